This design comes from an exercise in tuning for small area and a short achievable clock period on the open sky130 flow, not from production work.
Where RTL was checked, it was by simulation tests only, not by an equivalence proof against the original.
The runs stand in the order in which they began. Some may have run side by side, so a run need not build on the results above it, and the first need not be the original design.
The series may have gaps, and a smaller design here may also do less where the tests do not look.
Only the layout flow was run in runs 1 to 6, 31, 35, 42 and 43; the RTL was not checked for function there.

File: flow/design.v
`timescale 1ns/1ps
`default_nettype none
module frame_sequencer (
	input  logic        clk,
	input  logic        rst_n,
	input  logic        start,
	input  logic        data_out_rd,
	input  logic [10:0] ip_total,
	output logic        ctrl_load,
	output logic        ctrl_busy,
	output logic        ctrl_advance,
	output logic        ctrl_pop,
	output logic [12:0] hdr_sel,
	output logic        pay_phase,
	output logic        sop,
	output logic        eop,
	output logic        data_out_rdy,
	output logic [1:0]  be_out
);
	localparam logic [8:0] BOUNDARY_IDX = 9'(13);
	logic       state;
	logic [8:0] word_idx;
	logic [10:0] last_sum;
	logic       last_word;
	logic       tail_only;
	assign ctrl_load    = !state && start;
	assign ctrl_busy    = state;
	assign ctrl_advance = state && data_out_rd;
	assign last_sum  = ip_total + 11'd13;
	assign last_word = (word_idx == last_sum[10:2]);
	assign tail_only = (ip_total[1] == ip_total[0]);
	assign pay_phase = (word_idx >= BOUNDARY_IDX);
	assign ctrl_pop  = ctrl_advance && pay_phase && !(last_word && tail_only);
	always_comb begin
		for (int k = 0; k < 13; k++)
			hdr_sel[k] = (word_idx == 9'(k));
	end
	always_ff @(posedge clk or negedge rst_n) begin
		if (!rst_n)
			state <= 1'b0;
		else if (ctrl_load)
			state <= 1'b1;
		else if (ctrl_advance && last_word)
			state <= 1'b0;
	end
	always_ff @(posedge clk) begin
		if (ctrl_load)
			word_idx <= '0;
		else if (ctrl_advance)
			word_idx <= word_idx + 9'd1;
	end
	assign sop          = state && (word_idx == '0);
	assign eop          = state && last_word;
	assign be_out       = eop ? {~ip_total[1], ip_total[0]} : 2'b00;
	assign data_out_rdy = state;
endmodule
`default_nettype wire
`timescale 1ns/1ps
`default_nettype none
module header_builder (
	input  logic        clk,
	input  logic        ctrl_load,
	input  logic        ctrl_advance,
	input  logic [12:0] hdr_sel,
	input  logic [47:0] mac_dst_addr,
	input  logic [47:0] mac_src_addr,
	input  logic [7:0]  ip_dsf,
	input  logic [15:0] ip_id,
	input  logic [2:0]  ip_flags,
	input  logic [12:0] ip_frag_offset,
	input  logic [7:0]  ip_ttl,
	input  logic [31:0] ip_src_addr,
	input  logic [31:0] ip_dst_addr,
	input  logic [15:0] tcp_src_port,
	input  logic [15:0] tcp_dst_port,
	input  logic [31:0] tcp_seq_num,
	input  logic [31:0] tcp_ack_num,
	input  logic [5:0]  tcp_flags,
	input  logic [15:0] tcp_window,
	input  logic [15:0] payload_len,
	input  logic [15:0] payload_sum,
	input  logic [15:0] carry,
	output logic [10:0] ip_total,
	output logic [15:0] hdr_hi,
	output logic [15:0] hdr_lo
);
	localparam logic [15:0] ETHERTYPE = 16'h0800;
	localparam logic [7:0]  IP_PROTO  = 8'd6;
	localparam logic [15:0] TCP_LEN_ADJ = 16'hFFFF - 16'(20 + 20)
		+ 16'(20) + 16'(8'd6);
	logic [47:0] mac_dst_r;
	logic [47:0] mac_src_r;
	logic [7:0]  ip_dsf_r;
	logic [15:0] ip_id_r;
	logic [2:0]  ip_flags_r;
	logic [12:0] ip_frag_r;
	logic [7:0]  ip_ttl_r;
	logic [31:0] ip_src_r;
	logic [31:0] ip_dst_r;
	logic [10:0] ip_total_r;
	logic [15:0] tcp_sport_r;
	logic [15:0] tcp_dport_r;
	logic [31:0] tcp_seq_r;
	logic [31:0] tcp_ack_r;
	logic [5:0]  tcp_flags_r;
	logic [15:0] tcp_window_r;
	logic [15:0] ip_acc;
	logic [15:0] tcp_acc;
	always_ff @(posedge clk) begin
		if (ctrl_load) begin
			mac_dst_r    <= mac_dst_addr;
			mac_src_r    <= mac_src_addr;
			ip_dsf_r     <= ip_dsf;
			ip_id_r      <= ip_id;
			ip_flags_r   <= ip_flags;
			ip_frag_r    <= ip_frag_offset;
			ip_ttl_r     <= ip_ttl;
			ip_src_r     <= ip_src_addr;
			ip_dst_r     <= ip_dst_addr;
			ip_total_r   <= 11'(payload_len + 16'(20 + 20));
			tcp_sport_r  <= tcp_src_port;
			tcp_dport_r  <= tcp_dst_port;
			tcp_seq_r    <= tcp_seq_num;
			tcp_ack_r    <= tcp_ack_num;
			tcp_flags_r  <= tcp_flags;
			tcp_window_r <= tcp_window;
		end
	end
	assign ip_total = ip_total_r;
	always_comb begin
		hdr_hi = ({16{hdr_sel[0]}}  & mac_dst_r[47:32])
		       | ({16{hdr_sel[1]}}  & mac_dst_r[15:0])
		       | ({16{hdr_sel[2]}}  & mac_src_r[31:16])
		       | ({16{hdr_sel[3]}}  & ETHERTYPE)
		       | ({16{hdr_sel[4]}}  & {5'd0, ip_total_r})
		       | ({16{hdr_sel[5]}}  & {ip_flags_r, ip_frag_r})
		       | ({16{hdr_sel[6]}}  & ~ip_acc)
		       | ({16{hdr_sel[7]}}  & ip_src_r[15:0])
		       | ({16{hdr_sel[8]}}  & ip_dst_r[15:0])
		       | ({16{hdr_sel[9]}}  & tcp_dport_r)
		       | ({16{hdr_sel[10]}} & tcp_seq_r[15:0])
		       | ({16{hdr_sel[11]}} & tcp_ack_r[15:0])
		       | ({16{hdr_sel[12]}} & tcp_window_r);
		hdr_lo = ({16{hdr_sel[0]}}  & mac_dst_r[31:16])
		       | ({16{hdr_sel[1]}}  & mac_src_r[47:32])
		       | ({16{hdr_sel[2]}}  & mac_src_r[15:0])
		       | ({16{hdr_sel[3]}}  & {8'h45, ip_dsf_r})
		       | ({16{hdr_sel[4]}}  & ip_id_r)
		       | ({16{hdr_sel[5]}}  & {ip_ttl_r, IP_PROTO})
		       | ({16{hdr_sel[6]}}  & ip_src_r[31:16])
		       | ({16{hdr_sel[7]}}  & ip_dst_r[31:16])
		       | ({16{hdr_sel[8]}}  & tcp_sport_r)
		       | ({16{hdr_sel[9]}}  & tcp_seq_r[31:16])
		       | ({16{hdr_sel[10]}} & tcp_ack_r[31:16])
		       | ({16{hdr_sel[11]}} & {4'd5, 6'd0, tcp_flags_r})
		       | ({16{hdr_sel[12]}} & ~tcp_acc);
	end
	function automatic logic [15:0] oc_add3(input logic [15:0] x, input logic [15:0] y,
	                                        input logic [15:0] z);
		logic [15:0] s, c, g, p, gg, pp, gn, pn, r;
		s = x ^ y ^ z;
		c = (x & y) | (x & z) | (y & z);
		c = {c[14:0], c[15]};
		g = s & c;
		p = s ^ c;
		gg = g;
		pp = p;
		for (int lv = 0; lv < 4; lv++) begin
			gn = gg;
			pn = pp;
			for (int i = 0; i < 16; i++) begin
				if (i >= (1 << lv)) begin
					gn[i] = gg[i] | (pp[i] & gg[i - (1 << lv)]);
					pn[i] = pp[i] & pp[i - (1 << lv)];
				end
			end
			gg = gn;
			pp = pn;
		end
		r[0] = p[0] ^ gg[15];
		for (int i = 1; i < 16; i++)
			r[i] = p[i] ^ (gg[i-1] | (pp[i-1] & gg[15]));
		oc_add3 = r;
	endfunction
	logic [15:0] ip_a, ip_b;
	logic [15:0] tcp_a, tcp_b;
	assign ip_a = ({16{hdr_sel[0]}} & ip_src_r[31:16])
	            | ({16{hdr_sel[1]}} & ip_dst_r[31:16])
	            | ({16{hdr_sel[4] | hdr_sel[5]}} & hdr_hi);
	assign ip_b = ({16{hdr_sel[0]}} & ip_src_r[15:0])
	            | ({16{hdr_sel[1]}} & ip_dst_r[15:0])
	            | ({16{hdr_sel[3] | hdr_sel[4] | hdr_sel[5]}} & hdr_lo);
	assign tcp_a = ({16{hdr_sel[0]}} & tcp_window_r)
	             | ({16{hdr_sel[4] | (|hdr_sel[11:7])}} & hdr_hi);
	assign tcp_b = ({16{hdr_sel[0]}} & carry)
	             | ({16{hdr_sel[4]}} & TCP_LEN_ADJ)
	             | ({16{|hdr_sel[11:6]}} & hdr_lo);
	always_ff @(posedge clk) begin
		if (ctrl_load) begin
			ip_acc  <= '0;
			tcp_acc <= payload_sum;
		end else if (ctrl_advance) begin
			ip_acc  <= oc_add3(ip_acc, ip_a, ip_b);
			tcp_acc <= oc_add3(tcp_acc, tcp_a, tcp_b);
		end
	end
endmodule
`default_nettype wire
`timescale 1ns/1ps
`default_nettype none
module payload_aligner (
	input  logic        clk,
	input  logic        ctrl_load,
	input  logic        ctrl_pop,
	input  logic        pay_phase,
	input  logic [15:0] tcp_urgent_ptr,
	input  logic [15:0] hdr_hi,
	input  logic [15:0] hdr_lo,
	input  logic [31:0] data_in,
	output logic [15:0] carry,
	output logic [31:0] data_out
);
	always_ff @(posedge clk) begin
		if (ctrl_load)
			carry <= tcp_urgent_ptr;
		else if (ctrl_pop)
			carry <= data_in[15:0];
	end
	assign data_out[31:16] = hdr_hi | (pay_phase ? carry : 16'h0000);
	assign data_out[15:0]  = hdr_lo | (pay_phase ? data_in[31:16] : 16'h0000);
endmodule
`default_nettype wire
`timescale 1ns/1ps
`default_nettype none
module frame_tx_top (
	input  logic        clk,
	input  logic        rst_n,
	input  logic        start,
	input  logic [47:0]   mac_dst_addr,
	input  logic [47:0]   mac_src_addr,
	input  logic [7:0]  ip_dsf,
	input  logic [15:0]       ip_id,
	input  logic [2:0]  ip_flags,
	input  logic [12:0] ip_frag_offset,
	input  logic [7:0]  ip_ttl,
	input  logic [31:0]    ip_src_addr,
	input  logic [31:0]    ip_dst_addr,
	input  logic [15:0]       tcp_src_port,
	input  logic [15:0]       tcp_dst_port,
	input  logic [31:0]    tcp_seq_num,
	input  logic [31:0]    tcp_ack_num,
	input  logic [5:0]  tcp_flags,
	input  logic [15:0]       tcp_window,
	input  logic [15:0]       tcp_urgent_ptr,
	input  logic [15:0]        payload_len,
	input  logic [15:0]       payload_sum,
	output logic [31:0]       data_out,
	output logic [1:0]         be_out,
	output logic        data_out_rdy,
	input  logic        data_out_rd,
	output logic        sop,
	output logic        eop,
	input  logic [31:0]       data_in,
	output logic        data_in_rd,
	output logic        busy
);
	logic        ctrl_load;
	logic        ctrl_advance;
	logic        ctrl_pop;
	logic [12:0] hdr_sel;
	logic        pay_phase;
	logic [10:0] ip_total;
	logic [15:0] hdr_hi;
	logic [15:0] hdr_lo;
	logic [15:0] carry;
	frame_sequencer u_seq (
		.clk          (clk),
		.rst_n        (rst_n),
		.start        (start),
		.data_out_rd  (data_out_rd),
		.ip_total     (ip_total),
		.ctrl_load    (ctrl_load),
		.ctrl_busy    (busy),
		.ctrl_advance (ctrl_advance),
		.ctrl_pop     (ctrl_pop),
		.hdr_sel      (hdr_sel),
		.pay_phase    (pay_phase),
		.sop          (sop),
		.eop          (eop),
		.data_out_rdy (data_out_rdy),
		.be_out       (be_out)
	);
	assign data_in_rd = ctrl_pop;
	header_builder u_hdr (
		.clk            (clk),
		.ctrl_load      (ctrl_load),
		.ctrl_advance   (ctrl_advance),
		.hdr_sel        (hdr_sel),
		.mac_dst_addr   (mac_dst_addr),
		.mac_src_addr   (mac_src_addr),
		.ip_dsf         (ip_dsf),
		.ip_id          (ip_id),
		.ip_flags       (ip_flags),
		.ip_frag_offset (ip_frag_offset),
		.ip_ttl         (ip_ttl),
		.ip_src_addr    (ip_src_addr),
		.ip_dst_addr    (ip_dst_addr),
		.tcp_src_port   (tcp_src_port),
		.tcp_dst_port   (tcp_dst_port),
		.tcp_seq_num    (tcp_seq_num),
		.tcp_ack_num    (tcp_ack_num),
		.tcp_flags      (tcp_flags),
		.tcp_window     (tcp_window),
		.payload_len    (payload_len),
		.payload_sum    (payload_sum),
		.carry          (carry),
		.ip_total       (ip_total),
		.hdr_hi         (hdr_hi),
		.hdr_lo         (hdr_lo)
	);
	payload_aligner u_align (
		.clk            (clk),
		.ctrl_load      (ctrl_load),
		.ctrl_pop       (ctrl_pop),
		.pay_phase      (pay_phase),
		.tcp_urgent_ptr (tcp_urgent_ptr),
		.hdr_hi         (hdr_hi),
		.hdr_lo         (hdr_lo),
		.data_in        (data_in),
		.carry          (carry),
		.data_out       (data_out)
	);
endmodule
`default_nettype wire
File: flow/run.sh
#!/bin/bash
# synth_recipe.tcl (not shown) runs the flow's synth.tcl, then flattens the netlist and writes it again
# the make line also repeats each setting of config.mk as NAME=value (left out here)
make -C /OpenROAD-flow-scripts/flow DESIGN_CONFIG=/design/flow/config.mk WORK_HOME=/design/flow/orfs CLKGATE_MAP_FILE= SYNTH_SCRIPT=/design/flow/synth_recipe.tcl finish
File: flow/config.mk
export PLATFORM = sky130hd
export DESIGN_NAME = frame_tx_top
export DESIGN_NICKNAME = frame_tx_top
export VERILOG_FILES = /design/flow/design.v
export SDC_FILE = /design/flow/constraint.sdc
export NUM_CORES = 4
export LEC_CHECK = 0
export CAP_MARGIN = 20
export CORE_MARGIN = 2
export CORE_UTILIZATION = 40
export SLEW_MARGIN = 20
File: flow/constraint.sdc
create_clock -name core_clock -period 10.0 [get_ports {clk}]
set_input_delay 2.0000 -clock core_clock [delete_from_list [all_inputs] [get_ports {clk}]]
set_output_delay 2.0000 -clock core_clock [all_outputs]
set_load 0.01 [all_outputs]
==> results.yml, run 1 <==
clock_network:
  cts.clk_slew.worst_paths_ns: 0.06
  cts_made_buffers: 44
  cts_hold_buf: 0
  cts_sinks: 395
  cts_buffer_depth: 3
  clock_latency_ns: 0.59
  clockRootBuffer: "clkbuf_16"
  cts_setup_buffers: 0
  h-tree-depth: 2
  cts_tree: "done"
  postCtsResizedCells: 0
floorplanning:
  coreArea_mm2: 0.0464
  die_area_mm2: 0.0486
  die_x_um: 220
  rows: 79
  die_h_um: 220
  ios: 449
  start_util: 0.404
placement:
  io_buffers: 443
  gp_congestion: 0.911
  dp_hpwl_mm: 53.0
  place_area_mm2: 0.0238
critical_path:
  cp.arrival_ns: 7.51
  path_max_fanout: 24
  crit_required_ns: 10.33
  cp-end-kind: "flip-flop"
  crit_chain: "buf_4, inv_1, nand2_1, nor2_4, buf_4, a22oi_1, nand2_1, nor3_1, o21ai_0, fa_1, ha_1, a21oi_1, o21ai_0, a221oi_2, a21oi_1, a221oi_2, o21bai_1, a2111o_1, o221a_2"
  startpoint_type: "flip-flop"
  cp_slowest_cell: "dfxtp_1"
  slowest_delay_ns: 0.77
  crit_type: "reg -> reg"
global_routing:
  grt_max_degree: 89
  grt_pass1_wl_mm: 98.4
  grt-ovfl-total: 0
  grtUsageTotal: 0.286
  antenna_found_initial: 17
  grt_pass1_vias: 14600
finish:
  multiInputGateArea_mm2: 0.00656
  syn_to_final_growth_pct: 34.7
  drive_above_1_share: 0.0640
  fillers: 3924
  post-route-cell-area_mm2: 0.0252
  regArea_mm2: 0.0116
  nets: 2404
run_status:
  status: "complete, no violations"
synth:
  synth_area_leaders: "edfxtp_1 59%, nand2_1 4.0%, fa_1 3.6%"
  synth_cell_types: 77
  synth.largest_area_cell: "edfxtp_1"
  ys_seq_elements: 395
  synth_area_per_cell_um2: 12.7
  yosysTopAreaCellShare: 0.592
  yosysMostFrequentCell: "edfxtp_1"
  synth_common_cells: "369 x edfxtp_1, 198 x nand2_1, 87 x a22oi_1"
  async_flop_share: 0.00253
  ys_seq_area_frac: 0.620
  synth_ff_type: "edfxtp_1"
  synth_cells: 1475
  synth_edf_count: 369
  syn_area_mm2: 0.0187
  ys.warnings.count: 3
timing:
  slew_violations: 0
  fin_crit_sh: 0.718
  fin_tns_setup_ns: 0
  final.setup_skew_ns: 0.0192
  slew_headroom: 0.156
  worst_slew_pin_slew_ns: 1.26
  finalCriticalPeriod_ns: 7.18
  rsz0062_at_grt: "false"
  setup_viol: 0
  hold_ws_ns: 0.458
  fmax_mhz: 139
  hold_viol: 0
min_path:
  hp-class: "reg -> reg"
detailed_routing:
  wire_per_inst_um: 27.5
  antenna_left: 0
  dr_total_vias: 14800
  drt_iter0_drc: 1607
  dr.pass1.iters: 8
  viasPerCell: 5.77
  wirelength_mm: 70.7
  post-route-drc-count: 0
run:
  maxCapViolCount: 0
==> path summary, 6_finish.rpt <==
path,start,endpoint,slack [ns],depth (start not counted)
setup / recovery,u_seq.word_idx[3],u_hdr.tcp_acc[9],2.82,19
hold / removal,u_hdr.ip_acc[2],u_hdr.ip_acc[2],0.46,2
setup reg to reg,u_seq.word_idx[3],u_hdr.tcp_acc[9],2.82,19
hold reg to reg,u_hdr.ip_acc[2],u_hdr.ip_acc[2],0.46,2
max in group asynchronous,rst_n,u_seq.state,8.30,1
min in group asynchronous,rst_n,u_seq.state,1.58,1
==> per-layer routing <==
metal / track usage / vias to the layer above / share of wire
met5: 0 / - / 0.0015
met4: 0.0828 / 14 / 0.022
met3: 0.0757 / 109 / 0.10
met2: 0.447 / 752 / 0.46
met1: 0.394 / 7361 / 0.41
li1: - / 6596 / -
==> cells by family (layout without fill, tap and decap cells) <==
| kind of cell | count (synthesis) | after routing | synth area share |
|---|---|---|---|
| AOI/OAI and AO/OA | 421 | 421 | 0.162 |
| adders and majority gates | 72 | 72 | 0.0617 |
| buffers and inverters | 136 | 614 | 0.0323 |
| xor gates and xnor gates | 43 | 43 | 0.0201 |
| DFF | 395 | 395 | 0.620 |
| and+or+nand+nor | 398 | 398 | 0.0977 |
| muxes | 10 | 10 | 0.00615 |
| other | 0 | 9 | 0 |
==> area by class of cell <==
cell class,count,share of cell area
Antenna cell,9,0.000893
Clock buffer,55,0.0453
Clock inverter,22,0.00824
Inverter,61,0.00938
Multi-Input combinational cell,944,0.260
Sequential cell,395,0.460
Tap cell,607,0.0301
Timing Repair Buffer,476,0.186
==> layout by cell type (no fill, tap or decap), types with 26 or more instances in the layout <==
cell type | netlist | routed
xnor2_1 | 27 | 27
edfxtp_1 | 369 | 369
a22oi_1 | 87 | 87
inv_1 | 58 | 58
a21oi_1 | 69 | 69
ha_1 | 38 | 38
nor2_1 | 81 | 78
o21ai_0 | 58 | 58
clkdlybuf4s50_1 | 0 | 443
a22o_1 | 32 | 32
buf_4 | 6 | 33
and3_1 | 26 | 26
fa_1 | 34 | 34
a221oi_1 | 39 | 39
clkbuf_16 | 0 | 44
nand2_1 | 198 | 198
==> per-stage QoR <==
stage / std cells / worst slack, ns / util
after detailed placement: 2483 / 3.06 / 0.514
after global placement: 2483 / 3.09 / 0.514
final: 2569 / 2.82 / 0.544
after floorplan: 1475 / 2.69 / -
after global routing: 2566 / 2.63 / 0.544
after CTS: 2560 / 3.04 / 0.544
==> critical path: cells and delay by family (launching register included) <==
kind	cells	cell delay, ns
buffers and inverters	3	0.91
AO/OA/AOI/OAI	10	2.95
adder cells (fa/ha/maj)	2	0.87
AND/OR/NAND/NOR	4	1.40
flip-flops	1	0.77
==> registers in the layout (all words and copies together) (netlist names) <==
name / flops
u_hdr.mac_dst_r: 48
u_hdr.ip_dsf_r: 8
u_hdr.tcp_dport_r: 16
u_hdr.ip_dst_r: 32
u_hdr.tcp_ack_r: 32
u_hdr.mac_src_r: 48
u_hdr.ip_src_r: 32
u_hdr.ip_total_r: 11
u_hdr.tcp_seq_r: 32
u_hdr.tcp_window_r: 16
u_hdr.tcp_sport_r: 16
u_hdr.tcp_acc: 16
u_align.carry: 16
u_seq.word_idx: 9
u_hdr.ip_ttl_r: 8
u_hdr.ip_frag_r: 13
u_hdr.tcp_flags_r: 6
u_hdr.ip_id_r: 16
u_hdr.ip_flags_r: 3
u_hdr.ip_acc: 16
u_seq.state: 1
Power of run 1 is not shown: the default activity estimate is doubtful for this run.
==> run 2: changes to the inputs <==
--- a/flow/config.mk
+++ b/flow/config.mk
@@ -8,4 +8,5 @@
 export CAP_MARGIN = 20
 export CORE_MARGIN = 2
 export CORE_UTILIZATION = 40
+export SETUP_SLACK_MARGIN = 5
 export SLEW_MARGIN = 20
==> run 2 against run 1 <==
Still clean. Die area unchanged. Clock skew decreased by 0.0070 ns. Synthesized area unchanged. Wire length increased by 13%. Synthesized cell count unchanged. First-iteration DRC count increased by 22%. Non-clock buffer count increased by 197. Worst hold slack improved by 0.0020 ns. Cell area increased by 16%. Final cell count increased by 7.8%. Count of clock-buffer cells in the layout decreased by 3. Critical endpoint unchanged. Highest routed layer unchanged.
==> results.yml, run 2 <==
run_status:
  status: "complete, no violations"
synth:
  synth_area_leaders: "edfxtp_1 59%, nand2_1 4.0%, fa_1 3.6%"
  async_flop_share: 0.00253
  syn_area_mm2: 0.0187
  synth_ff_type: "edfxtp_1"
  synth_common_cells: "369 x edfxtp_1, 198 x nand2_1, 87 x a22oi_1"
  synth_cell_types: 77
  synth.largest_area_cell: "edfxtp_1"
  synth_edf_count: 369
  ys_seq_elements: 395
  synth_area_per_cell_um2: 12.7
  ys_seq_area_frac: 0.620
  ys.warnings.count: 3
  yosysMostFrequentCell: "edfxtp_1"
  synth_cells: 1475
  yosysTopAreaCellShare: 0.592
finish:
  nets: 2603
  syn_to_final_growth_pct: 55.6
  mostFrequentLayoutCells: "406 x clkdlybuf4s50_1, 369 x edfxtp_1, 181 x nand2_1, 154 x buf_4, 81 x a22oi_1"
  final_common_cell: "clkdlybuf4s50_1"
  drive_above_1_share: 0.272
  reg_top3: "u_hdr.mac_dst_r x48, u_hdr.mac_src_r x48"
detailed_routing:
  dr.pass1.iters: 6
  post-route-drc-count: 0
  antenna_left: 0
  dr_total_vias: 16100
  drt_iter0_drc: 1956
  wire_per_inst_um: 28.7
  viasPerCell: 5.82
  wirelength_mm: 79.6
placement:
  dp_hpwl_mm: 52.0
  gp_congestion: 0.894
  io_buffers: 443
timing:
  fmax_mhz: 191
  final.setup_skew_ns: 0.0122
  slew_headroom: 0.169
  rsz0062_at_grt: "true"
  fin_crit_sh: 0.522
  setup_viol: 0
  hold_viol: 0
  fin_tns_setup_ns: 0
  finalCriticalPeriod_ns: 5.22
  slew_violations: 0
  worst_slew_pin_slew_ns: 1.25
min_path:
  hp-class: "reg -> reg"
floorplanning:
  ios: 449
  rows: 79
  die_h_um: 220
  start_util: 0.404
  die_x_um: 220
  die_area_mm2: 0.0486
  coreArea_mm2: 0.0464
critical_path:
  crit_family: "compound AO/OA/AOI/OAI gates"
  cp.arrival_ns: 5.57
  crit_type: "reg -> reg"
  crit_required_ns: 10.35
  slowest_delay_ns: 0.62
  path_max_fanout: 5
  cp.buffers_inverters: 5
  startpoint_type: "flip-flop"
  cp-end-kind: "flip-flop"
  cp_slowest_cell: "fa_1"
  crit_chain: "nor4_4, buf_6, buf_8, nand3_4, nor2_4, buf_6, buf_16, a222oi_1, nand3_1, nor3_4, o21ai_2, fa_1, ha_4, a21oi_2, o21ai_2, a221oi_2, buf_4, a21oi_4, a221oi_4, o21bai_2, a2111o_1, o221a_2"
clock_network:
  clockRootBuffer: "clkbuf_16"
  cts_made_buffers: 45
  cts.clk_slew.worst_paths_ns: 0.06
  cts_tree: "done"
  cts_sinks: 395
  cts_buffer_depth: 3
  h-tree-depth: 2
  clock_latency_ns: 0.60
run:
  maxCapViolCount: 0
global_routing:
  grt-ovfl-total: 0
  grt_max_degree: 179
  grt_pass1_wl_mm: 107
  antenna_found_initial: 16
  grt_pass1_vias: 15700
  grtUsageTotal: 0.315
==> run 2: cell counts after synthesis <==
Identical to the previous run, type by type.
==> run 2: layer usage <==
layer	global-route usage	share of wire	wire length [um]	vias up
met5	0	0.0013	106	-
met4	0.122	0.033	2660	16
met3	0.0832	0.11	8430	163
met2	0.487	0.46	36700	989
met1	0.425	0.40	31700	7942
li1	-	-	-	7013
==> run 2: cell type report <==
cell class / instances / area (um^2)
tap: 607 / 759
clock inverter: 31 / 410
multi-input combinational: 945 / 8140
clock buffer: 52 / 1150
inverter: 61 / 243
antenna: 6 / 15.0
sequential: 395 / 11600
fill: 3589 / 17200
timing repair buffer: 673 / 6780
==> run 2: final timing paths <==
check	from	endpoint	slack [ns]	cells past startpoint
setup / recovery	u_seq.word_idx[5]	u_hdr.tcp_acc[9]	4.78	22
hold / removal	u_hdr.ip_acc[2]	u_hdr.ip_acc[2]	0.46	2
setup reg to reg	u_seq.word_idx[5]	u_hdr.tcp_acc[9]	4.78	22
hold reg to reg	u_hdr.ip_acc[2]	u_hdr.ip_acc[2]	0.46	2
max in group asynchronous	rst_n	u_seq.state	8.35	1
min in group asynchronous	rst_n	u_seq.state	1.55	1
==> run 2: cells by family (layout without fill, tap and decap cells) <==
kind of cell | Yosys count | in the layout | synth area share
simple gates | 398 | 399 | 0.0977
compound gates | 421 | 421 | 0.162
flops | 395 | 395 | 0.620
xor+xnor | 43 | 43 | 0.0201
other cells | 0 | 6 | 0
fa+ha+maj | 72 | 72 | 0.0617
mux | 10 | 10 | 0.00615
buf+inv | 136 | 817 | 0.0323
==> run 2: timing repair <==
item | in CTS | in global routing
setup buffers | 127 | 55
hold buffers | 0 | 0
resized for setup | 397 | 183
hold endpoints to repair | 0 | 0
pin swaps | 119 | 84
endpoints found under the setup margin | 168 | 64
cloned | 10 | 4
==> run 2: stage by stage <==
stage | worst slack, ns | instance area [um^2] | util | hold slack [ns] | instances
floorplan | 5.01 | 18700 | - | 0.432 | 1475
global placement | 3.00 | 23900 | 0.515 | 0.445 | 2485
detailed placement | 2.96 | 23900 | 0.515 | 0.449 | 2485
CTS | 4.78 | 27900 | 0.602 | 0.458 | 2705
global route | 4.67 | 29100 | 0.628 | 0.484 | 2768
finish | 4.78 | 29100 | 0.628 | 0.460 | 2770
==> run 2: worst min-delay path, delay by kind of cell (launching register included) <==
family	cells	cell delay, ns
AO/OA/AOI/OAI	1	0.05
flip-flops	1	0.31
AND/OR/NAND/NOR	1	0.05
Power of run 2 is not shown: the default activity estimate is doubtful for this run.
==> run 3: changes to the inputs <==
--- a/flow/config.mk
+++ b/flow/config.mk
@@ -5,6 +5,7 @@
 export SDC_FILE = /design/flow/constraint.sdc
 export NUM_CORES = 4
 export LEC_CHECK = 0
+export ABC_CLOCK_PERIOD_IN_PS = 4500
 export CAP_MARGIN = 20
 export CORE_MARGIN = 2
 export CORE_UTILIZATION = 40
==> run 3 against run 2 <==
Cell area did not move. Highest routed layer unchanged. Final cell count unchanged. Synthesized area stayed put. Flip-flop and latch count unchanged. Critical path type unchanged.
==> results.yml, run 3 <==
clock_network:
  cts_hold_buf: 0
  cts.clk_slew.worst_paths_ns: 0.06
  clock_latency_ns: 0.60
  cts_sinks: 395
  cts_buffer_depth: 3
  clockRootBuffer: "clkbuf_16"
  h-tree-depth: 2
  cts_tree: "done"
  cts_made_buffers: 45
synth:
  async_flop_share: 0.00253
  yosysMostFrequentCell: "edfxtp_1"
  synth_area_per_cell_um2: 12.7
  ys_seq_elements: 395
  synth_cell_types: 77
  synth_edf_count: 369
  yosys.area_share.simple: 0.0977
  synth_compound_area_frac: 0.162
  synth_cells: 1475
  synth_mux_area_frac: 0.00615
  synth.largest_area_cell: "edfxtp_1"
  yosysTopAreaCellShare: 0.592
  synth_comb_area_leader: "compound AO/OA/AOI/OAI gates"
  post_synth_fa_ha_maj_area_fraction: 0.0617
  synth_xor_xnor_area_share: 0.0201
  syn_area_mm2: 0.0187
  synth_area_leaders: "edfxtp_1 59%, nand2_1 4.0%, fa_1 3.6%"
  ys.warnings.count: 3
  synth_ff_type: "edfxtp_1"
  synth_common_cells: "369 x edfxtp_1, 198 x nand2_1, 87 x a22oi_1"
  ys_seq_area_frac: 0.620
detailed_routing:
  antenna_left: 0
  wl_met3_mm: 8.43
  wirelength_mm: 79.6
  wl_met2_mm: 36.7
  dr_total_vias: 16100
  drt_iter0_drc: 1956
  dr.pass1.iters: 6
  top_layer: "met5"
  wire_per_inst_um: 28.7
  post-route-drc-count: 0
  viasPerCell: 5.82
  met1_length_mm: 31.7
global_routing:
  grt_pass1_vias: 15700
  grt-ovfl-total: 0
  grtUsageTotal: 0.315
  grt_max_degree: 179
  grt_pass1_wl_mm: 107
  antenna_found_initial: 16
run:
  maxCapViolCount: 0
finish:
  mostFrequentLayoutCells: "406 x clkdlybuf4s50_1, 369 x edfxtp_1, 181 x nand2_1, 154 x buf_4, 81 x a22oi_1"
  syn_to_final_growth_pct: 55.6
  nets: 2603
  fillers: 3589
  fin_cells: 2770
  final_common_cell: "clkdlybuf4s50_1"
  reg_top3: "u_hdr.mac_dst_r x48, u_hdr.mac_src_r x48"
  drive_above_1_share: 0.272
critical_path:
  startpoint_type: "flip-flop"
  path_max_fanout: 5
  cp-end-kind: "flip-flop"
  crit_type: "reg -> reg"
  crit_required_ns: 10.35
  cp.arrival_ns: 5.57
timing:
  setup_viol: 0
  fin_tns_setup_ns: 0
  slew_headroom: 0.169
  worst_slew_pin_slew_ns: 1.25
  fmax_mhz: 191
  hold_viol: 0
  slew_violations: 0
  finalCriticalPeriod_ns: 5.22
  rsz0062_at_grt: "true"
  fin_crit_sh: 0.522
  final.setup_skew_ns: 0.0122
floorplanning:
  rows: 79
  die_area_mm2: 0.0486
  start_util: 0.404
  ios: 449
  die_x_um: 220
  die_h_um: 220
  coreArea_mm2: 0.0464
run_status:
  status: "complete, no violations"
placement:
  dpl.cell_count: 2485
  gp_congestion: 0.894
  io_buffers: 443
  dp_hpwl_mm: 52.0
min_path:
  hp-class: "reg -> reg"
run 3: cell counts after synthesis:
No cell type changed its count.
run 3: stage by stage:
stage	setup WS (ns)	hold WS (ns)	util	instance area, um^2
after CTS	4.78	0.458	0.602	27900
after floorplan	5.01	0.432	-	18700
final	4.78	0.460	0.628	29100
after global placement	3.00	0.445	0.515	23900
after detailed placement	2.96	0.449	0.515	23900
after global routing	4.67	0.484	0.628	29100
run 3: timing repair:
item                                   CTS  global route
endpoints found under the hold margin    0             0
gates resized for setup                397           183
gates cloned                            10             4
pin swaps                              119            84
setup buffers                          127            55
setup endpoints to repair              168            64
run 3: path summary, 6_finish.rpt:
| kind | start | to | slack [ns] | cells after the start |
|---|---|---|---|---|
| max | u_seq.word_idx[5] | u_hdr.tcp_acc[9] | 4.78 | 22 |
| min | u_hdr.ip_acc[2] | u_hdr.ip_acc[2] | 0.46 | 2 |
| max reg2reg | u_seq.word_idx[5] | u_hdr.tcp_acc[9] | 4.78 | 22 |
| min reg2reg | u_hdr.ip_acc[2] | u_hdr.ip_acc[2] | 0.46 | 2 |
| max in group asynchronous | rst_n | u_seq.state | 8.35 | 1 |
| min in group asynchronous | rst_n | u_seq.state | 1.55 | 1 |
run 3: per-layer routing:
metal  track usage  vias up
met1         0.425     7942
met4         0.122       16
met2         0.487      989
li1              -     7013
met3        0.0832      163
met5             0        -
run 3: cell families after synthesis:
family | Yosys count
AO/OA/AOI/OAI | 421
AND/OR/NAND/NOR | 398
flip-flops | 395
buffers and inverters | 136
adder cells (fa/ha/maj) | 72
XOR/XNOR | 43
multiplexers | 10
run 3: area by class of cell:
cell class	instances	area [um^2]	area share
flip-flops and latches	395	11600	0.399
multi-input cells	945	8140	0.279
well taps	607	759	0.0261
inverters	61	243	0.00833
clock inverters	31	410	0.0141
repair buffers	673	6780	0.233
diodes	6	15.0	0.000515
clock buffers	52	1150	0.0396
run 3: worst max-delay path, stage by stage, from the launching register on:
cell	delay (ns)
dfxtp_4	0.38
nor4_4	0.05
buf_6	0.13
buf_8	0.13
nand3_4	0.12
nor2_4	0.08
buf_6	0.13
buf_16	0.14
a222oi_1	0.51
nand3_1	0.22
nor3_4	0.27
o21ai_2	0.09
fa_1	0.62
ha_4	0.25
a21oi_2	0.19
o21ai_2	0.08
a221oi_2	0.26
buf_4	0.20
a21oi_4	0.09
a221oi_4	0.34
o21bai_2	0.13
a2111o_1	0.42
o221a_2	0.13
Power of run 3 is not shown: the default activity estimate is doubtful for this run.
==> run 4: changes to the inputs <==
==> flow/flow/run.sh (new file) <==
#!/bin/bash
# Standard layout, with the port buffers made from the smallest buffer cell.
set -euo pipefail
export BUFFER_PORTS_ARGS="-buffer_cell sky130_fd_sc_hd__buf_1"
bash standard.sh > standard_flow.log 2>&1
==> flow/standard.sh (new file) <==
#!/bin/bash
# synth_recipe.tcl (not shown) runs the flow's synth.tcl, then flattens the netlist and writes it again
# the make line also repeats each setting of config.mk as NAME=value (left out here)
make -C /OpenROAD-flow-scripts/flow DESIGN_CONFIG=/design/flow/config.mk WORK_HOME=/design/flow/orfs CLKGATE_MAP_FILE= SYNTH_SCRIPT=/design/flow/synth_recipe.tcl "${@:-finish}"
--- a/flow/config.mk
+++ b/flow/config.mk
@@ -5,7 +5,6 @@
 export SDC_FILE = /design/flow/constraint.sdc
 export NUM_CORES = 4
 export LEC_CHECK = 0
-export ABC_CLOCK_PERIOD_IN_PS = 4500
 export CAP_MARGIN = 20
 export CORE_MARGIN = 2
 export CORE_UTILIZATION = 40
removed: flow/run.sh
==> run 4 against run 3 <==
Wire length down 6.2%. Critical path depth fell by 10. Count of clock-buffer cells in the layout increased by 1. Clock skew increased by 0.013 ns. Largest cell class unchanged.
==> results.yml, run 4 <==
critical_path:
  r2r-start: "u_seq.word_idx[8]"
  cp.arrival_ns: 3.16
  cp-end-kind: "primary output"
  crit_chain: "or4_4, or4_4, buf_6, nor2_4, a221oi_2, nand3_1, a221oi_4, o21ai_1, buf_4, buf_4, a21o_1, buf_2"
  crit_required_ns: 8.00
  path_max_fanout: 6
  slowest_delay_ns: 0.62
  r2r-end: "u_hdr.tcp_acc[15]"
  startpoint_type: "flip-flop"
  startpoint: "u_seq.word_idx[6]"
  cp.buffers_inverters: 4
  cp_slowest_cell: "or4_4"
  worst_r2r_path_depth: 18
  r2r_setup_slack_ns: 4.86
  path_depth: 12
  crit_family: "simple AND/OR/NAND/NOR gates"
  crit_type: "reg -> out"
clock_network:
  cts.clk_slew.worst_paths_ns: 0.06
  cts_sinks: 395
  cts_made_buffers: 45
  cts_buffer_depth: 3
  cts_tree: "done"
  clockRootBuffer: "clkbuf_16"
  h-tree-depth: 2
  clock_latency_ns: 0.59
global_routing:
  grt_max_degree: 185
  grt_pass1_wl_mm: 101
  antenna_found_initial: 13
  grt_pass1_vias: 14800
  grtUsageTotal: 0.297
  grt-ovfl-total: 0
min_path:
  hp-class: "reg -> reg"
  whs_endpoint: "u_hdr.ip_acc[2]"
  min_from: "u_hdr.ip_acc[2]"
  min_delay_path_depth: 2
detailed_routing:
  drt_iter0_drc: 1697
  antenna_left: 0
  wire_per_inst_um: 27.7
  dr.pass1.iters: 6
  post-route-drc-count: 0
  viasPerCell: 5.79
  dr_total_vias: 15600
  wirelength_mm: 74.6
synth:
  ys.warnings.count: 3
  synth_cells: 1475
  synth_area_per_cell_um2: 12.7
  synth_ff_type: "edfxtp_1"
  synth_cell_types: 77
  synth_area_leaders: "edfxtp_1 59%, nand2_1 4.0%, fa_1 3.6%"
  async_flop_share: 0.00253
  synth.largest_area_cell: "edfxtp_1"
  synth_common_cells: "369 x edfxtp_1, 198 x nand2_1, 87 x a22oi_1"
  syn_area_mm2: 0.0187
  ys_seq_area_frac: 0.620
  synth_edf_count: 369
  yosysMostFrequentCell: "edfxtp_1"
  yosysTopAreaCellShare: 0.592
  ys_seq_elements: 395
floorplanning:
  die_x_um: 220
  rows: 79
  ios: 449
  die_area_mm2: 0.0486
  coreArea_mm2: 0.0464
  die_h_um: 220
  start_util: 0.404
finish:
  syn_to_final_growth_pct: 35.5
  reg_top3: "u_hdr.mac_dst_r x48, u_hdr.mac_src_r x48"
  final_common_cell: "buf_1"
  mostFrequentLayoutCells: "427 x buf_1, 369 x edfxtp_1, 183 x nand2_1, 105 x buf_4, 80 x a22oi_1"
  drive_above_1_share: 0.220
  nets: 2531
  fin_cells: 2697
placement:
  dp_hpwl_mm: 50.5
  io_buffers: 443
  dpl.cell_count: 2483
  gp_congestion: 0.913
run:
  maxCapViolCount: 0
timing:
  worst_slew_pin_slew_ns: 1.24
  hold_viol: 0
  fmax_mhz: 194
  rsz0062_at_grt: "true"
  slew_violations: 0
  final.setup_skew_ns: 0.0251
  slew_headroom: 0.173
  fin_crit_sh: 0.516
  finalCriticalPeriod_ns: 5.16
  setup_viol: 0
  fin_tns_setup_ns: 0
run_status:
  status: "complete, no violations"
==> run 4: cell counts after synthesis <==
Identical to the previous run, type by type.
==> run 4: how the worst max path moves through the flow <==
| stage | to | slack [ns] |
|---|---|---|
| detailed placement | u_hdr.ip_acc[14] | 3.35 |
| CTS | u_hdr.tcp_acc[15] | 4.89 |
| floorplan | u_hdr.tcp_acc[9] | 5.01 |
| finish | data_out[4] | 4.84 |
| global route | u_hdr.tcp_acc[15] | 4.68 |
| global placement | u_hdr.tcp_acc[9] | 3.40 |
==> run 4: cell type report <==
type	count	area (um^2)
inverter	61	244
fill	3923	21000
sequential	395	11600
clock inverter	30	337
timing repair buffer	602	3450
clock buffer	53	1180
multi-input combinational	944	7770
antenna	5	12.5
tap	607	759
==> run 4: cells by family (layout without fill, tap and decap cells) <==
group | Yosys count | count (layout) | share of synthesized area
AO/OA/AOI/OAI | 421 | 421 | 0.162
AND/OR/NAND/NOR | 398 | 398 | 0.0977
flip-flops | 395 | 395 | 0.620
buffers and inverters | 136 | 746 | 0.0323
adder cells (fa/ha/maj) | 72 | 72 | 0.0617
XOR/XNOR | 43 | 43 | 0.0201
multiplexers | 10 | 10 | 0.00615
other | 0 | 5 | 0
==> run 4: tightest hold or removal path: cells and delay by family (launching register included) <==
family,cells,cell delay [ns]
AO/OA/AOI/OAI,1,0.05
flip-flops,1,0.32
AND/OR/NAND/NOR,1,0.06
==> run 4: stage by stage <==
step / instance area, um^2 / hold slack [ns] / worst slack (ns) / util
3_3_place_gp: 21100 / 0.446 / 3.40 / 0.455
3_5_place_dp: 21100 / 0.448 / 3.35 / 0.455
6_report: 25400 / 0.475 / 4.84 / 0.547
5_1_grt: 25400 / 0.513 / 4.68 / 0.547
4_1_cts: 24400 / 0.459 / 4.89 / 0.526
2_1_floorplan: 18700 / 0.432 / 5.01 / -
==> run 4: metal layers <==
| layer | GRT usage | wire, um | up-vias | share of wire |
|---|---|---|---|---|
| li1 | - | - | 6839 | - |
| met1 | 0.417 | 30500 | 7648 | 0.41 |
| met2 | 0.461 | 33700 | 954 | 0.45 |
| met3 | 0.0603 | 7690 | 161 | 0.10 |
| met4 | 0.0964 | 2690 | 16 | 0.036 |
| met5 | 0 | 93 | - | 0.0012 |
==> run 4: timing repair <==
action	CTS	global route
pin swaps	59	91
setup buffers	82	31
gates cloned	8	4
hold buffers	0	0
resized for setup	216	149
setup endpoints to repair	68	57
Power of run 4 is not shown: the default activity estimate is doubtful for this run.
==> run 5: changes to the inputs <==
--- a/flow/design.v
+++ b/flow/design.v
@@ -17,7 +17,6 @@
 	output logic        data_out_rdy,
 	output logic [1:0]  be_out
 );
-	localparam logic [8:0] BOUNDARY_IDX = 9'(13);
 	logic       state;
 	logic [8:0] word_idx;
 	logic [10:0] last_sum;
@@ -29,11 +28,15 @@
 	assign last_sum  = ip_total + 11'd13;
 	assign last_word = (word_idx == last_sum[10:2]);
 	assign tail_only = (ip_total[1] == ip_total[0]);
-	assign pay_phase = (word_idx >= BOUNDARY_IDX);
 	assign ctrl_pop  = ctrl_advance && pay_phase && !(last_word && tail_only);
-	always_comb begin
-		for (int k = 0; k < 13; k++)
-			hdr_sel[k] = (word_idx == 9'(k));
+	always_ff @(posedge clk) begin
+		if (ctrl_load) begin
+			hdr_sel   <= 13'd1;
+			pay_phase <= 1'b0;
+		end else if (ctrl_advance) begin
+			hdr_sel   <= {hdr_sel[11:0], 1'b0};
+			pay_phase <= pay_phase | hdr_sel[12];
+		end
 	end
 	always_ff @(posedge clk or negedge rst_n) begin
 		if (!rst_n)
@@ -49,7 +52,7 @@
 		else if (ctrl_advance)
 			word_idx <= word_idx + 9'd1;
 	end
-	assign sop          = state && (word_idx == '0);
+	assign sop          = state && hdr_sel[0];
 	assign eop          = state && last_word;
 	assign be_out       = eop ? {~ip_total[1], ip_total[0]} : 2'b00;
 	assign data_out_rdy = state;
--- a/flow/config.mk
+++ b/flow/config.mk
@@ -8,5 +8,6 @@
 export CAP_MARGIN = 20
 export CORE_MARGIN = 2
 export CORE_UTILIZATION = 40
+export CTS_BUF_LIST = sky130_fd_sc_hd__clkbuf_4 sky130_fd_sc_hd__clkbuf_8
 export SETUP_SLACK_MARGIN = 5
 export SLEW_MARGIN = 20
==> run 5 against run 4 <==
Global-route usage decreased by 2.2 points. Worst setup slack improved by 0.19 ns. First-iteration DRC count decreased by 14%. Via count decreased by 6.9%. Register-to-register slack improved by 0.29 ns. Non-clock buffer count decreased by 74. Still clean on timing, DRC and antenna. Count of clock-buffer cells in the layout increased by 40. Worst hold slack improved by 0.027 ns. Die area decreased by 1.4%. Final cell count decreased by 3.9%. Sequential share of layout area increased by 4.9 points. Cell area decreased by 7.5%.
==> results.yml, run 5 <==
run_status:
  status: "complete, no violations"
synth:
  async_flop_share: 0.00244
  synth_area_leaders: "edfxtp_1 60%, dfxtp_1 4.2%, fa_1 3.7%"
  synth_edf_count: 369
  ys_seq_elements: 409
  synth_common_cells: "369 x edfxtp_1, 155 x nand2_1, 89 x o21ai_0"
  syn_area_mm2: 0.0185
  yosysTopAreaCellShare: 0.600
  ys_seq_area_frac: 0.644
  synth_ff_type: "edfxtp_1"
  synth_area_per_cell_um2: 13.2
  synth_cell_types: 66
  yosysMostFrequentCell: "edfxtp_1"
  synth_cells: 1398
  ys.warnings.count: 3
  synth.largest_area_cell: "edfxtp_1"
floorplanning:
  die_x_um: 219
  die_h_um: 219
  rows: 78
  coreArea_mm2: 0.0455
  die_area_mm2: 0.0479
  ios: 449
  start_util: 0.406
min_path:
  hp-class: "reg -> reg"
  whs_endpoint: "u_hdr.ip_acc[13]"
  min_delay_path_depth: 2
  min_from: "u_hdr.ip_acc[13]"
critical_path:
  r2r-end: "u_hdr.ip_acc[15]"
  cp.arrival_ns: 2.98
  r2r-start: "u_seq.hdr_sel[10]"
  r2r_setup_slack_ns: 5.15
  crit_type: "reg -> out"
  crit_required_ns: 8.00
  worst_r2r_path_depth: 15
  startpoint_type: "flip-flop"
  cp-end-kind: "primary output"
  path_max_fanout: 4
timing:
  setup_viol: 0
  fin_crit_sh: 0.498
  fin_tns_setup_ns: 0
  final.setup_skew_ns: 0.0272
  fmax_mhz: 201
  slew_violations: 0
  hold_ws_ns: 0.502
  worst_slew_pin_slew_ns: 1.03
  rsz0062_at_grt: "true"
  hold_viol: 0
  finalCriticalPeriod_ns: 4.98
  slew_headroom: 0.309
finish:
  syn_to_final_growth_pct: 27.2
  final_common_cell: "buf_1"
  fillers: 4081
  nets: 2403
  drive_above_1_share: 0.161
  mostFrequentLayoutCells: "439 x buf_1, 369 x edfxtp_1, 154 x nand2_1, 81 x o21ai_0, 77 x a22oi_1"
  reg_top3: "u_hdr.mac_dst_r x48, u_hdr.mac_src_r x48"
global_routing:
  grt_pass1_vias: 14200
  grt_pass1_wl_mm: 92.2
  grtUsageTotal: 0.274
  grt-ovfl-total: 0
  grt_max_degree: 209
  antenna_found_initial: 7
placement:
  io_buffers: 443
  dp_hpwl_mm: 46.4
  gp_congestion: 0.910
run:
  maxCapViolCount: 0
detailed_routing:
  dr_total_vias: 14500
  antenna_left: 0
  drt_iter0_drc: 1467
  wirelength_mm: 66.9
  dr.pass1.iters: 7
  wire_per_inst_um: 25.8
  viasPerCell: 5.61
  post-route-drc-count: 0
clock_network:
  clock_latency_ns: 0.68
  cts_sinks: 409
  cts.clk_slew.worst_paths_ns: 0.06
  clockRootBuffer: "clkbuf_8"
  cts_made_buffers: 73
  cts_buffer_depth: 3
  cts_tree: "done"
  h-tree-depth: 3
## run 5: layout make-up
cell class / count / area [um^2] / share of cell area
clock buffer: 93 / 1170 / 0.0497
antenna: 11 / 27.5 / 0.00117
inverter: 53 / 203 / 0.00863
sequential: 409 / 11900 / 0.507
multi-input combinational: 859 / 6630 / 0.282
clock inverter: 40 / 288 / 0.0123
tap: 600 / 751 / 0.0320
timing repair buffer: 528 / 2510 / 0.107
## run 5: stage by stage
stage           util  std cells  area, um^2  setup WS [ns]
5_1_grt        0.516       2588       23500           4.80
3_3_place_gp   0.459       2395       20900           4.15
2_1_floorplan      -       1398       18500           5.07
4_1_cts        0.502       2547       22800           4.97
6_report       0.516       2593       23500           5.02
3_5_place_dp   0.459       2395       20900           4.18
## run 5: repair_timing
| item | CTS | global route |
|---|---|---|
| resized for setup | 71 | 79 |
| pin swaps | 21 | 28 |
| setup buffers | 19 | 34 |
| endpoints found under the setup margin | 43 | 24 |
| hold buffers | 0 | 0 |
| endpoints found under the hold margin | 0 | 0 |
## run 5: cells by family (layout without fill, tap and decap cells)
| logic type | after synthesis | after routing | share of synthesized area |
|---|---|---|---|
| compound gates | 416 | 416 | 0.161 |
| flops | 409 | 409 | 0.644 |
| simple gates | 309 | 309 | 0.0749 |
| buf+inv | 130 | 714 | 0.0266 |
| fa+ha+maj | 69 | 69 | 0.0606 |
| xor+xnor | 45 | 45 | 0.0213 |
| mux | 20 | 20 | 0.0121 |
| other cells | 0 | 11 | 0 |
## run 5: worst max-delay path by stage
stage	from	to	cells past startpoint
finish	u_hdr.ip_total_r[1]	be_out[1]	10
global route	u_hdr.ip_total_r[1]	be_out[1]	10
CTS	u_seq.hdr_sel[4]	u_hdr.ip_acc[15]	19
detailed placement	u_seq.hdr_sel[6]	u_hdr.ip_acc[15]	18
global placement	u_seq.hdr_sel[6]	u_hdr.ip_acc[15]	18
floorplan	start	u_hdr.ip_dsf_r[0]	4
## run 5: worst max-delay path, cell delays in order (launching register included)
cell       delay [ns]
edfxtp_1         0.53
ha_4             0.24
buf_4            0.13
nand2_1          0.07
nor2b_1          0.14
o21ai_0          0.11
a2111oi_2        0.40
o2111a_2         0.36
nand2_2          0.09
nor2_1           0.11
buf_2            0.14
## run 5: per-layer routing
metal / wire, um / up-vias / GRT usage
li1: - / 6503 / -
met1: 27900 / 7130 / 0.372
met2: 31200 / 775 / 0.428
met3: 5790 / 128 / 0.0632
met4: 2010 / 2 / 0.109
met5: 13 / - / 0
Power of run 5 is not shown: the default activity estimate is doubtful for this run.
==> run 6: changes to the inputs <==
--- a/flow/config.mk
+++ b/flow/config.mk
@@ -8,6 +8,5 @@
 export CAP_MARGIN = 20
 export CORE_MARGIN = 2
 export CORE_UTILIZATION = 40
-export CTS_BUF_LIST = sky130_fd_sc_hd__clkbuf_4 sky130_fd_sc_hd__clkbuf_8
 export SETUP_SLACK_MARGIN = 5
 export SLEW_MARGIN = 20
==> run 6 against run 5 <==
Worst hold slack improved by 0.0017 ns. Utilization fell by 0.61 points. Synthesized cell count did not move. Non-clock buffer count fell by 14. Clock skew rose by 0.0045 ns. Critical path depth fell by 4. Flip-flop and latch count did not move. Cell area fell by 1.2%. Global-route usage fell by 0.43 points. Maximum frequency rose by 1.1%. Die area did not move. Count of clock-buffer cells in the layout fell by 35. Critical path type is now in -> out.
==> results.yml, run 6 <==
floorplanning:
  coreArea_mm2: 0.0455
  die_h_um: 219
  die_x_um: 219
  start_util: 0.406
  die_area_mm2: 0.0479
  rows: 78
  ios: 449
finish:
  reg_top3: "u_hdr.mac_dst_r x48, u_hdr.mac_src_r x48"
  drive_above_1_share: 0.126
  nets: 2361
  mostFrequentLayoutCells: "440 x buf_1, 369 x edfxtp_1, 154 x nand2_1, 83 x o21ai_0, 78 x a22oi_1"
  fillers: 4055
  fin_cells: 2528
  final_common_cell: "buf_1"
  syn_to_final_growth_pct: 25.7
  regArea_mm2: 0.0119
  multiInputGateArea_mm2: 0.00651
  post-route-cell-area_mm2: 0.0232
clock_network:
  h-tree-depth: 2
  clock_latency_ns: 0.59
  cts_buffer_depth: 3
  cts.clk_slew.worst_paths_ns: 0.06
  cts_made_buffers: 45
  clockRootBuffer: "clkbuf_16"
  cts_tree: "done"
  cts_sinks: 409
synth:
  syn_area_mm2: 0.0185
  synth_cell_types: 66
  synth_cells: 1398
  synth_common_cells: "369 x edfxtp_1, 155 x nand2_1, 89 x o21ai_0"
  synth.largest_area_cell: "edfxtp_1"
  synth_area_per_cell_um2: 13.2
  yosysTopAreaCellShare: 0.600
  synth_ff_type: "edfxtp_1"
  synth_area_leaders: "edfxtp_1 60%, dfxtp_1 4.2%, fa_1 3.7%"
  async_flop_share: 0.00244
  ys.warnings.count: 3
  ys_seq_elements: 409
  synth_edf_count: 369
  ys_seq_area_frac: 0.644
  yosysMostFrequentCell: "edfxtp_1"
global_routing:
  grt_pass1_vias: 13800
  antenna_found_initial: 12
  grt-ovfl-total: 0
  grtUsageTotal: 0.270
  grt_pass1_wl_mm: 91.1
  grt_max_degree: 209
detailed_routing:
  dr.pass1.iters: 8
  viasPerCell: 5.65
  wire_per_inst_um: 26.2
  antenna_left: 0
  post-route-drc-count: 0
  drt_iter0_drc: 1542
  wirelength_mm: 66.1
  dr_total_vias: 14300
critical_path:
  cp.arrival_ns: 2.92
  crit_required_ns: 8.00
  crit_chain: "buf_1, and2_1, buf_12, nand2_1, a21oi_2, clkbuf_2"
  slowest_delay_ns: 0.20
  cp-end-kind: "primary output"
  cp_slowest_cell: "buf_12"
  startpoint_type: "input pin"
  crit_type: "in -> out"
  path_max_fanout: 25
run:
  maxCapViolCount: 0
timing:
  setup_viol: 0
  slew_headroom: 0.300
  hold_viol: 0
  fin_tns_setup_ns: 0
  fmax_mhz: 203
  final.setup_skew_ns: 0.0318
  fin_crit_sh: 0.492
  worst_slew_pin_slew_ns: 1.04
  finalCriticalPeriod_ns: 4.92
  hold_ws_ns: 0.503
  rsz0062_at_grt: "true"
  slew_violations: 0
placement:
  io_buffers: 443
  place_area_mm2: 0.0209
  gp_congestion: 0.910
  dpl.cell_count: 2395
  dp_hpwl_mm: 46.4
min_path:
  hp-class: "reg -> reg"
run_status:
  status: "complete, no violations"
-- run 6: kinds of logic (layout without fill, tap and decap cells) --
logic type	Yosys count	count (layout)	share of synthesized area
AOI/OAI and AO/OA	416	416	0.161
DFF	409	409	0.644
and+or+nand+nor	309	309	0.0749
buffers and inverters	130	647	0.0266
adders and majority gates	69	69	0.0606
xor gates and xnor gates	45	45	0.0213
muxes	20	20	0.0121
other	0	13	0
-- run 6: critical path: cells and delay by family --
family	cells	cell delay (ns)
buffers and inverters	3	0.46
and+or+nand+nor	2	0.27
AOI/OAI and AO/OA	1	0.19
-- run 6: timing repair --
item,CTS,global route
gates resized for setup,60,63
hold buffers,0,0
setup endpoints to repair,39,24
pin swaps,13,22
setup buffers,12,27
-- run 6: final timing paths --
kind                                   from                to  slack [ns]  cells after the start
min                         u_hdr.ip_acc[2]   u_hdr.ip_acc[2]        0.50                      2
min in group asynchronous             rst_n       u_seq.state        1.20                      1
max                             data_out_rd        data_in_rd        5.08                      6
max reg2reg                u_seq.hdr_sel[1]  u_hdr.ip_acc[15]        5.10                     17
min reg2reg                 u_hdr.ip_acc[2]   u_hdr.ip_acc[2]        0.50                      2
max in group asynchronous             rst_n       u_seq.state        8.70                      1
-- run 6: area by class of cell --
| type | instances | area share |
|---|---|---|
| Tap cell | 600 | 0.0323 |
| Inverter | 53 | 0.00873 |
| Clock buffer | 58 | 0.0511 |
| Sequential cell | 409 | 0.513 |
| Multi-Input combinational cell | 859 | 0.281 |
| Antenna cell | 13 | 0.00140 |
| Timing Repair Buffer | 514 | 0.102 |
| Clock inverter | 22 | 0.0102 |
-- run 6: metal layers --
metal	global-route usage	up-vias	routed length [um]
met5	0	-	13
met4	0.114	2	2070
met3	0.0518	118	5870
met2	0.420	723	30700
met1	0.372	7022	27400
li1	-	6422	-
-- run 6: through the flow --
stage          setup slack, ns  utilization
2_1_floorplan             5.07            -
3_3_place_gp              4.15        0.459
3_5_place_dp              4.18        0.459
4_1_cts                   4.93        0.499
5_1_grt                   4.95        0.510
6_report                  5.08        0.510
Power of run 6 is not shown: the default activity estimate is doubtful for this run.
==> run 7: changes to the inputs <==
--- a/flow/design.v
+++ b/flow/design.v
@@ -17,44 +17,49 @@
 	output logic        data_out_rdy,
 	output logic [1:0]  be_out
 );
-	logic       state;
-	logic [8:0] word_idx;
-	logic [10:0] last_sum;
-	logic       last_word;
-	logic       tail_only;
+	logic        state;
+	logic [8:0]  word_idx;
+	logic [10:0] next_last_sum;
+	logic        next_is_last;
+	logic        tail_only;
+	logic        last_r;
+	logic        pop_ok;
 	assign ctrl_load    = !state && start;
 	assign ctrl_busy    = state;
 	assign ctrl_advance = state && data_out_rd;
-	assign last_sum  = ip_total + 11'd13;
-	assign last_word = (word_idx == last_sum[10:2]);
+	assign next_last_sum = ip_total + 11'd9;
+	assign next_is_last  = (word_idx == next_last_sum[10:2]);
 	assign tail_only = (ip_total[1] == ip_total[0]);
-	assign ctrl_pop  = ctrl_advance && pay_phase && !(last_word && tail_only);
+	assign ctrl_pop = ctrl_advance && pop_ok;
 	always_ff @(posedge clk) begin
 		if (ctrl_load) begin
 			hdr_sel   <= 13'd1;
 			pay_phase <= 1'b0;
+			word_idx  <= '0;
 		end else if (ctrl_advance) begin
 			hdr_sel   <= {hdr_sel[11:0], 1'b0};
 			pay_phase <= pay_phase | hdr_sel[12];
+			word_idx  <= word_idx + 9'd1;
 		end
 	end
 	always_ff @(posedge clk or negedge rst_n) begin
-		if (!rst_n)
-			state <= 1'b0;
-		else if (ctrl_load)
-			state <= 1'b1;
-		else if (ctrl_advance && last_word)
-			state <= 1'b0;
-	end
-	always_ff @(posedge clk) begin
-		if (ctrl_load)
-			word_idx <= '0;
-		else if (ctrl_advance)
-			word_idx <= word_idx + 9'd1;
+		if (!rst_n) begin
+			state  <= 1'b0;
+			last_r <= 1'b0;
+			pop_ok <= 1'b0;
+		end else if (ctrl_load) begin
+			state  <= 1'b1;
+			last_r <= 1'b0;
+			pop_ok <= 1'b0;
+		end else if (ctrl_advance) begin
+			state  <= !last_r;
+			last_r <= next_is_last;
+			pop_ok <= (pay_phase | hdr_sel[12]) && !(next_is_last && tail_only);
+		end
 	end
 	assign sop          = state && hdr_sel[0];
-	assign eop          = state && last_word;
-	assign be_out       = eop ? {~ip_total[1], ip_total[0]} : 2'b00;
+	assign eop          = last_r;
+	assign be_out       = last_r ? {~ip_total[1], ip_total[0]} : 2'b00;
 	assign data_out_rdy = state;
 endmodule
 `default_nettype wire
@@ -189,10 +194,13 @@
 	logic [15:0] tcp_a, tcp_b;
 	assign ip_a = ({16{hdr_sel[0]}} & ip_src_r[31:16])
 	            | ({16{hdr_sel[1]}} & ip_dst_r[31:16])
-	            | ({16{hdr_sel[4] | hdr_sel[5]}} & hdr_hi);
+	            | ({16{hdr_sel[4]}} & {5'd0, ip_total_r})
+	            | ({16{hdr_sel[5]}} & {ip_flags_r, ip_frag_r});
 	assign ip_b = ({16{hdr_sel[0]}} & ip_src_r[15:0])
 	            | ({16{hdr_sel[1]}} & ip_dst_r[15:0])
-	            | ({16{hdr_sel[3] | hdr_sel[4] | hdr_sel[5]}} & hdr_lo);
+	            | ({16{hdr_sel[3]}} & {8'h45, ip_dsf_r})
+	            | ({16{hdr_sel[4]}} & ip_id_r)
+	            | ({16{hdr_sel[5]}} & {ip_ttl_r, IP_PROTO});
 	assign tcp_a = ({16{hdr_sel[0]}} & tcp_window_r)
 	             | ({16{hdr_sel[4] | (|hdr_sel[11:7])}} & hdr_hi);
 	assign tcp_b = ({16{hdr_sel[0]}} & carry)
==> flow/flow/run.sh (replaced) <==
#!/bin/bash
# Standard layout (standard.sh), with the port buffers made from the smallest
# buffer cell and larger clock-tree leaf clusters.
set -euo pipefail
export BUFFER_PORTS_ARGS="-buffer_cell sky130_fd_sc_hd__buf_1"
export CTS_ARGS="-sink_clustering_enable -repair_clock_nets -buf_list sky130_fd_sc_hd__clkbuf_8 -sink_clustering_size 14 -sink_clustering_max_diameter 60"
bash standard.sh > standard_flow.log 2>&1
==> run 7 against run 6 <==
Still clean on timing, DRC and antenna. Synthesized area up 1.3%. Worst hold slack got worse by 0.0079 ns. Non-clock buffer count shrank 33. Critical endpoint is now u_hdr.tcp_acc[15]. Largest cell class unchanged.
==> results.yml, run 7 <==
detailed_routing:
  wl_met2_mm: 32.3
  dr.pass1.iters: 8
  drt_iter0_drc: 1466
  wl_met3_mm: 5.07
  wire_per_inst_um: 26.7
  viasPerCell: 5.73
  met1_length_mm: 27.4
  dr_total_vias: 14600
  post-route-drc-count: 0
  antenna_left: 0
  wirelength_mm: 68.3
  top_layer: "met5"
floorplanning:
  ios: 449
  start_util: 0.403
  rows: 79
  die_h_um: 220
  coreArea_mm2: 0.0464
  die_x_um: 220
  die_area_mm2: 0.0485
placement:
  io_buffers: 443
  dpl.cell_count: 2466
  dp_hpwl_mm: 50.0
  gp_congestion: 0.896
critical_path:
  cp.arrival_ns: 5.31
  crit_required_ns: 10.41
  crit_chain: "buf_12, buf_8, nand2_1, o21ai_1, a221oi_1, and3_1, o21ai_1, fa_1, ha_1, a21oi_1, o21ai_0, a41oi_2, a31oi_2, o21ai_2, a21boi_4, a2111o_1, and3_1"
  slowest_delay_ns: 0.45
  cp_slowest_cell: "fa_1"
  path_max_fanout: 42
  crit_type: "reg -> reg"
  cp-end-kind: "flip-flop"
  startpoint_type: "flip-flop"
timing:
  slew_violations: 0
  fmax_mhz: 204
  finalCriticalPeriod_ns: 4.90
  rsz0062_at_grt: "true"
  final.setup_skew_ns: 0.0437
  fin_tns_setup_ns: 0
  slew_headroom: 0.205
  setup_viol: 0
  hold_viol: 0
  fin_crit_sh: 0.490
  worst_slew_pin_slew_ns: 1.19
synth:
  async_flop_share: 0.00730
  synth_edf_count: 369
  synth_area_leaders: "edfxtp_1 59%, nand2_1 4.7%, dfxtp_1 4.2%"
  ys_seq_elements: 411
  synth.largest_area_cell: "edfxtp_1"
  yosysMostFrequentCell: "edfxtp_1"
  yosysTopAreaCellShare: 0.592
  ys_seq_area_frac: 0.638
  synth_cells: 1473
  synth_area_per_cell_um2: 12.7
  synth_cell_types: 64
  syn_area_mm2: 0.0187
  synth_common_cells: "369 x edfxtp_1, 234 x nand2_1, 93 x a22oi_1"
  synth_ff_type: "edfxtp_1"
  ys.warnings.count: 3
global_routing:
  grt-ovfl-total: 0
  grt_pass1_vias: 14100
  antenna_found_initial: 10
  grt_max_degree: 187
  grt_pass1_wl_mm: 95.1
  grtUsageTotal: 0.278
finish:
  syn_to_final_growth_pct: 20.0
  nets: 2391
  fin_cells: 2555
  final_common_cell: "buf_1"
  reg_top3: "u_hdr.mac_dst_r x48, u_hdr.mac_src_r x48"
  drive_above_1_share: 0.0871
  mostFrequentLayoutCells: "443 x buf_1, 369 x edfxtp_1, 234 x nand2_1, 80 x a22oi_1, 70 x o21ai_0"
  final_core_util: 0.484
clock_network:
  clock_latency_ns: 0.65
  cts.clk_slew.worst_paths_ns: 0.09
  h-tree-depth: 2
  cts_tree: "done"
  cts_buffer_depth: 3
  cts_sinks: 411
  clockRootBuffer: "clkbuf_8"
  cts_made_buffers: 41
run_status:
  status: "complete, no violations"
run:
  maxCapViolCount: 0
min_path:
  hp-class: "reg -> reg"
## run 7: cells by family after synthesis
| family | Yosys count | share of synthesized area |
|---|---|---|
| compound gates | 425 | 0.164 |
| buf+inv | 126 | 0.0257 |
| mux | 1 | 0.000535 |
| xor+xnor | 37 | 0.0173 |
| flops | 411 | 0.638 |
| simple gates | 404 | 0.0944 |
| fa+ha+maj | 69 | 0.0598 |
## run 7: path summary, 6_finish.rpt
kind,end,startpoint,cells after the start,slack (ns)
setup / recovery,u_hdr.tcp_acc[15],u_seq.hdr_sel[1],17,5.10
hold / removal,u_hdr.ip_acc[4],u_hdr.ip_acc[4],2,0.50
setup reg to reg,u_hdr.tcp_acc[15],u_seq.hdr_sel[1],17,5.10
hold reg to reg,u_hdr.ip_acc[4],u_hdr.ip_acc[4],2,0.50
max in group asynchronous,u_seq.last_r,rst_n,1,8.66
min in group asynchronous,u_seq.state,rst_n,1,1.17
## run 7: per-stage QoR
stage | worst slack (ns) | hold slack [ns] | area (um^2)
floorplan | 5.22 | 0.458 | 18700
global placement | 4.17 | 0.476 | 21100
detailed placement | 4.21 | 0.479 | 21100
CTS | 4.93 | 0.496 | 22200
global route | 4.91 | 0.536 | 22400
finish | 5.10 | 0.495 | 22500
## run 7: layout make-up
cell class                 count  area, um^2
clock buffer                  46         633
timing repair buffer         481        2040
multi-input combinational    936        6690
tap                          607         759
inverter                      41         169
sequential                   411       12000
antenna                        7        17.5
clock inverter                26         183
fill                        4251       23900
## run 7: critical path: cells and delay by family, from the launching register on
family                     cells  cell delay (ns)
DFF                            1             0.35
AOI/OAI and AO/OA             10             2.26
buffers and inverters          2             0.53
and+or+nand+nor                3             0.66
adders and majority gates      2             0.81
## run 7: metal layers
layer / vias to the layer above / GRT usage
met5: - / 0
met4: 4 / 0.134
met3: 129 / 0.0522
met2: 683 / 0.448
met1: 7253 / 0.361
li1: 6565 / -
## run 7: repair_timing
item	CTS	global route
endpoints found under the setup margin	34	20
hold endpoints to repair	0	0
gates resized for setup	59	45
pin swaps	8	14
setup buffers	5	5
hold buffers	0	0
Power of run 7 is not shown: the default activity estimate is doubtful for this run.
==> run 8: changes to the inputs <==
==> flow/flow/run.sh (replaced) <==
#!/bin/bash
# Standard layout (standard.sh), with the port buffers made from the smallest
# buffer cell and larger clock-tree leaf clusters.
set -euo pipefail
export BUFFER_PORTS_ARGS="-buffer_cell sky130_fd_sc_hd__buf_1"
export CTS_ARGS="-sink_clustering_enable -repair_clock_nets -buf_list sky130_fd_sc_hd__clkbuf_16 -sink_clustering_size 25 -sink_clustering_max_diameter 100"
bash standard.sh > standard_flow.log 2>&1
==> run 8 against run 7 <==
Worst setup slack improved by 0.016 ns. Utilization shrank 0.13 points. Clock skew decreased by 0.021 ns. Count of clock-buffer cells in the layout decreased by 25. Die area stayed put. Maximum frequency up 0.33%. Worst hold slack about the same. Via count fell by 0.62%. Highest routed layer unchanged. Sequential share of layout area rose by 0.16 points. Synthesized cell count stayed put. Flip-flop and latch count did not move. Still clean.
==> results.yml, run 8 <==
clock_network:
  clock_latency_ns: 0.58
  clockRootBuffer: "clkbuf_16"
  cts_buffer_depth: 3
  cts.clk_slew.worst_paths_ns: 0.11
  cts_sinks: 411
  cts_made_buffers: 21
  h-tree-depth: 1
  cts_tree: "done"
  cts_hold_buf: 0
finish:
  reg_top3: "u_hdr.mac_dst_r x48, u_hdr.mac_src_r x48"
  mostFrequentLayoutCells: "443 x buf_1, 369 x edfxtp_1, 234 x nand2_1, 78 x a22oi_1, 70 x o21ai_0"
  post-route-cell-area_mm2: 0.0224
  final_core_util: 0.483
  syn_to_final_growth_pct: 19.7
  nets: 2382
  drive_above_1_share: 0.0787
  final_common_cell: "buf_1"
synth:
  synth_common_cells: "369 x edfxtp_1, 234 x nand2_1, 93 x a22oi_1"
  synth_ff_type: "edfxtp_1"
  yosysTopAreaCellShare: 0.592
  yosysMostFrequentCell: "edfxtp_1"
  synth_area_per_cell_um2: 12.7
  ys_seq_elements: 411
  ys.warnings.count: 3
  synth_edf_count: 369
  ys_seq_area_frac: 0.638
  synth_area_leaders: "edfxtp_1 59%, nand2_1 4.7%, dfxtp_1 4.2%"
  async_flop_share: 0.00730
  synth.largest_area_cell: "edfxtp_1"
  synth_cell_types: 64
  synth_cells: 1473
  syn_area_mm2: 0.0187
placement:
  gp_congestion: 0.896
  dp_hpwl_mm: 50.0
  io_buffers: 443
  place_area_mm2: 0.0211
timing:
  fin_crit_sh: 0.489
  slew_headroom: 0.247
  final.setup_skew_ns: 0.0222
  hold_viol: 0
  setup_viol: 0
  rsz0062_at_grt: "true"
  finalCriticalPeriod_ns: 4.89
  hold_ws_ns: 0.495
  fmax_mhz: 205
  fin_tns_setup_ns: 0
  worst_slew_pin_slew_ns: 1.13
  slew_violations: 0
detailed_routing:
  post-route-drc-count: 0
  viasPerCell: 5.75
  drt_iter0_drc: 1552
  dr.pass1.iters: 6
  dr_total_vias: 14500
  wire_per_inst_um: 26.7
  wirelength_mm: 67.7
  antenna_left: 0
global_routing:
  grt_max_degree: 187
  grt_pass1_vias: 14000
  grt-ovfl-total: 0
  grtUsageTotal: 0.273
  antenna_found_initial: 9
  grt_pass1_wl_mm: 94.2
critical_path:
  path_max_fanout: 29
  crit_required_ns: 10.34
  cp-end-kind: "flip-flop"
  cp.arrival_ns: 5.23
  startpoint_type: "flip-flop"
  crit_type: "reg -> reg"
floorplanning:
  start_util: 0.403
  die_h_um: 220
  die_x_um: 220
  die_area_mm2: 0.0485
  ios: 449
  coreArea_mm2: 0.0464
  rows: 79
min_path:
  hp-class: "reg -> reg"
run:
  maxCapViolCount: 0
run_status:
  status: "complete, no violations"
## run 8: cell counts after synthesis
Identical to the previous run, type by type.
## run 8: worst paths after layout
kind	from	end	slack, ns	cells after the start
min in group asynchronous	rst_n	u_seq.last_r	1.23	1
max in group asynchronous	rst_n	u_seq.pop_ok	8.61	1
worst min-delay path	u_hdr.ip_acc[4]	u_hdr.ip_acc[4]	0.50	2
worst min register to register	u_hdr.ip_acc[4]	u_hdr.ip_acc[4]	0.50	2
worst max register to register	u_seq.hdr_sel[2]	u_hdr.tcp_acc[15]	5.11	16
worst max-delay path	u_seq.hdr_sel[2]	u_hdr.tcp_acc[15]	5.11	16
## run 8: layout make-up
class / instances / area [um^2]
clock inverters: 17 / 101
fillers: 4262 / 24000
diodes: 6 / 15.0
repair buffers: 492 / 2150
multi-input cells: 936 / 6710
well taps: 607 / 759
clock buffers: 21 / 526
inverters: 41 / 169
flip-flops and latches: 411 / 12000
## run 8: what timing repair did
item / 4_1_cts / 5_1_grt
setup buffers: 7 / 14
pin swaps: 10 / 19
resized for setup: 62 / 51
endpoints found under the hold margin: 0 / 0
endpoints found under the setup margin: 33 / 16
## run 8: per-stage QoR
step | setup slack [ns] | instances
floorplan | 5.22 | 1473
global placement | 4.17 | 2466
detailed placement | 4.21 | 2466
CTS | 5.00 | 2511
global route | 4.96 | 2530
finish | 5.11 | 2531
## run 8: critical path, cell delays in order, from the launching register on
cell and delay [ns]:
dfxtp_2 0.43, buf_8 0.24, a22oi_2 0.28, nand4_1 0.30, a2111oi_4 0.48, nor2_1 0.09, a21oi_1 0.33, fa_1 0.47
inv_1 0.07, ha_1 0.27, a21oi_1 0.36, a211o_1 0.23, a31oi_2 0.14, o21ai_2 0.25, a21boi_4 0.12, a2111o_1 0.41
and3_1 0.15
## run 8: cells by family (layout without fill, tap and decap cells)
| group | count (synthesis) | after routing | share of synthesized area |
|---|---|---|---|
| compound gates | 425 | 425 | 0.164 |
| xor+xnor | 37 | 37 | 0.0173 |
| fa+ha+maj | 69 | 69 | 0.0598 |
| buf+inv | 126 | 571 | 0.0257 |
| flops | 411 | 411 | 0.638 |
| mux | 1 | 1 | 0.000535 |
| other cells | 0 | 6 | 0 |
| simple gates | 404 | 404 | 0.0944 |
## run 8: per-layer routing
metal  wire [um]  share of wire  up-vias  GRT usage
li1            -              -     6537          -
met2       32300           0.48      668      0.450
met4        3130          0.046        4      0.113
met5          22        0.00032        -          0
met1       27300           0.40     7225      0.360
met3        4890          0.072      110     0.0448
Power of run 8 is not shown: the default activity estimate is doubtful for this run.
==> run 9: changes to the inputs <==
--- a/flow/flow/run.sh
+++ b/flow/flow/run.sh
@@ -3,5 +3,6 @@
 # buffer cell and larger clock-tree leaf clusters.
 set -euo pipefail
 export BUFFER_PORTS_ARGS="-buffer_cell sky130_fd_sc_hd__buf_1"
+export SETUP_SLACK_MARGIN=5.45
 export CTS_ARGS="-sink_clustering_enable -repair_clock_nets -buf_list sky130_fd_sc_hd__clkbuf_16 -sink_clustering_size 25 -sink_clustering_max_diameter 100"
 bash standard.sh > standard_flow.log 2>&1
--- a/flow/config.mk
+++ b/flow/config.mk
@@ -8,5 +8,4 @@
 export CAP_MARGIN = 20
 export CORE_MARGIN = 2
 export CORE_UTILIZATION = 40
-export SETUP_SLACK_MARGIN = 5
 export SLEW_MARGIN = 20
==> run 9 against run 8 <==
Sequential share of layout area decreased by 3.3 points. Die area unchanged. Worst hold slack improved by 0.0050 ns. Global-route usage increased by 1.5 points.
==> results.yml, run 9 <==
floorplanning:
  die_h_um: 220
  die_area_mm2: 0.0485
  rows: 79
  start_util: 0.403
  coreArea_mm2: 0.0464
  ios: 449
  die_x_um: 220
critical_path:
  crit_chain: "buf_12, a22oi_2, nand4_1, a2111oi_4, buf_4, buf_6, nand2_4, buf_6"
  cp_slowest_cell: "a2111oi_4"
  crit_type: "reg -> out"
  cp-end-kind: "primary output"
  slowest_delay_ns: 0.48
  crit_top_cell: "buf_6"
  cp.buffers_inverters: 4
  path_max_fanout: 7
  startpoint_type: "flip-flop"
  crit_required_ns: 8.00
  crit_family: "compound AO/OA/AOI/OAI gates"
  cp.arrival_ns: 2.81
run_status:
  status: "complete, no violations"
timing:
  final.setup.worst_slack_ns: 5.19
  fin_crit_sh: 0.481
  finalCriticalPeriod_ns: 4.81
  rsz0062_at_grt: "true"
  slew_violations: 0
  fmax_mhz: 208
  final.setup_skew_ns: 0.0343
  setup_viol: 0
  fin_tns_setup_ns: 0
  worst_slew_pin_slew_ns: 0.950
  slew_headroom: 0.366
  hold_viol: 0
synth:
  synth_ff_type: "edfxtp_1"
  synth_cells: 1473
  ys.warnings.count: 3
  syn_area_mm2: 0.0187
  synth_common_cells: "369 x edfxtp_1, 234 x nand2_1, 93 x a22oi_1"
  yosysMostFrequentCell: "edfxtp_1"
  synth.largest_area_cell: "edfxtp_1"
  synth_edf_count: 369
  synth_area_per_cell_um2: 12.7
  ys_seq_area_frac: 0.638
  synth_cell_types: 64
  async_flop_share: 0.00730
  yosysTopAreaCellShare: 0.592
  synth_area_leaders: "edfxtp_1 59%, nand2_1 4.7%, dfxtp_1 4.2%"
  ys_seq_elements: 411
clock_network:
  h-tree-depth: 1
  cts_sinks: 411
  clock_latency_ns: 0.59
  cts_hold_buf: 0
  cts_buffer_depth: 3
  cts.clk_slew.worst_paths_ns: 0.09
  cts_made_buffers: 21
  clockRootBuffer: "clkbuf_16"
  cts_tree: "done"
placement:
  io_buffers: 443
  dp_hpwl_mm: 49.2
  dpl_worst_slack_ns: 4.24
  gp_congestion: 0.905
finish:
  final_common_cell: "buf_1"
  fillers: 4066
  syn_to_final_growth_pct: 27.7
  reg_top3: "u_hdr.mac_dst_r x48, u_hdr.mac_src_r x48"
  multiInputGateArea_mm2: 0.00736
  regArea_mm2: 0.0120
  mostFrequentLayoutCells: "433 x buf_1, 369 x edfxtp_1, 227 x nand2_1, 70 x a22oi_1, 69 x buf_4"
  nets: 2443
  drive_above_1_share: 0.147
global_routing:
  grt.busiest_layer: "met2"
  antenna_found_initial: 7
  grtUsageTotal: 0.288
  grt_pass1_vias: 14200
  grt_use_met1: 0.391
  grt_max_degree: 203
  grtUsageMet2: 0.487
  use_met3: 0.0356
  grt_pass1_wl_mm: 98.8
  grt-ovfl-total: 0
detailed_routing:
  post-route-drc-count: 0
  dr_total_vias: 15200
  viasPerCell: 5.86
  dr.pass1.iters: 7
  wire_per_inst_um: 28.0
  antenna_left: 0
  drt_iter0_drc: 1778
  wirelength_mm: 72.5
run:
  maxCapViolCount: 0
min_path:
  hp-class: "reg -> reg"
-- run 9: cell counts after synthesis --
No cell type changed its count.
-- run 9: final cells by class --
cell class | instances | area share
antenna | 6 | 0.000629
clock buffer | 21 | 0.0220
clock inverter | 17 | 0.00409
inverter | 41 | 0.00707
multi-input combinational | 936 | 0.308
sequential | 411 | 0.501
tap | 607 | 0.0318
timing repair buffer | 553 | 0.125
-- run 9: layer usage --
layer	wire (um)	up-vias
li1	-	6665
met1	29300	7608
met2	35200	798
met3	5660	106
met4	2290	2
met5	13	-
-- run 9: logic make-up (layout without fill, tap and decap cells) --
group,Yosys count,count (layout),synth area share
adders and majority gates,69,69,0.0598
DFF,411,411,0.638
xor gates and xnor gates,37,37,0.0173
and+or+nand+nor,404,404,0.0944
buffers and inverters,126,632,0.0257
AOI/OAI and AO/OA,425,425,0.164
other,0,6,0
muxes,1,1,0.000535
-- run 9: final timing paths --
| check | end | from | cells past startpoint | slack (ns) |
|---|---|---|---|---|
| min in group asynchronous | u_seq.last_r | rst_n | 1 | 1.22 |
| max | data_out[17] | u_seq.hdr_sel[4] | 8 | 5.19 |
| max reg2reg | u_hdr.tcp_acc[15] | u_seq.hdr_sel[4] | 16 | 5.26 |
| min | u_hdr.ip_acc[4] | u_hdr.ip_acc[4] | 2 | 0.50 |
| max in group asynchronous | u_seq.state | rst_n | 1 | 8.62 |
| min reg2reg | u_hdr.ip_acc[4] | u_hdr.ip_acc[4] | 2 | 0.50 |
-- run 9: timing repair --
item                       4_1_cts  5_1_grt
setup endpoints to repair       65       37
cloned                           7        2
gates resized for setup        153      117
pin swaps                       38       63
setup buffers                   35       39
-- run 9: worst register-to-register path, cell delays in order (launching register included) --
cell and delay (ns):
dfxtp_4 0.43, buf_12 0.17, a22oi_2 0.30, nand4_1 0.45, a2111oi_4 0.48, buf_4 0.18
o21ai_4 0.05, fa_1 0.58, ha_4 0.22, a21o_1 0.22, nand2_4 0.12, inv_1 0.08
or3_1 0.41, o21ai_4 0.19, a21boi_4 0.10, a2111o_1 0.40, and3_1 0.14
-- run 9: stage by stage --
step,hold WS [ns],utilization,std cells,area [um^2]
final,0.500,0.515,2592,23900
after global routing,0.527,0.515,2591,23900
after CTS,0.495,0.495,2544,22900
after detailed placement,0.480,0.454,2464,21000
after global placement,0.471,0.454,2464,21000
after floorplan,0.458,-,1473,18700
Power of run 9 is not shown: the default activity estimate is doubtful for this run.
==> run 10: changes to the inputs <==
==> flow/flow/run.sh (replaced) <==
#!/bin/bash
# Standard layout (standard.sh), with the port buffers made from the smallest
# buffer cell and larger clock-tree leaf clusters.
set -euo pipefail
export BUFFER_PORTS_ARGS="-buffer_cell sky130_fd_sc_hd__buf_1"
export CTS_ARGS="-sink_clustering_enable -repair_clock_nets -buf_list sky130_fd_sc_hd__clkbuf_16 -sink_clustering_size 25 -sink_clustering_max_diameter 100"
bash standard.sh > standard_flow.log 2>&1
--- a/flow/config.mk
+++ b/flow/config.mk
@@ -7,5 +7,6 @@
 export LEC_CHECK = 0
 export CAP_MARGIN = 20
 export CORE_MARGIN = 2
-export CORE_UTILIZATION = 40
+export CORE_UTILIZATION = 60
+export SETUP_SLACK_MARGIN = 5
 export SLEW_MARGIN = 20
==> run 10 against run 9 <==
Still clean on timing, DRC and antenna. Worst setup slack got worse by 0.087 ns. Global-route usage increased by 7.4 points. Die area decreased by 33%. Highest routed layer is now met4.
==> results.yml, run 10 <==
detailed_routing:
  dr.pass1.iters: 6
  viasPerCell: 6.48
  dr_total_vias: 15000
  drt_iter0_drc: 2033
  antenna_left: 0
  wire_per_inst_um: 26.3
  post-route-drc-count: 0
  wirelength_mm: 60.8
run:
  maxCapViolCount: 0
global_routing:
  grt_pass1_wl_mm: 87.3
  antenna_found_initial: 3
  grt-ovfl-total: 0
  grt_pass1_vias: 14300
  grtUsageTotal: 0.362
  grt_max_degree: 189
finish:
  drive_above_1_share: 0.0655
  reg_top3: "u_hdr.mac_dst_r x48, u_hdr.mac_src_r x48"
  multiInputGateArea_mm2: 0.00664
  regArea_mm2: 0.0120
  nets: 2373
  final_core_util: 0.716
  mostFrequentLayoutCells: "443 x buf_1, 369 x edfxtp_1, 234 x nand2_1, 82 x a22oi_1, 67 x o21ai_0"
  final_common_cell: "buf_1"
  syn_to_final_growth_pct: 17.4
  fillers: 2208
floorplanning:
  die_h_um: 181
  die_area_mm2: 0.0326
  start_util: 0.610
  rows: 64
  die_x_um: 181
  coreArea_mm2: 0.0307
  ios: 449
critical_path:
  crit_family: "compound AO/OA/AOI/OAI gates"
  cp-end-kind: "flip-flop"
  crit_required_ns: 10.32
  path_max_fanout: 29
  cp_slowest_cell: "a2111oi_4"
  slowest_delay_ns: 0.49
  path_depth: 15
  cp.buffers_inverters: 2
  startpoint_type: "flip-flop"
  crit_chain: "buf_8, a22oi_2, nand4_1, a2111oi_4, o21ai_1, fa_1, ha_1, a21o_1, nand2_1, inv_1, or3_1, o21ai_2, a21boi_4, a2111o_1, and3_1"
  worst_r2r_path_depth: 15
  cp.arrival_ns: 5.21
  crit_type: "reg -> reg"
synth:
  synth_cells: 1473
  async_flop_share: 0.00730
  syn_area_mm2: 0.0187
  yosysMostFrequentCell: "edfxtp_1"
  synth_common_cells: "369 x edfxtp_1, 234 x nand2_1, 93 x a22oi_1"
  synth_ff_type: "edfxtp_1"
  synth_cell_types: 64
  synth.largest_area_cell: "edfxtp_1"
  synth_edf_count: 369
  synth_area_per_cell_um2: 12.7
  synth_area_leaders: "edfxtp_1 59%, nand2_1 4.7%, dfxtp_1 4.2%"
  ys_seq_area_frac: 0.638
  ys_seq_elements: 411
  yosysTopAreaCellShare: 0.592
  ys.warnings.count: 3
timing:
  fmax_mhz: 204
  slew_headroom: 0.279
  rsz0062_at_grt: "false"
  fin_crit_sh: 0.489
  setup_viol: 0
  fin_tns_setup_ns: 0
  final.setup_skew_ns: 0.0261
  slew_violations: 0
  worst_slew_pin_slew_ns: 1.08
  finalCriticalPeriod_ns: 4.89
  hold_viol: 0
clock_network:
  cts_made_buffers: 20
  cts_tree: "done"
  cts_hold_buf: 0
  h-tree-depth: 1
  cts_sinks: 411
  clock_latency_ns: 0.56
  clockRootBuffer: "clkbuf_16"
  cts.clk_slew.worst_paths_ns: 0.10
  cts_buffer_depth: 3
min_path:
  hp-class: "reg -> reg"
  min_delay_path_depth: 2
placement:
  dp_hpwl_mm: 43.3
  io_buffers: 443
  gp_congestion: 0.964
run_status:
  status: "complete, no violations"
-- run 10: changes by cell type in the layout (fill, tap and decap cells not counted), sizes merged --
cell,previous run,this run
buf,543,484
clkbuf,26,20
bufbuf,5,0
clkinvlp,3,1
clkinv,1,2
diode,6,7
-- run 10: path summary, 6_finish.rpt --
kind | from | endpoint | slack (ns)
min reg2reg | u_hdr.ip_acc[4] | u_hdr.ip_acc[4] | 0.50
min | u_hdr.ip_acc[4] | u_hdr.ip_acc[4] | 0.50
max reg2reg | u_seq.hdr_sel[4] | u_hdr.tcp_acc[15] | 5.11
max | u_seq.hdr_sel[4] | u_hdr.tcp_acc[15] | 5.11
min in group asynchronous | rst_n | u_seq.state | 1.24
max in group asynchronous | rst_n | u_seq.pop_ok | 8.61
-- run 10: worst reg2reg max path: stages, from the launching register on --
cell and delay (ns):
dfxtp_4 0.38, buf_8 0.21, a22oi_2 0.33, nand4_1 0.42, a2111oi_4 0.50, o21ai_1 0.17
fa_1 0.49, ha_1 0.37, a21o_1 0.19, nand2_1 0.18, inv_1 0.07, or3_1 0.40
o21ai_2 0.25, a21boi_4 0.12, a2111o_1 0.41, and3_1 0.15
-- run 10: repair_timing --
| action | in CTS | in global routing |
|---|---|---|
| setup buffers | 7 | 8 |
| endpoints found under the setup margin | 25 | 13 |
| pin swaps | 14 | 14 |
| gates resized for setup | 59 | 40 |
-- run 10: routing by layer --
layer	global-route usage	wire, um	vias to the layer above
li1	-	-	6516
met1	0.513	23000	7250
met2	0.584	28700	1089
met3	0.0689	7450	109
met4	0.0961	1670	0
met5	0	0	-
-- run 10: area by class of cell --
type                       instances  share of cell area
antenna                            7            0.000798
tap                              396              0.0226
inverter                          41             0.00752
timing repair buffer             484              0.0955
clock inverter                    16             0.00387
sequential                       411               0.544
multi-input combinational        936               0.302
clock buffer                      20              0.0228
-- run 10: metrics by stage --
step                      instance area, um^2  worst slack (ns)  instances  hold WS, ns
after global placement                  20800              4.13       2253        0.473
after global routing                    22000              4.96       2306        0.510
after CTS                               21700              5.00       2296        0.497
final                                   22000              5.11       2311        0.498
after detailed placement                20800              4.13       2253        0.483
after floorplan                         18700              5.22       1473        0.458
-- run 10: logic make-up after synthesis --
| group | Yosys count | share of synthesized area |
|---|---|---|
| flops | 411 | 0.638 |
| compound gates | 425 | 0.164 |
| mux | 1 | 0.000535 |
| simple gates | 404 | 0.0944 |
| xor+xnor | 37 | 0.0173 |
| buf+inv | 126 | 0.0257 |
| fa+ha+maj | 69 | 0.0598 |
Power of run 10 is not shown: the default activity estimate is doubtful for this run.
==> run 11: changes to the inputs <==
--- a/flow/config.mk
+++ b/flow/config.mk
@@ -7,6 +7,7 @@
 export LEC_CHECK = 0
 export CAP_MARGIN = 20
 export CORE_MARGIN = 2
-export CORE_UTILIZATION = 60
+export CORE_UTILIZATION = 50
+export PLACE_DENSITY = 0.7
 export SETUP_SLACK_MARGIN = 5
 export SLEW_MARGIN = 20
==> run 11 against run 10 <==
Critical path depth unchanged. Sequential share of layout area decreased by 0.28 points. Register-to-register slack improved by 0.03 ns. Worst setup slack improved by 0.034 ns. Synthesized cell count unchanged. First-iteration DRC count decreased by 20%. Cell area increased by 0.48%. Maximum frequency increased by 0.70%. Worst hold slack got worse by 0.0023 ns. Global-route usage decreased by 4.3 points. Largest cell class unchanged. Wire length increased by 4.0%. Flip-flop and latch count unchanged.
==> results.yml, run 11 <==
run_status:
  status: "complete, no violations"
global_routing:
  antenna_found_initial: 9
  grt_max_degree: 178
  grtUsageTotal: 0.319
  grt_pass1_vias: 14100
  grt-ovfl-total: 0
  grt_pass1_wl_mm: 89.4
synth:
  synth_cells: 1473
  synth_edf_count: 369
  yosys.area_share.simple: 0.0944
  synth_compound_area_frac: 0.164
  ys.warnings.count: 3
  yosysMostFrequentCell: "edfxtp_1"
  synth_cell_types: 64
  synth_ff_type: "edfxtp_1"
  synth.largest_area_cell: "edfxtp_1"
  post_synth_fa_ha_maj_area_fraction: 0.0598
  synth_xor_xnor_area_share: 0.0173
  ys_seq_area_frac: 0.638
  synth_common_cells: "369 x edfxtp_1, 234 x nand2_1, 93 x a22oi_1"
  synth_comb_area_leader: "compound AO/OA/AOI/OAI gates"
  synth_area_per_cell_um2: 12.7
  syn_area_mm2: 0.0187
  synth_area_leaders: "edfxtp_1 59%, nand2_1 4.7%, dfxtp_1 4.2%"
  async_flop_share: 0.00730
  synth_mux_area_frac: 0.000535
  yosysTopAreaCellShare: 0.592
  ys_seq_elements: 411
clock_network:
  cts_tree: "done"
  cts.clk_slew.worst_paths_ns: 0.11
  cts_sinks: 411
  h-tree-depth: 1
  cts_made_buffers: 20
  clock_latency_ns: 0.56
  cts_buffer_depth: 3
  clockRootBuffer: "clkbuf_16"
  cts_hold_buf: 0
detailed_routing:
  antenna_left: 0
  wl_met3_mm: 5.22
  wire_per_inst_um: 26.5
  dr.pass1.iters: 6
  drt_iter0_drc: 1622
  wl_met2_mm: 29.9
  viasPerCell: 6.14
  wirelength_mm: 63.2
  post-route-drc-count: 0
  met1_length_mm: 25.0
  dr_total_vias: 14600
  top_layer: "met5"
timing:
  final.setup.worst_slack_ns: 5.14
  setup_viol: 0
  hold_viol: 0
  slew_violations: 0
  fin_tns_setup_ns: 0
  worst_slew_pin_slew_ns: 1.12
  final.setup_skew_ns: 0.0343
  slew_headroom: 0.255
  finalCriticalPeriod_ns: 4.86
  fmax_mhz: 206
  fin_crit_sh: 0.486
  rsz0062_at_grt: "false"
placement:
  dp_hpwl_mm: 45.3
  gp_congestion: 0.954
  dpl_worst_slack_ns: 4.31
  place_area_mm2: 0.0209
  io_buffers: 443
finish:
  final_common_cell: "buf_1"
  post-route-cell-area_mm2: 0.0221
  final_core_util: 0.601
  multiInputGateArea_mm2: 0.00667
  syn_to_final_growth_pct: 18.0
  regArea_mm2: 0.0120
  reg_top3: "u_hdr.mac_dst_r x48, u_hdr.mac_src_r x48"
  mostFrequentLayoutCells: "443 x buf_1, 369 x edfxtp_1, 234 x nand2_1, 80 x a22oi_1, 71 x o21ai_0"
  drive_above_1_share: 0.0704
  fillers: 3038
  nets: 2376
min_path:
  hp-class: "reg -> reg"
  min_delay_path_depth: 2
  min_from: "u_hdr.ip_acc[4]"
  whs_endpoint: "u_hdr.ip_acc[4]"
critical_path:
  path_max_fanout: 42
  cp-end-kind: "flip-flop"
  startpoint_type: "flip-flop"
  worst_r2r_path_depth: 15
  cp.arrival_ns: 5.19
  r2r-end: "u_hdr.tcp_acc[15]"
  r2r-start: "u_seq.hdr_sel[4]"
  r2r_setup_slack_ns: 5.14
  crit_type: "reg -> reg"
  crit_required_ns: 10.33
floorplanning:
  rows: 70
  start_util: 0.510
  ios: 449
  die_h_um: 197
  coreArea_mm2: 0.0367
  die_area_mm2: 0.0390
  die_x_um: 197
run:
  maxCapViolCount: 0
==> run 11: cell count changes in the layout (fill, tap and decap cells not counted), moves of 3 or more <==
cell | before | now
a221oi_1 | 29 | 26
o21ai_0 | 67 | 71
a2111oi_2 | 4 | 7
inv_1 | 52 | 44
buf_4 | 27 | 32
o21ai_1 | 8 | 5
buf_8 | 6 | 1
==> run 11: critical path: stages, from the launching register on <==
cell	delay, ns
dfxtp_2	0.35
buf_12	0.21
a22oi_2	0.37
nand4_1	0.41
a2111oi_4	0.45
o21ai_1	0.15
fa_1	0.55
ha_1	0.38
a21o_1	0.20
nand2_1	0.15
inv_1	0.07
or3_1	0.39
o21ai_2	0.25
a21boi_4	0.12
a2111o_1	0.41
and3_1	0.16
==> run 11: cells by family (layout without fill, tap and decap cells) <==
group                      Yosys count  count (layout)
AOI/OAI and AO/OA                  425             425
xor gates and xnor gates            37              37
adders and majority gates           69              69
buffers and inverters              126             557
DFF                                411             411
muxes                                1               1
other                                0               9
and+or+nand+nor                    404             404
==> run 11: final cells by class <==
type / instances / area share
Inverter: 41 / 0.00765
Multi-Input combinational cell: 936 / 0.302
Timing Repair Buffer: 487 / 0.0952
Sequential cell: 411 / 0.542
Antenna cell: 9 / 0.00102
Tap cell: 468 / 0.0265
Clock buffer: 21 / 0.0238
Clock inverter: 8 / 0.00193
==> run 11: metal layers <==
layer / vias up / global-route usage
met5: - / 0
met4: 4 / 0.137
met3: 128 / 0.0509
met2: 835 / 0.527
met1: 7124 / 0.422
li1: 6529 / -
==> run 11: worst max path at each step <==
stage | start | to | slack [ns]
after global placement | u_seq.hdr_sel[8] | u_hdr.tcp_acc[13] | 4.38
final | u_seq.hdr_sel[4] | u_hdr.tcp_acc[15] | 5.14
after floorplan | start | u_hdr.ip_dsf_r[0] | 5.22
after CTS | u_seq.hdr_sel[4] | u_hdr.tcp_acc[15] | 5.01
after detailed placement | u_seq.hdr_sel[8] | u_hdr.tcp_acc[13] | 4.31
after global routing | u_seq.hdr_sel[7] | u_hdr.tcp_acc[14] | 4.98
==> run 11: stage by stage <==
stage          instances  hold WS (ns)
2_1_floorplan       1473         0.458
3_3_place_gp        2325         0.469
3_5_place_dp        2325         0.477
4_1_cts             2358         0.492
5_1_grt             2378         0.521
6_report            2381         0.496
==> run 11: timing repair <==
item	in CTS	in global routing
pin swaps	6	17
resized for setup	42	54
setup buffers	4	14
setup endpoints to repair	29	14
cloned	0	0
Power of run 11 is not shown: the default activity estimate is doubtful for this run.
==> run 12: changes to the inputs <==
--- a/flow/design.v
+++ b/flow/design.v
@@ -190,30 +190,34 @@
 			r[i] = p[i] ^ (gg[i-1] | (pp[i-1] & gg[15]));
 		oc_add3 = r;
 	endfunction
-	logic [15:0] ip_a, ip_b;
-	logic [15:0] tcp_a, tcp_b;
-	assign ip_a = ({16{hdr_sel[0]}} & ip_src_r[31:16])
-	            | ({16{hdr_sel[1]}} & ip_dst_r[31:16])
-	            | ({16{hdr_sel[4]}} & {5'd0, ip_total_r})
-	            | ({16{hdr_sel[5]}} & {ip_flags_r, ip_frag_r});
-	assign ip_b = ({16{hdr_sel[0]}} & ip_src_r[15:0])
-	            | ({16{hdr_sel[1]}} & ip_dst_r[15:0])
-	            | ({16{hdr_sel[3]}} & {8'h45, ip_dsf_r})
-	            | ({16{hdr_sel[4]}} & ip_id_r)
-	            | ({16{hdr_sel[5]}} & {ip_ttl_r, IP_PROTO});
-	assign tcp_a = ({16{hdr_sel[0]}} & tcp_window_r)
-	             | ({16{hdr_sel[4] | (|hdr_sel[11:7])}} & hdr_hi);
-	assign tcp_b = ({16{hdr_sel[0]}} & carry)
-	             | ({16{hdr_sel[4]}} & TCP_LEN_ADJ)
-	             | ({16{|hdr_sel[11:6]}} & hdr_lo);
+	logic        ip_slot;
+	logic        tcp_slot;
+	logic [15:0] sum_acc, sum_a, sum_b, sum_r;
+	assign ip_slot  = hdr_sel[0] | hdr_sel[1] | hdr_sel[4] | hdr_sel[5];
+	assign tcp_slot = hdr_sel[2] | hdr_sel[3] | (|hdr_sel[11:6]);
+	assign sum_acc = ip_slot ? ip_acc : tcp_acc;
+	assign sum_a = ({16{hdr_sel[0]}} & ip_src_r[31:16])
+	             | ({16{hdr_sel[1]}} & ip_dst_r[31:16])
+	             | ({16{hdr_sel[2]}} & tcp_window_r)
+	             | ({16{hdr_sel[3]}} & {5'd0, ip_total_r})
+	             | ({16{hdr_sel[4] | hdr_sel[5] | (|hdr_sel[11:7])}} & hdr_hi);
+	assign sum_b = ({16{hdr_sel[0]}} & ip_src_r[15:0])
+	             | ({16{hdr_sel[1]}} & ip_dst_r[15:0])
+	             | ({16{hdr_sel[2]}} & carry)
+	             | ({16{hdr_sel[3]}} & TCP_LEN_ADJ)
+	             | ({16{hdr_sel[4] | hdr_sel[5] | (|hdr_sel[11:6])}} & hdr_lo);
+	assign sum_r = oc_add3(sum_acc, sum_a, sum_b);
 	always_ff @(posedge clk) begin
-		if (ctrl_load) begin
-			ip_acc  <= '0;
+		if (ctrl_load)
+			ip_acc <= {8'h45, ip_dsf};
+		else if (ctrl_advance && ip_slot)
+			ip_acc <= sum_r;
+	end
+	always_ff @(posedge clk) begin
+		if (ctrl_load)
 			tcp_acc <= payload_sum;
-		end else if (ctrl_advance) begin
-			ip_acc  <= oc_add3(ip_acc, ip_a, ip_b);
-			tcp_acc <= oc_add3(tcp_acc, tcp_a, tcp_b);
-		end
+		else if (ctrl_advance && tcp_slot)
+			tcp_acc <= sum_r;
 	end
 endmodule
 `default_nettype wire
--- a/flow/config.mk
+++ b/flow/config.mk
@@ -7,7 +7,6 @@
 export LEC_CHECK = 0
 export CAP_MARGIN = 20
 export CORE_MARGIN = 2
-export CORE_UTILIZATION = 50
-export PLACE_DENSITY = 0.7
+export CORE_UTILIZATION = 40
 export SETUP_SLACK_MARGIN = 5
 export SLEW_MARGIN = 20
==> run 12 against run 11 <==
Still clean on timing, DRC and antenna. Worst setup slack lost 0.062 ns. Register-to-register slack is essentially flat. Global-route usage shrank 3.5 points. Cell area shrank 2.7%. Clock skew shrank 0.013 ns. Count of clock-buffer cells in the layout is the same. Critical endpoint is now data_out[16].
==> results.yml, run 12 <==
synth:
  synth_cells: 1349
  ys_seq_elements: 411
  synth_edf_count: 377
  synth_area_leaders: "edfxtp_1 63%, nand2_1 4.1%, dfxtp_1 3.4%"
  syn_area_mm2: 0.0181
  synth_common_cells: "377 x edfxtp_1, 196 x nand2_1, 77 x a22oi_1"
  synth_area_per_cell_um2: 13.4
  synth.largest_area_cell: "edfxtp_1"
  synth_ff_type: "edfxtp_1"
  async_flop_share: 0.00730
  yosysMostFrequentCell: "edfxtp_1"
  ys.warnings.count: 3
  yosysTopAreaCellShare: 0.626
  ys_seq_area_frac: 0.665
  synth_cell_types: 65
run_status:
  status: "complete, no violations"
finish:
  final_core_util: 0.483
  final_common_cell: "buf_1"
  fin_cells: 2377
  mostFrequentLayoutCells: "443 x buf_1, 377 x edfxtp_1, 195 x nand2_1, 76 x a22oi_1, 62 x a22o_1"
  regArea_mm2: 0.0120
  reg_top3: "u_hdr.mac_dst_r x48, u_hdr.mac_src_r x48"
  drive_above_1_share: 0.0817
  fillers: 4102
  syn_to_final_growth_pct: 18.8
  nets: 2206
  multiInputGateArea_mm2: 0.00597
critical_path:
  crit_required_ns: 8.00
  cp.arrival_ns: 2.92
  startpoint_type: "flip-flop"
  cp-end-kind: "primary output"
  r2r_setup_slack_ns: 5.13
  r2r-end: "u_hdr.tcp_acc[12]"
  worst_r2r_path_depth: 16
  crit_type: "reg -> out"
  r2r-start: "u_seq.hdr_sel[4]"
  path_max_fanout: 31
  crit_chain: "buf_4, a22oi_1, nand4_1, a2111oi_0, nand2_1, buf_1"
  slowest_delay_ns: 0.68
  cp_slowest_cell: "a2111oi_0"
timing:
  fin_crit_sh: 0.492
  final.setup_skew_ns: 0.0213
  fin_tns_setup_ns: 0
  worst_slew_pin_slew_ns: 1.09
  rsz0062_at_grt: "true"
  slew_violations: 0
  finalCriticalPeriod_ns: 4.92
  fmax_mhz: 203
  slew_headroom: 0.272
  setup_viol: 0
  hold_viol: 0
clock_network:
  cts_buffer_depth: 3
  clock_latency_ns: 0.56
  cts_sinks: 411
  cts_hold_buf: 0
  cts.clk_slew.worst_paths_ns: 0.11
  cts_made_buffers: 20
  h-tree-depth: 1
  clockRootBuffer: "clkbuf_16"
  cts_tree: "done"
min_path:
  min_from: "u_hdr.ip_acc[15]"
  hp-class: "reg -> reg"
  whs_endpoint: "u_hdr.ip_acc[15]"
  min_delay_path_depth: 2
floorplanning:
  die_x_um: 217
  start_util: 0.407
  die_area_mm2: 0.0469
  rows: 77
  die_h_um: 217
  ios: 449
  coreArea_mm2: 0.0444
global_routing:
  grt_pass1_wl_mm: 95.9
  grt-ovfl-total: 0
  grt_max_degree: 121
  grt_pass1_vias: 14200
  grtUsageTotal: 0.284
  antenna_found_initial: 13
placement:
  gp_congestion: 0.934
  dp_hpwl_mm: 47.6
  dpl.cell_count: 2318
  io_buffers: 443
run:
  maxCapViolCount: 0
detailed_routing:
  viasPerCell: 5.85
  drt_iter0_drc: 1662
  wire_per_inst_um: 28.6
  dr.pass1.iters: 8
  post-route-drc-count: 0
  wirelength_mm: 68.0
  dr_total_vias: 13900
  antenna_left: 0
run 12: cell types whose count changed in the layout (fill, tap and decap cells not counted), sizes merged, moves of 13 or more:
cell,before,now
a221oi,33,46
nand2,234,196
a22o,41,62
a21oi,58,41
fa,34,17
ha,35,19
mux2,0,15
inv,45,32
a22oi,93,78
o21ai,78,64
run 12: worst max path at each step:
stage / slack, ns / to / from / cells past startpoint
floorplan: 5.29 / u_hdr.ip_dsf_r[0] / start / 5
global placement: 4.19 / u_hdr.tcp_acc[11] / u_seq.hdr_sel[1] / 14
detailed placement: 4.15 / u_hdr.tcp_acc[15] / u_seq.hdr_sel[1] / 14
CTS: 5.00 / u_hdr.tcp_acc[12] / u_seq.hdr_sel[0] / 15
global route: 4.97 / u_hdr.tcp_acc[13] / u_seq.hdr_sel[4] / 15
finish: 5.08 / data_out[16] / u_seq.hdr_sel[5] / 6
run 12: per-layer routing:
metal	track usage	routed length, um	vias to the layer above
met3	0.0442	5640	118
met4	0.0941	2380	0
li1	-	-	6133
met5	0	0	-
met1	0.363	26200	6865
met2	0.494	33700	794
run 12: kinds of logic (layout without fill, tap and decap cells):
| family | count (synthesis) | in the layout | share of synthesized area |
|---|---|---|---|
| AOI/OAI and AO/OA | 389 | 389 | 0.164 |
| xor gates and xnor gates | 33 | 33 | 0.0160 |
| adders and majority gates | 36 | 36 | 0.0320 |
| buffers and inverters | 109 | 534 | 0.0245 |
| DFF | 411 | 411 | 0.665 |
| muxes | 24 | 24 | 0.0143 |
| other | 0 | 11 | 0 |
| and+or+nand+nor | 347 | 347 | 0.0846 |
run 12: critical path, delay by kind of cell (launching register included):
family,cells,cell delay (ns)
AO/OA/AOI/OAI,2,1.17
flip-flops,1,0.33
AND/OR/NAND/NOR,2,0.36
buffers and inverters,2,0.50
run 12: per-stage QoR:
step | hold slack, ns | setup WS (ns) | area [um^2]
3_5_place_dp | 0.490 | 4.15 | 20300
5_1_grt | 0.543 | 4.97 | 21500
2_1_floorplan | 0.454 | 5.29 | 18100
6_report | 0.519 | 5.08 | 21500
4_1_cts | 0.516 | 5.00 | 21100
3_3_place_gp | 0.478 | 4.19 | 20300
run 12: layout make-up:
class	count	share of cell area
flip-flops and latches	411	0.561
multi-input cells	829	0.278
repair buffers	479	0.0940
well taps	592	0.0345
clock buffers	21	0.0245
inverters	19	0.00385
clock inverters	15	0.00303
diodes	11	0.00128
run 12: timing repair:
action | in CTS | in global routing
endpoints found under the setup margin | 40 | 32
gates resized for setup | 38 | 47
setup buffers | 4 | 7
pin swaps | 3 | 4
Power of run 12 is not shown: the default activity estimate is doubtful for this run.
==> run 13: changes to the inputs <==
--- a/flow/config.mk
+++ b/flow/config.mk
@@ -7,6 +7,7 @@
 export LEC_CHECK = 0
 export CAP_MARGIN = 20
 export CORE_MARGIN = 2
-export CORE_UTILIZATION = 40
+export CORE_UTILIZATION = 50
+export PLACE_DENSITY = 0.7
 export SETUP_SLACK_MARGIN = 5
 export SLEW_MARGIN = 20
==> run 13 against run 12 <==
Highest routed layer is now met5. Still clean on timing, DRC and antenna. Final cell count down 5.4%. Count of clock-buffer cells in the layout did not move. Via count is 1.1% higher. Global-route usage increased by 5.1 points. Worst hold slack lost 0.0093 ns. Critical path depth up 9.
==> results.yml, run 13 <==
synth:
  ys_seq_elements: 411
  synth_mux_area_frac: 0.0143
  synth_comb_area_leader: "compound AO/OA/AOI/OAI gates"
  synth.largest_area_cell: "edfxtp_1"
  synth_area_per_cell_um2: 13.4
  async_flop_share: 0.00730
  yosysMostFrequentCell: "edfxtp_1"
  yosysTopAreaCellShare: 0.626
  synth_xor_xnor_area_share: 0.0160
  synth_edf_count: 377
  synth_cells: 1349
  ys.warnings.count: 3
  post_synth_fa_ha_maj_area_fraction: 0.0320
  synth_cell_types: 65
  synth_ff_type: "edfxtp_1"
  yosys.area_share.simple: 0.0846
  synth_area_leaders: "edfxtp_1 63%, nand2_1 4.1%, dfxtp_1 3.4%"
  synth_common_cells: "377 x edfxtp_1, 196 x nand2_1, 77 x a22oi_1"
  synth_compound_area_frac: 0.164
  syn_area_mm2: 0.0181
  ys_seq_area_frac: 0.665
detailed_routing:
  post-route-drc-count: 0
  antenna_left: 0
  dr.pass1.iters: 6
  viasPerCell: 6.25
  dr_total_vias: 14100
  wire_per_inst_um: 28.7
  wirelength_mm: 64.5
  drt_iter0_drc: 1674
finish:
  mostFrequentLayoutCells: "443 x buf_1, 377 x edfxtp_1, 195 x nand2_1, 74 x a22oi_1, 62 x a22o_1"
  reg_top3: "u_hdr.mac_dst_r x48, u_hdr.mac_src_r x48"
  syn_to_final_growth_pct: 18.1
  drive_above_1_share: 0.0849
  nets: 2211
  regArea_mm2: 0.0120
  multiInputGateArea_mm2: 0.00599
  fillers: 2869
  final_common_cell: "buf_1"
critical_path:
  crit_type: "reg -> reg"
  r2r_setup_slack_ns: 5.17
  startpoint_type: "flip-flop"
  path_max_fanout: 40
  cp-end-kind: "flip-flop"
  r2r-end: "u_hdr.tcp_acc[14]"
  cp.arrival_ns: 5.22
  startpoint: "u_seq.hdr_sel[0]"
  crit_end: "u_hdr.tcp_acc[14]"
  crit_required_ns: 10.39
  worst_r2r_path_depth: 15
  r2r-start: "u_seq.hdr_sel[0]"
global_routing:
  grt_pass1_wl_mm: 92.1
  grt-ovfl-total: 0
  grt_max_degree: 89
  grtUsageTotal: 0.335
  antenna_found_initial: 9
  grt_pass1_vias: 14000
timing:
  final.setup_skew_ns: 0.0189
  hold_viol: 0
  fmax_mhz: 207
  hold_ws_ns: 0.510
  slew_violations: 0
  final.setup.worst_slack_ns: 5.17
  setup_viol: 0
  fin_tns_setup_ns: 0
  fin_crit_sh: 0.483
  finalCriticalPeriod_ns: 4.83
  worst_slew_pin_slew_ns: 1.10
  rsz0062_at_grt: "false"
  slew_headroom: 0.269
placement:
  gp_congestion: 0.930
  io_buffers: 443
  dpl_worst_slack_ns: 4.45
  dp_hpwl_mm: 45.4
min_path:
  hp-class: "reg -> reg"
  min_delay_path_depth: 2
clock_network:
  cts_hold_buf: 0
  clockRootBuffer: "clkbuf_16"
  cts_sinks: 411
  h-tree-depth: 1
  clock_latency_ns: 0.56
  cts_buffer_depth: 3
  cts_made_buffers: 20
  cts.clk_slew.worst_paths_ns: 0.10
  cts_tree: "done"
floorplanning:
  die_h_um: 194
  die_area_mm2: 0.0377
  ios: 449
  start_util: 0.508
  die_x_um: 194
  coreArea_mm2: 0.0356
  rows: 69
run:
  maxCapViolCount: 0
run_status:
  status: "complete, no violations"
-- run 13: kinds of logic (layout without fill, tap and decap cells) --
logic type	Yosys count	count (layout)
AO/OA/AOI/OAI	389	389
XOR/XNOR	33	33
adder cells (fa/ha/maj)	36	36
buffers and inverters	109	539
flip-flops	411	411
multiplexers	24	24
other	0	8
AND/OR/NAND/NOR	347	347
-- run 13: worst min path at each step --
stage	start	slack [ns]	end
final	u_hdr.ip_acc[12]	0.51	u_hdr.ip_acc[12]
after global routing	u_hdr.ip_acc[13]	0.55	u_hdr.ip_acc[13]
after CTS	u_hdr.ip_acc[15]	0.51	u_hdr.ip_acc[15]
after global placement	u_hdr.ip_acc[12]	0.48	u_hdr.ip_acc[12]
after floorplan	u_hdr.ip_acc[11]	0.45	u_hdr.ip_acc[11]
after detailed placement	u_hdr.ip_acc[15]	0.48	u_hdr.ip_acc[15]
-- run 13: metrics by stage --
step | area, um^2 | utilization | cells
floorplan | 18100 | - | 1349
global placement | 20200 | 0.568 | 2191
detailed placement | 20200 | 0.568 | 2191
CTS | 21000 | 0.590 | 2231
global route | 21300 | 0.600 | 2246
finish | 21400 | 0.600 | 2248
-- run 13: repair_timing --
item	in CTS	in global routing
endpoints found under the setup margin	46	33
pin swaps	1	9
resized for setup	38	60
setup buffers	4	9
-- run 13: critical path, cell delays in order (launching register included) --
cell and delay (ns):
dfxtp_4 0.51, buf_8 0.27, a22o_1 0.30, a221oi_4 0.29, o2111ai_1 0.16, nor2_1 0.24
o211ai_1 0.17, fa_1 0.47, ha_1 0.42, a21oi_2 0.23, o211ai_1 0.17, a211oi_4 0.36
a21oi_4 0.15, or4_4 0.46, and3_4 0.19, o31ai_2 0.23
-- run 13: final cells by class --
cell class              count  share of cell area
flip-flops and latches    411               0.564
multi-input cells         829               0.281
repair buffers            484              0.0957
well taps                 461              0.0270
clock buffers              21              0.0246
inverters                  19             0.00387
clock inverters            15             0.00322
diodes                      8            0.000938
-- run 13: metal layers --
layer  part of all wire  GRT usage
met5            0.00040          0
met4              0.047      0.145
met3              0.093     0.0544
met2               0.49      0.570
met1               0.37      0.426
Power of run 13 is not shown: the default activity estimate is doubtful for this run.
==> run 14: changes to the inputs <==
--- a/flow/design.v
+++ b/flow/design.v
@@ -135,32 +135,35 @@
 		end
 	end
 	assign ip_total = ip_total_r;
+	logic [15:0] part_hi, part_lo;
 	always_comb begin
-		hdr_hi = ({16{hdr_sel[0]}}  & mac_dst_r[47:32])
+		part_hi = ({16{hdr_sel[4]}}  & {5'd0, ip_total_r})
+		        | ({16{hdr_sel[5]}}  & {ip_flags_r, ip_frag_r})
+		        | ({16{hdr_sel[7]}}  & ip_src_r[15:0])
+		        | ({16{hdr_sel[8]}}  & ip_dst_r[15:0])
+		        | ({16{hdr_sel[9]}}  & tcp_dport_r)
+		        | ({16{hdr_sel[10]}} & tcp_seq_r[15:0])
+		        | ({16{hdr_sel[11]}} & tcp_ack_r[15:0]);
+		part_lo = ({16{hdr_sel[4]}}  & ip_id_r)
+		        | ({16{hdr_sel[5]}}  & {ip_ttl_r, IP_PROTO})
+		        | ({16{hdr_sel[6]}}  & ip_src_r[31:16])
+		        | ({16{hdr_sel[7]}}  & ip_dst_r[31:16])
+		        | ({16{hdr_sel[8]}}  & tcp_sport_r)
+		        | ({16{hdr_sel[9]}}  & tcp_seq_r[31:16])
+		        | ({16{hdr_sel[10]}} & tcp_ack_r[31:16])
+		        | ({16{hdr_sel[11]}} & {4'd5, 6'd0, tcp_flags_r});
+		hdr_hi = part_hi
+		       | ({16{hdr_sel[0]}}  & mac_dst_r[47:32])
 		       | ({16{hdr_sel[1]}}  & mac_dst_r[15:0])
 		       | ({16{hdr_sel[2]}}  & mac_src_r[31:16])
 		       | ({16{hdr_sel[3]}}  & ETHERTYPE)
-		       | ({16{hdr_sel[4]}}  & {5'd0, ip_total_r})
-		       | ({16{hdr_sel[5]}}  & {ip_flags_r, ip_frag_r})
 		       | ({16{hdr_sel[6]}}  & ~ip_acc)
-		       | ({16{hdr_sel[7]}}  & ip_src_r[15:0])
-		       | ({16{hdr_sel[8]}}  & ip_dst_r[15:0])
-		       | ({16{hdr_sel[9]}}  & tcp_dport_r)
-		       | ({16{hdr_sel[10]}} & tcp_seq_r[15:0])
-		       | ({16{hdr_sel[11]}} & tcp_ack_r[15:0])
 		       | ({16{hdr_sel[12]}} & tcp_window_r);
-		hdr_lo = ({16{hdr_sel[0]}}  & mac_dst_r[31:16])
+		hdr_lo = part_lo
+		       | ({16{hdr_sel[0]}}  & mac_dst_r[31:16])
 		       | ({16{hdr_sel[1]}}  & mac_src_r[47:32])
 		       | ({16{hdr_sel[2]}}  & mac_src_r[15:0])
 		       | ({16{hdr_sel[3]}}  & {8'h45, ip_dsf_r})
-		       | ({16{hdr_sel[4]}}  & ip_id_r)
-		       | ({16{hdr_sel[5]}}  & {ip_ttl_r, IP_PROTO})
-		       | ({16{hdr_sel[6]}}  & ip_src_r[31:16])
-		       | ({16{hdr_sel[7]}}  & ip_dst_r[31:16])
-		       | ({16{hdr_sel[8]}}  & tcp_sport_r)
-		       | ({16{hdr_sel[9]}}  & tcp_seq_r[31:16])
-		       | ({16{hdr_sel[10]}} & tcp_ack_r[31:16])
-		       | ({16{hdr_sel[11]}} & {4'd5, 6'd0, tcp_flags_r})
 		       | ({16{hdr_sel[12]}} & ~tcp_acc);
 	end
 	function automatic logic [15:0] oc_add3(input logic [15:0] x, input logic [15:0] y,
@@ -200,12 +203,12 @@
 	             | ({16{hdr_sel[1]}} & ip_dst_r[31:16])
 	             | ({16{hdr_sel[2]}} & tcp_window_r)
 	             | ({16{hdr_sel[3]}} & {5'd0, ip_total_r})
-	             | ({16{hdr_sel[4] | hdr_sel[5] | (|hdr_sel[11:7])}} & hdr_hi);
+	             | part_hi;
 	assign sum_b = ({16{hdr_sel[0]}} & ip_src_r[15:0])
 	             | ({16{hdr_sel[1]}} & ip_dst_r[15:0])
 	             | ({16{hdr_sel[2]}} & carry)
 	             | ({16{hdr_sel[3]}} & TCP_LEN_ADJ)
-	             | ({16{hdr_sel[4] | hdr_sel[5] | (|hdr_sel[11:6])}} & hdr_lo);
+	             | part_lo;
 	assign sum_r = oc_add3(sum_acc, sum_a, sum_b);
 	always_ff @(posedge clk) begin
 		if (ctrl_load)
==> run 14 against run 13 <==
Largest cell class unchanged. Critical path type is now in -> out. Still clean. Flip-flop and latch count unchanged. Cell area decreased by 3.3%. Highest routed layer is now met4. Synthesized cell count decreased by 3.6%.
==> results.yml, run 14 <==
synth:
  synth.largest_area_cell: "edfxtp_1"
  synth_area_leaders: "edfxtp_1 63%, a22oi_1 6.6%, dfxtp_1 3.5%"
  synth_cells: 1301
  synth_edf_count: 377
  synth_ff_type: "edfxtp_1"
  async_flop_share: 0.00730
  ys_seq_area_frac: 0.674
  synth_common_cells: "377 x edfxtp_1, 157 x a22oi_1, 144 x nand2_1"
  synth_cell_types: 62
  yosysMostFrequentCell: "edfxtp_1"
  syn_area_mm2: 0.0178
  ys_seq_elements: 411
  yosysTopAreaCellShare: 0.635
  synth_area_per_cell_um2: 13.7
  ys.warnings.count: 3
critical_path:
  path_max_fanout: 1
  startpoint_type: "input pin"
  cp_slowest_cell: "a222oi_1"
  crit_top_cell: "buf_1"
  crit_required_ns: 8.00
  path_depth: 4
  cp.buffers_inverters: 2
  r2r_setup_slack_ns: 4.94
  crit_chain: "buf_1, a222oi_1, o2111ai_2, buf_1"
  slowest_delay_ns: 0.59
  cp-end-kind: "primary output"
  crit_type: "in -> out"
  cp.arrival_ns: 3.15
  worst_r2r_path_depth: 14
  crit_family: "compound AO/OA/AOI/OAI gates"
timing:
  rsz0062_at_grt: "true"
  fin_tns_setup_ns: 0
  slew_violations: 0
  fmax_mhz: 194
  worst_slew_pin_slew_ns: 1.27
  setup_viol: 0
  hold_viol: 0
  finalCriticalPeriod_ns: 5.15
  fin_crit_sh: 0.515
  final.setup_skew_ns: 0.0292
  slew_headroom: 0.156
global_routing:
  grt-ovfl-total: 0
  grt_max_degree: 111
  antenna_found_initial: 6
  grt_pass1_wl_mm: 83.9
  grtUsageTotal: 0.314
  grt_pass1_vias: 13000
placement:
  io_buffers: 443
  dp_hpwl_mm: 42.5
  gp_congestion: 0.930
min_path:
  min_delay_path_depth: 2
  hp-class: "reg -> reg"
clock_network:
  cts_hold_buf: 0
  cts_tree: "done"
  h-tree-depth: 1
  cts.clk_slew.worst_paths_ns: 0.12
  clock_latency_ns: 0.56
  cts_sinks: 411
  cts_buffer_depth: 3
  clockRootBuffer: "clkbuf_16"
  cts_made_buffers: 20
finish:
  drive_above_1_share: 0.0542
  reg_top3: "u_hdr.mac_dst_r x48, u_hdr.mac_src_r x48"
  mostFrequentLayoutCells: "443 x buf_1, 377 x edfxtp_1, 157 x a22oi_1, 144 x nand2_1, 44 x o21ai_0"
  multiInputGateArea_mm2: 0.00544
  syn_to_final_growth_pct: 15.7
  final_common_cell: "buf_1"
  nets: 2147
  regArea_mm2: 0.0120
  fillers: 2892
detailed_routing:
  wirelength_mm: 59.3
  wire_per_inst_um: 27.2
  dr.pass1.iters: 8
  post-route-drc-count: 0
  viasPerCell: 6.21
  dr_total_vias: 13500
  antenna_left: 0
  drt_iter0_drc: 1649
floorplanning:
  ios: 449
  rows: 69
  die_h_um: 193
  start_util: 0.505
  die_area_mm2: 0.0372
  coreArea_mm2: 0.0353
  die_x_um: 193
run_status:
  status: "complete, no violations"
run:
  maxCapViolCount: 0
[run 14: changes by cell type in the layout (fill, tap and decap cells not counted), moves of 15 or more]
cell and change:
and3_1 +15, nand2_1 -51, a222oi_1 +15, a22oi_1 +83, nor2_1 -17, a22o_1 -39
a221oi_1 -25
[run 14: worst min-delay path, stage by stage, from the launching register on]
cell       delay (ns)
dfxtp_1          0.32
inv_1            0.09
a2bb2oi_1        0.06
[run 14: what timing repair did]
item | 4_1_cts | 5_1_grt
setup buffers | 0 | 3
endpoints found under the setup margin | 31 | 31
resized for setup | 7 | 14
pin swaps | 3 | 7
[run 14: path summary, 6_finish.rpt]
kind,endpoint,from
min in group asynchronous,u_seq.last_r,rst_n
hold / removal,u_hdr.ip_acc[8],u_hdr.ip_acc[8]
max in group asynchronous,u_seq.state,rst_n
setup / recovery,data_out[14],data_in[30]
hold reg to reg,u_hdr.ip_acc[8],u_hdr.ip_acc[8]
setup reg to reg,u_hdr.tcp_acc[1],u_seq.hdr_sel[10]
[run 14: final cells by class]
class	instances	area share
multi-input cells	773	0.263
inverters	28	0.00546
clock buffers	21	0.0255
repair buffers	467	0.0895
well taps	461	0.0279
diodes	7	0.000849
flip-flops and latches	411	0.583
clock inverters	15	0.00436
[run 14: per-stage QoR]
stage / setup WS, ns / util / instances / hold slack, ns / cell area [um^2]
5_1_grt: 4.87 / 0.584 / 2182 / 0.523 / 20600
4_1_cts: 4.88 / 0.582 / 2173 / 0.494 / 20500
6_report: 4.85 / 0.585 / 2183 / 0.503 / 20600
3_5_place_dp: 4.62 / 0.564 / 2137 / 0.474 / 19900
2_1_floorplan: 5.29 / - / 1301 / 0.442 / 17800
3_3_place_gp: 4.71 / 0.564 / 2137 / 0.463 / 19900
[run 14: metal layers]
layer	routed length [um]	track usage	vias to the layer above
met5	0	0	-
met4	2260	0.105	0
met3	5790	0.0493	94
met2	28000	0.511	899
met1	23200	0.432	6598
li1	-	-	5955
[run 14: cell families (layout without fill, tap and decap cells)]
| family | count (synthesis) | in the layout | share of synthesized area |
|---|---|---|---|
| simple gates | 312 | 312 | 0.0831 |
| flops | 411 | 411 | 0.674 |
| mux | 15 | 15 | 0.00884 |
| other cells | 0 | 7 | 0 |
| fa+ha+maj | 36 | 36 | 0.0324 |
| compound gates | 377 | 377 | 0.160 |
| buf+inv | 117 | 531 | 0.0261 |
| xor+xnor | 33 | 33 | 0.0162 |
Power of run 14 is not shown: the default activity estimate is doubtful for this run.
==> run 15: changes to the inputs <==
--- a/flow/config.mk
+++ b/flow/config.mk
@@ -11,3 +11,4 @@
 export PLACE_DENSITY = 0.7
 export SETUP_SLACK_MARGIN = 5
 export SLEW_MARGIN = 20
+export SYNTH_HIERARCHICAL = 1
==> run 15 against run 14 <==
Clock skew down 0.0076 ns. Register-to-register slack better by 0.18 ns. Synthesized cell count down 5.8%. Die area down 0.63%. Global-route usage down 2.0 points. Worst hold slack worse by 0.035 ns. Maximum frequency up 5.4%. Synthesized area down 0.65%. Cell area down 0.65%. Critical endpoint is now data_out[11].
==> results.yml, run 15 <==
run_status:
  status: "complete, no violations"
global_routing:
  grt_pass1_wl_mm: 78.3
  grt-ovfl-total: 0
  grt_pass1_vias: 12600
  grtUsageTotal: 0.294
  grt_max_degree: 139
  antenna_found_initial: 2
finish:
  final_common_cell: "buf_1"
  drive_above_1_share: 0.0588
  nets: 2081
  reg_top3: "u_hdr.mac_dst_r x48, u_hdr.mac_src_r x48"
  mostFrequentLayoutCells: "443 x buf_1, 377 x edfxtp_1, 122 x a22oi_1, 86 x nand2_1, 50 x inv_1"
  syn_to_final_growth_pct: 15.7
  fillers: 2863
  post-route-cell-area_mm2: 0.0205
timing:
  hold_viol: 0
  slew_headroom: 0.254
  slew_violations: 0
  finalCriticalPeriod_ns: 4.89
  fin_crit_sh: 0.489
  final.setup_skew_ns: 0.0215
  fin_tns_setup_ns: 0
  setup_viol: 0
  rsz0062_at_grt: "false"
  worst_slew_pin_slew_ns: 1.12
  fmax_mhz: 205
synth:
  ys_seq_elements: 411
  synth_area_leaders: "edfxtp_1 64%, a22oi_1 5.2%, dfxtp_1 3.5%"
  yosysTopAreaCellShare: 0.639
  synth_ff_type: "edfxtp_1"
  synth_edf_count: 377
  yosysMostFrequentCell: "edfxtp_1"
  synth.largest_area_cell: "edfxtp_1"
  async_flop_share: 0.00730
  ys_seq_area_frac: 0.678
  synth_area_per_cell_um2: 14.5
  synth_cell_types: 75
  ys.warnings.count: 9
  synth_cells: 1226
  syn_area_mm2: 0.0177
  synth_common_cells: "377 x edfxtp_1, 122 x a22oi_1, 86 x nand2_1"
clock_network:
  cts_hold_buf: 0
  cts_sinks: 411
  cts_made_buffers: 20
  cts.clk_slew.worst_paths_ns: 0.10
  cts_buffer_depth: 3
  clockRootBuffer: "clkbuf_16"
  cts_tree: "done"
  postCtsResizedCells: 8
  h-tree-depth: 1
  cts_setup_buffers: 0
  clock_latency_ns: 0.56
critical_path:
  r2r_setup_slack_ns: 5.12
  startpoint_type: "flip-flop"
  cp-end-kind: "primary output"
  path_max_fanout: 31
  crit_required_ns: 8.00
  startpoint: "u_seq.hdr_sel[7]"
  r2r-end: "u_hdr.tcp_acc[13]"
  crit_chain: "buf_6, a222oi_1, and3_4, buf_4, o2111ai_1, a21o_1, buf_1"
  cp.arrival_ns: 2.89
  r2r-start: "u_seq.hdr_sel[7]"
  cp.buffers_inverters: 3
  crit_type: "reg -> out"
  crit_family: "compound AO/OA/AOI/OAI gates"
  slowest_delay_ns: 0.89
  cp_slowest_cell: "a222oi_1"
  path_depth: 7
  worst_r2r_path_depth: 13
floorplanning:
  die_x_um: 192
  die_area_mm2: 0.0370
  rows: 68
  start_util: 0.510
  die_h_um: 192
  coreArea_mm2: 0.0347
  ios: 449
detailed_routing:
  viasPerCell: 6.09
  wirelength_mm: 55.8
  drt_iter0_drc: 1579
  post-route-drc-count: 0
  dr_total_vias: 12900
  dr.pass1.iters: 6
  antenna_left: 0
  wire_per_inst_um: 26.4
placement:
  gp_congestion: 0.886
  dp_hpwl_mm: 40.4
  place_area_mm2: 0.0198
  io_buffers: 443
min_path:
  whs_endpoint: "u_hdr.ip_acc[12]"
  min_delay_path_depth: 2
  min_from: "u_hdr.ip_acc[12]"
  hp-class: "reg -> reg"
run:
  maxCapViolCount: 0
run 15: changes by cell type after synthesis, sizes merged, moves of 5 or more:
cell,delta
nand3,+6
a22oi,-35
a221oi,-6
a222oi,+12
a21oi,-6
buf,-11
a21o,+32
mux2,+10
nand4,-17
nand2,-58
inv,+8
o21ai,-7
a2111o,+5
run 15: stage by stage:
| stage | std cells | util | hold slack, ns | setup WS [ns] |
|---|---|---|---|---|
| floorplan | 1226 | - | 0.436 | 5.53 |
| finish | 2111 | 0.591 | 0.469 | 5.11 |
| CTS | 2101 | 0.588 | 0.472 | 5.00 |
| detailed placement | 2065 | 0.570 | 0.458 | 4.62 |
| global placement | 2065 | 0.570 | 0.446 | 4.76 |
| global route | 2106 | 0.590 | 0.495 | 5.02 |
run 15: worst max path at each step:
stage,slack [ns],end
CTS,5.00,u_hdr.tcp_acc[13]
floorplan,5.53,u_hdr.tcp_acc[0]
finish,5.11,data_out[11]
global route,5.02,u_hdr.tcp_acc[15]
detailed placement,4.62,u_hdr.tcp_acc[15]
global placement,4.76,u_hdr.tcp_acc[15]
run 15: routing by layer:
metal	wire, um	global-route usage
met5	0	0
met4	2250	0.112
met3	5460	0.0602
met2	26600	0.474
met1	21500	0.393
run 15: logic make-up after synthesis:
logic type	share of synthesized area
AO/OA/AOI/OAI	0.168
XOR/XNOR	0.0133
adder cells (fa/ha/maj)	0.0326
buffers and inverters	0.0271
multiplexers	0.0149
flip-flops	0.678
AND/OR/NAND/NOR	0.0660
run 15: cell type report:
| cell class | count | area, um^2 | share of cell area |
|---|---|---|---|
| Antenna cell | 7 | 17.5 | 0.000854 |
| Clock buffer | 20 | 500 | 0.0244 |
| Clock inverter | 16 | 85.1 | 0.00415 |
| Inverter | 36 | 135 | 0.00659 |
| Multi-Input combinational cell | 701 | 5320 | 0.259 |
| Sequential cell | 411 | 12000 | 0.587 |
| Tap cell | 455 | 569 | 0.0278 |
| Timing Repair Buffer | 465 | 1850 | 0.0901 |
run 15: per-module statistics from Yosys, one instance, submodules excluded, a selection:
module / area (um^2) / times used / cells / flops+latches
header_builder: 15400 / 1 / 1017 / 369
frame_sequencer: 1310 / 1 / 139 / 26
payload_aligner: 987 / 1 / 70 / 16
run 15: worst register-to-register path, stage by stage, from the launching register on:
cell and delay, ns:
dfxtp_2 0.36, buf_6 0.22, a222oi_1 0.90, and3_4 0.32
nand3_1 0.12, fa_1 0.51, ha_1 0.37, a21oi_1 0.21
o21ai_1 0.16, a221oi_4 0.37, a211oi_4 0.15, or2_1 0.31
a311o_1 0.39, a41o_1 0.26
Power of run 15 is not shown: the default activity estimate is doubtful for this run.
==> run 16: changes to the inputs <==
--- a/flow/flow/run.sh
+++ b/flow/flow/run.sh
@@ -3,5 +3,6 @@
 # buffer cell and larger clock-tree leaf clusters.
 set -euo pipefail
 export BUFFER_PORTS_ARGS="-buffer_cell sky130_fd_sc_hd__buf_1"
+export SETUP_SLACK_MARGIN=5.3
 export CTS_ARGS="-sink_clustering_enable -repair_clock_nets -buf_list sky130_fd_sc_hd__clkbuf_16 -sink_clustering_size 25 -sink_clustering_max_diameter 100"
 bash standard.sh > standard_flow.log 2>&1
--- a/flow/config.mk
+++ b/flow/config.mk
@@ -9,6 +9,5 @@
 export CORE_MARGIN = 2
 export CORE_UTILIZATION = 50
 export PLACE_DENSITY = 0.7
-export SETUP_SLACK_MARGIN = 5
 export SLEW_MARGIN = 20
 export SYNTH_HIERARCHICAL = 1
==> run 16 against run 15 <==
Via count is 1.7% higher. Wire length rose by 2.4%. Still clean. Global-route usage is 0.36 points higher. Critical path type unchanged. Synthesized area is the same. Register-to-register slack better by 0.21 ns. Utilization increased by 1.3 points. Critical path depth shrank 1. Clock skew about the same. Cell area is 2.2% higher. Largest cell class unchanged. First-iteration DRC count rose by 1.9%. Synthesized cell count unchanged.
==> results.yml, run 16 <==
detailed_routing:
  viasPerCell: 6.15
  wire_per_inst_um: 26.9
  drt_iter0_drc: 1609
  dr_total_vias: 13100
  wirelength_mm: 57.2
  antenna_left: 0
  dr.pass1.iters: 9
  post-route-drc-count: 0
timing:
  setup_viol: 0
  slew_violations: 0
  worst_slew_pin_slew_ns: 1.10
  fin_crit_sh: 0.469
  rsz0062_at_grt: "true"
  hold_viol: 0
  fmax_mhz: 213
  final.setup_skew_ns: 0.0219
  slew_headroom: 0.267
  finalCriticalPeriod_ns: 4.69
  fin_tns_setup_ns: 0
floorplanning:
  die_h_um: 192
  rows: 68
  start_util: 0.510
  die_area_mm2: 0.0370
  die_x_um: 192
  coreArea_mm2: 0.0347
  ios: 449
finish:
  final_common_cell: "buf_1"
  regArea_mm2: 0.0120
  multiInputGateArea_mm2: 0.00552
  reg_top3: "u_hdr.mac_dst_r x48, u_hdr.mac_src_r x48"
  syn_to_final_growth_pct: 18.3
  nets: 2098
  drive_above_1_share: 0.0852
  fillers: 2822
  mostFrequentLayoutCells: "441 x buf_1, 377 x edfxtp_1, 122 x a22oi_1, 86 x nand2_1, 50 x inv_1"
clock_network:
  clockRootBuffer: "clkbuf_16"
  cts_hold_buf: 0
  cts_sinks: 411
  clock_latency_ns: 0.55
  cts_tree: "done"
  cts.clk_slew.worst_paths_ns: 0.10
  cts_made_buffers: 20
  h-tree-depth: 1
  cts_buffer_depth: 3
synth:
  ys.warnings.count: 9
  async_flop_share: 0.00730
  yosysTopAreaCellShare: 0.639
  synth_edf_count: 377
  synth_area_per_cell_um2: 14.5
  ys_seq_area_frac: 0.678
  synth_cells: 1226
  synth_ff_type: "edfxtp_1"
  yosysMostFrequentCell: "edfxtp_1"
  synth_cell_types: 75
  synth.largest_area_cell: "edfxtp_1"
  syn_area_mm2: 0.0177
  synth_area_leaders: "edfxtp_1 64%, a22oi_1 5.2%, dfxtp_1 3.5%"
  ys_seq_elements: 411
  synth_common_cells: "377 x edfxtp_1, 122 x a22oi_1, 86 x nand2_1"
critical_path:
  worst_r2r_path_depth: 14
  startpoint_type: "flip-flop"
  crit_required_ns: 8.00
  path_max_fanout: 5
  crit_type: "reg -> out"
  cp-end-kind: "primary output"
  r2r-end: "u_hdr.tcp_acc[13]"
  r2r-start: "u_seq.hdr_sel[7]"
  cp.arrival_ns: 2.69
  r2r_setup_slack_ns: 5.33
global_routing:
  grt_pass1_wl_mm: 79.2
  grt_pass1_vias: 12800
  grt-ovfl-total: 0
  antenna_found_initial: 1
  grtUsageTotal: 0.297
  grt_max_degree: 139
min_path:
  whs_endpoint: "u_hdr.ip_acc[12]"
  min_delay_path_depth: 2
  min_from: "u_hdr.ip_acc[12]"
  hp-class: "reg -> reg"
placement:
  dp_hpwl_mm: 40.4
  gp_congestion: 0.886
  io_buffers: 443
run_status:
  status: "complete, no violations"
run:
  maxCapViolCount: 0
==> run 16: final cells by class <==
type                            count  share of cell area
Inverter                           36             0.00645
Multi-Input combinational cell    701               0.263
Clock inverter                     16             0.00406
Sequential cell                   411               0.575
Tap cell                          455              0.0272
Antenna cell                        6            0.000716
Timing Repair Buffer              482              0.0996
Clock buffer                       20              0.0239
==> run 16: how the worst max path moves through the flow <==
| stage | startpoint | endpoint | slack, ns |
|---|---|---|---|
| floorplan | start | u_hdr.tcp_acc[0] | 5.53 |
| CTS | u_seq.hdr_sel[0] | u_hdr.tcp_acc[15] | 5.28 |
| detailed placement | u_seq.hdr_sel[4] | u_hdr.tcp_acc[15] | 4.62 |
| finish | u_seq.hdr_sel[7] | data_out[11] | 5.31 |
| global route | u_seq.hdr_sel[8] | data_out[0] | 5.21 |
| global placement | u_seq.hdr_sel[4] | u_hdr.tcp_acc[15] | 4.76 |
==> run 16: Yosys stat by module (local to each module, per instance), a selection <==
module / cells / area [um^2]
frame_sequencer: 139 / 1310
header_builder: 1017 / 15400
payload_aligner: 70 / 987
==> run 16: critical path: stages (launching register included) <==
cell       delay (ns)
dfxtp_4          0.37
buf_12           0.13
a222oi_1         0.84
and3_4           0.40
o2111ai_2        0.13
a21o_1           0.18
clkbuf_2         0.12
==> run 16: logic make-up after synthesis <==
kind of cell    synth area share
simple gates              0.0660
fa+ha+maj                 0.0326
compound gates             0.168
xor+xnor                  0.0133
flops                      0.678
mux                       0.0149
buf+inv                   0.0271
==> run 16: routing by layer <==
metal / global-route usage / routed length (um) / vias up
met5: 0 / 0 / -
met4: 0.126 / 2160 / 0
met3: 0.0591 / 6040 / 97
met2: 0.478 / 27500 / 794
met1: 0.396 / 21400 / 6400
li1: - / - / 5787
==> run 16: repair_timing <==
item | 4_1_cts | 5_1_grt
resized for setup | 34 | 46
endpoints found under the hold margin | 0 | 0
setup endpoints to repair | 45 | 34
setup buffers | 5 | 13
pin swaps | 8 | 19
cloned | 1 | 1
==> run 16: stage by stage <==
stage	area (um^2)	hold slack, ns	setup WS, ns	utilization	instances
5_1_grt	20900	0.495	5.21	0.603	2122
6_report	21000	0.472	5.31	0.604	2127
3_3_place_gp	19800	0.446	4.76	0.570	2065
3_5_place_dp	19800	0.458	4.62	0.570	2065
4_1_cts	20600	0.472	5.28	0.594	2107
2_1_floorplan	17700	0.436	5.53	-	1226
Power of run 16 is not shown: the default activity estimate is doubtful for this run.
==> run 17: changes to the inputs <==
==> flow/flow/run.sh (replaced) <==
#!/bin/bash
# Standard layout (standard.sh), with the port buffers made from the smallest
# buffer cell and larger clock-tree leaf clusters.
set -euo pipefail
export BUFFER_PORTS_ARGS="-buffer_cell sky130_fd_sc_hd__buf_1"
export SETUP_SLACK_MARGIN=5.5
export CTS_ARGS="-sink_clustering_enable -repair_clock_nets -buf_list sky130_fd_sc_hd__clkbuf_16 -sink_clustering_size 25 -sink_clustering_max_diameter 100"
bash standard.sh > standard_flow.log 2>&1
==> run 17 against run 16 <==
Via count up 1.4%. Final cell count up 1.4%. Largest cell class unchanged. Still clean on timing, DRC and antenna. Critical path type unchanged. Maximum frequency down 0.48%. Highest routed layer unchanged. Utilization up 2.0 points. Die area unchanged.
==> results.yml, run 17 <==
placement:
  dp_hpwl_mm: 40.4
  gp_congestion: 0.886
  io_buffers: 443
  dpl.cell_count: 2065
critical_path:
  r2r_setup_slack_ns: 5.37
  path_max_fanout: 4
  cp.arrival_ns: 2.72
  crit_required_ns: 8.00
  r2r-end: "u_hdr.tcp_acc[11]"
  startpoint: "u_seq.hdr_sel[7]"
  startpoint_type: "flip-flop"
  crit_end: "data_out[11]"
  worst_r2r_path_depth: 15
  cp-end-kind: "primary output"
  crit_type: "reg -> out"
  r2r-start: "u_seq.hdr_sel[7]"
clock_network:
  cts_setup_buffers: 19
  postCtsResizedCells: 75
  cts.clk_slew.worst_paths_ns: 0.10
  h-tree-depth: 1
  cts_buffer_depth: 3
  cts_made_buffers: 20
  cts_sinks: 411
  cts_tree: "done"
  clock_latency_ns: 0.56
  clockRootBuffer: "clkbuf_16"
  cts_hold_buf: 0
finish:
  drive_above_1_share: 0.131
  syn_to_final_growth_pct: 22.2
  mostFrequentLayoutCells: "433 x buf_1, 377 x edfxtp_1, 120 x a22oi_1, 80 x nand2_1, 47 x inv_1"
  fillers: 2725
  reg_top3: "u_hdr.mac_dst_r x48, u_hdr.mac_src_r x48"
  final_common_cell: "buf_1"
  nets: 2126
  fin_cells: 2156
synth:
  synth_cells: 1226
  synth_common_cells: "377 x edfxtp_1, 122 x a22oi_1, 86 x nand2_1"
  synth_area_leaders: "edfxtp_1 64%, a22oi_1 5.2%, dfxtp_1 3.5%"
  ys.warnings.count: 9
  synth.largest_area_cell: "edfxtp_1"
  synth_cell_types: 75
  ys_seq_area_frac: 0.678
  async_flop_share: 0.00730
  ys_seq_elements: 411
  synth_ff_type: "edfxtp_1"
  synth_edf_count: 377
  yosysTopAreaCellShare: 0.639
  yosysMostFrequentCell: "edfxtp_1"
  syn_area_mm2: 0.0177
  synth_area_per_cell_um2: 14.5
global_routing:
  grt_pass1_wl_mm: 80.6
  grtUsageTotal: 0.303
  grt_pass1_vias: 12900
  grt.busiest_layer: "met2"
  grt-ovfl-total: 0
  grtUsageMet2: 0.489
  grt_max_degree: 139
  antenna_found_initial: 2
  use_met3: 0.0627
  grt_use_met1: 0.403
detailed_routing:
  drt_iter0_drc: 1604
  antenna_left: 0
  post-route-drc-count: 0
  viasPerCell: 6.15
  wirelength_mm: 58.7
  dr.pass1.iters: 7
  wire_per_inst_um: 27.2
  dr_total_vias: 13300
run:
  maxCapViolCount: 0
timing:
  slew_headroom: 0.223
  finalCriticalPeriod_ns: 4.72
  setup_viol: 0
  final.setup_skew_ns: 0.0191
  fin_tns_setup_ns: 0
  hold_viol: 0
  slew_violations: 0
  worst_slew_pin_slew_ns: 1.16
  fin_crit_sh: 0.472
  fmax_mhz: 212
  rsz0062_at_grt: "true"
run_status:
  status: "complete, no violations"
min_path:
  hp-class: "reg -> reg"
floorplanning:
  ios: 449
  rows: 68
  coreArea_mm2: 0.0347
  die_h_um: 192
  die_area_mm2: 0.0370
  start_util: 0.510
  die_x_um: 192
-- run 17: cell counts after synthesis --
Identical to the previous run, type by type.
-- run 17: per-layer routing --
| layer | wire [um] | part of all wire |
|---|---|---|
| met2 | 28400 | 0.48 |
| met1 | 22100 | 0.38 |
| met5 | 0 | 0 |
| met4 | 2340 | 0.040 |
| met3 | 5840 | 0.10 |
-- run 17: modules after synthesis, one instance, submodules excluded, excerpt --
module / copies in the design / cells
header_builder: 1 / 1017
payload_aligner: 1 / 70
frame_sequencer: 1 / 139
-- run 17: area by class of cell --
type	count	area [um^2]	share of cell area
Sequential cell	411	12000	0.556
Timing Repair Buffer	510	2450	0.113
Tap cell	455	569	0.0263
Antenna cell	7	17.5	0.000809
Inverter	36	139	0.00641
Multi-Input combinational cell	701	5850	0.270
Clock buffer	20	500	0.0231
Clock inverter	16	85.1	0.00393
-- run 17: cell families after synthesis --
logic type	Yosys count	synth area share
multiplexers	21	0.0149
XOR/XNOR	27	0.0133
AND/OR/NAND/NOR	236	0.0660
AO/OA/AOI/OAI	381	0.168
flip-flops	411	0.678
buffers and inverters	114	0.0271
adder cells (fa/ha/maj)	36	0.0326
-- run 17: stage by stage --
| step | instance area, um^2 | util | hold slack, ns | setup WS (ns) |
|---|---|---|---|---|
| 6_report | 21700 | 0.624 | 0.471 | 5.28 |
| 2_1_floorplan | 17700 | - | 0.436 | 5.53 |
| 3_3_place_gp | 19800 | 0.570 | 0.446 | 4.76 |
| 3_5_place_dp | 19800 | 0.570 | 0.458 | 4.62 |
| 4_1_cts | 21000 | 0.604 | 0.472 | 5.35 |
| 5_1_grt | 21600 | 0.623 | 0.495 | 5.23 |
-- run 17: how the worst min path moves through the flow --
stage | from | to | cells after the start
global route | u_hdr.ip_acc[12] | u_hdr.ip_acc[12] | 2
detailed placement | u_hdr.ip_acc[12] | u_hdr.ip_acc[12] | 2
CTS | u_hdr.ip_acc[12] | u_hdr.ip_acc[12] | 2
floorplan | u_hdr.ip_acc[12] | u_hdr.ip_acc[12] | 2
global placement | u_hdr.ip_acc[12] | u_hdr.ip_acc[12] | 2
finish | u_hdr.ip_acc[12] | u_hdr.ip_acc[12] | 2
-- run 17: critical path: stages, from the launching register on --
cell       delay [ns]
dfxtp_4          0.37
buf_12           0.13
a222oi_1         0.84
and3_4           0.41
o2111ai_2        0.13
a21o_1           0.17
clkbuf_2         0.12
Power of run 17 is not shown: the default activity estimate is doubtful for this run.
==> run 18: changes to the inputs <==
--- a/flow/design.v
+++ b/flow/design.v
@@ -166,33 +166,6 @@
 		       | ({16{hdr_sel[3]}}  & {8'h45, ip_dsf_r})
 		       | ({16{hdr_sel[12]}} & ~tcp_acc);
 	end
-	function automatic logic [15:0] oc_add3(input logic [15:0] x, input logic [15:0] y,
-	                                        input logic [15:0] z);
-		logic [15:0] s, c, g, p, gg, pp, gn, pn, r;
-		s = x ^ y ^ z;
-		c = (x & y) | (x & z) | (y & z);
-		c = {c[14:0], c[15]};
-		g = s & c;
-		p = s ^ c;
-		gg = g;
-		pp = p;
-		for (int lv = 0; lv < 4; lv++) begin
-			gn = gg;
-			pn = pp;
-			for (int i = 0; i < 16; i++) begin
-				if (i >= (1 << lv)) begin
-					gn[i] = gg[i] | (pp[i] & gg[i - (1 << lv)]);
-					pn[i] = pp[i] & pp[i - (1 << lv)];
-				end
-			end
-			gg = gn;
-			pp = pn;
-		end
-		r[0] = p[0] ^ gg[15];
-		for (int i = 1; i < 16; i++)
-			r[i] = p[i] ^ (gg[i-1] | (pp[i-1] & gg[15]));
-		oc_add3 = r;
-	endfunction
 	logic        ip_slot;
 	logic        tcp_slot;
 	logic [15:0] sum_acc, sum_a, sum_b, sum_r;
@@ -209,7 +182,12 @@
 	             | ({16{hdr_sel[2]}} & carry)
 	             | ({16{hdr_sel[3]}} & TCP_LEN_ADJ)
 	             | part_lo;
-	assign sum_r = oc_add3(sum_acc, sum_a, sum_b);
+	oc_adder3 u_add (
+		.x (sum_acc),
+		.y (sum_a),
+		.z (sum_b),
+		.r (sum_r)
+	);
 	always_ff @(posedge clk) begin
 		if (ctrl_load)
 			ip_acc <= {8'h45, ip_dsf};
@@ -224,6 +202,41 @@
 	end
 endmodule
 `default_nettype wire
+`default_nettype none
+module oc_adder3 (
+	input  logic [15:0] x,
+	input  logic [15:0] y,
+	input  logic [15:0] z,
+	output logic [15:0] r
+);
+	logic [15:0] s, c, g, p;
+	logic [15:0] gg [0:4];
+	logic [15:0] pp [0:4];
+	assign s = x ^ y ^ z;
+	assign c = {(x[14:0] & y[14:0]) | (x[14:0] & z[14:0]) | (y[14:0] & z[14:0]),
+	            (x[15] & y[15]) | (x[15] & z[15]) | (y[15] & z[15])};
+	assign g = s & c;
+	assign p = s ^ c;
+	assign gg[0] = g;
+	assign pp[0] = p;
+	for (genvar lv = 0; lv < 4; lv++) begin : g_lv
+		for (genvar i = 0; i < 16; i++) begin : g_bit
+			if (i & (1 << lv)) begin : g_node
+				localparam int J = ((i >> lv) << lv) - 1;
+				assign gg[lv+1][i] = gg[lv][i] | (pp[lv][i] & gg[lv][J]);
+				assign pp[lv+1][i] = pp[lv][i] & pp[lv][J];
+			end else begin : g_pass
+				assign gg[lv+1][i] = gg[lv][i];
+				assign pp[lv+1][i] = pp[lv][i];
+			end
+		end
+	end
+	assign r[0] = p[0] ^ gg[4][15];
+	for (genvar i = 1; i < 16; i++) begin : g_sum
+		assign r[i] = p[i] ^ (gg[4][i-1] | (pp[4][i-1] & gg[4][15]));
+	end
+endmodule
+`default_nettype wire
 `timescale 1ns/1ps
 `default_nettype none
 module payload_aligner (
==> flow/flow/run.sh (replaced) <==
#!/bin/bash
# Standard layout (standard.sh), with the port buffers made from the smallest
# buffer cell and larger clock-tree leaf clusters.
set -euo pipefail
export BUFFER_PORTS_ARGS="-buffer_cell sky130_fd_sc_hd__buf_1"
export SETUP_SLACK_MARGIN=5.3
export CTS_ARGS="-sink_clustering_enable -repair_clock_nets -buf_list sky130_fd_sc_hd__clkbuf_16 -sink_clustering_size 25 -sink_clustering_max_diameter 100"
bash standard.sh > standard_flow.log 2>&1
==> run 18 against run 17 <==
Still clean. Maximum frequency rose by 0.93%. Critical path depth fell by 2. Flip-flop and latch count did not move. Via count fell by 3.6%. Utilization fell by 4.0 points. Clock skew rose by 0.0054 ns. Count of clock-buffer cells in the layout rose by 1. Sequential share of layout area rose by 2.8 points. Synthesized area rose by 0.52%.
==> results.yml, run 18 <==
detailed_routing:
  post-route-drc-count: 0
  wl_met3_mm: 4.73
  viasPerCell: 6.01
  wirelength_mm: 56.3
  met1_length_mm: 20.5
  antenna_left: 0
  wire_per_inst_um: 26.5
  wl_met2_mm: 28.1
  top_layer: "met5"
  dr_total_vias: 12800
  dr.pass1.iters: 9
  drt_iter0_drc: 1140
placement:
  io_buffers: 443
  dpl.cell_count: 2086
  gp_congestion: 0.957
  dp_hpwl_mm: 40.8
floorplanning:
  rows: 69
  die_h_um: 193
  die_x_um: 193
  start_util: 0.504
  die_area_mm2: 0.0371
  coreArea_mm2: 0.0353
  ios: 449
clock_network:
  cts_hold_buf: 0
  cts_buffer_depth: 3
  clockRootBuffer: "clkbuf_16"
  cts.clk_slew.worst_paths_ns: 0.10
  clock_latency_ns: 0.54
  cts_sinks: 411
  h-tree-depth: 1
  cts_tree: "done"
  cts_made_buffers: 20
timing:
  hold_viol: 0
  rsz0062_at_grt: "true"
  fin_crit_sh: 0.467
  hold_ws_ns: 0.528
  worst_slew_pin_slew_ns: 1.08
  setup_viol: 0
  fmax_mhz: 214
  final.setup_skew_ns: 0.0245
  slew_headroom: 0.279
  slew_violations: 0
  finalCriticalPeriod_ns: 4.67
  fin_tns_setup_ns: 0
synth:
  synth_cell_types: 69
  async_flop_share: 0.00730
  synth_area_per_cell_um2: 14.4
  ys_seq_elements: 411
  synth_edf_count: 377
  synth_common_cells: "377 x edfxtp_1, 115 x a22oi_1, 98 x nand2_1"
  synth_cells: 1237
  synth.largest_area_cell: "edfxtp_1"
  ys_seq_area_frac: 0.675
  yosysTopAreaCellShare: 0.636
  synth_ff_type: "edfxtp_1"
  syn_area_mm2: 0.0178
  yosysMostFrequentCell: "edfxtp_1"
  ys.warnings.count: 12
  synth_area_leaders: "edfxtp_1 64%, a22oi_1 4.8%, dfxtp_1 3.5%"
finish:
  mostFrequentLayoutCells: "443 x buf_1, 377 x edfxtp_1, 115 x a22oi_1, 98 x nand2_1, 55 x inv_1"
  nets: 2097
  drive_above_1_share: 0.0721
  fin_cells: 2129
  final_common_cell: "buf_1"
  reg_top3: "u_hdr.mac_dst_r x48, u_hdr.mac_src_r x48"
  syn_to_final_growth_pct: 15.7
  fillers: 2863
critical_path:
  crit_chain: "buf_1, nand2_1, nor2_2, buf_1"
  crit_type: "in -> out"
  crit_family: "simple AND/OR/NAND/NOR gates"
  slowest_delay_ns: 0.23
  cp.arrival_ns: 2.67
  cp-end-kind: "primary output"
  startpoint_type: "input pin"
  cp.buffers_inverters: 2
  crit_top_cell: "buf_1"
  worst_r2r_path_depth: 14
  crit_required_ns: 8.00
  path_max_fanout: 3
  path_depth: 4
  cp_slowest_cell: "nor2_2"
global_routing:
  grtUsageTotal: 0.294
  antenna_found_initial: 8
  grt_pass1_vias: 12500
  grt_pass1_wl_mm: 78.4
  grt-ovfl-total: 0
  grt_max_degree: 145
run_status:
  status: "complete, no violations"
min_path:
  min_delay_path_depth: 2
  hp-class: "reg -> reg"
run:
  maxCapViolCount: 0
==> run 18: cell count changes after synthesis, sizes merged, moves of 9 or more <==
cell    before  now
nand2       86   98
mux2        16   31
buf         12   21
o21ai       41   28
clkbuf      66   54
nand2b       1   13
==> run 18: worst paths after layout <==
path | slack [ns] | startpoint | endpoint
max in group asynchronous | 8.53 | rst_n | u_seq.state
max reg2reg | 5.45 | u_seq.hdr_sel[11] | u_hdr.tcp_acc[0]
max | 5.33 | data_out_rd | data_in_rd
min in group asynchronous | 1.27 | rst_n | u_seq.pop_ok
min | 0.53 | u_hdr.ip_acc[15] | u_hdr.ip_acc[15]
min reg2reg | 0.53 | u_hdr.ip_acc[15] | u_hdr.ip_acc[15]
==> run 18: Yosys stat by module (local to each module, per instance), a selection <==
module,flops+latches,cell area (um^2),times used
header_builder,369,14300,1
frame_sequencer,26,1310,1
oc_adder3,0,1240,1
payload_aligner,16,987,1
==> run 18: final cells by class <==
type | instances | area, um^2 | area share
timing repair buffer | 467 | 1870 | 0.0910
clock buffer | 21 | 526 | 0.0255
clock inverter | 15 | 68.8 | 0.00334
sequential | 411 | 12000 | 0.584
antenna | 3 | 7.51 | 0.000364
multi-input combinational | 710 | 5360 | 0.260
inverter | 41 | 154 | 0.00747
tap | 461 | 577 | 0.0280
==> run 18: routing by layer <==
metal | up-vias | global-route usage
met5 | - | 0
met4 | 8 | 0.139
met3 | 120 | 0.0567
met2 | 633 | 0.515
met1 | 6273 | 0.348
li1 | 5753 | -
==> run 18: through the flow <==
| step | setup WS [ns] | area (um^2) | utilization |
|---|---|---|---|
| final | 5.33 | 20600 | 0.583 |
| after global routing | 5.24 | 20600 | 0.583 |
| after CTS | 5.30 | 20600 | 0.582 |
| after detailed placement | 4.80 | 19900 | 0.563 |
| after global placement | 4.83 | 19900 | 0.563 |
| after floorplan | 5.49 | 17800 | - |
==> run 18: tightest hold or removal path, stage by stage (launching register included) <==
cell	delay [ns]
dfxtp_1	0.35
mux2i_1	0.08
nor2_1	0.08
==> run 18: kinds of logic (layout without fill, tap and decap cells) <==
logic type / after synthesis / after routing / synth area share
simple gates: 257 / 257 / 0.0719
other cells: 0 / 3 / 0
flops: 411 / 411 / 0.675
fa+ha+maj: 36 / 36 / 0.0325
xor+xnor: 34 / 34 / 0.0167
mux: 36 / 36 / 0.0243
compound gates: 347 / 347 / 0.152
buf+inv: 116 / 544 / 0.0281
==> run 18: timing repair <==
action / CTS / global route
setup buffers: 3 / 1
pin swaps: 5 / 1
setup endpoints to repair: 45 / 34
gates resized for setup: 20 / 7
Power of run 18 is not shown: the default activity estimate is doubtful for this run.
==> run 19: changes to the inputs <==
--- a/flow/flow/run.sh
+++ b/flow/flow/run.sh
@@ -1,6 +1,4 @@
 #!/bin/bash
-# Standard layout (standard.sh), with the port buffers made from the smallest
-# buffer cell and larger clock-tree leaf clusters.
 set -euo pipefail
 export BUFFER_PORTS_ARGS="-buffer_cell sky130_fd_sc_hd__buf_1"
 export SETUP_SLACK_MARGIN=5.3
==> run 19 against run 18 <==
Largest cell class unchanged. First-iteration DRC count did not move. Still clean on timing, DRC and antenna. Utilization did not move. Register-to-register slack barely moved. Count of clock-buffer cells in the layout did not move. Die area did not move. Synthesized cell count did not move. Sequential share of layout area did not move. Via count did not move. Worst hold slack did not move.
==> results.yml, run 19 <==
synth:
  synth_cell_types: 69
  synth_area_per_cell_um2: 14.4
  synth_area_leaders: "edfxtp_1 64%, a22oi_1 4.8%, dfxtp_1 3.5%"
  yosysMostFrequentCell: "edfxtp_1"
  async_flop_share: 0.00730
  synth_cells: 1237
  synth_common_cells: "377 x edfxtp_1, 115 x a22oi_1, 98 x nand2_1"
  ys_seq_area_frac: 0.675
  syn_area_mm2: 0.0178
  ys.warnings.count: 12
  synth.largest_area_cell: "edfxtp_1"
  synth_ff_type: "edfxtp_1"
  yosysTopAreaCellShare: 0.636
  ys_seq_elements: 411
  synth_edf_count: 377
clock_network:
  cts_buffer_depth: 3
  cts_hold_buf: 0
  h-tree-depth: 1
  cts.clk_slew.worst_paths_ns: 0.10
  cts_sinks: 411
  cts_tree: "done"
  postCtsResizedCells: 20
  cts_made_buffers: 20
  clockRootBuffer: "clkbuf_16"
  cts_setup_buffers: 3
  clock_latency_ns: 0.54
finish:
  final_common_cell: "buf_1"
  drive_above_1_share: 0.0721
  final_core_util: 0.583
  fillers: 2863
  mostFrequentLayoutCells: "443 x buf_1, 377 x edfxtp_1, 115 x a22oi_1, 98 x nand2_1, 55 x inv_1"
  reg_top3: "u_hdr.mac_dst_r x48, u_hdr.mac_src_r x48"
  nets: 2097
  syn_to_final_growth_pct: 15.7
run:
  maxCapViolCount: 0
detailed_routing:
  drt_iter0_drc: 1140
  antenna_left: 0
  dr.pass1.iters: 9
  wire_per_inst_um: 26.5
  viasPerCell: 6.01
  dr_total_vias: 12800
  wirelength_mm: 56.3
  post-route-drc-count: 0
critical_path:
  startpoint_type: "input pin"
  crit_required_ns: 8.00
  cp.buffers_inverters: 2
  path_max_fanout: 3
  cp_slowest_cell: "nor2_2"
  crit_chain: "buf_1, nand2_1, nor2_2, buf_1"
  crit_type: "in -> out"
  cp-end-kind: "primary output"
  slowest_delay_ns: 0.23
  cp.arrival_ns: 2.67
  crit_family: "simple AND/OR/NAND/NOR gates"
  crit_top_cell: "buf_1"
global_routing:
  antenna_found_initial: 8
  grt_pass1_vias: 12500
  grt_pass1_wl_mm: 78.4
  grtUsageTotal: 0.294
  grt_max_degree: 145
  grt-ovfl-total: 0
timing:
  worst_slew_pin_slew_ns: 1.08
  slew_headroom: 0.279
  setup_viol: 0
  fin_tns_setup_ns: 0
  hold_viol: 0
  slew_violations: 0
  fin_crit_sh: 0.467
  finalCriticalPeriod_ns: 4.67
  fmax_mhz: 214
  final.setup_skew_ns: 0.0245
  rsz0062_at_grt: "true"
placement:
  dp_hpwl_mm: 40.8
  io_buffers: 443
  gp_congestion: 0.957
run_status:
  status: "complete, no violations"
floorplanning:
  die_x_um: 193
  start_util: 0.504
  ios: 449
  rows: 69
  coreArea_mm2: 0.0353
  die_h_um: 193
  die_area_mm2: 0.0371
min_path:
  hp-class: "reg -> reg"
## run 19: cell counts after synthesis
No cell type changed its count.
## run 19: path summary, 6_finish.rpt
kind	slack, ns	end	startpoint	cells past startpoint
setup / recovery	5.33	data_in_rd	data_out_rd	4
hold / removal	0.53	u_hdr.ip_acc[15]	u_hdr.ip_acc[15]	2
setup reg to reg	5.45	u_hdr.tcp_acc[0]	u_seq.hdr_sel[11]	14
hold reg to reg	0.53	u_hdr.ip_acc[15]	u_hdr.ip_acc[15]	2
max in group asynchronous	8.53	u_seq.state	rst_n	1
min in group asynchronous	1.27	u_seq.pop_ok	rst_n	1
## run 19: cells by family (layout without fill, tap and decap cells)
group / after synthesis / after routing / synth area share
other: 0 / 3 / 0
AND/OR/NAND/NOR: 257 / 257 / 0.0719
flip-flops: 411 / 411 / 0.675
multiplexers: 36 / 36 / 0.0243
adder cells (fa/ha/maj): 36 / 36 / 0.0325
AO/OA/AOI/OAI: 347 / 347 / 0.152
XOR/XNOR: 34 / 34 / 0.0167
buffers and inverters: 116 / 544 / 0.0281
## run 19: layout make-up
type / count / area, um^2 / area share
diodes: 3 / 7.51 / 0.000364
clock buffers: 21 / 526 / 0.0255
clock inverters: 15 / 68.8 / 0.00334
inverters: 41 / 154 / 0.00747
multi-input cells: 710 / 5360 / 0.260
flip-flops and latches: 411 / 12000 / 0.584
well taps: 461 / 577 / 0.0280
repair buffers: 467 / 1870 / 0.0910
## run 19: metal layers
metal	vias up	track usage	wire, um
met5	-	0	51
met2	633	0.515	28100
li1	5753	-	-
met3	120	0.0567	4730
met1	6273	0.348	20500
met4	8	0.139	2910
## run 19: through the flow
stage	cell area (um^2)	hold slack (ns)	instances	worst slack [ns]
2_1_floorplan	17800	0.459	1237	5.49
3_3_place_gp	19900	0.478	2086	4.83
3_5_place_dp	19900	0.512	2086	4.80
4_1_cts	20600	0.529	2125	5.30
5_1_grt	20600	0.562	2127	5.24
6_report	20600	0.528	2129	5.33
## run 19: worst register-to-register path, cell delays in order (launching register included)
cell and delay [ns]:
dfxtp_1 0.31, buf_4 0.25, a222oi_1 0.77, and3_4 0.37, nand3_1 0.11, fa_1 0.51, ha_1 0.43, nand2_1 0.13
nor2_4 0.19, a21oi_1 0.10, o31a_1 0.32, fa_1 0.56, inv_1 0.04, nand2b_1 0.15, nand2_1 0.07
## run 19: Yosys stat by module, one instance, submodules excluded, excerpt
module,cells inside,times used
frame_sequencer,139,1
oc_adder3,145,1
payload_aligner,70,1
header_builder,883,1
Power of run 19 is not shown: the default activity estimate is doubtful for this run.
==> run 20: changes to the inputs <==
==> flow/flow/run.sh (replaced) <==
#!/bin/bash
set -euo pipefail
export BUFFER_PORTS_ARGS="-buffer_cell sky130_fd_sc_hd__buf_1"
export SETUP_SLACK_MARGIN=5.4
export CTS_ARGS="-sink_clustering_enable -repair_clock_nets -buf_list sky130_fd_sc_hd__clkbuf_16 -sink_clustering_size 25 -sink_clustering_max_diameter 100"
bash standard.sh > standard_flow.log 2>&1
==> run 20 against run 19 <==
Still clean on timing, DRC and antenna. Final cell count increased by 0.28%. Clock skew decreased by 0.00056 ns. Register-to-register slack improved by 0.05 ns. Die area unchanged. Worst hold slack improved by 0.00084 ns. Non-clock buffer count increased by 6. Flip-flop and latch count unchanged. Critical path type unchanged.
==> results.yml, run 20 <==
run_status:
  status: "complete, no violations"
clock_network:
  clock_latency_ns: 0.55
  cts_made_buffers: 20
  clockRootBuffer: "clkbuf_16"
  cts_hold_buf: 0
  cts_buffer_depth: 3
  h-tree-depth: 1
  cts.clk_slew.worst_paths_ns: 0.10
  cts_sinks: 411
  cts_tree: "done"
floorplanning:
  start_util: 0.504
  rows: 69
  die_area_mm2: 0.0371
  coreArea_mm2: 0.0353
  die_h_um: 193
  die_x_um: 193
  ios: 449
global_routing:
  grt.busiest_layer: "met2"
  grt_max_degree: 145
  use_met3: 0.0573
  grtUsageMet2: 0.516
  grt_pass1_vias: 12600
  grt_pass1_wl_mm: 78.5
  grtUsageTotal: 0.294
  grt_use_met1: 0.349
  antenna_found_initial: 8
  grt-ovfl-total: 0
timing:
  slew_headroom: 0.269
  worst_slew_pin_slew_ns: 1.10
  final.setup_skew_ns: 0.0240
  fin_crit_sh: 0.457
  fin_tns_setup_ns: 0
  slew_violations: 0
  finalCriticalPeriod_ns: 4.57
  setup_viol: 0
  rsz0062_at_grt: "true"
  hold_viol: 0
  fmax_mhz: 219
finish:
  fillers: 2855
  drive_above_1_share: 0.0784
  final_common_cell: "buf_1"
  syn_to_final_growth_pct: 16.3
  nets: 2103
  mostFrequentLayoutCells: "442 x buf_1, 377 x edfxtp_1, 115 x a22oi_1, 97 x nand2_1, 55 x inv_1"
  reg_top3: "u_hdr.mac_dst_r x48, u_hdr.mac_src_r x48"
detailed_routing:
  wl_met2_mm: 28.0
  wire_per_inst_um: 26.4
  dr_total_vias: 12800
  dr.pass1.iters: 7
  wirelength_mm: 56.4
  viasPerCell: 6.01
  met1_length_mm: 20.5
  post-route-drc-count: 0
  antenna_left: 0
  top_layer: "met5"
  wl_met3_mm: 4.88
  drt_iter0_drc: 1107
critical_path:
  cp.arrival_ns: 2.57
  r2r-start: "u_seq.hdr_sel[6]"
  crit_required_ns: 8.00
  crit_top_cell: "buf_1"
  crit_chain: "buf_1, nand2_2, nor2_4, buf_1"
  startpoint_type: "input pin"
  crit_type: "in -> out"
  slowest_delay_ns: 0.17
  crit_family: "buffers and inverters"
  startpoint: "data_out_rd"
  cp_slowest_cell: "buf_1"
  path_max_fanout: 3
  cp.buffers_inverters: 2
  cp-end-kind: "primary output"
placement:
  gp_congestion: 0.957
  io_buffers: 443
  dp_hpwl_mm: 40.8
synth:
  ys_seq_elements: 411
  yosysMostFrequentCell: "edfxtp_1"
  synth_ff_type: "edfxtp_1"
  synth_area_leaders: "edfxtp_1 64%, a22oi_1 4.8%, dfxtp_1 3.5%"
  ys_seq_area_frac: 0.675
  yosysTopAreaCellShare: 0.636
  synth_cell_types: 69
  async_flop_share: 0.00730
  synth.largest_area_cell: "edfxtp_1"
  syn_area_mm2: 0.0178
  synth_cells: 1237
  ys.warnings.count: 12
  synth_common_cells: "377 x edfxtp_1, 115 x a22oi_1, 98 x nand2_1"
  synth_area_per_cell_um2: 14.4
  synth_edf_count: 377
min_path:
  min_from: "u_hdr.ip_acc[15]"
  hp-class: "reg -> reg"
run:
  maxCapViolCount: 0
-- run 20: changes by cell type in the layout (fill, tap and decap cells not counted), moves of 2 or more --
| cell | before | now |
|---|---|---|
| and3_1 | 25 | 23 |
| a221oi_4 | 0 | 2 |
| buf_12 | 1 | 3 |
| dfxtp_4 | 2 | 4 |
| dfxtp_2 | 7 | 5 |
| and3_4 | 1 | 3 |
| a221oi_2 | 6 | 4 |
| buf_4 | 19 | 22 |
-- run 20: per-module statistics from Yosys (local to each module, per instance), excerpt --
module / cells / times used
payload_aligner: 70 / 1
oc_adder3: 145 / 1
frame_sequencer: 139 / 1
header_builder: 883 / 1
-- run 20: worst paths after layout --
path | to | slack (ns) | depth (start not counted)
max | data_in_rd | 5.43 | 4
min in group asynchronous | u_seq.last_r | 1.27 | 1
min | u_hdr.ip_acc[15] | 0.53 | 2
max reg2reg | u_hdr.ip_acc[0] | 5.50 | 15
max in group asynchronous | u_seq.state | 8.53 | 1
min reg2reg | u_hdr.ip_acc[15] | 0.53 | 2
-- run 20: layout make-up --
cell class / instances / area (um^2) / share of cell area
antenna: 3 / 7.51 / 0.000362
clock buffer: 21 / 526 / 0.0254
clock inverter: 15 / 68.8 / 0.00332
inverter: 41 / 154 / 0.00743
multi-input combinational: 710 / 5400 / 0.261
sequential: 411 / 12000 / 0.581
tap: 461 / 577 / 0.0278
timing repair buffer: 473 / 1950 / 0.0941
-- run 20: timing repair --
action | 4_1_cts | 5_1_grt
pin swaps | 9 | 6
endpoints found under the setup margin | 60 | 17
setup buffers | 5 | 5
resized for setup | 30 | 17
-- run 20: cell families (layout without fill, tap and decap cells) --
logic type	count (synthesis)	in the layout	synth area share
xor+xnor	34	34	0.0167
fa+ha+maj	36	36	0.0325
buf+inv	116	550	0.0281
compound gates	347	347	0.152
simple gates	257	257	0.0719
other cells	0	3	0
mux	36	36	0.0243
flops	411	411	0.675
-- run 20: metrics by stage --
step / utilization / setup WS, ns / hold slack [ns] / std cells / cell area, um^2
CTS: 0.584 / 5.42 / 0.529 / 2127 / 20600
global route: 0.587 / 5.38 / 0.562 / 2133 / 20700
global placement: 0.563 / 4.83 / 0.478 / 2086 / 19900
finish: 0.587 / 5.43 / 0.529 / 2135 / 20700
detailed placement: 0.563 / 4.80 / 0.512 / 2086 / 19900
floorplan: - / 5.49 / 0.459 / 1237 / 17800
-- run 20: worst min-delay path, delay by kind of cell (launching register included) --
family | cells | cell delay [ns]
DFF | 1 | 0.35
and+or+nand+nor | 1 | 0.08
muxes | 1 | 0.08
Power of run 20 is not shown: the default activity estimate is doubtful for this run.
==> run 21: changes to the inputs <==
==> flow/flow/run.sh (replaced) <==
#!/bin/bash
set -euo pipefail
export BUFFER_PORTS_ARGS="-buffer_cell sky130_fd_sc_hd__buf_1"
export SETUP_SLACK_MARGIN=5.4
export CTS_ARGS="-sink_clustering_enable -repair_clock_nets -buf_list sky130_fd_sc_hd__clkbuf_16 -sink_clustering_size 30 -sink_clustering_max_diameter 120"
bash standard.sh > standard_flow.log 2>&1
==> run 21 against run 20 <==
Still clean on timing, DRC and antenna. Worst hold slack gained 0.0019 ns. Clock skew shrank 0.0032 ns. Sequential share of layout area grew 0.47 points. First-iteration DRC count shrank 2.6%. Critical path depth is the same. Critical path type unchanged. Critical endpoint unchanged.
==> results.yml, run 21 <==
run_status:
  status: "complete, no violations"
min_path:
  min_from: "u_seq.word_idx[7]"
  min_delay_path_depth: 2
  whs_endpoint: "u_seq.word_idx[7]"
  hp-class: "reg -> reg"
timing:
  finalCriticalPeriod_ns: 4.57
  final.setup_skew_ns: 0.0207
  rsz0062_at_grt: "true"
  fin_tns_setup_ns: 0
  setup_viol: 0
  fin_crit_sh: 0.457
  slew_headroom: 0.268
  hold_viol: 0
  worst_slew_pin_slew_ns: 1.10
  fmax_mhz: 219
  slew_violations: 0
  hold_ws_ns: 0.531
synth:
  yosysTopAreaCellShare: 0.636
  synth_area_leaders: "edfxtp_1 64%, a22oi_1 4.8%, dfxtp_1 3.5%"
  ys_seq_elements: 411
  yosysMostFrequentCell: "edfxtp_1"
  synth_area_per_cell_um2: 14.4
  synth_cell_types: 69
  synth.largest_area_cell: "edfxtp_1"
  syn_area_mm2: 0.0178
  ys.warnings.count: 12
  synth_ff_type: "edfxtp_1"
  synth_common_cells: "377 x edfxtp_1, 115 x a22oi_1, 98 x nand2_1"
  ys_seq_area_frac: 0.675
  synth_edf_count: 377
  async_flop_share: 0.00730
  synth_cells: 1237
critical_path:
  worst_r2r_path_depth: 15
  r2r-start: "u_seq.hdr_sel[6]"
  path_max_fanout: 3
  cp.arrival_ns: 2.57
  crit_type: "in -> out"
  r2r_setup_slack_ns: 5.52
  cp-end-kind: "primary output"
  startpoint_type: "input pin"
  r2r-end: "u_hdr.ip_acc[0]"
  startpoint: "data_out_rd"
  crit_required_ns: 8.00
clock_network:
  clock_latency_ns: 0.54
  cts_sinks: 411
  cts_buffer_depth: 3
  h-tree-depth: 1
  cts_made_buffers: 17
  clockRootBuffer: "clkbuf_16"
  cts.clk_slew.worst_paths_ns: 0.12
  cts_tree: "done"
placement:
  io_buffers: 443
  gp_congestion: 0.957
  dp_hpwl_mm: 40.8
finish:
  syn_to_final_growth_pct: 15.4
  nets: 2097
  reg_top3: "u_hdr.mac_dst_r x48, u_hdr.mac_src_r x48"
  mostFrequentLayoutCells: "443 x buf_1, 377 x edfxtp_1, 115 x a22oi_1, 97 x nand2_1, 53 x a222oi_1"
  drive_above_1_share: 0.0741
  final_common_cell: "buf_1"
detailed_routing:
  dr_total_vias: 12800
  post-route-drc-count: 0
  viasPerCell: 6.01
  antenna_left: 0
  drt_iter0_drc: 1078
  wirelength_mm: 56.3
  wire_per_inst_um: 26.5
  dr.pass1.iters: 7
global_routing:
  antenna_found_initial: 8
  grt-ovfl-total: 0
  grt_pass1_wl_mm: 78.2
  grt_pass1_vias: 12500
  grtUsageTotal: 0.293
  grt_max_degree: 145
floorplanning:
  start_util: 0.504
  die_h_um: 193
  coreArea_mm2: 0.0353
  ios: 449
  rows: 69
  die_x_um: 193
  die_area_mm2: 0.0371
run:
  maxCapViolCount: 0
==> run 21: area by class of cell <==
class	count	area [um^2]
inverters	41	154
well taps	461	577
clock inverters	12	50.0
clock buffers	17	425
fillers	2859	14800
diodes	4	10.0
repair buffers	470	1910
multi-input cells	710	5390
flip-flops and latches	411	12000
==> run 21: per-layer routing <==
layer	share of wire	GRT usage	vias up
met3	0.084	0.0542	113
met5	0.00066	0	-
li1	-	-	5742
met4	0.051	0.141	6
met2	0.50	0.513	671
met1	0.37	0.349	6248
==> run 21: how the worst max path moves through the flow <==
stage | to | slack (ns) | cells past startpoint
finish | data_in_rd | 5.43 | 4
global route | u_hdr.ip_acc[0] | 5.39 | 14
CTS | data_out[13] | 5.42 | 6
detailed placement | u_hdr.ip_acc[0] | 4.80 | 14
global placement | u_hdr.ip_acc[0] | 4.83 | 14
floorplan | u_hdr.tcp_acc[0] | 5.49 | 5
==> run 21: cells by family after synthesis <==
family / count (synthesis) / synth area share
XOR/XNOR: 34 / 0.0167
buffers and inverters: 116 / 0.0281
AO/OA/AOI/OAI: 347 / 0.152
adder cells (fa/ha/maj): 36 / 0.0325
flip-flops: 411 / 0.675
AND/OR/NAND/NOR: 257 / 0.0719
multiplexers: 36 / 0.0243
==> run 21: Yosys stat by module, one instance, submodules excluded, excerpt <==
module,cell area (um^2),flip-flops and latches,cells inside
frame_sequencer,1310,26,139
header_builder,14300,369,883
oc_adder3,1240,0,145
payload_aligner,987,16,70
==> run 21: per-stage QoR <==
stage	util	instances	setup WS [ns]	cell area, um^2
after floorplan	-	1237	5.49	17800
after global placement	0.563	2086	4.83	19900
after detailed placement	0.563	2086	4.80	19900
after CTS	0.580	2121	5.42	20500
after global routing	0.582	2123	5.39	20500
final	0.582	2126	5.43	20600
==> run 21: worst max-delay path: stages <==
cell and delay (ns):
buf_1 0.12, nand2_2 0.12, nor2_4 0.16, buf_1 0.17
==> run 21: what timing repair did <==
item                                    4_1_cts  5_1_grt
hold buffers                                  0        0
hold endpoints to repair                      0        0
pin swaps                                     7        2
setup buffers                                 6        1
endpoints found under the setup margin       60       15
resized for setup                            30       10
Power of run 21 is not shown: the default activity estimate is doubtful for this run.
==> run 22: changes to the inputs <==
--- a/flow/design.v
+++ b/flow/design.v
@@ -30,7 +30,7 @@
 	assign next_last_sum = ip_total + 11'd9;
 	assign next_is_last  = (word_idx == next_last_sum[10:2]);
 	assign tail_only = (ip_total[1] == ip_total[0]);
-	assign ctrl_pop = ctrl_advance && pop_ok;
+	assign ctrl_pop = data_out_rd && pop_ok;
 	always_ff @(posedge clk) begin
 		if (ctrl_load) begin
 			hdr_sel   <= 13'd1;
@@ -54,7 +54,7 @@
 		end else if (ctrl_advance) begin
 			state  <= !last_r;
 			last_r <= next_is_last;
-			pop_ok <= (pay_phase | hdr_sel[12]) && !(next_is_last && tail_only);
+			pop_ok <= !last_r && (pay_phase | hdr_sel[12]) && !(next_is_last && tail_only);
 		end
 	end
 	assign sop          = state && hdr_sel[0];
==> flow/flow/run.sh (replaced) <==
#!/bin/bash
set -euo pipefail
export BUFFER_PORTS_ARGS="-buffer_cell sky130_fd_sc_hd__buf_1"
export SETUP_SLACK_MARGIN=5.65
export CTS_ARGS="-sink_clustering_enable -repair_clock_nets -buf_list sky130_fd_sc_hd__clkbuf_16 -sink_clustering_size 30 -sink_clustering_max_diameter 120"
bash standard.sh > standard_flow.log 2>&1
==> run 22 against run 21 <==
Still clean on timing, DRC and antenna. Via count up 3.2%. Final cell count up 1.7%. Wire length up 4.2%. First-iteration DRC count up 38%. Cell area up 4.6%. Register-to-register slack better by 0.22 ns. Non-clock buffer count up 39. Maximum frequency up 0.48%. Utilization up 2.7 points. Synthesized cell count about the same. Flip-flop and latch count unchanged. Critical path type is now reg -> out. Critical endpoint is now data_out[21]. Largest cell class unchanged.
==> results.yml, run 22 <==
finish:
  syn_to_final_growth_pct: 20.8
  final_common_cell: "buf_1"
  fin_cells: 2162
  post-route-cell-area_mm2: 0.0215
  regArea_mm2: 0.0121
  fillers: 2758
  nets: 2134
  drive_above_1_share: 0.142
  multiInputGateArea_mm2: 0.00575
  mostFrequentLayoutCells: "424 x buf_1, 377 x edfxtp_1, 109 x a22oi_1, 90 x nand2_1, 53 x a222oi_1"
  reg_top3: "u_hdr.mac_dst_r x48, u_hdr.mac_src_r x48"
global_routing:
  antenna_found_initial: 6
  grt_pass1_vias: 12900
  grt-ovfl-total: 0
  grt_pass1_wl_mm: 81.8
  grt_max_degree: 167
  grtUsageTotal: 0.308
run:
  maxCapViolCount: 0
clock_network:
  h-tree-depth: 1
  cts_sinks: 411
  clock_latency_ns: 0.54
  clockRootBuffer: "clkbuf_16"
  cts_buffer_depth: 3
  cts_tree: "done"
  cts.clk_slew.worst_paths_ns: 0.11
  cts_made_buffers: 17
  cts_hold_buf: 0
timing:
  finalCriticalPeriod_ns: 4.55
  fin_crit_sh: 0.455
  slew_headroom: 0.343
  hold_viol: 0
  rsz0062_at_grt: "true"
  worst_slew_pin_slew_ns: 0.985
  setup_viol: 0
  slew_violations: 0
  fmax_mhz: 220
  final.setup_skew_ns: 0.0211
  fin_tns_setup_ns: 0
floorplanning:
  coreArea_mm2: 0.0353
  die_h_um: 193
  ios: 449
  die_area_mm2: 0.0371
  die_x_um: 193
  rows: 69
  start_util: 0.504
detailed_routing:
  dr_total_vias: 13200
  wire_per_inst_um: 27.1
  dr.pass1.iters: 11
  wirelength_mm: 58.6
  antenna_left: 0
  viasPerCell: 6.10
  drt_iter0_drc: 1491
  post-route-drc-count: 0
synth:
  synth.largest_area_cell: "edfxtp_1"
  synth_area_leaders: "edfxtp_1 64%, a22oi_1 4.8%, dfxtp_1 3.5%"
  ys.warnings.count: 12
  synth_edf_count: 377
  synth_cells: 1238
  yosysTopAreaCellShare: 0.636
  synth_area_per_cell_um2: 14.4
  ys_seq_area_frac: 0.675
  synth_common_cells: "377 x edfxtp_1, 115 x a22oi_1, 92 x nand2_1"
  yosysMostFrequentCell: "edfxtp_1"
  synth_cell_types: 68
  syn_area_mm2: 0.0178
  async_flop_share: 0.00730
  synth_ff_type: "edfxtp_1"
  ys_seq_elements: 411
placement:
  dpl.cell_count: 2080
  place_area_mm2: 0.0199
  gp_congestion: 0.919
  dp_hpwl_mm: 40.7
  io_buffers: 443
critical_path:
  startpoint: "u_seq.hdr_sel[5]"
  crit_type: "reg -> out"
  path_max_fanout: 2
  cp.arrival_ns: 2.55
  worst_r2r_path_depth: 16
  r2r-start: "u_seq.hdr_sel[5]"
  r2r-end: "u_hdr.tcp_acc[11]"
  cp-end-kind: "primary output"
  crit_required_ns: 8.00
  crit_end: "data_out[21]"
  startpoint_type: "flip-flop"
  r2r_setup_slack_ns: 5.74
min_path:
  hp-class: "reg -> reg"
run_status:
  status: "complete, no violations"
## run 22: repair_timing
action	4_1_cts	5_1_grt
endpoints found under the setup margin	65	59
pin swaps	19	34
gates resized for setup	90	88
setup buffers	25	23
cloned	2	0
## run 22: layout make-up
cell class | count | area share
Sequential cell | 411 | 0.561
Multi-Input combinational cell | 707 | 0.267
Timing Repair Buffer | 509 | 0.115
Tap cell | 461 | 0.0268
Clock buffer | 17 | 0.0198
Inverter | 42 | 0.00733
Clock inverter | 12 | 0.00239
Antenna cell | 3 | 0.000349
## run 22: routing by layer
| layer | global-route usage | part of all wire | up-vias |
|---|---|---|---|
| li1 | - | - | 5821 |
| met4 | 0.161 | 0.058 | 6 |
| met2 | 0.521 | 0.48 | 828 |
| met1 | 0.371 | 0.36 | 6390 |
| met5 | 0 | 0.00070 | - |
| met3 | 0.0655 | 0.10 | 146 |
## run 22: cell families (layout without fill, tap and decap cells)
family	count (synthesis)	after routing	synth area share
AOI/OAI and AO/OA	344	344	0.151
xor gates and xnor gates	36	36	0.0177
and+or+nand+nor	255	255	0.0714
muxes	36	36	0.0243
buffers and inverters	120	580	0.0285
adders and majority gates	36	36	0.0325
DFF	411	411	0.675
other	0	3	0
## run 22: worst max-delay path: stages, from the launching register on
cell and delay, ns:
dfxtp_4 0.38, buf_12 0.13, a222oi_1 0.74, and3_1 0.33
nand3_1 0.08, a21o_1 0.22, buf_6 0.14
## run 22: how the worst min path moves through the flow
stage | startpoint | to | slack (ns) | depth (start not counted)
floorplan | u_seq.hdr_sel[5] | u_seq.hdr_sel[5] | 0.46 | 1
global placement | u_hdr.ip_acc[15] | u_hdr.ip_acc[15] | 0.48 | 2
detailed placement | u_hdr.ip_acc[15] | u_hdr.ip_acc[15] | 0.50 | 2
CTS | u_seq.word_idx[7] | u_seq.word_idx[7] | 0.53 | 2
global route | u_seq.word_idx[7] | u_seq.word_idx[7] | 0.55 | 2
finish | u_seq.word_idx[7] | u_seq.word_idx[7] | 0.53 | 2
## run 22: Yosys stat by module (local to each module, per instance), a selection
| module | cells | times used | area (um^2) |
|---|---|---|---|
| oc_adder3 | 145 | 1 | 1240 |
| payload_aligner | 70 | 1 | 987 |
| frame_sequencer | 140 | 1 | 1300 |
| header_builder | 883 | 1 | 14300 |
## run 22: stage by stage
step	hold slack (ns)	utilization	worst slack (ns)
2_1_floorplan	0.459	-	5.69
3_3_place_gp	0.480	0.563	4.97
3_5_place_dp	0.505	0.563	4.95
4_1_cts	0.530	0.594	5.42
5_1_grt	0.546	0.609	5.39
6_report	0.525	0.609	5.45
Power of run 22 is not shown: the default activity estimate is doubtful for this run.
==> run 23: changes to the inputs <==
==> flow/flow/run.sh (replaced) <==
#!/bin/bash
set -euo pipefail
export BUFFER_PORTS_ARGS="-buffer_cell sky130_fd_sc_hd__buf_1"
export SETUP_SLACK_MARGIN=5.5
export CTS_ARGS="-sink_clustering_enable -repair_clock_nets -buf_list sky130_fd_sc_hd__clkbuf_16 -sink_clustering_size 30 -sink_clustering_max_diameter 120"
bash standard.sh > standard_flow.log 2>&1
==> run 23 against run 22 <==
Via count is 1.1% lower. Synthesized cell count stayed put. Sequential share of layout area is 1.6 points higher. Count of clock-buffer cells in the layout is 1 higher. Critical path depth stayed put. Non-clock buffer count is 27 lower. Clock skew is 0.0072 ns higher. Wire length is 1.9% lower. Register-to-register slack worse by 0.10 ns. Highest routed layer unchanged.
==> results.yml, run 23 <==
clock_network:
  clockRootBuffer: "clkbuf_16"
  cts_setup_buffers: 8
  cts_hold_buf: 0
  cts_made_buffers: 17
  postCtsResizedCells: 46
  cts_sinks: 411
  cts.clk_slew.worst_paths_ns: 0.12
  clock_latency_ns: 0.55
  cts_buffer_depth: 3
  cts_tree: "done"
  h-tree-depth: 1
detailed_routing:
  post-route-drc-count: 0
  drt_iter0_drc: 1422
  dr.pass1.iters: 9
  wire_per_inst_um: 26.9
  antenna_left: 0
  viasPerCell: 6.11
  dr_total_vias: 13000
  wirelength_mm: 57.5
synth:
  ys_seq_area_frac: 0.675
  syn_area_mm2: 0.0178
  yosysMostFrequentCell: "edfxtp_1"
  synth_area_leaders: "edfxtp_1 64%, a22oi_1 4.8%, dfxtp_1 3.5%"
  synth_common_cells: "377 x edfxtp_1, 115 x a22oi_1, 92 x nand2_1"
  synth_cells: 1238
  synth_area_per_cell_um2: 14.4
  synth_edf_count: 377
  synth.largest_area_cell: "edfxtp_1"
  yosysTopAreaCellShare: 0.636
  synth_ff_type: "edfxtp_1"
  synth_cell_types: 68
  ys.warnings.count: 12
  ys_seq_elements: 411
  async_flop_share: 0.00730
critical_path:
  cp_slowest_cell: "a222oi_1"
  cp-end-kind: "primary output"
  path_max_fanout: 6
  crit_required_ns: 8.00
  cp.arrival_ns: 2.54
  slowest_delay_ns: 0.72
  startpoint_type: "flip-flop"
  crit_type: "reg -> out"
  crit_chain: "buf_12, a222oi_1, and3_4, nand3_2, a21o_1, buf_2"
global_routing:
  grt_pass1_wl_mm: 79.7
  grtUsageTotal: 0.300
  grt.busiest_layer: "met2"
  grt_pass1_vias: 12600
  grt-ovfl-total: 0
  antenna_found_initial: 4
  use_met3: 0.0586
  grt_max_degree: 161
  grtUsageMet2: 0.526
  grt_use_met1: 0.356
timing:
  slew_violations: 0
  setup_viol: 0
  fmax_mhz: 220
  fin_tns_setup_ns: 0
  finalCriticalPeriod_ns: 4.54
  fin_crit_sh: 0.454
  final.setup_skew_ns: 0.0283
  worst_slew_pin_slew_ns: 1.06
  hold_viol: 0
  rsz0062_at_grt: "true"
  slew_headroom: 0.293
floorplanning:
  die_area_mm2: 0.0371
  rows: 69
  die_h_um: 193
  start_util: 0.504
  ios: 449
  die_x_um: 193
  coreArea_mm2: 0.0353
finish:
  mostFrequentLayoutCells: "441 x buf_1, 377 x edfxtp_1, 113 x a22oi_1, 91 x nand2_1, 53 x a222oi_1"
  fillers: 2809
  drive_above_1_share: 0.0969
  reg_top3: "u_hdr.mac_dst_r x48, u_hdr.mac_src_r x48"
  final_common_cell: "buf_1"
  nets: 2107
  syn_to_final_growth_pct: 17.4
placement:
  dp_hpwl_mm: 40.9
  io_buffers: 443
  gp_congestion: 0.904
run_status:
  status: "complete, no violations"
min_path:
  hp-class: "reg -> reg"
run:
  maxCapViolCount: 0
run 23: cell count changes in the layout (fill, tap and decap cells not counted), moves of 7 or more:
cell	before	now
buf_1	424	441
clkbuf_2	12	0
buf_4	35	24
buf_6	18	7
and3_1	6	16
buf_12	12	3
and3_4	14	7
run 23: area by class of cell:
cell class              count  area, um^2  area share
flip-flops and latches    411       12000       0.577
multi-input cells         707        5510       0.264
repair buffers            482        2090       0.100
well taps                 461         577      0.0276
clock buffers              18         450      0.0216
inverters                  42         158     0.00755
clock inverters            12        53.8     0.00258
diodes                      3        7.51    0.000359
run 23: per-module statistics from Yosys (local to each module, per instance), a selection:
module / copies in the design / flip-flops and latches / area [um^2] / cells inside
header_builder: 1 / 369 / 14300 / 883
frame_sequencer: 1 / 26 / 1300 / 140
oc_adder3: 1 / 0 / 1240 / 145
payload_aligner: 1 / 16 / 987 / 70
run 23: path summary, 6_finish.rpt:
kind                       cells after the start             start                end  slack (ns)
setup / recovery                               6  u_seq.hdr_sel[5]       data_out[21]        5.46
hold / removal                                 2  u_hdr.ip_acc[15]   u_hdr.ip_acc[15]        0.53
setup reg to reg                              16  u_seq.hdr_sel[9]  u_hdr.tcp_acc[12]        5.64
hold reg to reg                                2  u_hdr.ip_acc[15]   u_hdr.ip_acc[15]        0.53
max in group asynchronous                      1             rst_n        u_seq.state        8.52
min in group asynchronous                      1             rst_n       u_seq.pop_ok        1.27
run 23: cell families after synthesis:
family                     Yosys count  synth area share
DFF                                411             0.675
AOI/OAI and AO/OA                  344             0.151
and+or+nand+nor                    255            0.0714
buffers and inverters              120            0.0285
xor gates and xnor gates            36            0.0177
muxes                               36            0.0243
adders and majority gates           36            0.0325
run 23: worst max-delay path: cells and delay by family (launching register included):
kind	cells	cell delay, ns
AOI/OAI and AO/OA	2	0.91
buffers and inverters	2	0.27
DFF	1	0.37
and+or+nand+nor	2	0.43
run 23: through the flow:
step	cell area [um^2]	hold WS, ns	utilization	worst slack [ns]	instances
floorplan	17800	0.459	-	5.50	1238
global route	20900	0.559	0.591	5.38	2133
CTS	20700	0.529	0.585	5.44	2123
finish	20900	0.525	0.592	5.46	2136
global placement	19900	0.480	0.562	5.00	2083
detailed placement	19900	0.501	0.562	4.91	2083
run 23: per-layer routing:
layer  vias up  wire, um
met3       132      5420
li1       5779         -
met5         -        10
met2       798     28800
met4         2      2820
met1      6336     20500
Power of run 23 is not shown: the default activity estimate is doubtful for this run.
==> run 24: changes to the inputs <==
--- a/flow/design.v
+++ b/flow/design.v
@@ -30,7 +30,7 @@
 	assign next_last_sum = ip_total + 11'd9;
 	assign next_is_last  = (word_idx == next_last_sum[10:2]);
 	assign tail_only = (ip_total[1] == ip_total[0]);
-	assign ctrl_pop = data_out_rd && pop_ok;
+	assign ctrl_pop = ctrl_advance && pop_ok;
 	always_ff @(posedge clk) begin
 		if (ctrl_load) begin
 			hdr_sel   <= 13'd1;
@@ -54,7 +54,7 @@
 		end else if (ctrl_advance) begin
 			state  <= !last_r;
 			last_r <= next_is_last;
-			pop_ok <= !last_r && (pay_phase | hdr_sel[12]) && !(next_is_last && tail_only);
+			pop_ok <= (pay_phase | hdr_sel[12]) && !(next_is_last && tail_only);
 		end
 	end
 	assign sop          = state && hdr_sel[0];
==> flow/flow/run.sh (replaced) <==
#!/bin/bash
set -euo pipefail
export BUFFER_PORTS_ARGS="-buffer_cell sky130_fd_sc_hd__buf_1"
export SETUP_SLACK_MARGIN=5.5
export CTS_ARGS="-sink_clustering_enable -repair_clock_nets -buf_list sky130_fd_sc_hd__clkbuf_16 -sink_clustering_size 25 -sink_clustering_max_diameter 100"
bash standard.sh > standard_flow.log 2>&1
==> run 24 against run 23 <==
Maximum frequency is 1.5% higher. Cell area fell by 0.20%. Worst setup slack better by 0.069 ns. Still clean. Clock skew is 0.0089 ns lower. Critical endpoint is now data_out[8]. Via count decreased by 0.18%. Count of clock-buffer cells in the layout up 4.
==> results.yml, run 24 <==
synth:
  synth.largest_area_cell: "edfxtp_1"
  ys_seq_area_frac: 0.675
  yosysTopAreaCellShare: 0.636
  synth_ff_type: "edfxtp_1"
  synth_common_cells: "377 x edfxtp_1, 115 x a22oi_1, 98 x nand2_1"
  ys.warnings.count: 12
  ys_seq_elements: 411
  synth_area_per_cell_um2: 14.4
  synth_edf_count: 377
  synth_cells: 1237
  async_flop_share: 0.00730
  yosysMostFrequentCell: "edfxtp_1"
  syn_area_mm2: 0.0178
  synth_area_leaders: "edfxtp_1 64%, a22oi_1 4.8%, dfxtp_1 3.5%"
  synth_cell_types: 69
timing:
  fmax_mhz: 224
  finalCriticalPeriod_ns: 4.47
  fin_crit_sh: 0.447
  hold_viol: 0
  final.setup.worst_slack_ns: 5.53
  worst_slew_pin_slew_ns: 1.04
  rsz0062_at_grt: "true"
  fin_tns_setup_ns: 0
  final.setup_skew_ns: 0.0193
  setup_viol: 0
  slew_headroom: 0.310
  slew_violations: 0
clock_network:
  clockRootBuffer: "clkbuf_16"
  cts_made_buffers: 20
  cts_buffer_depth: 3
  cts.clk_slew.worst_paths_ns: 0.10
  cts_hold_buf: 0
  clock_latency_ns: 0.55
  h-tree-depth: 1
  cts_sinks: 411
  cts_tree: "done"
critical_path:
  startpoint_type: "flip-flop"
  cp-end-kind: "primary output"
  crit_type: "reg -> out"
  crit_required_ns: 8.00
  cp.arrival_ns: 2.47
  path_max_fanout: 20
finish:
  fillers: 2838
  syn_to_final_growth_pct: 17.1
  drive_above_1_share: 0.0891
  mostFrequentLayoutCells: "441 x buf_1, 377 x edfxtp_1, 115 x a22oi_1, 97 x nand2_1, 54 x inv_1"
  nets: 2105
  post-route-cell-area_mm2: 0.0209
  reg_top3: "u_hdr.mac_dst_r x48, u_hdr.mac_src_r x48"
  final_common_cell: "buf_1"
run:
  maxCapViolCount: 0
detailed_routing:
  antenna_left: 0
  post-route-drc-count: 0
  wirelength_mm: 56.8
  viasPerCell: 6.08
  dr_total_vias: 13000
  dr.pass1.iters: 8
  drt_iter0_drc: 1257
  wire_per_inst_um: 26.5
placement:
  place_area_mm2: 0.0199
  dpl_worst_slack_ns: 5.02
  gp_congestion: 0.897
  dp_hpwl_mm: 40.9
  io_buffers: 443
floorplanning:
  start_util: 0.504
  die_h_um: 193
  die_area_mm2: 0.0371
  ios: 449
  coreArea_mm2: 0.0353
  rows: 69
  die_x_um: 193
global_routing:
  antenna_found_initial: 8
  grt-ovfl-total: 0
  grtUsageTotal: 0.297
  grt_max_degree: 69
  grt_pass1_wl_mm: 79.5
  grt_pass1_vias: 12700
min_path:
  hp-class: "reg -> reg"
run_status:
  status: "complete, no violations"
run 24: layer usage:
metal  vias to the layer above  wire length [um]  part of all wire  track usage
li1                       5780                 -                 -            -
met1                      6379             20400              0.36        0.356
met2                       743             28600              0.50        0.524
met3                       119              5150             0.091       0.0520
met4                         2              2580             0.045        0.129
met5                         -                 9           0.00016            0
run 24: Yosys stat by module (local to each module, per instance), a selection:
module / copies in the design / flops+latches
payload_aligner: 1 / 16
frame_sequencer: 1 / 26
oc_adder3: 1 / 0
header_builder: 1 / 369
run 24: repair_timing:
action                                  in CTS  in global routing
pin swaps                                    6                  9
setup buffers                                7                  6
gates resized for setup                     47                 25
endpoints found under the setup margin      60                 33
run 24: worst paths after layout:
path / from / endpoint / slack (ns) / cells past startpoint
setup / recovery: u_seq.hdr_sel[6] / data_out[8] / 5.53 / 7
hold / removal: u_hdr.ip_acc[15] / u_hdr.ip_acc[15] / 0.52 / 2
setup reg to reg: u_seq.hdr_sel[0] / u_hdr.tcp_acc[0] / 5.66 / 16
hold reg to reg: u_hdr.ip_acc[15] / u_hdr.ip_acc[15] / 0.52 / 2
max in group asynchronous: rst_n / u_seq.last_r / 8.54 / 1
min in group asynchronous: rst_n / u_seq.state / 1.27 / 1
run 24: cell families after synthesis:
family | count (synthesis) | synth area share
XOR/XNOR | 34 | 0.0167
multiplexers | 36 | 0.0243
AO/OA/AOI/OAI | 347 | 0.152
flip-flops | 411 | 0.675
adder cells (fa/ha/maj) | 36 | 0.0325
AND/OR/NAND/NOR | 257 | 0.0719
buffers and inverters | 116 | 0.0281
run 24: layout make-up:
type	count	area [um^2]	area share
well taps	461	577	0.0277
multi-input cells	710	5480	0.263
flip-flops and latches	411	12000	0.578
clock inverters	14	60.1	0.00288
diodes	7	17.5	0.000840
inverters	41	154	0.00738
repair buffers	475	1960	0.0940
clock buffers	22	551	0.0264
run 24: critical path: stages (launching register included):
cell and delay (ns):
dfxtp_4 0.43, buf_6 0.23, a22o_1 0.24, a221oi_2 0.25
and3_2 0.29, o2111ai_1 0.15, a21o_1 0.18, buf_1 0.12
run 24: per-stage QoR:
| stage | hold WS [ns] | utilization | instances |
|---|---|---|---|
| after floorplan | 0.459 | - | 1237 |
| after global placement | 0.480 | 0.562 | 2085 |
| after detailed placement | 0.495 | 0.562 | 2085 |
| after CTS | 0.519 | 0.585 | 2128 |
| after global routing | 0.539 | 0.590 | 2135 |
| final | 0.517 | 0.591 | 2141 |
Power of run 24 is not shown: the default activity estimate is doubtful for this run.
==> run 25: changes to the inputs <==
--- a/flow/design.v
+++ b/flow/design.v
@@ -30,7 +30,7 @@
 	assign next_last_sum = ip_total + 11'd9;
 	assign next_is_last  = (word_idx == next_last_sum[10:2]);
 	assign tail_only = (ip_total[1] == ip_total[0]);
-	assign ctrl_pop = ctrl_advance && pop_ok;
+	assign ctrl_pop = data_out_rd && pop_ok;
 	always_ff @(posedge clk) begin
 		if (ctrl_load) begin
 			hdr_sel   <= 13'd1;
@@ -54,7 +54,7 @@
 		end else if (ctrl_advance) begin
 			state  <= !last_r;
 			last_r <= next_is_last;
-			pop_ok <= (pay_phase | hdr_sel[12]) && !(next_is_last && tail_only);
+			pop_ok <= !last_r && (pay_phase | hdr_sel[12]) && !(next_is_last && tail_only);
 		end
 	end
 	assign sop          = state && hdr_sel[0];
==> run 25 against run 24 <==
Still clean. Synthesized area about the same. Non-clock buffer count increased by 5. Global-route usage increased by 0.37 points. Die area about the same. Worst hold slack improved by 0.0013 ns. Critical endpoint is now data_out[21].
==> results.yml, run 25 <==
run_status:
  status: "complete, no violations"
detailed_routing:
  post-route-drc-count: 0
  top_layer: "met5"
  wirelength_mm: 57.4
  dr.pass1.iters: 8
  wl_met3_mm: 5.36
  antenna_left: 0
  viasPerCell: 6.07
  wl_met2_mm: 28.9
  dr_total_vias: 13000
  wire_per_inst_um: 26.8
  drt_iter0_drc: 1315
  met1_length_mm: 20.4
synth:
  synth.largest_area_cell: "edfxtp_1"
  synth_edf_count: 377
  ys_seq_elements: 411
  synth_common_cells: "377 x edfxtp_1, 115 x a22oi_1, 92 x nand2_1"
  syn_area_mm2: 0.0178
  yosysMostFrequentCell: "edfxtp_1"
  ys_seq_area_frac: 0.675
  synth_cell_types: 68
  ys.warnings.count: 12
  async_flop_share: 0.00730
  yosysTopAreaCellShare: 0.636
  synth_cells: 1238
  synth_area_per_cell_um2: 14.4
  synth_ff_type: "edfxtp_1"
  synth_area_leaders: "edfxtp_1 64%, a22oi_1 4.8%, dfxtp_1 3.5%"
finish:
  nets: 2108
  syn_to_final_growth_pct: 17.8
  reg_top3: "u_hdr.mac_dst_r x48, u_hdr.mac_src_r x48"
  final_common_cell: "buf_1"
  fin_cells: 2140
  mostFrequentLayoutCells: "441 x buf_1, 377 x edfxtp_1, 112 x a22oi_1, 91 x nand2_1, 55 x inv_1"
  drive_above_1_share: 0.0961
min_path:
  hp-class: "reg -> reg"
  min_from: "u_hdr.ip_acc[15]"
  min_delay_path_depth: 2
critical_path:
  slowest_delay_ns: 0.65
  cp-end-kind: "primary output"
  crit_end: "data_out[21]"
  crit_type: "reg -> out"
  cp.arrival_ns: 2.49
  crit_chain: "buf_12, a222oi_1, and3_4, nand3_2, a21o_1, buf_2"
  worst_r2r_path_depth: 14
  path_depth: 6
  cp.buffers_inverters: 2
  path_max_fanout: 11
  startpoint_type: "flip-flop"
  crit_required_ns: 8.00
  crit_family: "compound AO/OA/AOI/OAI gates"
  r2r-end: "u_hdr.tcp_acc[12]"
  cp_slowest_cell: "a222oi_1"
  startpoint: "u_seq.hdr_sel[9]"
  r2r_setup_slack_ns: 5.64
  r2r-start: "u_seq.hdr_sel[9]"
placement:
  dp_hpwl_mm: 40.9
  dpl.cell_count: 2083
  io_buffers: 443
  gp_congestion: 0.904
clock_network:
  cts_tree: "done"
  clockRootBuffer: "clkbuf_16"
  cts_hold_buf: 0
  cts.clk_slew.worst_paths_ns: 0.11
  h-tree-depth: 1
  cts_sinks: 411
  clock_latency_ns: 0.55
  cts_buffer_depth: 3
  cts_made_buffers: 20
timing:
  slew_headroom: 0.275
  setup_viol: 0
  hold_viol: 0
  rsz0062_at_grt: "true"
  fin_crit_sh: 0.449
  finalCriticalPeriod_ns: 4.49
  fmax_mhz: 223
  worst_slew_pin_slew_ns: 1.09
  fin_tns_setup_ns: 0
  final.setup_skew_ns: 0.0261
  slew_violations: 0
floorplanning:
  start_util: 0.504
  rows: 69
  die_area_mm2: 0.0371
  ios: 449
  coreArea_mm2: 0.0353
  die_x_um: 193
  die_h_um: 193
global_routing:
  grt_pass1_vias: 12600
  antenna_found_initial: 3
  grt-ovfl-total: 0
  grt_max_degree: 161
  grt_pass1_wl_mm: 80.0
  grtUsageTotal: 0.300
run:
  maxCapViolCount: 0
-- run 25: cell types whose count changed in the layout (fill, tap and decap cells not counted), sizes merged, moves of 3 or more --
cell / change
and3: -3
buf: +4
diode: -4
nand2: -6
nand4: +3
nor2: +3
o21ai: -5
-- run 25: area by class of cell --
cell class                      count  area (um^2)
Timing Repair Buffer              480         2080
Clock inverter                     15         66.3
Sequential cell                   411        12000
Inverter                           42          158
Antenna cell                        3         7.51
Multi-Input combinational cell    707         5520
Tap cell                          461          577
Clock buffer                       21          526
Fill cell                        2817        14300
-- run 25: cell families (layout without fill, tap and decap cells) --
group	count (synthesis)	in the layout	share of synthesized area
mux	36	36	0.0243
other cells	0	3	0
xor+xnor	36	36	0.0177
fa+ha+maj	36	36	0.0325
flops	411	411	0.675
simple gates	255	255	0.0714
compound gates	344	344	0.151
buf+inv	120	558	0.0285
-- run 25: worst min path at each step --
stage / to / slack (ns)
after floorplan: u_seq.hdr_sel[5] / 0.46
after global placement: u_hdr.ip_acc[15] / 0.48
after detailed placement: u_hdr.ip_acc[15] / 0.50
after CTS: u_hdr.ip_acc[15] / 0.53
after global routing: u_hdr.ip_acc[15] / 0.55
final: u_hdr.ip_acc[15] / 0.52
-- run 25: per-stage QoR --
| stage | utilization | hold WS, ns | worst slack (ns) | instance area [um^2] |
|---|---|---|---|---|
| 2_1_floorplan | - | 0.459 | 5.50 | 17800 |
| 3_3_place_gp | 0.562 | 0.480 | 5.00 | 19900 |
| 3_5_place_dp | 0.562 | 0.501 | 4.91 | 19900 |
| 4_1_cts | 0.589 | 0.525 | 5.45 | 20800 |
| 5_1_grt | 0.594 | 0.555 | 5.43 | 21000 |
| 6_report | 0.594 | 0.518 | 5.51 | 21000 |
-- run 25: what timing repair did --
item | 4_1_cts | 5_1_grt
setup buffers | 8 | 8
hold endpoints to repair | 0 | 0
endpoints found under the setup margin | 59 | 36
pin swaps | 5 | 11
cloned | 2 | 0
gates resized for setup | 51 | 28
-- run 25: layer usage --
layer | vias to the layer above | global-route usage
met5 | - | 0
met3 | 119 | 0.0589
met1 | 6332 | 0.361
li1 | 5784 | -
met2 | 747 | 0.525
met4 | 2 | 0.131
-- run 25: modules after synthesis (local to each module, per instance), a selection --
| module | copies in the design | flip-flops and latches | area [um^2] |
|---|---|---|---|
| payload_aligner | 1 | 16 | 987 |
| frame_sequencer | 1 | 26 | 1300 |
| oc_adder3 | 1 | 0 | 1240 |
| header_builder | 1 | 369 | 14300 |
Power of run 25 is not shown: the default activity estimate is doubtful for this run.
==> run 26: changes to the inputs <==
--- a/flow/design.v
+++ b/flow/design.v
@@ -96,7 +96,8 @@
 	localparam logic [7:0]  IP_PROTO  = 8'd6;
 	localparam logic [15:0] TCP_LEN_ADJ = 16'hFFFF - 16'(20 + 20)
 		+ 16'(20) + 16'(8'd6);
-	logic [47:0] mac_dst_r;
+	logic [31:0] mac_dst_r;
+	logic [15:0] mac_hi_ip_acc;
 	logic [47:0] mac_src_r;
 	logic [7:0]  ip_dsf_r;
 	logic [15:0] ip_id_r;
@@ -112,11 +113,10 @@
 	logic [31:0] tcp_ack_r;
 	logic [5:0]  tcp_flags_r;
 	logic [15:0] tcp_window_r;
-	logic [15:0] ip_acc;
 	logic [15:0] tcp_acc;
 	always_ff @(posedge clk) begin
 		if (ctrl_load) begin
-			mac_dst_r    <= mac_dst_addr;
+			mac_dst_r    <= mac_dst_addr[31:0];
 			mac_src_r    <= mac_src_addr;
 			ip_dsf_r     <= ip_dsf;
 			ip_id_r      <= ip_id;
@@ -153,11 +153,11 @@
 		        | ({16{hdr_sel[10]}} & tcp_ack_r[31:16])
 		        | ({16{hdr_sel[11]}} & {4'd5, 6'd0, tcp_flags_r});
 		hdr_hi = part_hi
-		       | ({16{hdr_sel[0]}}  & mac_dst_r[47:32])
+		       | ({16{hdr_sel[0]}}  & mac_hi_ip_acc)
 		       | ({16{hdr_sel[1]}}  & mac_dst_r[15:0])
 		       | ({16{hdr_sel[2]}}  & mac_src_r[31:16])
 		       | ({16{hdr_sel[3]}}  & ETHERTYPE)
-		       | ({16{hdr_sel[6]}}  & ~ip_acc)
+		       | ({16{hdr_sel[6]}}  & ~mac_hi_ip_acc)
 		       | ({16{hdr_sel[12]}} & tcp_window_r);
 		hdr_lo = part_lo
 		       | ({16{hdr_sel[0]}}  & mac_dst_r[31:16])
@@ -171,7 +171,9 @@
 	logic [15:0] sum_acc, sum_a, sum_b, sum_r;
 	assign ip_slot  = hdr_sel[0] | hdr_sel[1] | hdr_sel[4] | hdr_sel[5];
 	assign tcp_slot = hdr_sel[2] | hdr_sel[3] | (|hdr_sel[11:6]);
-	assign sum_acc = ip_slot ? ip_acc : tcp_acc;
+	assign sum_acc = ({16{hdr_sel[0]}} & {8'h45, ip_dsf_r})
+	               | ({16{hdr_sel[1] | hdr_sel[4] | hdr_sel[5]}} & mac_hi_ip_acc)
+	               | ({16{!ip_slot}} & tcp_acc);
 	assign sum_a = ({16{hdr_sel[0]}} & ip_src_r[31:16])
 	             | ({16{hdr_sel[1]}} & ip_dst_r[31:16])
 	             | ({16{hdr_sel[2]}} & tcp_window_r)
@@ -190,9 +192,9 @@
 	);
 	always_ff @(posedge clk) begin
 		if (ctrl_load)
-			ip_acc <= {8'h45, ip_dsf};
+			mac_hi_ip_acc <= mac_dst_addr[47:32];
 		else if (ctrl_advance && ip_slot)
-			ip_acc <= sum_r;
+			mac_hi_ip_acc <= sum_r;
 	end
 	always_ff @(posedge clk) begin
 		if (ctrl_load)
==> run 26 against run 25 <==
Critical path type unchanged. Largest cell class unchanged. Cell area shrank 3.7%. Count of clock-buffer cells in the layout decreased by 2. Still clean on timing, DRC and antenna. Worst setup slack gained 0.023 ns. Critical endpoint is now data_out[17]. First-iteration DRC count rose by 43%. Clock skew fell by 0.011 ns.
==> results.yml, run 26 <==
synth:
  synth_edf_count: 369
  synth_area_leaders: "edfxtp_1 64%, a22oi_1 4.6%, a222oi_1 3.0%"
  synth_compound_area_frac: 0.148
  synth_xor_xnor_area_share: 0.0171
  yosysMostFrequentCell: "edfxtp_1"
  synth_mux_area_frac: 0.0214
  synth_comb_area_leader: "compound AO/OA/AOI/OAI gates"
  yosysTopAreaCellShare: 0.635
  synth_cells: 1237
  syn_area_mm2: 0.0174
  ys_seq_area_frac: 0.666
  synth.largest_area_cell: "edfxtp_1"
  async_flop_share: 0.00759
  synth_common_cells: "369 x edfxtp_1, 124 x nand2_1, 107 x a22oi_1"
  post_synth_fa_ha_maj_area_fraction: 0.0331
  synth_area_per_cell_um2: 14.1
  synth_ff_type: "edfxtp_1"
  yosys.area_share.simple: 0.0871
  ys.warnings.count: 12
  synth_cell_types: 70
  ys_seq_elements: 395
detailed_routing:
  dr.pass1.iters: 11
  wirelength_mm: 56.3
  drt_iter0_drc: 1877
  dr_total_vias: 13000
  viasPerCell: 6.16
  post-route-drc-count: 0
  wire_per_inst_um: 26.6
  antenna_left: 0
floorplanning:
  die_area_mm2: 0.0364
  start_util: 0.506
  die_x_um: 191
  rows: 68
  die_h_um: 191
  ios: 449
  coreArea_mm2: 0.0345
placement:
  dp_hpwl_mm: 38.8
  io_buffers: 443
  dpl_worst_slack_ns: 5.11
  dpl.cell_count: 2071
  gp_congestion: 0.891
  place_area_mm2: 0.0195
timing:
  finalCriticalPeriod_ns: 4.46
  final.setup.worst_slack_ns: 5.54
  setup_viol: 0
  hold_ws_ns: 0.534
  fin_tns_setup_ns: 0
  fin_crit_sh: 0.446
  slew_violations: 0
  worst_slew_pin_slew_ns: 1.11
  fmax_mhz: 224
  final.setup_skew_ns: 0.0154
  hold_viol: 0
  rsz0062_at_grt: "true"
  slew_headroom: 0.258
clock_network:
  cts_buffer_depth: 3
  cts_made_buffers: 19
  cts_tree: "done"
  cts_sinks: 395
  clockRootBuffer: "clkbuf_16"
  cts.clk_slew.worst_paths_ns: 0.10
  h-tree-depth: 1
  clock_latency_ns: 0.54
  cts_hold_buf: 0
finish:
  mostFrequentLayoutCells: "443 x buf_1, 369 x edfxtp_1, 124 x nand2_1, 107 x a22oi_1, 53 x a222oi_1"
  syn_to_final_growth_pct: 15.8
  final_core_util: 0.586
  post-route-cell-area_mm2: 0.0202
  fin_cells: 2113
  largest_reg_flops: 48
  top_register: "u_hdr.mac_src_r"
  drive_above_1_share: 0.0629
  nets: 2086
  final_common_cell: "buf_1"
global_routing:
  grt_pass1_vias: 12500
  grtUsageTotal: 0.297
  antenna_found_initial: 6
  grt_pass1_wl_mm: 78.4
  grt_max_degree: 185
  grt-ovfl-total: 0
critical_path:
  crit_family: "compound AO/OA/AOI/OAI gates"
  cp.buffers_inverters: 2
  path_max_fanout: 26
  slowest_delay_ns: 0.45
  cp.arrival_ns: 2.46
  crit_type: "reg -> out"
  crit_chain: "buf_6, a222oi_1, and3_4, nand3_2, a21o_1, buf_1"
  path_depth: 6
  cp_slowest_cell: "dfxtp_2"
  worst_r2r_path_depth: 13
  crit_required_ns: 8.00
  cp-end-kind: "primary output"
  startpoint_type: "flip-flop"
run:
  maxCapViolCount: 0
run_status:
  status: "complete, no violations"
min_path:
  min_delay_path_depth: 2
  hp-class: "reg -> reg"
[run 26: cell types whose count changed in the layout (fill, tap and decap cells not counted), sizes merged, moves of 10 or more]
cell,change
buf,-18
inv,-10
mux2,-15
mux2i,+11
nand2,+32
nor2,-11
[run 26: routing by layer]
layer | vias up | GRT usage | part of all wire
li1 | 5716 | - | -
met1 | 6315 | 0.405 | 0.39
met2 | 859 | 0.463 | 0.46
met3 | 115 | 0.0767 | 0.11
met4 | 6 | 0.105 | 0.035
met5 | - | 0 | 0.00076
[run 26: per-module statistics from Yosys, one instance, submodules excluded, a selection]
module | flops+latches | times used | cells inside
payload_aligner | 16 | 1 | 70
oc_adder3 | 0 | 1 | 145
frame_sequencer | 26 | 1 | 135
header_builder | 353 | 1 | 887
[run 26: worst paths after layout]
kind / end / slack, ns / startpoint
setup / recovery: data_out[17] / 5.54 / u_seq.hdr_sel[7]
hold / removal: u_seq.word_idx[7] / 0.53 / u_seq.word_idx[7]
setup reg to reg: u_hdr.mac_hi_ip_acc[1] / 5.54 / u_seq.hdr_sel[1]
hold reg to reg: u_seq.word_idx[7] / 0.53 / u_seq.word_idx[7]
max in group asynchronous: u_seq.last_r / 8.54 / rst_n
min in group asynchronous: u_seq.state / 1.27 / rst_n
[run 26: cell type report]
type / count / area, um^2
fillers: 2824 / 14300
flip-flops and latches: 395 / 11600
multi-input cells: 733 / 5430
repair buffers: 460 / 1890
well taps: 455 / 569
clock buffers: 19 / 475
inverters: 31 / 116
clock inverters: 15 / 63.8
diodes: 5 / 12.5
[run 26: worst reg2reg max path, cell delays in order (launching register included)]
cell and delay [ns]:
dfxtp_2 0.35, buf_12 0.23, a222oi_1 0.86, nand2_1 0.32, fa_1 0.54, ha_1 0.37
a21oi_2 0.13, o21ai_4 0.23, a21oi_1 0.10, o31a_1 0.32, fa_1 0.47, xnor2_1 0.15
nand2b_1 0.10, nand2_1 0.06
[run 26: repair_timing]
item	in CTS	in global routing
resized for setup	20	19
cloned	0	0
endpoints found under the setup margin	52	21
setup buffers	0	3
pin swaps	2	5
[run 26: logic make-up after synthesis]
logic type / Yosys count
compound gates: 325
xor+xnor: 34
simple gates: 306
buf+inv: 109
flops: 395
fa+ha+maj: 36
mux: 32
Power of run 26 is not shown: the default activity estimate is doubtful for this run.
==> run 27: changes to the inputs <==
--- a/flow/config.mk
+++ b/flow/config.mk
@@ -7,7 +7,7 @@
 export LEC_CHECK = 0
 export CAP_MARGIN = 20
 export CORE_MARGIN = 2
-export CORE_UTILIZATION = 50
-export PLACE_DENSITY = 0.7
+export CORE_UTILIZATION = 60
+export PLACE_DENSITY = 0.8
 export SLEW_MARGIN = 20
 export SYNTH_HIERARCHICAL = 1
==> run 27 against run 26 <==
Worst hold slack about the same. Critical path type unchanged. Final cell count fell by 3.1%. Clock skew barely moved. Global-route usage rose by 5.0 points. Cell area hardly changed. Wire length shrank 3.2%. Maximum frequency shrank 1.6%. Synthesized area did not move. Critical path depth stayed put. Flip-flop and latch count unchanged. Largest cell class unchanged. Count of clock-buffer cells in the layout did not move.
==> results.yml, run 27 <==
synth:
  synth_area_leaders: "edfxtp_1 64%, a22oi_1 4.6%, a222oi_1 3.0%"
  ys_seq_elements: 395
  syn_area_mm2: 0.0174
  ys_seq_area_frac: 0.666
  ys.warnings.count: 12
  yosysTopAreaCellShare: 0.635
  async_flop_share: 0.00759
  yosysMostFrequentCell: "edfxtp_1"
  synth_cell_types: 70
  synth_area_per_cell_um2: 14.1
  synth.largest_area_cell: "edfxtp_1"
  synth_cells: 1237
  synth_ff_type: "edfxtp_1"
  synth_common_cells: "369 x edfxtp_1, 124 x nand2_1, 107 x a22oi_1"
  synth_edf_count: 369
detailed_routing:
  post-route-drc-count: 0
  dr_total_vias: 13100
  antenna_left: 0
  wire_per_inst_um: 26.6
  viasPerCell: 6.41
  drt_iter0_drc: 1924
  dr.pass1.iters: 13
  wirelength_mm: 54.4
critical_path:
  cp.arrival_ns: 2.54
  r2r_setup_slack_ns: 5.67
  crit_required_ns: 8.00
  crit_type: "reg -> out"
  path_max_fanout: 6
  startpoint_type: "flip-flop"
  cp-end-kind: "primary output"
clock_network:
  clockRootBuffer: "clkbuf_16"
  clock_latency_ns: 0.54
  cts_sinks: 395
  cts_buffer_depth: 3
  cts_tree: "done"
  cts.clk_slew.worst_paths_ns: 0.10
  cts_made_buffers: 19
  h-tree-depth: 1
finish:
  mostFrequentLayoutCells: "442 x buf_1, 369 x edfxtp_1, 124 x nand2_1, 106 x a22oi_1, 53 x a222oi_1"
  final_common_cell: "buf_1"
  largest_reg_flops: 48
  top_register: "u_hdr.mac_src_r"
  drive_above_1_share: 0.0698
  regArea_mm2: 0.0116
  nets: 2095
  syn_to_final_growth_pct: 15.9
  multiInputGateArea_mm2: 0.00546
  fillers: 2008
timing:
  setup_viol: 0
  fin_crit_sh: 0.454
  worst_slew_pin_slew_ns: 1.08
  fmax_mhz: 220
  finalCriticalPeriod_ns: 4.54
  slew_headroom: 0.283
  fin_tns_setup_ns: 0
  hold_viol: 0
  final.setup_skew_ns: 0.0153
  slew_violations: 0
  rsz0062_at_grt: "true"
global_routing:
  grt-ovfl-total: 0
  grt_pass1_vias: 12900
  antenna_found_initial: 5
  grt_max_degree: 183
  grt_pass1_wl_mm: 78.1
  grtUsageTotal: 0.348
floorplanning:
  die_h_um: 175
  rows: 62
  coreArea_mm2: 0.0287
  die_area_mm2: 0.0305
  ios: 449
  die_x_um: 175
  start_util: 0.608
min_path:
  hp-class: "reg -> reg"
placement:
  dp_hpwl_mm: 37.7
  gp_congestion: 0.934
  io_buffers: 443
run:
  maxCapViolCount: 0
run_status:
  status: "complete, no violations"
==> run 27: kinds of logic (layout without fill, tap and decap cells) <==
group	count (synthesis)	count (layout)	synth area share
compound gates	325	325	0.148
xor+xnor	34	34	0.0171
fa+ha+maj	36	36	0.0331
buf+inv	109	534	0.0277
flops	395	395	0.666
mux	32	32	0.0214
other cells	0	2	0
simple gates	306	306	0.0871
==> run 27: final cells by class <==
| type | instances | share of cell area |
|---|---|---|
| Antenna cell | 2 | 0.000248 |
| Clock buffer | 19 | 0.0235 |
| Clock inverter | 15 | 0.00316 |
| Inverter | 31 | 0.00576 |
| Multi-Input combinational cell | 733 | 0.270 |
| Sequential cell | 395 | 0.576 |
| Tap cell | 384 | 0.0238 |
| Timing Repair Buffer | 469 | 0.0973 |
==> run 27: worst paths after layout <==
path,start,cells after the start,to
setup reg to reg,u_seq.hdr_sel[4],14,u_hdr.mac_hi_ip_acc[1]
max in group asynchronous,rst_n,1,u_seq.last_r
hold reg to reg,u_seq.word_idx[7],2,u_seq.word_idx[7]
hold / removal,u_seq.word_idx[7],2,u_seq.word_idx[7]
min in group asynchronous,rst_n,1,u_seq.pop_ok
setup / recovery,u_seq.hdr_sel[4],6,data_out[3]
==> run 27: per-layer routing <==
layer	track usage	wire length, um
met3	0.0634	5840
met2	0.589	26600
met5	0	34
met4	0.150	2610
met1	0.442	19400
==> run 27: worst max-delay path: stages, from the launching register on <==
cell      delay (ns)
dfxtp_4         0.37
buf_12          0.14
a222oi_1        0.73
and3_4          0.38
nand3_4         0.08
a21o_1          0.17
buf_2           0.13
==> run 27: per-module statistics from Yosys (local to each module, per instance), excerpt <==
module,flops+latches,cells inside,copies in the design,area [um^2]
payload_aligner,16,70,1,987
header_builder,353,887,1,13900
frame_sequencer,26,135,1,1270
oc_adder3,0,145,1,1240
==> run 27: per-stage QoR <==
| step | worst slack, ns | util | std cells | hold WS [ns] | instance area, um^2 |
|---|---|---|---|---|---|
| floorplan | 5.63 | - | 1237 | 0.462 | 17500 |
| global placement | 5.16 | 0.675 | 2000 | 0.498 | 19400 |
| detailed placement | 5.10 | 0.675 | 2000 | 0.511 | 19400 |
| CTS | 5.35 | 0.696 | 2035 | 0.526 | 20000 |
| global route | 5.42 | 0.704 | 2046 | 0.581 | 20200 |
| finish | 5.46 | 0.704 | 2048 | 0.534 | 20200 |
==> run 27: timing repair <==
item | CTS | global route
resized for setup | 22 | 32
hold buffers | 0 | 0
gates cloned | 0 | 1
setup endpoints to repair | 56 | 35
setup buffers | 1 | 10
pin swaps | 3 | 6
Power of run 27 is not shown: the default activity estimate is doubtful for this run.
==> run 28: changes to the inputs <==
--- a/flow/config.mk
+++ b/flow/config.mk
@@ -7,7 +7,6 @@
 export LEC_CHECK = 0
 export CAP_MARGIN = 20
 export CORE_MARGIN = 2
-export CORE_UTILIZATION = 60
-export PLACE_DENSITY = 0.8
+export CORE_UTILIZATION = 40
 export SLEW_MARGIN = 20
 export SYNTH_HIERARCHICAL = 1
==> run 28 against run 27 <==
Utilization fell by 23 points. Die area rose by 49%. Flip-flop and latch count unchanged. Via count down 1.8%. Sequential share of layout area decreased by 0.84 points. Synthesized area stayed put. Register-to-register slack worse by 0.06 ns. First-iteration DRC count is 18% lower. Maximum frequency grew 1.8%. Still clean. Non-clock buffer count fell by 7.
==> results.yml, run 28 <==
clock_network:
  clock_latency_ns: 0.56
  cts_buffer_depth: 3
  cts_hold_buf: 0
  cts_tree: "done"
  h-tree-depth: 1
  clockRootBuffer: "clkbuf_16"
  cts.clk_slew.worst_paths_ns: 0.10
  cts_made_buffers: 21
  cts_sinks: 395
min_path:
  min_delay_path_depth: 2
  hp-class: "reg -> reg"
synth:
  ys.warnings.count: 12
  synth.largest_area_cell: "edfxtp_1"
  synth_area_per_cell_um2: 14.1
  yosysMostFrequentCell: "edfxtp_1"
  synth_cell_types: 70
  synth_compound_area_frac: 0.148
  synth_ff_type: "edfxtp_1"
  ys_seq_area_frac: 0.666
  synth_mux_area_frac: 0.0214
  ys_seq_elements: 395
  synth_edf_count: 369
  synth_cells: 1237
  synth_comb_area_leader: "compound AO/OA/AOI/OAI gates"
  post_synth_fa_ha_maj_area_fraction: 0.0331
  synth_xor_xnor_area_share: 0.0171
  yosys.area_share.simple: 0.0871
  synth_area_leaders: "edfxtp_1 64%, a22oi_1 4.6%, a222oi_1 3.0%"
  yosysTopAreaCellShare: 0.635
  async_flop_share: 0.00759
  synth_common_cells: "369 x edfxtp_1, 124 x nand2_1, 107 x a22oi_1"
  syn_area_mm2: 0.0174
global_routing:
  antenna_found_initial: 10
  grt_pass1_vias: 12400
  grtUsageTotal: 0.247
  grt_pass1_wl_mm: 81.0
  grt-ovfl-total: 0
  grt_max_degree: 139
floorplanning:
  coreArea_mm2: 0.0431
  start_util: 0.405
  die_area_mm2: 0.0453
  die_x_um: 213
  ios: 449
  die_h_um: 213
  rows: 76
run_status:
  status: "complete, no violations"
detailed_routing:
  wirelength_mm: 58.7
  drt_iter0_drc: 1576
  wire_per_inst_um: 26.1
  dr_total_vias: 12900
  viasPerCell: 5.72
  antenna_left: 0
  dr.pass1.iters: 7
  post-route-drc-count: 0
placement:
  dp_hpwl_mm: 41.4
  gp_congestion: 0.882
  io_buffers: 443
critical_path:
  cp-end-kind: "primary output"
  crit_required_ns: 8.00
  worst_r2r_path_depth: 13
  path_max_fanout: 49
  startpoint_type: "flip-flop"
  cp.arrival_ns: 2.46
  crit_type: "reg -> out"
finish:
  mostFrequentLayoutCells: "443 x buf_1, 369 x edfxtp_1, 124 x nand2_1, 106 x a22oi_1, 53 x a222oi_1"
  final_common_cell: "buf_1"
  syn_to_final_growth_pct: 17.6
  drive_above_1_share: 0.0694
  nets: 2090
  largest_reg_flops: 48
  top_register: "u_hdr.mac_src_r"
timing:
  fin_crit_sh: 0.446
  setup_viol: 0
  fin_tns_setup_ns: 0
  slew_headroom: 0.278
  worst_slew_pin_slew_ns: 1.08
  slew_violations: 0
  fmax_mhz: 224
  finalCriticalPeriod_ns: 4.46
  rsz0062_at_grt: "true"
  hold_viol: 0
  final.setup_skew_ns: 0.0257
run:
  maxCapViolCount: 0
-- run 28: cell type report --
cell class	instances	area [um^2]
fillers	3899	22600
repair buffers	462	1900
inverters	31	116
flip-flops and latches	395	11600
diodes	10	25.0
clock inverters	16	109
clock buffers	21	526
multi-input cells	733	5470
well taps	585	732
-- run 28: worst paths after layout --
check	from	to	slack, ns
worst max-delay path	u_seq.hdr_sel[1]	data_out[29]	5.54
worst min-delay path	u_seq.word_idx[7]	u_seq.word_idx[7]	0.53
worst max register to register	u_seq.hdr_sel[1]	u_hdr.tcp_acc[0]	5.61
worst min register to register	u_seq.word_idx[7]	u_seq.word_idx[7]	0.53
max in group asynchronous	rst_n	u_seq.state	8.57
min in group asynchronous	rst_n	u_seq.last_r	1.25
-- run 28: critical path, cell delays in order (launching register included) --
cell and delay [ns]:
dfxtp_2 0.50, buf_8 0.31, a222oi_1 0.58, nand3_1 0.15
a21o_1 0.21, buf_1 0.14
-- run 28: routing by layer --
metal,part of all wire,wire [um],vias to the layer above,global-route usage
met2,0.48,28000,701,0.399
li1,-,-,5738,-
met3,0.086,5040,59,0.0437
met4,0.020,1160,4,0.0591
met1,0.42,24500,6390,0.346
met5,0.00058,34,-,0
-- run 28: cell families (layout without fill, tap and decap cells) --
| family | Yosys count | in the layout |
|---|---|---|
| adder cells (fa/ha/maj) | 36 | 36 |
| other | 0 | 10 |
| AO/OA/AOI/OAI | 325 | 325 |
| buffers and inverters | 109 | 530 |
| flip-flops | 395 | 395 |
| multiplexers | 32 | 32 |
| XOR/XNOR | 34 | 34 |
| AND/OR/NAND/NOR | 306 | 306 |
-- run 28: Yosys stat by module (local to each module, per instance), a selection --
module,copies in the design,flip-flops and latches
frame_sequencer,1,26
payload_aligner,1,16
oc_adder3,1,0
header_builder,1,353
-- run 28: what timing repair did --
| action | in CTS | in global routing |
|---|---|---|
| endpoints found under the setup margin | 64 | 26 |
| gates cloned | 0 | 0 |
| setup buffers | 0 | 2 |
| resized for setup | 27 | 23 |
| pin swaps | 3 | 7 |
-- run 28: through the flow --
stage	worst slack [ns]	area [um^2]	hold slack, ns	instances	util
finish	5.54	20500	0.532	2253	0.476
global route	5.45	20500	0.551	2249	0.476
CTS	5.51	20400	0.524	2241	0.473
detailed placement	4.66	19600	0.511	2204	0.456
global placement	4.72	19600	0.503	2204	0.456
floorplan	5.63	17500	0.462	1237	-
Power of run 28 is not shown: the default activity estimate is doubtful for this run.
==> run 29: changes to the inputs <==
--- a/flow/design.v
+++ b/flow/design.v
@@ -6,6 +6,7 @@
 	input  logic        start,
 	input  logic        data_out_rd,
 	input  logic [10:0] ip_total,
+	input  logic [8:0]  word_cnt,
 	output logic        ctrl_load,
 	output logic        ctrl_busy,
 	output logic        ctrl_advance,
@@ -18,7 +19,6 @@
 	output logic [1:0]  be_out
 );
 	logic        state;
-	logic [8:0]  word_idx;
 	logic [10:0] next_last_sum;
 	logic        next_is_last;
 	logic        tail_only;
@@ -28,18 +28,16 @@
 	assign ctrl_busy    = state;
 	assign ctrl_advance = state && data_out_rd;
 	assign next_last_sum = ip_total + 11'd9;
-	assign next_is_last  = (word_idx == next_last_sum[10:2]);
+	assign next_is_last  = (pay_phase || hdr_sel[12]) && (word_cnt == next_last_sum[10:2]);
 	assign tail_only = (ip_total[1] == ip_total[0]);
 	assign ctrl_pop = data_out_rd && pop_ok;
 	always_ff @(posedge clk) begin
 		if (ctrl_load) begin
 			hdr_sel   <= 13'd1;
 			pay_phase <= 1'b0;
-			word_idx  <= '0;
 		end else if (ctrl_advance) begin
 			hdr_sel   <= {hdr_sel[11:0], 1'b0};
 			pay_phase <= pay_phase | hdr_sel[12];
-			word_idx  <= word_idx + 9'd1;
 		end
 	end
 	always_ff @(posedge clk or negedge rst_n) begin
@@ -89,6 +87,7 @@
 	input  logic [15:0] payload_sum,
 	input  logic [15:0] carry,
 	output logic [10:0] ip_total,
+	output logic [8:0]  word_cnt,
 	output logic [15:0] hdr_hi,
 	output logic [15:0] hdr_lo
 );
@@ -116,7 +115,6 @@
 	logic [15:0] tcp_acc;
 	always_ff @(posedge clk) begin
 		if (ctrl_load) begin
-			mac_dst_r    <= mac_dst_addr[31:0];
 			mac_src_r    <= mac_src_addr;
 			ip_dsf_r     <= ip_dsf;
 			ip_id_r      <= ip_id;
@@ -135,6 +133,15 @@
 		end
 	end
 	assign ip_total = ip_total_r;
+	always_ff @(posedge clk) begin
+		if (ctrl_load)
+			mac_dst_r <= mac_dst_addr[31:0];
+		else if (ctrl_advance && hdr_sel[1])
+			mac_dst_r[8:0] <= 9'd2;
+		else if (ctrl_advance && !hdr_sel[0])
+			mac_dst_r[8:0] <= mac_dst_r[8:0] + 9'd1;
+	end
+	assign word_cnt = mac_dst_r[8:0];
 	logic [15:0] part_hi, part_lo;
 	always_comb begin
 		part_hi = ({16{hdr_sel[4]}}  & {5'd0, ip_total_r})
@@ -303,6 +310,7 @@
 	logic [12:0] hdr_sel;
 	logic        pay_phase;
 	logic [10:0] ip_total;
+	logic [8:0]  word_cnt;
 	logic [15:0] hdr_hi;
 	logic [15:0] hdr_lo;
 	logic [15:0] carry;
@@ -312,6 +320,7 @@
 		.start        (start),
 		.data_out_rd  (data_out_rd),
 		.ip_total     (ip_total),
+		.word_cnt     (word_cnt),
 		.ctrl_load    (ctrl_load),
 		.ctrl_busy    (busy),
 		.ctrl_advance (ctrl_advance),
@@ -348,6 +357,7 @@
 		.payload_sum    (payload_sum),
 		.carry          (carry),
 		.ip_total       (ip_total),
+		.word_cnt       (word_cnt),
 		.hdr_hi         (hdr_hi),
 		.hdr_lo         (hdr_lo)
 	);
--- a/flow/config.mk
+++ b/flow/config.mk
@@ -7,6 +7,8 @@
 export LEC_CHECK = 0
 export CAP_MARGIN = 20
 export CORE_MARGIN = 2
-export CORE_UTILIZATION = 40
+export CORE_UTILIZATION = 50
+export PLACE_DENSITY = 0.7
 export SLEW_MARGIN = 20
 export SYNTH_HIERARCHICAL = 1
+export TNS_END_PERCENT = 10
==> run 29 against run 28 <==
Worst setup slack lost 0.090 ns. Cell area decreased by 2.0%. First-iteration DRC count increased by 6.9%. Die area decreased by 20%. Via count is 1.3% higher. Critical path type is now in -> out. Critical endpoint is now data_in_rd.
==> results.yml, run 29 <==
min_path:
  whs_endpoint: "u_seq.hdr_sel[12]"
  hp-class: "reg -> reg"
  min_delay_path_depth: 1
  min_from: "u_seq.hdr_sel[11]"
timing:
  fin_crit_sh: 0.455
  setup_viol: 0
  slew_violations: 0
  fin_tns_setup_ns: 0
  slew_headroom: 0.284
  finalCriticalPeriod_ns: 4.55
  hold_viol: 0
  worst_slew_pin_slew_ns: 1.07
  fmax_mhz: 220
  final.setup_skew_ns: 0.0403
  rsz0062_at_grt: "true"
clock_network:
  cts_made_buffers: 19
  clockRootBuffer: "clkbuf_16"
  cts_buffer_depth: 3
  cts_sinks: 386
  cts_hold_buf: 0
  h-tree-depth: 1
  clock_latency_ns: 0.56
  cts.clk_slew.worst_paths_ns: 0.10
  cts_tree: "done"
finish:
  largest_reg_flops: 48
  mostFrequentLayoutCells: "443 x buf_1, 369 x edfxtp_1, 132 x nand2_1, 106 x a22oi_1, 53 x a222oi_1"
  syn_to_final_growth_pct: 15.5
  final_common_cell: "buf_1"
  top_register: "u_hdr.mac_src_r"
  nets: 2090
  drive_above_1_share: 0.0622
  fillers: 2796
placement:
  io_buffers: 443
  gp_congestion: 0.942
  dp_hpwl_mm: 40.9
synth:
  async_flop_share: 0.00777
  synth.largest_area_cell: "edfxtp_1"
  ys.warnings.count: 12
  synth_edf_count: 369
  synth_ff_type: "edfxtp_1"
  yosysTopAreaCellShare: 0.636
  syn_area_mm2: 0.0174
  synth_area_leaders: "edfxtp_1 64%, a22oi_1 4.6%, a222oi_1 3.0%"
  ys_seq_elements: 386
  synth_cells: 1248
  synth_cell_types: 70
  synth_area_per_cell_um2: 14.0
  synth_common_cells: "369 x edfxtp_1, 132 x nand2_1, 107 x a22oi_1"
  ys_seq_area_frac: 0.657
  yosysMostFrequentCell: "edfxtp_1"
floorplanning:
  die_area_mm2: 0.0363
  die_h_um: 191
  coreArea_mm2: 0.0345
  die_x_um: 191
  ios: 449
  start_util: 0.505
  rows: 68
detailed_routing:
  viasPerCell: 6.17
  dr_total_vias: 13100
  wirelength_mm: 56.2
  wire_per_inst_um: 26.6
  post-route-drc-count: 0
  dr.pass1.iters: 9
  drt_iter0_drc: 1685
  antenna_left: 0
critical_path:
  cp-end-kind: "primary output"
  crit_type: "in -> out"
  slowest_delay_ns: 0.18
  r2r-end: "u_hdr.mac_hi_ip_acc[1]"
  r2r-start: "u_seq.hdr_sel[4]"
  path_max_fanout: 4
  crit_chain: "buf_1, and2_1, buf_1"
  crit_top_cell: "buf_1"
  cp.buffers_inverters: 2
  crit_family: "buffers and inverters"
  startpoint_type: "input pin"
  cp.arrival_ns: 2.55
  crit_required_ns: 8.00
  cp_slowest_cell: "buf_1"
  worst_r2r_path_depth: 13
  r2r_setup_slack_ns: 5.64
global_routing:
  antenna_found_initial: 4
  grtUsageTotal: 0.299
  grt_pass1_wl_mm: 79.0
  grt_pass1_vias: 12300
  grt-ovfl-total: 0
  grt_max_degree: 172
run_status:
  status: "complete, no violations"
run:
  maxCapViolCount: 0
-- run 29: worst max path at each step --
stage,start,end,cells after the start
2_1_floorplan,start,u_seq.hdr_sel[6],4
3_3_place_gp,u_seq.hdr_sel[5],u_hdr.tcp_acc[1],14
3_5_place_dp,u_seq.hdr_sel[5],u_hdr.mac_hi_ip_acc[1],14
4_1_cts,u_seq.hdr_sel[4],data_out[8],7
5_1_grt,data_out_rd,data_in_rd,3
6_report,data_out_rd,data_in_rd,3
-- run 29: kinds of logic (layout without fill, tap and decap cells) --
kind of cell	after synthesis	after routing	synth area share
AO/OA/AOI/OAI	338	338	0.153
adder cells (fa/ha/maj)	36	36	0.0332
multiplexers	34	34	0.0227
AND/OR/NAND/NOR	293	294	0.0830
buffers and inverters	125	533	0.0334
XOR/XNOR	36	36	0.0181
other	0	6	0
flip-flops	386	386	0.657
-- run 29: final cells by class --
class	count	area, um^2	share of cell area
multi-input cells	738	5530	0.275
inverters	37	139	0.00690
flip-flops and latches	386	11400	0.569
diodes	6	15.0	0.000746
repair buffers	462	1840	0.0917
well taps	455	569	0.0283
clock buffers	19	475	0.0236
clock inverters	15	93.8	0.00467
-- run 29: metrics by stage --
stage	hold WS, ns	utilization	setup slack, ns	instance area, um^2	cells
finish	0.520	0.584	5.45	20100	2118
global route	0.566	0.583	5.44	20100	2114
CTS	0.516	0.581	5.40	20000	2110
detailed placement	0.493	0.562	4.79	19400	2076
global placement	0.484	0.562	4.86	19400	2076
floorplan	0.458	-	2.27	17400	1248
-- run 29: worst reg2reg max path: cells and delay by family (launching register included) --
kind / cells / cell delay [ns]
AO/OA/AOI/OAI: 2 / 0.96
XOR/XNOR: 1 / 0.15
adder cells (fa/ha/maj): 3 / 1.31
buffers and inverters: 1 / 0.23
flip-flops: 1 / 0.43
AND/OR/NAND/NOR: 6 / 1.04
-- run 29: repair_timing --
| action | CTS | global route |
|---|---|---|
| setup buffers | 0 | 1 |
| gates cloned | 0 | 1 |
| endpoints found under the setup margin | 49 | 32 |
| gates resized for setup | 15 | 26 |
| pin swaps | 0 | 6 |
-- run 29: per-module statistics from Yosys, one instance, submodules excluded, excerpt --
module | cell area, um^2 | copies in the design | flip-flops and latches
frame_sequencer | 1020 | 1 | 17
header_builder | 14200 | 1 | 353
oc_adder3 | 1160 | 1 | 0
payload_aligner | 987 | 1 | 16
-- run 29: layer usage --
metal	GRT usage	up-vias	part of all wire
met5	0	-	0.00052
met4	0.0650	4	0.021
met3	0.0596	68	0.12
met2	0.461	830	0.45
met1	0.443	6413	0.41
li1	-	5744	-
Power of run 29 is not shown: the default activity estimate is doubtful for this run.
==> run 30: changes to the inputs <==
--- a/flow/config.mk
+++ b/flow/config.mk
@@ -11,4 +11,3 @@
 export PLACE_DENSITY = 0.7
 export SLEW_MARGIN = 20
 export SYNTH_HIERARCHICAL = 1
-export TNS_END_PERCENT = 10
==> run 30 against run 29 <==
Global-route usage fell by 0.49 points. First-iteration DRC count rose by 13%. Utilization rose by 0.44 points. Synthesized area did not move. Flip-flop and latch count did not move. Clock skew fell by 0.022 ns. Count of clock-buffer cells in the layout rose by 1. Worst setup slack improved by 0.12 ns. Via count fell by 0.87%.
==> results.yml, run 30 <==
floorplanning:
  coreArea_mm2: 0.0345
  start_util: 0.505
  rows: 68
  die_area_mm2: 0.0363
  ios: 449
  die_x_um: 191
  die_h_um: 191
synth:
  synth_area_per_cell_um2: 14.0
  synth_ff_type: "edfxtp_1"
  ys_seq_elements: 386
  async_flop_share: 0.00777
  synth_edf_count: 369
  yosysTopAreaCellShare: 0.636
  yosysMostFrequentCell: "edfxtp_1"
  synth_cell_types: 70
  synth_common_cells: "369 x edfxtp_1, 132 x nand2_1, 107 x a22oi_1"
  synth_area_leaders: "edfxtp_1 64%, a22oi_1 4.6%, a222oi_1 3.0%"
  synth_cells: 1248
  syn_area_mm2: 0.0174
  synth.largest_area_cell: "edfxtp_1"
  ys.warnings.count: 12
  ys_seq_area_frac: 0.657
timing:
  setup_viol: 0
  fin_tns_setup_ns: 0
  fin_crit_sh: 0.443
  finalCriticalPeriod_ns: 4.43
  hold_viol: 0
  final.setup_skew_ns: 0.0188
  slew_violations: 0
  rsz0062_at_grt: "true"
  slew_headroom: 0.286
  worst_slew_pin_slew_ns: 1.07
  hold_ws_ns: 0.491
  fmax_mhz: 226
clock_network:
  cts_buffer_depth: 3
  cts_sinks: 386
  cts.clk_slew.worst_paths_ns: 0.10
  clockRootBuffer: "clkbuf_16"
  h-tree-depth: 1
  clock_latency_ns: 0.54
  cts_tree: "done"
  cts_made_buffers: 19
run_status:
  status: "complete, no violations"
finish:
  regArea_mm2: 0.0114
  top_register: "u_hdr.mac_src_r"
  largest_reg_flops: 48
  mostFrequentLayoutCells: "441 x buf_1, 369 x edfxtp_1, 132 x nand2_1, 106 x a22oi_1, 53 x a222oi_1"
  nets: 2092
  final_common_cell: "buf_1"
  fin_cells: 2121
  syn_to_final_growth_pct: 16.4
  multiInputGateArea_mm2: 0.00561
  drive_above_1_share: 0.0693
  fillers: 2845
placement:
  dpl.cell_count: 2076
  gp_congestion: 0.912
  io_buffers: 443
  dp_hpwl_mm: 40.6
detailed_routing:
  antenna_left: 0
  wire_per_inst_um: 26.2
  post-route-drc-count: 0
  viasPerCell: 6.10
  dr.pass1.iters: 11
  dr_total_vias: 12900
  wirelength_mm: 55.7
  drt_iter0_drc: 1898
critical_path:
  crit_required_ns: 8.00
  cp.arrival_ns: 2.43
  crit_type: "reg -> out"
  path_max_fanout: 27
  crit_chain: "buf_6, a222oi_1, and3_4, o2111ai_1, a21o_1, buf_1"
  slowest_delay_ns: 0.47
  cp_slowest_cell: "a222oi_1"
  cp-end-kind: "primary output"
  startpoint_type: "flip-flop"
run:
  maxCapViolCount: 0
global_routing:
  grtUsageTotal: 0.294
  grt_pass1_wl_mm: 77.3
  antenna_found_initial: 5
  grt_max_degree: 172
  grt-ovfl-total: 0
  grt_pass1_vias: 12200
min_path:
  hp-class: "reg -> reg"
-- run 30: cell count changes in the layout (fill, tap and decap cells not counted), sizes merged --
cell | previous run | this run
clkbuf | 19 | 22
clkinv | 1 | 0
inv | 50 | 49
clkinvlp | 0 | 1
diode | 6 | 7
-- run 30: timing repair --
| item | 4_1_cts | 5_1_grt |
|---|---|---|
| setup buffers | 1 | 1 |
| pin swaps | 4 | 3 |
| endpoints found under the setup margin | 43 | 36 |
| gates resized for setup | 21 | 26 |
| hold endpoints to repair | 0 | 0 |
| hold buffers | 0 | 0 |
| cloned | 0 | 2 |
-- run 30: layout make-up --
class | instances | area share
sequential | 386 | 0.565
multi-input combinational | 738 | 0.277
timing repair buffer | 464 | 0.0932
tap | 455 | 0.0281
clock buffer | 20 | 0.0247
inverter | 37 | 0.00685
clock inverter | 14 | 0.00432
antenna | 7 | 0.000864
-- run 30: through the flow --
stage | worst slack (ns) | area (um^2) | util
after floorplan | 2.27 | 17500 | -
after global placement | 4.79 | 19400 | 0.564
after detailed placement | 4.68 | 19500 | 0.564
after CTS | 5.48 | 20100 | 0.584
after global routing | 5.45 | 20300 | 0.588
final | 5.57 | 20300 | 0.588
-- run 30: cell families (layout without fill, tap and decap cells) --
family,after synthesis,count (layout),share of synthesized area
DFF,386,386,0.657
buffers and inverters,125,535,0.0334
adders and majority gates,36,36,0.0332
AOI/OAI and AO/OA,338,338,0.153
xor gates and xnor gates,36,36,0.0181
muxes,34,34,0.0227
other,0,7,0
and+or+nand+nor,293,294,0.0830
-- run 30: critical path, delay by kind of cell, from the launching register on --
family	cells	cell delay, ns
buffers and inverters	2	0.35
AOI/OAI and AO/OA	3	0.79
DFF	1	0.41
and+or+nand+nor	1	0.33
-- run 30: final timing paths --
| path | start | endpoint | slack, ns | cells past startpoint |
|---|---|---|---|---|
| worst max-delay path | u_seq.hdr_sel[4] | data_out[9] | 5.57 | 6 |
| worst min-delay path | u_seq.hdr_sel[12] | u_seq.hdr_sel[12] | 0.49 | 1 |
| worst max register to register | u_seq.hdr_sel[7] | u_hdr.mac_hi_ip_acc[0] | 5.68 | 14 |
| max in group asynchronous | rst_n | u_seq.last_r | 8.54 | 1 |
| worst min register to register | u_seq.hdr_sel[12] | u_seq.hdr_sel[12] | 0.49 | 1 |
| min in group asynchronous | rst_n | u_seq.state | 1.28 | 1 |
-- run 30: metal layers --
layer,vias to the layer above,global-route usage,wire length (um)
met5,-,0,19
met4,4,0.0832,1580
met3,72,0.0675,6580
met2,847,0.434,24600
met1,6277,0.438,22800
li1,5746,-,-
Power of run 30 is not shown: the default activity estimate is doubtful for this run.
==> run 31: changes to the inputs <==
--- a/flow/design.v
+++ b/flow/design.v
@@ -31,15 +31,24 @@
 	assign next_is_last  = (pay_phase || hdr_sel[12]) && (word_cnt == next_last_sum[10:2]);
 	assign tail_only = (ip_total[1] == ip_total[0]);
 	assign ctrl_pop = data_out_rd && pop_ok;
+	logic [6:0] hdr_cnt;
 	always_ff @(posedge clk) begin
 		if (ctrl_load) begin
-			hdr_sel   <= 13'd1;
+			hdr_cnt   <= '0;
 			pay_phase <= 1'b0;
-		end else if (ctrl_advance) begin
-			hdr_sel   <= {hdr_sel[11:0], 1'b0};
-			pay_phase <= pay_phase | hdr_sel[12];
+		end else if (ctrl_advance && !pay_phase) begin
+			hdr_cnt   <= {hdr_cnt[5:0], ~hdr_cnt[6]};
+			pay_phase <= hdr_sel[12];
 		end
 	end
+	always_comb begin
+		hdr_sel[0] = !hdr_cnt[6] && !hdr_cnt[0];
+		for (int k = 1; k < 7; k++)
+			hdr_sel[k] = hdr_cnt[k-1] && !hdr_cnt[k];
+		hdr_sel[7] = hdr_cnt[6] && hdr_cnt[0];
+		for (int k = 1; k < 6; k++)
+			hdr_sel[7+k] = !hdr_cnt[k-1] && hdr_cnt[k];
+	end
 	always_ff @(posedge clk or negedge rst_n) begin
 		if (!rst_n) begin
 			state  <= 1'b0;
==> run 31 against run 30 <==
Still clean. Worst hold slack improved by 0.027 ns. Synthesized cell count rose by 2.2%. Worst setup slack worse by 0.12 ns. Utilization is 1.7 points higher. Critical endpoint unchanged.
==> results.yml, run 31 <==
synth:
  ys_seq_area_frac: 0.654
  yosysMostFrequentCell: "edfxtp_1"
  async_flop_share: 0.00789
  synth.largest_area_cell: "edfxtp_1"
  synth_cell_types: 65
  synth_edf_count: 369
  synth_area_per_cell_um2: 13.6
  synth_ff_type: "edfxtp_1"
  synth_cells: 1275
  synth_common_cells: "369 x edfxtp_1, 142 x nand2_1, 108 x a22oi_1"
  ys_seq_elements: 380
  yosysTopAreaCellShare: 0.641
  ys.warnings.count: 12
  syn_area_mm2: 0.0173
  synth_area_leaders: "edfxtp_1 64%, a22oi_1 4.7%, nand2_1 3.1%"
global_routing:
  grt_pass1_vias: 12500
  grtUsageTotal: 0.305
  grt-ovfl-total: 0
  grt_pass1_wl_mm: 79.9
  antenna_found_initial: 7
  grt_max_degree: 260
floorplanning:
  rows: 68
  coreArea_mm2: 0.0343
  die_h_um: 190
  ios: 449
  start_util: 0.504
  die_area_mm2: 0.0361
  die_x_um: 190
critical_path:
  crit_required_ns: 8.00
  path_max_fanout: 8
  slowest_delay_ns: 0.57
  cp_slowest_cell: "a222oi_1"
  crit_type: "reg -> out"
  crit_chain: "nor2b_4, buf_12, a222oi_1, and3_4, o2111ai_2, a21o_1, buf_2"
  cp.arrival_ns: 2.55
  cp.buffers_inverters: 2
  crit_family: "compound AO/OA/AOI/OAI gates"
  startpoint_type: "flip-flop"
  cp-end-kind: "primary output"
finish:
  final_core_util: 0.606
  mostFrequentLayoutCells: "439 x buf_1, 369 x edfxtp_1, 141 x nand2_1, 103 x a22oi_1, 53 x a222oi_1"
  top_register: "u_hdr.mac_src_r"
  final_common_cell: "buf_1"
  syn_to_final_growth_pct: 20.1
  nets: 2149
  drive_above_1_share: 0.103
  largest_reg_flops: 48
  fin_cells: 2179
clock_network:
  cts_made_buffers: 19
  clock_latency_ns: 0.55
  h-tree-depth: 1
  cts_tree: "done"
  clockRootBuffer: "clkbuf_16"
  cts.clk_slew.worst_paths_ns: 0.10
  cts_buffer_depth: 3
  cts_sinks: 380
  cts_hold_buf: 0
timing:
  final.setup_skew_ns: 0.0203
  hold_viol: 0
  fin_tns_setup_ns: 0
  worst_slew_pin_slew_ns: 1.04
  rsz0062_at_grt: "true"
  finalCriticalPeriod_ns: 4.55
  setup_viol: 0
  fin_crit_sh: 0.455
  fmax_mhz: 220
  hold_ws_ns: 0.518
  slew_headroom: 0.307
  slew_violations: 0
detailed_routing:
  dr_total_vias: 13200
  wirelength_mm: 56.9
  wire_per_inst_um: 26.1
  dr.pass1.iters: 9
  top_layer: "met5"
  drt_iter0_drc: 1859
  antenna_left: 0
  viasPerCell: 6.07
  wl_met3_mm: 6.09
  wl_met2_mm: 25.8
  met1_length_mm: 23.6
  post-route-drc-count: 0
min_path:
  hp-class: "reg -> reg"
placement:
  dp_hpwl_mm: 39.8
  gp_congestion: 0.928
  io_buffers: 443
  dpl.cell_count: 2107
run:
  maxCapViolCount: 0
run_status:
  status: "complete, no violations"
==> run 31: tightest hold or removal path, cell delays in order (launching register included) <==
cell     delay, ns
dfxtp_2       0.37
nand2_1       0.06
a21oi_1       0.06
==> run 31: cells by family after synthesis <==
kind of cell             after synthesis  share of synthesized area
multiplexers                          32                     0.0216
flip-flops                           380                      0.654
XOR/XNOR                              35                     0.0177
AND/OR/NAND/NOR                      338                     0.0950
adder cells (fa/ha/maj)               36                     0.0334
AO/OA/AOI/OAI                        330                      0.145
buffers and inverters                124                     0.0328
==> run 31: area by class of cell <==
| type | count | area [um^2] |
|---|---|---|
| Fill cell | 2810 | 13500 |
| Multi-Input combinational cell | 772 | 5860 |
| Inverter | 40 | 170 |
| Tap cell | 455 | 569 |
| Antenna cell | 9 | 22.5 |
| Sequential cell | 380 | 11300 |
| Clock buffer | 21 | 526 |
| Timing Repair Buffer | 490 | 2230 |
| Clock inverter | 12 | 57.6 |
==> run 31: path summary, 6_finish.rpt <==
path                       slack, ns  cells after the start                      to        startpoint
max                             5.45                      7             data_out[9]  u_seq.hdr_cnt[4]
min                             0.52                      2        u_seq.hdr_cnt[5]  u_seq.hdr_cnt[5]
max reg2reg                     5.62                     16  u_hdr.mac_hi_ip_acc[0]  u_seq.hdr_cnt[4]
min reg2reg                     0.52                      2        u_seq.hdr_cnt[5]  u_seq.hdr_cnt[5]
max in group asynchronous       8.52                      1            u_seq.last_r             rst_n
min in group asynchronous       1.28                      1            u_seq.pop_ok             rst_n
==> run 31: per-layer routing <==
layer  GRT usage  vias to the layer above
met5           0                        -
met4      0.0805                        4
met3      0.0653                       78
met2       0.465                      808
met1       0.447                     6475
li1            -                     5872
==> run 31: through the flow <==
| step | worst slack, ns | cell area, um^2 |
|---|---|---|
| floorplan | 5.58 | 17300 |
| global placement | 4.91 | 19300 |
| detailed placement | 4.86 | 19300 |
| CTS | 5.47 | 20300 |
| global route | 5.40 | 20800 |
| finish | 5.45 | 20800 |
==> run 31: per-module statistics from Yosys (local to each module, per instance), excerpt <==
module	times used	flip-flops and latches
frame_sequencer	1	11
oc_adder3	1	0
payload_aligner	1	16
header_builder	1	353
==> run 31: repair_timing <==
item,CTS,global route
endpoints found under the setup margin,65,50
setup buffers,13,12
gates resized for setup,59,68
cloned,4,1
pin swaps,7,22
Power of run 31 is not shown: the default activity estimate is doubtful for this run.
==> run 32: changes to the inputs <==
--- a/flow/design.v
+++ b/flow/design.v
@@ -31,24 +31,15 @@
 	assign next_is_last  = (pay_phase || hdr_sel[12]) && (word_cnt == next_last_sum[10:2]);
 	assign tail_only = (ip_total[1] == ip_total[0]);
 	assign ctrl_pop = data_out_rd && pop_ok;
-	logic [6:0] hdr_cnt;
 	always_ff @(posedge clk) begin
 		if (ctrl_load) begin
-			hdr_cnt   <= '0;
+			hdr_sel   <= 13'd1;
 			pay_phase <= 1'b0;
-		end else if (ctrl_advance && !pay_phase) begin
-			hdr_cnt   <= {hdr_cnt[5:0], ~hdr_cnt[6]};
-			pay_phase <= hdr_sel[12];
+		end else if (ctrl_advance) begin
+			hdr_sel   <= {hdr_sel[11:0], 1'b0};
+			pay_phase <= pay_phase | hdr_sel[12];
 		end
 	end
-	always_comb begin
-		hdr_sel[0] = !hdr_cnt[6] && !hdr_cnt[0];
-		for (int k = 1; k < 7; k++)
-			hdr_sel[k] = hdr_cnt[k-1] && !hdr_cnt[k];
-		hdr_sel[7] = hdr_cnt[6] && hdr_cnt[0];
-		for (int k = 1; k < 6; k++)
-			hdr_sel[7+k] = !hdr_cnt[k-1] && hdr_cnt[k];
-	end
 	always_ff @(posedge clk or negedge rst_n) begin
 		if (!rst_n) begin
 			state  <= 1'b0;
--- a/flow/config.mk
+++ b/flow/config.mk
@@ -7,7 +7,6 @@
 export LEC_CHECK = 0
 export CAP_MARGIN = 20
 export CORE_MARGIN = 2
-export CORE_UTILIZATION = 50
-export PLACE_DENSITY = 0.7
+export CORE_UTILIZATION = 40
 export SLEW_MARGIN = 20
 export SYNTH_HIERARCHICAL = 1
==> run 32 against run 31 <==
First-iteration DRC count is 11% lower. Worst hold slack got worse by 0.030 ns. Via count decreased by 2.4%. Count of clock-buffer cells in the layout shrank 1. Non-clock buffer count is 24 lower. Worst setup slack better by 0.080 ns. Utilization down 13 points. Flip-flop and latch count is 6 higher. Clock skew hardly changed. Largest cell class unchanged.
==> results.yml, run 32 <==
run_status:
  status: "complete, no violations"
synth:
  yosysMostFrequentCell: "edfxtp_1"
  synth_ff_type: "edfxtp_1"
  ys.warnings.count: 12
  synth_common_cells: "369 x edfxtp_1, 132 x nand2_1, 107 x a22oi_1"
  synth_edf_count: 369
  synth_cell_types: 70
  async_flop_share: 0.00777
  yosysTopAreaCellShare: 0.636
  synth_cells: 1248
  synth_area_leaders: "edfxtp_1 64%, a22oi_1 4.6%, a222oi_1 3.0%"
  synth_area_per_cell_um2: 14.0
  syn_area_mm2: 0.0174
  synth.largest_area_cell: "edfxtp_1"
  ys_seq_area_frac: 0.657
  ys_seq_elements: 386
detailed_routing:
  viasPerCell: 5.73
  dr.pass1.iters: 10
  top_layer: "met5"
  dr_total_vias: 12900
  wirelength_mm: 59.7
  antenna_left: 0
  met1_length_mm: 25.5
  post-route-drc-count: 0
  wire_per_inst_um: 26.5
  wl_met2_mm: 26.8
  wl_met3_mm: 5.80
  drt_iter0_drc: 1647
critical_path:
  worst_r2r_path_depth: 15
  crit_required_ns: 8.00
  startpoint_type: "input pin"
  cp-end-kind: "primary output"
  cp.arrival_ns: 2.47
  crit_type: "in -> out"
  path_max_fanout: 4
  r2r_setup_slack_ns: 5.67
placement:
  io_buffers: 443
  gp_congestion: 0.887
  dp_hpwl_mm: 43.4
timing:
  setup_viol: 0
  finalCriticalPeriod_ns: 4.47
  worst_slew_pin_slew_ns: 1.09
  hold_viol: 0
  slew_violations: 0
  final.setup_skew_ns: 0.0204
  slew_headroom: 0.276
  rsz0062_at_grt: "true"
  fmax_mhz: 224
  fin_crit_sh: 0.447
  fin_tns_setup_ns: 0
clock_network:
  cts_tree: "done"
  cts_buffer_depth: 3
  cts_hold_buf: 0
  cts_sinks: 386
  cts.clk_slew.worst_paths_ns: 0.10
  h-tree-depth: 1
  clockRootBuffer: "clkbuf_16"
  clock_latency_ns: 0.56
  cts_made_buffers: 19
finish:
  mostFrequentLayoutCells: "442 x buf_1, 369 x edfxtp_1, 132 x nand2_1, 100 x a22oi_1, 53 x a222oi_1"
  final_common_cell: "buf_1"
  drive_above_1_share: 0.0741
  syn_to_final_growth_pct: 17.6
  top_register: "u_hdr.mac_src_r"
  nets: 2093
  largest_reg_flops: 48
global_routing:
  antenna_found_initial: 12
  grt_pass1_vias: 12300
  grt_max_degree: 184
  grt-ovfl-total: 0
  grt_pass1_wl_mm: 82.3
  grtUsageTotal: 0.255
min_path:
  hp-class: "reg -> reg"
  min_delay_path_depth: 1
floorplanning:
  die_area_mm2: 0.0452
  ios: 449
  die_x_um: 213
  die_h_um: 213
  rows: 76
  coreArea_mm2: 0.0430
  start_util: 0.405
run:
  maxCapViolCount: 0
[run 32: cell count changes after synthesis, moves of 6 or more]
| cell | delta |
|---|---|
| a21oi_1 | -10 |
| nand2_1 | -10 |
| a22o_1 | +12 |
| nor2_1 | -9 |
| clkbuf_1 | +7 |
| nor2b_1 | -14 |
| nor3_1 | -8 |
| dfxtp_1 | +6 |
[run 32: Yosys stat by module (local to each module, per instance), excerpt]
module,copies in the design,area [um^2]
header_builder,1,14200
oc_adder3,1,1160
frame_sequencer,1,1020
payload_aligner,1,987
[run 32: area by class of cell]
class	count	area [um^2]
antenna	11	27.5
fill	3978	22500
clock inverter	14	63.8
timing repair buffer	466	1910
sequential	386	11500
inverter	37	139
tap	585	732
multi-input combinational	737	5640
clock buffer	20	500
[run 32: critical path, stage by stage]
cell	delay, ns
buf_2	0.12
and2_1	0.18
buf_1	0.17
[run 32: timing repair]
action                                  in CTS  in global routing
endpoints found under the setup margin      65                 35
gates resized for setup                     29                 27
setup buffers                                0                  5
pin swaps                                    1                  4
[run 32: worst paths after layout]
| check | from | end |
|---|---|---|
| setup / recovery | data_out_rd | data_in_rd |
| hold / removal | u_seq.hdr_sel[11] | u_seq.hdr_sel[12] |
| setup reg to reg | u_seq.hdr_sel[10] | u_hdr.tcp_acc[15] |
| hold reg to reg | u_seq.hdr_sel[11] | u_seq.hdr_sel[12] |
| max in group asynchronous | rst_n | u_seq.state |
| min in group asynchronous | rst_n | u_seq.pop_ok |
[run 32: through the flow]
step | hold WS, ns | worst slack, ns | utilization | cells | instance area (um^2)
finish | 0.488 | 5.53 | 0.476 | 2256 | 20500
global placement | 0.458 | 4.88 | 0.457 | 2206 | 19600
CTS | 0.492 | 5.45 | 0.472 | 2240 | 20300
global route | 0.518 | 5.49 | 0.476 | 2250 | 20500
floorplan | 0.458 | 2.27 | - | 1248 | 17500
detailed placement | 0.467 | 4.86 | 0.457 | 2206 | 19600
[run 32: cell families after synthesis]
family	after synthesis	share of synthesized area
buf+inv	125	0.0334
xor+xnor	36	0.0181
mux	34	0.0227
flops	386	0.657
compound gates	338	0.153
fa+ha+maj	36	0.0332
simple gates	293	0.0830
[run 32: layer usage]
layer | track usage | up-vias
li1 | - | 5752
met1 | 0.368 | 6430
met2 | 0.385 | 652
met3 | 0.0578 | 81
met4 | 0.0740 | 10
met5 | 0 | -
Power of run 32 is not shown: the default activity estimate is doubtful for this run.
==> run 33: changes to the inputs <==
--- a/flow/config.mk
+++ b/flow/config.mk
@@ -5,8 +5,10 @@
 export SDC_FILE = /design/flow/constraint.sdc
 export NUM_CORES = 4
 export LEC_CHECK = 0
+export ABC_AREA = 1
 export CAP_MARGIN = 20
 export CORE_MARGIN = 2
-export CORE_UTILIZATION = 40
+export CORE_UTILIZATION = 50
+export PLACE_DENSITY = 0.7
 export SLEW_MARGIN = 20
 export SYNTH_HIERARCHICAL = 1
==> run 33 against run 32 <==
Still clean on timing, DRC and antenna. Via count rose by 20%. Cell area grew 4.6%. Wire length up 5.7%. Synthesized area grew 7.6%. Highest routed layer is now met4.
==> results.yml, run 33 <==
run_status:
  status: "complete, no violations"
placement:
  gp_congestion: 0.941
  dp_hpwl_mm: 45.9
  io_buffers: 443
critical_path:
  r2r_setup_slack_ns: 5.73
  r2r-start: "u_seq.hdr_sel[7]"
  r2r-end: "u_hdr.mac_hi_ip_acc[1]"
  cp-end-kind: "primary output"
  cp.arrival_ns: 2.42
  worst_r2r_path_depth: 20
  path_max_fanout: 1
  crit_required_ns: 8.00
  startpoint_type: "input pin"
  crit_type: "in -> out"
timing:
  setup_viol: 0
  worst_slew_pin_slew_ns: 0.981
  slew_violations: 0
  finalCriticalPeriod_ns: 4.42
  fmax_mhz: 226
  hold_ws_ns: 0.559
  slew_headroom: 0.346
  fin_crit_sh: 0.442
  fin_tns_setup_ns: 0
  rsz0062_at_grt: "false"
  hold_viol: 0
  final.setup_skew_ns: 0.0260
detailed_routing:
  dr.pass1.iters: 8
  wire_per_inst_um: 22.0
  viasPerCell: 5.41
  dr_total_vias: 15500
  wirelength_mm: 63.1
  drt_iter0_drc: 1284
  post-route-drc-count: 0
  antenna_left: 0
synth:
  synth_cell_types: 40
  ys_seq_elements: 386
  synth_area_leaders: "edfxtp_1 59%, nand2_1 17%, nand3_1 3.8%"
  yosysMostFrequentCell: "nand2_1"
  synth_area_per_cell_um2: 9.45
  synth_common_cells: "845 x nand2_1, 369 x edfxtp_1, 158 x inv_1"
  synth_edf_count: 369
  ys.warnings.count: 12
  synth_cells: 1983
  synth.largest_area_cell: "edfxtp_1"
  yosysTopAreaCellShare: 0.591
  syn_area_mm2: 0.0187
  synth_ff_type: "edfxtp_1"
  async_flop_share: 0.00777
  ys_seq_area_frac: 0.610
clock_network:
  clockRootBuffer: "clkbuf_16"
  cts.clk_slew.worst_paths_ns: 0.11
  clock_latency_ns: 0.57
  cts_hold_buf: 0
  cts_made_buffers: 19
  cts_buffer_depth: 3
  h-tree-depth: 1
  cts_tree: "done"
  cts_sinks: 386
floorplanning:
  start_util: 0.510
  die_x_um: 198
  die_h_um: 198
  ios: 449
  rows: 70
  die_area_mm2: 0.0390
  coreArea_mm2: 0.0368
finish:
  largest_reg_flops: 48
  fillers: 3328
  syn_to_final_growth_pct: 14.2
  nets: 2837
  drive_above_1_share: 0.0463
  final_common_cell: "nand2_1"
  mostFrequentLayoutCells: "839 x nand2_1, 442 x buf_1, 369 x edfxtp_1, 163 x inv_1, 144 x nand3_1"
  top_register: "u_hdr.mac_src_r"
global_routing:
  grt_pass1_wl_mm: 90.1
  use_met3: 0.0499
  grt_pass1_vias: 14800
  grt_max_degree: 165
  grtUsageMet2: 0.546
  grtUsageTotal: 0.319
  grt_use_met1: 0.402
  grt-ovfl-total: 0
  grt.busiest_layer: "met2"
  antenna_found_initial: 4
run:
  maxCapViolCount: 0
min_path:
  hp-class: "reg -> reg"
  whs_endpoint: "u_seq.pop_ok"
  min_from: "u_seq.pop_ok"
  min_delay_path_depth: 2
==> run 33: worst max-delay path by stage <==
stage | startpoint | end | cells after the start
after floorplan | start | u_hdr.mac_hi_ip_acc[0] | 6
after global placement | start | u_hdr.mac_hi_ip_acc[12] | 7
after detailed placement | start | u_hdr.mac_hi_ip_acc[15] | 7
after CTS | u_seq.hdr_sel[2] | data_out[21] | 8
after global routing | u_seq.hdr_sel[7] | u_hdr.mac_hi_ip_acc[1] | 20
final | data_in[21] | data_out[5] | 4
==> run 33: metrics by stage <==
stage | instance area (um^2) | cells | utilization | setup slack (ns)
3_5_place_dp | 20700 | 2831 | 0.563 | 4.91
4_1_cts | 21400 | 2867 | 0.581 | 5.52
5_1_grt | 21400 | 2872 | 0.582 | 5.52
6_report | 21400 | 2872 | 0.582 | 5.58
3_3_place_gp | 20700 | 2831 | 0.563 | 4.96
2_1_floorplan | 18800 | 1983 | - | 2.04
==> run 33: worst max-delay path: stages <==
cell	delay [ns]
buf_1	0.07
nand2_1	0.08
nand2_1	0.09
buf_2	0.18
==> run 33: timing repair <==
action                                  in CTS  in global routing
endpoints found under the setup margin      50                 16
gates resized for setup                     15                 10
pin swaps                                    1                  0
setup buffers                                6                  1
hold endpoints to repair                     0                  0
==> run 33: cells by family after synthesis <==
logic type | synth area share
compound gates | 0.0431
xor+xnor | 0.00467
fa+ha+maj | 0.0308
buf+inv | 0.0598
flops | 0.610
simple gates | 0.251
==> run 33: final cells by class <==
type                       count  area, um^2  area share
inverter                     162         634      0.0296
timing repair buffer         468        1900      0.0889
multi-input combinational   1354        6260       0.292
antenna                        4        10.0    0.000468
sequential                   386       11500       0.535
tap                          468         586      0.0274
clock buffer                  19         475      0.0222
clock inverter                11        78.8     0.00368
==> run 33: per-module statistics from Yosys, one instance, submodules excluded, a selection <==
module	area, um^2	flops+latches	times used
header_builder	15100	353	1
oc_adder3	1420	0	1
payload_aligner	1120	16	1
frame_sequencer	1050	17	1
==> run 33: metal layers <==
metal	part of all wire	up-vias
met3	0.084	115
li1	-	7326
met2	0.49	800
met1	0.38	7306
met4	0.047	0
met5	0	-
Power of run 33 is not shown: the default activity estimate is doubtful for this run.
==> run 34: changes to the inputs <==
==> flow/config.mk (replaced) <==
export PLATFORM = sky130hd
export DESIGN_NAME = frame_tx_top
export DESIGN_NICKNAME = frame_tx_top
export VERILOG_FILES = /design/flow/design.v
export SDC_FILE = /design/flow/constraint.sdc
export NUM_CORES = 4
export LEC_CHECK = 0
export CAP_MARGIN = 20
export CORE_MARGIN = 2
export CORE_UTILIZATION = 45
export PLACE_DENSITY = 0.65
export SLEW_MARGIN = 20
export SYNTH_HIERARCHICAL = 1
==> run 34 against run 33 <==
Critical path depth decreased by 1. Die area rose by 3.2%. Non-clock buffer count decreased by 8. Final cell count fell by 24%. Cell area is 5.4% lower. First-iteration DRC count grew 36%. Worst setup slack got worse by 0.021 ns. Synthesized cell count is 37% lower. Wire length decreased by 8.8%. Count of clock-buffer cells in the layout unchanged.
==> results.yml, run 34 <==
run_status:
  status: "complete, no violations"
finish:
  drive_above_1_share: 0.0641
  nets: 2087
  mostFrequentLayoutCells: "442 x buf_1, 369 x edfxtp_1, 132 x nand2_1, 107 x a22oi_1, 53 x a222oi_1"
  fin_cells: 2180
  final_common_cell: "buf_1"
  syn_to_final_growth_pct: 16.3
  largest_reg_flops: 48
  top_register: "u_hdr.mac_src_r"
critical_path:
  crit_family: "buffers and inverters"
  r2r-start: "u_seq.hdr_sel[11]"
  r2r_setup_slack_ns: 5.63
  cp.arrival_ns: 2.44
  crit_type: "in -> out"
  crit_required_ns: 8.00
  cp.buffers_inverters: 2
  startpoint_type: "input pin"
  slowest_delay_ns: 0.16
  worst_r2r_path_depth: 15
  r2r-end: "u_hdr.mac_hi_ip_acc[1]"
  cp-end-kind: "primary output"
  startpoint: "data_out_rd"
  path_max_fanout: 4
  cp_slowest_cell: "and2_4"
  crit_chain: "buf_2, and2_4, buf_1"
global_routing:
  grt_pass1_vias: 12600
  grt_use_met1: 0.417
  grt_max_degree: 186
  grtUsageMet2: 0.413
  use_met3: 0.0497
  grt_pass1_wl_mm: 82.3
  grt.busiest_layer: "met1"
  grtUsageTotal: 0.277
  antenna_found_initial: 8
  grt-ovfl-total: 0
placement:
  io_buffers: 443
  gp_congestion: 0.888
  dpl.cell_count: 2137
  dp_hpwl_mm: 41.7
clock_network:
  clock_latency_ns: 0.55
  cts_buffer_depth: 3
  cts_tree: "done"
  cts.clk_slew.worst_paths_ns: 0.10
  cts_hold_buf: 0
  cts_sinks: 386
  h-tree-depth: 1
  clockRootBuffer: "clkbuf_16"
  cts_made_buffers: 19
run:
  maxCapViolCount: 0
timing:
  worst_slew_pin_slew_ns: 1.15
  final.setup_skew_ns: 0.0185
  hold_viol: 0
  fin_tns_setup_ns: 0
  slew_headroom: 0.234
  slew_violations: 0
  setup_viol: 0
  hold_ws_ns: 0.560
  fin_crit_sh: 0.444
  rsz0062_at_grt: "true"
  finalCriticalPeriod_ns: 4.44
  fmax_mhz: 225
synth:
  synth_common_cells: "369 x edfxtp_1, 132 x nand2_1, 107 x a22oi_1"
  synth_ff_type: "edfxtp_1"
  synth_edf_count: 369
  syn_area_mm2: 0.0174
  ys.warnings.count: 12
  ys_seq_elements: 386
  async_flop_share: 0.00777
  synth_area_per_cell_um2: 14.0
  synth_cells: 1248
  yosysMostFrequentCell: "edfxtp_1"
  synth_cell_types: 70
  synth.largest_area_cell: "edfxtp_1"
  synth_area_leaders: "edfxtp_1 64%, a22oi_1 4.6%, a222oi_1 3.0%"
  ys_seq_area_frac: 0.657
  yosysTopAreaCellShare: 0.636
detailed_routing:
  dr.pass1.iters: 8
  wire_per_inst_um: 26.4
  post-route-drc-count: 0
  viasPerCell: 5.95
  antenna_left: 0
  wirelength_mm: 57.5
  drt_iter0_drc: 1748
  dr_total_vias: 13000
floorplanning:
  rows: 72
  start_util: 0.453
  ios: 449
  coreArea_mm2: 0.0385
  die_h_um: 201
  die_x_um: 201
  die_area_mm2: 0.0403
min_path:
  hp-class: "reg -> reg"
  min_from: "u_seq.hdr_sel[12]"
  whs_endpoint: "u_seq.hdr_sel[12]"
  min_delay_path_depth: 1
-- run 34: changes by cell type in the layout (fill, tap and decap cells not counted), sizes merged, moves of 30 or more --
cell | before | now
a21oi | 93 | 36
nor2 | 110 | 11
nand2 | 871 | 132
a222oi | 0 | 53
inv | 169 | 51
a22oi | 0 | 107
and3 | 0 | 30
a21o | 1 | 36
nand3 | 144 | 52
-- run 34: through the flow --
step | utilization | instance area, um^2 | setup slack, ns
CTS | 0.523 | 20100 | 5.51
global placement | 0.508 | 19500 | 5.26
finish | 0.526 | 20300 | 5.56
floorplan | - | 17500 | 2.27
detailed placement | 0.508 | 19500 | 5.17
global route | 0.526 | 20200 | 5.49
-- run 34: logic make-up (layout without fill, tap and decap cells) --
group,Yosys count,count (layout),share of synthesized area
compound gates,338,338,0.153
xor+xnor,36,36,0.0181
fa+ha+maj,36,36,0.0332
buf+inv,125,531,0.0334
flops,386,386,0.657
mux,34,34,0.0227
other cells,0,8,0
simple gates,293,293,0.0830
-- run 34: final cells by class --
cell class	count	area (um^2)
fillers	3341	18200
flip-flops and latches	386	11400
multi-input cells	737	5600
repair buffers	460	1860
well taps	518	648
clock buffers	19	475
inverters	37	139
clock inverters	15	68.8
diodes	8	20.0
-- run 34: repair_timing --
| action | CTS | global route |
|---|---|---|
| setup buffers | 0 | 1 |
| gates resized for setup | 20 | 23 |
| pin swaps | 2 | 1 |
| setup endpoints to repair | 42 | 26 |
-- run 34: per-module statistics from Yosys (local to each module, per instance), a selection --
module	times used	cells	area, um^2
header_builder	1	938	14200
frame_sequencer	1	109	1020
payload_aligner	1	70	987
oc_adder3	1	131	1160
-- run 34: worst max-delay path by stage --
stage,to,slack [ns],cells after the start
6_report,data_in_rd,5.56,3
3_3_place_gp,u_hdr.mac_hi_ip_acc[1],5.26,15
4_1_cts,data_out[0],5.51,5
2_1_floorplan,u_seq.hdr_sel[6],2.27,4
3_5_place_dp,u_hdr.tcp_acc[1],5.17,15
5_1_grt,u_hdr.tcp_acc[0],5.49,15
-- run 34: routing by layer --
layer	routed length, um	vias up	share of wire
met4	1570	2	0.027
met3	6010	71	0.10
met5	11	-	0.00019
met1	24500	6423	0.43
li1	-	5736	-
met2	25400	746	0.44
Power of run 34 is not shown: the default activity estimate is doubtful for this run.
==> run 35: changes to the inputs <==
--- a/flow/design.v
+++ b/flow/design.v
@@ -142,6 +142,13 @@
 			mac_dst_r[8:0] <= mac_dst_r[8:0] + 9'd1;
 	end
 	assign word_cnt = mac_dst_r[8:0];
+	logic [12:0] sel_lo;
+	always_ff @(posedge clk) begin
+		if (ctrl_load)
+			sel_lo <= 13'd1;
+		else if (ctrl_advance)
+			sel_lo <= {sel_lo[11:0], 1'b0};
+	end
 	logic [15:0] part_hi, part_lo;
 	always_comb begin
 		part_hi = ({16{hdr_sel[4]}}  & {5'd0, ip_total_r})
@@ -151,14 +158,14 @@
 		        | ({16{hdr_sel[9]}}  & tcp_dport_r)
 		        | ({16{hdr_sel[10]}} & tcp_seq_r[15:0])
 		        | ({16{hdr_sel[11]}} & tcp_ack_r[15:0]);
-		part_lo = ({16{hdr_sel[4]}}  & ip_id_r)
-		        | ({16{hdr_sel[5]}}  & {ip_ttl_r, IP_PROTO})
-		        | ({16{hdr_sel[6]}}  & ip_src_r[31:16])
-		        | ({16{hdr_sel[7]}}  & ip_dst_r[31:16])
-		        | ({16{hdr_sel[8]}}  & tcp_sport_r)
-		        | ({16{hdr_sel[9]}}  & tcp_seq_r[31:16])
-		        | ({16{hdr_sel[10]}} & tcp_ack_r[31:16])
-		        | ({16{hdr_sel[11]}} & {4'd5, 6'd0, tcp_flags_r});
+		part_lo = ({16{sel_lo[4]}}  & ip_id_r)
+		        | ({16{sel_lo[5]}}  & {ip_ttl_r, IP_PROTO})
+		        | ({16{sel_lo[6]}}  & ip_src_r[31:16])
+		        | ({16{sel_lo[7]}}  & ip_dst_r[31:16])
+		        | ({16{sel_lo[8]}}  & tcp_sport_r)
+		        | ({16{sel_lo[9]}}  & tcp_seq_r[31:16])
+		        | ({16{sel_lo[10]}} & tcp_ack_r[31:16])
+		        | ({16{sel_lo[11]}} & {4'd5, 6'd0, tcp_flags_r});
 		hdr_hi = part_hi
 		       | ({16{hdr_sel[0]}}  & mac_hi_ip_acc)
 		       | ({16{hdr_sel[1]}}  & mac_dst_r[15:0])
@@ -167,11 +174,11 @@
 		       | ({16{hdr_sel[6]}}  & ~mac_hi_ip_acc)
 		       | ({16{hdr_sel[12]}} & tcp_window_r);
 		hdr_lo = part_lo
-		       | ({16{hdr_sel[0]}}  & mac_dst_r[31:16])
-		       | ({16{hdr_sel[1]}}  & mac_src_r[47:32])
-		       | ({16{hdr_sel[2]}}  & mac_src_r[15:0])
-		       | ({16{hdr_sel[3]}}  & {8'h45, ip_dsf_r})
-		       | ({16{hdr_sel[12]}} & ~tcp_acc);
+		       | ({16{sel_lo[0]}}  & mac_dst_r[31:16])
+		       | ({16{sel_lo[1]}}  & mac_src_r[47:32])
+		       | ({16{sel_lo[2]}}  & mac_src_r[15:0])
+		       | ({16{sel_lo[3]}}  & {8'h45, ip_dsf_r})
+		       | ({16{sel_lo[12]}} & ~tcp_acc);
 	end
 	logic        ip_slot;
 	logic        tcp_slot;
@@ -186,10 +193,10 @@
 	             | ({16{hdr_sel[2]}} & tcp_window_r)
 	             | ({16{hdr_sel[3]}} & {5'd0, ip_total_r})
 	             | part_hi;
-	assign sum_b = ({16{hdr_sel[0]}} & ip_src_r[15:0])
-	             | ({16{hdr_sel[1]}} & ip_dst_r[15:0])
-	             | ({16{hdr_sel[2]}} & carry)
-	             | ({16{hdr_sel[3]}} & TCP_LEN_ADJ)
+	assign sum_b = ({16{sel_lo[0]}} & ip_src_r[15:0])
+	             | ({16{sel_lo[1]}} & ip_dst_r[15:0])
+	             | ({16{sel_lo[2]}} & carry)
+	             | ({16{sel_lo[3]}} & TCP_LEN_ADJ)
 	             | part_lo;
 	oc_adder3 u_add (
 		.x (sum_acc),
==> run 35 against run 34 <==
Still clean on timing, DRC and antenna. Count of clock-buffer cells in the layout grew 1. Register-to-register slack lost 0.07 ns. Utilization shrank 0.14 points. Critical path depth grew 2. Flip-flop and latch count grew 13. Critical endpoint is now data_out[5]. Largest cell class unchanged.
==> results.yml, run 35 <==
floorplanning:
  die_area_mm2: 0.0415
  start_util: 0.454
  coreArea_mm2: 0.0395
  ios: 449
  die_x_um: 204
  die_h_um: 204
  rows: 73
finish:
  regArea_mm2: 0.0117
  largest_reg_flops: 48
  top_register: "u_hdr.mac_src_r"
  final_core_util: 0.525
  drive_above_1_share: 0.0679
  syn_to_final_growth_pct: 15.7
  fillers: 3413
  nets: 2140
  mostFrequentLayoutCells: "441 x buf_1, 369 x edfxtp_1, 145 x nand2_1, 100 x a22oi_1, 53 x a222oi_1"
  multiInputGateArea_mm2: 0.00583
  fin_cells: 2240
  final_common_cell: "buf_1"
synth:
  yosysMostFrequentCell: "edfxtp_1"
  synth_common_cells: "369 x edfxtp_1, 145 x nand2_1, 100 x a22oi_1"
  synth_cells: 1306
  ys_seq_area_frac: 0.652
  ys.warnings.count: 12
  syn_area_mm2: 0.0179
  synth_area_leaders: "edfxtp_1 62%, a22oi_1 4.2%, nand2_1 3.0%"
  synth_edf_count: 369
  yosysTopAreaCellShare: 0.618
  synth_ff_type: "edfxtp_1"
  synth_cell_types: 73
  synth.largest_area_cell: "edfxtp_1"
  async_flop_share: 0.00752
  synth_area_per_cell_um2: 13.7
  ys_seq_elements: 399
detailed_routing:
  viasPerCell: 5.99
  antenna_left: 0
  dr.pass1.iters: 8
  dr_total_vias: 13400
  wirelength_mm: 60.9
  drt_iter0_drc: 1775
  wire_per_inst_um: 27.2
  post-route-drc-count: 0
timing:
  hold_viol: 0
  hold_ws_ns: 0.509
  slew_violations: 0
  worst_slew_pin_slew_ns: 1.11
  fin_tns_setup_ns: 0
  final.setup_skew_ns: 0.0389
  fmax_mhz: 222
  slew_headroom: 0.257
  setup_viol: 0
  finalCriticalPeriod_ns: 4.51
  fin_crit_sh: 0.451
  rsz0062_at_grt: "true"
clock_network:
  clock_latency_ns: 0.59
  cts_buffer_depth: 3
  cts_setup_buffers: 0
  cts_sinks: 399
  clockRootBuffer: "clkbuf_16"
  cts.clk_slew.worst_paths_ns: 0.11
  h-tree-depth: 1
  cts_tree: "done"
  cts_made_buffers: 20
critical_path:
  worst_r2r_path_depth: 13
  cp_slowest_cell: "edfxtp_1"
  path_max_fanout: 2
  crit_required_ns: 8.00
  r2r-end: "u_hdr.tcp_acc[1]"
  r2r_setup_slack_ns: 5.56
  cp-end-kind: "primary output"
  crit_type: "reg -> out"
  slowest_delay_ns: 0.53
  r2r-start: "u_hdr.ip_src_r[21]"
  startpoint_type: "flip-flop"
  cp.arrival_ns: 2.51
  startpoint: "u_hdr.ip_src_r[21]"
  crit_chain: "a222oi_1, and3_1, o2111ai_1, a21o_1, buf_1"
min_path:
  min_delay_path_depth: 2
  whs_endpoint: "u_hdr.sel_lo[12]"
  min_from: "u_hdr.sel_lo[12]"
  hp-class: "reg -> reg"
run:
  maxCapViolCount: 0
placement:
  dpl.cell_count: 2197
  gp_congestion: 0.943
  io_buffers: 443
  dp_hpwl_mm: 45.6
global_routing:
  antenna_found_initial: 10
  grtUsageTotal: 0.286
  grt-ovfl-total: 0
  grt_pass1_vias: 13100
  grt_max_degree: 178
  grt_pass1_wl_mm: 85.5
run_status:
  status: "complete, no violations"
[run 35: cell types whose count changed in the layout (fill, tap and decap cells not counted), sizes merged, moves of 3 or more]
cell     delta
inv         -8
nand3       -8
o2111ai     +8
nor2       +26
nor3        -5
nor2b       +3
nand2      +13
a22oi       -7
mux2i      +10
o21bai      -3
dfxtp      +13
[run 35: worst max path at each step]
stage | endpoint | slack (ns) | cells past startpoint
finish | data_out[5] | 5.49 | 5
CTS | data_out[6] | 5.41 | 5
detailed placement | u_hdr.tcp_acc[1] | 5.27 | 14
global placement | u_hdr.mac_hi_ip_acc[1] | 5.31 | 14
global route | data_out[6] | 5.40 | 5
floorplan | u_seq.hdr_sel[10] | 2.25 | 4
[run 35: routing by layer]
layer	wire (um)	part of all wire	up-vias	track usage
met2	29000	0.48	824	0.470
met5	50	0.00082	-	0
met1	22900	0.38	6538	0.372
met3	6070	0.10	128	0.0535
met4	2890	0.047	8	0.124
li1	-	-	5921	-
[run 35: per-module statistics from Yosys, one instance, submodules excluded, excerpt]
module	area (um^2)	copies in the design	cells
frame_sequencer	1020	1	109
header_builder	14700	1	982
oc_adder3	1240	1	145
payload_aligner	987	1	70
[run 35: cells by family after synthesis]
group / Yosys count / share of synthesized area
AOI/OAI and AO/OA: 340 / 0.149
xor gates and xnor gates: 36 / 0.0176
adders and majority gates: 36 / 0.0322
buffers and inverters: 123 / 0.0320
DFF: 399 / 0.652
muxes: 44 / 0.0276
and+or+nand+nor: 328 / 0.0897
[run 35: per-stage QoR]
stage	setup WS [ns]	instance area (um^2)
floorplan	2.25	18000
global placement	5.31	20000
detailed placement	5.27	20000
CTS	5.41	20700
global route	5.40	20800
finish	5.49	20800
[run 35: worst max-delay path, delay by kind of cell, from the launching register on]
| kind | cells | cell delay, ns |
|---|---|---|
| AND/OR/NAND/NOR | 1 | 0.51 |
| flip-flops | 1 | 0.53 |
| buffers and inverters | 1 | 0.12 |
| AO/OA/AOI/OAI | 3 | 0.77 |
[run 35: cell type report]
type / instances / area share
antenna: 7 / 0.000844
timing repair buffer: 460 / 0.0877
inverter: 29 / 0.00524
tap: 525 / 0.0316
clock buffer: 20 / 0.0241
clock inverter: 16 / 0.00542
multi-input combinational: 784 / 0.281
sequential: 399 / 0.564
[run 35: repair_timing]
action / CTS / global route
resized for setup: 23 / 12
endpoints found under the hold margin: 0 / 0
hold buffers: 0 / 0
cloned: 0 / 0
endpoints found under the setup margin: 37 / 15
pin swaps: 1 / 4
Power of run 35 is not shown: the default activity estimate is doubtful for this run.
==> run 36: changes to the inputs <==
==> flow/design.v: back to that of run 29 <==
==> flow/flow/run.sh (replaced) <==
#!/bin/bash
set -euo pipefail
export BUFFER_PORTS_ARGS="-buffer_cell sky130_fd_sc_hd__buf_1"
export SETUP_SLACK_MARGIN=5.45
export CTS_ARGS="-sink_clustering_enable -repair_clock_nets -buf_list sky130_fd_sc_hd__clkbuf_16 -sink_clustering_size 25 -sink_clustering_max_diameter 100"
bash standard.sh > standard_flow.log 2>&1
==> run 36 against run 35 <==
Cell area down 2.7%. Final cell count is 2.7% lower. Non-clock buffer count shrank 1. Highest routed layer unchanged. Clock skew fell by 0.018 ns. Worst hold slack better by 0.043 ns. Worst setup slack worse by 0.028 ns. Wire length down 5.3%. Still clean. Critical endpoint is now data_in_rd. Utilization about the same.
==> results.yml, run 36 <==
critical_path:
  r2r-start: "u_seq.hdr_sel[4]"
  crit_type: "in -> out"
  startpoint_type: "input pin"
  path_max_fanout: 4
  crit_family: "buffers and inverters"
  cp.arrival_ns: 2.54
  crit_top_cell: "buf_1"
  cp.buffers_inverters: 2
  cp_slowest_cell: "and2_4"
  path_depth: 3
  crit_chain: "buf_1, and2_4, buf_1"
  crit_required_ns: 8.00
  cp-end-kind: "primary output"
  slowest_delay_ns: 0.20
  startpoint: "data_out_rd"
  worst_r2r_path_depth: 12
synth:
  yosysTopAreaCellShare: 0.636
  syn_area_mm2: 0.0174
  async_flop_share: 0.00777
  synth_common_cells: "369 x edfxtp_1, 132 x nand2_1, 107 x a22oi_1"
  synth_cell_types: 70
  synth_area_per_cell_um2: 14.0
  ys.warnings.count: 12
  synth_edf_count: 369
  synth_cells: 1248
  ys_seq_elements: 386
  synth_ff_type: "edfxtp_1"
  synth.largest_area_cell: "edfxtp_1"
  synth_area_leaders: "edfxtp_1 64%, a22oi_1 4.6%, a222oi_1 3.0%"
  yosysMostFrequentCell: "edfxtp_1"
  ys_seq_area_frac: 0.657
placement:
  dp_hpwl_mm: 41.7
  io_buffers: 443
  gp_congestion: 0.888
  dpl.cell_count: 2137
detailed_routing:
  dr.pass1.iters: 8
  dr_total_vias: 12900
  antenna_left: 0
  drt_iter0_drc: 1825
  wirelength_mm: 57.7
  post-route-drc-count: 0
  wire_per_inst_um: 26.5
  viasPerCell: 5.92
global_routing:
  grt_pass1_wl_mm: 82.2
  grtUsageTotal: 0.277
  grt_pass1_vias: 12500
  antenna_found_initial: 8
  grt-ovfl-total: 0
  grt_max_degree: 186
clock_network:
  cts_made_buffers: 19
  cts.clk_slew.worst_paths_ns: 0.10
  clockRootBuffer: "clkbuf_16"
  cts_setup_buffers: 0
  clock_latency_ns: 0.55
  cts_buffer_depth: 3
  cts_sinks: 386
  cts_tree: "done"
  h-tree-depth: 1
timing:
  fmax_mhz: 220
  finalCriticalPeriod_ns: 4.54
  setup_viol: 0
  worst_slew_pin_slew_ns: 1.08
  fin_tns_setup_ns: 0
  final.setup_skew_ns: 0.0208
  slew_violations: 0
  slew_headroom: 0.280
  fin_crit_sh: 0.454
  rsz0062_at_grt: "true"
  hold_viol: 0
floorplanning:
  start_util: 0.453
  rows: 72
  ios: 449
  die_h_um: 201
  coreArea_mm2: 0.0385
  die_x_um: 201
  die_area_mm2: 0.0403
finish:
  final_core_util: 0.525
  fin_cells: 2180
  top_register: "u_hdr.mac_src_r"
  drive_above_1_share: 0.0599
  nets: 2086
  largest_reg_flops: 48
  final_common_cell: "buf_1"
  fillers: 3347
  syn_to_final_growth_pct: 16.0
  mostFrequentLayoutCells: "443 x buf_1, 369 x edfxtp_1, 132 x nand2_1, 107 x a22oi_1, 53 x a222oi_1"
min_path:
  min_delay_path_depth: 1
  hp-class: "reg -> reg"
  min_from: "u_seq.hdr_sel[12]"
run_status:
  status: "complete, no violations"
run:
  maxCapViolCount: 0
## run 36: cell types whose count changed in the layout (fill, tap and decap cells not counted), sizes merged, moves of 5 or more
cell     change
nand2       -13
o2111ai      -8
inv          +8
dfxtp       -13
nor3         +5
nor2        -26
nand3        +8
a22oi        +7
mux2i       -10
## run 36: cells by family after synthesis
family | synth area share
AO/OA/AOI/OAI | 0.153
adder cells (fa/ha/maj) | 0.0332
flip-flops | 0.657
AND/OR/NAND/NOR | 0.0830
XOR/XNOR | 0.0181
buffers and inverters | 0.0334
multiplexers | 0.0227
## run 36: layout make-up
cell class / count / area (um^2) / share of cell area
clock buffer: 19 / 475 / 0.0235
tap: 518 / 648 / 0.0321
multi-input combinational: 737 / 5570 / 0.276
antenna: 9 / 22.5 / 0.00111
clock inverter: 15 / 68.8 / 0.00341
sequential: 386 / 11400 / 0.567
timing repair buffer: 459 / 1830 / 0.0908
inverter: 37 / 139 / 0.00687
## run 36: per-layer routing
layer | global-route usage | share of wire | vias to the layer above
met5 | 0 | 0.00019 | -
met4 | 0.0794 | 0.026 | 2
met3 | 0.0497 | 0.10 | 75
met2 | 0.412 | 0.45 | 762
met1 | 0.416 | 0.43 | 6341
li1 | - | - | 5729
## run 36: final timing paths
kind | end | slack (ns)
setup / recovery | data_in_rd | 5.46
hold / removal | u_seq.hdr_sel[12] | 0.55
setup reg to reg | u_hdr.mac_hi_ip_acc[1] | 5.56
hold reg to reg | u_seq.hdr_sel[12] | 0.55
max in group asynchronous | u_seq.pop_ok | 8.55
min in group asynchronous | u_seq.state | 1.26
## run 36: per-module statistics from Yosys (local to each module, per instance), a selection
module	cells	cell area, um^2
oc_adder3	131	1160
payload_aligner	70	987
frame_sequencer	109	1020
header_builder	938	14200
## run 36: what timing repair did
| item | in CTS | in global routing |
|---|---|---|
| endpoints found under the setup margin | 25 | 35 |
| hold buffers | 0 | 0 |
| pin swaps | 1 | 0 |
| gates resized for setup | 12 | 18 |
## run 36: metrics by stage
| stage | hold slack (ns) | worst slack, ns | cell area, um^2 |
|---|---|---|---|
| 6_report | 0.552 | 5.46 | 20200 |
| 5_1_grt | 0.559 | 5.37 | 20200 |
| 4_1_cts | 0.554 | 5.45 | 20100 |
| 3_5_place_dp | 0.522 | 5.17 | 19500 |
| 3_3_place_gp | 0.495 | 5.26 | 19500 |
| 2_1_floorplan | 0.458 | 2.27 | 17500 |
Power of run 36 is not shown: the default activity estimate is doubtful for this run.
==> run 37: changes to the inputs <==
==> flow/flow/run.sh (replaced) <==
#!/bin/bash
set -euo pipefail
export BUFFER_PORTS_ARGS="-buffer_cell sky130_fd_sc_hd__buf_1"
export SETUP_SLACK_MARGIN=5.55
export CTS_ARGS="-sink_clustering_enable -repair_clock_nets -buf_list sky130_fd_sc_hd__clkbuf_16 -sink_clustering_size 25 -sink_clustering_max_diameter 100"
bash standard.sh > standard_flow.log 2>&1
==> run 37 against run 36 <==
Count of clock-buffer cells in the layout unchanged. Critical path depth unchanged. Synthesized cell count unchanged. Clock skew is 0.00051 ns higher. First-iteration DRC count is 5.8% lower. Flip-flop and latch count did not move. Worst hold slack barely moved. Die area is the same. Final cell count up 0.18%. Cell area up 0.63%. Sequential share of layout area shrank 0.33 points. Critical path type unchanged.
==> results.yml, run 37 <==
run_status:
  status: "complete, no violations"
critical_path:
  crit_chain: "buf_2, and2_4, buf_1"
  crit_family: "buffers and inverters"
  worst_r2r_path_depth: 14
  path_max_fanout: 4
  startpoint_type: "input pin"
  r2r-start: "u_seq.hdr_sel[5]"
  r2r-end: "u_hdr.mac_hi_ip_acc[1]"
  cp-end-kind: "primary output"
  cp_slowest_cell: "and2_4"
  r2r_setup_slack_ns: 5.72
  crit_required_ns: 8.00
  cp.arrival_ns: 2.44
  startpoint: "data_out_rd"
  crit_type: "in -> out"
  slowest_delay_ns: 0.16
  cp.buffers_inverters: 2
clock_network:
  cts_made_buffers: 19
  cts_tree: "done"
  cts.clk_slew.worst_paths_ns: 0.10
  clock_latency_ns: 0.55
  cts_sinks: 386
  cts_buffer_depth: 3
  cts_hold_buf: 0
  h-tree-depth: 1
  clockRootBuffer: "clkbuf_16"
placement:
  place_area_mm2: 0.0195
  io_buffers: 443
  dp_hpwl_mm: 41.7
  gp_congestion: 0.888
floorplanning:
  die_h_um: 201
  die_area_mm2: 0.0403
  coreArea_mm2: 0.0385
  die_x_um: 201
  start_util: 0.453
  ios: 449
  rows: 72
run:
  maxCapViolCount: 0
global_routing:
  grt_max_degree: 186
  grt-ovfl-total: 0
  grtUsageTotal: 0.277
  grt_pass1_wl_mm: 82.3
  grt_pass1_vias: 12600
  antenna_found_initial: 8
finish:
  syn_to_final_growth_pct: 16.7
  nets: 2090
  drive_above_1_share: 0.0694
  post-route-cell-area_mm2: 0.0203
  mostFrequentLayoutCells: "442 x buf_1, 369 x edfxtp_1, 132 x nand2_1, 107 x a22oi_1, 53 x a222oi_1"
  final_common_cell: "buf_1"
  final_core_util: 0.529
  top_register: "u_hdr.mac_src_r"
  largest_reg_flops: 48
detailed_routing:
  antenna_left: 0
  drt_iter0_drc: 1719
  viasPerCell: 5.97
  dr_total_vias: 13000
  wirelength_mm: 57.6
  wire_per_inst_um: 26.4
  dr.pass1.iters: 9
  post-route-drc-count: 0
synth:
  synth_cell_types: 70
  ys_seq_area_frac: 0.657
  yosysMostFrequentCell: "edfxtp_1"
  ys_seq_elements: 386
  yosys.area_share.simple: 0.0830
  synth_area_leaders: "edfxtp_1 64%, a22oi_1 4.6%, a222oi_1 3.0%"
  synth_comb_area_leader: "compound AO/OA/AOI/OAI gates"
  synth_area_per_cell_um2: 14.0
  synth_cells: 1248
  synth_common_cells: "369 x edfxtp_1, 132 x nand2_1, 107 x a22oi_1"
  post_synth_fa_ha_maj_area_fraction: 0.0332
  async_flop_share: 0.00777
  syn_area_mm2: 0.0174
  yosysTopAreaCellShare: 0.636
  synth_compound_area_frac: 0.153
  synth_edf_count: 369
  synth_mux_area_frac: 0.0227
  synth_ff_type: "edfxtp_1"
  synth.largest_area_cell: "edfxtp_1"
  ys.warnings.count: 12
  synth_xor_xnor_area_share: 0.0181
timing:
  slew_violations: 0
  fin_crit_sh: 0.444
  fin_tns_setup_ns: 0
  final.setup_skew_ns: 0.0213
  worst_slew_pin_slew_ns: 1.10
  hold_viol: 0
  setup_viol: 0
  finalCriticalPeriod_ns: 4.44
  fmax_mhz: 225
  slew_headroom: 0.267
  rsz0062_at_grt: "true"
min_path:
  min_delay_path_depth: 1
  hp-class: "reg -> reg"
  whs_endpoint: "u_seq.hdr_sel[12]"
  min_from: "u_seq.hdr_sel[12]"
==> run 37: through the flow <==
step           instances  worst slack, ns  hold slack (ns)
6_report            2184             5.56            0.552
3_5_place_dp        2137             5.17            0.522
4_1_cts             2171             5.54            0.554
2_1_floorplan       1248             2.27            0.458
5_1_grt             2181             5.53            0.559
3_3_place_gp        2137             5.26            0.495
==> run 37: what timing repair did <==
action,in CTS,in global routing
pin swaps,2,7
resized for setup,26,34
setup buffers,0,4
endpoints found under the setup margin,50,34
==> run 37: worst max-delay path by stage <==
stage / to / depth (start not counted)
after floorplan: u_seq.hdr_sel[6] / 4
after global placement: u_hdr.mac_hi_ip_acc[1] / 15
after detailed placement: u_hdr.tcp_acc[1] / 15
after CTS: u_hdr.tcp_acc[1] / 12
after global routing: data_out[8] / 7
final: data_in_rd / 3
==> run 37: routing by layer <==
layer  routed length [um]  up-vias  part of all wire  GRT usage
met4                 1530        2             0.027     0.0794
met3                 5770       74              0.10     0.0502
met5                   11        -           0.00019          0
met2                25600      796              0.44      0.413
li1                     -     5740                 -          -
met1                24700     6424              0.43      0.417
==> run 37: cell families after synthesis <==
family / after synthesis
AO/OA/AOI/OAI: 338
XOR/XNOR: 36
adder cells (fa/ha/maj): 36
buffers and inverters: 125
flip-flops: 386
multiplexers: 34
AND/OR/NAND/NOR: 293
==> run 37: Yosys stat by module (local to each module, per instance), excerpt <==
| module | times used | flops+latches |
|---|---|---|
| frame_sequencer | 1 | 17 |
| header_builder | 1 | 353 |
| oc_adder3 | 1 | 0 |
| payload_aligner | 1 | 16 |
==> run 37: final cells by class <==
type / instances / area (um^2)
clock inverter: 15 / 68.8
sequential: 386 / 11500
clock buffer: 19 / 475
multi-input combinational: 737 / 5620
fill: 3342 / 18100
tap: 518 / 648
timing repair buffer: 463 / 1900
inverter: 37 / 139
antenna: 9 / 22.5
Power of run 37 is not shown: the default activity estimate is doubtful for this run.
==> run 38: changes to the inputs <==
==> flow/flow/run.sh (replaced) <==
#!/bin/bash
set -euo pipefail
export BUFFER_PORTS_ARGS="-buffer_cell sky130_fd_sc_hd__buf_1"
export SETUP_SLACK_MARGIN=5.5
export CTS_ARGS="-sink_clustering_enable -repair_clock_nets -buf_list sky130_fd_sc_hd__clkbuf_16 -sink_clustering_size 28 -sink_clustering_max_diameter 110"
bash standard.sh > standard_flow.log 2>&1
==> run 38 against run 37 <==
Wire length decreased by 0.52%. Maximum frequency about the same. Cell area decreased by 0.19%. Worst setup slack got worse by 0.0027 ns. Critical path depth increased by 4. Via count decreased by 0.35%. First-iteration DRC count decreased by 3.5%. Final cell count decreased by 0.14%. Sequential share of layout area increased by 0.077 points. Clock skew increased by 0.0044 ns. Largest cell class unchanged.
==> results.yml, run 38 <==
global_routing:
  grtUsageTotal: 0.275
  grt_pass1_wl_mm: 81.9
  grt_pass1_vias: 12500
  grt-ovfl-total: 0
  antenna_found_initial: 9
  grt_max_degree: 186
detailed_routing:
  dr_total_vias: 13000
  wire_per_inst_um: 26.3
  dr.pass1.iters: 9
  viasPerCell: 5.96
  wirelength_mm: 57.3
  post-route-drc-count: 0
  antenna_left: 0
  drt_iter0_drc: 1658
finish:
  mostFrequentLayoutCells: "442 x buf_1, 369 x edfxtp_1, 132 x nand2_1, 107 x a22oi_1, 53 x a222oi_1"
  regArea_mm2: 0.0114
  multiInputGateArea_mm2: 0.00560
  final_common_cell: "buf_1"
  nets: 2088
  top_register: "u_hdr.mac_src_r"
  fillers: 3352
  final_core_util: 0.528
  drive_above_1_share: 0.0677
  syn_to_final_growth_pct: 16.5
  fin_cells: 2181
  largest_reg_flops: 48
placement:
  dp_hpwl_mm: 41.7
  io_buffers: 443
  dpl.cell_count: 2137
  gp_congestion: 0.888
floorplanning:
  coreArea_mm2: 0.0385
  die_h_um: 201
  rows: 72
  die_x_um: 201
  start_util: 0.453
  die_area_mm2: 0.0403
  ios: 449
synth:
  synth_area_per_cell_um2: 14.0
  ys_seq_area_frac: 0.657
  synth_edf_count: 369
  yosysMostFrequentCell: "edfxtp_1"
  synth_cell_types: 70
  ys_seq_elements: 386
  ys.warnings.count: 12
  syn_area_mm2: 0.0174
  synth_common_cells: "369 x edfxtp_1, 132 x nand2_1, 107 x a22oi_1"
  synth.largest_area_cell: "edfxtp_1"
  synth_area_leaders: "edfxtp_1 64%, a22oi_1 4.6%, a222oi_1 3.0%"
  synth_ff_type: "edfxtp_1"
  async_flop_share: 0.00777
  yosysTopAreaCellShare: 0.636
  synth_cells: 1248
timing:
  fin_tns_setup_ns: 0
  setup_viol: 0
  worst_slew_pin_slew_ns: 1.04
  final.setup_skew_ns: 0.0257
  slew_headroom: 0.306
  hold_viol: 0
  rsz0062_at_grt: "true"
  fin_crit_sh: 0.444
  finalCriticalPeriod_ns: 4.44
  slew_violations: 0
  fmax_mhz: 225
clock_network:
  h-tree-depth: 1
  cts_sinks: 386
  cts_hold_buf: 0
  cts_tree: "done"
  clock_latency_ns: 0.54
  clockRootBuffer: "clkbuf_16"
  cts.clk_slew.worst_paths_ns: 0.11
  cts_buffer_depth: 3
  cts_made_buffers: 18
critical_path:
  r2r-start: "u_seq.hdr_sel[9]"
  startpoint: "u_seq.hdr_sel[5]"
  crit_type: "reg -> out"
  cp-end-kind: "primary output"
  slowest_delay_ns: 0.34
  cp_slowest_cell: "and3_1"
  path_max_fanout: 29
  crit_family: "compound AO/OA/AOI/OAI gates"
  crit_required_ns: 8.00
  cp.buffers_inverters: 2
  cp.arrival_ns: 2.44
  startpoint_type: "flip-flop"
  crit_chain: "buf_4, a22o_1, a221oi_1, and3_1, o2111ai_1, a21o_1, buf_1"
run_status:
  status: "complete, no violations"
min_path:
  hp-class: "reg -> reg"
  min_from: "u_seq.hdr_sel[12]"
run:
  maxCapViolCount: 0
==> run 38: area by class of cell <==
type / count / share of cell area
Sequential cell: 386 / 0.564
Multi-Input combinational cell: 737 / 0.276
Timing Repair Buffer: 462 / 0.0922
Tap cell: 518 / 0.0319
Clock buffer: 20 / 0.0247
Inverter: 37 / 0.00684
Clock inverter: 12 / 0.00321
Antenna cell: 9 / 0.00111
==> run 38: metrics by stage <==
stage	cell area (um^2)	hold WS (ns)	setup slack, ns
detailed placement	19500	0.522	5.17
CTS	20200	0.554	5.50
floorplan	17500	0.458	2.27
finish	20300	0.554	5.56
global placement	19500	0.495	5.26
global route	20300	0.558	5.49
==> run 38: worst reg2reg max path: cells and delay by family, from the launching register on <==
| family | cells | cell delay (ns) |
|---|---|---|
| AO/OA/AOI/OAI | 5 | 1.40 |
| XOR/XNOR | 1 | 0.14 |
| adder cells (fa/ha/maj) | 3 | 1.39 |
| buffers and inverters | 1 | 0.27 |
| flip-flops | 1 | 0.32 |
| AND/OR/NAND/NOR | 4 | 0.59 |
==> run 38: worst paths after layout <==
kind	end	slack, ns	cells past startpoint
max	data_out[12]	5.56	7
min	u_seq.hdr_sel[12]	0.55	1
max reg2reg	u_hdr.mac_hi_ip_acc[1]	5.67	14
min reg2reg	u_seq.hdr_sel[12]	0.55	1
max in group asynchronous	u_seq.state	8.55	1
min in group asynchronous	u_seq.last_r	1.27	1
==> run 38: logic make-up after synthesis <==
logic type / count (synthesis) / share of synthesized area
and+or+nand+nor: 293 / 0.0830
muxes: 34 / 0.0227
DFF: 386 / 0.657
adders and majority gates: 36 / 0.0332
xor gates and xnor gates: 36 / 0.0181
buffers and inverters: 125 / 0.0334
AOI/OAI and AO/OA: 338 / 0.153
==> run 38: modules after synthesis (local to each module, per instance), a selection <==
module / cells / flip-flops and latches / cell area [um^2]
frame_sequencer: 109 / 17 / 1020
header_builder: 938 / 353 / 14200
payload_aligner: 70 / 16 / 987
oc_adder3: 131 / 0 / 1160
==> run 38: repair_timing <==
action                     4_1_cts  5_1_grt
setup endpoints to repair       38       32
setup buffers                    0        3
pin swaps                        2        1
resized for setup               19       26
==> run 38: routing by layer <==
metal,global-route usage,vias up,part of all wire
met2,0.409,763,0.44
met1,0.415,6411,0.43
met5,0,-,0.00019
met3,0.0529,78,0.10
met4,0.0759,2,0.025
li1,-,5737,-
Power of run 38 is not shown: the default activity estimate is doubtful for this run.
==> run 39: changes to the inputs <==
==> flow/flow/run.sh (replaced) <==
#!/bin/bash
set -euo pipefail
export BUFFER_PORTS_ARGS="-buffer_cell sky130_fd_sc_hd__buf_1"
export SETUP_SLACK_MARGIN=5.7
export CTS_ARGS="-sink_clustering_enable -repair_clock_nets -buf_list sky130_fd_sc_hd__clkbuf_16 -sink_clustering_size 25 -sink_clustering_max_diameter 100"
bash standard.sh > standard_flow.log 2>&1
==> run 39 against run 38 <==
First-iteration DRC count is 4.4% higher. Count of clock-buffer cells in the layout decreased by 1. Via count up 1.1%. Register-to-register slack better by 0.18 ns. Largest cell class unchanged. Worst setup slack better by 0.079 ns. Utilization is 0.96 points higher. Flip-flop and latch count is the same. Sequential share of layout area shrank 0.94 points. Critical path type is now in -> out. Clock skew fell by 0.0056 ns. Still clean.
==> results.yml, run 39 <==
min_path:
  min_delay_path_depth: 1
  min_from: "u_seq.hdr_sel[4]"
  whs_endpoint: "u_seq.hdr_sel[5]"
  hp-class: "reg -> reg"
synth:
  synth_area_leaders: "edfxtp_1 64%, a22oi_1 4.6%, a222oi_1 3.0%"
  syn_area_mm2: 0.0174
  yosysMostFrequentCell: "edfxtp_1"
  synth_cell_types: 70
  synth_cells: 1248
  synth_edf_count: 369
  synth_area_per_cell_um2: 14.0
  synth_ff_type: "edfxtp_1"
  yosysTopAreaCellShare: 0.636
  async_flop_share: 0.00777
  ys_seq_elements: 386
  synth.largest_area_cell: "edfxtp_1"
  ys_seq_area_frac: 0.657
  ys.warnings.count: 12
  synth_common_cells: "369 x edfxtp_1, 132 x nand2_1, 107 x a22oi_1"
clock_network:
  cts_hold_buf: 0
  cts_tree: "done"
  cts.clk_slew.worst_paths_ns: 0.10
  h-tree-depth: 1
  cts_buffer_depth: 3
  clockRootBuffer: "clkbuf_16"
  cts_sinks: 386
  clock_latency_ns: 0.55
  cts_made_buffers: 19
critical_path:
  cp_slowest_cell: "a21o_1"
  startpoint: "data_in[24]"
  r2r-start: "u_seq.hdr_sel[4]"
  cp-end-kind: "primary output"
  crit_end: "data_out[8]"
  cp.arrival_ns: 2.36
  crit_required_ns: 8.00
  r2r_setup_slack_ns: 5.85
  slowest_delay_ns: 0.17
  worst_r2r_path_depth: 13
  crit_chain: "buf_1, a21o_1, clkbuf_2"
  crit_type: "in -> out"
  path_max_fanout: 1
  r2r-end: "u_hdr.mac_hi_ip_acc[1]"
  startpoint_type: "input pin"
placement:
  io_buffers: 443
  dp_hpwl_mm: 41.7
  dpl.cell_count: 2137
  place_area_mm2: 0.0195
  gp_congestion: 0.888
global_routing:
  grtUsageTotal: 0.277
  antenna_found_initial: 9
  grt-ovfl-total: 0
  grt_max_degree: 186
  grt_pass1_wl_mm: 82.4
  grt_pass1_vias: 12700
timing:
  fmax_mhz: 229
  slew_headroom: 0.313
  slew_violations: 0
  setup_viol: 0
  final.setup_skew_ns: 0.0201
  finalCriticalPeriod_ns: 4.36
  hold_viol: 0
  fin_crit_sh: 0.436
  rsz0062_at_grt: "true"
  worst_slew_pin_slew_ns: 1.03
  fin_tns_setup_ns: 0
floorplanning:
  die_x_um: 201
  start_util: 0.453
  ios: 449
  coreArea_mm2: 0.0385
  rows: 72
  die_h_um: 201
  die_area_mm2: 0.0403
run:
  maxCapViolCount: 0
detailed_routing:
  dr_total_vias: 13100
  drt_iter0_drc: 1731
  wirelength_mm: 58.7
  viasPerCell: 5.98
  post-route-drc-count: 0
  antenna_left: 0
  dr.pass1.iters: 8
  wire_per_inst_um: 26.7
finish:
  final_common_cell: "buf_1"
  fin_cells: 2196
  largest_reg_flops: 48
  syn_to_final_growth_pct: 18.7
  top_register: "u_hdr.mac_src_r"
  drive_above_1_share: 0.0941
  post-route-cell-area_mm2: 0.0207
  mostFrequentLayoutCells: "426 x buf_1, 369 x edfxtp_1, 132 x nand2_1, 101 x a22oi_1, 53 x a222oi_1"
  final_core_util: 0.537
  nets: 2101
run_status:
  status: "complete, no violations"
-- run 39: cell types whose count changed in the layout (fill, tap and decap cells not counted), moves of 6 or more --
cell	delta
clkbuf_2	+6
a22oi_1	-6
buf_2	+8
and3_4	+6
buf_12	+6
buf_1	-16
a22oi_2	+6
-- run 39: modules after synthesis (local to each module, per instance), a selection --
module	area [um^2]	flip-flops and latches
header_builder	14200	353
oc_adder3	1160	0
frame_sequencer	1020	17
payload_aligner	987	16
-- run 39: repair_timing --
| action | 4_1_cts | 5_1_grt |
|---|---|---|
| gates resized for setup | 65 | 53 |
| gates cloned | 0 | 4 |
| endpoints found under the setup margin | 60 | 40 |
| pin swaps | 12 | 12 |
| setup buffers | 3 | 8 |
-- run 39: kinds of logic (layout without fill, tap and decap cells) --
kind of cell / after synthesis / after routing / share of synthesized area
XOR/XNOR: 36 / 36 / 0.0181
buffers and inverters: 125 / 544 / 0.0334
adder cells (fa/ha/maj): 36 / 36 / 0.0332
other: 0 / 10 / 0
multiplexers: 34 / 34 / 0.0227
flip-flops: 386 / 386 / 0.657
AO/OA/AOI/OAI: 338 / 338 / 0.153
AND/OR/NAND/NOR: 293 / 294 / 0.0830
-- run 39: per-stage QoR --
step                setup slack (ns)  hold WS [ns]
CTS                             5.63         0.554
detailed placement              5.17         0.522
global placement                5.26         0.495
global route                    5.60         0.557
finish                          5.64         0.548
floorplan                       2.27         0.458
-- run 39: worst max-delay path, delay by kind of cell --
kind / cells / cell delay (ns)
AO/OA/AOI/OAI: 1 / 0.17
buffers and inverters: 2 / 0.19
-- run 39: metal layers --
metal	vias up	part of all wire	GRT usage
met1	6484	0.42	0.409
met3	100	0.11	0.0612
li1	5784	-	-
met2	767	0.44	0.406
met4	2	0.037	0.0968
met5	-	0.00019	0
-- run 39: layout make-up --
type	count	area (um^2)
Fill cell	3302	17800
Sequential cell	386	11500
Multi-Input combinational cell	738	5740
Timing Repair Buffer	473	2110
Tap cell	518	648
Clock buffer	19	475
Inverter	37	139
Clock inverter	15	68.8
Antenna cell	10	25.0
Power of run 39 is not shown: the default activity estimate is doubtful for this run.
==> run 40: changes to the inputs <==
==> flow/flow/run.sh (replaced) <==
#!/bin/bash
set -euo pipefail
export BUFFER_PORTS_ARGS="-buffer_cell sky130_fd_sc_hd__buf_1"
export SETUP_SLACK_MARGIN=5.8
export CTS_ARGS="-sink_clustering_enable -repair_clock_nets -buf_list sky130_fd_sc_hd__clkbuf_16 -sink_clustering_size 25 -sink_clustering_max_diameter 100"
bash standard.sh > standard_flow.log 2>&1
==> run 40 against run 39 <==
Still clean. Worst setup slack worse by 0.0012 ns. Utilization up 1.3 points. Sequential share of layout area down 1.3 points. Non-clock buffer count up 19. Critical path depth unchanged. Worst hold slack better by 0.018 ns. Critical path type unchanged.
==> results.yml, run 40 <==
synth:
  synth_edf_count: 369
  synth.largest_area_cell: "edfxtp_1"
  ys_seq_elements: 386
  syn_area_mm2: 0.0174
  async_flop_share: 0.00777
  ys_seq_area_frac: 0.657
  synth_cells: 1248
  yosysMostFrequentCell: "edfxtp_1"
  synth_area_leaders: "edfxtp_1 64%, a22oi_1 4.6%, a222oi_1 3.0%"
  synth_area_per_cell_um2: 14.0
  synth_common_cells: "369 x edfxtp_1, 132 x nand2_1, 107 x a22oi_1"
  synth_ff_type: "edfxtp_1"
  ys.warnings.count: 12
  synth_cell_types: 70
  yosysTopAreaCellShare: 0.636
timing:
  finalCriticalPeriod_ns: 4.36
  slew_headroom: 0.293
  slew_violations: 0
  hold_viol: 0
  fmax_mhz: 229
  final.setup_skew_ns: 0.0247
  fin_tns_setup_ns: 0
  fin_crit_sh: 0.436
  rsz0062_at_grt: "true"
  worst_slew_pin_slew_ns: 1.06
  setup_viol: 0
critical_path:
  startpoint_type: "input pin"
  cp.buffers_inverters: 2
  crit_chain: "buf_1, a21o_1, clkbuf_2"
  slowest_delay_ns: 0.17
  crit_family: "buffers and inverters"
  path_max_fanout: 1
  cp-end-kind: "primary output"
  path_depth: 3
  r2r_setup_slack_ns: 5.88
  cp.arrival_ns: 2.36
  cp_slowest_cell: "a21o_1"
  worst_r2r_path_depth: 15
  crit_required_ns: 8.00
  crit_type: "in -> out"
finish:
  final_common_cell: "buf_1"
  nets: 2122
  drive_above_1_share: 0.126
  mostFrequentLayoutCells: "422 x buf_1, 369 x edfxtp_1, 130 x nand2_1, 96 x a22oi_1, 53 x a222oi_1"
  syn_to_final_growth_pct: 21.6
  fillers: 3263
  largest_reg_flops: 48
  top_register: "u_hdr.mac_src_r"
floorplanning:
  coreArea_mm2: 0.0385
  ios: 449
  rows: 72
  die_h_um: 201
  die_area_mm2: 0.0403
  die_x_um: 201
  start_util: 0.453
detailed_routing:
  viasPerCell: 6.03
  dr_total_vias: 13400
  post-route-drc-count: 0
  antenna_left: 0
  wirelength_mm: 61.0
  wire_per_inst_um: 27.5
  drt_iter0_drc: 1968
  dr.pass1.iters: 8
run_status:
  status: "complete, no violations"
clock_network:
  cts.clk_slew.worst_paths_ns: 0.10
  cts_buffer_depth: 3
  cts_sinks: 386
  cts_made_buffers: 19
  clockRootBuffer: "clkbuf_16"
  cts_hold_buf: 0
  h-tree-depth: 1
  clock_latency_ns: 0.56
  cts_tree: "done"
placement:
  dp_hpwl_mm: 41.7
  gp_congestion: 0.888
  io_buffers: 443
min_path:
  hp-class: "reg -> reg"
  min_delay_path_depth: 1
global_routing:
  grt_pass1_vias: 12700
  antenna_found_initial: 8
  grt_max_degree: 186
  grt_pass1_wl_mm: 83.2
  grtUsageTotal: 0.281
  grt-ovfl-total: 0
run:
  maxCapViolCount: 0
-- run 40: modules after synthesis, one instance, submodules excluded, excerpt --
module / area (um^2) / cells inside
payload_aligner: 987 / 70
oc_adder3: 1160 / 131
frame_sequencer: 1020 / 109
header_builder: 14200 / 938
-- run 40: path summary, 6_finish.rpt --
| path | start | to |
|---|---|---|
| worst min register to register | u_seq.hdr_sel[12] | u_seq.hdr_sel[12] |
| max in group asynchronous | rst_n | u_seq.last_r |
| worst min-delay path | u_seq.hdr_sel[12] | u_seq.hdr_sel[12] |
| min in group asynchronous | rst_n | u_seq.state |
| worst max register to register | u_seq.hdr_sel[5] | u_hdr.mac_hi_ip_acc[1] |
| worst max-delay path | data_in[16] | data_out[0] |
-- run 40: per-layer routing --
| layer | global-route usage | vias up | part of all wire |
|---|---|---|---|
| li1 | - | 5826 | - |
| met1 | 0.413 | 6581 | 0.41 |
| met2 | 0.412 | 859 | 0.44 |
| met5 | 0 | - | 0.00018 |
| met4 | 0.102 | 2 | 0.035 |
| met3 | 0.0583 | 102 | 0.11 |
-- run 40: cell type report --
type                            count  area [um^2]  share of cell area
Tap cell                          518          648              0.0306
Antenna cell                        9         22.5             0.00106
Clock buffer                       19          475              0.0225
Sequential cell                   386        11500               0.542
Clock inverter                     15         68.8             0.00325
Multi-Input combinational cell    740         5930               0.280
Inverter                           37          139             0.00656
Timing Repair Buffer              492         2420               0.114
-- run 40: per-stage QoR --
stage / util / worst slack (ns) / instance area, um^2 / std cells / hold slack, ns
finish: 0.550 / 5.64 / 21200 / 2216 / 0.566
global route: 0.550 / 5.60 / 21200 / 2214 / 0.573
CTS: 0.533 / 5.63 / 20500 / 2180 / 0.554
detailed placement: 0.508 / 5.17 / 19500 / 2137 / 0.522
global placement: 0.508 / 5.26 / 19500 / 2137 / 0.495
floorplan: - / 2.27 / 17500 / 1248 / 0.458
-- run 40: cells by family (layout without fill, tap and decap cells) --
group,Yosys count,in the layout,share of synthesized area
AOI/OAI and AO/OA,338,338,0.153
xor gates and xnor gates,36,36,0.0181
adders and majority gates,36,36,0.0332
buffers and inverters,125,563,0.0334
DFF,386,386,0.657
muxes,34,34,0.0227
other,0,9,0
and+or+nand+nor,293,296,0.0830
-- run 40: what timing repair did --
item / 4_1_cts / 5_1_grt
setup buffers: 8 / 16
setup endpoints to repair: 65 / 61
resized for setup: 88 / 87
pin swaps: 16 / 34
cloned: 1 / 11
Power of run 40 is not shown: the default activity estimate is doubtful for this run.
==> run 41: changes to the inputs <==
==> flow/flow/run.sh (replaced) <==
#!/bin/bash
set -euo pipefail
export BUFFER_PORTS_ARGS="-buffer_cell sky130_fd_sc_hd__buf_1"
export SETUP_SLACK_MARGIN=5.6
export CTS_ARGS="-sink_clustering_enable -repair_clock_nets -buf_list sky130_fd_sc_hd__clkbuf_16 -sink_clustering_size 25 -sink_clustering_max_diameter 100"
bash standard.sh > standard_flow.log 2>&1
==> run 41 against run 40 <==
Critical path depth is the same. Die area unchanged. Register-to-register slack worse by 0.13 ns. Final cell count fell by 1.2%. Count of clock-buffer cells in the layout stayed put. Clock skew shrank 0.0060 ns. Worst hold slack got worse by 0.019 ns. Critical endpoint is now data_in_rd. First-iteration DRC count decreased by 15%. Utilization shrank 1.9 points. Maximum frequency decreased by 0.66%. Cell area fell by 3.4%. Critical path type unchanged. Wire length is 5.3% lower. Highest routed layer unchanged.
==> results.yml, run 41 <==
critical_path:
  cp_slowest_cell: "and2_4"
  crit_required_ns: 8.00
  cp.buffers_inverters: 2
  cp.arrival_ns: 2.39
  r2r-start: "u_seq.hdr_sel[9]"
  slowest_delay_ns: 0.15
  crit_family: "buffers and inverters"
  crit_chain: "buf_4, and2_4, buf_6"
  cp-end-kind: "primary output"
  crit_type: "in -> out"
  path_depth: 3
  r2r-end: "u_hdr.mac_hi_ip_acc[1]"
  path_max_fanout: 4
  r2r_setup_slack_ns: 5.75
  startpoint_type: "input pin"
  worst_r2r_path_depth: 13
clock_network:
  clockRootBuffer: "clkbuf_16"
  cts.clk_slew.worst_paths_ns: 0.10
  clock_latency_ns: 0.55
  cts_made_buffers: 19
  cts_buffer_depth: 3
  cts_tree: "done"
  cts_sinks: 386
  h-tree-depth: 1
run_status:
  status: "complete, no violations"
finish:
  top_register: "u_hdr.mac_src_r"
  drive_above_1_share: 0.0783
  syn_to_final_growth_pct: 17.4
  nets: 2094
  mostFrequentLayoutCells: "440 x buf_1, 369 x edfxtp_1, 132 x nand2_1, 104 x a22oi_1, 53 x a222oi_1"
  final_common_cell: "buf_1"
  largest_reg_flops: 48
min_path:
  min_from: "u_seq.hdr_sel[4]"
  min_delay_path_depth: 1
  whs_endpoint: "u_seq.hdr_sel[5]"
  hp-class: "reg -> reg"
synth:
  ys_seq_elements: 386
  ys_seq_area_frac: 0.657
  async_flop_share: 0.00777
  synth.largest_area_cell: "edfxtp_1"
  post_synth_fa_ha_maj_area_fraction: 0.0332
  synth_area_per_cell_um2: 14.0
  synth_area_leaders: "edfxtp_1 64%, a22oi_1 4.6%, a222oi_1 3.0%"
  syn_area_mm2: 0.0174
  ys.warnings.count: 12
  synth_cell_types: 70
  synth_ff_type: "edfxtp_1"
  synth_mux_area_frac: 0.0227
  yosysTopAreaCellShare: 0.636
  synth_compound_area_frac: 0.153
  synth_xor_xnor_area_share: 0.0181
  synth_comb_area_leader: "compound AO/OA/AOI/OAI gates"
  yosys.area_share.simple: 0.0830
  synth_edf_count: 369
  yosysMostFrequentCell: "edfxtp_1"
  synth_cells: 1248
  synth_common_cells: "369 x edfxtp_1, 132 x nand2_1, 107 x a22oi_1"
floorplanning:
  rows: 72
  die_x_um: 201
  coreArea_mm2: 0.0385
  die_area_mm2: 0.0403
  start_util: 0.453
  die_h_um: 201
  ios: 449
timing:
  slew_violations: 0
  final.setup_skew_ns: 0.0187
  slew_headroom: 0.296
  rsz0062_at_grt: "true"
  fin_tns_setup_ns: 0
  hold_viol: 0
  fmax_mhz: 228
  fin_crit_sh: 0.439
  finalCriticalPeriod_ns: 4.39
  worst_slew_pin_slew_ns: 1.06
  setup_viol: 0
global_routing:
  grt_pass1_wl_mm: 82.4
  grt_max_degree: 186
  grt_pass1_vias: 12600
  grt-ovfl-total: 0
  grtUsageTotal: 0.277
  antenna_found_initial: 8
run:
  maxCapViolCount: 0
detailed_routing:
  drt_iter0_drc: 1667
  wire_per_inst_um: 26.4
  dr_total_vias: 12900
  antenna_left: 0
  wirelength_mm: 57.8
  post-route-drc-count: 0
  viasPerCell: 5.91
  dr.pass1.iters: 8
placement:
  io_buffers: 443
  dp_hpwl_mm: 41.7
  gp_congestion: 0.888
-- run 41: cell counts after synthesis --
No cell type changed its count.
-- run 41: worst max path at each step --
stage,start,to
finish,data_out_rd,data_in_rd
global route,u_seq.hdr_sel[2],data_out[0]
CTS,u_seq.hdr_sel[9],data_out[26]
detailed placement,u_seq.hdr_sel[7],u_hdr.tcp_acc[1]
global placement,u_seq.hdr_sel[7],u_hdr.mac_hi_ip_acc[1]
floorplan,start,u_seq.hdr_sel[6]
-- run 41: logic make-up after synthesis --
group / Yosys count
compound gates: 338
xor+xnor: 36
fa+ha+maj: 36
buf+inv: 125
flops: 386
mux: 34
simple gates: 293
-- run 41: through the flow --
stage	hold WS (ns)	area (um^2)	util	instances	setup slack, ns
after detailed placement	0.522	19500	0.508	2137	5.17
after CTS	0.554	20200	0.526	2171	5.57
final	0.547	20400	0.532	2189	5.61
after global routing	0.558	20400	0.531	2185	5.60
after global placement	0.495	19500	0.508	2137	5.26
after floorplan	0.458	17500	-	1248	2.27
-- run 41: cell type report --
cell class                 count  area, um^2
clock buffer                  19         475
fill                        3334       18000
tap                          518         648
clock inverter                15        68.8
sequential                   386       11500
multi-input combinational    737        5660
inverter                      37         139
antenna                       10        25.0
timing repair buffer         467        1970
-- run 41: worst reg2reg max path: cells and delay by family, from the launching register on --
kind            cells  cell delay (ns)
compound gates      2             0.99
xor+xnor            1             0.14
fa+ha+maj           3             1.38
buf+inv             1             0.21
flops               1             0.32
simple gates        6             0.98
-- run 41: what timing repair did --
item | CTS | global route
setup buffers | 0 | 7
hold buffers | 0 | 0
pin swaps | 2 | 9
gates resized for setup | 41 | 37
setup endpoints to repair | 57 | 38
cloned | 0 | 1
-- run 41: modules after synthesis (local to each module, per instance), a selection --
module	copies in the design	cell area [um^2]	flip-flops and latches
frame_sequencer	1	1020	17
oc_adder3	1	1160	0
header_builder	1	14200	353
payload_aligner	1	987	16
-- run 41: layer usage --
metal | global-route usage | routed length (um)
met5 | 0 | 11
met2 | 0.413 | 25600
met1 | 0.418 | 24700
met3 | 0.0503 | 5920
met4 | 0.0778 | 1530
Power of run 41 is not shown: the default activity estimate is doubtful for this run.
==> run 42: changes to the inputs <==
--- a/flow/design.v
+++ b/flow/design.v
@@ -191,46 +191,19 @@
 	             | ({16{hdr_sel[2]}} & carry)
 	             | ({16{hdr_sel[3]}} & TCP_LEN_ADJ)
 	             | part_lo;
-	oc_adder3 u_add (
-		.x (sum_acc),
-		.y (sum_a),
-		.z (sum_b),
-		.r (sum_r)
-	);
-	always_ff @(posedge clk) begin
-		if (ctrl_load)
-			mac_hi_ip_acc <= mac_dst_addr[47:32];
-		else if (ctrl_advance && ip_slot)
-			mac_hi_ip_acc <= sum_r;
-	end
-	always_ff @(posedge clk) begin
-		if (ctrl_load)
-			tcp_acc <= payload_sum;
-		else if (ctrl_advance && tcp_slot)
-			tcp_acc <= sum_r;
-	end
-endmodule
-`default_nettype wire
-`default_nettype none
-module oc_adder3 (
-	input  logic [15:0] x,
-	input  logic [15:0] y,
-	input  logic [15:0] z,
-	output logic [15:0] r
-);
-	logic [15:0] s, c, g, p;
+	logic [15:0] cs_s, cs_c, cs_g, cs_p;
 	logic [15:0] gg [0:4];
 	logic [15:0] pp [0:4];
-	assign s = x ^ y ^ z;
-	assign c = {(x[14:0] & y[14:0]) | (x[14:0] & z[14:0]) | (y[14:0] & z[14:0]),
-	            (x[15] & y[15]) | (x[15] & z[15]) | (y[15] & z[15])};
-	assign g = s & c;
-	assign p = s ^ c;
-	assign gg[0] = g;
-	assign pp[0] = p;
+	assign cs_s = sum_acc ^ sum_a ^ sum_b;
+	assign cs_c = {(sum_acc[14:0] & sum_a[14:0]) | (sum_acc[14:0] & sum_b[14:0]) | (sum_a[14:0] & sum_b[14:0]),
+	               (sum_acc[15] & sum_a[15]) | (sum_acc[15] & sum_b[15]) | (sum_a[15] & sum_b[15])};
+	assign cs_g = cs_s & cs_c;
+	assign cs_p = cs_s ^ cs_c;
+	assign gg[0] = cs_g;
+	assign pp[0] = cs_p;
 	for (genvar lv = 0; lv < 4; lv++) begin : g_lv
 		for (genvar i = 0; i < 16; i++) begin : g_bit
-			if (i & (1 << lv)) begin : g_node
+			if ((i & (1 << lv)) != 0) begin : g_node
 				localparam int J = ((i >> lv) << lv) - 1;
 				assign gg[lv+1][i] = gg[lv][i] | (pp[lv][i] & gg[lv][J]);
 				assign pp[lv+1][i] = pp[lv][i] & pp[lv][J];
@@ -240,9 +213,21 @@
 			end
 		end
 	end
-	assign r[0] = p[0] ^ gg[4][15];
+	assign sum_r[0] = cs_p[0] ^ gg[4][15];
 	for (genvar i = 1; i < 16; i++) begin : g_sum
-		assign r[i] = p[i] ^ (gg[4][i-1] | (pp[4][i-1] & gg[4][15]));
+		assign sum_r[i] = cs_p[i] ^ (gg[4][i-1] | (pp[4][i-1] & gg[4][15]));
+	end
+	always_ff @(posedge clk) begin
+		if (ctrl_load)
+			mac_hi_ip_acc <= mac_dst_addr[47:32];
+		else if (ctrl_advance && ip_slot)
+			mac_hi_ip_acc <= sum_r;
+	end
+	always_ff @(posedge clk) begin
+		if (ctrl_load)
+			tcp_acc <= payload_sum;
+		else if (ctrl_advance && tcp_slot)
+			tcp_acc <= sum_r;
 	end
 endmodule
 `default_nettype wire
==> run 42 against run 41 <==
Via count increased by 9.0%. Final cell count increased by 4.8%. Still clean on timing, DRC and antenna. Critical path depth increased by 6. Die area increased by 2.4%. Critical endpoint is now data_out[4]. Count of clock-buffer cells in the layout increased by 2.
==> results.yml, run 42 <==
run_status:
  status: "complete, no violations"
detailed_routing:
  wire_per_inst_um: 28.6
  viasPerCell: 6.15
  drt_iter0_drc: 1528
  antenna_left: 0
  dr_total_vias: 14100
  dr.pass1.iters: 8
  wirelength_mm: 65.6
  post-route-drc-count: 0
clock_network:
  clockRootBuffer: "clkbuf_16"
  h-tree-depth: 1
  cts_made_buffers: 20
  cts.clk_slew.worst_paths_ns: 0.11
  cts_sinks: 386
  cts_tree: "done"
  cts_buffer_depth: 3
  clock_latency_ns: 0.57
floorplanning:
  ios: 449
  die_area_mm2: 0.0412
  die_h_um: 203
  rows: 72
  coreArea_mm2: 0.0389
  start_util: 0.458
  die_x_um: 203
critical_path:
  r2r-end: "u_hdr.mac_hi_ip_acc[1]"
  worst_r2r_path_depth: 20
  cp_slowest_cell: "a222oi_1"
  cp-end-kind: "primary output"
  crit_required_ns: 8.00
  r2r_setup_slack_ns: 5.38
  crit_chain: "buf_12, buf_12, a222oi_1, nand3_1, buf_6, buf_6, nand3b_1, a21o_1, buf_1"
  slowest_delay_ns: 0.54
  cp.arrival_ns: 2.69
  startpoint_type: "flip-flop"
  path_max_fanout: 5
  crit_type: "reg -> out"
  r2r-start: "u_seq.hdr_sel[10]"
synth:
  synth_ff_type: "edfxtp_1"
  synth_area_per_cell_um2: 13.6
  yosysMostFrequentCell: "edfxtp_1"
  synth.largest_area_cell: "edfxtp_1"
  yosysTopAreaCellShare: 0.621
  synth_cells: 1308
  synth_area_leaders: "edfxtp_1 62%, a22oi_1 4.5%, a222oi_1 2.9%"
  ys_seq_area_frac: 0.641
  ys.warnings.count: 11
  synth_cell_types: 74
  ys_seq_elements: 386
  synth_edf_count: 369
  synth_common_cells: "369 x edfxtp_1, 108 x a22oi_1, 80 x nand2_1"
  syn_area_mm2: 0.0178
  async_flop_share: 0.00777
placement:
  dp_hpwl_mm: 44.6
  dpl_worst_slack_ns: 4.50
  gp_congestion: 0.919
  io_buffers: 443
timing:
  hold_viol: 0
  hold_ws_ns: 0.586
  fin_crit_sh: 0.469
  final.setup_skew_ns: 0.0392
  fin_tns_setup_ns: 0
  setup_viol: 0
  fmax_mhz: 213
  slew_violations: 0
  finalCriticalPeriod_ns: 4.69
  slew_headroom: 0.274
  rsz0062_at_grt: "true"
  final.setup.worst_slack_ns: 5.31
  worst_slew_pin_slew_ns: 1.09
finish:
  final_core_util: 0.572
  mostFrequentLayoutCells: "426 x buf_1, 369 x edfxtp_1, 101 x a22oi_1, 72 x nand2_1, 56 x inv_1"
  nets: 2207
  largest_reg_flops: 48
  fillers: 3306
  final_common_cell: "buf_1"
  drive_above_1_share: 0.158
  top_register: "u_hdr.mac_src_r"
  syn_to_final_growth_pct: 24.8
run:
  maxCapViolCount: 0
global_routing:
  grt_pass1_wl_mm: 90.6
  grt-ovfl-total: 0
  grtUsageTotal: 0.305
  antenna_found_initial: 6
  grt_pass1_vias: 13800
  grt_max_degree: 168
min_path:
  min_delay_path_depth: 1
  hp-class: "reg -> reg"
  min_from: "u_seq.last_r"
  whs_endpoint: "u_seq.state"
run 42: layer usage:
layer / global-route usage / vias up / part of all wire
met1: 0.394 / 6962 / 0.38
met2: 0.505 / 880 / 0.48
met3: 0.0608 / 134 / 0.091
li1: - / 6135 / -
met4: 0.125 / 4 / 0.043
met5: 0 / - / 0.00035
run 42: how the worst max path moves through the flow:
stage,from,to,slack (ns),depth (start not counted)
6_report,u_seq.hdr_sel[10],data_out[4],5.31,9
3_3_place_gp,u_seq.hdr_sel[10],u_hdr.mac_hi_ip_acc[1],4.50,16
2_1_floorplan,start,u_hdr.mac_dst_r[0],1.77,5
5_1_grt,u_seq.hdr_sel[10],data_out[4],5.30,9
3_5_place_dp,u_seq.hdr_sel[10],u_hdr.mac_hi_ip_acc[1],4.50,16
4_1_cts,u_seq.hdr_sel[9],data_out[23],5.36,6
run 42: per-module statistics from Yosys (local to each module, per instance), a selection:
module	cell area [um^2]	cells	copies in the design	flip-flops and latches
payload_aligner	987	70	1	16
frame_sequencer	1020	109	1	17
header_builder	15800	1129	1	353
run 42: layout make-up:
| class | count | area (um^2) | share of cell area |
|---|---|---|---|
| Sequential cell | 386 | 11500 | 0.515 |
| Multi-Input combinational cell | 776 | 6620 | 0.298 |
| Timing Repair Buffer | 524 | 2680 | 0.121 |
| Tap cell | 518 | 648 | 0.0291 |
| Clock buffer | 21 | 526 | 0.0236 |
| Inverter | 53 | 199 | 0.00894 |
| Clock inverter | 11 | 93.8 | 0.00422 |
| Antenna cell | 5 | 12.5 | 0.000562 |
run 42: repair_timing:
item                       in CTS  in global routing
pin swaps                      41                 64
setup buffers                  28                 27
cloned                          4                  2
hold buffers                    0                  0
gates resized for setup       117                125
setup endpoints to repair      69                 58
run 42: worst max-delay path, delay by kind of cell, from the launching register on:
family | cells | cell delay [ns]
and+or+nand+nor | 2 | 0.33
DFF | 1 | 0.38
buffers and inverters | 5 | 0.67
AOI/OAI and AO/OA | 2 | 0.70
run 42: per-stage QoR:
| stage | instances | area, um^2 |
|---|---|---|
| global route | 2293 | 22300 |
| global placement | 2196 | 20000 |
| floorplan | 1308 | 18000 |
| finish | 2294 | 22300 |
| detailed placement | 2196 | 20000 |
| CTS | 2260 | 21400 |
run 42: kinds of logic (layout without fill, tap and decap cells):
group,after synthesis,count (layout),share of synthesized area
buffers and inverters,147,609,0.0359
DFF,386,386,0.641
AOI/OAI and AO/OA,394,394,0.172
adders and majority gates,36,36,0.0324
other,0,5,0
and+or+nand+nor,280,281,0.0804
xor gates and xnor gates,27,27,0.0133
muxes,38,38,0.0250
Power of run 42 is not shown: the default activity estimate is doubtful for this run.
==> run 43: changes to the inputs <==
--- a/flow/design.v
+++ b/flow/design.v
@@ -143,36 +143,21 @@
 	end
 	assign word_cnt = mac_dst_r[8:0];
 	logic [15:0] part_hi, part_lo;
-	always_comb begin
-		part_hi = ({16{hdr_sel[4]}}  & {5'd0, ip_total_r})
-		        | ({16{hdr_sel[5]}}  & {ip_flags_r, ip_frag_r})
-		        | ({16{hdr_sel[7]}}  & ip_src_r[15:0])
-		        | ({16{hdr_sel[8]}}  & ip_dst_r[15:0])
-		        | ({16{hdr_sel[9]}}  & tcp_dport_r)
-		        | ({16{hdr_sel[10]}} & tcp_seq_r[15:0])
-		        | ({16{hdr_sel[11]}} & tcp_ack_r[15:0]);
-		part_lo = ({16{hdr_sel[4]}}  & ip_id_r)
-		        | ({16{hdr_sel[5]}}  & {ip_ttl_r, IP_PROTO})
-		        | ({16{hdr_sel[6]}}  & ip_src_r[31:16])
-		        | ({16{hdr_sel[7]}}  & ip_dst_r[31:16])
-		        | ({16{hdr_sel[8]}}  & tcp_sport_r)
-		        | ({16{hdr_sel[9]}}  & tcp_seq_r[31:16])
-		        | ({16{hdr_sel[10]}} & tcp_ack_r[31:16])
-		        | ({16{hdr_sel[11]}} & {4'd5, 6'd0, tcp_flags_r});
-		hdr_hi = part_hi
-		       | ({16{hdr_sel[0]}}  & mac_hi_ip_acc)
-		       | ({16{hdr_sel[1]}}  & mac_dst_r[15:0])
-		       | ({16{hdr_sel[2]}}  & mac_src_r[31:16])
-		       | ({16{hdr_sel[3]}}  & ETHERTYPE)
-		       | ({16{hdr_sel[6]}}  & ~mac_hi_ip_acc)
-		       | ({16{hdr_sel[12]}} & tcp_window_r);
-		hdr_lo = part_lo
-		       | ({16{hdr_sel[0]}}  & mac_dst_r[31:16])
-		       | ({16{hdr_sel[1]}}  & mac_src_r[47:32])
-		       | ({16{hdr_sel[2]}}  & mac_src_r[15:0])
-		       | ({16{hdr_sel[3]}}  & {8'h45, ip_dsf_r})
-		       | ({16{hdr_sel[12]}} & ~tcp_acc);
-	end
+	hdr_mux u_mux (
+		.sel    (hdr_sel),
+		.hi_src ({tcp_window_r, tcp_ack_r[15:0], tcp_seq_r[15:0], tcp_dport_r,
+		          ip_dst_r[15:0], ip_src_r[15:0], ~mac_hi_ip_acc, {ip_flags_r, ip_frag_r},
+		          {5'd0, ip_total_r}, ETHERTYPE, mac_src_r[31:16], mac_dst_r[15:0],
+		          mac_hi_ip_acc}),
+		.lo_src ({~tcp_acc, {4'd5, 6'd0, tcp_flags_r}, tcp_ack_r[31:16], tcp_seq_r[31:16],
+		          tcp_sport_r, ip_dst_r[31:16], ip_src_r[31:16], {ip_ttl_r, IP_PROTO},
+		          ip_id_r, {8'h45, ip_dsf_r}, mac_src_r[15:0], mac_src_r[47:32],
+		          mac_dst_r[31:16]}),
+		.part_hi(part_hi),
+		.part_lo(part_lo),
+		.hdr_hi (hdr_hi),
+		.hdr_lo (hdr_lo)
+	);
 	logic        ip_slot;
 	logic        tcp_slot;
 	logic [15:0] sum_acc, sum_a, sum_b, sum_r;
@@ -191,19 +176,46 @@
 	             | ({16{hdr_sel[2]}} & carry)
 	             | ({16{hdr_sel[3]}} & TCP_LEN_ADJ)
 	             | part_lo;
-	logic [15:0] cs_s, cs_c, cs_g, cs_p;
+	oc_adder3 u_add (
+		.x (sum_acc),
+		.y (sum_a),
+		.z (sum_b),
+		.r (sum_r)
+	);
+	always_ff @(posedge clk) begin
+		if (ctrl_load)
+			mac_hi_ip_acc <= mac_dst_addr[47:32];
+		else if (ctrl_advance && ip_slot)
+			mac_hi_ip_acc <= sum_r;
+	end
+	always_ff @(posedge clk) begin
+		if (ctrl_load)
+			tcp_acc <= payload_sum;
+		else if (ctrl_advance && tcp_slot)
+			tcp_acc <= sum_r;
+	end
+endmodule
+`default_nettype wire
+`default_nettype none
+module oc_adder3 (
+	input  logic [15:0] x,
+	input  logic [15:0] y,
+	input  logic [15:0] z,
+	output logic [15:0] r
+);
+	logic [15:0] s, c, g, p;
 	logic [15:0] gg [0:4];
 	logic [15:0] pp [0:4];
-	assign cs_s = sum_acc ^ sum_a ^ sum_b;
-	assign cs_c = {(sum_acc[14:0] & sum_a[14:0]) | (sum_acc[14:0] & sum_b[14:0]) | (sum_a[14:0] & sum_b[14:0]),
-	               (sum_acc[15] & sum_a[15]) | (sum_acc[15] & sum_b[15]) | (sum_a[15] & sum_b[15])};
-	assign cs_g = cs_s & cs_c;
-	assign cs_p = cs_s ^ cs_c;
-	assign gg[0] = cs_g;
-	assign pp[0] = cs_p;
+	assign s = x ^ y ^ z;
+	assign c = {(x[14:0] & y[14:0]) | (x[14:0] & z[14:0]) | (y[14:0] & z[14:0]),
+	            (x[15] & y[15]) | (x[15] & z[15]) | (y[15] & z[15])};
+	assign g = s & c;
+	assign p = s ^ c;
+	assign gg[0] = g;
+	assign pp[0] = p;
 	for (genvar lv = 0; lv < 4; lv++) begin : g_lv
 		for (genvar i = 0; i < 16; i++) begin : g_bit
-			if ((i & (1 << lv)) != 0) begin : g_node
+			if (i & (1 << lv)) begin : g_node
 				localparam int J = ((i >> lv) << lv) - 1;
 				assign gg[lv+1][i] = gg[lv][i] | (pp[lv][i] & gg[lv][J]);
 				assign pp[lv+1][i] = pp[lv][i] & pp[lv][J];
@@ -213,21 +225,40 @@
 			end
 		end
 	end
-	assign sum_r[0] = cs_p[0] ^ gg[4][15];
+	assign r[0] = p[0] ^ gg[4][15];
 	for (genvar i = 1; i < 16; i++) begin : g_sum
-		assign sum_r[i] = cs_p[i] ^ (gg[4][i-1] | (pp[4][i-1] & gg[4][15]));
+		assign r[i] = p[i] ^ (gg[4][i-1] | (pp[4][i-1] & gg[4][15]));
 	end
-	always_ff @(posedge clk) begin
-		if (ctrl_load)
-			mac_hi_ip_acc <= mac_dst_addr[47:32];
-		else if (ctrl_advance && ip_slot)
-			mac_hi_ip_acc <= sum_r;
-	end
-	always_ff @(posedge clk) begin
-		if (ctrl_load)
-			tcp_acc <= payload_sum;
-		else if (ctrl_advance && tcp_slot)
-			tcp_acc <= sum_r;
+endmodule
+`default_nettype wire
+`default_nettype none
+module hdr_mux (
+	input  logic [12:0]  sel,
+	input  logic [207:0] hi_src,
+	input  logic [207:0] lo_src,
+	output logic [15:0]  part_hi,
+	output logic [15:0]  part_lo,
+	output logic [15:0]  hdr_hi,
+	output logic [15:0]  hdr_lo
+);
+	always_comb begin
+		part_hi = '0;
+		part_lo = '0;
+		hdr_hi  = '0;
+		hdr_lo  = '0;
+		for (int k = 4; k < 12; k++) begin
+			if (k != 6)
+				part_hi = part_hi | ({16{sel[k]}} & hi_src[16*k +: 16]);
+			part_lo = part_lo | ({16{sel[k]}} & lo_src[16*k +: 16]);
+		end
+		hdr_hi = part_hi | ({16{sel[6]}} & hi_src[16*6 +: 16]);
+		hdr_lo = part_lo;
+		for (int k = 0; k < 13; k++) begin
+			if (k < 4 || k > 11) begin
+				hdr_hi = hdr_hi | ({16{sel[k]}} & hi_src[16*k +: 16]);
+				hdr_lo = hdr_lo | ({16{sel[k]}} & lo_src[16*k +: 16]);
+			end
+		end
 	end
 endmodule
 `default_nettype wire
==> run 43 against run 42 <==
Via count down 4.5%. Non-clock buffer count shrank 43. Sequential share of layout area is 3.2 points higher. Worst hold slack lost 0.073 ns. Register-to-register slack better by 0.43 ns. Global-route usage is 2.5 points lower. Count of clock-buffer cells in the layout fell by 2. Cell area decreased by 6.0%. Utilization shrank 3.3 points. Clock skew down 0.015 ns. Maximum frequency rose by 6.9%.
==> results.yml, run 43 <==
floorplanning:
  die_x_um: 203
  start_util: 0.459
  ios: 449
  die_h_um: 203
  die_area_mm2: 0.0412
  coreArea_mm2: 0.0388
  rows: 72
timing:
  setup_viol: 0
  worst_slew_pin_slew_ns: 1.12
  final.setup_skew_ns: 0.0237
  hold_viol: 0
  finalCriticalPeriod_ns: 4.39
  fin_tns_setup_ns: 0
  rsz0062_at_grt: "false"
  fin_crit_sh: 0.439
  fmax_mhz: 228
  hold_ws_ns: 0.514
  slew_headroom: 0.254
  slew_violations: 0
min_path:
  hp-class: "reg -> reg"
detailed_routing:
  wire_per_inst_um: 25.8
  dr.pass1.iters: 8
  antenna_left: 0
  post-route-drc-count: 0
  viasPerCell: 5.85
  dr_total_vias: 13500
  drt_iter0_drc: 1584
  wirelength_mm: 59.4
synth:
  synth_common_cells: "369 x edfxtp_1, 181 x a22oi_1, 127 x nand2_1"
  synth_ff_type: "edfxtp_1"
  synth.largest_area_cell: "edfxtp_1"
  ys_seq_elements: 386
  synth_area_leaders: "edfxtp_1 62%, a22oi_1 7.6%, nand2_1 2.7%"
  ys.warnings.count: 13
  syn_area_mm2: 0.0178
  synth_edf_count: 369
  async_flop_share: 0.00777
  yosysTopAreaCellShare: 0.622
  synth_cell_types: 76
  yosysMostFrequentCell: "edfxtp_1"
  ys_seq_area_frac: 0.642
  synth_cells: 1309
  synth_area_per_cell_um2: 13.6
clock_network:
  clock_latency_ns: 0.56
  cts_sinks: 386
  clockRootBuffer: "clkbuf_16"
  cts_tree: "done"
  cts_buffer_depth: 3
  cts_made_buffers: 19
  h-tree-depth: 1
  cts.clk_slew.worst_paths_ns: 0.09
  cts_hold_buf: 0
finish:
  final_core_util: 0.539
  top_register: "u_hdr.mac_src_r"
  final_common_cell: "buf_1"
  syn_to_final_growth_pct: 17.5
  drive_above_1_share: 0.0707
  largest_reg_flops: 48
  mostFrequentLayoutCells: "441 x buf_1, 369 x edfxtp_1, 169 x a22oi_1, 127 x nand2_1, 73 x inv_1"
  nets: 2216
critical_path:
  crit_required_ns: 8.00
  startpoint_type: "input pin"
  path_max_fanout: 4
  crit_type: "in -> out"
  cp-end-kind: "primary output"
  cp.arrival_ns: 2.39
  cp_slowest_cell: "and2_4"
  slowest_delay_ns: 0.14
  crit_chain: "buf_4, and2_4, buf_6"
global_routing:
  grt_pass1_wl_mm: 84.3
  antenna_found_initial: 7
  grt_max_degree: 176
  grt_pass1_vias: 13000
  grt-ovfl-total: 0
  grtUsageTotal: 0.280
placement:
  gp_congestion: 0.917
  dp_hpwl_mm: 43.4
  io_buffers: 443
run_status:
  status: "complete, no violations"
run:
  maxCapViolCount: 0
run 43: cell type report:
cell class	count	area, um^2
Inverter	63	236
Sequential cell	386	11500
Clock buffer	19	475
Fill cell	3358	17900
Antenna cell	4	10.0
Clock inverter	15	68.8
Tap cell	518	648
Timing Repair Buffer	481	2050
Multi-Input combinational cell	819	5980
run 43: final timing paths:
kind	startpoint	to	slack [ns]	depth (start not counted)
worst max-delay path	data_out_rd	data_in_rd	5.61	3
worst min-delay path	u_seq.hdr_sel[12]	u_seq.hdr_sel[12]	0.51	1
worst max register to register	u_seq.hdr_sel[8]	u_hdr.mac_hi_ip_acc[11]	5.81	16
worst min register to register	u_seq.hdr_sel[12]	u_seq.hdr_sel[12]	0.51	1
max in group asynchronous	rst_n	u_seq.last_r	8.56	1
min in group asynchronous	rst_n	u_seq.state	1.25	1
run 43: timing repair:
item / CTS / global route
setup buffers: 16 / 3
pin swaps: 15 / 9
setup endpoints to repair: 65 / 53
cloned: 0 / 1
resized for setup: 15 / 32
run 43: cells by family (layout without fill, tap and decap cells):
group / Yosys count / in the layout / synth area share
compound gates: 398 / 398 / 0.173
flops: 386 / 386 / 0.642
simple gates: 288 / 288 / 0.0846
buf+inv: 149 / 578 / 0.0391
fa+ha+maj: 36 / 36 / 0.0324
xor+xnor: 33 / 33 / 0.0162
mux: 17 / 17 / 0.0126
other cells: 2 / 51 / 0.000422
run 43: per-stage QoR:
stage,setup WS [ns],instances,area (um^2)
final,5.61,2305,20900
after global routing,5.60,2302,20900
after CTS,5.59,2297,20700
after detailed placement,5.13,2247,20000
after global placement,5.16,2247,20000
after floorplan,2.27,1354,18000
run 43: worst max-delay path, delay by kind of cell:
family | cells | cell delay, ns
simple gates | 1 | 0.14
buf+inv | 2 | 0.24
run 43: routing by layer:
layer | GRT usage | vias up | share of wire
li1 | - | 6080 | -
met1 | 0.406 | 6546 | 0.41
met2 | 0.437 | 783 | 0.46
met3 | 0.0594 | 65 | 0.11
met4 | 0.0576 | 2 | 0.022
met5 | 0 | - | 0.00020
run 43: per-module statistics from Yosys, one instance, submodules excluded, excerpt:
module,area (um^2),cells
header_builder,12400,696
frame_sequencer,1020,109
oc_adder3,1220,139
hdr_mux,2140,295
payload_aligner,987,70
Power of run 43 is not shown: the default activity estimate is doubtful for this run.
==> run 44: changes to the inputs <==
==> flow/design.v: back to that of run 29 <==
--- a/flow/config.mk
+++ b/flow/config.mk
@@ -5,9 +5,9 @@
 export SDC_FILE = /design/flow/constraint.sdc
 export NUM_CORES = 4
 export LEC_CHECK = 0
-export CAP_MARGIN = 20
+export CAP_MARGIN = 10
 export CORE_MARGIN = 2
 export CORE_UTILIZATION = 45
 export PLACE_DENSITY = 0.65
-export SLEW_MARGIN = 20
+export SLEW_MARGIN = 10
 export SYNTH_HIERARCHICAL = 1
==> run 44 against run 43 <==
Still clean on timing, DRC and antenna. Worst setup slack worse by 0.0069 ns. Flip-flop and latch count is the same. Cell area shrank 2.3%. Synthesized area is 2.2% lower. Global-route usage fell by 0.25 points. Non-clock buffer count down 14. Clock skew shrank 0.0051 ns. Via count is 3.9% lower. Register-to-register slack got worse by 0.06 ns. Wire length down 2.7%. Worst hold slack better by 0.034 ns. Die area fell by 2.2%. Critical endpoint unchanged. Largest cell class unchanged.
==> results.yml, run 44 <==
critical_path:
  slowest_delay_ns: 0.15
  startpoint_type: "input pin"
  cp.arrival_ns: 2.39
  crit_required_ns: 8.00
  crit_type: "in -> out"
  cp_slowest_cell: "and2_4"
  cp-end-kind: "primary output"
  r2r_setup_slack_ns: 5.75
  path_max_fanout: 4
  crit_chain: "buf_4, and2_4, buf_6"
detailed_routing:
  met1_length_mm: 24.7
  viasPerCell: 5.91
  dr_total_vias: 12900
  wl_met2_mm: 25.6
  wl_met3_mm: 5.92
  post-route-drc-count: 0
  antenna_left: 0
  top_layer: "met5"
  wirelength_mm: 57.8
  drt_iter0_drc: 1667
  wire_per_inst_um: 26.4
  dr.pass1.iters: 8
finish:
  syn_to_final_growth_pct: 17.4
  nets: 2094
  mostFrequentLayoutCells: "440 x buf_1, 369 x edfxtp_1, 132 x nand2_1, 104 x a22oi_1, 53 x a222oi_1"
  largest_reg_flops: 48
  top_register: "u_hdr.mac_src_r"
  drive_above_1_share: 0.0783
  final_common_cell: "buf_1"
synth:
  synth_ff_type: "edfxtp_1"
  synth_cells: 1248
  async_flop_share: 0.00777
  synth_area_per_cell_um2: 14.0
  syn_area_mm2: 0.0174
  synth_common_cells: "369 x edfxtp_1, 132 x nand2_1, 107 x a22oi_1"
  ys_seq_elements: 386
  yosysMostFrequentCell: "edfxtp_1"
  synth_edf_count: 369
  synth_cell_types: 70
  yosysTopAreaCellShare: 0.636
  ys_seq_area_frac: 0.657
  synth_area_leaders: "edfxtp_1 64%, a22oi_1 4.6%, a222oi_1 3.0%"
  synth.largest_area_cell: "edfxtp_1"
  ys.warnings.count: 12
global_routing:
  use_met3: 0.0503
  grt_use_met1: 0.418
  grt_pass1_vias: 12600
  antenna_found_initial: 8
  grtUsageTotal: 0.277
  grt-ovfl-total: 0
  grt_max_degree: 186
  grt_pass1_wl_mm: 82.4
  grtUsageMet2: 0.413
  grt.busiest_layer: "met1"
floorplanning:
  coreArea_mm2: 0.0385
  die_x_um: 201
  start_util: 0.453
  ios: 449
  die_area_mm2: 0.0403
  rows: 72
  die_h_um: 201
placement:
  io_buffers: 443
  gp_congestion: 0.888
  dp_hpwl_mm: 41.7
clock_network:
  clock_latency_ns: 0.55
  cts.clk_slew.worst_paths_ns: 0.10
  cts_tree: "done"
  cts_hold_buf: 0
  clockRootBuffer: "clkbuf_16"
  h-tree-depth: 1
  cts_sinks: 386
  cts_made_buffers: 19
  cts_buffer_depth: 3
timing:
  fin_crit_sh: 0.439
  fmax_mhz: 228
  rsz0062_at_grt: "true"
  setup_viol: 0
  slew_violations: 0
  hold_viol: 0
  finalCriticalPeriod_ns: 4.39
  worst_slew_pin_slew_ns: 1.06
  fin_tns_setup_ns: 0
  slew_headroom: 0.296
  final.setup_skew_ns: 0.0187
run_status:
  status: "complete, no violations"
min_path:
  hp-class: "reg -> reg"
run:
  maxCapViolCount: 0
run 44: cell count changes in the layout (fill, tap and decap cells not counted), sizes merged, moves of 10 or more:
cell    before  now
nand4b      18    3
and3         2   30
mux2i        0   17
a222oi      43   53
a221oi       0   15
a22oi      181  107
inv         74   51
buf        480  465
xnor2       14   24
nand4       23    6
nand3       31   52
conb        47    0
run 44: worst paths after layout:
check	endpoint	depth (start not counted)	startpoint
min	u_seq.hdr_sel[5]	1	u_seq.hdr_sel[4]
min reg2reg	u_seq.hdr_sel[5]	1	u_seq.hdr_sel[4]
max in group asynchronous	u_seq.last_r	1	rst_n
max	data_in_rd	3	data_out_rd
min in group asynchronous	u_seq.state	1	rst_n
max reg2reg	u_hdr.mac_hi_ip_acc[1]	13	u_seq.hdr_sel[9]
run 44: layout make-up:
cell class / count / area [um^2]
Timing Repair Buffer: 467 / 1970
Clock buffer: 19 / 475
Sequential cell: 386 / 11500
Antenna cell: 10 / 25.0
Inverter: 37 / 139
Multi-Input combinational cell: 737 / 5660
Clock inverter: 15 / 68.8
Tap cell: 518 / 648
Fill cell: 3334 / 18000
run 44: worst max-delay path, delay by kind of cell:
family	cells	cell delay, ns
buffers and inverters	2	0.24
and+or+nand+nor	1	0.15
run 44: repair_timing:
action / 4_1_cts / 5_1_grt
pin swaps: 2 / 9
cloned: 0 / 1
setup endpoints to repair: 57 / 38
setup buffers: 0 / 7
resized for setup: 41 / 37
run 44: per-stage QoR:
| step | hold slack (ns) | cells | area (um^2) | utilization | setup slack (ns) |
|---|---|---|---|---|---|
| finish | 0.547 | 2189 | 20400 | 0.532 | 5.61 |
| global route | 0.558 | 2185 | 20400 | 0.531 | 5.60 |
| CTS | 0.554 | 2171 | 20200 | 0.526 | 5.57 |
| detailed placement | 0.522 | 2137 | 19500 | 0.508 | 5.17 |
| global placement | 0.495 | 2137 | 19500 | 0.508 | 5.26 |
| floorplan | 0.458 | 1248 | 17500 | - | 2.27 |
run 44: cell families after synthesis:
family                   synth area share
buffers and inverters              0.0334
multiplexers                       0.0227
flip-flops                          0.657
adder cells (fa/ha/maj)            0.0332
AND/OR/NAND/NOR                    0.0830
XOR/XNOR                           0.0181
AO/OA/AOI/OAI                       0.153
run 44: modules after synthesis, one instance, submodules excluded, excerpt:
module / copies in the design / flops+latches / cell area, um^2
oc_adder3: 1 / 0 / 1160
payload_aligner: 1 / 16 / 987
frame_sequencer: 1 / 17 / 1020
header_builder: 1 / 353 / 14200
Power of run 44 is not shown: the default activity estimate is doubtful for this run.
==> run 45: changes to the inputs <==
--- a/flow/config.mk
+++ b/flow/config.mk
@@ -5,9 +5,9 @@
 export SDC_FILE = /design/flow/constraint.sdc
 export NUM_CORES = 4
 export LEC_CHECK = 0
-export CAP_MARGIN = 10
+export CAP_MARGIN = 0
 export CORE_MARGIN = 2
 export CORE_UTILIZATION = 45
 export PLACE_DENSITY = 0.65
-export SLEW_MARGIN = 10
+export SLEW_MARGIN = 0
 export SYNTH_HIERARCHICAL = 1
==> run 45 against run 44 <==
First-iteration DRC count unchanged. Critical path depth stayed put. Worst setup slack is the same. Flip-flop and latch count unchanged. Wire length is the same. Synthesized cell count unchanged. Still clean on timing, DRC and antenna. Cell area did not move. Via count is the same. Count of clock-buffer cells in the layout unchanged. Clock skew did not move. Register-to-register slack hardly changed.
==> results.yml, run 45 <==
synth:
  synth.largest_area_cell: "edfxtp_1"
  synth_mux_area_frac: 0.0227
  synth_ff_type: "edfxtp_1"
  post_synth_fa_ha_maj_area_fraction: 0.0332
  yosys.area_share.simple: 0.0830
  yosysTopAreaCellShare: 0.636
  ys_seq_area_frac: 0.657
  synth_edf_count: 369
  yosysMostFrequentCell: "edfxtp_1"
  ys_seq_elements: 386
  synth_cells: 1248
  synth_xor_xnor_area_share: 0.0181
  synth_compound_area_frac: 0.153
  async_flop_share: 0.00777
  syn_area_mm2: 0.0174
  synth_cell_types: 70
  synth_comb_area_leader: "compound AO/OA/AOI/OAI gates"
  synth_area_per_cell_um2: 14.0
  ys.warnings.count: 12
  synth_common_cells: "369 x edfxtp_1, 132 x nand2_1, 107 x a22oi_1"
  synth_area_leaders: "edfxtp_1 64%, a22oi_1 4.6%, a222oi_1 3.0%"
timing:
  setup_viol: 0
  slew_headroom: 0.296
  final.setup_skew_ns: 0.0187
  fmax_mhz: 228
  hold_viol: 0
  fin_tns_setup_ns: 0
  finalCriticalPeriod_ns: 4.39
  rsz0062_at_grt: "true"
  fin_crit_sh: 0.439
  slew_violations: 0
  worst_slew_pin_slew_ns: 1.06
critical_path:
  cp-end-kind: "primary output"
  r2r_setup_slack_ns: 5.75
  crit_family: "buffers and inverters"
  cp.arrival_ns: 2.39
  path_max_fanout: 4
  cp_slowest_cell: "and2_4"
  crit_chain: "buf_4, and2_4, buf_6"
  slowest_delay_ns: 0.15
  startpoint_type: "input pin"
  crit_required_ns: 8.00
  cp.buffers_inverters: 2
  crit_type: "in -> out"
finish:
  mostFrequentLayoutCells: "440 x buf_1, 369 x edfxtp_1, 132 x nand2_1, 104 x a22oi_1, 53 x a222oi_1"
  multiInputGateArea_mm2: 0.00566
  drive_above_1_share: 0.0783
  fin_cells: 2189
  final_common_cell: "buf_1"
  syn_to_final_growth_pct: 17.4
  top_register: "u_hdr.mac_src_r"
  largest_reg_flops: 48
  regArea_mm2: 0.0115
  nets: 2094
  fillers: 3334
  post-route-cell-area_mm2: 0.0204
  final_core_util: 0.532
global_routing:
  grt-ovfl-total: 0
  grt_pass1_vias: 12600
  antenna_found_initial: 8
  grtUsageTotal: 0.277
  grt_max_degree: 186
  grt_pass1_wl_mm: 82.4
clock_network:
  clockRootBuffer: "clkbuf_16"
  cts_sinks: 386
  cts_buffer_depth: 3
  clock_latency_ns: 0.55
  cts.clk_slew.worst_paths_ns: 0.10
  cts_made_buffers: 19
  h-tree-depth: 1
  cts_tree: "done"
floorplanning:
  die_h_um: 201
  coreArea_mm2: 0.0385
  rows: 72
  ios: 449
  die_x_um: 201
  start_util: 0.453
  die_area_mm2: 0.0403
min_path:
  hp-class: "reg -> reg"
detailed_routing:
  dr.pass1.iters: 8
  wire_per_inst_um: 26.4
  drt_iter0_drc: 1667
  wirelength_mm: 57.8
  viasPerCell: 5.91
  dr_total_vias: 12900
  post-route-drc-count: 0
  antenna_left: 0
run_status:
  status: "complete, no violations"
placement:
  gp_congestion: 0.888
  io_buffers: 443
  dpl.cell_count: 2137
  place_area_mm2: 0.0195
  dp_hpwl_mm: 41.7
run:
  maxCapViolCount: 0
==> run 45: metal layers <==
layer,routed length (um),vias to the layer above,track usage
li1,-,5753,-
met1,24700,6364,0.418
met2,25600,748,0.413
met3,5920,79,0.0503
met4,1530,2,0.0778
met5,11,-,0
==> run 45: kinds of logic after synthesis <==
family,Yosys count
compound gates,338
buf+inv,125
simple gates,293
flops,386
xor+xnor,36
mux,34
fa+ha+maj,36
==> run 45: stage by stage <==
stage / hold WS [ns] / setup slack [ns]
2_1_floorplan: 0.458 / 2.27
3_3_place_gp: 0.495 / 5.26
3_5_place_dp: 0.522 / 5.17
4_1_cts: 0.554 / 5.57
5_1_grt: 0.558 / 5.60
6_report: 0.547 / 5.61
==> run 45: path summary, 6_finish.rpt <==
check / start / endpoint / cells after the start
worst max-delay path: data_out_rd / data_in_rd / 3
worst min-delay path: u_seq.hdr_sel[4] / u_seq.hdr_sel[5] / 1
worst max register to register: u_seq.hdr_sel[9] / u_hdr.mac_hi_ip_acc[1] / 13
worst min register to register: u_seq.hdr_sel[4] / u_seq.hdr_sel[5] / 1
max in group asynchronous: rst_n / u_seq.last_r / 1
min in group asynchronous: rst_n / u_seq.state / 1
==> run 45: per-module statistics from Yosys, one instance, submodules excluded, excerpt <==
module,flops+latches,area [um^2]
frame_sequencer,17,1020
oc_adder3,0,1160
header_builder,353,14200
payload_aligner,16,987
==> run 45: layout make-up <==
| class | instances | area share |
|---|---|---|
| inverters | 37 | 0.00679 |
| multi-input cells | 737 | 0.277 |
| clock inverters | 15 | 0.00337 |
| clock buffers | 19 | 0.0233 |
| diodes | 10 | 0.00122 |
| well taps | 518 | 0.0317 |
| flip-flops and latches | 386 | 0.560 |
| repair buffers | 467 | 0.0965 |
==> run 45: what timing repair did <==
action,in CTS,in global routing
cloned,0,1
setup buffers,0,7
hold buffers,0,0
setup endpoints to repair,57,38
pin swaps,2,9
gates resized for setup,41,37
hold endpoints to repair,0,0
Power of run 45 is not shown: the default activity estimate is doubtful for this run.
==> run 46: changes to the inputs <==
--- a/flow/config.mk
+++ b/flow/config.mk
@@ -5,9 +5,10 @@
 export SDC_FILE = /design/flow/constraint.sdc
 export NUM_CORES = 4
 export LEC_CHECK = 0
-export CAP_MARGIN = 0
+export CAP_MARGIN = 20
 export CORE_MARGIN = 2
 export CORE_UTILIZATION = 45
+export GPL_ROUTABILITY_DRIVEN = 0
 export PLACE_DENSITY = 0.65
-export SLEW_MARGIN = 0
+export SLEW_MARGIN = 20
 export SYNTH_HIERARCHICAL = 1
==> run 46 against run 45 <==
Still clean on timing, DRC and antenna. Flip-flop and latch count is the same. Sequential share of layout area fell by 0.20 points. Utilization up 0.18 points. Synthesized cell count did not move. Global-route usage is 0.15 points lower. Non-clock buffer count is 5 higher. Cell area grew 0.33%. Largest cell class unchanged. Highest routed layer unchanged.
==> results.yml, run 46 <==
finish:
  mostFrequentLayoutCells: "438 x buf_1, 369 x edfxtp_1, 132 x nand2_1, 102 x a22oi_1, 53 x a222oi_1"
  fillers: 3349
  final_common_cell: "buf_1"
  largest_reg_flops: 48
  top_register: "u_hdr.mac_src_r"
  syn_to_final_growth_pct: 17.8
  nets: 2099
  drive_above_1_share: 0.0816
  post-route-cell-area_mm2: 0.0205
global_routing:
  grt_pass1_vias: 12500
  grt-ovfl-total: 0
  grt_max_degree: 184
  antenna_found_initial: 8
  grt_pass1_wl_mm: 81.7
  grtUsageTotal: 0.276
floorplanning:
  rows: 72
  ios: 449
  die_h_um: 201
  die_x_um: 201
  coreArea_mm2: 0.0385
  die_area_mm2: 0.0403
  start_util: 0.453
synth:
  syn_area_mm2: 0.0174
  synth_xor_xnor_area_share: 0.0181
  yosysMostFrequentCell: "edfxtp_1"
  async_flop_share: 0.00777
  synth_comb_area_leader: "compound AO/OA/AOI/OAI gates"
  post_synth_fa_ha_maj_area_fraction: 0.0332
  synth.largest_area_cell: "edfxtp_1"
  yosys.area_share.simple: 0.0830
  synth_ff_type: "edfxtp_1"
  synth_edf_count: 369
  yosysTopAreaCellShare: 0.636
  ys_seq_area_frac: 0.657
  synth_common_cells: "369 x edfxtp_1, 132 x nand2_1, 107 x a22oi_1"
  synth_area_leaders: "edfxtp_1 64%, a22oi_1 4.6%, a222oi_1 3.0%"
  synth_mux_area_frac: 0.0227
  synth_area_per_cell_um2: 14.0
  synth_cells: 1248
  synth_cell_types: 70
  ys.warnings.count: 12
  ys_seq_elements: 386
  synth_compound_area_frac: 0.153
detailed_routing:
  post-route-drc-count: 0
  wire_per_inst_um: 26.1
  dr.pass1.iters: 9
  viasPerCell: 5.93
  dr_total_vias: 13000
  antenna_left: 0
  wirelength_mm: 57.3
  drt_iter0_drc: 1721
placement:
  io_buffers: 443
  place_area_mm2: 0.0195
  dp_hpwl_mm: 41.7
  dpl_worst_slack_ns: 5.18
min_path:
  hp-class: "reg -> reg"
clock_network:
  cts_tree: "done"
  clockRootBuffer: "clkbuf_16"
  cts_sinks: 386
  h-tree-depth: 1
  clock_latency_ns: 0.56
  cts_hold_buf: 0
  cts.clk_slew.worst_paths_ns: 0.11
  cts_buffer_depth: 3
  cts_made_buffers: 19
timing:
  slew_headroom: 0.309
  hold_ws_ns: 0.533
  final.setup_skew_ns: 0.0236
  slew_violations: 0
  rsz0062_at_grt: "false"
  fin_crit_sh: 0.444
  fmax_mhz: 225
  hold_viol: 0
  fin_tns_setup_ns: 0
  final.setup.worst_slack_ns: 5.56
  setup_viol: 0
  worst_slew_pin_slew_ns: 1.03
  finalCriticalPeriod_ns: 4.44
critical_path:
  cp-end-kind: "primary output"
  crit_required_ns: 8.00
  crit_type: "reg -> out"
  path_max_fanout: 27
  startpoint_type: "flip-flop"
  cp.arrival_ns: 2.44
run:
  maxCapViolCount: 0
run_status:
  status: "complete, no violations"
==> run 46: logic make-up (layout without fill, tap and decap cells) <==
family / after synthesis / count (layout)
XOR/XNOR: 36 / 36
AND/OR/NAND/NOR: 293 / 293
flip-flops: 386 / 386
buffers and inverters: 125 / 543
adder cells (fa/ha/maj): 36 / 36
AO/OA/AOI/OAI: 338 / 338
multiplexers: 34 / 34
other: 0 / 7
==> run 46: stage by stage <==
stage               cells  utilization
global placement     2140        0.508
CTS                  2174        0.525
floorplan            1248            -
detailed placement   2140        0.508
global route         2190        0.533
finish               2191        0.533
==> run 46: layout make-up <==
class                   instances  area, um^2  share of cell area
flip-flops and latches        386       11500               0.558
multi-input cells             737        5670               0.276
repair buffers                472        2050              0.0998
well taps                     518         648              0.0316
clock buffers                  19         475              0.0232
inverters                      37         139             0.00677
clock inverters                15        68.8             0.00335
diodes                          7        17.5            0.000854
==> run 46: final timing paths <==
kind | from | endpoint | cells after the start | slack (ns)
setup / recovery | u_seq.hdr_sel[11] | data_out[26] | 6 | 5.56
hold / removal | u_seq.hdr_sel[12] | u_seq.hdr_sel[12] | 1 | 0.53
setup reg to reg | u_seq.hdr_sel[11] | u_hdr.mac_hi_ip_acc[1] | 13 | 5.63
hold reg to reg | u_seq.hdr_sel[12] | u_seq.hdr_sel[12] | 1 | 0.53
max in group asynchronous | rst_n | u_seq.state | 1 | 8.53
min in group asynchronous | rst_n | u_seq.last_r | 1 | 1.27
==> run 46: modules after synthesis (local to each module, per instance), a selection <==
| module | flops+latches | copies in the design |
|---|---|---|
| header_builder | 353 | 1 |
| oc_adder3 | 0 | 1 |
| frame_sequencer | 17 | 1 |
| payload_aligner | 16 | 1 |
==> run 46: critical path, cell delays in order (launching register included) <==
cell,delay [ns]
dfxtp_1,0.31
buf_4,0.27
a22oi_1,0.54
and3_1,0.34
nand3_1,0.10
a21o_1,0.16
buf_1,0.15
==> run 46: metal layers <==
metal	part of all wire	wire length, um	GRT usage
met4	0.030	1730	0.0913
met5	0.00049	28	0
met2	0.44	24900	0.402
met3	0.10	5960	0.0610
met1	0.43	24600	0.410
==> run 46: what timing repair did <==
action                     in CTS  in global routing
gates cloned                    0                  1
resized for setup              28                 60
setup endpoints to repair      51                 38
setup buffers                   0                  9
pin swaps                       3                 14
Power of run 46 is not shown: the default activity estimate is doubtful for this run.
==> run 47: changes to the inputs <==
--- a/flow/config.mk
+++ b/flow/config.mk
@@ -7,8 +7,7 @@
 export LEC_CHECK = 0
 export CAP_MARGIN = 20
 export CORE_MARGIN = 2
-export CORE_UTILIZATION = 45
-export GPL_ROUTABILITY_DRIVEN = 0
-export PLACE_DENSITY = 0.65
+export CORE_UTILIZATION = 50
+export PLACE_DENSITY = 0.75
 export SLEW_MARGIN = 20
 export SYNTH_HIERARCHICAL = 1
==> run 47 against run 46 <==
Register-to-register slack better by 0.14 ns. Cell area down 0.75%. Global-route usage up 2.6 points. Largest cell class unchanged. Worst setup slack better by 0.042 ns. Critical path type is now in -> out. Via count up 1.4%. Worst hold slack worse by 0.014 ns. Clock skew up 0.0010 ns.
==> results.yml, run 47 <==
timing:
  slew_headroom: 0.161
  hold_viol: 0
  final.setup_skew_ns: 0.0246
  slew_violations: 0
  hold_ws_ns: 0.519
  fin_tns_setup_ns: 0
  fin_crit_sh: 0.440
  worst_slew_pin_slew_ns: 1.26
  rsz0062_at_grt: "true"
  setup_viol: 0
  fmax_mhz: 227
  finalCriticalPeriod_ns: 4.40
synth:
  synth_cells: 1248
  synth_area_leaders: "edfxtp_1 64%, a22oi_1 4.6%, a222oi_1 3.0%"
  synth.largest_area_cell: "edfxtp_1"
  ys.warnings.count: 12
  yosysTopAreaCellShare: 0.636
  async_flop_share: 0.00777
  synth_common_cells: "369 x edfxtp_1, 132 x nand2_1, 107 x a22oi_1"
  synth_ff_type: "edfxtp_1"
  yosysMostFrequentCell: "edfxtp_1"
  synth_edf_count: 369
  synth_area_per_cell_um2: 14.0
  synth_cell_types: 70
  ys_seq_area_frac: 0.657
  ys_seq_elements: 386
  syn_area_mm2: 0.0174
floorplanning:
  coreArea_mm2: 0.0345
  die_x_um: 191
  ios: 449
  die_area_mm2: 0.0363
  rows: 68
  die_h_um: 191
  start_util: 0.505
clock_network:
  cts.clk_slew.worst_paths_ns: 0.09
  cts_made_buffers: 19
  clock_latency_ns: 0.55
  cts_sinks: 386
  clockRootBuffer: "clkbuf_16"
  h-tree-depth: 1
  cts_tree: "done"
  cts_hold_buf: 0
  cts_buffer_depth: 3
run:
  maxCapViolCount: 0
critical_path:
  path_max_fanout: 4
  startpoint_type: "input pin"
  cp.arrival_ns: 2.40
  r2r-start: "u_seq.hdr_sel[10]"
  crit_type: "in -> out"
  cp-end-kind: "primary output"
  crit_required_ns: 8.00
  startpoint: "data_out_rd"
finish:
  post-route-cell-area_mm2: 0.0204
  final_common_cell: "buf_1"
  largest_reg_flops: 48
  top_register: "u_hdr.mac_src_r"
  nets: 2096
  drive_above_1_share: 0.0776
  mostFrequentLayoutCells: "439 x buf_1, 369 x edfxtp_1, 132 x nand2_1, 103 x a22oi_1, 53 x a222oi_1"
  syn_to_final_growth_pct: 16.9
  final_core_util: 0.591
detailed_routing:
  wire_per_inst_um: 26.6
  drt_iter0_drc: 1929
  wirelength_mm: 56.6
  dr_total_vias: 13200
  dr.pass1.iters: 9
  viasPerCell: 6.20
  antenna_left: 0
  post-route-drc-count: 0
placement:
  dp_hpwl_mm: 40.5
  place_area_mm2: 0.0194
  gp_congestion: 0.918
  io_buffers: 443
global_routing:
  grt_pass1_vias: 12400
  grt-ovfl-total: 0
  grtUsageTotal: 0.301
  antenna_found_initial: 3
  grt_max_degree: 199
  grt_pass1_wl_mm: 79.4
min_path:
  hp-class: "reg -> reg"
  min_from: "u_seq.hdr_sel[12]"
run_status:
  status: "complete, no violations"
[run 47: what timing repair did]
item	CTS	global route
pin swaps	2	9
endpoints found under the setup margin	60	37
gates resized for setup	40	31
setup buffers	1	10
gates cloned	0	0
[run 47: per-layer routing]
metal / up-vias / part of all wire / track usage
li1: 5744 / - / -
met4: 4 / 0.028 / 0.0829
met2: 895 / 0.45 / 0.454
met1: 6456 / 0.40 / 0.444
met3: 78 / 0.12 / 0.0650
met5: - / 0.00041 / 0
[run 47: metrics by stage]
stage | std cells | worst slack (ns)
finish | 2124 | 5.60
global route | 2119 | 5.58
CTS | 2108 | 5.60
detailed placement | 2073 | 5.02
global placement | 2073 | 5.04
floorplan | 1248 | 2.27
[run 47: logic make-up after synthesis]
kind of cell	share of synthesized area
simple gates	0.0830
xor+xnor	0.0181
compound gates	0.153
buf+inv	0.0334
flops	0.657
fa+ha+maj	0.0332
mux	0.0227
[run 47: per-module statistics from Yosys (local to each module, per instance), a selection]
module	cells inside	times used	cell area (um^2)
frame_sequencer	109	1	1020
payload_aligner	70	1	987
oc_adder3	131	1	1160
header_builder	938	1	14200
[run 47: area by class of cell]
| cell class | instances | area (um^2) |
|---|---|---|
| tap | 455 | 569 |
| sequential | 386 | 11500 |
| fill | 2809 | 14100 |
| clock inverter | 15 | 73.8 |
| timing repair buffer | 469 | 1990 |
| multi-input combinational | 737 | 5650 |
| clock buffer | 19 | 475 |
| antenna | 6 | 15.0 |
| inverter | 37 | 139 |
[run 47: worst max-delay path: stages]
cell and delay (ns):
buf_4 0.13, and2_4 0.15, buf_6 0.11
[run 47: worst paths after layout]
path,end,slack [ns],cells after the start
worst max-delay path,data_in_rd,5.60,3
worst min-delay path,u_seq.hdr_sel[12],0.52,1
worst max register to register,u_hdr.mac_hi_ip_acc[1],5.77,15
worst min register to register,u_seq.hdr_sel[12],0.52,1
max in group asynchronous,u_seq.last_r,8.53,1
min in group asynchronous,u_seq.state,1.28,1
Power of run 47 is not shown: the default activity estimate is doubtful for this run.
==> run 48: changes to the inputs <==
==> flow/flow/run.sh (replaced) <==
#!/bin/bash
set -euo pipefail
export BUFFER_PORTS_ARGS="-buffer_cell sky130_fd_sc_hd__buf_1"
export SETUP_SLACK_MARGIN=5.6
export CTS_ARGS="-sink_clustering_enable -repair_clock_nets -buf_list {sky130_fd_sc_hd__clkbuf_8 sky130_fd_sc_hd__clkbuf_16} -sink_clustering_size 25 -sink_clustering_max_diameter 100"
bash standard.sh > standard_flow.log 2>&1
--- a/flow/config.mk
+++ b/flow/config.mk
@@ -7,7 +7,7 @@
 export LEC_CHECK = 0
 export CAP_MARGIN = 20
 export CORE_MARGIN = 2
-export CORE_UTILIZATION = 50
-export PLACE_DENSITY = 0.75
+export CORE_UTILIZATION = 45
+export PLACE_DENSITY = 0.65
 export SLEW_MARGIN = 20
 export SYNTH_HIERARCHICAL = 1
==> run 48 against run 47 <==
Still clean on timing, DRC and antenna. Sequential share of layout area decreased by 0.29 points. First-iteration DRC count down 13%. Final cell count up 3.0%. Critical endpoint unchanged.
==> results.yml, run 48 <==
critical_path:
  startpoint_type: "input pin"
  cp_slowest_cell: "and2_4"
  cp.buffers_inverters: 2
  cp.arrival_ns: 2.39
  r2r_setup_slack_ns: 5.75
  crit_required_ns: 8.00
  crit_family: "buffers and inverters"
  crit_type: "in -> out"
  slowest_delay_ns: 0.15
  cp-end-kind: "primary output"
  path_max_fanout: 4
  crit_chain: "buf_4, and2_4, buf_6"
synth:
  post_synth_fa_ha_maj_area_fraction: 0.0332
  synth_common_cells: "369 x edfxtp_1, 132 x nand2_1, 107 x a22oi_1"
  ys.warnings.count: 12
  synth.largest_area_cell: "edfxtp_1"
  ys_seq_elements: 386
  synth_mux_area_frac: 0.0227
  async_flop_share: 0.00777
  synth_cells: 1248
  yosysTopAreaCellShare: 0.636
  synth_comb_area_leader: "compound AO/OA/AOI/OAI gates"
  yosys.area_share.simple: 0.0830
  synth_area_per_cell_um2: 14.0
  synth_xor_xnor_area_share: 0.0181
  synth_compound_area_frac: 0.153
  synth_area_leaders: "edfxtp_1 64%, a22oi_1 4.6%, a222oi_1 3.0%"
  synth_edf_count: 369
  syn_area_mm2: 0.0174
  synth_ff_type: "edfxtp_1"
  yosysMostFrequentCell: "edfxtp_1"
  synth_cell_types: 70
  ys_seq_area_frac: 0.657
floorplanning:
  coreArea_mm2: 0.0385
  die_h_um: 201
  die_x_um: 201
  start_util: 0.453
  ios: 449
  die_area_mm2: 0.0403
  rows: 72
min_path:
  hp-class: "reg -> reg"
detailed_routing:
  antenna_left: 0
  dr.pass1.iters: 6
  dr_total_vias: 13000
  wire_per_inst_um: 26.4
  drt_iter0_drc: 1683
  viasPerCell: 5.96
  post-route-drc-count: 0
  wirelength_mm: 57.8
timing:
  setup_viol: 0
  final.setup.worst_slack_ns: 5.61
  fin_crit_sh: 0.439
  slew_violations: 0
  worst_slew_pin_slew_ns: 1.10
  finalCriticalPeriod_ns: 4.39
  fmax_mhz: 228
  fin_tns_setup_ns: 0
  rsz0062_at_grt: "true"
  final.setup_skew_ns: 0.0195
  slew_headroom: 0.267
  hold_viol: 0
placement:
  gp_congestion: 0.888
  dpl_worst_slack_ns: 5.17
  dp_hpwl_mm: 41.7
  io_buffers: 443
finish:
  top_register: "u_hdr.mac_src_r"
  mostFrequentLayoutCells: "440 x buf_1, 369 x edfxtp_1, 132 x nand2_1, 104 x a22oi_1, 53 x a222oi_1"
  nets: 2094
  fillers: 3330
  final_common_cell: "buf_1"
  largest_reg_flops: 48
  syn_to_final_growth_pct: 17.5
  drive_above_1_share: 0.0789
global_routing:
  antenna_found_initial: 8
  grtUsageTotal: 0.277
  grt.busiest_layer: "met1"
  grt_pass1_wl_mm: 82.4
  grt_pass1_vias: 12600
  grt-ovfl-total: 0
  grt_max_degree: 186
  grtUsageMet2: 0.413
  use_met3: 0.0503
  grt_use_met1: 0.418
clock_network:
  h-tree-depth: 1
  cts_made_buffers: 19
  cts.clk_slew.worst_paths_ns: 0.10
  cts_tree: "done"
  clock_latency_ns: 0.55
  cts_buffer_depth: 3
  clockRootBuffer: "clkbuf_16"
  cts_hold_buf: 0
  cts_sinks: 386
run:
  maxCapViolCount: 0
run_status:
  status: "complete, no violations"
## run 48: changes by cell type in the layout (fill, tap and decap cells not counted), sizes merged
cell,before,now
clkbuf,20,23
inv,52,50
diode,6,9
buf,468,465
## run 48: cell families (layout without fill, tap and decap cells)
family                     Yosys count  in the layout
other                                0              9
xor gates and xnor gates            36             36
muxes                               34             34
DFF                                386            386
AOI/OAI and AO/OA                  338            338
adders and majority gates           36             36
and+or+nand+nor                    293            293
buffers and inverters              125            538
## run 48: timing repair
item                                    4_1_cts  5_1_grt
endpoints found under the setup margin       57       39
setup buffers                                 0        7
resized for setup                            41       37
gates cloned                                  0        1
pin swaps                                     2        9
## run 48: path summary, 6_finish.rpt
check	depth (start not counted)	from	to
worst max-delay path	3	data_out_rd	data_in_rd
worst min-delay path	1	u_seq.hdr_sel[4]	u_seq.hdr_sel[5]
worst max register to register	13	u_seq.hdr_sel[9]	u_hdr.mac_hi_ip_acc[1]
worst min register to register	1	u_seq.hdr_sel[4]	u_seq.hdr_sel[5]
max in group asynchronous	1	rst_n	u_seq.last_r
min in group asynchronous	1	rst_n	u_seq.state
## run 48: metal layers
layer | share of wire | vias up
met5 | 0.00019 | -
met2 | 0.44 | 755
met1 | 0.42 | 6433
met3 | 0.10 | 84
li1 | - | 5758
met4 | 0.028 | 2
## run 48: cell type report
type                            count  area (um^2)  area share
Antenna cell                        9         22.5     0.00110
Tap cell                          518          648      0.0317
Timing Repair Buffer              467         1970      0.0965
Clock inverter                     13         61.3     0.00300
Clock buffer                       21          503      0.0246
Sequential cell                   386        11500       0.560
Multi-Input combinational cell    737         5660       0.277
Inverter                           37          139     0.00679
## run 48: stage by stage
stage / hold WS (ns) / std cells / utilization / instance area [um^2]
detailed placement: 0.522 / 2137 / 0.508 / 19500
global placement: 0.495 / 2137 / 0.508 / 19500
floorplan: 0.458 / 1248 / - / 17500
global route: 0.558 / 2185 / 0.532 / 20500
finish: 0.548 / 2188 / 0.532 / 20500
CTS: 0.554 / 2171 / 0.526 / 20200
## run 48: modules after synthesis (local to each module, per instance), a selection
| module | cells inside | flops+latches | area [um^2] | copies in the design |
|---|---|---|---|---|
| header_builder | 938 | 353 | 14200 | 1 |
| oc_adder3 | 131 | 0 | 1160 | 1 |
| payload_aligner | 70 | 16 | 987 | 1 |
| frame_sequencer | 109 | 17 | 1020 | 1 |
Power of run 48 is not shown: the default activity estimate is doubtful for this run.
==> run 49: changes to the inputs <==
==> flow/flow/run.sh (replaced) <==
#!/bin/bash
set -euo pipefail
export BUFFER_PORTS_ARGS="-buffer_cell sky130_fd_sc_hd__buf_1"
export SETUP_SLACK_MARGIN=5.6
export CTS_ARGS="-sink_clustering_enable -repair_clock_nets -buf_list sky130_fd_sc_hd__clkbuf_8 -root_buf sky130_fd_sc_hd__clkbuf_16 -sink_clustering_size 18 -sink_clustering_max_diameter 80"
bash standard.sh > standard_flow.log 2>&1
==> run 49 against run 48 <==
Critical path type unchanged. Sequential share of layout area fell by 0.20 points. Final cell count grew 0.87%. Synthesized cell count unchanged. Largest cell class unchanged. Wire length up 0.67%.
==> results.yml, run 49 <==
clock_network:
  clockRootBuffer: "clkbuf_16"
  cts_sinks: 386
  h-tree-depth: 1
  cts_tree: "done"
  cts_buffer_depth: 3
  clock_latency_ns: 0.55
  cts_hold_buf: 0
  cts.clk_slew.worst_paths_ns: 0.11
  cts_made_buffers: 28
detailed_routing:
  viasPerCell: 5.93
  wirelength_mm: 58.2
  dr.pass1.iters: 8
  antenna_left: 0
  post-route-drc-count: 0
  dr_total_vias: 13100
  wire_per_inst_um: 26.4
  drt_iter0_drc: 1656
floorplanning:
  die_x_um: 201
  start_util: 0.453
  die_area_mm2: 0.0403
  die_h_um: 201
  ios: 449
  rows: 72
  coreArea_mm2: 0.0385
min_path:
  hp-class: "reg -> reg"
timing:
  fmax_mhz: 228
  final.setup_skew_ns: 0.0266
  rsz0062_at_grt: "true"
  slew_violations: 0
  fin_crit_sh: 0.439
  hold_ws_ns: 0.553
  worst_slew_pin_slew_ns: 1.08
  fin_tns_setup_ns: 0
  hold_viol: 0
  finalCriticalPeriod_ns: 4.39
  setup_viol: 0
  slew_headroom: 0.279
finish:
  final_common_cell: "buf_1"
  largest_reg_flops: 48
  syn_to_final_growth_pct: 17.9
  fillers: 3337
  mostFrequentLayoutCells: "440 x buf_1, 369 x edfxtp_1, 132 x nand2_1, 105 x a22oi_1, 53 x a222oi_1"
  nets: 2105
  top_register: "u_hdr.mac_src_r"
  final_core_util: 0.534
  drive_above_1_share: 0.0874
synth:
  async_flop_share: 0.00777
  syn_area_mm2: 0.0174
  yosysTopAreaCellShare: 0.636
  ys_seq_area_frac: 0.657
  synth_cells: 1248
  synth_cell_types: 70
  synth_ff_type: "edfxtp_1"
  synth_edf_count: 369
  synth_area_leaders: "edfxtp_1 64%, a22oi_1 4.6%, a222oi_1 3.0%"
  synth_area_per_cell_um2: 14.0
  synth_common_cells: "369 x edfxtp_1, 132 x nand2_1, 107 x a22oi_1"
  ys.warnings.count: 12
  synth.largest_area_cell: "edfxtp_1"
  ys_seq_elements: 386
  yosysMostFrequentCell: "edfxtp_1"
critical_path:
  crit_required_ns: 8.00
  cp-end-kind: "primary output"
  path_max_fanout: 4
  r2r_setup_slack_ns: 5.76
  startpoint_type: "input pin"
  cp.arrival_ns: 2.39
  crit_type: "in -> out"
global_routing:
  grt.busiest_layer: "met1"
  grt-ovfl-total: 0
  grt_pass1_wl_mm: 82.5
  grtUsageTotal: 0.278
  antenna_found_initial: 7
  grt_use_met1: 0.414
  grtUsageMet2: 0.410
  grt_pass1_vias: 12700
  use_met3: 0.0542
  grt_max_degree: 186
run_status:
  status: "complete, no violations"
placement:
  dp_hpwl_mm: 41.7
  gp_congestion: 0.888
  io_buffers: 443
run:
  maxCapViolCount: 0
## run 49: final timing paths
check | startpoint | end | depth (start not counted)
hold reg to reg | u_seq.hdr_sel[12] | u_seq.hdr_sel[12] | 1
setup / recovery | data_out_rd | data_in_rd | 3
setup reg to reg | u_seq.hdr_sel[9] | u_hdr.tcp_acc[1] | 13
min in group asynchronous | rst_n | u_seq.state | 1
hold / removal | u_seq.hdr_sel[12] | u_seq.hdr_sel[12] | 1
max in group asynchronous | rst_n | u_seq.last_r | 1
## run 49: final cells by class
| type | instances | area [um^2] | share of cell area |
|---|---|---|---|
| Antenna cell | 8 | 20.0 | 0.000975 |
| Clock buffer | 30 | 447 | 0.0217 |
| Clock inverter | 22 | 160 | 0.00780 |
| Inverter | 37 | 139 | 0.00676 |
| Multi-Input combinational cell | 737 | 5660 | 0.275 |
| Sequential cell | 386 | 11500 | 0.558 |
| Tap cell | 518 | 648 | 0.0316 |
| Timing Repair Buffer | 469 | 2010 | 0.0981 |
## run 49: metrics by stage
| step | cell area, um^2 | setup slack, ns | std cells |
|---|---|---|---|
| floorplan | 17500 | 2.27 | 1248 |
| global placement | 19500 | 5.26 | 2137 |
| detailed placement | 19500 | 5.17 | 2137 |
| CTS | 20300 | 5.57 | 2189 |
| global route | 20500 | 5.60 | 2204 |
| finish | 20500 | 5.61 | 2207 |
## run 49: routing by layer
layer,share of wire,vias up
met1,0.42,6411
met2,0.44,804
li1,-,5778
met5,0.00019,-
met3,0.10,96
met4,0.035,2
## run 49: cells by family (layout without fill, tap and decap cells)
kind of cell / Yosys count / count (layout) / synth area share
flops: 386 / 386 / 0.657
compound gates: 338 / 338 / 0.153
xor+xnor: 36 / 36 / 0.0181
simple gates: 293 / 293 / 0.0830
other cells: 0 / 8 / 0
fa+ha+maj: 36 / 36 / 0.0332
buf+inv: 125 / 558 / 0.0334
mux: 34 / 34 / 0.0227
## run 49: Yosys stat by module, one instance, submodules excluded, excerpt
module | copies in the design | cell area, um^2 | flops+latches | cells inside
oc_adder3 | 1 | 1160 | 0 | 131
payload_aligner | 1 | 987 | 16 | 70
header_builder | 1 | 14200 | 353 | 938
frame_sequencer | 1 | 1020 | 17 | 109
## run 49: what timing repair did
item                       in CTS  in global routing
setup buffers                   0                  8
setup endpoints to repair      57                 38
gates resized for setup        43                 37
gates cloned                    0                  2
pin swaps                       2                 11
## run 49: critical path: stages
cell and delay (ns):
buf_4 0.13, and2_4 0.14, buf_6 0.11
Power of run 49 is not shown: the default activity estimate is doubtful for this run.
==> run 50: changes to the inputs <==
==> flow/flow/run.sh (replaced) <==
#!/bin/bash
set -euo pipefail
export BUFFER_PORTS_ARGS="-buffer_cell sky130_fd_sc_hd__buf_1"
export SETUP_SLACK_MARGIN=5.6
export CTS_ARGS="-sink_clustering_enable -repair_clock_nets -buf_list sky130_fd_sc_hd__clkbuf_16 -sink_clustering_size 25 -sink_clustering_max_diameter 100"
bash standard.sh > standard_flow.log 2>&1
--- a/flow/config.mk
+++ b/flow/config.mk
@@ -8,6 +8,6 @@
 export CAP_MARGIN = 20
 export CORE_MARGIN = 2
 export CORE_UTILIZATION = 45
-export PLACE_DENSITY = 0.65
+export PLACE_DENSITY = 0.6
 export SLEW_MARGIN = 20
 export SYNTH_HIERARCHICAL = 1
==> run 50 against run 49 <==
Worst hold slack gained 0.040 ns. Register-to-register slack gained 0.08 ns. Final cell count shrank 0.95%. Cell area shrank 0.63%. Non-clock buffer count shrank 1. Critical path depth is the same. Die area is the same. Wire length shrank 0.54%. Flip-flop and latch count is the same. Still clean on timing, DRC and antenna.
==> results.yml, run 50 <==
run_status:
  status: "complete, no violations"
clock_network:
  cts.clk_slew.worst_paths_ns: 0.10
  cts_buffer_depth: 3
  cts_made_buffers: 19
  cts_sinks: 386
  clock_latency_ns: 0.55
  cts_tree: "done"
  cts_hold_buf: 0
  h-tree-depth: 1
  clockRootBuffer: "clkbuf_16"
timing:
  rsz0062_at_grt: "true"
  fin_tns_setup_ns: 0
  hold_ws_ns: 0.593
  fin_crit_sh: 0.440
  final.setup_skew_ns: 0.0210
  worst_slew_pin_slew_ns: 1.00
  hold_viol: 0
  fmax_mhz: 228
  finalCriticalPeriod_ns: 4.40
  setup_viol: 0
  slew_headroom: 0.330
  final.setup.worst_slack_ns: 5.60
  slew_violations: 0
global_routing:
  grt_pass1_vias: 12600
  grtUsageTotal: 0.278
  grt_pass1_wl_mm: 82.2
  grtUsageMet2: 0.410
  antenna_found_initial: 11
  grt_use_met1: 0.408
  grt.busiest_layer: "met2"
  use_met3: 0.0703
  grt_max_degree: 171
  grt-ovfl-total: 0
floorplanning:
  die_x_um: 201
  start_util: 0.453
  rows: 72
  die_area_mm2: 0.0403
  ios: 449
  coreArea_mm2: 0.0385
  die_h_um: 201
detailed_routing:
  drt_iter0_drc: 1671
  antenna_left: 0
  wire_per_inst_um: 26.5
  dr_total_vias: 13000
  wirelength_mm: 57.9
  viasPerCell: 5.94
  dr.pass1.iters: 6
  post-route-drc-count: 0
critical_path:
  cp.arrival_ns: 2.40
  cp-end-kind: "primary output"
  crit_required_ns: 8.00
  r2r_setup_slack_ns: 5.84
  worst_r2r_path_depth: 14
  r2r-start: "u_seq.hdr_sel[9]"
  startpoint: "data_out_rd"
  crit_type: "in -> out"
  crit_end: "data_in_rd"
  path_max_fanout: 4
  r2r-end: "u_hdr.tcp_acc[1]"
  startpoint_type: "input pin"
synth:
  synth_xor_xnor_area_share: 0.0181
  synth_mux_area_frac: 0.0227
  async_flop_share: 0.00777
  synth_comb_area_leader: "compound AO/OA/AOI/OAI gates"
  synth_area_leaders: "edfxtp_1 64%, a22oi_1 4.6%, a222oi_1 3.0%"
  synth_common_cells: "369 x edfxtp_1, 132 x nand2_1, 107 x a22oi_1"
  yosysMostFrequentCell: "edfxtp_1"
  synth_compound_area_frac: 0.153
  syn_area_mm2: 0.0174
  yosys.area_share.simple: 0.0830
  synth_area_per_cell_um2: 14.0
  ys.warnings.count: 12
  yosysTopAreaCellShare: 0.636
  synth_cells: 1248
  ys_seq_elements: 386
  synth_edf_count: 369
  synth_ff_type: "edfxtp_1"
  post_synth_fa_ha_maj_area_fraction: 0.0332
  synth.largest_area_cell: "edfxtp_1"
  ys_seq_area_frac: 0.657
  synth_cell_types: 70
min_path:
  hp-class: "reg -> reg"
  min_from: "u_seq.last_r"
finish:
  final_common_cell: "buf_1"
  post-route-cell-area_mm2: 0.0204
  multiInputGateArea_mm2: 0.00566
  fillers: 3372
  nets: 2095
  largest_reg_flops: 48
  top_register: "u_hdr.mac_src_r"
  regArea_mm2: 0.0115
  syn_to_final_growth_pct: 17.2
  mostFrequentLayoutCells: "441 x buf_1, 369 x edfxtp_1, 132 x nand2_1, 99 x a22oi_1, 53 x a222oi_1"
  drive_above_1_share: 0.0800
placement:
  place_area_mm2: 0.0195
  dpl_worst_slack_ns: 4.73
  dp_hpwl_mm: 42.1
  gp_congestion: 0.905
  io_buffers: 443
run:
  maxCapViolCount: 0
run 50: cell counts after synthesis:
No cell type changed its count.
run 50: timing repair:
item | CTS | global route
pin swaps | 4 | 6
resized for setup | 45 | 30
endpoints found under the setup margin | 65 | 46
gates cloned | 0 | 0
setup buffers | 1 | 5
run 50: layer usage:
metal,vias up,wire length (um)
met5,-,68
met4,10,1720
met3,82,6030
met2,713,25200
met1,6433,24900
li1,5744,-
run 50: per-module statistics from Yosys (local to each module, per instance), excerpt:
module	copies in the design	cells	area (um^2)	flip-flops and latches
header_builder	1	938	14200	353
oc_adder3	1	131	1160	0
frame_sequencer	1	109	1020	17
payload_aligner	1	70	987	16
run 50: cell families after synthesis:
| logic type | after synthesis |
|---|---|
| flops | 386 |
| compound gates | 338 |
| buf+inv | 125 |
| xor+xnor | 36 |
| mux | 34 |
| fa+ha+maj | 36 |
| simple gates | 293 |
run 50: worst min path at each step:
stage,endpoint,slack (ns),cells after the start
floorplan,u_seq.hdr_sel[0],0.46,1
global placement,u_seq.state,0.58,1
detailed placement,u_seq.state,0.59,1
CTS,u_seq.state,0.60,1
global route,u_seq.state,0.62,1
finish,u_seq.state,0.59,1
run 50: per-stage QoR:
stage	cells	util
final	2186	0.531
after global placement	2140	0.508
after CTS	2175	0.526
after floorplan	1248	-
after detailed placement	2140	0.508
after global routing	2185	0.531
run 50: cell type report:
type,instances,area share
inverter,37,0.00680
sequential,386,0.562
multi-input combinational,737,0.277
clock buffer,19,0.0233
timing repair buffer,468,0.0951
antenna,6,0.000736
clock inverter,15,0.00331
tap,518,0.0318
run 50: critical path: stages:
cell and delay [ns]:
buf_4 0.13, and2_4 0.15, buf_6 0.11
Power of run 50 is not shown: the default activity estimate is doubtful for this run.
==> run 51: changes to the inputs <==
--- a/flow/config.mk
+++ b/flow/config.mk
@@ -7,7 +7,6 @@
 export LEC_CHECK = 0
 export CAP_MARGIN = 20
 export CORE_MARGIN = 2
-export CORE_UTILIZATION = 45
-export PLACE_DENSITY = 0.6
+export CORE_UTILIZATION = 40
 export SLEW_MARGIN = 20
 export SYNTH_HIERARCHICAL = 1
==> run 51 against run 50 <==
Critical path type unchanged. Cell area is 0.93% higher. Largest cell class unchanged. Critical path depth is the same. Flip-flop and latch count unchanged. Sequential share of layout area is 0.49 points lower. Die area is 12% higher. Final cell count is 3.3% higher. Highest routed layer unchanged. Synthesized cell count unchanged. Global-route usage shrank 2.3 points.
==> results.yml, run 51 <==
run_status:
  status: "complete, no violations"
synth:
  synth_compound_area_frac: 0.153
  synth_edf_count: 369
  yosys.area_share.simple: 0.0830
  yosysMostFrequentCell: "edfxtp_1"
  synth_area_per_cell_um2: 14.0
  yosysTopAreaCellShare: 0.636
  synth_mux_area_frac: 0.0227
  synth_xor_xnor_area_share: 0.0181
  ys_seq_area_frac: 0.657
  synth_cell_types: 70
  synth_common_cells: "369 x edfxtp_1, 132 x nand2_1, 107 x a22oi_1"
  post_synth_fa_ha_maj_area_fraction: 0.0332
  async_flop_share: 0.00777
  synth.largest_area_cell: "edfxtp_1"
  syn_area_mm2: 0.0174
  ys.warnings.count: 12
  synth_cells: 1248
  ys_seq_elements: 386
  synth_area_leaders: "edfxtp_1 64%, a22oi_1 4.6%, a222oi_1 3.0%"
  synth_comb_area_leader: "compound AO/OA/AOI/OAI gates"
  synth_ff_type: "edfxtp_1"
finish:
  fillers: 3969
  drive_above_1_share: 0.0842
  mostFrequentLayoutCells: "441 x buf_1, 369 x edfxtp_1, 132 x nand2_1, 97 x a22oi_1, 53 x a222oi_1"
  final_common_cell: "buf_1"
  largest_reg_flops: 48
  final_core_util: 0.479
  syn_to_final_growth_pct: 18.3
  nets: 2096
  top_register: "u_hdr.mac_src_r"
global_routing:
  grt_max_degree: 184
  antenna_found_initial: 11
  grtUsageTotal: 0.255
  grt_pass1_wl_mm: 82.5
  grt_pass1_vias: 12400
  grt-ovfl-total: 0
clock_network:
  cts_hold_buf: 0
  clockRootBuffer: "clkbuf_16"
  h-tree-depth: 1
  clock_latency_ns: 0.56
  cts_sinks: 386
  cts_made_buffers: 19
  cts_tree: "done"
  cts.clk_slew.worst_paths_ns: 0.10
  cts_buffer_depth: 3
detailed_routing:
  wl_met2_mm: 27.1
  dr.pass1.iters: 8
  wire_per_inst_um: 26.5
  drt_iter0_drc: 1575
  top_layer: "met5"
  post-route-drc-count: 0
  antenna_left: 0
  met1_length_mm: 25.2
  wl_met3_mm: 5.97
  dr_total_vias: 13000
  wirelength_mm: 59.8
  viasPerCell: 5.74
floorplanning:
  coreArea_mm2: 0.0430
  rows: 76
  die_x_um: 213
  start_util: 0.405
  die_area_mm2: 0.0452
  die_h_um: 213
  ios: 449
critical_path:
  crit_required_ns: 8.00
  r2r-start: "u_seq.hdr_sel[10]"
  crit_type: "in -> out"
  cp.arrival_ns: 2.39
  cp_slowest_cell: "and2_4"
  cp.buffers_inverters: 2
  crit_chain: "buf_4, and2_4, buf_6"
  slowest_delay_ns: 0.15
  r2r_setup_slack_ns: 5.78
  worst_r2r_path_depth: 15
  path_max_fanout: 4
  crit_family: "buffers and inverters"
  cp-end-kind: "primary output"
  r2r-end: "u_hdr.tcp_acc[15]"
  startpoint_type: "input pin"
timing:
  final.setup_skew_ns: 0.0210
  final.setup.worst_slack_ns: 5.61
  rsz0062_at_grt: "true"
  slew_headroom: 0.274
  fin_tns_setup_ns: 0
  hold_viol: 0
  fmax_mhz: 228
  setup_viol: 0
  worst_slew_pin_slew_ns: 1.09
  slew_violations: 0
  finalCriticalPeriod_ns: 4.39
  fin_crit_sh: 0.439
min_path:
  min_from: "u_seq.hdr_sel[11]"
  hp-class: "reg -> reg"
  min_delay_path_depth: 1
  whs_endpoint: "u_seq.hdr_sel[12]"
placement:
  gp_congestion: 0.887
  dp_hpwl_mm: 43.4
  io_buffers: 443
  dpl_worst_slack_ns: 4.86
run:
  maxCapViolCount: 0
-- run 51: cell counts after synthesis --
Identical to the previous run, type by type.
-- run 51: modules after synthesis (local to each module, per instance), excerpt --
module           flip-flops and latches  copies in the design  cell area [um^2]
payload_aligner                      16                     1               987
oc_adder3                             0                     1              1160
header_builder                      353                     1             14200
frame_sequencer                      17                     1              1020
-- run 51: area by class of cell --
type | instances | area (um^2) | area share
Antenna cell | 10 | 25.0 | 0.00121
Clock buffer | 20 | 500 | 0.0243
Clock inverter | 14 | 63.8 | 0.00310
Inverter | 37 | 139 | 0.00674
Multi-Input combinational cell | 737 | 5690 | 0.276
Sequential cell | 386 | 11500 | 0.557
Tap cell | 585 | 732 | 0.0355
Timing Repair Buffer | 469 | 1980 | 0.0961
-- run 51: per-stage QoR --
stage | area [um^2] | instances | hold WS [ns]
floorplan | 17500 | 1248 | 0.458
global placement | 19600 | 2206 | 0.458
finish | 20600 | 2258 | 0.489
CTS | 20400 | 2245 | 0.492
global route | 20600 | 2252 | 0.518
detailed placement | 19600 | 2206 | 0.467
-- run 51: how the worst max path moves through the flow --
| stage | cells past startpoint | slack, ns | from | endpoint |
|---|---|---|---|---|
| 5_1_grt | 7 | 5.52 | u_seq.hdr_sel[11] | data_out[29] |
| 2_1_floorplan | 4 | 2.27 | start | u_seq.hdr_sel[6] |
| 3_3_place_gp | 15 | 4.88 | u_seq.hdr_sel[4] | u_hdr.tcp_acc[1] |
| 3_5_place_dp | 15 | 4.86 | u_seq.hdr_sel[4] | u_hdr.tcp_acc[1] |
| 6_report | 3 | 5.61 | data_out_rd | data_in_rd |
| 4_1_cts | 6 | 5.60 | u_seq.hdr_sel[9] | data_out[4] |
-- run 51: cells by family (layout without fill, tap and decap cells) --
logic type,count (synthesis),after routing
fa+ha+maj,36,36
buf+inv,125,540
flops,386,386
mux,34,34
compound gates,338,338
other cells,0,10
simple gates,293,293
xor+xnor,36,36
-- run 51: repair_timing --
item | CTS | global route
pin swaps | 4 | 7
setup buffers | 5 | 3
resized for setup | 51 | 33
setup endpoints to repair | 65 | 46
-- run 51: layer usage --
layer | up-vias | track usage
met3 | 72 | 0.0578
met4 | 10 | 0.0793
met1 | 6451 | 0.367
met5 | - | 0
li1 | 5768 | -
met2 | 664 | 0.385
Power of run 51 is not shown: the default activity estimate is doubtful for this run.

-- port drivers added, routing unchanged --
How much do the figures lean on ideal ports? The routed layouts below were timed once more, with nothing changed but the port constraints. Step 1, drivers: a clkbuf_16 drives clk and a buf_2 each remaining input, both assumed. Step 2, shift: input delay + t, output delay - t, t = (earliest + latest rising clock arrival at the registers) / 2. This alone moves slack from input paths to output paths. Slacks: no drivers / after step 1 / after step 2; pairs: no drivers / after step 1.
| run | t, ns | slack for setup (ns) | worst setup path after step 2 | latest minus earliest clock arrival (ns) | worst slew at a driven data input, ns |
|---|---|---|---|---|---|
| run 1 | 0.633 | 2.823 / 2.823 / 2.823 | register to register | 0.020 / 0.020 | 0.11 |
| run 2 | 0.651 | 4.776 / 4.776 / 4.776 | register to register | 0.013 / 0.013 | 0.13 |
| run 3 | 0.651 | 4.776 / 4.776 / 4.776 | register to register | 0.013 / 0.013 | 0.13 |
| run 4 | 0.633 | 4.837 / 4.783 / 4.857 | register to register | 0.029 / 0.029 | 0.10 |
| run 5 | 0.718 | 5.022 / 4.970 / 5.016 | input to output | 0.027 / 0.027 | 0.10 |
| run 6 | 0.631 | 5.076 / 5.040 / 5.040 | input to output | 0.032 / 0.032 | 0.11 |
| run 7 | 0.683 | 5.096 / 5.087 / 4.893 | input to register | 0.043 / 0.043 | 0.10 |
| run 8 | 0.621 | 5.112 / 5.112 / 4.893 | input to register | 0.023 / 0.022 | 0.10 |
| run 9 | 0.629 | 5.195 / 5.135 / 5.250 | input to register | 0.035 / 0.034 | 0.09 |
| run 10 | 0.609 | 5.107 / 5.107 / 5.107 | register to register | 0.026 / 0.027 | 0.15 |
| run 11 | 0.599 | 5.141 / 5.141 / 5.141 | register to register | 0.036 / 0.035 | 0.09 |
| run 12 | 0.601 | 5.079 / 5.023 / 4.741 | input to register | 0.021 / 0.021 | 0.16 |
| run 13 | 0.603 | 5.168 / 5.168 / 4.831 | input to register | 0.020 / 0.019 | 0.15 |
| run 14 | 0.601 | 4.846 / 4.824 / 4.824 | input to output | 0.029 / 0.030 | 0.10 |
| run 15 | 0.595 | 5.111 / 5.060 / 5.115 | register to register | 0.024 / 0.023 | 0.09 |
| run 16 | 0.594 | 5.306 / 5.255 / 5.158 | input to register | 0.024 / 0.024 | 0.09 |
| run 17 | 0.597 | 5.284 / 5.232 / 5.123 | input to register | 0.020 / 0.020 | 0.09 |
| run 18 | 0.588 | 5.327 / 5.295 / 5.237 | input to register | 0.026 / 0.026 | 0.11 |
| run 19 | 0.588 | 5.327 / 5.295 / 5.237 | input to register | 0.026 / 0.026 | 0.11 |
| run 20 | 0.589 | 5.426 / 5.374 / 5.235 | input to register | 0.024 / 0.025 | 0.11 |
| run 21 | 0.581 | 5.427 / 5.395 / 5.225 | input to register | 0.022 / 0.022 | 0.11 |
| run 22 | 0.590 | 5.449 / 5.392 / 5.598 | input to output | 0.023 / 0.024 | 0.11 |
| run 23 | 0.594 | 5.460 / 5.407 / 5.534 | input to output | 0.028 / 0.028 | 0.10 |
| run 24 | 0.598 | 5.529 / 5.474 / 5.294 | input to register | 0.020 / 0.020 | 0.09 |
| run 25 | 0.593 | 5.512 / 5.457 / 5.531 | input to output | 0.028 / 0.028 | 0.10 |
| run 26 | 0.583 | 5.535 / 5.486 / 5.497 | input to register | 0.018 / 0.019 | 0.12 |
| run 27 | 0.589 | 5.463 / 5.412 / 5.124 | input to register | 0.019 / 0.019 | 0.10 |
| run 28 | 0.599 | 5.542 / 5.487 / 5.210 | input to register | 0.025 / 0.025 | 0.11 |
| run 29 | 0.597 | 5.452 / 5.431 / 5.140 | input to register | 0.041 / 0.040 | 0.09 |
| run 30 | 0.587 | 5.570 / 5.517 / 5.366 | input to register | 0.019 / 0.019 | 0.10 |
| run 31 | 0.593 | 5.449 / 5.393 / 5.486 | input to register | 0.020 / 0.021 | 0.09 |
| run 32 | 0.605 | 5.529 / 5.503 / 5.412 | input to register | 0.023 / 0.023 | 0.10 |
| run 33 | 0.611 | 5.579 / 5.556 / 5.131 | input to register | 0.027 / 0.027 | 0.12 |
| run 34 | 0.593 | 5.558 / 5.512 / 5.412 | input to register | 0.019 / 0.019 | 0.10 |
| run 35 | 0.611 | 5.488 / 5.430 / 5.342 | input to register | 0.063 / 0.063 | 0.10 |
| run 36 | 0.594 | 5.460 / 5.429 / 5.387 | input to register | 0.023 / 0.022 | 0.09 |
| run 37 | 0.593 | 5.560 / 5.532 / 5.384 | input to register | 0.022 / 0.021 | 0.10 |
| run 38 | 0.585 | 5.557 / 5.503 / 5.407 | input to register | 0.029 / 0.029 | 0.10 |
| run 39 | 0.595 | 5.637 / 5.603 / 5.603 | input to output | 0.020 / 0.021 | 0.10 |
| run 40 | 0.599 | 5.635 / 5.603 / 5.603 | input to output | 0.026 / 0.027 | 0.10 |
| run 41 | 0.592 | 5.606 / 5.579 / 5.368 | input to register | 0.019 / 0.020 | 0.10 |
| run 42 | 0.611 | 5.311 / 5.253 / 5.110 | input to register | 0.039 / 0.039 | 0.09 |
| run 43 | 0.605 | 5.613 / 5.584 / 5.202 | input to register | 0.025 / 0.025 | 0.10 |
| run 44 | 0.592 | 5.606 / 5.579 / 5.368 | input to register | 0.019 / 0.020 | 0.10 |
| run 45 | 0.592 | 5.606 / 5.579 / 5.368 | input to register | 0.019 / 0.020 | 0.10 |
| run 46 | 0.599 | 5.561 / 5.506 / 5.307 | input to register | 0.024 / 0.024 | 0.09 |
| run 47 | 0.587 | 5.603 / 5.552 / 5.412 | input to register | 0.025 / 0.026 | 0.10 |
| run 48 | 0.592 | 5.606 / 5.579 / 5.390 | input to register | 0.020 / 0.020 | 0.10 |
| run 49 | 0.595 | 5.608 / 5.582 / 5.351 | input to register | 0.035 / 0.035 | 0.10 |
| run 50 | 0.595 | 5.605 / 5.553 / 5.348 | input to register | 0.023 / 0.023 | 0.09 |
| run 51 | 0.603 | 5.609 / 5.577 / 5.410 | input to register | 0.021 / 0.021 | 0.10 |
After both steps every run listed still meets setup and hold. For run 33, which loses most, drivers alone change the setup slack by -0.023 ns; drivers and shift together by -0.448 ns.
